What follows belongs to an exercise in optimizing a design on an open flow for a short achievable clock period; a production flow would make more cautious choices.
Where RTL was checked, it was by simulation tests only, not by an equivalence proof against the original.
The runs stand in the order in which they began. Some may have run side by side, so a run need not build on the results above it, and the first need not be the original design.
Not every run is shown, and edits may drop behaviour that the tests do not exercise.
For runs 1 to 6, 9 to 13, 17, 18, 20 to 25, 27 to 32 and 38, only the layout was checked, not whether the RTL still works.
No driver is modelled on the clock port, so clocking that relies on it looks cheaper here than on a real chip.
No activity file was given, so power comes from the tool's default toggle rates.

`flow/run.sh`:
```
#!/bin/bash
# synth_recipe.tcl (not shown) runs the flow's synth.tcl, then flattens the netlist and writes it again
# the make line also repeats each setting of config.mk as NAME=value (left out here)
make -C /OpenROAD-flow-scripts/flow DESIGN_CONFIG=/design/flow/config.mk WORK_HOME=/design/flow/orfs CLKGATE_MAP_FILE= SYNTH_SCRIPT=/design/flow/synth_recipe.tcl finish
```
`flow/config.mk`:
```
export PLATFORM = sky130hd
export DESIGN_NAME = branch_predictor
export DESIGN_NICKNAME = branch_predictor
export VERILOG_FILES = /design/flow/design.v
export SDC_FILE = /design/flow/constraint.sdc
export NUM_CORES = 4
export LEC_CHECK = 0
export ABC_CLOCK_PERIOD_IN_PS = 4000
export CAP_MARGIN = 20
export CORE_MARGIN = 2
export CORE_UTILIZATION = 40
export SETUP_SLACK_MARGIN = 2.0
export SLEW_MARGIN = 20
```
`flow/constraint.sdc`:
```
create_clock -name core_clock -period 7.0 [get_ports {clk_i}]
set_input_delay 1.4000 -clock core_clock [delete_from_list [all_inputs] [get_ports {clk_i}]]
set_output_delay 1.4000 -clock core_clock [all_outputs]
set_load 0.01 [all_outputs]
```
`flow/design.v`:
```
module branch_predictor #(
  parameter int ENTRIES = 16,
  parameter int INDEX_W = 4
) (
  input  logic        clk_i,
  input  logic        rst_i,
  input  logic [31:0] fetch_pc_i,
  output logic [31:0] next_pc_o,
  output logic        pred_taken_o,
  output logic [31:0] pred_target_o,
  input  logic        mem_stall_i,
  input  logic        upd_valid_i,
  input  logic [31:0] upd_pc_i,
  input  logic        upd_taken_i,
  input  logic [31:0] upd_target_i,
  input  logic        upd_pred_taken_i,
  input  logic [31:0] upd_pred_target_i,
  output logic        mispredict_o,
  output logic [31:0] redirect_pc_o,
  output logic [31:0] branch_cnt_o,
  output logic [31:0] mispred_cnt_o
);
  localparam int TAG_W = 30 - INDEX_W;
  typedef enum logic [1:0] {
    CTR_SN = 2'b00,
    CTR_WN = 2'b01,
    CTR_WT = 2'b10,
    CTR_ST = 2'b11
  } ctr_e;
  logic [ENTRIES-1:0]       valid_q;
  logic [ENTRIES-1:0][1:0]  ctr_q;
  logic [TAG_W-1:0]         tag_q    [ENTRIES];
  logic [31:0]              target_q [ENTRIES];
  logic [31:0] branch_cnt_q;
  logic [31:0] mispred_cnt_q;
  logic [INDEX_W-1:0] fetch_idx;
  logic [TAG_W-1:0]   fetch_tag;
  logic               fetch_hit;
  assign fetch_idx = fetch_pc_i[INDEX_W+1:2];
  assign fetch_tag = fetch_pc_i[31:INDEX_W+2];
  assign fetch_hit = valid_q[fetch_idx] && (tag_q[fetch_idx] == fetch_tag);
  assign pred_taken_o  = fetch_hit && ctr_q[fetch_idx][1];
  assign pred_target_o = fetch_hit ? target_q[fetch_idx] : 32'd0;
  assign next_pc_o     = pred_taken_o ? target_q[fetch_idx] : fetch_pc_i + 32'd4;
  assign mispredict_o  = upd_valid_i &&
                         ((upd_taken_i != upd_pred_taken_i) ||
                          (upd_taken_i && (upd_target_i != upd_pred_target_i)));
  assign redirect_pc_o = upd_taken_i ? upd_target_i : upd_pc_i + 32'd4;
  logic [INDEX_W-1:0] upd_idx;
  logic [TAG_W-1:0]   upd_tag;
  logic               upd_hit;
  logic               upd_en;
  assign upd_idx = upd_pc_i[INDEX_W+1:2];
  assign upd_tag = upd_pc_i[31:INDEX_W+2];
  assign upd_hit = valid_q[upd_idx] && (tag_q[upd_idx] == upd_tag);
  assign upd_en  = upd_valid_i && !mem_stall_i;
  logic unused_pc_bits;
  assign unused_pc_bits = ^{fetch_pc_i[1:0], upd_pc_i[1:0]};
  always_ff @(posedge clk_i or posedge rst_i) begin
    if (rst_i) begin
      valid_q       <= '0;
      ctr_q         <= {ENTRIES{CTR_WN}};
      branch_cnt_q  <= '0;
      mispred_cnt_q <= '0;
    end else if (upd_en) begin
      branch_cnt_q <= branch_cnt_q + 32'd1;
      if (mispredict_o) begin
        mispred_cnt_q <= mispred_cnt_q + 32'd1;
      end
      if (upd_hit) begin
        if (upd_taken_i) begin
          if (ctr_q[upd_idx] != CTR_ST) ctr_q[upd_idx] <= ctr_q[upd_idx] + 2'd1;
        end else begin
          if (ctr_q[upd_idx] != CTR_SN) ctr_q[upd_idx] <= ctr_q[upd_idx] - 2'd1;
        end
      end else if (upd_taken_i) begin
        valid_q[upd_idx] <= 1'b1;
        ctr_q[upd_idx]   <= CTR_WT;
      end
    end
  end
  always_ff @(posedge clk_i) begin
    if (!rst_i && upd_en && upd_taken_i) begin
      target_q[upd_idx] <= upd_target_i;
      if (!upd_hit) begin
        tag_q[upd_idx] <= upd_tag;
      end
    end
  end
  assign branch_cnt_o  = branch_cnt_q;
  assign mispred_cnt_o = mispred_cnt_q;
endmodule
```
==> flow_summary.json, run 1 <==
{
  "clock_latency_ps": 720,
  "initial_core_util": 0.404,
  "nNetsFinal": 3304,
  "areaGrowthSynthToFinish_pct": 23.3,
  "drc_errors": 0,
  "synth_flop_cell": "edfxtp_1",
  "most-common-layout-cells": "edfxtp_1 (928), mux4_2 (344), buf_4 (179)",
  "path_clk_slew_ps": 60,
  "fin_skew_ps": 34.8,
  "io_buffer_count": 295,
  "highest_layer": "met5",
  "yosysTopAreaCell": "edfxtp_1",
  "seq_area_frac_synth": 0.643,
  "final-hold-violation-count": 0,
  "crit_type": "input port to primary output",
  "crit_fanout": 9,
  "ant_nets": 0,
  "antenna_found_initial": 7,
  "wl_per_cell_um": 33.1,
  "fin_cells": 4792,
  "syn_nets": 2808,
  "startpoint_type": "input port",
  "cap_violations": 0,
  "core_area_um2": 118000,
  "clock.fmax_mhz": 157,
  "worst_ep_arrival_time_ps": 4980,
  "mostFrequentLayoutCell": "edfxtp_1",
  "gp_congestion": 0.938,
  "grt-ovfl-total": 0,
  "hold_class": "flip-flop to flip-flop",
  "grt_pass1_wl_um": 223000,
  "wirelength_um": 159000,
  "post-route-min-period_ps": 6380,
  "wl_met3_um": 15200,
  "drive_above_1_share": 0.336,
  "cts.root.buffer_cell": "clkbuf_16",
  "cts.sinks": 1040,
  "async_reset_ff_frac": 0.108,
  "clockBufferDepth": 3,
  "finalSetupViolCount": 0,
  "powerDensity_nw_per_um2": 241,
  "placedCellCount": 4485,
  "cp_data_required_time_ps": 5600,
  "slew_violations": 0,
  "vdd_drop_max_v": 0.000207,
  "drt_first_pass_iters": 6,
  "status": "no timing/DRC/antenna violations",
  "grt_max_degree": 65,
  "dpl_cell_area_um2": 53400,
  "syn_area_um2": 47700,
  "power_leakage_uw": 0.0203,
  "hpwl_um": 103000,
  "postLayoutCellArea_um2": 58900,
  "synth_cells": 2664,
  "ctsHtreeMaxLevel": 3,
  "routed_via_density": 6.14,
  "vias": 29400,
  "std_cell_rows": 126,
  "synth_area_leaders": "edfxtp_1 (58%), mux4_2 (16%), dfrtp_1 (5.0%), mux2i_1 (3.0%), xnor2_1 (2.2%)",
  "synth-edff-count": 928,
  "whs_path_depth": 1,
  "yosysWarningCount": 1,
  "grt_usage": 0.257,
  "crit_path_end_kind": "primary output",
  "ioPinCount": 296,
  "synth_cell_types": 76,
  "wl_met2_um": 75200,
  "drtIter0Drc": 3763,
  "wl_met1_um": 61300,
  "die_y_um": 349,
  "synth_top_area_frac": 0.584,
  "tightest_slew_ps": 1090,
  "first_global_vias": 29700,
  "ff2ff_path_depth": 10,
  "syn_area_per_cell_um2": 17.9,
  "cts_tree": "done",
  "dieArea_um2": 122000,
  "slew-limit-headroom": 0.269,
  "synth_seq_cells": 1040,
  "cts_buffers": 110,
  "final.period_utilization": 0.912,
  "die_w_um": 349,
  "rsz0062_at_grt": "true"
}
==> registers in the layout (all words and copies together), names as in the netlist <==
name,flops
valid_q,16
tag_q,416
branch_cnt_q,32
ctr_q,32
target_q,512
mispred_cnt_q,32
==> critical path, stage by stage <==
cell	delay, ps
buf_16	120
buf_6	180
mux4_2	550
mux4_2	490
xor2_1	180
nor4_2	410
nand4_1	250
nor3_4	280
buf_12	150
and2_4	200
buf_12	120
buf_16	110
buf_8	110
mux2_4	300
buf_6	120
==> layer usage <==
layer,vias to the layer above,GRT usage
met5,-,0
met4,10,0.103
met3,340,0.0563
met2,1665,0.411
met1,15500,0.342
li1,11900,-
==> kinds of logic after synthesis <==
| family | Yosys count | share of synthesized area |
|---|---|---|
| DFF | 1040 | 0.643 |
| muxes | 580 | 0.219 |
| and+or+nand+nor | 478 | 0.0517 |
| xor gates and xnor gates | 198 | 0.0363 |
| AOI/OAI and AO/OA | 181 | 0.0272 |
| buffers and inverters | 177 | 0.0207 |
| adders and majority gates | 10 | 0.00262 |
==> report_power, final <==
group          leakage, uW  internal, uW  switching (uW)
sequential         0.00979          6860            87.1
clock              0.00172          3280            2460
combinational      0.00883           664             847
==> cells in the mapped netlist (31+ instances only) <==
cell,count
o21ai_0,56
buf_2,42
nor2_1,71
mux2_2,55
mux4_2,344
mux2i_1,141
nor3_1,35
and2_1,47
clkbuf_1,70
edfxtp_1,928
nand2_1,122
dfrtp_1,96
nand3_1,72
xor2_1,77
xnor2_1,121
nand4_1,31
==> layout make-up <==
type	instances	area, um^2
clock inverters	64	598
diodes	1	2.50
well taps	1536	1920
inverters	18	70.1
fillers	9602	59400
flip-flops and latches	1040	30700
multi-input cells	1447	17000
repair buffers	543	5670
clock buffers	143	2930
==> worst paths after layout <==
kind | to | slack (ps) | start
worst max-delay path | next_pc_o[14] | 620 | fetch_pc_i[2]
worst min-delay path | mispred_cnt_q[31] | 480 | mispred_cnt_q[31]
min in group asynchronous | valid_q[3] | 1330 | rst_i
worst min register to register | mispred_cnt_q[31] | 480 | mispred_cnt_q[31]
worst max register to register | tag_q[6][0] | 3180 | tag_q[1][17]
max in group asynchronous | branch_cnt_q[20] | 4420 | rst_i
==> stage by stage <==
step                      worst slack [ps]   util  power, uW  setup TNS [ps]  hold slack, ps
after detailed placement              -171  0.451       8520           -4140             468
after global placement                34.7  0.451       8490               0             461
final                                  617  0.498      14200               0             478
after CTS                              658  0.495      14200               0             478
after floorplan                       1540      -       7820               0             448
after global routing                   498  0.498      14600               0             492
==> timing repair <==
action | CTS | global route
resized for setup | 537 | 130
gates cloned | 9 | 0
hold buffers | 0 | 0
pin swaps | 36 | 18
setup buffers | 76 | 13
endpoints found under the setup margin | 453 | 527
==> inputs of run 2 (changes only) <==
--- a/flow/design.v
+++ b/flow/design.v
@@ -35,13 +35,28 @@
   logic [31:0] mispred_cnt_q;
   logic [INDEX_W-1:0] fetch_idx;
   logic [TAG_W-1:0]   fetch_tag;
+  logic [ENTRIES-1:0] fetch_dec;
+  logic [ENTRIES-1:0] fetch_eq;
+  logic [ENTRIES-1:0] fetch_pt;
   logic               fetch_hit;
+  logic [31:0]        fetch_tgt;
+  logic [31:0]        fetch_seq;
   assign fetch_idx = fetch_pc_i[INDEX_W+1:2];
   assign fetch_tag = fetch_pc_i[31:INDEX_W+2];
-  assign fetch_hit = valid_q[fetch_idx] && (tag_q[fetch_idx] == fetch_tag);
-  assign pred_taken_o  = fetch_hit && ctr_q[fetch_idx][1];
-  assign pred_target_o = fetch_hit ? target_q[fetch_idx] : 32'd0;
-  assign next_pc_o     = pred_taken_o ? target_q[fetch_idx] : fetch_pc_i + 32'd4;
+  always_comb begin
+    fetch_tgt = '0;
+    for (int i = 0; i < ENTRIES; i++) begin
+      fetch_dec[i] = (fetch_idx == i[INDEX_W-1:0]);
+      fetch_eq[i]  = (tag_q[i] == fetch_tag);
+      fetch_pt[i]  = ctr_q[i][1];
+      fetch_tgt    = fetch_tgt | ({32{fetch_dec[i]}} & target_q[i]);
+    end
+  end
+  assign fetch_hit     = |(fetch_dec & valid_q & fetch_eq);
+  assign pred_taken_o  = |(fetch_dec & valid_q & fetch_eq & fetch_pt);
+  assign pred_target_o = fetch_hit ? fetch_tgt : 32'd0;
+  assign fetch_seq     = {fetch_pc_i[31:2] + 30'd1, fetch_pc_i[1:0]};
+  assign next_pc_o     = pred_taken_o ? fetch_tgt : fetch_seq;
   assign mispredict_o  = upd_valid_i &&
                          ((upd_taken_i != upd_pred_taken_i) ||
                           (upd_taken_i && (upd_target_i != upd_pred_target_i)));
==> flow_summary.json, run 2 <==
{
  "postLayoutCellArea_um2": 60100,
  "synth_area_leaders": "edfxtp_1 (58%), xnor2_1 (8.2%), mux4_2 (5.3%), dfrtp_1 (5.0%), a22oi_1 (2.7%)",
  "r2r_slack_ps": 2850,
  "dieArea_um2": 122000,
  "wl_per_cell_um": 34.8,
  "fin_skew_ps": 91.3,
  "slew-limit-headroom": 0.278,
  "core_area_um2": 118000,
  "clock_latency_ps": 770,
  "mostFrequentLayoutCell": "edfxtp_1",
  "std_cell_rows": 126,
  "die_w_um": 349,
  "crit_fanout": 4,
  "drtIter0Drc": 5415,
  "antenna_found_initial": 10,
  "areaGrowthSynthToFinish_pct": 26.2,
  "power_leakage_uw": 0.0206,
  "crit_type": "input port to primary output",
  "ant_nets": 0,
  "async_reset_ff_frac": 0.108,
  "r2r_end": "tag_q[2][18]",
  "finalSetupViolCount": 0,
  "grt_max_degree": 71,
  "final-hold-violation-count": 0,
  "powerDensity_nw_per_um2": 236,
  "hold_class": "flip-flop to flip-flop",
  "nNetsFinal": 3978,
  "cts_tree": "done",
  "clock.fmax_mhz": 179,
  "postCtsHoldBufs": 0,
  "grt_usage": 0.306,
  "yosysTopAreaCell": "edfxtp_1",
  "initial_core_util": 0.404,
  "worst_ep_arrival_time_ps": 4170,
  "synth_top_area_frac": 0.585,
  "crit_path_end_kind": "primary output",
  "cts.root.buffer_cell": "clkbuf_16",
  "most-common-layout-cells": "edfxtp_1 (928), xnor2_1 (394), buf_4 (241)",
  "synth_flop_cell": "edfxtp_1",
  "synth_cell_types": 71,
  "cp_data_required_time_ps": 5600,
  "syn_area_um2": 47700,
  "hp-start": "ctr_q[6]",
  "synth-edff-count": 928,
  "regToRegStartpoint": "tag_q[11][0]",
  "synth_seq_cells": 1040,
  "synth_cells": 3266,
  "path_clk_slew_ps": 60,
  "yosysWarningCount": 1,
  "startpoint_type": "input port",
  "routed_via_density": 6.22,
  "vdd_drop_max_v": 0.000211,
  "drt_first_pass_iters": 6,
  "setup_tns_ps": 0,
  "first_global_vias": 32000,
  "cap_violations": 0,
  "dpl_cell_area_um2": 53800,
  "syn_nets": 3413,
  "post-route-min-period_ps": 5570,
  "hold_end": "ctr_q[6]",
  "yosysMostFrequentCell": "edfxtp_1",
  "vias": 34000,
  "cts_buffers": 108,
  "grt_pass1_wl_um": 259000,
  "ioPinCount": 296,
  "clockBufferDepth": 3,
  "die_y_um": 349,
  "grt-ovfl-total": 0,
  "syn_area_per_cell_um2": 14.6,
  "wirelength_um": 190000,
  "hpwl_um": 128000,
  "gp_congestion": 1.03,
  "drc_errors": 0,
  "largest_registers": "target_q (512), tag_q (416)",
  "tightest_slew_ps": 1080,
  "cts.sinks": 1040,
  "slew_violations": 0,
  "synth_common_cells": "edfxtp_1 (928), xnor2_1 (447), a22oi_1 (171)",
  "io_buffer_count": 295,
  "seq_area_frac_synth": 0.644,
  "status": "no timing/DRC/antenna violations",
  "rsz0062_at_grt": "true",
  "whs_path_depth": 2,
  "ff2ff_path_depth": 10,
  "drive_above_1_share": 0.259,
  "regMostFlops": "target_q",
  "final.period_utilization": 0.796,
  "largest_register_ffs": 512,
  "ctsHtreeMaxLevel": 3
}
-- run 2: changes by cell type after synthesis, moves of 73 or more --
cell	before	now
a22oi_1	24	171
nand4_1	31	153
mux2i_1	141	68
xnor2_1	121	447
mux4_2	344	113
nor2_1	71	148
-- run 2: final cells by class --
| type | instances | area [um^2] |
|---|---|---|
| fillers | 9870 | 57900 |
| diodes | 3 | 7.51 |
| repair buffers | 647 | 6290 |
| well taps | 1536 | 1920 |
| clock inverters | 61 | 514 |
| inverters | 40 | 175 |
| multi-input cells | 1994 | 17700 |
| flip-flops and latches | 1040 | 30700 |
| clock buffers | 140 | 2870 |
-- run 2: kinds of logic (layout without fill, tap and decap cells) --
family / count (synthesis) / after routing / synth area share
flops: 1040 / 1040 / 0.644
simple gates: 780 / 783 / 0.0844
xor+xnor: 592 / 592 / 0.109
compound gates: 401 / 401 / 0.0641
buf+inv: 235 / 888 / 0.0220
mux: 205 / 205 / 0.0734
fa+ha+maj: 13 / 13 / 0.00341
other cells: 0 / 3 / 0
-- run 2: critical path, cell delays in order --
cell,delay [ps]
buf_6,120
inv_4,60
ha_4,140
nor3b_4,260
nand4_1,200
nor4_2,340
and4_1,290
nand2_1,90
and4_1,190
nand4_1,160
nor4_4,60
buf_12,150
buf_12,130
buf_16,140
mux2i_4,290
buf_6,150
-- run 2: timing repair --
item,CTS,global route
setup endpoints to repair,520,482
pin swaps,93,26
setup buffers,97,15
gates cloned,13,1
gates resized for setup,833,94
-- run 2: stage by stage --
step	util	total power, uW	setup slack [ps]	std cells	hold slack (ps)
4_1_cts	0.506	14200	1490	5441	463
3_5_place_dp	0.456	8610	55.7	5130	454
6_report	0.509	14200	1430	5461	463
2_1_floorplan	-	7790	1620	3266	442
3_3_place_gp	0.456	8610	-11.7	5130	450
5_1_grt	0.509	14500	1340	5459	486
-- run 2: worst max-delay path by stage --
stage,startpoint,endpoint,slack (ps),cells after the start
6_report,fetch_pc_i[3],next_pc_o[2],1430,16
5_1_grt,fetch_pc_i[3],next_pc_o[30],1340,17
4_1_cts,fetch_pc_i[22],next_pc_o[2],1490,15
3_5_place_dp,fetch_pc_i[11],next_pc_o[2],60,12
3_3_place_gp,fetch_pc_i[11],next_pc_o[2],-10,12
2_1_floorplan,upd_pc_i[2],tag_q[12][0],1620,14
-- run 2: layer usage --
layer	vias up	GRT usage	wire, um	part of all wire
li1	13700	-	-	-
met1	17400	0.428	74000	0.39
met4	6	0.106	6890	0.036
met3	359	0.0860	24900	0.13
met5	-	0	185	0.00097
met2	2481	0.457	84000	0.44
-- run 2: where the power goes --
part | total (uW) | switching, uW | leakage, uW | internal, uW
Sequential | 7040 | 156 | 0.00978 | 6880
Clock | 5550 | 2530 | 0.00163 | 3020
Combinational | 1610 | 965 | 0.00921 | 650
Total | 14200 | 3650 | 0.0206 | 10600
==> inputs of run 3 (changes only) <==
--- a/flow/design.v
+++ b/flow/design.v
@@ -35,10 +35,12 @@
   logic [31:0] mispred_cnt_q;
   logic [INDEX_W-1:0] fetch_idx;
   logic [TAG_W-1:0]   fetch_tag;
-  logic [ENTRIES-1:0] fetch_dec;
-  logic [ENTRIES-1:0] fetch_eq;
-  logic [ENTRIES-1:0] fetch_pt;
+  logic [ENTRIES-1:0] fetch_sv;    
+  logic [ENTRIES-1:0] fetch_st;    
+  logic [ENTRIES-1:0] fetch_nh;    
+  logic [ENTRIES-1:0] fetch_nt;    
   logic               fetch_hit;
+  logic               fetch_take;
   logic [31:0]        fetch_tgt;
   logic [31:0]        fetch_seq;
   assign fetch_idx = fetch_pc_i[INDEX_W+1:2];
@@ -46,17 +48,33 @@
   always_comb begin
     fetch_tgt = '0;
     for (int i = 0; i < ENTRIES; i++) begin
-      fetch_dec[i] = (fetch_idx == i[INDEX_W-1:0]);
-      fetch_eq[i]  = (tag_q[i] == fetch_tag);
-      fetch_pt[i]  = ctr_q[i][1];
-      fetch_tgt    = fetch_tgt | ({32{fetch_dec[i]}} & target_q[i]);
+      fetch_sv[i] = (fetch_idx == i[INDEX_W-1:0]) && valid_q[i];
+      fetch_st[i] = (fetch_idx == i[INDEX_W-1:0]) && valid_q[i] && ctr_q[i][1];
+      fetch_tgt   = fetch_tgt | ({32{fetch_idx == i[INDEX_W-1:0]}} & target_q[i]);
     end
   end
-  assign fetch_hit     = |(fetch_dec & valid_q & fetch_eq);
-  assign pred_taken_o  = |(fetch_dec & valid_q & fetch_eq & fetch_pt);
-  assign pred_target_o = fetch_hit ? fetch_tgt : 32'd0;
-  assign fetch_seq     = {fetch_pc_i[31:2] + 30'd1, fetch_pc_i[1:0]};
-  assign next_pc_o     = pred_taken_o ? fetch_tgt : fetch_seq;
+  for (genvar i = 0; i < ENTRIES; i++) begin : g_cmp
+    bp_tag_cmp #(.W(TAG_W)) u_cmp (
+      .a_i  (fetch_tag),
+      .b_i  (tag_q[i]),
+      .sv_i (fetch_sv[i]),
+      .st_i (fetch_st[i]),
+      .nh_o (fetch_nh[i]),
+      .nt_o (fetch_nt[i])
+    );
+  end
+  bp_any #(.N(ENTRIES)) u_hit  (.n_i(fetch_nh), .any_o(fetch_hit));
+  bp_any #(.N(ENTRIES)) u_take (.n_i(fetch_nt), .any_o(fetch_take));
+  assign fetch_seq = {fetch_pc_i[31:2] + 30'd1, fetch_pc_i[1:0]};
+  bp_out_sel u_out (
+    .hit_i      (fetch_hit),
+    .take_i     (fetch_take),
+    .tgt_i      (fetch_tgt),
+    .seq_i      (fetch_seq),
+    .next_pc_o  (next_pc_o),
+    .pred_tgt_o (pred_target_o)
+  );
+  assign pred_taken_o = fetch_take;
   assign mispredict_o  = upd_valid_i &&
                          ((upd_taken_i != upd_pred_taken_i) ||
                           (upd_taken_i && (upd_target_i != upd_pred_target_i)));
@@ -105,3 +123,37 @@
   assign branch_cnt_o  = branch_cnt_q;
   assign mispred_cnt_o = mispred_cnt_q;
 endmodule
+module bp_tag_cmp #(
+  parameter int W = 26
+) (
+  input  logic [W-1:0] a_i,
+  input  logic [W-1:0] b_i,
+  input  logic         sv_i,
+  input  logic         st_i,
+  output logic         nh_o,
+  output logic         nt_o
+);
+  logic eq;
+  assign eq   = (a_i == b_i);
+  assign nh_o = !(eq && sv_i);
+  assign nt_o = !(eq && st_i);
+endmodule
+module bp_any #(
+  parameter int N = 16
+) (
+  input  logic [N-1:0] n_i,
+  output logic         any_o
+);
+  assign any_o = !(&n_i);
+endmodule
+module bp_out_sel (
+  input  logic        hit_i,
+  input  logic        take_i,
+  input  logic [31:0] tgt_i,
+  input  logic [31:0] seq_i,
+  output logic [31:0] next_pc_o,
+  output logic [31:0] pred_tgt_o
+);
+  assign next_pc_o  = take_i ? tgt_i : seq_i;
+  assign pred_tgt_o = hit_i ? tgt_i : 32'd0;
+endmodule
--- a/flow/config.mk
+++ b/flow/config.mk
@@ -11,3 +11,4 @@
 export CORE_UTILIZATION = 40
 export SETUP_SLACK_MARGIN = 2.0
 export SLEW_MARGIN = 20
+export SYNTH_HIERARCHICAL = 1
==> flow_summary.json, run 3 <==
{
  "status": "no timing/DRC/antenna violations",
  "clock.fmax_mhz": 189,
  "slew-limit-headroom": 0.206,
  "synth_seq_cells": 1040,
  "std_cell_rows": 126,
  "busiest_layer": "met2",
  "power_leakage_uw": 0.0208,
  "synth_cell_types": 65,
  "routed_via_density": 5.95,
  "powerDensity_nw_per_um2": 233,
  "drc_errors": 0,
  "path_clk_slew_ps": 60,
  "cts.root.buffer_cell": "clkbuf_16",
  "initial_core_util": 0.404,
  "setup_tns_ps": 0,
  "gp_congestion": 0.936,
  "largest_registers": "target_q (512), tag_q (416)",
  "clock_latency_ps": 710,
  "finalSetupViolCount": 0,
  "die_w_um": 350,
  "synth_flop_cell": "edfxtp_1",
  "ioPinCount": 296,
  "cts_tree": "done",
  "drtIter0Drc": 4098,
  "cts_buffers": 111,
  "ant_nets": 0,
  "fin_cells": 5455,
  "rsz0062_at_grt": "true",
  "areaGrowthSynthToFinish_pct": 27.0,
  "vdd_drop_max_v": 0.000244,
  "met2_usage": 0.446,
  "wirelength_um": 176000,
  "startpoint_type": "input port",
  "core_area_um2": 118000,
  "synth_common_cells": "edfxtp_1 (928), xnor2_1 (458), nand4_1 (190)",
  "grt_usage": 0.283,
  "mostFrequentLayoutCell": "edfxtp_1",
  "grt_max_degree": 71,
  "setup_ws_ps": 1720,
  "cap_violations": 0,
  "nNetsFinal": 3909,
  "final.period_utilization": 0.754,
  "crit_fanout": 8,
  "ctsHtreeMaxLevel": 3,
  "drive_above_1_share": 0.259,
  "die_y_um": 350,
  "synth_cells": 3174,
  "tightest_slew_ps": 1190,
  "vias": 32500,
  "grt_use_met1": 0.384,
  "synth-edff-count": 928,
  "syn_area_um2": 47900,
  "yosysTopAreaCell": "edfxtp_1",
  "io_buffer_count": 295,
  "grt-ovfl-total": 0,
  "slew_violations": 0,
  "wl_per_cell_um": 32.2,
  "syn_area_per_cell_um2": 15.1,
  "largest_register_ffs": 512,
  "final-hold-violation-count": 0,
  "crit_path_end_kind": "primary output",
  "fin_skew_ps": 31.6,
  "hold_class": "flip-flop to flip-flop",
  "most-common-layout-cells": "edfxtp_1 (928), xnor2_1 (429), buf_4 (209)",
  "first_global_vias": 31900,
  "grt_pass1_wl_um": 244000,
  "yosysWarningCount": 7,
  "pre_cts_slack_ps": 428,
  "use_met3": 0.0672,
  "synth_top_area_frac": 0.582,
  "post-route-min-period_ps": 5280,
  "regMostFlops": "target_q",
  "crit_type": "input port to primary output",
  "seq_area_frac_synth": 0.641,
  "syn_nets": 3321,
  "cts.sinks": 1040,
  "clockBufferDepth": 3,
  "worst_ep_arrival_time_ps": 3880,
  "drt_first_pass_iters": 5,
  "yosysMostFrequentCell": "edfxtp_1",
  "antenna_found_initial": 8,
  "dieArea_um2": 122000,
  "cp_data_required_time_ps": 5600,
  "synth_area_leaders": "edfxtp_1 (58%), xnor2_1 (8.4%), dfrtp_1 (5.0%), mux4_2 (4.3%), xor2_1 (2.5%)",
  "placedCellCount": 5122,
  "async_reset_ff_frac": 0.108,
  "hpwl_um": 115000
}
[run 3: layout make-up]
cell class / instances / area (um^2)
fill: 9900 / 57600
clock inverter: 64 / 602
tap: 1600 / 2000
inverter: 32 / 125
timing repair buffer: 615 / 6880
sequential: 1040 / 30700
clock buffer: 139 / 2880
multi-input combinational: 1962 / 17600
antenna: 3 / 7.51
[run 3: final timing paths]
check                                  startpoint           endpoint  slack, ps  cells after the start
worst max-delay path                fetch_pc_i[9]       next_pc_o[3]       1720                     14
worst min-delay path            mispred_cnt_q[31]  mispred_cnt_q[31]        460                      1
worst max register to register        tag_q[7][7]           ctr_q[7]       2830                     10
worst min register to register  mispred_cnt_q[31]  mispred_cnt_q[31]        460                      1
max in group asynchronous                   rst_i   branch_cnt_q[29]       4210                      3
min in group asynchronous                   rst_i        valid_q[11]       1630                      2
[run 3: power by group]
part | internal [uW] | switching (uW)
Sequential | 6850 | 97.4
Clock | 3220 | 2500
Combinational | 663 | 866
Total | 10700 | 3460
[run 3: what timing repair did]
item,in CTS,in global routing
cloned,29,1
gates resized for setup,890,60
setup buffers,92,4
hold buffers,0,0
pin swaps,108,25
endpoints found under the setup margin,551,450
[run 3: logic make-up (layout without fill, tap and decap cells)]
group                      count (synthesis)  in the layout  synth area share
buffers and inverters                    174            850            0.0170
muxes                                    237            237            0.0795
DFF                                     1040           1040             0.641
xor gates and xnor gates                 594            594             0.109
and+or+nand+nor                          723            725            0.0842
other                                      0              3                 0
adders and majority gates                 13             13           0.00340
AOI/OAI and AO/OA                        393            393            0.0663
[run 3: Yosys stat by module (local to each module, per instance), a selection]
module	flops+latches	times used	cell area [um^2]	cells inside
bp_out_sel	0	1	756	71
branch_predictor	1040	1	42300	2501
[run 3: layer usage]
metal	vias up	wire (um)
li1	13600	-
met1	16700	69000
met2	1835	81100
met3	271	19300
met4	4	6440
met5	-	34
[run 3: metrics by stage]
| stage | utilization | cell area, um^2 | power [uW] | hold slack [ps] |
|---|---|---|---|---|
| final | 0.514 | 60800 | 14200 | 462 |
| after floorplan | - | 48400 | 7680 | 445 |
| after CTS | 0.512 | 60600 | 14200 | 469 |
| after detailed placement | 0.458 | 54300 | 8420 | 462 |
| after global routing | 0.514 | 60800 | 14600 | 500 |
| after global placement | 0.458 | 54300 | 8410 | 457 |
[run 3: worst max-delay path: stages]
cell and delay [ps]:
buf_6 100, buf_12 140, buf_16 150, xnor2_4 120, nand4_1 190, nor4_4 50, buf_4 170, nand4_1 70
nand4_1 110, or4_4 570, buf_12 190, buf_16 170, mux2_4 310, buf_6 120
==> inputs of run 4 (changes only) <==
--- a/flow/config.mk
+++ b/flow/config.mk
@@ -8,7 +8,7 @@
 export ABC_CLOCK_PERIOD_IN_PS = 4000
 export CAP_MARGIN = 20
 export CORE_MARGIN = 2
-export CORE_UTILIZATION = 40
+export CORE_UTILIZATION = 65
 export SETUP_SLACK_MARGIN = 2.0
 export SLEW_MARGIN = 20
 export SYNTH_HIERARCHICAL = 1
==> flow_summary.json, run 4 <==
{
  "path_clk_slew_ps": 60,
  "status": "no timing/DRC/antenna violations",
  "yosysMostFrequentCell": "edfxtp_1",
  "cts_buffers": 103,
  "final-hold-violation-count": 0,
  "critPathTopFamily": "buffers and inverters",
  "use_met3": 0.135,
  "rsz0062_at_grt": "true",
  "drive_above_1_share": 0.266,
  "met2_usage": 0.711,
  "ioPinCount": 296,
  "cts.sinks": 1040,
  "syn_area_per_cell_um2": 15.1,
  "io_buffer_count": 295,
  "crit_type": "input port to primary output",
  "power_leakage_uw": 0.0212,
  "hold_class": "flip-flop to flip-flop",
  "yosysTopAreaCell": "edfxtp_1",
  "worst_ep_arrival_time_ps": 4250,
  "synth_flop_cell": "edfxtp_1",
  "synth_cells": 3174,
  "wirelength_um": 179000,
  "vdd_drop_max_v": 0.000276,
  "largest_registers": "target_q (512), tag_q (416)",
  "async_reset_ff_frac": 0.108,
  "initial_core_util": 0.656,
  "mostFrequentLayoutCell": "edfxtp_1",
  "fin_cells": 4854,
  "seq_area_frac_synth": 0.641,
  "finalSetupViolCount": 0,
  "path_cells": "buf_8, buf_12, buf_12, buf_4, xnor2_1, nand4_1, nor2_2, nand4_1, nand4_1, or4_4, buf_12, buf_8, buf_16, buf_8, buf_6, mux2_4, buf_6",
  "slew-limit-headroom": 0.185,
  "gp_congestion": 0.987,
  "busiest_layer": "met2",
  "yosysWarningCount": 7,
  "setup_tns_ps": 0,
  "cpPeakStageDelay_ps": 630,
  "clock.fmax_mhz": 177,
  "synth_cell_types": 65,
  "post-route-util": 0.829,
  "clock_latency_ps": 700,
  "post-route-min-period_ps": 5650,
  "drc_errors": 0,
  "most-common-layout-cells": "edfxtp_1 (928), xnor2_1 (427), buf_4 (234)",
  "routed_via_density": 7.25,
  "grt_usage": 0.462,
  "hpwl_um": 107000,
  "crit_slowest_cell": "or4_4",
  "grt_use_met1": 0.570,
  "slew_violations": 0,
  "cap_violations": 0,
  "dieArea_um2": 75900,
  "setup_ws_ps": 1350,
  "synth_area_leaders": "edfxtp_1 (58%), xnor2_1 (8.4%), dfrtp_1 (5.0%), mux4_2 (4.3%), xor2_1 (2.5%)",
  "ctsHtreeMaxLevel": 3,
  "synth_seq_cells": 1040,
  "largest_register_ffs": 512,
  "grt-ovfl-total": 0,
  "grt_pass1_wl_um": 245000,
  "core_area_um2": 73000,
  "fin_skew_ps": 42.8,
  "drtIter0Drc": 5655,
  "final.period_utilization": 0.808,
  "startpoint_type": "input port",
  "cts.root.buffer_cell": "clkbuf_16",
  "die_w_um": 275,
  "ant_nets": 0,
  "crit_path_end_kind": "primary output",
  "synth-edff-count": 928,
  "pre_cts_slack_ps": 352,
  "grt_max_degree": 91,
  "tightest_slew_ps": 1220,
  "nNetsFinal": 3953,
  "synth_top_area_frac": 0.582,
  "crit_fanout": 7,
  "placedCellCount": 4470,
  "first_global_vias": 34200,
  "powerDensity_nw_per_um2": 232,
  "die_y_um": 275,
  "cp_num_buf_inv": 10,
  "wl_per_cell_um": 36.8,
  "cts_tree": "done",
  "antenna_found_initial": 11,
  "regMostFlops": "target_q",
  "std_cell_rows": 99,
  "cp_data_required_time_ps": 5600,
  "vias": 35200,
  "synth_common_cells": "edfxtp_1 (928), xnor2_1 (458), nand4_1 (190)",
  "clockBufferDepth": 3,
  "syn_area_um2": 47900,
  "drt_first_pass_iters": 6,
  "areaGrowthSynthToFinish_pct": 26.3,
  "syn_nets": 3321,
  "postCtsHoldBufs": 0
}
[run 4: layer usage]
metal | vias up | wire (um) | part of all wire
met5 | - | 47 | 0.00026
met4 | 8 | 16100 | 0.090
met3 | 804 | 25300 | 0.14
met2 | 3369 | 80600 | 0.45
met1 | 17300 | 56600 | 0.32
li1 | 13700 | - | -
[run 4: timing repair]
item / in CTS / in global routing
cloned: 35 / 1
pin swaps: 93 / 31
setup endpoints to repair: 558 / 189
gates resized for setup: 843 / 122
setup buffers: 121 / 32
[run 4: path summary, 6_finish.rpt]
kind	slack, ps	depth (start not counted)	start	to
worst min register to register	480	1	mispred_cnt_q[31]	mispred_cnt_q[31]
max in group asynchronous	4620	3	rst_i	branch_cnt_q[10]
worst max-delay path	1350	17	fetch_pc_i[13]	next_pc_o[26]
worst max register to register	2690	10	tag_q[7][7]	ctr_q[9]
min in group asynchronous	1290	2	rst_i	ctr_q[15]
worst min-delay path	480	1	mispred_cnt_q[31]	mispred_cnt_q[31]
[run 4: cell families (layout without fill, tap and decap cells)]
logic type                 count (synthesis)  in the layout  synth area share
AOI/OAI and AO/OA                        393            393            0.0663
xor gates and xnor gates                 594            594             0.109
adders and majority gates                 13             13           0.00340
buffers and inverters                    174            888            0.0170
DFF                                     1040           1040             0.641
muxes                                    237            237            0.0795
other                                      0              6                 0
and+or+nand+nor                          723            724            0.0842
[run 4: layout make-up]
cell class	instances	area, um^2
antenna	6	15.0
clock buffer	129	2730
clock inverter	59	524
fill	3595	12500
inverter	32	129
multi-input combinational	1961	17600
sequential	1040	30700
tap	959	1200
timing repair buffer	668	7600
[run 4: power breakdown]
part	switching (uW)	internal (uW)
clock	2450	3020
sequential	92.4	6850
combinational	910	680
total	3450	10600
[run 4: modules after synthesis (local to each module, per instance), a selection]
module            flops+latches  cells  copies in the design  cell area (um^2)
bp_out_sel                    0     71                     1               756
branch_predictor           1040   2501                     1             42300
[run 4: per-stage QoR]
step	hold WS (ps)	power (uW)	cell area, um^2
6_report	478	14000	60500
5_1_grt	499	14200	60500
4_1_cts	481	13800	59800
3_5_place_dp	470	8390	53400
3_3_place_gp	459	8360	53400
2_1_floorplan	445	7680	48400
==> inputs of run 5 (changes only) <==
--- a/flow/config.mk
+++ b/flow/config.mk
@@ -8,7 +8,7 @@
 export ABC_CLOCK_PERIOD_IN_PS = 4000
 export CAP_MARGIN = 20
 export CORE_MARGIN = 2
-export CORE_UTILIZATION = 65
-export SETUP_SLACK_MARGIN = 2.0
+export CORE_UTILIZATION = 40
+export SETUP_SLACK_MARGIN = 3.0
 export SLEW_MARGIN = 20
 export SYNTH_HIERARCHICAL = 1
==> flow_summary.json, run 5 <==
{
  "clock.fmax_mhz": 180,
  "finalSetupViolCount": 0,
  "io_buffer_count": 295,
  "synth_common_cells": "edfxtp_1 (928), xnor2_1 (458), nand4_1 (190)",
  "ctsHtreeMaxLevel": 3,
  "highest_layer": "met5",
  "syn_area_per_cell_um2": 15.1,
  "ioPinCount": 296,
  "clock_latency_ps": 740,
  "drive_above_1_share": 0.339,
  "dieArea_um2": 122000,
  "path_clk_slew_ps": 60,
  "drtIter0Drc": 4928,
  "cap_violations": 0,
  "vdd_drop_max_v": 0.000253,
  "gp_congestion": 0.985,
  "startpoint_type": "input port",
  "die_y_um": 350,
  "crit_fanout": 8,
  "synth_top_area_frac": 0.582,
  "die_w_um": 350,
  "slew-limit-headroom": 0.195,
  "hp-start": "mispred_cnt_q[31]",
  "cpPeakStageDelay_ps": 540,
  "postCtsHoldBufs": 0,
  "seq_area_frac_synth": 0.641,
  "post-route-util": 0.553,
  "yosysTopAreaCell": "edfxtp_1",
  "setup_tns_ps": 0,
  "wl_met3_um": 22000,
  "slew_violations": 0,
  "postLayoutCellArea_um2": 65400,
  "yosysMostFrequentCell": "edfxtp_1",
  "path_cells": "buf_12, buf_12, buf_6, xnor2_2, nand4_1, nor4_4, nand4_1, nand4_1, or4_4, buf_12, buf_6, mux2_4, buf_6",
  "grt-ovfl-total": 0,
  "largest_register_ffs": 512,
  "vias": 34700,
  "final-hold-violation-count": 0,
  "async_reset_ff_frac": 0.108,
  "synth_area_leaders": "edfxtp_1 (58%), xnor2_1 (8.4%), dfrtp_1 (5.0%), mux4_2 (4.3%), xor2_1 (2.5%)",
  "areaGrowthSynthToFinish_pct": 36.7,
  "mostFrequentLayoutCell": "edfxtp_1",
  "tightest_slew_ps": 1210,
  "synth_seq_cells": 1040,
  "power_leakage_uw": 0.0230,
  "crit_type": "input port to primary output",
  "cellInternalPower_uw": 11000,
  "grt_pass1_wl_um": 265000,
  "pwr-share-clk": 0.407,
  "final.period_utilization": 0.793,
  "nNetsFinal": 4149,
  "routed_via_density": 6.10,
  "hpwl_um": 118000,
  "post-route-min-period_ps": 5550,
  "yosysWarningCount": 7,
  "nFillCells": 9406,
  "wl_met2_um": 86900,
  "powerDensity_nw_per_um2": 223,
  "largest_registers": "target_q (512), tag_q (416)",
  "dpl_cell_area_um2": 54400,
  "synth_cells": 3174,
  "std_cell_rows": 126,
  "ant_nets": 0,
  "pwr-share-seq": 0.477,
  "drc_errors": 0,
  "cts_buffers": 109,
  "cts.root.buffer_cell": "clkbuf_16",
  "cts_tree": "done",
  "cp_data_required_time_ps": 5600,
  "grt_usage": 0.311,
  "regMostFlops": "target_q",
  "drt_first_pass_iters": 6,
  "core_area_um2": 118000,
  "rsz0062_at_grt": "true",
  "worst_ep_arrival_time_ps": 4150,
  "synth_flop_cell": "edfxtp_1",
  "cp_num_buf_inv": 6,
  "p_sw_uw": 3570,
  "syn_nets": 3321,
  "synth-edff-count": 928,
  "whs_ps": 463,
  "crit_path_end_kind": "primary output",
  "cts.sinks": 1040,
  "clockBufferDepth": 3,
  "status": "no timing/DRC/antenna violations",
  "most-common-layout-cells": "edfxtp_1 (928), xnor2_1 (418), buf_4 (292)",
  "wirelength_um": 194000,
  "combPwrFrac": 0.116,
  "grt_max_degree": 68,
  "regToRegStartpoint": "tag_q[8][11]",
  "synth_cell_types": 65,
  "antenna_found_initial": 7,
  "wl_per_cell_um": 34.1,
  "critPathTopFamily": "simple AND/OR/NAND/NOR gates",
  "first_global_vias": 33600,
  "initial_core_util": 0.404,
  "startpoint": "fetch_pc_i[23]",
  "syn_area_um2": 47900,
  "fin_skew_ps": 45.0,
  "sw_frac_of_total": 0.245,
  "wl_met1_um": 71800,
  "crit_slowest_cell": "nor4_4",
  "hold_class": "flip-flop to flip-flop"
}
## run 5: cell counts after synthesis
Identical to the previous run, type by type.
## run 5: path summary, 6_finish.rpt
path | cells past startpoint | slack, ps | end
max | 13 | 1450 | next_pc_o[15]
min | 1 | 460 | mispred_cnt_q[31]
max reg2reg | 14 | 2660 | tag_q[1][20]
min reg2reg | 1 | 460 | mispred_cnt_q[31]
max in group asynchronous | 3 | 4700 | ctr_q[24]
min in group asynchronous | 2 | 1590 | ctr_q[23]
## run 5: per-layer routing
layer | track usage | vias up
met3 | 0.0820 | 572
met4 | 0.177 | 6
met5 | 0 | -
li1 | - | 14100
met1 | 0.400 | 17700
met2 | 0.477 | 2369
## run 5: cells by family (layout without fill, tap and decap cells)
family | after synthesis | count (layout) | share of synthesized area
AO/OA/AOI/OAI | 393 | 393 | 0.0663
AND/OR/NAND/NOR | 723 | 733 | 0.0842
XOR/XNOR | 594 | 594 | 0.109
adder cells (fa/ha/maj) | 13 | 13 | 0.00340
buffers and inverters | 174 | 1083 | 0.0170
other | 0 | 4 | 0
multiplexers | 237 | 237 | 0.0795
flip-flops | 1040 | 1040 | 0.641
## run 5: worst register-to-register path: stages (launching register included)
cell and delay [ps]:
edfxtp_1 440, mux4_2 560, and2_0 190, a31oi_1 190
o22ai_2 120, o32a_1 380, or4b_4 540, or4b_4 560
or2_1 250, buf_6 150, nand3_4 110, buf_12 120
buf_12 100, nor2_4 70, buf_12 240
## run 5: power by group through the flow
stage | sequential (uW) | clock, uW | combinational, uW
4_1_cts | 6950 | 5960 | 1620
6_report | 6950 | 5930 | 1690
2_1_floorplan | 7050 | 0 | 644
5_1_grt | 6960 | 6200 | 1750
3_5_place_dp | 7080 | 0 | 1370
3_3_place_gp | 7080 | 0 | 1360
## run 5: final cells by class
type                            count  area [um^2]  share of cell area
Timing Repair Buffer              849        10300               0.157
Sequential cell                  1040        30700               0.469
Clock inverter                     56          711              0.0109
Multi-Input combinational cell   1970        18700               0.286
Antenna cell                        4         10.0            0.000153
Inverter                           32          153             0.00233
Tap cell                         1600         2000              0.0306
Clock buffer                      146         2910              0.0444
## run 5: metrics by stage
stage	instances	power, uW	setup slack (ps)
2_1_floorplan	3174	7700	1960
3_3_place_gp	5113	8440	412
3_5_place_dp	5116	8450	346
4_1_cts	5609	14500	1670
5_1_grt	5694	14900	1470
6_report	5697	14600	1450
## run 5: Yosys stat by module, one instance, submodules excluded, excerpt
module            flip-flops and latches  cells inside
bp_out_sel                             0            71
branch_predictor                    1040          2501
## run 5: timing repair
| action | CTS | global route |
|---|---|---|
| setup buffers | 214 | 80 |
| setup endpoints to repair | 674 | 716 |
| endpoints found under the hold margin | 0 | 0 |
| gates cloned | 77 | 3 |
| pin swaps | 174 | 72 |
| resized for setup | 1497 | 119 |
==> inputs of run 6 (changes only) <==
--- a/flow/design.v
+++ b/flow/design.v
@@ -39,8 +39,6 @@
   logic [ENTRIES-1:0] fetch_st;    
   logic [ENTRIES-1:0] fetch_nh;    
   logic [ENTRIES-1:0] fetch_nt;    
-  logic               fetch_hit;
-  logic               fetch_take;
   logic [31:0]        fetch_tgt;
   logic [31:0]        fetch_seq;
   assign fetch_idx = fetch_pc_i[INDEX_W+1:2];
@@ -54,31 +52,54 @@
     end
   end
   for (genvar i = 0; i < ENTRIES; i++) begin : g_cmp
-    bp_tag_cmp #(.W(TAG_W)) u_cmp (
-      .a_i  (fetch_tag),
-      .b_i  (tag_q[i]),
-      .sv_i (fetch_sv[i]),
-      .st_i (fetch_st[i]),
-      .nh_o (fetch_nh[i]),
-      .nt_o (fetch_nt[i])
-    );
+    logic [TAG_W-1:0] x;
+    logic [6:0]       a;
+    logic [2:0]       e;
+    for (genvar b = 0; b < TAG_W; b++) begin : g_x
+      bp_xnor2 u_x (.a(fetch_tag[b]), .b(tag_q[i][b]), .y(x[b]));
+    end
+    for (genvar j = 0; j < 6; j++) begin : g_a
+      bp_nand4 u_a (.a(x[4*j]), .b(x[4*j+1]), .c(x[4*j+2]), .d(x[4*j+3]), .y(a[j]));
+    end
+    bp_nand2 u_a6 (.a(x[24]), .b(x[25]), .y(a[6]));
+    bp_nor2  u_e0 (.a(a[0]), .b(a[1]), .y(e[0]));
+    bp_nor2  u_e1 (.a(a[2]), .b(a[3]), .y(e[1]));
+    bp_nor3  u_e2 (.a(a[4]), .b(a[5]), .c(a[6]), .y(e[2]));
+    bp_nand4 u_nh (.a(e[0]), .b(e[1]), .c(e[2]), .d(fetch_sv[i]), .y(fetch_nh[i]));
+    bp_nand4 u_nt (.a(e[0]), .b(e[1]), .c(e[2]), .d(fetch_st[i]), .y(fetch_nt[i]));
   end
-  bp_any #(.N(ENTRIES)) u_hit  (.n_i(fetch_nh), .any_o(fetch_hit));
-  bp_any #(.N(ENTRIES)) u_take (.n_i(fetch_nt), .any_o(fetch_take));
-  assign fetch_seq = {fetch_pc_i[31:2] + 30'd1, fetch_pc_i[1:0]};
-  bp_out_sel u_out (
-    .hit_i      (fetch_hit),
-    .take_i     (fetch_take),
-    .tgt_i      (fetch_tgt),
-    .seq_i      (fetch_seq),
-    .next_pc_o  (next_pc_o),
-    .pred_tgt_o (pred_target_o)
-  );
-  assign pred_taken_o = fetch_take;
+  logic [3:0] hq, tq;
+  logic [1:0] hr, tr;
+  logic [3:0] hit_c, take_c;
+  for (genvar j = 0; j < 4; j++) begin : g_q
+    bp_nand4 u_hq (.a(fetch_nh[4*j]), .b(fetch_nh[4*j+1]), .c(fetch_nh[4*j+2]), .d(fetch_nh[4*j+3]), .y(hq[j]));
+    bp_nand4 u_tq (.a(fetch_nt[4*j]), .b(fetch_nt[4*j+1]), .c(fetch_nt[4*j+2]), .d(fetch_nt[4*j+3]), .y(tq[j]));
+  end
+  for (genvar j = 0; j < 2; j++) begin : g_r
+    bp_nor2 u_hr (.a(hq[2*j]), .b(hq[2*j+1]), .y(hr[j]));
+    bp_nor2 u_tr (.a(tq[2*j]), .b(tq[2*j+1]), .y(tr[j]));
+  end
+  for (genvar c = 0; c < 4; c++) begin : g_c
+    bp_nand2 u_hit  (.a(hr[0]), .b(hr[1]), .y(hit_c[c]));
+    bp_nand2 u_take (.a(tr[0]), .b(tr[1]), .y(take_c[c]));
+  end
+  bp_nand2 u_taken (.a(tr[0]), .b(tr[1]), .y(pred_taken_o));
+  bp_inc #(.W(30)) u_fetch_inc (.a_i(fetch_pc_i[31:2]), .y_o(fetch_seq[31:2]));
+  assign fetch_seq[1:0] = fetch_pc_i[1:0];
+  logic [31:0] fetch_tgt_n, fetch_seq_n;
+  assign fetch_tgt_n = ~fetch_tgt;
+  assign fetch_seq_n = ~fetch_seq;
+  for (genvar k = 0; k < 32; k++) begin : g_o
+    bp_mux2i u_next (.s(take_c[k/8]), .a1(fetch_tgt_n[k]), .a0(fetch_seq_n[k]), .y(next_pc_o[k]));
+    bp_and2  u_ptgt (.a(hit_c[k/8]), .b(fetch_tgt[k]), .y(pred_target_o[k]));
+  end
   assign mispredict_o  = upd_valid_i &&
                          ((upd_taken_i != upd_pred_taken_i) ||
                           (upd_taken_i && (upd_target_i != upd_pred_target_i)));
-  assign redirect_pc_o = upd_taken_i ? upd_target_i : upd_pc_i + 32'd4;
+  logic [31:0] upd_seq;
+  bp_inc #(.W(30)) u_upd_inc (.a_i(upd_pc_i[31:2]), .y_o(upd_seq[31:2]));
+  assign upd_seq[1:0]  = upd_pc_i[1:0];
+  assign redirect_pc_o = upd_taken_i ? upd_target_i : upd_seq;
   logic [INDEX_W-1:0] upd_idx;
   logic [TAG_W-1:0]   upd_tag;
   logic               upd_hit;
@@ -123,37 +144,40 @@
   assign branch_cnt_o  = branch_cnt_q;
   assign mispred_cnt_o = mispred_cnt_q;
 endmodule
-module bp_tag_cmp #(
-  parameter int W = 26
+module bp_inc #(
+  parameter int W = 30
 ) (
   input  logic [W-1:0] a_i,
-  input  logic [W-1:0] b_i,
-  input  logic         sv_i,
-  input  logic         st_i,
-  output logic         nh_o,
-  output logic         nt_o
+  output logic [W-1:0] y_o
 );
-  logic eq;
-  assign eq   = (a_i == b_i);
-  assign nh_o = !(eq && sv_i);
-  assign nt_o = !(eq && st_i);
+  always_comb begin
+    logic [W-1:0] p;
+    p = a_i;
+    for (int d = 1; d < W; d = 2 * d) begin
+      for (int k = W - 1; k >= d; k--) p[k] = p[k] & p[k-d];
+    end
+    y_o[0] = !a_i[0];
+    for (int k = 1; k < W; k++) y_o[k] = a_i[k] ^ p[k-1];
+  end
 endmodule
-module bp_any #(
-  parameter int N = 16
-) (
-  input  logic [N-1:0] n_i,
-  output logic         any_o
-);
-  assign any_o = !(&n_i);
+module bp_xnor2 (input logic a, input logic b, output logic y);
+  assign y = !(a ^ b);
 endmodule
-module bp_out_sel (
-  input  logic        hit_i,
-  input  logic        take_i,
-  input  logic [31:0] tgt_i,
-  input  logic [31:0] seq_i,
-  output logic [31:0] next_pc_o,
-  output logic [31:0] pred_tgt_o
-);
-  assign next_pc_o  = take_i ? tgt_i : seq_i;
-  assign pred_tgt_o = hit_i ? tgt_i : 32'd0;
+module bp_nand2 (input logic a, input logic b, output logic y);
+  assign y = !(a && b);
 endmodule
+module bp_nand4 (input logic a, input logic b, input logic c, input logic d, output logic y);
+  assign y = !(a && b && c && d);
+endmodule
+module bp_nor2 (input logic a, input logic b, output logic y);
+  assign y = !(a || b);
+endmodule
+module bp_nor3 (input logic a, input logic b, input logic c, output logic y);
+  assign y = !(a || b || c);
+endmodule
+module bp_and2 (input logic a, input logic b, output logic y);
+  assign y = a && b;
+endmodule
+module bp_mux2i (input logic s, input logic a1, input logic a0, output logic y);
+  assign y = !(s ? a1 : a0);
+endmodule
--- a/flow/config.mk
+++ b/flow/config.mk
@@ -9,6 +9,6 @@
 export CAP_MARGIN = 20
 export CORE_MARGIN = 2
 export CORE_UTILIZATION = 40
-export SETUP_SLACK_MARGIN = 3.0
+export SETUP_SLACK_MARGIN = 2.0
 export SLEW_MARGIN = 20
 export SYNTH_HIERARCHICAL = 1
==> flow_summary.json, run 6 <==
{
  "async_reset_ff_frac": 0.108,
  "grt_pass1_wl_um": 250000,
  "synth_top_area_frac": 0.578,
  "slew_violations": 0,
  "io_buffer_count": 295,
  "status": "no timing/DRC/antenna violations",
  "wl_per_cell_um": 32.4,
  "power_leakage_uw": 0.0212,
  "syn_area_um2": 48200,
  "first_global_vias": 32400,
  "postCtsHoldBufs": 0,
  "yosysTopAreaCell": "edfxtp_1",
  "tightest_slew_ps": 1130,
  "die_w_um": 351,
  "clock_latency_ps": 750,
  "fin_skew_ps": 49.6,
  "wl_met1_um": 70300,
  "clockBufferDepth": 3,
  "initial_core_util": 0.403,
  "synth_area_leaders": "edfxtp_1 (58%), xnor2_1 (9.3%), dfrtp_1 (5.0%), mux4_2 (4.9%), a22oi_1 (4.2%)",
  "areaGrowthSynthToFinish_pct": 27.2,
  "finalSetupViolCount": 0,
  "path_clk_slew_ps": 60,
  "whs_ps": 474,
  "crit_slowest_cell": "nor3_4",
  "setup_ws_ps": 1820,
  "combPwrFrac": 0.107,
  "crit_path_end_kind": "primary output",
  "syn_nets": 3433,
  "cts.root.buffer_cell": "clkbuf_16",
  "pre_cts_slack_ps": 390,
  "grt_usage": 0.289,
  "ant_nets": 0,
  "yosysMostFrequentCell": "edfxtp_1",
  "cts.sinks": 1040,
  "std_cell_rows": 127,
  "regMostFlops": "target_q",
  "startpoint_type": "input port",
  "die_y_um": 351,
  "synth_cells": 3288,
  "cts_buffers": 111,
  "routed_via_density": 6.03,
  "drive_above_1_share": 0.250,
  "synth_flop_cell": "edfxtp_1",
  "antenna_found_initial": 7,
  "final.period_utilization": 0.740,
  "drc_errors": 0,
  "ctsHtreeMaxLevel": 3,
  "hold_class": "flip-flop to flip-flop",
  "seq_area_frac_synth": 0.637,
  "synth_common_cells": "edfxtp_1 (928), xnor2_1 (513), a22oi_1 (272)",
  "core_area_um2": 120000,
  "clock.fmax_mhz": 193,
  "largest_registers": "target_q (512), tag_q (416)",
  "ioPinCount": 296,
  "nNetsFinal": 4009,
  "wl_met2_um": 80100,
  "wl_met3_um": 22000,
  "cts_tree": "done",
  "path_cells": "buf_8, buf_12, buf_12, xnor2_2, nand4_1, nor3_4, nand4_1, nand4_1, nor2_4, nand2_2, buf_12, mux2i_4, buf_2",
  "grt_max_degree": 60,
  "drtIter0Drc": 4525,
  "grt-ovfl-total": 0,
  "most-common-layout-cells": "edfxtp_1 (928), xnor2_1 (483), a22oi_1 (269)",
  "mostFrequentLayoutCell": "edfxtp_1",
  "synth_seq_cells": 1040,
  "sw_frac_of_total": 0.247,
  "synth_cell_types": 76,
  "pwr-share-seq": 0.480,
  "final-hold-violation-count": 0,
  "gp_congestion": 0.995,
  "synth-edff-count": 928,
  "slew-limit-headroom": 0.240,
  "rsz0062_at_grt": "true",
  "drt_first_pass_iters": 7,
  "syn_area_per_cell_um2": 14.7,
  "wirelength_um": 181000,
  "hpwl_um": 117000,
  "cellInternalPower_uw": 10900,
  "highest_layer": "met5",
  "cpPeakStageDelay_ps": 390,
  "worst_ep_arrival_time_ps": 3780,
  "cp_data_required_time_ps": 5600,
  "vdd_drop_max_v": 0.000202,
  "vias": 33600,
  "dieArea_um2": 123000,
  "cap_violations": 0,
  "powerDensity_nw_per_um2": 237,
  "largest_register_ffs": 512,
  "setup_tns_ps": 0,
  "pwr-share-clk": 0.413,
  "crit_type": "input port to primary output",
  "post-route-min-period_ps": 5180,
  "yosysWarningCount": 8,
  "crit_fanout": 8,
  "p_sw_uw": 3590
}
-- run 6: cell count changes after synthesis, moves of 17 or more --
cell and change:
o21ai_0 -44, mux2_2 +25, nor3_1 +22, or3_1 +17, nand2_1 +53, a22o_1 -119, inv_1 +62, mux2_4 -52
a22oi_1 +252, a221oi_1 -132, xor2_1 -56, xnor2_1 +55
-- run 6: final timing paths --
kind / start / end / slack, ps / depth (start not counted)
setup reg to reg: tag_q[7][15] / ctr_q[21] / 2860 / 9
max in group asynchronous: rst_i / mispred_cnt_q[25] / 4360 / 3
hold reg to reg: mispred_cnt_q[31] / mispred_cnt_q[31] / 470 / 1
min in group asynchronous: rst_i / ctr_q[27] / 1320 / 2
setup / recovery: fetch_pc_i[26] / next_pc_o[24] / 1820 / 13
hold / removal: mispred_cnt_q[31] / mispred_cnt_q[31] / 470 / 1
-- run 6: power groups by stage --
| stage | registers [uW] | clock network [uW] | logic [uW] |
|---|---|---|---|
| after floorplan | 7060 | 0 | 624 |
| after global placement | 7090 | 0 | 1370 |
| after detailed placement | 7090 | 0 | 1380 |
| after CTS | 6970 | 6070 | 1510 |
| after global routing | 6980 | 6300 | 1620 |
| final | 6980 | 6010 | 1550 |
-- run 6: worst max-delay path, delay by kind of cell --
kind                      cells  cell delay (ps)
muxes                         1              310
and+or+nand+nor               6             1100
buffers and inverters         5              760
xor gates and xnor gates      1              170
-- run 6: cell families (layout without fill, tap and decap cells) --
| logic type | count (synthesis) | in the layout | synth area share |
|---|---|---|---|
| DFF | 1040 | 1040 | 0.637 |
| and+or+nand+nor | 828 | 829 | 0.0973 |
| xor gates and xnor gates | 593 | 593 | 0.108 |
| AOI/OAI and AO/OA | 378 | 378 | 0.0600 |
| muxes | 221 | 221 | 0.0754 |
| buffers and inverters | 217 | 886 | 0.0198 |
| adders and majority gates | 11 | 11 | 0.00286 |
| other | 0 | 2 | 0 |
-- run 6: per-stage QoR --
step	utilization	cells	total power, uW	cell area, um^2
after floorplan	-	3288	7680	48300
after global placement	0.457	5262	8460	54700
after detailed placement	0.457	5263	8470	54700
after CTS	0.510	5553	14600	61000
after global routing	0.512	5570	14900	61300
final	0.512	5572	14500	61300
-- run 6: metal layers --
| metal | global-route usage | vias up |
|---|---|---|
| li1 | - | 13900 |
| met1 | 0.396 | 17100 |
| met2 | 0.437 | 2194 |
| met3 | 0.0772 | 402 |
| met4 | 0.121 | 4 |
| met5 | 0 | - |
-- run 6: area by class of cell --
cell class | count | area [um^2]
Tap cell | 1612 | 2020
Clock buffer | 131 | 2850
Timing Repair Buffer | 584 | 6090
Sequential cell | 1040 | 30700
Multi-Input combinational cell | 2032 | 18400
Fill cell | 10000 | 58400
Antenna cell | 2 | 5.00
Clock inverter | 76 | 862
Inverter | 95 | 359
-- run 6: modules after synthesis (local to each module, per instance), a selection --
module            area (um^2)  times used
bp_nand4                 6.26         136
bp_mux2i                 10.0          32
bp_nand2                 3.75          25
bp_and2                  6.26          32
bp_xnor2                 8.76         416
branch_predictor        41500           1
-- run 6: repair_timing --
action                     in CTS  in global routing
setup buffers                  61                 15
gates resized for setup       740                142
setup endpoints to repair     141                113
pin swaps                     107                 54
cloned                         22                  2
==> inputs of run 7 (changes only) <==
--- a/flow/design.v
+++ b/flow/design.v
@@ -40,7 +40,6 @@
   logic [ENTRIES-1:0] fetch_nh;    
   logic [ENTRIES-1:0] fetch_nt;    
   logic [31:0]        fetch_tgt;
-  logic [31:0]        fetch_seq;
   assign fetch_idx = fetch_pc_i[INDEX_W+1:2];
   assign fetch_tag = fetch_pc_i[31:INDEX_W+2];
   always_comb begin
@@ -84,11 +83,10 @@
     bp_nand2 u_take (.a(tr[0]), .b(tr[1]), .y(take_c[c]));
   end
   bp_nand2 u_taken (.a(tr[0]), .b(tr[1]), .y(pred_taken_o));
-  bp_inc #(.W(30)) u_fetch_inc (.a_i(fetch_pc_i[31:2]), .y_o(fetch_seq[31:2]));
-  assign fetch_seq[1:0] = fetch_pc_i[1:0];
   logic [31:0] fetch_tgt_n, fetch_seq_n;
+  bp_inc_n #(.W(30)) u_fetch_inc (.a_i(fetch_pc_i[31:2]), .yn_o(fetch_seq_n[31:2]));
+  assign fetch_seq_n[1:0] = ~fetch_pc_i[1:0];
   assign fetch_tgt_n = ~fetch_tgt;
-  assign fetch_seq_n = ~fetch_seq;
   for (genvar k = 0; k < 32; k++) begin : g_o
     bp_mux2i u_next (.s(take_c[k/8]), .a1(fetch_tgt_n[k]), .a0(fetch_seq_n[k]), .y(next_pc_o[k]));
     bp_and2  u_ptgt (.a(hit_c[k/8]), .b(fetch_tgt[k]), .y(pred_target_o[k]));
@@ -96,10 +94,14 @@
   assign mispredict_o  = upd_valid_i &&
                          ((upd_taken_i != upd_pred_taken_i) ||
                           (upd_taken_i && (upd_target_i != upd_pred_target_i)));
-  logic [31:0] upd_seq;
-  bp_inc #(.W(30)) u_upd_inc (.a_i(upd_pc_i[31:2]), .y_o(upd_seq[31:2]));
-  assign upd_seq[1:0]  = upd_pc_i[1:0];
-  assign redirect_pc_o = upd_taken_i ? upd_target_i : upd_seq;
+  logic [31:0] upd_seq_n;
+  logic [31:0] upd_target_n;
+  bp_inc_n #(.W(30)) u_upd_inc (.a_i(upd_pc_i[31:2]), .yn_o(upd_seq_n[31:2]));
+  assign upd_seq_n[1:0] = ~upd_pc_i[1:0];
+  assign upd_target_n   = ~upd_target_i;
+  for (genvar k = 0; k < 32; k++) begin : g_redirect
+    bp_mux2i u_mux (.s(upd_taken_i), .a1(upd_target_n[k]), .a0(upd_seq_n[k]), .y(redirect_pc_o[k]));
+  end
   logic [INDEX_W-1:0] upd_idx;
   logic [TAG_W-1:0]   upd_tag;
   logic               upd_hit;
@@ -144,11 +146,11 @@
   assign branch_cnt_o  = branch_cnt_q;
   assign mispred_cnt_o = mispred_cnt_q;
 endmodule
-module bp_inc #(
+module bp_inc_n #(
   parameter int W = 30
 ) (
   input  logic [W-1:0] a_i,
-  output logic [W-1:0] y_o
+  output logic [W-1:0] yn_o
 );
   always_comb begin
     logic [W-1:0] p;
@@ -156,8 +158,8 @@
     for (int d = 1; d < W; d = 2 * d) begin
       for (int k = W - 1; k >= d; k--) p[k] = p[k] & p[k-d];
     end
-    y_o[0] = !a_i[0];
-    for (int k = 1; k < W; k++) y_o[k] = a_i[k] ^ p[k-1];
+    yn_o[0] = a_i[0];
+    for (int k = 1; k < W; k++) yn_o[k] = !(a_i[k] ^ p[k-1]);
   end
 endmodule
 module bp_xnor2 (input logic a, input logic b, output logic y);
--- a/flow/config.mk
+++ b/flow/config.mk
@@ -9,6 +9,6 @@
 export CAP_MARGIN = 20
 export CORE_MARGIN = 2
 export CORE_UTILIZATION = 40
-export SETUP_SLACK_MARGIN = 2.0
+export SETUP_SLACK_MARGIN = 3.0
 export SLEW_MARGIN = 20
 export SYNTH_HIERARCHICAL = 1
==> flow_summary.json, run 7 <==
{
  "status": "no timing/DRC/antenna violations",
  "die_w_um": 352,
  "dpl_cell_area_um2": 54900,
  "grt_pass1_wl_um": 262000,
  "cp_data_required_time_ps": 5600,
  "seq_area_frac_synth": 0.635,
  "regToRegStartpoint": "tag_q[11][2]",
  "setup_tns_ps": 0,
  "finalSetupViolCount": 0,
  "most-common-layout-cells": "edfxtp_1 (928), xnor2_1 (438), a22oi_1 (260)",
  "crit_slowest_cell": "mux2i_4",
  "largest_registers": "target_q (512), tag_q (416)",
  "cap_violations": 0,
  "wl_per_cell_um": 33.1,
  "nFillCells": 9518,
  "vias": 35000,
  "routed_via_density": 6.01,
  "cts.root.buffer_cell": "clkbuf_16",
  "cts.sinks": 1040,
  "hold_class": "flip-flop to flip-flop",
  "largest_register_ffs": 512,
  "cts_buffers": 108,
  "areaGrowthSynthToFinish_pct": 38.0,
  "cpPeakStageDelay_ps": 280,
  "mostFrequentLayoutCell": "edfxtp_1",
  "synth_top_area_frac": 0.576,
  "clock.fmax_mhz": 194,
  "drt_first_pass_iters": 7,
  "grt_max_degree": 65,
  "cts_tree": "done",
  "ioPinCount": 296,
  "drc_errors": 0,
  "post-route-min-period_ps": 5160,
  "fin_skew_ps": 37.2,
  "slew_violations": 0,
  "syn_nets": 3480,
  "core_area_um2": 120000,
  "std_cell_rows": 127,
  "path_clk_slew_ps": 60,
  "ant_nets": 0,
  "crit_fanout": 7,
  "die_y_um": 352,
  "hp-start": "ctr_q[0]",
  "cp_num_buf_inv": 6,
  "critPathTopFamily": "simple AND/OR/NAND/NOR gates",
  "grt_usage": 0.303,
  "clockBufferDepth": 3,
  "async_reset_ff_frac": 0.108,
  "synth_common_cells": "edfxtp_1 (928), xnor2_1 (510), a22oi_1 (278)",
  "final.period_utilization": 0.737,
  "grt-ovfl-total": 0,
  "gp_congestion": 0.946,
  "drive_above_1_share": 0.348,
  "synth_seq_cells": 1040,
  "first_global_vias": 33800,
  "worst_ep_arrival_time_ps": 3760,
  "regMostFlops": "target_q",
  "syn_area_per_cell_um2": 14.5,
  "drtIter0Drc": 5069,
  "crit_type": "input port to primary output",
  "clock_latency_ps": 730,
  "startpoint_type": "input port",
  "synth_flop_cell": "edfxtp_1",
  "power_leakage_uw": 0.0237,
  "syn_area_um2": 48300,
  "slew-limit-headroom": 0.201,
  "postCtsHoldBufs": 0,
  "path_cells": "buf_12, buf_12, xnor2_1, nand4_1, nor3_4, buf_4, nand4_1, nand4_1, nor2_4, buf_12, nand2_8, buf_6, mux2i_4, buf_2",
  "initial_core_util": 0.403,
  "startpoint": "fetch_pc_i[28]",
  "vdd_drop_max_v": 0.000240,
  "final-hold-violation-count": 0,
  "synth_cell_types": 75,
  "postLayoutCellArea_um2": 66700,
  "tightest_slew_ps": 1200,
  "synth-edff-count": 928,
  "nNetsFinal": 4276,
  "wirelength_um": 193000,
  "yosysTopAreaCell": "edfxtp_1",
  "yosysMostFrequentCell": "edfxtp_1",
  "finalPower_uw": 14900,
  "synth_cells": 3335,
  "io_buffer_count": 295,
  "antenna_found_initial": 8,
  "hpwl_um": 120000,
  "synth_area_leaders": "edfxtp_1 (58%), xnor2_1 (9.2%), dfrtp_1 (5.0%), a22oi_1 (4.3%), mux4_2 (4.1%)",
  "rsz0062_at_grt": "true",
  "crit_path_end_kind": "primary output",
  "yosysWarningCount": 8,
  "dieArea_um2": 124000,
  "ctsHtreeMaxLevel": 3,
  "powerDensity_nw_per_um2": 223
}
[run 7: cells by family (layout without fill, tap and decap cells)]
logic type	Yosys count	count (layout)	synth area share
AOI/OAI and AO/OA	428	428	0.0666
other	0	2	0
muxes	241	241	0.0731
adders and majority gates	11	11	0.00285
xor gates and xnor gates	596	596	0.108
buffers and inverters	219	1099	0.0207
and+or+nand+nor	800	800	0.0940
DFF	1040	1040	0.635
[run 7: cell type report]
type,instances,area [um^2],area share
inverters,93,353,0.00529
repair buffers,812,10000,0.150
flip-flops and latches,1040,30700,0.460
multi-input cells,2076,20000,0.299
well taps,1612,2020,0.0302
clock buffers,137,2850,0.0427
diodes,2,5.00,0.0000750
clock inverters,57,818,0.0123
[run 7: repair_timing]
action | in CTS | in global routing
endpoints found under the setup margin | 590 | 573
resized for setup | 1466 | 187
setup buffers | 207 | 52
cloned | 64 | 19
hold endpoints to repair | 0 | 0
pin swaps | 197 | 108
[run 7: Yosys stat by module (local to each module, per instance), excerpt]
| module | cells | flip-flops and latches | cell area [um^2] |
|---|---|---|---|
| bp_nand2 | 1 | 0 | 3.75 |
| bp_nor2 | 1 | 0 | 3.75 |
| bp_nor3 | 1 | 0 | 10.0 |
| branch_predictor | 2442 | 1040 | 41200 |
| bp_and2 | 1 | 0 | 6.26 |
| bp_nand4 | 1 | 0 | 6.26 |
| bp_mux2i | 1 | 0 | 10.0 |
| bp_xnor2 | 1 | 0 | 8.76 |
[run 7: power by group]
| group | internal, uW | leakage, uW | switching (uW) | total [uW] |
|---|---|---|---|---|
| logic | 831 | 0.0122 | 1010 | 1840 |
| clock network | 3520 | 0.00178 | 2530 | 6050 |
| registers | 6860 | 0.00975 | 110 | 6970 |
| total | 11200 | 0.0237 | 3650 | 14900 |
[run 7: path summary, 6_finish.rpt]
| path | end | slack (ps) | depth (start not counted) |
|---|---|---|---|
| worst max-delay path | next_pc_o[30] | 1840 | 14 |
| worst min-delay path | ctr_q[0] | 470 | 2 |
| worst max register to register | ctr_q[10] | 3490 | 12 |
| worst min register to register | ctr_q[0] | 470 | 2 |
| max in group asynchronous | branch_cnt_q[30] | 4410 | 4 |
| min in group asynchronous | ctr_q[11] | 1310 | 3 |
[run 7: per-layer routing]
layer  GRT usage  vias to the layer above  share of wire
li1            -                    14500              -
met1       0.402                    17900           0.38
met2       0.476                     2270           0.46
met3      0.0755                      393           0.12
met4       0.123                        8          0.048
met5           0                        -        0.00024
[run 7: worst reg2reg max path, stage by stage (launching register included)]
cell	delay (ps)
edfxtp_1	440
mux4_2	510
o22ai_1	190
a211oi_2	90
xor2_2	210
a2111o_1	410
a211oi_4	350
buf_4	180
buf_6	110
a41oi_4	140
buf_12	180
or3_4	400
o31ai_2	200
[run 7: per-stage QoR]
step | utilization | worst slack [ps] | std cells | hold slack [ps]
floorplan | - | 2400 | 3335 | 442
global placement | 0.457 | 658 | 5290 | 460
detailed placement | 0.457 | 642 | 5291 | 463
CTS | 0.543 | 1920 | 5756 | 475
global route | 0.556 | 1820 | 5828 | 482
finish | 0.556 | 1840 | 5829 | 473
==> inputs of run 8 (changes only) <==
--- a/flow/config.mk
+++ b/flow/config.mk
@@ -9,6 +9,6 @@
 export CAP_MARGIN = 20
 export CORE_MARGIN = 2
 export CORE_UTILIZATION = 40
-export SETUP_SLACK_MARGIN = 3.0
+export SETUP_SLACK_MARGIN = 2.0
 export SLEW_MARGIN = 20
 export SYNTH_HIERARCHICAL = 1
==> flow_summary.json, run 8 <==
{
  "fin_skew_ps": 68.9,
  "pwr-share-clk": 0.406,
  "synth_flop_cell": "edfxtp_1",
  "first_global_vias": 32900,
  "vdd_drop_max_v": 0.000229,
  "initial_core_util": 0.403,
  "grt_usage": 0.290,
  "dpl_cell_area_um2": 54700,
  "ant_nets": 0,
  "cts_tree": "done",
  "synth-edff-count": 928,
  "powerDensity_nw_per_um2": 236,
  "postLayoutCellArea_um2": 61100,
  "crit_type": "input port to primary output",
  "cellInternalPower_uw": 10800,
  "grt_max_degree": 65,
  "most-common-layout-cells": "edfxtp_1 (928), xnor2_1 (454), a22oi_1 (270)",
  "syn_area_um2": 48300,
  "cts.root.buffer_cell": "clkbuf_16",
  "hpwl_um": 121000,
  "slew_violations": 0,
  "ctsHtreeMaxLevel": 3,
  "yosysMostFrequentCell": "edfxtp_1",
  "synth_seq_cells": 1040,
  "slew-limit-headroom": 0.232,
  "ioPinCount": 296,
  "power_leakage_uw": 0.0212,
  "multi_input_area_um2": 18300,
  "synth_cells": 3335,
  "worst_ep_arrival_time_ps": 3730,
  "crit_fanout": 6,
  "finalSetupViolCount": 0,
  "clock.fmax_mhz": 195,
  "tightest_slew_ps": 1150,
  "largest_register_ffs": 512,
  "io_buffer_count": 295,
  "syn_area_per_cell_um2": 14.5,
  "nNetsFinal": 4050,
  "nFillCells": 10200,
  "combPwrFrac": 0.110,
  "synth_common_cells": "edfxtp_1 (928), xnor2_1 (510), a22oi_1 (278)",
  "gp_congestion": 0.966,
  "drc_errors": 0,
  "antenna_found_initial": 11,
  "die_w_um": 352,
  "cts.sinks": 1040,
  "async_reset_ff_frac": 0.108,
  "routed_via_density": 6.00,
  "post-route-min-period_ps": 5130,
  "cts_buffers": 110,
  "rsz0062_at_grt": "true",
  "startpoint_type": "input port",
  "cap_violations": 0,
  "grt-ovfl-total": 0,
  "regArea_um2": 30700,
  "setup_tns_ps": 0,
  "grt_pass1_wl_um": 252000,
  "clockBufferDepth": 3,
  "largest_registers": "target_q (512), tag_q (416)",
  "dieArea_um2": 124000,
  "path_clk_slew_ps": 60,
  "syn_nets": 3480,
  "drt_first_pass_iters": 6,
  "yosysWarningCount": 8,
  "status": "no timing/DRC/antenna violations",
  "wirelength_um": 181000,
  "yosysTopAreaCell": "edfxtp_1",
  "die_y_um": 352,
  "core_area_um2": 120000,
  "vias": 33700,
  "final-hold-violation-count": 0,
  "synth_top_area_frac": 0.576,
  "seq_area_frac_synth": 0.635,
  "synth_cell_types": 75,
  "synth_area_leaders": "edfxtp_1 (58%), xnor2_1 (9.2%), dfrtp_1 (5.0%), a22oi_1 (4.3%), mux4_2 (4.1%)",
  "hold_class": "flip-flop to flip-flop",
  "clock_latency_ps": 750,
  "areaGrowthSynthToFinish_pct": 26.4,
  "cp_data_required_time_ps": 5600,
  "wl_per_cell_um": 32.3,
  "pwr-share-seq": 0.484,
  "p_sw_uw": 3570,
  "final.period_utilization": 0.733,
  "crit_path_end_kind": "primary output",
  "std_cell_rows": 127,
  "drive_above_1_share": 0.239,
  "drtIter0Drc": 4695,
  "regMostFlops": "target_q",
  "finalPower_uw": 14400,
  "mostFrequentLayoutCell": "edfxtp_1",
  "sw_frac_of_total": 0.248
}
==> run 8: cell type report <==
class	count	share of cell area
well taps	1612	0.0330
diodes	2	0.0000819
repair buffers	584	0.101
clock buffers	126	0.0460
flip-flops and latches	1040	0.502
inverters	93	0.00596
clock inverters	75	0.0127
multi-input cells	2076	0.299
==> run 8: worst max-delay path: stages <==
cell and delay [ps]:
buf_12 110, buf_12 140, buf_12 150, xnor2_2 120, nand4_1 240, nor3_4 350
nand4_1 130, nand4_1 150, nor2_4 70, buf_12 160, nand2_8 140, buf_6 150
mux2i_4 260, buf_6 130
==> run 8: power by group through the flow <==
| stage | clock [uW] | sequential, uW | combinational, uW |
|---|---|---|---|
| after floorplan | 0 | 7060 | 614 |
| after global placement | 0 | 7090 | 1380 |
| after detailed placement | 0 | 7090 | 1390 |
| after CTS | 5890 | 6960 | 1530 |
| after global routing | 6140 | 6980 | 1640 |
| final | 5840 | 6970 | 1580 |
==> run 8: per-layer routing <==
layer,up-vias,global-route usage,part of all wire
met3,341,0.0727,0.11
met5,-,0,0.00061
met1,17300,0.403,0.40
met2,2067,0.434,0.44
li1,14000,-,-
met4,8,0.122,0.043
==> run 8: worst paths after layout <==
check	slack, ps	startpoint	endpoint	cells after the start
worst max-delay path	1870	fetch_pc_i[26]	next_pc_o[28]	14
max in group asynchronous	4460	rst_i	mispred_cnt_q[23]	4
worst min-delay path	460	ctr_q[0]	ctr_q[0]	2
min in group asynchronous	1310	rst_i	valid_q[15]	3
worst min register to register	460	ctr_q[0]	ctr_q[0]	2
worst max register to register	2700	tag_q[14][6]	tag_q[2][3]	9
==> run 8: logic make-up (layout without fill, tap and decap cells) <==
logic type               count (synthesis)  count (layout)  synth area share
adder cells (fa/ha/maj)                 11              11           0.00285
buffers and inverters                  219             878            0.0207
AO/OA/AOI/OAI                          428             428            0.0666
AND/OR/NAND/NOR                        800             800            0.0940
flip-flops                            1040            1040             0.635
multiplexers                           241             241            0.0731
other                                    0               2                 0
XOR/XNOR                               596             596             0.108
==> run 8: Yosys stat by module, one instance, submodules excluded, a selection <==
module	area [um^2]	flops+latches
bp_and2	6.26	0
bp_mux2i	10.0	0
bp_nand2	3.75	0
bp_nand4	6.26	0
bp_nor2	3.75	0
bp_nor3	10.0	0
bp_xnor2	8.76	0
branch_predictor	41200	1040
==> run 8: metrics by stage <==
step	setup WS, ps	hold WS, ps	utilization	std cells
2_1_floorplan	1840	442	-	3335
3_3_place_gp	15.1	453	0.455	5318
3_5_place_dp	46.0	463	0.456	5319
4_1_cts	1900	467	0.507	5587
5_1_grt	1850	477	0.509	5606
6_report	1870	464	0.509	5608
==> run 8: timing repair <==
| item | in CTS | in global routing |
|---|---|---|
| gates resized for setup | 694 | 158 |
| setup buffers | 42 | 15 |
| hold buffers | 0 | 0 |
| gates cloned | 25 | 2 |
| endpoints found under the setup margin | 444 | 398 |
| pin swaps | 77 | 57 |
==> inputs of run 9 (changes only) <==
--- a/flow/design.v
+++ b/flow/design.v
@@ -42,34 +42,49 @@
   logic [31:0]        fetch_tgt;
   assign fetch_idx = fetch_pc_i[INDEX_W+1:2];
   assign fetch_tag = fetch_pc_i[31:INDEX_W+2];
+  logic [ENTRIES-1:0] fetch_dec;
+  logic [31:0]        fetch_tgt_n;
   always_comb begin
-    fetch_tgt = '0;
     for (int i = 0; i < ENTRIES; i++) begin
-      fetch_sv[i] = (fetch_idx == i[INDEX_W-1:0]) && valid_q[i];
-      fetch_st[i] = (fetch_idx == i[INDEX_W-1:0]) && valid_q[i] && ctr_q[i][1];
-      fetch_tgt   = fetch_tgt | ({32{fetch_idx == i[INDEX_W-1:0]}} & target_q[i]);
-    end
-  end
+      fetch_dec[i] = (fetch_idx == i[INDEX_W-1:0]);
+      fetch_sv[i]  = fetch_dec[i] && valid_q[i];
+      fetch_st[i]  = fetch_dec[i] && valid_q[i] && ctr_q[i][1];
+    end
+  end
+  for (genvar k = 0; k < 32; k++) begin : g_tgt
+    logic [7:0] u;
+    logic [1:0] w;
+    for (genvar p = 0; p < 8; p++) begin : g_u
+      bp_a22oi u_u (.a1(fetch_dec[2*p]), .a2(target_q[2*p][k]),
+                    .b1(fetch_dec[2*p+1]), .b2(target_q[2*p+1][k]), .y(u[p]));
+    end
+    bp_nand4 u_w0 (.a(u[0]), .b(u[1]), .c(u[2]), .d(u[3]), .y(w[0]));
+    bp_nand4 u_w1 (.a(u[4]), .b(u[5]), .c(u[6]), .d(u[7]), .y(w[1]));
+    bp_nor2  u_t  (.a(w[0]), .b(w[1]), .y(fetch_tgt_n[k]));
+  end
+  assign fetch_tgt = ~fetch_tgt_n;
   for (genvar i = 0; i < ENTRIES; i++) begin : g_cmp
     logic [TAG_W-1:0] x;
-    logic [6:0]       a;
+    logic [5:0]       a;
     logic [2:0]       e;
+    logic             eh, et;
     for (genvar b = 0; b < TAG_W; b++) begin : g_x
       bp_xnor2 u_x (.a(fetch_tag[b]), .b(tag_q[i][b]), .y(x[b]));
     end
     for (genvar j = 0; j < 6; j++) begin : g_a
       bp_nand4 u_a (.a(x[4*j]), .b(x[4*j+1]), .c(x[4*j+2]), .d(x[4*j+3]), .y(a[j]));
     end
-    bp_nand2 u_a6 (.a(x[24]), .b(x[25]), .y(a[6]));
-    bp_nor2  u_e0 (.a(a[0]), .b(a[1]), .y(e[0]));
-    bp_nor2  u_e1 (.a(a[2]), .b(a[3]), .y(e[1]));
-    bp_nor3  u_e2 (.a(a[4]), .b(a[5]), .c(a[6]), .y(e[2]));
-    bp_nand4 u_nh (.a(e[0]), .b(e[1]), .c(e[2]), .d(fetch_sv[i]), .y(fetch_nh[i]));
-    bp_nand4 u_nt (.a(e[0]), .b(e[1]), .c(e[2]), .d(fetch_st[i]), .y(fetch_nt[i]));
+    for (genvar j = 0; j < 3; j++) begin : g_e
+      bp_nor2 u_e (.a(a[2*j]), .b(a[2*j+1]), .y(e[j]));
+    end
+    bp_and3  u_eh (.a(x[24]), .b(x[25]), .c(fetch_sv[i]), .y(eh));
+    bp_and3  u_et (.a(x[24]), .b(x[25]), .c(fetch_st[i]), .y(et));
+    bp_nand4 u_nh (.a(e[0]), .b(e[1]), .c(e[2]), .d(eh), .y(fetch_nh[i]));
+    bp_nand4 u_nt (.a(e[0]), .b(e[1]), .c(e[2]), .d(et), .y(fetch_nt[i]));
   end
   logic [3:0] hq, tq;
   logic [1:0] hr, tr;
-  logic [3:0] hit_c, take_c;
+  logic [7:0] hit_c, take_c;
   for (genvar j = 0; j < 4; j++) begin : g_q
     bp_nand4 u_hq (.a(fetch_nh[4*j]), .b(fetch_nh[4*j+1]), .c(fetch_nh[4*j+2]), .d(fetch_nh[4*j+3]), .y(hq[j]));
     bp_nand4 u_tq (.a(fetch_nt[4*j]), .b(fetch_nt[4*j+1]), .c(fetch_nt[4*j+2]), .d(fetch_nt[4*j+3]), .y(tq[j]));
@@ -78,18 +93,17 @@
     bp_nor2 u_hr (.a(hq[2*j]), .b(hq[2*j+1]), .y(hr[j]));
     bp_nor2 u_tr (.a(tq[2*j]), .b(tq[2*j+1]), .y(tr[j]));
   end
-  for (genvar c = 0; c < 4; c++) begin : g_c
+  for (genvar c = 0; c < 8; c++) begin : g_c
     bp_nand2 u_hit  (.a(hr[0]), .b(hr[1]), .y(hit_c[c]));
     bp_nand2 u_take (.a(tr[0]), .b(tr[1]), .y(take_c[c]));
   end
   bp_nand2 u_taken (.a(tr[0]), .b(tr[1]), .y(pred_taken_o));
-  logic [31:0] fetch_tgt_n, fetch_seq_n;
+  logic [31:0] fetch_seq_n;
   bp_inc_n #(.W(30)) u_fetch_inc (.a_i(fetch_pc_i[31:2]), .yn_o(fetch_seq_n[31:2]));
   assign fetch_seq_n[1:0] = ~fetch_pc_i[1:0];
-  assign fetch_tgt_n = ~fetch_tgt;
   for (genvar k = 0; k < 32; k++) begin : g_o
-    bp_mux2i u_next (.s(take_c[k/8]), .a1(fetch_tgt_n[k]), .a0(fetch_seq_n[k]), .y(next_pc_o[k]));
-    bp_and2  u_ptgt (.a(hit_c[k/8]), .b(fetch_tgt[k]), .y(pred_target_o[k]));
+    bp_mux2i u_next (.s(take_c[k/4]), .a1(fetch_tgt_n[k]), .a0(fetch_seq_n[k]), .y(next_pc_o[k]));
+    bp_and2  u_ptgt (.a(hit_c[k/4]), .b(fetch_tgt[k]), .y(pred_target_o[k]));
   end
   assign mispredict_o  = upd_valid_i &&
                          ((upd_taken_i != upd_pred_taken_i) ||
@@ -171,6 +185,9 @@
 module bp_nand4 (input logic a, input logic b, input logic c, input logic d, output logic y);
   assign y = !(a && b && c && d);
 endmodule
+module bp_and3 (input logic a, input logic b, input logic c, output logic y);
+  assign y = a && b && c;
+endmodule
 module bp_nor2 (input logic a, input logic b, output logic y);
   assign y = !(a || b);
 endmodule
@@ -180,6 +197,9 @@
 module bp_and2 (input logic a, input logic b, output logic y);
   assign y = a && b;
 endmodule
+module bp_a22oi (input logic a1, input logic a2, input logic b1, input logic b2, output logic y);
+  assign y = !(a1 && a2 || b1 && b2);
+endmodule
 module bp_mux2i (input logic s, input logic a1, input logic a0, output logic y);
   assign y = !(s ? a1 : a0);
 endmodule
==> flow_summary.json, run 9 <==
{
  "finalPower_uw": 14300,
  "clockBufferDepth": 3,
  "drtIter0Drc": 3421,
  "yosysMostFrequentCell": "edfxtp_1",
  "ff2ff_path_depth": 9,
  "vdd_drop_max_v": 0.000200,
  "die_w_um": 356,
  "cts_buffers": 110,
  "setup_ws_ps": 1940,
  "syn_nets": 3417,
  "crit_path_end_kind": "primary output",
  "std_cell_rows": 129,
  "cts.sinks": 1040,
  "core_area_um2": 123000,
  "synth_seq_cells": 1040,
  "cp_num_buf_inv": 2,
  "finalSetupViolCount": 0,
  "ant_nets": 0,
  "powerDensity_nw_per_um2": 228,
  "crit_type": "input port to primary output",
  "antenna_found_initial": 6,
  "r2r_end": "ctr_q[19]",
  "io_buffer_count": 295,
  "synth-edff-count": 928,
  "mostFrequentLayoutCell": "edfxtp_1",
  "ioPinCount": 296,
  "fin_skew_ps": 70.5,
  "cp_data_required_time_ps": 5600,
  "first_global_vias": 33000,
  "seq_area_frac_synth": 0.621,
  "synth_area_leaders": "edfxtp_1 (56%), xnor2_1 (9.6%), a22oi_2 (6.5%), dfrtp_1 (4.9%), mux4_2 (4.1%)",
  "areaGrowthSynthToFinish_pct": 27.0,
  "tightest_slew_ps": 1030,
  "largest_registers": "target_q (512), tag_q (416)",
  "worst_ep_arrival_time_ps": 3660,
  "clock_latency_ps": 720,
  "drt_first_pass_iters": 5,
  "yosysWarningCount": 8,
  "power_leakage_uw": 0.0212,
  "die_y_um": 356,
  "cts.root.buffer_cell": "clkbuf_16",
  "regToRegStartpoint": "tag_q[8][7]",
  "path_cells": "buf_16, ha_2, and3_4, nand3_1, xor2_1, mux2i_1, clkdlybuf4s50_1",
  "regMostFlops": "target_q",
  "post-route-util": 0.510,
  "grt_usage": 0.272,
  "vias": 32900,
  "routed_via_density": 5.83,
  "gp_congestion": 0.965,
  "wl_per_cell_um": 30.9,
  "status": "no timing/DRC/antenna violations",
  "cp_num_cells": 7,
  "final.period_utilization": 0.723,
  "clock.fmax_mhz": 198,
  "final-hold-violation-count": 0,
  "grt_max_degree": 62,
  "post-route-min-period_ps": 5060,
  "whs_ps": 474,
  "yosysTopAreaCell": "edfxtp_1",
  "drc_errors": 0,
  "synth_flop_cell": "edfxtp_1",
  "rsz0062_at_grt": "true",
  "cap_violations": 0,
  "initial_core_util": 0.402,
  "path_clk_slew_ps": 60,
  "wirelength_um": 174000,
  "startpoint_type": "input port",
  "startpoint": "upd_pc_i[2]",
  "synth_common_cells": "edfxtp_1 (928), xnor2_1 (544), a22oi_2 (256)",
  "worstSetupEndpoint": "redirect_pc_o[8]",
  "synth_cells": 3273,
  "crit_fanout": 25,
  "crit_slowest_cell": "clkdlybuf4s50_1",
  "synth_cell_types": 82,
  "r2r_slack_ps": 2970,
  "synth_top_area_frac": 0.564,
  "critPathTopFamily": "buffers and inverters",
  "slew_violations": 0,
  "async_reset_ff_frac": 0.108,
  "ctsHtreeMaxLevel": 3,
  "cpPeakStageDelay_ps": 670,
  "largest_register_ffs": 512,
  "pre_cts_slack_ps": 259,
  "grt_pass1_wl_um": 247000,
  "syn_area_per_cell_um2": 15.1,
  "dieArea_um2": 126000,
  "hold_class": "flip-flop to flip-flop",
  "grt-ovfl-total": 0,
  "hpwl_um": 118000,
  "drive_above_1_share": 0.313,
  "syn_area_um2": 49400,
  "nNetsFinal": 4059,
  "most-common-layout-cells": "edfxtp_1 (928), xnor2_1 (495), a22oi_2 (257)",
  "cts_tree": "done",
  "slew-limit-headroom": 0.315
}
==> run 9: cell count changes in the layout (fill, tap and decap cells not counted), sizes merged, moves of 17 or more <==
| cell | change |
|---|---|
| nand4 | +56 |
| and3 | +38 |
| buf | +17 |
| nand2 | -91 |
| xor2 | -41 |
| o31ai | -38 |
| nor2 | +66 |
| nor3 | -18 |
| xnor2 | +34 |
==> run 9: kinds of logic after synthesis <==
logic type	after synthesis	synth area share
simple gates	825	0.0947
mux	255	0.0752
buf+inv	165	0.0163
flops	1040	0.621
xor+xnor	589	0.104
compound gates	389	0.0864
fa+ha+maj	10	0.00253
==> run 9: per-layer routing <==
layer  up-vias  wire length (um)  GRT usage  share of wire
li1      14100                 -          -              -
met1     17100             71000      0.366           0.41
met2      1458             82800      0.446           0.48
met3       300             14300     0.0500          0.082
met4         2              6110     0.0853          0.035
met5         -                 8          0       0.000046
==> run 9: final cells by class <==
type / instances / area (um^2)
Multi-Input combinational cell: 2068 / 19900
Antenna cell: 1 / 2.50
Tap cell: 1637 / 2050
Clock buffer: 143 / 2910
Sequential cell: 1040 / 30700
Timing Repair Buffer: 597 / 6390
Inverter: 98 / 370
Fill cell: 10400 / 60300
Clock inverter: 58 / 551
==> run 9: stage by stage <==
| step | cell area, um^2 | TNS (ps) | cells |
|---|---|---|---|
| 3_5_place_dp | 56300 | 0 | 5326 |
| 5_1_grt | 62800 | 0 | 5641 |
| 3_3_place_gp | 56300 | -2770 | 5325 |
| 2_1_floorplan | 49900 | 0 | 3273 |
| 6_report | 62800 | 0 | 5642 |
| 4_1_cts | 62100 | 0 | 5621 |
==> run 9: power breakdown <==
group	switching, uW	total (uW)	internal [uW]
Combinational	929	1630	698
Clock	2520	5710	3190
Sequential	104	6960	6860
Total	3550	14300	10700
==> run 9: timing repair <==
action	in CTS	in global routing
gates cloned	25	4
hold buffers	0	0
gates resized for setup	703	173
pin swaps	103	86
endpoints found under the setup margin	160	122
setup buffers	69	16
==> run 9: Yosys stat by module (local to each module, per instance), a selection <==
module,flops+latches,cells inside,times used,cell area (um^2)
branch_predictor,1040,2004,1,38500
bp_a22oi,0,1,256,12.5
bp_mux2i,0,1,64,10.0
bp_xnor2,0,1,416,8.76
bp_and2,0,1,32,6.26
bp_and3,0,1,32,6.26
bp_nand4,0,1,200,6.26
bp_nand2,0,1,17,3.75
bp_nor2,0,1,84,3.75
==> run 9: worst min path at each step <==
stage	from	to	slack (ps)	cells after the start
5_1_grt	ctr_q[12]	ctr_q[12]	510	2
3_3_place_gp	ctr_q[12]	ctr_q[12]	460	2
6_report	ctr_q[12]	ctr_q[12]	470	2
4_1_cts	ctr_q[12]	ctr_q[12]	480	2
2_1_floorplan	ctr_q[12]	ctr_q[12]	440	2
3_5_place_dp	ctr_q[12]	ctr_q[12]	470	2
==> run 9: tightest hold or removal path: cells and delay by family (launching register included) <==
family | cells | cell delay [ps]
flip-flops | 1 | 370
AO/OA/AOI/OAI | 1 | 50
buffers and inverters | 1 | 40
==> inputs of run 10 (changes only) <==
--- a/flow/design.v
+++ b/flow/design.v
@@ -63,13 +63,19 @@
     bp_nor2  u_t  (.a(w[0]), .b(w[1]), .y(fetch_tgt_n[k]));
   end
   assign fetch_tgt = ~fetch_tgt_n;
+  logic [TAG_W-1:0] fetch_tag_n [4];
+  for (genvar c = 0; c < 4; c++) begin : g_tag_n
+    for (genvar b = 0; b < TAG_W; b++) begin : g_b
+      bp_inv u_inv (.a(fetch_tag[b]), .y(fetch_tag_n[c][b]));
+    end
+  end
   for (genvar i = 0; i < ENTRIES; i++) begin : g_cmp
     logic [TAG_W-1:0] x;
     logic [5:0]       a;
     logic [2:0]       e;
     logic             eh, et;
     for (genvar b = 0; b < TAG_W; b++) begin : g_x
-      bp_xnor2 u_x (.a(fetch_tag[b]), .b(tag_q[i][b]), .y(x[b]));
+      bp_xor2 u_x (.a(fetch_tag_n[i/4][b]), .b(tag_q[i][b]), .y(x[b]));
     end
     for (genvar j = 0; j < 6; j++) begin : g_a
       bp_nand4 u_a (.a(x[4*j]), .b(x[4*j+1]), .c(x[4*j+2]), .d(x[4*j+3]), .y(a[j]));
@@ -83,21 +89,27 @@
     bp_nand4 u_nt (.a(e[0]), .b(e[1]), .c(e[2]), .d(et), .y(fetch_nt[i]));
   end
   logic [3:0] hq, tq;
-  logic [1:0] hr, tr;
   logic [7:0] hit_c, take_c;
+  logic [1:0] tr0;
   for (genvar j = 0; j < 4; j++) begin : g_q
     bp_nand4 u_hq (.a(fetch_nh[4*j]), .b(fetch_nh[4*j+1]), .c(fetch_nh[4*j+2]), .d(fetch_nh[4*j+3]), .y(hq[j]));
     bp_nand4 u_tq (.a(fetch_nt[4*j]), .b(fetch_nt[4*j+1]), .c(fetch_nt[4*j+2]), .d(fetch_nt[4*j+3]), .y(tq[j]));
   end
-  for (genvar j = 0; j < 2; j++) begin : g_r
-    bp_nor2 u_hr (.a(hq[2*j]), .b(hq[2*j+1]), .y(hr[j]));
-    bp_nor2 u_tr (.a(tq[2*j]), .b(tq[2*j+1]), .y(tr[j]));
-  end
-  for (genvar c = 0; c < 8; c++) begin : g_c
-    bp_nand2 u_hit  (.a(hr[0]), .b(hr[1]), .y(hit_c[c]));
-    bp_nand2 u_take (.a(tr[0]), .b(tr[1]), .y(take_c[c]));
-  end
-  bp_nand2 u_taken (.a(tr[0]), .b(tr[1]), .y(pred_taken_o));
+  for (genvar c = 0; c < 4; c++) begin : g_r
+    logic [1:0] hr, tr;
+    for (genvar j = 0; j < 2; j++) begin : g_j
+      bp_nor2 u_hr (.a(hq[2*j]), .b(hq[2*j+1]), .y(hr[j]));
+      bp_nor2 u_tr (.a(tq[2*j]), .b(tq[2*j+1]), .y(tr[j]));
+    end
+    for (genvar d = 0; d < 2; d++) begin : g_c
+      bp_nand2 u_hit  (.a(hr[0]), .b(hr[1]), .y(hit_c[2*c+d]));
+      bp_nand2 u_take (.a(tr[0]), .b(tr[1]), .y(take_c[2*c+d]));
+    end
+  end
+  for (genvar j = 0; j < 2; j++) begin : g_tr0
+    bp_nor2 u_tr (.a(tq[2*j]), .b(tq[2*j+1]), .y(tr0[j]));
+  end
+  bp_nand2 u_taken (.a(tr0[0]), .b(tr0[1]), .y(pred_taken_o));
   logic [31:0] fetch_seq_n;
   bp_inc_n #(.W(30)) u_fetch_inc (.a_i(fetch_pc_i[31:2]), .yn_o(fetch_seq_n[31:2]));
   assign fetch_seq_n[1:0] = ~fetch_pc_i[1:0];
@@ -179,6 +191,12 @@
 module bp_xnor2 (input logic a, input logic b, output logic y);
   assign y = !(a ^ b);
 endmodule
+module bp_inv (input logic a, output logic y);
+  assign y = !a;
+endmodule
+module bp_xor2 (input logic a, input logic b, output logic y);
+  assign y = a ^ b;
+endmodule
 module bp_nand2 (input logic a, input logic b, output logic y);
   assign y = !(a && b);
 endmodule
==> flow_summary.json, run 10 <==
{
  "status": "no timing/DRC/antenna violations",
  "startpoint": "fetch_pc_i[22]",
  "drc_errors": 0,
  "clock.fmax_mhz": 198,
  "synth_cells": 3426,
  "std_cell_rows": 129,
  "drt_first_pass_iters": 5,
  "crit_fanout": 5,
  "cts_buffers": 111,
  "r2r_end": "ctr_q[1]",
  "slew-limit-headroom": 0.297,
  "seq_area_frac_synth": 0.615,
  "drtIter0Drc": 3882,
  "power_leakage_uw": 0.0220,
  "startpoint_type": "input port",
  "regToRegStartpoint": "tag_q[9][2]",
  "finalPower_uw": 14500,
  "ff2ff_path_depth": 9,
  "cp_num_buf_inv": 7,
  "syn_nets": 3570,
  "cp_data_required_time_ps": 5600,
  "final.period_utilization": 0.721,
  "synth_seq_cells": 1040,
  "drive_above_1_share": 0.316,
  "setup_tns_ps": 0,
  "grt-ovfl-total": 0,
  "ctsHtreeMaxLevel": 3,
  "clock_latency_ps": 750,
  "syn_area_um2": 49900,
  "vias": 33600,
  "wl_per_cell_um": 30.7,
  "nNetsFinal": 4170,
  "finalSetupViolCount": 0,
  "grt_max_degree": 68,
  "cts.sinks": 1040,
  "cp_common_cell": "nand4_1",
  "yosysTopAreaCell": "edfxtp_1",
  "path_cells": "buf_6, buf_8, buf_4, inv_4, xor2_1, nand4_1, nor2_4, nand4_1, nand4_1, buf_6, nor2_4, nand2_4, buf_12, mux2i_4, buf_2",
  "cpPeakStageDelay_ps": 240,
  "vdd_drop_max_v": 0.000207,
  "regMostFlops": "target_q",
  "grt_usage": 0.274,
  "fin_skew_ps": 24.1,
  "io_buffer_count": 295,
  "areaGrowthSynthToFinish_pct": 25.7,
  "crit_type": "input port to primary output",
  "most-common-layout-cells": "edfxtp_1 (928), xor2_1 (435), a22oi_2 (256)",
  "cts.root.buffer_cell": "clkbuf_16",
  "first_global_vias": 33100,
  "gp_congestion": 0.951,
  "post-route-util": 0.507,
  "largest_registers": "target_q (512), tag_q (416)",
  "dieArea_um2": 128000,
  "cap_violations": 0,
  "die_y_um": 357,
  "post-route-min-period_ps": 5050,
  "wirelength_um": 177000,
  "hold_end": "mispred_cnt_q[31]",
  "hold_class": "flip-flop to flip-flop",
  "synth_top_area_frac": 0.559,
  "whs_ps": 471,
  "synth-edff-count": 928,
  "synth_common_cells": "edfxtp_1 (928), xor2_1 (475), a22oi_2 (256)",
  "path_clk_slew_ps": 60,
  "synth_flop_cell": "edfxtp_1",
  "postCtsHoldBufs": 0,
  "mostFrequentLayoutCell": "edfxtp_1",
  "largest_register_ffs": 512,
  "cts_tree": "done",
  "synth_area_leaders": "edfxtp_1 (56%), xor2_1 (8.3%), a22oi_2 (6.4%), dfrtp_1 (4.8%), mux4_2 (4.2%)",
  "critPathTopFamily": "buffers and inverters",
  "antenna_found_initial": 5,
  "ant_nets": 0,
  "yosysMostFrequentCell": "edfxtp_1",
  "yosysWarningCount": 9,
  "powerDensity_nw_per_um2": 231,
  "crit_path_end_kind": "primary output",
  "worst_ep_arrival_time_ps": 3650,
  "slew_violations": 0,
  "whs_path_depth": 1,
  "hp-start": "mispred_cnt_q[31]",
  "clockBufferDepth": 3,
  "die_w_um": 357,
  "initial_core_util": 0.403,
  "grt_pass1_wl_um": 246000,
  "async_reset_ff_frac": 0.108,
  "ioPinCount": 296,
  "final-hold-violation-count": 0,
  "tightest_slew_ps": 1050,
  "cp_num_cells": 15,
  "syn_area_per_cell_um2": 14.6,
  "core_area_um2": 124000,
  "routed_via_density": 5.84,
  "hpwl_um": 123000,
  "crit_slowest_cell": "mux2i_4",
  "r2r_slack_ps": 2700,
  "rsz0062_at_grt": "true",
  "synth_cell_types": 72
}
-- run 10: cell types whose count changed in the layout (fill, tap and decap cells not counted), moves of 24 or more --
cell / delta
xnor2_1: -384
xor2_2: +32
inv_1: +41
xnor2_2: -32
dlygate4sd2_1: +24
xor2_1: +399
inv_2: +39
-- run 10: Yosys stat by module (local to each module, per instance), a selection --
module | flip-flops and latches | times used | cells inside
bp_nor2 | 0 | 98 | 1
bp_inv | 0 | 104 | 1
branch_predictor | 1040 | 1 | 2039
bp_nand2 | 0 | 17 | 1
bp_and3 | 0 | 32 | 1
bp_nand4 | 0 | 200 | 1
bp_and2 | 0 | 32 | 1
bp_a22oi | 0 | 256 | 1
bp_xor2 | 0 | 416 | 1
bp_mux2i | 0 | 64 | 1
-- run 10: stage by stage --
step	std cells	setup WS, ps	cell area (um^2)
global placement	5467	485	56700
floorplan	3426	1300	50300
detailed placement	5468	472	56800
finish	5761	1950	62700
CTS	5742	1860	62100
global route	5759	1920	62700
-- run 10: power by group --
group,internal [uW],switching [uW],total [uW]
clock,3400,2570,5970
combinational,597,925,1520
sequential,6870,99.2,6960
-- run 10: timing repair --
action | CTS | global route
gates resized for setup | 760 | 158
setup buffers | 60 | 16
setup endpoints to repair | 183 | 84
pin swaps | 136 | 61
gates cloned | 5 | 1
-- run 10: worst max-delay path by stage --
stage	to
finish	next_pc_o[6]
CTS	redirect_pc_o[30]
floorplan	next_pc_o[0]
global placement	next_pc_o[7]
detailed placement	next_pc_o[4]
global route	next_pc_o[6]
-- run 10: cell type report --
| class | instances | area, um^2 |
|---|---|---|
| flip-flops and latches | 1040 | 30700 |
| clock buffers | 137 | 2900 |
| repair buffers | 559 | 5380 |
| fillers | 10500 | 61000 |
| clock inverters | 72 | 768 |
| well taps | 1637 | 2050 |
| diodes | 2 | 5.00 |
| inverters | 209 | 913 |
| multi-input cells | 2105 | 20000 |
-- run 10: cells by family (layout without fill, tap and decap cells) --
family / after synthesis / count (layout) / share of synthesized area
xor gates and xnor gates: 600 / 600 / 0.105
DFF: 1040 / 1040 / 0.615
adders and majority gates: 10 / 10 / 0.00251
muxes: 246 / 246 / 0.0734
and+or+nand+nor: 854 / 854 / 0.0954
buffers and inverters: 281 / 977 / 0.0238
other: 0 / 2 / 0
AOI/OAI and AO/OA: 395 / 395 / 0.0842
-- run 10: per-layer routing --
metal  GRT usage  vias to the layer above  wire length, um
li1            -                    14300                -
met1       0.371                    17300            71100
met2       0.433                     1700            82300
met3      0.0568                      309            16100
met4       0.105                        2             7490
met5           0                        -               11
==> inputs of run 11 (changes only) <==
--- a/flow/config.mk
+++ b/flow/config.mk
@@ -9,6 +9,7 @@
 export CAP_MARGIN = 20
 export CORE_MARGIN = 2
 export CORE_UTILIZATION = 40
+export PLACE_DENSITY = 0.85
 export SETUP_SLACK_MARGIN = 2.0
 export SLEW_MARGIN = 20
 export SYNTH_HIERARCHICAL = 1
==> flow_summary.json, run 11 <==
{
  "cts.root.buffer_cell": "clkbuf_16",
  "whs_ps": 476,
  "ioPinCount": 296,
  "grt_usage": 0.268,
  "final-hold-violation-count": 0,
  "hold_class": "flip-flop to flip-flop",
  "std_cell_rows": 129,
  "seq_area_frac_synth": 0.615,
  "synth_flop_cell": "edfxtp_1",
  "drive_above_1_share": 0.318,
  "path_cells": "buf_2, buf_6, clkinvlp_4, xor2_1, nand4_1, nor2_2, nand4_1, nand4_1, buf_6, nor2_4, buf_4, nand2_8, buf_12, mux2i_2, buf_2",
  "vdd_drop_max_v": 0.000216,
  "fin_skew_ps": 61.0,
  "status": "no timing/DRC/antenna violations",
  "async_reset_ff_frac": 0.108,
  "post-route-util": 0.504,
  "synth_common_cells": "edfxtp_1 (928), xor2_1 (475), a22oi_2 (256)",
  "die_w_um": 357,
  "synth_top_area_frac": 0.559,
  "setup_tns_ps": 0,
  "io_buffer_count": 295,
  "cts.sinks": 1040,
  "hpwl_um": 120000,
  "antenna_found_initial": 16,
  "grt_max_degree": 78,
  "wl_per_cell_um": 30.7,
  "synth-edff-count": 928,
  "cap_violations": 0,
  "routed_via_density": 6.06,
  "multi_input_area_um2": 20000,
  "drc_errors": 0,
  "areaGrowthSynthToFinish_pct": 24.9,
  "path_clk_slew_ps": 60,
  "tightest_slew_ps": 1130,
  "slew-limit-headroom": 0.246,
  "clockBufferDepth": 3,
  "slew_violations": 0,
  "regMostFlops": "target_q",
  "yosysMostFrequentCell": "edfxtp_1",
  "finalSetupViolCount": 0,
  "first_global_vias": 34500,
  "gp_congestion": 0.995,
  "synth_area_leaders": "edfxtp_1 (56%), xor2_1 (8.3%), a22oi_2 (6.4%), dfrtp_1 (4.8%), mux4_2 (4.2%)",
  "post-route-min-period_ps": 5140,
  "largest_register_ffs": 512,
  "grt-ovfl-total": 0,
  "clock_latency_ps": 720,
  "powerDensity_nw_per_um2": 229,
  "crit_path_end_kind": "primary output",
  "rsz0062_at_grt": "true",
  "most-common-layout-cells": "edfxtp_1 (928), xor2_1 (436), a22oi_2 (256)",
  "yosysWarningCount": 9,
  "regArea_um2": 30700,
  "nNetsFinal": 4154,
  "cts_tree": "done",
  "worst_ep_arrival_time_ps": 3740,
  "drtIter0Drc": 5155,
  "syn_nets": 3570,
  "die_y_um": 357,
  "crit_fanout": 5,
  "core_area_um2": 124000,
  "synth_cells": 3426,
  "synth_seq_cells": 1040,
  "cts_buffers": 107,
  "vias": 34800,
  "power_leakage_uw": 0.0218,
  "syn_area_per_cell_um2": 14.6,
  "crit_slowest_cell": "nor2_2",
  "cp_common_cell": "nand4_1",
  "syn_area_um2": 49900,
  "startpoint_type": "input port",
  "cp_data_required_time_ps": 5600,
  "wirelength_um": 176000,
  "finalPower_uw": 14300,
  "nFillCells": 9928,
  "ant_nets": 0,
  "ctsHtreeMaxLevel": 3,
  "mostFrequentLayoutCell": "edfxtp_1",
  "crit_type": "input port to primary output",
  "drt_first_pass_iters": 6,
  "cpPeakStageDelay_ps": 250,
  "clock.fmax_mhz": 194,
  "largest_registers": "target_q (512), tag_q (416)",
  "final.period_utilization": 0.735,
  "initial_core_util": 0.403,
  "synth_cell_types": 72,
  "fin_cells": 5741,
  "placedCellCount": 5453,
  "grt_pass1_wl_um": 246000,
  "yosysTopAreaCell": "edfxtp_1",
  "dieArea_um2": 128000
}
-- run 11: cell counts after synthesis --
Identical to the previous run, type by type.
-- run 11: report_power, final --
part	internal [uW]	total, uW	switching, uW
sequential	6860	6990	122
combinational	600	1550	946
clock	3240	5750	2510
-- run 11: through the flow --
step	area, um^2	worst slack [ps]
2_1_floorplan	50300	1300
3_3_place_gp	56600	617
3_5_place_dp	56600	658
4_1_cts	61800	1940
5_1_grt	62300	1800
6_report	62300	1860
-- run 11: final timing paths --
kind	start	endpoint	slack (ps)	cells after the start
max in group asynchronous	rst_i	branch_cnt_q[15]	4350	3
min in group asynchronous	rst_i	ctr_q[11]	1590	2
setup reg to reg	tag_q[7][2]	ctr_q[1]	2890	9
setup / recovery	fetch_pc_i[20]	next_pc_o[4]	1860	15
hold reg to reg	ctr_q[10]	ctr_q[10]	480	2
hold / removal	ctr_q[10]	ctr_q[10]	480	2
-- run 11: Yosys stat by module (local to each module, per instance), a selection --
| module | times used | flip-flops and latches | cell area (um^2) | cells inside |
|---|---|---|---|---|
| bp_inv | 104 | 0 | 3.75 | 1 |
| bp_nand4 | 200 | 0 | 6.26 | 1 |
| branch_predictor | 1 | 1040 | 38500 | 2039 |
| bp_mux2i | 64 | 0 | 10.0 | 1 |
| bp_xor2 | 416 | 0 | 8.76 | 1 |
| bp_and2 | 32 | 0 | 6.26 | 1 |
-- run 11: per-layer routing --
metal / GRT usage / part of all wire / up-vias
li1: - / - / 14200
met1: 0.342 / 0.35 / 17300
met2: 0.416 / 0.45 / 2649
met3: 0.0927 / 0.15 / 559
met4: 0.116 / 0.050 / 16
met5: 0 / 0.00058 / -
-- run 11: cell type report --
| class | count | share of cell area |
|---|---|---|
| diodes | 5 | 0.000201 |
| clock buffers | 134 | 0.0453 |
| clock inverters | 64 | 0.0107 |
| inverters | 209 | 0.0140 |
| multi-input cells | 2105 | 0.321 |
| flip-flops and latches | 1040 | 0.493 |
| well taps | 1637 | 0.0329 |
| repair buffers | 547 | 0.0831 |
-- run 11: logic make-up after synthesis --
family	share of synthesized area
simple gates	0.0954
buf+inv	0.0238
flops	0.615
fa+ha+maj	0.00251
xor+xnor	0.105
compound gates	0.0842
mux	0.0734
-- run 11: what timing repair did --
| item | 4_1_cts | 5_1_grt |
|---|---|---|
| gates resized for setup | 712 | 173 |
| setup buffers | 65 | 13 |
| hold buffers | 0 | 0 |
| cloned | 4 | 3 |
| pin swaps | 107 | 65 |
| endpoints found under the setup margin | 242 | 82 |
-- run 11: critical path: cells and delay by family --
kind                      cells  cell delay, ps
buffers and inverters         7            1060
and+or+nand+nor               6             860
muxes                         1             220
xor gates and xnor gates      1             180
==> inputs of run 12 (changes only) <==
==> flow/design.v: back to that of run 9 <==
--- a/flow/config.mk
+++ b/flow/config.mk
@@ -9,7 +9,6 @@
 export CAP_MARGIN = 20
 export CORE_MARGIN = 2
 export CORE_UTILIZATION = 40
-export PLACE_DENSITY = 0.85
-export SETUP_SLACK_MARGIN = 2.0
+export SETUP_SLACK_MARGIN = 2.5
 export SLEW_MARGIN = 20
 export SYNTH_HIERARCHICAL = 1
==> flow_summary.json, run 12 <==
{
  "status": "no timing/DRC/antenna violations",
  "highest_layer": "met5",
  "slew-limit-headroom": 0.224,
  "synth_compound_area_frac": 0.0864,
  "slew_violations": 0,
  "crit_path_end_kind": "primary output",
  "power_leakage_uw": 0.0227,
  "drive_above_1_share": 0.374,
  "synth_comb_area_leader": "XOR/XNOR gates",
  "vdd_drop_max_v": 0.000207,
  "ctsHtreeMaxLevel": 3,
  "die_y_um": 356,
  "synth_top_area_frac": 0.564,
  "path_clk_slew_ps": 50,
  "io_buffer_count": 295,
  "synth_flop_cell": "edfxtp_1",
  "clockBufferDepth": 3,
  "cap_violations": 0,
  "synth-edff-count": 928,
  "post-route-min-period_ps": 5120,
  "cts.sinks": 1040,
  "setup_tns_ps": 0,
  "synth_cells": 3273,
  "core_area_um2": 123000,
  "largest_registers": "target_q (512), tag_q (416)",
  "mostFrequentLayoutCell": "edfxtp_1",
  "dieArea_um2": 126000,
  "most-common-layout-cells": "edfxtp_1 (928), xnor2_1 (475), a22oi_2 (258), buf_4 (258), nand4_1 (239)",
  "yosys-mux-area-fraction": 0.0752,
  "grt-ovfl-total": 0,
  "crit_type": "input port to primary output",
  "syn_nets": 3417,
  "tightest_slew_ps": 1160,
  "hold_class": "flip-flop to flip-flop",
  "grt_max_degree": 59,
  "vias": 34400,
  "fin_skew_ps": 57.0,
  "wl_met2_um": 84700,
  "grt_usage": 0.282,
  "nNetsFinal": 4209,
  "wl_per_cell_um": 31.3,
  "first_global_vias": 34000,
  "postCtsHoldBufs": 0,
  "syn_area_um2": 49400,
  "wl_met3_um": 15800,
  "yosysWarningCount": 8,
  "combPwrFrac": 0.123,
  "std_cell_rows": 129,
  "drc_errors": 0,
  "async_reset_ff_frac": 0.108,
  "antenna_found_initial": 8,
  "startpoint_type": "input port",
  "synth_simple_gate_area_share": 0.0947,
  "seq_area_frac_synth": 0.621,
  "drt_first_pass_iters": 5,
  "synth_cell_types": 82,
  "cts.root.buffer_cell": "clkbuf_16",
  "yosysTopAreaCell": "edfxtp_1",
  "ioPinCount": 296,
  "largest_register_ffs": 512,
  "regMostFlops": "target_q",
  "finalPower_uw": 14600,
  "gp_congestion": 0.944,
  "syn_area_per_cell_um2": 15.1,
  "routed_via_density": 5.94,
  "cts_buffers": 113,
  "wirelength_um": 181000,
  "grt_pass1_wl_um": 255000,
  "cp_data_required_time_ps": 5600,
  "synth-xor-area-share": 0.104,
  "clock_latency_ps": 730,
  "synth_seq_cells": 1040,
  "clock.fmax_mhz": 195,
  "cellInternalPower_uw": 11000,
  "wl_met1_um": 73000,
  "rsz0062_at_grt": "true",
  "final.period_utilization": 0.731,
  "sw_frac_of_total": 0.249,
  "ant_nets": 0,
  "synth_area_leaders": "edfxtp_1 (56%), xnor2_1 (9.6%), a22oi_2 (6.5%), dfrtp_1 (4.9%), mux4_2 (4.1%)",
  "initial_core_util": 0.402,
  "p_sw_uw": 3640,
  "hpwl_um": 121000,
  "synth_common_cells": "edfxtp_1 (928), xnor2_1 (544), a22oi_2 (256)",
  "pwr-share-seq": 0.476,
  "powerDensity_nw_per_um2": 222,
  "cts_tree": "done",
  "synth_adder_area_share": 0.00253,
  "crit_fanout": 7,
  "finalSetupViolCount": 0,
  "drtIter0Drc": 4158,
  "die_w_um": 356,
  "areaGrowthSynthToFinish_pct": 33.1,
  "yosysMostFrequentCell": "edfxtp_1",
  "final-hold-violation-count": 0,
  "pwr-share-clk": 0.401,
  "worst_ep_arrival_time_ps": 3720
}
## run 12: layer usage
layer | up-vias | global-route usage
li1 | 14400 | -
met1 | 17800 | 0.387
met2 | 1852 | 0.447
met3 | 335 | 0.0464
met4 | 8 | 0.116
met5 | - | 0
## run 12: layout make-up
class / instances / area [um^2]
Sequential cell: 1040 / 30700
Clock buffer: 146 / 2970
Clock inverter: 64 / 643
Fill cell: 10000 / 57400
Antenna cell: 1 / 2.50
Timing Repair Buffer: 744 / 8500
Inverter: 98 / 373
Tap cell: 1637 / 2050
Multi-Input combinational cell: 2068 / 20600
## run 12: power groups by stage
| stage | clock network, uW | logic (uW) | registers (uW) |
|---|---|---|---|
| finish | 5860 | 1790 | 6960 |
| global route | 6180 | 1860 | 6960 |
| CTS | 5920 | 1720 | 6960 |
| detailed placement | 0 | 1470 | 7080 |
| global placement | 0 | 1450 | 7080 |
| floorplan | 0 | 695 | 7060 |
## run 12: what timing repair did
| action | in CTS | in global routing |
|---|---|---|
| gates cloned | 38 | 1 |
| setup endpoints to repair | 553 | 347 |
| pin swaps | 199 | 106 |
| setup buffers | 134 | 45 |
| gates resized for setup | 1187 | 191 |
## run 12: logic make-up after synthesis
logic type,count (synthesis)
DFF,1040
xor gates and xnor gates,589
AOI/OAI and AO/OA,389
adders and majority gates,10
and+or+nand+nor,825
buffers and inverters,165
muxes,255
## run 12: worst paths after layout
kind | depth (start not counted) | slack, ps | endpoint | start
hold reg to reg | 2 | 470 | ctr_q[12] | ctr_q[12]
hold / removal | 2 | 470 | ctr_q[12] | ctr_q[12]
setup reg to reg | 11 | 3000 | ctr_q[7] | tag_q[11][7]
setup / recovery | 14 | 1880 | next_pc_o[29] | fetch_pc_i[15]
max in group asynchronous | 3 | 4370 | branch_cnt_q[30] | rst_i
min in group asynchronous | 2 | 1300 | mispred_cnt_q[4] | rst_i
## run 12: modules after synthesis, one instance, submodules excluded, excerpt
| module | cells inside | flops+latches | cell area, um^2 | copies in the design |
|---|---|---|---|---|
| bp_a22oi | 1 | 0 | 12.5 | 256 |
| bp_and2 | 1 | 0 | 6.26 | 32 |
| bp_and3 | 1 | 0 | 6.26 | 32 |
| bp_mux2i | 1 | 0 | 10.0 | 64 |
| bp_nand2 | 1 | 0 | 3.75 | 17 |
| bp_nand4 | 1 | 0 | 6.26 | 200 |
| bp_nor2 | 1 | 0 | 3.75 | 84 |
| branch_predictor | 2004 | 1040 | 38500 | 1 |
## run 12: metrics by stage
stage / cell area (um^2) / worst slack (ps) / util / hold WS, ps / cells
final: 65800 / 1880 / 0.534 / 475 / 5798
after global routing: 65800 / 1840 / 0.534 / 493 / 5798
after CTS: 64700 / 1920 / 0.526 / 481 / 5751
after detailed placement: 56800 / 713 / 0.461 / 472 / 5369
after global placement: 56800 / 677 / 0.461 / 465 / 5368
after floorplan: 50100 / 1310 / - / 442 / 3273
## run 12: worst max-delay path, stage by stage
cell and delay, ps:
buf_2 200, bufbuf_16 310, xnor2_1 120, nand4_1 180, nor2_4 200, nand4_1 90, nand4_1 260, nor2_4 60
buf_12 170, buf_12 140, nand2_8 110, buf_12 120, mux2i_4 210, buf_6 120
==> inputs of run 13 (changes only) <==
--- a/flow/config.mk
+++ b/flow/config.mk
@@ -9,6 +9,6 @@
 export CAP_MARGIN = 20
 export CORE_MARGIN = 2
 export CORE_UTILIZATION = 40
-export SETUP_SLACK_MARGIN = 2.5
+export SETUP_SLACK_MARGIN = 3.0
 export SLEW_MARGIN = 20
 export SYNTH_HIERARCHICAL = 1
==> flow_summary.json, run 13 <==
{
  "status": "no timing/DRC/antenna violations",
  "synth_top_area_frac": 0.564,
  "worst_ep_arrival_time_ps": 3660,
  "gp_congestion": 0.946,
  "cts.root.buffer_cell": "clkbuf_16",
  "final-hold-violation-count": 0,
  "dieArea_um2": 126000,
  "async_reset_ff_frac": 0.108,
  "cp_common_cell": "buf_12",
  "sw_frac_of_total": 0.255,
  "synth_common_cells": "edfxtp_1 (928), xnor2_1 (544), a22oi_2 (256)",
  "cp_num_buf_inv": 6,
  "synth_area_leaders": "edfxtp_1 (56%), xnor2_1 (9.6%), a22oi_2 (6.5%), dfrtp_1 (4.9%), mux4_2 (4.1%)",
  "clock_latency_ps": 730,
  "synth_cell_types": 82,
  "mostFrequentLayoutCell": "edfxtp_1",
  "cts_tree": "done",
  "grt_use_met1": 0.396,
  "tightest_slew_ps": 854,
  "synth_cells": 3273,
  "vias": 35700,
  "std_cell_rows": 129,
  "wl_per_cell_um": 32.7,
  "cp_data_required_time_ps": 5600,
  "crit_slowest_cell": "nor2_4",
  "io_buffer_count": 295,
  "drtIter0Drc": 4309,
  "cpPeakStageDelay_ps": 320,
  "setup_tns_ps": 0,
  "synth_adder_area_share": 0.00253,
  "startpoint_type": "input port",
  "syn_area_per_cell_um2": 15.1,
  "core_area_um2": 123000,
  "synth-xor-area-share": 0.104,
  "die_w_um": 356,
  "whs_ps": 470,
  "regToRegStartpoint": "tag_q[11][7]",
  "die_y_um": 356,
  "multi_input_area_um2": 21700,
  "cts_buffers": 111,
  "synth_flop_cell": "edfxtp_1",
  "ioPinCount": 296,
  "cellInternalPower_uw": 11000,
  "met2_usage": 0.464,
  "synth-edff-count": 928,
  "crit_path_end_kind": "primary output",
  "routed_via_density": 6.03,
  "postCtsHoldBufs": 0,
  "power_leakage_uw": 0.0241,
  "synth_comb_area_leader": "XOR/XNOR gates",
  "final.period_utilization": 0.723,
  "synth_seq_cells": 1040,
  "cts.sinks": 1040,
  "hold_class": "flip-flop to flip-flop",
  "grt_usage": 0.297,
  "clock.fmax_mhz": 197,
  "drc_errors": 0,
  "ant_nets": 0,
  "antenna_found_initial": 4,
  "crit_fanout": 5,
  "powerDensity_nw_per_um2": 213,
  "syn_area_um2": 49400,
  "post-route-min-period_ps": 5060,
  "hp-start": "mispred_cnt_q[31]",
  "synth_compound_area_frac": 0.0864,
  "grt_max_degree": 65,
  "first_global_vias": 34700,
  "p_sw_uw": 3760,
  "vdd_drop_max_v": 0.000234,
  "largest_registers": "target_q (512), tag_q (416)",
  "regMostFlops": "target_q",
  "fin_skew_ps": 46.4,
  "pwr-share-seq": 0.473,
  "slew_violations": 0,
  "ctsHtreeMaxLevel": 3,
  "pwr-share-clk": 0.396,
  "yosysTopAreaCell": "edfxtp_1",
  "grt-ovfl-total": 0,
  "hpwl_um": 116000,
  "busiest_layer": "met2",
  "initial_core_util": 0.402,
  "cap_violations": 0,
  "largest_register_ffs": 512,
  "slew-limit-headroom": 0.429,
  "combPwrFrac": 0.131,
  "syn_nets": 3417,
  "rsz0062_at_grt": "true",
  "drive_above_1_share": 0.421,
  "crit_type": "input port to primary output",
  "regArea_um2": 30700,
  "startpoint": "fetch_pc_i[23]",
  "seq_area_frac_synth": 0.621,
  "yosysMostFrequentCell": "edfxtp_1",
  "areaGrowthSynthToFinish_pct": 39.7,
  "wirelength_um": 194000,
  "most-common-layout-cells": "edfxtp_1 (928), xnor2_1 (432), a22oi_2 (262)",
  "path_cells": "buf_12, buf_12, xnor2_2, nand4_1, nor2_4, nand4_1, nand4_1, nor2_4, buf_6, buf_12, buf_12, nand2_8, mux2i_4, buf_6",
  "yosysWarningCount": 8,
  "grt_pass1_wl_um": 265000,
  "synth_simple_gate_area_share": 0.0947,
  "yosys-mux-area-fraction": 0.0752,
  "path_clk_slew_ps": 50,
  "drt_first_pass_iters": 7,
  "finalSetupViolCount": 0,
  "critPathTopFamily": "simple AND/OR/NAND/NOR gates",
  "clockBufferDepth": 3,
  "use_met3": 0.0657,
  "nFillCells": 9623,
  "nNetsFinal": 4327
}
[run 13: cell families after synthesis]
family / Yosys count
flip-flops: 1040
AND/OR/NAND/NOR: 825
XOR/XNOR: 589
AO/OA/AOI/OAI: 389
multiplexers: 255
buffers and inverters: 165
adder cells (fa/ha/maj): 10
[run 13: timing repair]
action,4_1_cts,5_1_grt
pin swaps,253,137
setup buffers,231,63
gates cloned,74,12
gates resized for setup,1555,225
hold endpoints to repair,0,0
endpoints found under the setup margin,859,728
[run 13: worst paths after layout]
path                       slack (ps)                end  cells after the start
min reg2reg                       470  mispred_cnt_q[31]                      1
min                               470  mispred_cnt_q[31]                      1
max reg2reg                      3190           ctr_q[7]                     11
max in group asynchronous        4460  mispred_cnt_q[23]                      3
min in group asynchronous        1260          ctr_q[27]                      2
max                              1940       next_pc_o[2]                     14
[run 13: layer usage]
layer	wire length, um	vias to the layer above
met3	19800	512
li1	-	14700
met2	88800	2118
met1	73900	18400
met4	11100	2
met5	13	-
[run 13: area by class of cell]
cell class	count	share of cell area
tap	1637	0.0296
inverter	98	0.00549
sequential	1040	0.444
timing repair inverter	1	0.0000724
clock inverter	75	0.00987
timing repair buffer	856	0.154
antenna	1	0.0000362
clock buffer	131	0.0420
multi-input combinational	2075	0.315
[run 13: metrics by stage]
stage               area (um^2)  instances  utilization  power, uW  setup slack, ps
global route              69100       5913        0.561      15100             1910
global placement          56500       5325        0.459       8520              574
CTS                       67100       5838        0.545      14600             1990
floorplan                 50200       3273            -       7770             1310
detailed placement        56500       5327        0.459       8530              543
finish                    69100       5914        0.561      14700             1940
[run 13: power by group through the flow]
stage | Clock (uW) | Combinational [uW] | Sequential (uW)
after detailed placement | 0 | 1450 | 7090
final | 5840 | 1930 | 6960
after floorplan | 0 | 701 | 7060
after global routing | 6110 | 1990 | 6970
after CTS | 5880 | 1810 | 6960
after global placement | 0 | 1440 | 7080
[run 13: modules after synthesis, one instance, submodules excluded, excerpt]
module	cell area (um^2)	copies in the design	flops+latches
branch_predictor	38500	1	1040
bp_a22oi	12.5	256	0
bp_mux2i	10.0	64	0
bp_xnor2	8.76	416	0
bp_and2	6.26	32	0
bp_and3	6.26	32	0
bp_nand4	6.26	200	0
bp_nand2	3.75	17	0
bp_nor2	3.75	84	0
==> inputs of run 14 (changes only) <==
--- a/flow/design.v
+++ b/flow/design.v
@@ -63,13 +63,19 @@
     bp_nor2  u_t  (.a(w[0]), .b(w[1]), .y(fetch_tgt_n[k]));
   end
   assign fetch_tgt = ~fetch_tgt_n;
+  logic [TAG_W-1:0] fetch_tag_n [4];
+  for (genvar c = 0; c < 4; c++) begin : g_tag_n
+    for (genvar b = 0; b < TAG_W; b++) begin : g_b
+      bp_inv u_inv (.a(fetch_tag[b]), .y(fetch_tag_n[c][b]));
+    end
+  end
   for (genvar i = 0; i < ENTRIES; i++) begin : g_cmp
     logic [TAG_W-1:0] x;
     logic [5:0]       a;
     logic [2:0]       e;
     logic             eh, et;
     for (genvar b = 0; b < TAG_W; b++) begin : g_x
-      bp_xnor2 u_x (.a(fetch_tag[b]), .b(tag_q[i][b]), .y(x[b]));
+      bp_xor2 u_x (.a(fetch_tag_n[i/4][b]), .b(tag_q[i][b]), .y(x[b]));
     end
     for (genvar j = 0; j < 6; j++) begin : g_a
       bp_nand4 u_a (.a(x[4*j]), .b(x[4*j+1]), .c(x[4*j+2]), .d(x[4*j+3]), .y(a[j]));
@@ -83,21 +89,27 @@
     bp_nand4 u_nt (.a(e[0]), .b(e[1]), .c(e[2]), .d(et), .y(fetch_nt[i]));
   end
   logic [3:0] hq, tq;
-  logic [1:0] hr, tr;
   logic [7:0] hit_c, take_c;
+  logic [1:0] tr0;
   for (genvar j = 0; j < 4; j++) begin : g_q
     bp_nand4 u_hq (.a(fetch_nh[4*j]), .b(fetch_nh[4*j+1]), .c(fetch_nh[4*j+2]), .d(fetch_nh[4*j+3]), .y(hq[j]));
     bp_nand4 u_tq (.a(fetch_nt[4*j]), .b(fetch_nt[4*j+1]), .c(fetch_nt[4*j+2]), .d(fetch_nt[4*j+3]), .y(tq[j]));
   end
-  for (genvar j = 0; j < 2; j++) begin : g_r
-    bp_nor2 u_hr (.a(hq[2*j]), .b(hq[2*j+1]), .y(hr[j]));
-    bp_nor2 u_tr (.a(tq[2*j]), .b(tq[2*j+1]), .y(tr[j]));
-  end
-  for (genvar c = 0; c < 8; c++) begin : g_c
-    bp_nand2 u_hit  (.a(hr[0]), .b(hr[1]), .y(hit_c[c]));
-    bp_nand2 u_take (.a(tr[0]), .b(tr[1]), .y(take_c[c]));
-  end
-  bp_nand2 u_taken (.a(tr[0]), .b(tr[1]), .y(pred_taken_o));
+  for (genvar c = 0; c < 4; c++) begin : g_r
+    logic [1:0] hr, tr;
+    for (genvar j = 0; j < 2; j++) begin : g_j
+      bp_nor2 u_hr (.a(hq[2*j]), .b(hq[2*j+1]), .y(hr[j]));
+      bp_nor2 u_tr (.a(tq[2*j]), .b(tq[2*j+1]), .y(tr[j]));
+    end
+    for (genvar d = 0; d < 2; d++) begin : g_c
+      bp_nand2 u_hit  (.a(hr[0]), .b(hr[1]), .y(hit_c[2*c+d]));
+      bp_nand2 u_take (.a(tr[0]), .b(tr[1]), .y(take_c[2*c+d]));
+    end
+  end
+  for (genvar j = 0; j < 2; j++) begin : g_tr0
+    bp_nor2 u_tr (.a(tq[2*j]), .b(tq[2*j+1]), .y(tr0[j]));
+  end
+  bp_nand2 u_taken (.a(tr0[0]), .b(tr0[1]), .y(pred_taken_o));
   logic [31:0] fetch_seq_n;
   bp_inc_n #(.W(30)) u_fetch_inc (.a_i(fetch_pc_i[31:2]), .yn_o(fetch_seq_n[31:2]));
   assign fetch_seq_n[1:0] = ~fetch_pc_i[1:0];
@@ -166,19 +178,38 @@
   input  logic [W-1:0] a_i,
   output logic [W-1:0] yn_o
 );
+  logic [W-1:0] cn;
+  bp_carry_n #(.W(W)) u_carry (.a_i(a_i), .cn_o(cn));
+  assign yn_o[0] = a_i[0];
+  for (genvar k = 1; k < W; k++) begin : g_x
+    bp_xor2 u_x (.a(a_i[k]), .b(cn[k]), .y(yn_o[k]));
+  end
+endmodule
+module bp_carry_n #(
+  parameter int W = 30
+) (
+  input  logic [W-1:0] a_i,
+  output logic [W-1:0] cn_o
+);
   always_comb begin
     logic [W-1:0] p;
     p = a_i;
     for (int d = 1; d < W; d = 2 * d) begin
       for (int k = W - 1; k >= d; k--) p[k] = p[k] & p[k-d];
     end
-    yn_o[0] = a_i[0];
-    for (int k = 1; k < W; k++) yn_o[k] = !(a_i[k] ^ p[k-1]);
+    cn_o[0] = 1'b0;
+    for (int k = 1; k < W; k++) cn_o[k] = !p[k-1];
   end
 endmodule
 module bp_xnor2 (input logic a, input logic b, output logic y);
   assign y = !(a ^ b);
 endmodule
+module bp_inv (input logic a, output logic y);
+  assign y = !a;
+endmodule
+module bp_xor2 (input logic a, input logic b, output logic y);
+  assign y = a ^ b;
+endmodule
 module bp_nand2 (input logic a, input logic b, output logic y);
   assign y = !(a && b);
 endmodule
==> flow/flow/run.sh (new file) <==
#!/bin/bash
# Standard layout, with the delay cells (clkdlybuf4s*, dlygate*, dlymetal*,
# dlybuf*) kept out of port buffering and timing repair. Synthesis is the
# standard one, run unchanged first; the later steps source flow/dont_use.tcl
# through ORFS's PRE_<step>_TCL hooks. Each tool's output goes to a log here.
set -euo pipefail
H="$PWD/flow/dont_use.tcl"
bash standard.sh synth > synth.log 2>&1
bash standard.sh \
  PRE_FLOORPLAN_TCL="$H" PRE_GLOBAL_PLACE_TCL="$H" PRE_RESIZE_TCL="$H" \
  PRE_DETAIL_PLACE_TCL="$H" PRE_CTS_TCL="$H" PRE_GLOBAL_ROUTE_TCL="$H" \
  PRE_DETAIL_ROUTE_TCL="$H" PRE_FILLCELL_TCL="$H" \
  POST_CTS_TCL="$PWD/flow/cts_post.tcl" \
  finish > layout.log 2>&1
==> flow/flow/cts_post.tcl (new file) <==
# Extra setup repair after CTS's own, with a larger margin, then legalize.
estimate_parasitics -placement
repair_timing -setup -setup_margin 3.0 -verbose
detailed_placement
check_placement -verbose
estimate_parasitics -placement
puts "after extra cts repair: worst slack [worst_slack -max]"
==> flow/flow/dont_use.tcl (new file) <==
# Keep delay cells out of port buffering and timing repair.
set_dont_use [get_lib_cells {sky130_fd_sc_hd__clkdlybuf4s* sky130_fd_sc_hd__dlygate* sky130_fd_sc_hd__dlymetal* sky130_fd_sc_hd__dlybuf*}]
==> flow/standard.sh (new file) <==
#!/bin/bash
# synth_recipe.tcl (not shown) runs the flow's synth.tcl, then flattens the netlist and writes it again
# the make line also repeats each setting of config.mk as NAME=value (left out here)
make -C /OpenROAD-flow-scripts/flow DESIGN_CONFIG=/design/flow/config.mk WORK_HOME=/design/flow/orfs CLKGATE_MAP_FILE= SYNTH_SCRIPT=/design/flow/synth_recipe.tcl "${@:-finish}"
--- a/flow/config.mk
+++ b/flow/config.mk
@@ -9,6 +9,6 @@
 export CAP_MARGIN = 20
 export CORE_MARGIN = 2
 export CORE_UTILIZATION = 40
-export SETUP_SLACK_MARGIN = 3.0
+export SETUP_SLACK_MARGIN = 2.5
 export SLEW_MARGIN = 20
 export SYNTH_HIERARCHICAL = 1
removed: flow/run.sh
==> flow_summary.json, run 14 <==
{
  "status": "no timing/DRC/antenna violations",
  "dieArea_um2": 127000,
  "path_cells": "buf_4, inv_2, xor2_1, nand4_1, nor2_4, nand4_1, nand4_1, buf_6, nor2_4, buf_6, nand2_8, mux2i_4, buf_6",
  "areaGrowthSynthToFinish_pct": 31.8,
  "critPathTopFamily": "simple AND/OR/NAND/NOR gates",
  "grt-ovfl-total": 0,
  "setup_tns_ps": 0,
  "worst_ep_arrival_time_ps": 3500,
  "wirelength_um": 184000,
  "pwr-share-clk": 0.401,
  "routed_via_density": 5.88,
  "regArea_um2": 30700,
  "nFillCells": 10100,
  "cpPeakStageDelay_ps": 300,
  "post-route-util": 0.530,
  "die_w_um": 356,
  "crit_slowest_cell": "mux2i_4",
  "cellInternalPower_uw": 10700,
  "startpoint_type": "input port",
  "ant_nets": 0,
  "fin_skew_ps": 37.5,
  "clock_latency_ps": 730,
  "drtIter0Drc": 3944,
  "grt_max_degree": 72,
  "powerDensity_nw_per_um2": 218,
  "cts_tree": "done",
  "std_cell_rows": 129,
  "vdd_drop_max_v": 0.000190,
  "yosysWarningCount": 9,
  "combPwrFrac": 0.110,
  "rsz0062_at_grt": "true",
  "cts.sinks": 1040,
  "whs_ps": 463,
  "syn_area_per_cell_um2": 14.5,
  "io_buffer_count": 295,
  "finalPower_uw": 14300,
  "pwr-share-seq": 0.489,
  "mostFrequentLayoutCell": "edfxtp_1",
  "most-common-layout-cells": "edfxtp_1 (928), xor2_1 (459), buf_1 (258)",
  "slew_violations": 0,
  "cp_data_required_time_ps": 5600,
  "initial_core_util": 0.402,
  "ioPinCount": 296,
  "path_clk_slew_ps": 60,
  "gp_congestion": 0.951,
  "drt_first_pass_iters": 7,
  "crit_type": "input port to primary output",
  "nNetsFinal": 4430,
  "grt_usage": 0.283,
  "first_global_vias": 34300,
  "regMostFlops": "target_q",
  "die_y_um": 356,
  "largest_register_ffs": 512,
  "wl_per_cell_um": 30.6,
  "post-route-min-period_ps": 4900,
  "largest_registers": "target_q (512), tag_q (416)",
  "slew-limit-headroom": 0.248,
  "synth_cells": 3415,
  "hold_class": "flip-flop to flip-flop",
  "hpwl_um": 122000,
  "cp_num_buf_inv": 5,
  "vias": 35300,
  "final.period_utilization": 0.700,
  "tightest_slew_ps": 1120,
  "sw_frac_of_total": 0.250,
  "dpl_cell_area_um2": 54200,
  "crit_fanout": 5,
  "drive_above_1_share": 0.366,
  "postLayoutCellArea_um2": 65400,
  "p_sw_uw": 3560,
  "r2r_slack_ps": 3190,
  "multi_input_area_um2": 20800,
  "grt_pass1_wl_um": 255000,
  "core_area_um2": 123000,
  "drc_errors": 0,
  "num_antenna_cells": 0,
  "power_leakage_uw": 0.0231,
  "finalSetupViolCount": 0,
  "crit_path_end_kind": "primary output",
  "syn_area_um2": 49600,
  "clock.fmax_mhz": 204,
  "cap_violations": 0,
  "antenna_found_initial": 4,
  "final-hold-violation-count": 0,
  "syn_nets": 3557
}
run 14: metrics by stage:
stage / instances / worst slack, ps
after global placement: 5462 / 643
after floorplan: 3415 / 1300
after global routing: 6016 / 2070
after detailed placement: 5463 / 613
final: 6016 / 2100
run 14: power by group through the flow:
| stage | clock (uW) | sequential [uW] | combinational, uW |
|---|---|---|---|
| final | 5720 | 6970 | 1570 |
| after global placement | 0 | 7090 | 1230 |
| after floorplan | 0 | 7070 | 686 |
| after global routing | 6030 | 6970 | 1650 |
| after detailed placement | 0 | 7090 | 1240 |
run 14: final timing paths:
kind,depth (start not counted),endpoint,from
setup / recovery,13,next_pc_o[25],fetch_pc_i[14]
hold / removal,1,mispred_cnt_q[31],mispred_cnt_q[31]
setup reg to reg,15,tag_q[0][14],tag_q[1][2]
hold reg to reg,1,mispred_cnt_q[31],mispred_cnt_q[31]
max in group asynchronous,3,ctr_q[11],rst_i
min in group asynchronous,2,valid_q[8],rst_i
run 14: area by class of cell:
| cell class | count | area share |
|---|---|---|
| flip-flops and latches | 1040 | 0.469 |
| multi-input cells | 2098 | 0.317 |
| repair buffers | 823 | 0.114 |
| clock buffers | 142 | 0.0452 |
| well taps | 1637 | 0.0313 |
| inverters | 215 | 0.0146 |
| clock inverters | 61 | 0.00821 |
run 14: worst register-to-register path: stages (launching register included):
cell      delay [ps]
edfxtp_1         480
mux4_2           530
mux4_2           540
xnor2_4          220
nand2_2          110
or3_4            410
nor4b_4          290
buf_6            160
buf_6            110
buf_12           110
buf_12           100
buf_6             90
buf_6             90
buf_8            110
nor2b_4           50
buf_12           150
run 14: metal layers:
layer | GRT usage | wire length [um]
met1 | 0.375 | 70400
met4 | 0.132 | 9860
met5 | 0 | 0
met3 | 0.0469 | 16800
met2 | 0.456 | 87200
==> inputs of run 15 (changes only) <==
--- a/flow/flow/run.sh
+++ b/flow/flow/run.sh
@@ -10,5 +10,5 @@
   PRE_FLOORPLAN_TCL="$H" PRE_GLOBAL_PLACE_TCL="$H" PRE_RESIZE_TCL="$H" \
   PRE_DETAIL_PLACE_TCL="$H" PRE_CTS_TCL="$H" PRE_GLOBAL_ROUTE_TCL="$H" \
   PRE_DETAIL_ROUTE_TCL="$H" PRE_FILLCELL_TCL="$H" \
-  POST_CTS_TCL="$PWD/flow/cts_post.tcl" \
+  POST_CTS_TCL="$PWD/flow/cts_post.tcl" POST_GLOBAL_ROUTE_TCL="$PWD/flow/grt_post.tcl" \
   finish > layout.log 2>&1
==> flow/flow/grt_post.tcl (new file) <==
# Extra setup repair after global routing's own, then legalize and reroute
# the nets that changed.
global_route -start_incremental
estimate_parasitics -global_routing
repair_timing -setup -setup_margin 3.0 -verbose
detailed_placement
global_route -end_incremental
estimate_parasitics -global_routing
puts "after extra grt repair: worst slack [worst_slack -max]"
==> flow_summary.json, run 15 <==
{
  "syn_nets": 3557,
  "clock.fmax_mhz": 204,
  "wirelength_um": 186000,
  "fin_skew_ps": 39.7,
  "gp_congestion": 0.951,
  "first_global_vias": 34300,
  "wl_per_cell_um": 30.7,
  "synth_cells": 3415,
  "cp_data_required_time_ps": 5600,
  "startpoint_type": "input port",
  "slew-limit-headroom": 0.227,
  "initial_core_util": 0.402,
  "power_leakage_uw": 0.0235,
  "slew_violations": 0,
  "regMostFlops": "target_q",
  "cts_tree": "done",
  "syn_area_um2": 49600,
  "hpwl_um": 122000,
  "crit_type": "input port to primary output",
  "most-common-layout-cells": "edfxtp_1 (928), xor2_1 (453), buf_1 (258)",
  "cap_violations": 0,
  "post-route-util": 0.538,
  "largest_registers": "target_q (512), tag_q (416)",
  "die_y_um": 356,
  "drive_above_1_share": 0.380,
  "vias": 35700,
  "post-route-min-period_ps": 4900,
  "final-hold-violation-count": 0,
  "drtIter0Drc": 4202,
  "io_buffer_count": 295,
  "areaGrowthSynthToFinish_pct": 33.9,
  "yosysWarningCount": 9,
  "ant_nets": 0,
  "setup_tns_ps": 0,
  "status": "no timing/DRC/antenna violations",
  "grt-ovfl-total": 0,
  "routed_via_density": 5.89,
  "hold_class": "flip-flop to flip-flop",
  "crit_path_end_kind": "primary output",
  "std_cell_rows": 129,
  "nFillCells": 9988,
  "finalSetupViolCount": 0,
  "grt_max_degree": 72,
  "powerDensity_nw_per_um2": 215,
  "drc_errors": 0,
  "final.period_utilization": 0.700,
  "crit_fanout": 6,
  "path_clk_slew_ps": 60,
  "grt_pass1_wl_um": 255000,
  "mostFrequentLayoutCell": "edfxtp_1",
  "vdd_drop_max_v": 0.000190,
  "clock_latency_ps": 730,
  "finalPower_uw": 14300,
  "largest_register_ffs": 512,
  "worst_ep_arrival_time_ps": 3500,
  "fin_cells": 6061,
  "postLayoutCellArea_um2": 66500,
  "grt_usage": 0.283,
  "cts.sinks": 1040,
  "dieArea_um2": 127000,
  "dpl_cell_area_um2": 54200,
  "syn_area_per_cell_um2": 14.5,
  "core_area_um2": 123000,
  "tightest_slew_ps": 1150,
  "placedCellCount": 5463,
  "drt_first_pass_iters": 6,
  "nNetsFinal": 4474,
  "antenna_found_initial": 4,
  "die_w_um": 356,
  "ioPinCount": 296
}
## run 15: changes by cell type in the layout (fill, tap and decap cells not counted), moves of 8 or more
cell | previous run | this run
clkbuf_16 | 136 | 145
o21ai_1 | 20 | 12
buf_12 | 58 | 66
o21ai_2 | 6 | 14
buf_8 | 45 | 60
buf_6 | 219 | 233
## run 15: final timing paths
check / startpoint / slack [ps] / cells after the start / endpoint
max reg2reg: tag_q[1][2] / 3160 / 14 / tag_q[8][14]
min reg2reg: mispred_cnt_q[31] / 460 / 1 / mispred_cnt_q[31]
min: mispred_cnt_q[31] / 460 / 1 / mispred_cnt_q[31]
max in group asynchronous: rst_i / 4480 / 3 / ctr_q[11]
max: fetch_pc_i[3] / 2100 / 14 / next_pc_o[3]
min in group asynchronous: rst_i / 1010 / 2 / valid_q[8]
## run 15: worst max-delay path: stages
cell and delay [ps]:
buf_16 120, buf_6 110, nor2_4 140, and3_4 220
and2_4 130, and3_4 190, nand4_1 100, nand4_1 140
buf_6 190, nor2_4 70, buf_6 130, nand2_8 130
mux2i_4 280, buf_6 130
## run 15: layer usage
metal | vias to the layer above | routed length [um] | global-route usage
met3 | 422 | 18500 | 0.0469
met2 | 2121 | 87300 | 0.456
met4 | 0 | 11100 | 0.132
li1 | 14900 | - | -
met1 | 18200 | 69300 | 0.375
met5 | - | 0 | 0
## run 15: through the flow
stage | setup slack (ps) | hold WS, ps
finish | 2100 | 463
detailed placement | 613 | 461
global placement | 643 | 456
floorplan | 1300 | 442
## run 15: area by class of cell
class | count | area [um^2] | area share
inverters | 215 | 1000 | 0.0151
repair buffers | 867 | 8220 | 0.124
clock inverters | 61 | 537 | 0.00808
flip-flops and latches | 1040 | 30700 | 0.462
clock buffers | 142 | 2960 | 0.0445
well taps | 1637 | 2050 | 0.0308
diodes | 1 | 2.50 | 0.0000377
multi-input cells | 2098 | 21000 | 0.316
## run 15: where the power goes
part | switching, uW | leakage (uW) | internal [uW]
sequential | 102 | 0.00975 | 6860
combinational | 986 | 0.0121 | 634
clock | 2490 | 0.00170 | 3230
==> inputs of run 16 (changes only) <==
--- a/flow/flow/run.sh
+++ b/flow/flow/run.sh
@@ -10,5 +10,4 @@
   PRE_FLOORPLAN_TCL="$H" PRE_GLOBAL_PLACE_TCL="$H" PRE_RESIZE_TCL="$H" \
   PRE_DETAIL_PLACE_TCL="$H" PRE_CTS_TCL="$H" PRE_GLOBAL_ROUTE_TCL="$H" \
   PRE_DETAIL_ROUTE_TCL="$H" PRE_FILLCELL_TCL="$H" \
-  POST_CTS_TCL="$PWD/flow/cts_post.tcl" POST_GLOBAL_ROUTE_TCL="$PWD/flow/grt_post.tcl" \
   finish > layout.log 2>&1
removed: flow/flow/cts_post.tcl
removed: flow/flow/grt_post.tcl
==> flow_summary.json, run 16 <==
{
  "dpl_cell_area_um2": 54200,
  "largest_registers": "target_q (512), tag_q (416)",
  "hold_class": "flip-flop to flip-flop",
  "cts_tree": "done",
  "dieArea_um2": 127000,
  "cp_data_required_time_ps": 5600,
  "core_area_um2": 123000,
  "final-hold-violation-count": 0,
  "grt-ovfl-total": 0,
  "whs_path_depth": 1,
  "yosysWarningCount": 9,
  "postCtsHoldBufs": 0,
  "drtIter0Drc": 3974,
  "path_clk_slew_ps": 60,
  "wirelength_um": 178000,
  "wl_per_cell_um": 30.2,
  "power_leakage_uw": 0.0222,
  "startpoint_type": "input port",
  "pwr-share-seq": 0.490,
  "mostFrequentLayoutCell": "edfxtp_1",
  "ioPinCount": 296,
  "postLayoutCellArea_um2": 63500,
  "most-common-layout-cells": "edfxtp_1 (928), xor2_1 (454), buf_1 (266)",
  "combPwrFrac": 0.107,
  "hp-start": "mispred_cnt_q[31]",
  "ant_nets": 0,
  "cts.sinks": 1040,
  "syn_nets": 3557,
  "first_global_vias": 33100,
  "drc_errors": 0,
  "fin_skew_ps": 38.5,
  "crit_path_end_kind": "primary output",
  "syn_area_um2": 49600,
  "pwr-share-clk": 0.403,
  "regMostFlops": "target_q",
  "worst_ep_arrival_time_ps": 3520,
  "vdd_drop_max_v": 0.000191,
  "sw_frac_of_total": 0.249,
  "clock.fmax_mhz": 203,
  "areaGrowthSynthToFinish_pct": 28.0,
  "ff2ff_path_depth": 12,
  "rsz0062_at_grt": "true",
  "crit_fanout": 5,
  "die_w_um": 356,
  "finalSetupViolCount": 0,
  "vias": 34600,
  "grt_usage": 0.272,
  "initial_core_util": 0.402,
  "slew_violations": 0,
  "clock_latency_ps": 730,
  "cellInternalPower_uw": 10700,
  "die_y_um": 356,
  "drive_above_1_share": 0.342,
  "grt_max_degree": 72,
  "crit_type": "input port to primary output",
  "grt_pass1_wl_um": 245000,
  "setup_tns_ps": 0,
  "hpwl_um": 122000,
  "powerDensity_nw_per_um2": 224,
  "status": "no timing/DRC/antenna violations",
  "tightest_slew_ps": 1200,
  "slew-limit-headroom": 0.194,
  "r2r_slack_ps": 3220,
  "cts_buffers": 110,
  "cap_violations": 0,
  "synth_cells": 3415,
  "final.period_utilization": 0.703,
  "nNetsFinal": 4322,
  "p_sw_uw": 3540,
  "largest_register_ffs": 512,
  "r2r_end": "tag_q[10][1]",
  "post-route-min-period_ps": 4920,
  "io_buffer_count": 295,
  "regToRegStartpoint": "tag_q[1][2]",
  "std_cell_rows": 129,
  "gp_congestion": 0.951,
  "syn_area_per_cell_um2": 14.5,
  "routed_via_density": 5.86,
  "antenna_found_initial": 3,
  "drt_first_pass_iters": 5,
  "hold_end": "mispred_cnt_q[31]"
}
run 16: layer usage:
| layer | part of all wire | global-route usage |
|---|---|---|
| met2 | 0.47 | 0.435 |
| met1 | 0.39 | 0.366 |
| met4 | 0.050 | 0.118 |
| met3 | 0.089 | 0.0456 |
| met5 | 0 | 0 |
run 16: what timing repair did:
action	CTS	global route
setup endpoints to repair	607	518
resized for setup	844	353
pin swaps	206	148
setup buffers	140	84
gates cloned	8	10
run 16: worst max path at each step:
stage                         startpoint            end  slack [ps]  cells after the start
after floorplan            fetch_pc_i[4]   next_pc_o[0]        1300                      9
after global placement       upd_pc_i[2]   tag_q[7][12]         640                     12
after detailed placement     upd_pc_i[2]   tag_q[15][4]         610                     12
after CTS                  fetch_pc_i[2]   next_pc_o[3]        2150                     13
after global routing      fetch_pc_i[15]   next_pc_o[3]        2050                     14
final                     fetch_pc_i[10]  next_pc_o[25]        2080                     13
run 16: final cells by class:
class | count | area, um^2
antenna | 1 | 2.50
clock buffer | 142 | 2960
clock inverter | 61 | 537
fill | 10300 | 59900
inverter | 215 | 953
multi-input combinational | 2096 | 20500
sequential | 1040 | 30700
tap | 1637 | 2050
timing repair buffer | 717 | 5830
run 16: critical path: stages:
cell	delay, ps
buf_8	130
inv_2	110
xor2_1	210
nand4_1	200
nor2_4	260
nand4_1	120
nand4_1	130
buf_6	180
nor2_4	60
buf_6	120
nand2_8	120
mux2i_4	300
buf_6	140
run 16: power groups by stage:
stage	clock, uW	combinational (uW)	sequential [uW]
4_1_cts	5790	1420	6960
5_1_grt	6030	1610	6970
2_1_floorplan	0	686	7070
6_report	5720	1530	6960
3_3_place_gp	0	1230	7090
3_5_place_dp	0	1240	7090
run 16: per-stage QoR:
stage | setup slack [ps] | power, uW | utilization | std cells | hold WS (ps)
2_1_floorplan | 1300 | 7760 | - | 3415 | 442
3_3_place_gp | 643 | 8320 | 0.438 | 5462 | 456
3_5_place_dp | 613 | 8330 | 0.439 | 5463 | 461
4_1_cts | 2150 | 14200 | 0.499 | 5814 | 469
5_1_grt | 2050 | 14600 | 0.515 | 5909 | 496
6_report | 2080 | 14200 | 0.515 | 5909 | 463
==> inputs of run 17 (changes only) <==
--- a/flow/design.v
+++ b/flow/design.v
@@ -114,7 +114,9 @@
   bp_inc_n #(.W(30)) u_fetch_inc (.a_i(fetch_pc_i[31:2]), .yn_o(fetch_seq_n[31:2]));
   assign fetch_seq_n[1:0] = ~fetch_pc_i[1:0];
   for (genvar k = 0; k < 32; k++) begin : g_o
-    bp_mux2i u_next (.s(take_c[k/4]), .a1(fetch_tgt_n[k]), .a0(fetch_seq_n[k]), .y(next_pc_o[k]));
+    logic tn;
+    bp_nand2 u_tn   (.a(take_c[k/4]), .b(fetch_tgt[k]), .y(tn));
+    bp_o21ai u_next (.a1(take_c[k/4]), .a2(fetch_seq_n[k]), .b1(tn), .y(next_pc_o[k]));
     bp_and2  u_ptgt (.a(hit_c[k/4]), .b(fetch_tgt[k]), .y(pred_target_o[k]));
   end
   assign mispredict_o  = upd_valid_i &&
@@ -231,6 +233,9 @@
 module bp_a22oi (input logic a1, input logic a2, input logic b1, input logic b2, output logic y);
   assign y = !(a1 && a2 || b1 && b2);
 endmodule
+module bp_o21ai (input logic a1, input logic a2, input logic b1, output logic y);
+  assign y = !((a1 || a2) && b1);
+endmodule
 module bp_mux2i (input logic s, input logic a1, input logic a0, output logic y);
   assign y = !(s ? a1 : a0);
 endmodule
==> flow_summary.json, run 17 <==
{
  "status": "no timing/DRC/antenna violations",
  "regArea_um2": 30700,
  "first_global_vias": 32900,
  "clock.fmax_mhz": 206,
  "multi_input_area_um2": 20100,
  "grt_max_degree": 64,
  "grt_usage": 0.270,
  "worst_ep_arrival_time_ps": 3450,
  "finalPower_uw": 14200,
  "cts_tree": "done",
  "ant_nets": 0,
  "crit_type": "input port to primary output",
  "antenna_found_initial": 2,
  "largest_register_ffs": 512,
  "std_cell_rows": 129,
  "crit_fanout": 8,
  "cp_data_required_time_ps": 5600,
  "drive_above_1_share": 0.316,
  "final.period_utilization": 0.693,
  "die_w_um": 356,
  "gp_congestion": 0.917,
  "vias": 34000,
  "crit_path_end_kind": "primary output",
  "ioPinCount": 296,
  "yosysWarningCount": 9,
  "synth_cells": 3447,
  "hold_class": "flip-flop to flip-flop",
  "powerDensity_nw_per_um2": 230,
  "nNetsFinal": 4240,
  "syn_nets": 3589,
  "setup_ws_ps": 2150,
  "initial_core_util": 0.402,
  "hpwl_um": 122000,
  "syn_area_um2": 49600,
  "sw_frac_of_total": 0.246,
  "tightest_slew_ps": 986,
  "slew-limit-headroom": 0.341,
  "cts.sinks": 1040,
  "regMostFlops": "target_q",
  "vdd_drop_max_v": 0.000239,
  "cap_violations": 0,
  "cellInternalPower_uw": 10700,
  "dieArea_um2": 127000,
  "pwr-share-seq": 0.492,
  "pwr-share-clk": 0.406,
  "pre_cts_slack_ps": 739,
  "die_y_um": 356,
  "drtIter0Drc": 4091,
  "routed_via_density": 5.84,
  "path_clk_slew_ps": 60,
  "clock_latency_ps": 710,
  "most-common-layout-cells": "edfxtp_1 (928), xor2_1 (477), a22oi_2 (256)",
  "wirelength_um": 175000,
  "areaGrowthSynthToFinish_pct": 24.1,
  "startpoint_type": "input port",
  "cts_buffers": 109,
  "setup_tns_ps": 0,
  "drt_first_pass_iters": 5,
  "drc_errors": 0,
  "syn_area_per_cell_um2": 14.4,
  "power_leakage_uw": 0.0215,
  "post-route-min-period_ps": 4850,
  "fin_skew_ps": 20.4,
  "slew_violations": 0,
  "mostFrequentLayoutCell": "edfxtp_1",
  "core_area_um2": 123000,
  "io_buffer_count": 295,
  "wl_per_cell_um": 30.1,
  "combPwrFrac": 0.102,
  "finalSetupViolCount": 0,
  "whs_ps": 470,
  "grt-ovfl-total": 0,
  "largest_registers": "target_q (512), tag_q (416)",
  "rsz0062_at_grt": "true",
  "p_sw_uw": 3480,
  "final-hold-violation-count": 0,
  "nFillCells": 10600,
  "grt_pass1_wl_um": 243000
}
-- run 17: cell types whose count changed in the layout (fill, tap and decap cells not counted), moves of 21 or more --
cell,change
inv_4,-27
inv_1,+30
buf_1,-41
clkbuf_2,+21
xor2_1,+23
nor2_4,-30
nor2_1,+25
xor2_2,-24
buf_6,-77
-- run 17: worst paths after layout --
check	start	end	slack [ps]	cells after the start
max in group asynchronous	rst_i	mispred_cnt_q[18]	4710	3
worst min-delay path	branch_cnt_q[31]	branch_cnt_q[31]	470	1
min in group asynchronous	rst_i	ctr_q[29]	1030	2
worst max-delay path	fetch_pc_i[2]	next_pc_o[14]	2150	12
worst max register to register	tag_q[4][22]	tag_q[6][21]	3250	12
worst min register to register	branch_cnt_q[31]	branch_cnt_q[31]	470	1
-- run 17: power groups by stage --
stage | clock, uW | combinational [uW] | sequential [uW]
2_1_floorplan | 0 | 687 | 7070
3_3_place_gp | 0 | 1240 | 7090
3_5_place_dp | 0 | 1250 | 7090
4_1_cts | 5830 | 1360 | 6970
5_1_grt | 6060 | 1520 | 6980
6_report | 5750 | 1440 | 6970
-- run 17: repair_timing --
| action | in CTS | in global routing |
|---|---|---|
| resized for setup | 492 | 348 |
| cloned | 8 | 2 |
| endpoints found under the hold margin | 0 | 0 |
| pin swaps | 91 | 113 |
| setup buffers | 86 | 40 |
| setup endpoints to repair | 565 | 485 |
| hold buffers | 0 | 0 |
-- run 17: layout make-up --
cell class	instances	area share
inverter	215	0.0140
sequential	1040	0.498
tap	1637	0.0333
multi-input combinational	2128	0.326
clock buffer	131	0.0463
antenna	3	0.000122
clock inverter	64	0.0106
timing repair buffer	604	0.0713
-- run 17: metrics by stage --
step                instances  area (um^2)   util
floorplan                3447        50400      -
global placement         5482        54200  0.439
detailed placement       5486        54300  0.440
CTS                      5775        60100  0.487
global route             5819        61600  0.499
finish                   5822        61600  0.499
-- run 17: per-layer routing --
layer | vias up | GRT usage | share of wire | wire, um
met5 | - | 0 | 0 | 0
met4 | 0 | 0.110 | 0.046 | 8010
li1 | 14400 | - | - | -
met3 | 358 | 0.0457 | 0.085 | 14900
met2 | 1725 | 0.430 | 0.47 | 81600
met1 | 17500 | 0.368 | 0.40 | 70800
-- run 17: worst max-delay path: stages --
cell and delay [ps]:
buf_12 120, and2_4 190, and3_4 190, and2_4 150, and3_4 200, nand4_1 100, nand4_1 120, buf_6 180
nor2_4 260, nand2_4 170, o21ai_2 180, buf_2 150
==> inputs of run 18 (changes only) <==
--- a/flow/design.v
+++ b/flow/design.v
@@ -63,19 +63,13 @@
     bp_nor2  u_t  (.a(w[0]), .b(w[1]), .y(fetch_tgt_n[k]));
   end
   assign fetch_tgt = ~fetch_tgt_n;
-  logic [TAG_W-1:0] fetch_tag_n [4];
-  for (genvar c = 0; c < 4; c++) begin : g_tag_n
-    for (genvar b = 0; b < TAG_W; b++) begin : g_b
-      bp_inv u_inv (.a(fetch_tag[b]), .y(fetch_tag_n[c][b]));
-    end
-  end
   for (genvar i = 0; i < ENTRIES; i++) begin : g_cmp
     logic [TAG_W-1:0] x;
     logic [5:0]       a;
     logic [2:0]       e;
     logic             eh, et;
     for (genvar b = 0; b < TAG_W; b++) begin : g_x
-      bp_xor2 u_x (.a(fetch_tag_n[i/4][b]), .b(tag_q[i][b]), .y(x[b]));
+      bp_xnor2 u_x (.a(fetch_tag[b]), .b(tag_q[i][b]), .y(x[b]));
     end
     for (genvar j = 0; j < 6; j++) begin : g_a
       bp_nand4 u_a (.a(x[4*j]), .b(x[4*j+1]), .c(x[4*j+2]), .d(x[4*j+3]), .y(a[j]));
==> flow_summary.json, run 18 <==
{
  "finalSetupViolCount": 0,
  "antenna_found_initial": 4,
  "status": "no timing/DRC/antenna violations",
  "syn_area_um2": 49300,
  "grt-ovfl-total": 0,
  "cp_data_required_time_ps": 5600,
  "hpwl_um": 121000,
  "ioPinCount": 296,
  "setup_tns_ps": 0,
  "worst_ep_arrival_time_ps": 3530,
  "core_area_um2": 122000,
  "setup_ws_ps": 2070,
  "path_clk_slew_ps": 60,
  "clock.fmax_mhz": 203,
  "tightest_slew_ps": 1080,
  "grt_pass1_wl_um": 249000,
  "cts.sinks": 1040,
  "wirelength_um": 178000,
  "final-hold-violation-count": 0,
  "io_buffer_count": 295,
  "combPwrFrac": 0.107,
  "die_y_um": 355,
  "largest_register_ffs": 512,
  "slew-limit-headroom": 0.278,
  "routed_via_density": 5.88,
  "crit_path_end_kind": "primary output",
  "pwr-share-clk": 0.412,
  "pwr-share-seq": 0.480,
  "most-common-layout-cells": "edfxtp_1 (928), xnor2_1 (445), a22oi_2 (256)",
  "cap_violations": 0,
  "clock_latency_ps": 730,
  "cellInternalPower_uw": 10900,
  "sw_frac_of_total": 0.249,
  "post-route-min-period_ps": 4930,
  "crit_type": "input port to primary output",
  "drive_above_1_share": 0.339,
  "mostFrequentLayoutCell": "edfxtp_1",
  "startpoint_type": "input port",
  "regMostFlops": "target_q",
  "yosysWarningCount": 8,
  "vias": 34200,
  "cts_tree": "done",
  "whs_ps": 464,
  "vdd_drop_max_v": 0.000202,
  "crit_fanout": 8,
  "drtIter0Drc": 3703,
  "cts_buffers": 111,
  "synth_cells": 3346,
  "drt_first_pass_iters": 8,
  "slew_violations": 0,
  "dieArea_um2": 126000,
  "postCtsHoldBufs": 0,
  "p_sw_uw": 3630,
  "ant_nets": 0,
  "syn_area_per_cell_um2": 14.7,
  "grt_usage": 0.277,
  "final.period_utilization": 0.704,
  "powerDensity_nw_per_um2": 232,
  "first_global_vias": 33600,
  "hold_class": "flip-flop to flip-flop",
  "wl_per_cell_um": 30.5,
  "die_w_um": 355,
  "largest_registers": "target_q (512), tag_q (416)",
  "std_cell_rows": 128,
  "fin_skew_ps": 29.5,
  "syn_nets": 3488,
  "pre_cts_slack_ps": 899,
  "nNetsFinal": 4239,
  "areaGrowthSynthToFinish_pct": 27.3,
  "r2r_slack_ps": 3270,
  "drc_errors": 0,
  "rsz0062_at_grt": "true",
  "initial_core_util": 0.404,
  "gp_congestion": 0.899,
  "grt_max_degree": 64,
  "power_leakage_uw": 0.0212
}
-- run 18: power groups by stage --
stage | clock (uW) | sequential, uW | combinational, uW
finish | 5990 | 6980 | 1560
global route | 6270 | 6990 | 1640
CTS | 6060 | 6980 | 1500
detailed placement | 0 | 7100 | 1300
global placement | 0 | 7100 | 1290
floorplan | 0 | 7080 | 690
-- run 18: worst max-delay path, stage by stage --
cell	delay, ps
buf_12	120
buf_12	140
buf_8	120
xnor2_1	140
nand4_1	190
nor2_4	280
nand4_1	120
nand4_1	130
buf_6	180
buf_6	120
nor2_4	40
buf_12	140
nand2_8	120
nand2_4	50
o21ai_2	50
buf_2	140
-- run 18: per-stage QoR --
step | util | total power [uW] | instances | instance area (um^2)
after floorplan | - | 7770 | 3346 | 49800
after global placement | 0.442 | 8390 | 5391 | 53900
after detailed placement | 0.442 | 8410 | 5392 | 54000
after CTS | 0.506 | 14500 | 5776 | 61800
after global routing | 0.514 | 14900 | 5817 | 62800
final | 0.514 | 14500 | 5818 | 62800
-- run 18: routing by layer --
metal	GRT usage	wire, um
met1	0.363	69400
met2	0.449	84300
met3	0.0508	15100
met4	0.124	8940
met5	0	16
-- run 18: layout make-up --
class                           instances  area (um^2)
Timing Repair Buffer                  703         5780
Clock buffer                          145         3050
Antenna cell                            1         2.50
Clock inverter                         63          656
Fill cell                           10200        59300
Sequential cell                      1040        30700
Inverter                              115          435
Multi-Input combinational cell       2126        20100
Tap cell                             1625         2030
-- run 18: repair_timing --
| action | CTS | global route |
|---|---|---|
| gates cloned | 22 | 1 |
| setup buffers | 154 | 40 |
| pin swaps | 193 | 80 |
| setup endpoints to repair | 648 | 457 |
| gates resized for setup | 654 | 233 |
-- run 18: worst paths after layout --
path | start | end | cells after the start
min reg2reg | ctr_q[0] | ctr_q[0] | 2
min in group asynchronous | rst_i | ctr_q[9] | 2
min | ctr_q[0] | ctr_q[0] | 2
max | fetch_pc_i[18] | next_pc_o[26] | 16
max in group asynchronous | rst_i | branch_cnt_q[28] | 3
max reg2reg | tag_q[15][20] | ctr_q[7] | 11
==> inputs of run 19 (changes only) <==
--- a/flow/design.v
+++ b/flow/design.v
@@ -35,8 +35,6 @@
   logic [31:0] mispred_cnt_q;
   logic [INDEX_W-1:0] fetch_idx;
   logic [TAG_W-1:0]   fetch_tag;
-  logic [ENTRIES-1:0] fetch_sv;    
-  logic [ENTRIES-1:0] fetch_st;    
   logic [ENTRIES-1:0] fetch_nh;    
   logic [ENTRIES-1:0] fetch_nt;    
   logic [31:0]        fetch_tgt;
@@ -44,12 +42,23 @@
   assign fetch_tag = fetch_pc_i[31:INDEX_W+2];
   logic [ENTRIES-1:0] fetch_dec;
   logic [31:0]        fetch_tgt_n;
+  logic [ENTRIES-1:0] valid_taken;    
   always_comb begin
     for (int i = 0; i < ENTRIES; i++) begin
-      fetch_dec[i] = (fetch_idx == i[INDEX_W-1:0]);
-      fetch_sv[i]  = fetch_dec[i] && valid_q[i];
-      fetch_st[i]  = fetch_dec[i] && valid_q[i] && ctr_q[i][1];
-    end
+      fetch_dec[i]   = (fetch_idx == i[INDEX_W-1:0]);
+      valid_taken[i] = valid_q[i] && ctr_q[i][1];
+    end
+  end
+  logic [INDEX_W-1:0] fetch_idx_n;
+  logic [3:0]         idx_lo, idx_hi;
+  for (genvar b = 0; b < INDEX_W; b++) begin : g_idx_n
+    bp_inv u_inv (.a(fetch_idx[b]), .y(fetch_idx_n[b]));
+  end
+  for (genvar m = 0; m < 4; m++) begin : g_pre
+    bp_nor2 u_lo (.a(m % 2 ? fetch_idx_n[0] : fetch_idx[0]),
+                  .b(m / 2 ? fetch_idx_n[1] : fetch_idx[1]), .y(idx_lo[m]));
+    bp_nor2 u_hi (.a(m % 2 ? fetch_idx_n[2] : fetch_idx[2]),
+                  .b(m / 2 ? fetch_idx_n[3] : fetch_idx[3]), .y(idx_hi[m]));
   end
   for (genvar k = 0; k < 32; k++) begin : g_tgt
     logic [7:0] u;
@@ -63,13 +72,19 @@
     bp_nor2  u_t  (.a(w[0]), .b(w[1]), .y(fetch_tgt_n[k]));
   end
   assign fetch_tgt = ~fetch_tgt_n;
+  logic [TAG_W-1:0] fetch_tag_n [4];
+  for (genvar c = 0; c < 4; c++) begin : g_tag_n
+    for (genvar b = 0; b < TAG_W; b++) begin : g_b
+      bp_inv u_inv (.a(fetch_tag[b]), .y(fetch_tag_n[c][b]));
+    end
+  end
   for (genvar i = 0; i < ENTRIES; i++) begin : g_cmp
     logic [TAG_W-1:0] x;
     logic [5:0]       a;
     logic [2:0]       e;
     logic             eh, et;
     for (genvar b = 0; b < TAG_W; b++) begin : g_x
-      bp_xnor2 u_x (.a(fetch_tag[b]), .b(tag_q[i][b]), .y(x[b]));
+      bp_xor2 u_x (.a(fetch_tag_n[i/4][b]), .b(tag_q[i][b]), .y(x[b]));
     end
     for (genvar j = 0; j < 6; j++) begin : g_a
       bp_nand4 u_a (.a(x[4*j]), .b(x[4*j+1]), .c(x[4*j+2]), .d(x[4*j+3]), .y(a[j]));
@@ -77,8 +92,12 @@
     for (genvar j = 0; j < 3; j++) begin : g_e
       bp_nor2 u_e (.a(a[2*j]), .b(a[2*j+1]), .y(e[j]));
     end
-    bp_and3  u_eh (.a(x[24]), .b(x[25]), .c(fetch_sv[i]), .y(eh));
-    bp_and3  u_et (.a(x[24]), .b(x[25]), .c(fetch_st[i]), .y(et));
+    logic g, sh_n, st_n;
+    bp_nand2 u_g  (.a(x[24]), .b(x[25]), .y(g));
+    bp_nand3 u_sh (.a(idx_lo[i%4]), .b(idx_hi[i/4]), .c(valid_q[i]), .y(sh_n));
+    bp_nand3 u_st (.a(idx_lo[i%4]), .b(idx_hi[i/4]), .c(valid_taken[i]), .y(st_n));
+    bp_nor2  u_eh (.a(g), .b(sh_n), .y(eh));
+    bp_nor2  u_et (.a(g), .b(st_n), .y(et));
     bp_nand4 u_nh (.a(e[0]), .b(e[1]), .c(e[2]), .d(eh), .y(fetch_nh[i]));
     bp_nand4 u_nt (.a(e[0]), .b(e[1]), .c(e[2]), .d(et), .y(fetch_nt[i]));
   end
@@ -209,6 +228,9 @@
 module bp_nand2 (input logic a, input logic b, output logic y);
   assign y = !(a && b);
 endmodule
+module bp_nand3 (input logic a, input logic b, input logic c, output logic y);
+  assign y = !(a && b && c);
+endmodule
 module bp_nand4 (input logic a, input logic b, input logic c, input logic d, output logic y);
   assign y = !(a && b && c && d);
 endmodule
==> flow_summary.json, run 19 <==
{
  "vdd_drop_max_v": 0.000196,
  "pwr-share-seq": 0.477,
  "slew-limit-headroom": 0.320,
  "drive_above_1_share": 0.337,
  "whs_path_depth": 1,
  "die_y_um": 357,
  "hp-start": "mispred_cnt_q[31]",
  "regMostFlops": "target_q",
  "grt_use_met1": 0.371,
  "cellInternalPower_uw": 10900,
  "clock.fmax_mhz": 210,
  "crit_path_end_kind": "primary output",
  "crit_type": "input port to primary output",
  "power_leakage_uw": 0.0221,
  "slew_violations": 0,
  "pre_cts_slack_ps": 637,
  "dieArea_um2": 127000,
  "cts.sinks": 1040,
  "regArea_um2": 30700,
  "syn_nets": 3617,
  "routed_via_density": 5.82,
  "worst_ep_arrival_time_ps": 3360,
  "powerDensity_nw_per_um2": 231,
  "vias": 34600,
  "areaGrowthSynthToFinish_pct": 26.4,
  "multi_input_area_um2": 20100,
  "tightest_slew_ps": 1020,
  "clock_latency_ps": 750,
  "gp_congestion": 0.978,
  "rsz0062_at_grt": "true",
  "drc_errors": 0,
  "grt_max_degree": 81,
  "cts_buffers": 112,
  "finalSetupViolCount": 0,
  "r2r_slack_ps": 3080,
  "initial_core_util": 0.403,
  "largest_register_ffs": 512,
  "fin_skew_ps": 48.1,
  "std_cell_rows": 129,
  "r2r_end": "tag_q[6][12]",
  "largest_registers": "target_q (512), tag_q (416)",
  "ioPinCount": 296,
  "hpwl_um": 122000,
  "startpoint": "fetch_pc_i[21]",
  "post-route-min-period_ps": 4760,
  "final-hold-violation-count": 0,
  "combPwrFrac": 0.103,
  "cp_data_required_time_ps": 5600,
  "ff2ff_path_depth": 8,
  "met2_usage": 0.443,
  "core_area_um2": 124000,
  "nFillCells": 10500,
  "grt_usage": 0.274,
  "wl_per_cell_um": 30.2,
  "syn_area_um2": 49800,
  "ant_nets": 0,
  "cts_tree": "done",
  "busiest_layer": "met2",
  "drtIter0Drc": 4058,
  "synth_cells": 3474,
  "pwr-share-clk": 0.420,
  "setup_tns_ps": 0,
  "path_clk_slew_ps": 60,
  "most-common-layout-cells": "edfxtp_1 (928), xor2_1 (485), a22oi_2 (256)",
  "use_met3": 0.0396,
  "first_global_vias": 33600,
  "syn_area_per_cell_um2": 14.3,
  "postCtsHoldBufs": 0,
  "io_buffer_count": 295,
  "drt_first_pass_iters": 6,
  "regToRegStartpoint": "tag_q[7][6]",
  "yosysWarningCount": 9,
  "mostFrequentLayoutCell": "edfxtp_1",
  "grt_pass1_wl_um": 248000,
  "startpoint_type": "input port",
  "final.period_utilization": 0.680,
  "hold_end": "mispred_cnt_q[31]",
  "grt-ovfl-total": 0,
  "cap_violations": 0,
  "nNetsFinal": 4350,
  "crit_fanout": 7,
  "status": "no timing/DRC/antenna violations",
  "wirelength_um": 179000,
  "sw_frac_of_total": 0.249,
  "p_sw_uw": 3640,
  "die_w_um": 357,
  "setup_ws_ps": 2240,
  "hold_class": "flip-flop to flip-flop",
  "antenna_found_initial": 9
}
-- run 19: worst max-delay path by stage --
stage / depth (start not counted) / endpoint
final: 13 / next_pc_o[19]
after detailed placement: 12 / tag_q[13][6]
after global placement: 12 / tag_q[13][5]
after global routing: 15 / next_pc_o[20]
after floorplan: 6 / pred_target_o[0]
after CTS: 14 / next_pc_o[20]
-- run 19: critical path, cell delays in order --
cell and delay, ps:
buf_4 190, inv_6 110, xor2_2 160, nand4_1 200
nor2_2 260, nand4_1 130, nand4_1 140, buf_6 180
nor2_4 60, nand2_4 160, nand2_2 100, o21ai_4 110
buf_6 140
-- run 19: cell type report --
type,instances,area share
clock inverter,76,0.0138
clock buffer,133,0.0466
tap,1637,0.0325
sequential,1040,0.487
antenna,3,0.000119
multi-input combinational,2160,0.319
inverter,207,0.0142
timing repair buffer,686,0.0862
-- run 19: metrics by stage --
| stage | cell area [um^2] | power, uW | hold slack (ps) | util | instances |
|---|---|---|---|---|---|
| finish | 63000 | 14600 | 475 | 0.509 | 5942 |
| global route | 63000 | 15000 | 480 | 0.509 | 5939 |
| CTS | 62200 | 14600 | 477 | 0.503 | 5901 |
| detailed placement | 54400 | 8340 | 461 | 0.440 | 5545 |
| global placement | 54300 | 8320 | 457 | 0.439 | 5539 |
| floorplan | 50400 | 7750 | 458 | - | 3474 |
-- run 19: layer usage --
metal | share of wire | wire [um] | up-vias
met5 | 0.00016 | 28 | -
met4 | 0.045 | 8160 | 4
met3 | 0.085 | 15300 | 368
met2 | 0.47 | 85100 | 1769
met1 | 0.40 | 70900 | 17700
li1 | - | - | 14700
-- run 19: power groups by stage --
stage               combinational [uW]  sequential [uW]  clock (uW)
floorplan                          683             7070           0
detailed placement                1260             7080           0
global placement                  1250             7080           0
global route                      1570             6960        6430
finish                            1500             6950        6130
CTS                               1440             6950        6190
-- run 19: timing repair --
| action | CTS | global route |
|---|---|---|
| pin swaps | 242 | 68 |
| endpoints found under the setup margin | 570 | 257 |
| resized for setup | 901 | 119 |
| hold endpoints to repair | 0 | 0 |
| setup buffers | 137 | 33 |
| cloned | 10 | 4 |
==> inputs of run 20 (changes only) <==
--- a/flow/design.v
+++ b/flow/design.v
@@ -101,36 +101,35 @@
     bp_nand4 u_nh (.a(e[0]), .b(e[1]), .c(e[2]), .d(eh), .y(fetch_nh[i]));
     bp_nand4 u_nt (.a(e[0]), .b(e[1]), .c(e[2]), .d(et), .y(fetch_nt[i]));
   end
-  logic [3:0] hq, tq;
-  logic [7:0] hit_c, take_c;
-  logic [1:0] tr0;
-  for (genvar j = 0; j < 4; j++) begin : g_q
-    bp_nand4 u_hq (.a(fetch_nh[4*j]), .b(fetch_nh[4*j+1]), .c(fetch_nh[4*j+2]), .d(fetch_nh[4*j+3]), .y(hq[j]));
-    bp_nand4 u_tq (.a(fetch_nt[4*j]), .b(fetch_nt[4*j+1]), .c(fetch_nt[4*j+2]), .d(fetch_nt[4*j+3]), .y(tq[j]));
-  end
-  for (genvar c = 0; c < 4; c++) begin : g_r
-    logic [1:0] hr, tr;
+  logic [3:0] hq [2];
+  logic [3:0] tq [2];
+  logic [1:0] hr [8];
+  logic [1:0] tr [8];
+  logic [1:0] tr_p;
+  for (genvar c = 0; c < 2; c++) begin : g_q
+    for (genvar j = 0; j < 4; j++) begin : g_j
+      bp_nand4 u_hq (.a(fetch_nh[4*j]), .b(fetch_nh[4*j+1]), .c(fetch_nh[4*j+2]), .d(fetch_nh[4*j+3]), .y(hq[c][j]));
+      bp_nand4 u_tq (.a(fetch_nt[4*j]), .b(fetch_nt[4*j+1]), .c(fetch_nt[4*j+2]), .d(fetch_nt[4*j+3]), .y(tq[c][j]));
+    end
+  end
+  for (genvar c = 0; c < 8; c++) begin : g_r
     for (genvar j = 0; j < 2; j++) begin : g_j
-      bp_nor2 u_hr (.a(hq[2*j]), .b(hq[2*j+1]), .y(hr[j]));
-      bp_nor2 u_tr (.a(tq[2*j]), .b(tq[2*j+1]), .y(tr[j]));
-    end
-    for (genvar d = 0; d < 2; d++) begin : g_c
-      bp_nand2 u_hit  (.a(hr[0]), .b(hr[1]), .y(hit_c[2*c+d]));
-      bp_nand2 u_take (.a(tr[0]), .b(tr[1]), .y(take_c[2*c+d]));
-    end
-  end
-  for (genvar j = 0; j < 2; j++) begin : g_tr0
-    bp_nor2 u_tr (.a(tq[2*j]), .b(tq[2*j+1]), .y(tr0[j]));
-  end
-  bp_nand2 u_taken (.a(tr0[0]), .b(tr0[1]), .y(pred_taken_o));
+      bp_nor2 u_hr (.a(hq[c/4][2*j]), .b(hq[c/4][2*j+1]), .y(hr[c][j]));
+      bp_nor2 u_tr (.a(tq[c/4][2*j]), .b(tq[c/4][2*j+1]), .y(tr[c][j]));
+    end
+  end
+  for (genvar j = 0; j < 2; j++) begin : g_tr_p
+    bp_nor2 u_tr (.a(tq[1][2*j]), .b(tq[1][2*j+1]), .y(tr_p[j]));
+  end
+  bp_nand2 u_taken (.a(tr_p[0]), .b(tr_p[1]), .y(pred_taken_o));
   logic [31:0] fetch_seq_n;
   bp_inc_n #(.W(30)) u_fetch_inc (.a_i(fetch_pc_i[31:2]), .yn_o(fetch_seq_n[31:2]));
   assign fetch_seq_n[1:0] = ~fetch_pc_i[1:0];
   for (genvar k = 0; k < 32; k++) begin : g_o
-    logic tn;
-    bp_nand2 u_tn   (.a(take_c[k/4]), .b(fetch_tgt[k]), .y(tn));
-    bp_o21ai u_next (.a1(take_c[k/4]), .a2(fetch_seq_n[k]), .b1(tn), .y(next_pc_o[k]));
-    bp_and2  u_ptgt (.a(hit_c[k/4]), .b(fetch_tgt[k]), .y(pred_target_o[k]));
+    logic v;
+    bp_a21oi u_v    (.a1(tr[k/4][0]), .a2(tr[k/4][1]), .b1(fetch_tgt[k]), .y(v));
+    bp_a31oi u_next (.a1(tr[k/4][0]), .a2(tr[k/4][1]), .a3(fetch_seq_n[k]), .b1(v), .y(next_pc_o[k]));
+    bp_a21oi u_ptgt (.a1(hr[k/4][0]), .a2(hr[k/4][1]), .b1(fetch_tgt_n[k]), .y(pred_target_o[k]));
   end
   assign mispredict_o  = upd_valid_i &&
                          ((upd_taken_i != upd_pred_taken_i) ||
@@ -249,6 +248,12 @@
 module bp_a22oi (input logic a1, input logic a2, input logic b1, input logic b2, output logic y);
   assign y = !(a1 && a2 || b1 && b2);
 endmodule
+module bp_a21oi (input logic a1, input logic a2, input logic b1, output logic y);
+  assign y = !(a1 && a2 || b1);
+endmodule
+module bp_a31oi (input logic a1, input logic a2, input logic a3, input logic b1, output logic y);
+  assign y = !(a1 && a2 && a3 || b1);
+endmodule
 module bp_o21ai (input logic a1, input logic a2, input logic b1, output logic y);
   assign y = !((a1 || a2) && b1);
 endmodule
==> flow_summary.json, run 20 <==
{
  "status": "no timing/DRC/antenna violations",
  "crit_slowest_cell": "xor2_1",
  "tightest_slew_ps": 1130,
  "largest_register_ffs": 512,
  "ioPinCount": 296,
  "vdd_drop_max_v": 0.000203,
  "nNetsFinal": 4413,
  "startpoint_type": "input port",
  "slew-limit-headroom": 0.248,
  "cp_data_required_time_ps": 5600,
  "syn_area_per_cell_um2": 14.6,
  "whs_path_depth": 1,
  "regMostFlops": "target_q",
  "drt_first_pass_iters": 6,
  "grt_max_degree": 79,
  "regToRegStartpoint": "tag_q[14][14]",
  "final.period_utilization": 0.719,
  "postCtsHoldBufs": 0,
  "finalPower_uw": 14400,
  "critPathTopFamily": "buffers and inverters",
  "rsz0062_at_grt": "true",
  "die_y_um": 357,
  "die_w_um": 357,
  "post-route-min-period_ps": 5030,
  "wl_per_cell_um": 31.6,
  "grt_pass1_wl_um": 254000,
  "wirelength_um": 190000,
  "path_cells": "buf_4, buf_1, nand3_1, nor4_4, buf_6, nand3_1, xor2_1, a31oi_4, buf_6",
  "final-hold-violation-count": 0,
  "power_leakage_uw": 0.0223,
  "clock_latency_ps": 730,
  "hold_end": "mispred_cnt_q[31]",
  "setup_tns_ps": 0,
  "worst_ep_arrival_time_ps": 3630,
  "syn_nets": 3566,
  "placedCellCount": 5488,
  "core_area_um2": 124000,
  "ff2ff_path_depth": 14,
  "areaGrowthSynthToFinish_pct": 29.8,
  "std_cell_rows": 129,
  "yosysWarningCount": 13,
  "syn_area_um2": 50000,
  "grt_usage": 0.281,
  "fin_cells": 6005,
  "largest_registers": "target_q (512), tag_q (416)",
  "crit_type": "input port to primary output",
  "hpwl_um": 129000,
  "nFillCells": 10300,
  "dieArea_um2": 128000,
  "hp-start": "mispred_cnt_q[31]",
  "cp_num_buf_inv": 4,
  "routed_via_density": 5.95,
  "fin_skew_ps": 55.1,
  "cts_buffers": 108,
  "gp_congestion": 0.969,
  "synth_cells": 3423,
  "path_clk_slew_ps": 50,
  "crit_path_end_kind": "primary output",
  "vias": 35700,
  "ant_nets": 0,
  "antenna_found_initial": 9,
  "slew_violations": 0,
  "r2r_end": "tag_q[7][4]",
  "crit_fanout": 5,
  "most-common-layout-cells": "edfxtp_1 (928), xor2_1 (483), buf_1 (289)",
  "hold_class": "flip-flop to flip-flop",
  "mostFrequentLayoutCell": "edfxtp_1",
  "cts_tree": "done",
  "cp_num_cells": 9,
  "grt-ovfl-total": 0,
  "finalSetupViolCount": 0,
  "initial_core_util": 0.404,
  "powerDensity_nw_per_um2": 223,
  "cap_violations": 0,
  "clock.fmax_mhz": 199,
  "io_buffer_count": 295,
  "drtIter0Drc": 4725,
  "first_global_vias": 33500,
  "r2r_slack_ps": 3060,
  "cts.sinks": 1040,
  "drive_above_1_share": 0.363,
  "drc_errors": 0,
  "cpPeakStageDelay_ps": 390,
  "whs_ps": 466
}
## run 20: final cells by class
| class | count | area [um^2] | area share |
|---|---|---|---|
| well taps | 1637 | 2050 | 0.0316 |
| repair buffers | 798 | 6410 | 0.0989 |
| flip-flops and latches | 1040 | 30700 | 0.473 |
| clock buffers | 129 | 2810 | 0.0433 |
| multi-input cells | 2114 | 21200 | 0.326 |
| inverters | 208 | 898 | 0.0139 |
| diodes | 2 | 5.00 | 0.0000772 |
| clock inverters | 77 | 826 | 0.0127 |
## run 20: worst reg2reg max path, stage by stage, from the launching register on
cell,delay (ps)
edfxtp_1,420
mux4_2,490
mux2i_2,200
xor2_1,230
nand4_1,300
a2111o_1,430
a2111oi_4,380
buf_6,180
and3_4,240
buf_16,130
buf_12,120
buf_6,110
nor3_4,50
buf_6,210
clkbuf_16,210
## run 20: worst max path at each step
stage | from | endpoint
after global placement | fetch_pc_i[5] | next_pc_o[28]
after CTS | fetch_pc_i[13] | next_pc_o[29]
after detailed placement | fetch_pc_i[5] | next_pc_o[28]
after global routing | fetch_pc_i[26] | next_pc_o[8]
after floorplan | fetch_pc_i[4] | next_pc_o[0]
final | fetch_pc_i[25] | next_pc_o[31]
## run 20: report_power, final
group	switching, uW	internal, uW
Combinational	983	564
Sequential	109	6850
Clock	2560	3370
## run 20: through the flow
| stage | utilization | cell area (um^2) | worst slack (ps) |
|---|---|---|---|
| after floorplan | - | 50600 | 2080 |
| after global placement | 0.441 | 54600 | 744 |
| after detailed placement | 0.441 | 54600 | 701 |
| after CTS | 0.502 | 62100 | 2080 |
| after global routing | 0.524 | 64900 | 1980 |
| final | 0.524 | 64900 | 1970 |
## run 20: routing by layer
| layer | up-vias | track usage | wire length (um) |
|---|---|---|---|
| met5 | - | 0 | 107 |
| met4 | 16 | 0.106 | 8760 |
| met3 | 456 | 0.0681 | 21400 |
| met2 | 2211 | 0.433 | 85100 |
| met1 | 18200 | 0.386 | 74300 |
| li1 | 14900 | - | - |
## run 20: what timing repair did
action / 4_1_cts / 5_1_grt
setup buffers: 150 / 128
gates cloned: 9 / 21
setup endpoints to repair: 602 / 330
resized for setup: 738 / 418
pin swaps: 164 / 198
==> inputs of run 21 (changes only) <==
--- a/flow/design.v
+++ b/flow/design.v
@@ -131,24 +131,49 @@
     bp_a31oi u_next (.a1(tr[k/4][0]), .a2(tr[k/4][1]), .a3(fetch_seq_n[k]), .b1(v), .y(next_pc_o[k]));
     bp_a21oi u_ptgt (.a1(hr[k/4][0]), .a2(hr[k/4][1]), .b1(fetch_tgt_n[k]), .y(pred_target_o[k]));
   end
-  assign mispredict_o  = upd_valid_i &&
-                         ((upd_taken_i != upd_pred_taken_i) ||
-                          (upd_taken_i && (upd_target_i != upd_pred_target_i)));
-  logic [31:0] upd_seq_n;
-  logic [31:0] upd_target_n;
-  bp_inc_n #(.W(30)) u_upd_inc (.a_i(upd_pc_i[31:2]), .yn_o(upd_seq_n[31:2]));
-  assign upd_seq_n[1:0] = ~upd_pc_i[1:0];
-  assign upd_target_n   = ~upd_target_i;
-  for (genvar k = 0; k < 32; k++) begin : g_redirect
-    bp_mux2i u_mux (.s(upd_taken_i), .a1(upd_target_n[k]), .a0(upd_seq_n[k]), .y(redirect_pc_o[k]));
+  logic [31:0] tm;
+  logic [7:0]  tg4;
+  logic [3:0]  th8;
+  logic [1:0]  tq16;
+  logic        t_same, mp_a_n, mp_b_n;
+  for (genvar b = 0; b < 32; b++) begin : g_tm
+    bp_xnor2 u_m (.a(upd_target_i[b]), .b(upd_pred_target_i[b]), .y(tm[b]));
+  end
+  for (genvar g = 0; g < 8; g++) begin : g_tg4
+    bp_nand4 u_g (.a(tm[4*g]), .b(tm[4*g+1]), .c(tm[4*g+2]), .d(tm[4*g+3]), .y(tg4[g]));
+  end
+  for (genvar p = 0; p < 4; p++) begin : g_th8
+    bp_nor2 u_h (.a(tg4[2*p]), .b(tg4[2*p+1]), .y(th8[p]));
+  end
+  for (genvar r = 0; r < 2; r++) begin : g_tq16
+    bp_nand2 u_q (.a(th8[2*r]), .b(th8[2*r+1]), .y(tq16[r]));
+  end
+  bp_nor2 u_same (.a(tq16[0]), .b(tq16[1]), .y(t_same));
+  assign mp_a_n = !(upd_valid_i && (upd_taken_i != upd_pred_taken_i));
+  assign mp_b_n = !(upd_valid_i && upd_taken_i);
+  bp_o21ai u_mispredict (.a1(mp_b_n), .a2(t_same), .b1(mp_a_n), .y(mispredict_o));
+  logic [29:0] upd_cn;
+  bp_carry_n #(.W(30)) u_upd_carry (.a_i(upd_pc_i[31:2]), .cn_o(upd_cn));
+  assign redirect_pc_o[2:0] = upd_taken_i ? upd_target_i[2:0] : {~upd_pc_i[2], upd_pc_i[1:0]};
+  for (genvar k = 3; k < 32; k++) begin : g_redirect
+    logic r_c0_n, r_c1_n;
+    assign r_c0_n = upd_taken_i ? !upd_target_i[k] : !upd_pc_i[k];
+    assign r_c1_n = upd_taken_i ? !upd_target_i[k] : upd_pc_i[k];
+    bp_mux2i u_mux (.s(upd_cn[k-2]), .a1(r_c0_n), .a0(r_c1_n), .y(redirect_pc_o[k]));
   end
   logic [INDEX_W-1:0] upd_idx;
   logic [TAG_W-1:0]   upd_tag;
-  logic               upd_hit;
+  logic [ENTRIES-1:0] upd_dec;
+  logic [ENTRIES-1:0] upd_hit;     
   logic               upd_en;
   assign upd_idx = upd_pc_i[INDEX_W+1:2];
   assign upd_tag = upd_pc_i[31:INDEX_W+2];
-  assign upd_hit = valid_q[upd_idx] && (tag_q[upd_idx] == upd_tag);
+  always_comb begin
+    for (int i = 0; i < ENTRIES; i++) begin
+      upd_dec[i] = (upd_idx == i[INDEX_W-1:0]);
+      upd_hit[i] = valid_q[i] && (tag_q[i] == upd_tag);
+    end
+  end
   assign upd_en  = upd_valid_i && !mem_stall_i;
   logic unused_pc_bits;
   assign unused_pc_bits = ^{fetch_pc_i[1:0], upd_pc_i[1:0]};
@@ -163,23 +188,31 @@
       if (mispredict_o) begin
         mispred_cnt_q <= mispred_cnt_q + 32'd1;
       end
-      if (upd_hit) begin
-        if (upd_taken_i) begin
-          if (ctr_q[upd_idx] != CTR_ST) ctr_q[upd_idx] <= ctr_q[upd_idx] + 2'd1;
-        end else begin
-          if (ctr_q[upd_idx] != CTR_SN) ctr_q[upd_idx] <= ctr_q[upd_idx] - 2'd1;
+      for (int i = 0; i < ENTRIES; i++) begin
+        if (upd_dec[i]) begin
+          if (upd_hit[i]) begin
+            if (upd_taken_i) begin
+              if (ctr_q[i] != CTR_ST) ctr_q[i] <= ctr_q[i] + 2'd1;
+            end else begin
+              if (ctr_q[i] != CTR_SN) ctr_q[i] <= ctr_q[i] - 2'd1;
+            end
+          end else if (upd_taken_i) begin
+            valid_q[i] <= 1'b1;
+            ctr_q[i]   <= CTR_WT;
+          end
         end
-      end else if (upd_taken_i) begin
-        valid_q[upd_idx] <= 1'b1;
-        ctr_q[upd_idx]   <= CTR_WT;
       end
     end
   end
   always_ff @(posedge clk_i) begin
     if (!rst_i && upd_en && upd_taken_i) begin
-      target_q[upd_idx] <= upd_target_i;
-      if (!upd_hit) begin
-        tag_q[upd_idx] <= upd_tag;
+      for (int i = 0; i < ENTRIES; i++) begin
+        if (upd_dec[i]) begin
+          target_q[i] <= upd_target_i;
+          if (!upd_hit[i]) begin
+            tag_q[i] <= upd_tag;
+          end
+        end
       end
     end
   end
==> flow_summary.json, run 21 <==
{
  "startpoint_type": "input port",
  "slew_violations": 0,
  "clock.fmax_mhz": 200,
  "routed_via_density": 5.70,
  "fin_cells": 6210,
  "largest_register_ffs": 512,
  "wirelength_um": 182000,
  "largest_registers": "target_q (512), tag_q (416)",
  "finalPower_uw": 14300,
  "ant_nets": 0,
  "worst_ep_arrival_time_ps": 3600,
  "tightest_slew_ps": 1170,
  "areaGrowthSynthToFinish_pct": 22.5,
  "core_area_um2": 126000,
  "clock_latency_ps": 760,
  "dieArea_um2": 130000,
  "first_global_vias": 34300,
  "gp_congestion": 0.921,
  "placedCellCount": 5850,
  "worstSetupEndpoint": "next_pc_o[23]",
  "cpPeakStageDelay_ps": 240,
  "drc_errors": 0,
  "vdd_drop_max_v": 0.000215,
  "regMostFlops": "target_q",
  "initial_core_util": 0.404,
  "power_leakage_uw": 0.0206,
  "syn_area_per_cell_um2": 13.5,
  "crit_type": "input port to primary output",
  "path_clk_slew_ps": 60,
  "synth_cells": 3783,
  "ioPinCount": 296,
  "std_cell_rows": 130,
  "cts_buffers": 111,
  "final-hold-violation-count": 0,
  "drtIter0Drc": 3859,
  "fin_skew_ps": 57.7,
  "hold_class": "flip-flop to flip-flop",
  "cts.sinks": 1040,
  "final.period_utilization": 0.714,
  "regToRegStartpoint": "tag_q[12][16]",
  "finalSetupViolCount": 0,
  "grt_usage": 0.272,
  "io_buffer_count": 295,
  "startpoint": "fetch_pc_i[18]",
  "crit_fanout": 8,
  "nNetsFinal": 4596,
  "die_y_um": 361,
  "crit_slowest_cell": "nor2_2",
  "rsz0062_at_grt": "true",
  "syn_nets": 3919,
  "yosysWarningCount": 17,
  "cap_violations": 0,
  "status": "no timing/DRC/antenna violations",
  "syn_area_um2": 50900,
  "post-route-min-period_ps": 5000,
  "drive_above_1_share": 0.256,
  "die_w_um": 361,
  "cp_common_cell": "nand4_1",
  "cts_tree": "done",
  "post-route-util": 0.495,
  "hpwl_um": 128000,
  "setup_tns_ps": 0,
  "most-common-layout-cells": "edfxtp_1 (928), xor2_1 (512), xnor2_1 (429)",
  "vias": 35400,
  "grt_max_degree": 69,
  "ff2ff_path_depth": 6,
  "drt_first_pass_iters": 6,
  "grt-ovfl-total": 0,
  "grt_pass1_wl_um": 253000,
  "antenna_found_initial": 6,
  "mostFrequentLayoutCell": "edfxtp_1",
  "r2r_slack_ps": 3840,
  "cp_data_required_time_ps": 5600,
  "r2r_end": "tag_q[12][16]",
  "powerDensity_nw_per_um2": 229,
  "wl_per_cell_um": 29.3,
  "crit_path_end_kind": "primary output",
  "slew-limit-headroom": 0.223,
  "path_cells": "buf_8, buf_12, clkinvlp_4, buf_1, xor2_1, nand4_1, nor2_2, nand4_1, nand4_1, buf_6, nor2_4, buf_12, a21oi_4, a31oi_4, buf_6"
}
==> run 21: worst min-delay path by stage <==
stage                      start           endpoint  slack [ps]  cells after the start
3_3_place_gp   mispred_cnt_q[31]  mispred_cnt_q[31]         460                      1
5_1_grt        mispred_cnt_q[31]  mispred_cnt_q[31]         480                      1
6_report       mispred_cnt_q[31]  mispred_cnt_q[31]         470                      1
2_1_floorplan         valid_q[0]         valid_q[0]         470                      1
3_5_place_dp   mispred_cnt_q[31]  mispred_cnt_q[31]         460                      1
4_1_cts        mispred_cnt_q[31]  mispred_cnt_q[31]         470                      1
==> run 21: where the power goes <==
| part | switching, uW | total, uW | internal, uW |
|---|---|---|---|
| Clock | 2570 | 5960 | 3390 |
| Combinational | 916 | 1370 | 453 |
| Sequential | 100 | 6950 | 6850 |
==> run 21: per-layer routing <==
layer | up-vias | share of wire | track usage
met5 | - | 0.00023 | 0
met4 | 6 | 0.042 | 0.104
met3 | 352 | 0.097 | 0.0614
met2 | 1715 | 0.46 | 0.434
met1 | 17800 | 0.40 | 0.360
li1 | 15500 | - | -
==> run 21: cell type report <==
type | count | area, um^2
diodes | 4 | 10.0
clock inverters | 68 | 711
clock buffers | 141 | 2970
flip-flops and latches | 1040 | 30700
multi-input cells | 2490 | 20700
inverters | 165 | 756
repair buffers | 652 | 4440
fillers | 11000 | 63600
well taps | 1650 | 2060
==> run 21: repair_timing <==
item                       CTS  global route
setup endpoints to repair  193            83
hold buffers                 0             0
resized for setup          481           234
cloned                       1             0
setup buffers              109            36
pin swaps                  102            64
==> run 21: critical path: cells and delay by family <==
kind / cells / cell delay (ps)
AOI/OAI and AO/OA: 2 / 230
xor gates and xnor gates: 1 / 160
buffers and inverters: 7 / 990
and+or+nand+nor: 5 / 760
==> run 21: through the flow <==
step	area, um^2	hold slack [ps]	worst slack, ps
3_3_place_gp	55400	455	777
5_1_grt	62300	484	1890
2_1_floorplan	51300	471	2010
3_5_place_dp	55400	461	757
6_report	62300	469	2000
4_1_cts	61300	470	2060
==> inputs of run 22 (changes only) <==
--- a/flow/design.v
+++ b/flow/design.v
@@ -153,7 +153,7 @@
   assign mp_b_n = !(upd_valid_i && upd_taken_i);
   bp_o21ai u_mispredict (.a1(mp_b_n), .a2(t_same), .b1(mp_a_n), .y(mispredict_o));
   logic [29:0] upd_cn;
-  bp_carry_n #(.W(30)) u_upd_carry (.a_i(upd_pc_i[31:2]), .cn_o(upd_cn));
+  bp_carry_gl u_upd_carry (.a_i(upd_pc_i[31:2]), .cn_o(upd_cn));
   assign redirect_pc_o[2:0] = upd_taken_i ? upd_target_i[2:0] : {~upd_pc_i[2], upd_pc_i[1:0]};
   for (genvar k = 3; k < 32; k++) begin : g_redirect
     logic r_c0_n, r_c1_n;
@@ -226,27 +226,64 @@
   output logic [W-1:0] yn_o
 );
   logic [W-1:0] cn;
-  bp_carry_n #(.W(W)) u_carry (.a_i(a_i), .cn_o(cn));
+  bp_carry_gl u_carry (.a_i(a_i), .cn_o(cn));
   assign yn_o[0] = a_i[0];
   for (genvar k = 1; k < W; k++) begin : g_x
     bp_xor2 u_x (.a(a_i[k]), .b(cn[k]), .y(yn_o[k]));
   end
 endmodule
-module bp_carry_n #(
-  parameter int W = 30
-) (
-  input  logic [W-1:0] a_i,
-  output logic [W-1:0] cn_o
+module bp_carry_gl (
+  input  logic [29:0] a_i,
+  output logic [29:0] cn_o
 );
-  always_comb begin
-    logic [W-1:0] p;
-    p = a_i;
-    for (int d = 1; d < W; d = 2 * d) begin
-      for (int k = W - 1; k >= d; k--) p[k] = p[k] & p[k-d];
+  logic [6:0] b4;       
+  logic [4:1] p;        
+  logic       p4b;      
+  logic [7:5] q;        
+  logic [6:5] q3;       
+  logic [6:5] n3;       
+  for (genvar m = 0; m < 7; m++) begin : g_b4
+    bp_nand4 u_b4 (.a(a_i[4*m]), .b(a_i[4*m+1]), .c(a_i[4*m+2]), .d(a_i[4*m+3]), .y(b4[m]));
+  end
+  bp_inv  u_p1  (.a(b4[0]), .y(p[1]));
+  bp_nor2 u_p2  (.a(b4[0]), .b(b4[1]), .y(p[2]));
+  bp_nor3 u_p3  (.a(b4[0]), .b(b4[1]), .c(b4[2]), .y(p[3]));
+  bp_nor4 u_p4  (.a(b4[0]), .b(b4[1]), .c(b4[2]), .d(b4[3]), .y(p[4]));
+  bp_nor4 u_p4b (.a(b4[0]), .b(b4[1]), .c(b4[2]), .d(b4[3]), .y(p4b));
+  bp_inv  u_q5  (.a(b4[4]), .y(q[5]));
+  bp_nor2 u_q6  (.a(b4[4]), .b(b4[5]), .y(q[6]));
+  bp_nor3 u_q7  (.a(b4[4]), .b(b4[5]), .c(b4[6]), .y(q[7]));
+  for (genvar m = 5; m < 7; m++) begin : g_n3
+    bp_nand3 u_n3 (.a(a_i[4*m]), .b(a_i[4*m+1]), .c(a_i[4*m+2]), .y(n3[m]));
+  end
+  bp_nor2 u_q35 (.a(b4[4]), .b(n3[5]), .y(q3[5]));
+  bp_nor3 u_q36 (.a(b4[4]), .b(b4[5]), .c(n3[6]), .y(q3[6]));
+  assign cn_o[0] = 1'b0;
+  bp_inv   u_c1 (.a(a_i[0]), .y(cn_o[1]));
+  bp_nand2 u_c2 (.a(a_i[0]), .b(a_i[1]), .y(cn_o[2]));
+  bp_nand3 u_c3 (.a(a_i[0]), .b(a_i[1]), .c(a_i[2]), .y(cn_o[3]));
+  for (genvar m = 1; m < 5; m++) begin : g_lo
+    logic pm;
+    assign pm = p[m];
+    bp_inv   u_c0 (.a(pm), .y(cn_o[4*m]));
+    bp_nand2 u_c1 (.a(pm), .b(a_i[4*m]), .y(cn_o[4*m+1]));
+    bp_nand3 u_c2 (.a(pm), .b(a_i[4*m]), .c(a_i[4*m+1]), .y(cn_o[4*m+2]));
+    bp_nand4 u_c3 (.a(pm), .b(a_i[4*m]), .c(a_i[4*m+1]), .d(a_i[4*m+2]), .y(cn_o[4*m+3]));
+  end
+  for (genvar m = 5; m < 7; m++) begin : g_hi
+    logic pm;
+    if (m == 5) begin : g_p
+      assign pm = p[4];
+    end else begin : g_pb
+      assign pm = p4b;
     end
-    cn_o[0] = 1'b0;
-    for (int k = 1; k < W; k++) cn_o[k] = !p[k-1];
+    bp_nand2 u_c0 (.a(pm), .b(q[m]), .y(cn_o[4*m]));
+    bp_nand3 u_c1 (.a(pm), .b(q[m]), .c(a_i[4*m]), .y(cn_o[4*m+1]));
+    bp_nand4 u_c2 (.a(pm), .b(q[m]), .c(a_i[4*m]), .d(a_i[4*m+1]), .y(cn_o[4*m+2]));
+    bp_nand2 u_c3 (.a(pm), .b(q3[m]), .y(cn_o[4*m+3]));
   end
+  bp_nand2 u_c28 (.a(p4b), .b(q[7]), .y(cn_o[28]));
+  bp_nand3 u_c29 (.a(p4b), .b(q[7]), .c(a_i[28]), .y(cn_o[29]));
 endmodule
 module bp_xnor2 (input logic a, input logic b, output logic y);
   assign y = !(a ^ b);
@@ -269,6 +306,9 @@
 module bp_and3 (input logic a, input logic b, input logic c, output logic y);
   assign y = a && b && c;
 endmodule
+module bp_nor4 (input logic a, input logic b, input logic c, input logic d, output logic y);
+  assign y = !(a || b || c || d);
+endmodule
 module bp_nor2 (input logic a, input logic b, output logic y);
   assign y = !(a || b);
 endmodule
==> flow_summary.json, run 22 <==
{
  "cap_violations": 0,
  "cp_num_buf_inv": 5,
  "drive_above_1_share": 0.263,
  "first_global_vias": 34500,
  "cp_common_cell": "nand4_1",
  "critPathTopFamily": "simple AND/OR/NAND/NOR gates",
  "finalSetupViolCount": 0,
  "ioPinCount": 296,
  "fin_cells": 6201,
  "syn_area_per_cell_um2": 13.4,
  "std_cell_rows": 130,
  "powerDensity_nw_per_um2": 230,
  "crit_type": "input port to primary output",
  "rsz0062_at_grt": "true",
  "wl_met2_um": 83700,
  "wl_met3_um": 17200,
  "vias": 35800,
  "vdd_drop_max_v": 0.000219,
  "crit_path_end_kind": "primary output",
  "setup_ws_ps": 2070,
  "cts_tree": "done",
  "ant_nets": 0,
  "postLayoutCellArea_um2": 62300,
  "routed_via_density": 5.77,
  "areaGrowthSynthToFinish_pct": 22.7,
  "grt_max_degree": 113,
  "regToRegStartpoint": "tag_q[14][25]",
  "wl_per_cell_um": 29.3,
  "largest_registers": "target_q (512), tag_q (416)",
  "gp_congestion": 0.941,
  "io_buffer_count": 295,
  "pre_cts_slack_ps": 728,
  "crit_slowest_cell": "nand4_1",
  "drtIter0Drc": 3906,
  "grt-ovfl-total": 0,
  "clock_latency_ps": 750,
  "final.period_utilization": 0.705,
  "slew-limit-headroom": 0.263,
  "regMostFlops": "target_q",
  "syn_nets": 3917,
  "post-route-min-period_ps": 4930,
  "synth_cells": 3781,
  "nNetsFinal": 4588,
  "clock.fmax_mhz": 203,
  "setup_tns_ps": 0,
  "grt_pass1_wl_um": 254000,
  "path_clk_slew_ps": 60,
  "die_w_um": 360,
  "cpPeakStageDelay_ps": 230,
  "initial_core_util": 0.403,
  "placedCellCount": 5846,
  "cts_buffers": 113,
  "wl_met1_um": 72600,
  "cp_data_required_time_ps": 5600,
  "highest_layer": "met5",
  "fin_skew_ps": 37.9,
  "drc_errors": 0,
  "largest_register_ffs": 512,
  "tightest_slew_ps": 1100,
  "mostFrequentLayoutCell": "edfxtp_1",
  "final-hold-violation-count": 0,
  "core_area_um2": 126000,
  "startpoint": "fetch_pc_i[27]",
  "most-common-layout-cells": "edfxtp_1 (928), xor2_1 (505), xnor2_1 (429)",
  "cts.sinks": 1040,
  "wirelength_um": 182000,
  "grt_usage": 0.274,
  "hp-start": "mispred_cnt_q[31]",
  "die_y_um": 360,
  "drt_first_pass_iters": 6,
  "hpwl_um": 127000,
  "antenna_found_initial": 5,
  "status": "no timing/DRC/antenna violations",
  "hold_class": "flip-flop to flip-flop",
  "crit_fanout": 8,
  "slew_violations": 0,
  "power_leakage_uw": 0.0205,
  "worst_ep_arrival_time_ps": 3530,
  "dieArea_um2": 130000,
  "path_cells": "buf_8, clkinvlp_4, xor2_1, nand4_1, nor2_4, nand4_1, nand4_1, buf_8, nor2_4, buf_6, a21oi_2, a31oi_2, buf_2",
  "syn_area_um2": 50800,
  "yosysWarningCount": 16,
  "dpl_cell_area_um2": 55300,
  "startpoint_type": "input port"
}
run 22: where the power goes:
part	switching, uW	internal, uW
Clock	2580	3410
Sequential	108	6850
Combinational	919	450
run 22: layout make-up:
cell class,count,area (um^2)
fillers,11000,63600
flip-flops and latches,1040,30700
diodes,1,2.50
well taps,1650,2060
clock buffers,162,3160
repair buffers,641,4380
multi-input cells,2489,20700
clock inverters,51,534
inverters,167,811
run 22: routing by layer:
| metal | GRT usage | up-vias |
|---|---|---|
| met1 | 0.363 | 18100 |
| met2 | 0.433 | 1790 |
| met4 | 0.116 | 6 |
| li1 | - | 15500 |
| met3 | 0.0617 | 333 |
| met5 | 0.00629 | - |
run 22: per-stage QoR:
step                utilization  hold slack [ps]  total power, uW
global route              0.495              492            14700
detailed placement        0.439              470             8310
global placement          0.439              457             8290
finish                    0.495              482            14300
floorplan                     -              471             7710
CTS                       0.489              481            14300
run 22: worst reg2reg max path: stages, from the launching register on:
cell	delay, ps
edfxtp_1	430
xnor2_1	230
nand4_1	200
nor4_1	810
and3_1	380
nor3_4	50
buf_6	180
buf_1	320
run 22: path summary, 6_finish.rpt:
kind / end / slack (ps) / depth (start not counted)
setup / recovery: next_pc_o[20] / 2070 / 13
hold / removal: mispred_cnt_q[31] / 480 / 1
setup reg to reg: tag_q[14][4] / 4050 / 7
hold reg to reg: mispred_cnt_q[31] / 480 / 1
max in group asynchronous: valid_q[7] / 4320 / 4
min in group asynchronous: valid_q[3] / 1190 / 3
run 22: what timing repair did:
action | in CTS | in global routing
gates resized for setup | 566 | 156
hold buffers | 0 | 0
gates cloned | 2 | 1
pin swaps | 140 | 67
endpoints found under the setup margin | 135 | 134
setup buffers | 96 | 42
==> inputs of run 23 (changes only) <==
==> flow/flow/dont_use.tcl (replaced) <==
# Keep delay cells, the weakest buffers and low-power clock inverters out of
# port buffering and timing repair.
set_dont_use [get_lib_cells {sky130_fd_sc_hd__clkdlybuf4s* sky130_fd_sc_hd__dlygate* sky130_fd_sc_hd__dlymetal* sky130_fd_sc_hd__dlybuf* sky130_fd_sc_hd__buf_1 sky130_fd_sc_hd__clkinvlp_* sky130_fd_sc_hd__bufbuf_*}]
==> flow_summary.json, run 23 <==
{
  "cts_tree": "done",
  "dieArea_um2": 130000,
  "drc_errors": 0,
  "grt-ovfl-total": 0,
  "initial_core_util": 0.403,
  "ff2ff_path_depth": 6,
  "vdd_drop_max_v": 0.000205,
  "nNetsFinal": 4531,
  "crit_slowest_cell": "nor2_2",
  "power_leakage_uw": 0.0215,
  "pwr-share-clk": 0.425,
  "areaGrowthSynthToFinish_pct": 24.0,
  "status": "no timing/DRC/antenna violations",
  "clock.fmax_mhz": 209,
  "grt_pass1_wl_um": 255000,
  "syn_area_um2": 50800,
  "largest_registers": "target_q (512), tag_q (416)",
  "r2r_slack_ps": 4030,
  "hold_end": "mispred_cnt_q[31]",
  "ioPinCount": 296,
  "grt_usage": 0.272,
  "cp_common_cell": "nand4_1",
  "syn_area_per_cell_um2": 13.4,
  "cts.sinks": 1040,
  "tightest_slew_ps": 1110,
  "routed_via_density": 5.81,
  "wl_per_cell_um": 29.4,
  "most-common-layout-cells": "edfxtp_1 (928), xor2_1 (495), xnor2_1 (428)",
  "crit_fanout": 8,
  "cpPeakStageDelay_ps": 240,
  "cellInternalPower_uw": 10900,
  "syn_nets": 3917,
  "setup_ws_ps": 2220,
  "whs_path_depth": 1,
  "rsz0062_at_grt": "true",
  "pre_cts_slack_ps": 707,
  "cp_data_required_time_ps": 5600,
  "die_w_um": 360,
  "final-hold-violation-count": 0,
  "crit_path_end_kind": "primary output",
  "std_cell_rows": 130,
  "worst_ep_arrival_time_ps": 3380,
  "finalSetupViolCount": 0,
  "cap_violations": 0,
  "antenna_found_initial": 9,
  "setup_tns_ps": 0,
  "wirelength_um": 181000,
  "path_cells": "buf_16, inv_8, xor2_1, nand4_1, nor2_2, nand4_1, nand4_1, clkbuf_16, nor2_4, buf_12, a21oi_4, a31oi_2, buf_2",
  "combPwrFrac": 0.098,
  "regToRegStartpoint": "tag_q[3][12]",
  "dpl_cell_area_um2": 55300,
  "hpwl_um": 128000,
  "startpoint_type": "input port",
  "drive_above_1_share": 0.324,
  "cts_buffers": 112,
  "gp_congestion": 0.959,
  "powerDensity_nw_per_um2": 231,
  "crit_type": "input port to primary output",
  "sw_frac_of_total": 0.249,
  "core_area_um2": 126000,
  "path_clk_slew_ps": 60,
  "post-route-min-period_ps": 4780,
  "largest_register_ffs": 512,
  "mostFrequentLayoutCell": "edfxtp_1",
  "hold_class": "flip-flop to flip-flop",
  "p_sw_uw": 3630,
  "yosysWarningCount": 16,
  "r2r_end": "tag_q[3][22]",
  "grt_max_degree": 94,
  "synth_cells": 3781,
  "ant_nets": 0,
  "first_global_vias": 34600,
  "drt_first_pass_iters": 5,
  "fin_skew_ps": 39.3,
  "slew-limit-headroom": 0.259,
  "hp-start": "mispred_cnt_q[31]",
  "regMostFlops": "target_q",
  "slew_violations": 0,
  "drtIter0Drc": 4049,
  "io_buffer_count": 295,
  "clock_latency_ps": 760,
  "final.period_utilization": 0.683,
  "postLayoutCellArea_um2": 63000,
  "pwr-share-seq": 0.477,
  "vias": 35700,
  "die_y_um": 360
}
[run 23: cell types whose count changed in the layout (fill, tap and decap cells not counted), sizes merged, moves of 6 or more]
cell,delta
clkinvlp,-52
inv,+52
clkbuf,-47
buf,-22
bufinv,+8
clkinv,+6
[run 23: how the worst max path moves through the flow]
stage | start | slack, ps | cells past startpoint | endpoint
floorplan | fetch_pc_i[4] | 2080 | 7 | next_pc_o[0]
global placement | fetch_pc_i[2] | 760 | 12 | next_pc_o[17]
detailed placement | fetch_pc_i[2] | 710 | 12 | next_pc_o[16]
CTS | fetch_pc_i[27] | 2300 | 13 | next_pc_o[17]
global route | fetch_pc_i[28] | 2180 | 13 | next_pc_o[24]
finish | fetch_pc_i[28] | 2220 | 13 | next_pc_o[24]
[run 23: routing by layer]
layer,global-route usage,share of wire,up-vias
li1,-,-,15300
met1,0.360,0.40,18200
met2,0.439,0.47,1772
met3,0.0619,0.094,355
met4,0.0962,0.039,8
met5,0,0.00025,-
[run 23: per-stage QoR]
stage | cells | power (uW) | utilization | hold WS, ps
final | 6145 | 14600 | 0.500 | 467
after global routing | 6144 | 15000 | 0.500 | 488
after CTS | 6118 | 14600 | 0.494 | 468
after detailed placement | 5770 | 8310 | 0.439 | 456
after global placement | 5768 | 8300 | 0.439 | 451
after floorplan | 3781 | 7710 | - | 471
[run 23: cell type report]
cell class,count,area (um^2)
Multi-Input combinational cell,2486,20900
Clock buffer,146,3000
Tap cell,1650,2060
Timing Repair Buffer,588,4660
Sequential cell,1040,30700
Fill cell,10800,62900
Inverter,167,885
Clock inverter,65,821
Antenna cell,3,7.51
[run 23: repair_timing]
action                                  4_1_cts  5_1_grt
pin swaps                                   156       99
hold buffers                                  0        0
setup buffers                               137       24
resized for setup                           612      133
endpoints found under the setup margin       97       80
cloned                                        0        0
[run 23: power groups by stage]
stage | Combinational, uW | Clock [uW] | Sequential, uW
2_1_floorplan | 656 | 0 | 7060
3_3_place_gp | 1230 | 0 | 7070
3_5_place_dp | 1240 | 0 | 7070
4_1_cts | 1390 | 6270 | 6950
5_1_grt | 1510 | 6510 | 6960
6_report | 1440 | 6190 | 6950
[run 23: worst max-delay path, delay by kind of cell]
family / cells / cell delay, ps
compound gates: 2 / 180
xor+xnor: 1 / 170
buf+inv: 5 / 760
simple gates: 5 / 840
==> inputs of run 24 (changes only) <==
==> flow/design.v: back to that of run 21 <==
==> flow_summary.json, run 24 <==
{
  "io_buffer_count": 295,
  "hold_class": "flip-flop to flip-flop",
  "startpoint_type": "input port",
  "pwr-share-clk": 0.431,
  "setup_tns_ps": 0,
  "areaGrowthSynthToFinish_pct": 27.7,
  "postCtsHoldBufs": 0,
  "pwr-share-seq": 0.468,
  "power_leakage_uw": 0.0225,
  "grt-ovfl-total": 0,
  "ioPinCount": 296,
  "r2r_end": "tag_q[4][20]",
  "tightest_slew_ps": 1260,
  "syn_area_per_cell_um2": 13.5,
  "cts_tree": "done",
  "finalSetupViolCount": 0,
  "core_area_um2": 126000,
  "rsz0062_at_grt": "true",
  "crit_type": "input port to primary output",
  "most-common-layout-cells": "edfxtp_1 (928), xor2_1 (495), xnor2_1 (429)",
  "largest_registers": "target_q (512), tag_q (416)",
  "clock_latency_ps": 760,
  "hold_end": "mispred_cnt_q[31]",
  "postLayoutCellArea_um2": 65000,
  "vias": 36100,
  "crit_fanout": 8,
  "first_global_vias": 34800,
  "sw_frac_of_total": 0.249,
  "cellInternalPower_uw": 11200,
  "whs_path_depth": 1,
  "cap_violations": 0,
  "yosysWarningCount": 17,
  "drtIter0Drc": 3822,
  "fin_skew_ps": 55.2,
  "regMostFlops": "target_q",
  "grt_max_degree": 90,
  "path_clk_slew_ps": 60,
  "ff2ff_path_depth": 7,
  "die_y_um": 361,
  "worst_ep_arrival_time_ps": 3460,
  "regToRegStartpoint": "tag_q[4][13]",
  "combPwrFrac": 0.101,
  "status": "no timing/DRC/antenna violations",
  "cts.sinks": 1040,
  "dpl_cell_area_um2": 55600,
  "cp_data_required_time_ps": 5600,
  "drive_above_1_share": 0.353,
  "syn_nets": 3919,
  "pre_cts_slack_ps": 770,
  "hpwl_um": 126000,
  "largest_register_ffs": 512,
  "initial_core_util": 0.404,
  "synth_cells": 3783,
  "grt_usage": 0.272,
  "antenna_found_initial": 13,
  "hp-start": "mispred_cnt_q[31]",
  "crit_path_end_kind": "primary output",
  "drc_errors": 0,
  "std_cell_rows": 130,
  "slew-limit-headroom": 0.153,
  "powerDensity_nw_per_um2": 228,
  "nNetsFinal": 4655,
  "vdd_drop_max_v": 0.000239,
  "clock.fmax_mhz": 206,
  "dieArea_um2": 130000,
  "post-route-min-period_ps": 4860,
  "ant_nets": 0,
  "final.period_utilization": 0.694,
  "wl_per_cell_um": 28.8,
  "syn_area_um2": 50900,
  "routed_via_density": 5.75,
  "drt_first_pass_iters": 7,
  "wirelength_um": 181000,
  "mostFrequentLayoutCell": "edfxtp_1",
  "cts_buffers": 113,
  "p_sw_uw": 3700,
  "setup_ws_ps": 2140,
  "r2r_slack_ps": 4210,
  "die_w_um": 361,
  "grt_pass1_wl_um": 255000,
  "final-hold-violation-count": 0,
  "slew_violations": 0,
  "gp_congestion": 0.979
}
run 24: critical path, stage by stage:
cell	delay [ps]
buf_16	130
buf_12	140
nand4_4	220
buf_6	200
nor4_4	140
buf_6	170
nand3_1	130
xor2_2	570
a31oi_2	160
buf_2	170
run 24: area by class of cell:
| cell class | instances | area [um^2] |
|---|---|---|
| fillers | 10600 | 60900 |
| flip-flops and latches | 1040 | 30700 |
| multi-input cells | 2491 | 21200 |
| repair buffers | 708 | 6120 |
| clock buffers | 139 | 2990 |
| well taps | 1650 | 2060 |
| clock inverters | 75 | 1010 |
| inverters | 165 | 980 |
| diodes | 3 | 7.51 |
run 24: per-stage QoR:
step	util	total power, uW	std cells	hold WS, ps
2_1_floorplan	-	7720	3783	471
3_3_place_gp	0.441	8300	5788	456
3_5_place_dp	0.441	8310	5791	454
4_1_cts	0.508	14900	6220	466
5_1_grt	0.516	15300	6271	496
6_report	0.516	14900	6271	461
run 24: what timing repair did:
action | CTS | global route
resized for setup | 788 | 161
setup buffers | 209 | 46
cloned | 6 | 0
hold endpoints to repair | 0 | 0
endpoints found under the setup margin | 94 | 81
pin swaps | 184 | 88
run 24: metal layers:
layer  global-route usage  wire, um  up-vias
li1                     -         -    15600
met1                0.359     72500    18400
met2                0.432     84000     1721
met3               0.0659     17300      349
met4                0.108      7090        4
met5                    0        21        -
run 24: worst max path at each step:
stage	start	to	slack, ps	depth (start not counted)
after floorplan	fetch_pc_i[4]	next_pc_o[0]	2080	7
after global placement	fetch_pc_i[4]	next_pc_o[5]	840	11
after detailed placement	fetch_pc_i[4]	next_pc_o[5]	770	11
after CTS	fetch_pc_i[15]	next_pc_o[12]	2270	13
after global routing	fetch_pc_i[4]	next_pc_o[27]	2130	16
final	fetch_pc_i[2]	next_pc_o[13]	2140	10
run 24: power groups by stage:
stage / clock, uW / combinational (uW) / sequential, uW
6_report: 6400 / 1500 / 6950
3_5_place_dp: 0 / 1240 / 7080
3_3_place_gp: 0 / 1220 / 7080
5_1_grt: 6720 / 1570 / 6960
4_1_cts: 6480 / 1430 / 6950
2_1_floorplan: 0 / 659 / 7060
==> inputs of run 25 (changes only) <==
==> flow/design.v: back to that of run 22 <==
==> flow/flow/run.sh (replaced) <==
#!/bin/bash
# Standard layout, with the delay cells (clkdlybuf4s*, dlygate*, dlymetal*,
# dlybuf*), buf_1, bufbuf_* and clkinvlp_* kept out of port buffering and
# timing repair. Synthesis is the
# standard one, run unchanged first; the later steps source flow/dont_use.tcl
# through ORFS's PRE_<step>_TCL hooks, and flow/io.tcl sets pin regions
# before pin placement. Each tool's output goes to a log here.
set -euo pipefail
H="$PWD/flow/dont_use.tcl"
bash standard.sh synth > synth.log 2>&1
bash standard.sh \
  PRE_FLOORPLAN_TCL="$H" PRE_GLOBAL_PLACE_TCL="$H" PRE_RESIZE_TCL="$H" \
  PRE_DETAIL_PLACE_TCL="$H" PRE_CTS_TCL="$H" PRE_GLOBAL_ROUTE_TCL="$H" \
  PRE_DETAIL_ROUTE_TCL="$H" PRE_FILLCELL_TCL="$H" \
  PRE_IO_PLACEMENT_TCL="$PWD/flow/io.tcl" \
  finish > layout.log 2>&1
==> flow/flow/io.tcl (new file) <==
# Pin regions: the fetch lookup's ports in one corner of the die, the
# resolve/update ports along the opposite edges.
set die [ord::get_die_area]
set w [lindex $die 2]
set h [lindex $die 3]
set hw [expr {int($w / 2)}]
set hh [expr {int($h / 2)}]
proc bp_ports {pats} {
  set names {}
  foreach p $pats {
    foreach port [get_ports $p] { lappend names [get_full_name $port] }
  }
  return $names
}
set_io_pin_constraint -pin_names [bp_ports {fetch_pc_i[*] pred_taken_o}] -region left:0-$hh
set_io_pin_constraint -pin_names [bp_ports {next_pc_o[*] pred_target_o[*]}] -region bottom:0-$hw
set_io_pin_constraint -pin_names [bp_ports {upd_pc_i[*] upd_target_i[*] upd_taken_i redirect_pc_o[*]}] -region right:*
set_io_pin_constraint -pin_names [bp_ports {upd_pred_target_i[*] upd_pred_taken_i upd_valid_i mem_stall_i mispredict_o}] -region top:*
==> flow_summary.json, run 25 <==
{
  "vias": 36100,
  "die_y_um": 360,
  "crit_type": "input port to primary output",
  "fin_skew_ps": 55.3,
  "die_w_um": 360,
  "path_clk_slew_ps": 60,
  "crit_path_end_kind": "primary output",
  "syn_area_per_cell_um2": 13.4,
  "wirelength_um": 193000,
  "mostFrequentLayoutCell": "edfxtp_1",
  "cap_violations": 0,
  "drive_above_1_share": 0.332,
  "p_sw_uw": 3750,
  "ff2ff_path_depth": 6,
  "hpwl_um": 135000,
  "cpPeakStageDelay_ps": 370,
  "post-route-min-period_ps": 4780,
  "nFillCells": 10800,
  "clock.fmax_mhz": 209,
  "tightest_slew_ps": 1110,
  "grt_pass1_wl_um": 266000,
  "cp_data_required_time_ps": 5600,
  "whs_path_depth": 1,
  "areaGrowthSynthToFinish_pct": 24.1,
  "crit_slowest_cell": "nor2_4",
  "power_leakage_uw": 0.0217,
  "antenna_found_initial": 9,
  "regMostFlops": "target_q",
  "syn_nets": 3917,
  "pwr-share-clk": 0.421,
  "cts_buffers": 110,
  "dieArea_um2": 130000,
  "startpoint_type": "input port",
  "first_global_vias": 34900,
  "yosysWarningCount": 16,
  "vdd_drop_max_v": 0.000250,
  "path_cells": "buf_16, nand2b_4, nor2_4, buf_8, buf_2, a22oi_2, nand4_1, nor2_4, inv_2, a21oi_2, a31oi_2, buf_2",
  "setup_tns_ps": 0,
  "final.period_utilization": 0.683,
  "most-common-layout-cells": "edfxtp_1 (928), xor2_1 (509), xnor2_1 (429)",
  "core_area_um2": 126000,
  "largest_registers": "target_q (512), tag_q (416)",
  "finalSetupViolCount": 0,
  "nNetsFinal": 4561,
  "wl_per_cell_um": 31.2,
  "ioPinCount": 296,
  "final-hold-violation-count": 0,
  "crit_fanout": 8,
  "grt_usage": 0.290,
  "powerDensity_nw_per_um2": 232,
  "rsz0062_at_grt": "true",
  "status": "no timing/DRC/antenna violations",
  "drt_first_pass_iters": 6,
  "cellInternalPower_uw": 10900,
  "drtIter0Drc": 3728,
  "pwr-share-seq": 0.475,
  "initial_core_util": 0.403,
  "std_cell_rows": 130,
  "ant_nets": 0,
  "synth_cells": 3781,
  "hold_class": "flip-flop to flip-flop",
  "largest_register_ffs": 512,
  "grt_max_degree": 92,
  "grt-ovfl-total": 0,
  "drc_errors": 0,
  "post-route-util": 0.501,
  "cts_tree": "done",
  "combPwrFrac": 0.104,
  "sw_frac_of_total": 0.256,
  "gp_congestion": 0.952,
  "io_buffer_count": 295,
  "clock_latency_ps": 750,
  "syn_area_um2": 50800,
  "slew-limit-headroom": 0.261,
  "cts.sinks": 1040,
  "r2r_slack_ps": 4050,
  "worst_ep_arrival_time_ps": 3380,
  "slew_violations": 0,
  "routed_via_density": 5.84
}
[run 25: cell count changes in the layout (fill, tap and decap cells not counted), moves of 14 or more]
cell,delta
buf_4,-24
buf_6,-53
inv_2,+43
inv_6,-14
nor2_2,-16
xor2_1,+14
[run 25: layout make-up]
class,instances,area (um^2),area share
antenna,9,22.5,0.000357
clock buffer,134,2930,0.0465
clock inverter,74,905,0.0143
inverter,167,802,0.0127
multi-input combinational,2489,20500,0.326
sequential,1040,30700,0.487
tap,1650,2060,0.0327
timing repair buffer,617,5100,0.0809
[run 25: path summary, 6_finish.rpt]
kind                                       start                to
worst max-delay path               fetch_pc_i[3]     next_pc_o[23]
worst min-delay path            branch_cnt_q[31]  branch_cnt_q[31]
worst max register to register     tag_q[10][12]     tag_q[10][25]
worst min register to register  branch_cnt_q[31]  branch_cnt_q[31]
max in group asynchronous                  rst_i        valid_q[9]
min in group asynchronous                  rst_i   branch_cnt_q[2]
[run 25: power groups by stage]
stage | Sequential (uW) | Clock [uW] | Combinational [uW]
finish | 6950 | 6160 | 1530
global route | 6960 | 6470 | 1590
CTS | 6950 | 6240 | 1450
detailed placement | 7080 | 0 | 1300
global placement | 7080 | 0 | 1290
floorplan | 7060 | 0 | 656
[run 25: routing by layer]
layer  wire [um]  GRT usage  vias to the layer above
li1            -          -                    15500
met1       74600      0.372                    18400
met2       91000      0.472                     1821
met3       16100     0.0514                      415
met4       11300      0.144                        0
met5           0          0                        -
[run 25: what timing repair did]
item / CTS / global route
gates resized for setup: 458 / 198
setup endpoints to repair: 98 / 87
hold buffers: 0 / 0
setup buffers: 132 / 57
cloned: 13 / 3
pin swaps: 112 / 150
[run 25: worst max-delay path, delay by kind of cell]
family | cells | cell delay [ps]
simple gates | 4 | 960
buf+inv | 5 | 680
compound gates | 3 | 290
[run 25: metrics by stage]
| stage | setup slack [ps] | hold slack (ps) | power (uW) | std cells | instance area, um^2 |
|---|---|---|---|---|---|
| after global routing | 2230 | 490 | 15000 | 6177 | 63000 |
| after CTS | 2250 | 472 | 14600 | 6111 | 62000 |
| after detailed placement | 1020 | 461 | 8380 | 5758 | 55500 |
| final | 2220 | 470 | 14600 | 6180 | 63100 |
| after floorplan | 2080 | 471 | 7710 | 3781 | 51200 |
| after global placement | 1000 | 454 | 8370 | 5748 | 55200 |
==> inputs of run 26 (changes only) <==
==> flow/design.v: back to that of run 19 <==
==> flow/flow/run.sh (replaced) <==
#!/bin/bash
# Standard layout, with the delay cells (clkdlybuf4s*, dlygate*, dlymetal*,
# dlybuf*), buf_1, bufbuf_* and clkinvlp_* kept out of port buffering and
# timing repair. Synthesis is the
# standard one, run unchanged first; the later steps source flow/dont_use.tcl
# through ORFS's PRE_<step>_TCL hooks. Each tool's output goes to a log here.
set -euo pipefail
H="$PWD/flow/dont_use.tcl"
bash standard.sh synth > synth.log 2>&1
bash standard.sh \
  PRE_FLOORPLAN_TCL="$H" PRE_GLOBAL_PLACE_TCL="$H" PRE_RESIZE_TCL="$H" \
  PRE_DETAIL_PLACE_TCL="$H" PRE_CTS_TCL="$H" PRE_GLOBAL_ROUTE_TCL="$H" \
  PRE_DETAIL_ROUTE_TCL="$H" PRE_FILLCELL_TCL="$H" \
  finish > layout.log 2>&1
removed: flow/flow/io.tcl
==> flow_summary.json, run 26 <==
{
  "status": "no timing/DRC/antenna violations",
  "ioPinCount": 296,
  "hp-start": "mispred_cnt_q[31]",
  "crit_type": "input port to primary output",
  "hold_class": "flip-flop to flip-flop",
  "antenna_found_initial": 8,
  "final.period_utilization": 0.683,
  "gp_congestion": 0.963,
  "largest_register_ffs": 512,
  "grt_usage": 0.271,
  "ff2ff_path_depth": 9,
  "yosysWarningCount": 9,
  "regMostFlops": "target_q",
  "syn_area_per_cell_um2": 14.3,
  "drtIter0Drc": 3998,
  "dieArea_um2": 127000,
  "drc_errors": 0,
  "hold_end": "mispred_cnt_q[31]",
  "crit_fanout": 8,
  "drt_first_pass_iters": 6,
  "drive_above_1_share": 0.387,
  "slew_violations": 0,
  "nFillCells": 10400,
  "wirelength_um": 176000,
  "syn_area_um2": 49800,
  "syn_nets": 3617,
  "nNetsFinal": 4267,
  "cts_buffers": 113,
  "mostFrequentLayoutCell": "edfxtp_1",
  "clock_latency_ps": 730,
  "whs_ps": 465,
  "largest_registers": "target_q (512), tag_q (416)",
  "post-route-min-period_ps": 4780,
  "whs_path_depth": 1,
  "die_w_um": 357,
  "initial_core_util": 0.403,
  "grt_pass1_wl_um": 245000,
  "setup_tns_ps": 0,
  "grt-ovfl-total": 0,
  "ant_nets": 0,
  "vias": 34100,
  "worst_ep_arrival_time_ps": 3380,
  "routed_via_density": 5.82,
  "path_clk_slew_ps": 60,
  "r2r_slack_ps": 3170,
  "clock.fmax_mhz": 209,
  "slew-limit-headroom": 0.297,
  "fin_skew_ps": 49.4,
  "core_area_um2": 124000,
  "crit_slowest_cell": "nor2_4",
  "cap_violations": 0,
  "power_leakage_uw": 0.0227,
  "finalSetupViolCount": 0,
  "cts.sinks": 1040,
  "io_buffer_count": 295,
  "grt_max_degree": 73,
  "std_cell_rows": 129,
  "startpoint_type": "input port",
  "most-common-layout-cells": "edfxtp_1 (928), xor2_1 (466), buf_2 (318)",
  "areaGrowthSynthToFinish_pct": 26.6,
  "final-hold-violation-count": 0,
  "first_global_vias": 33400,
  "rsz0062_at_grt": "true",
  "cts_tree": "done",
  "powerDensity_nw_per_um2": 229,
  "cp_common_cell": "nand4_1",
  "cpPeakStageDelay_ps": 300,
  "tightest_slew_ps": 1050,
  "post-route-util": 0.510,
  "crit_path_end_kind": "primary output",
  "synth_cells": 3474,
  "path_cells": "buf_16, inv_8, xor2_1, nand4_1, nor2_4, nand4_1, nand4_1, buf_6, buf_8, nor2_4, nand2_8, nand2_2, o21ai_2, buf_2",
  "wl_per_cell_um": 30.1,
  "die_y_um": 357,
  "regToRegStartpoint": "tag_q[7][5]",
  "cp_data_required_time_ps": 5600,
  "r2r_end": "ctr_q[5]",
  "vdd_drop_max_v": 0.000251,
  "hpwl_um": 119000
}
run 26: timing repair:
item / 4_1_cts / 5_1_grt
pin swaps: 223 / 125
hold buffers: 0 / 0
setup buffers: 141 / 31
endpoints found under the setup margin: 562 / 553
cloned: 9 / 0
resized for setup: 712 / 224
run 26: worst max-delay path by stage:
stage,start,endpoint,slack [ps],cells after the start
after global routing,fetch_pc_i[12],next_pc_o[10],2170,14
after detailed placement,upd_pc_i[2],tag_q[0][9],670,13
after global placement,upd_pc_i[2],tag_q[0][9],690,13
after floorplan,fetch_pc_i[4],pred_target_o[0],2210,6
after CTS,fetch_pc_i[15],next_pc_o[0],2310,14
final,fetch_pc_i[20],next_pc_o[10],2220,14
run 26: layer usage:
metal / track usage / routed length (um)
met5: 0 / 11
met4: 0.107 / 7520
met3: 0.0477 / 14700
met1: 0.358 / 70000
met2: 0.444 / 84300
run 26: area by class of cell:
| cell class | count | area (um^2) | area share |
|---|---|---|---|
| inverters | 207 | 988 | 0.0157 |
| clock buffers | 145 | 3040 | 0.0482 |
| repair buffers | 601 | 5240 | 0.0830 |
| multi-input cells | 2161 | 20400 | 0.323 |
| diodes | 3 | 7.51 | 0.000119 |
| well taps | 1637 | 2050 | 0.0325 |
| clock inverters | 68 | 666 | 0.0106 |
| flip-flops and latches | 1040 | 30700 | 0.487 |
run 26: report_power, final:
group | internal (uW) | leakage, uW | switching, uW
Combinational | 565 | 0.0111 | 918
Clock | 3420 | 0.00183 | 2590
Sequential | 6860 | 0.00977 | 108
Total | 10800 | 0.0227 | 3610
run 26: metrics by stage:
stage | total power [uW] | std cells | instance area (um^2) | worst slack (ps)
CTS | 14400 | 5828 | 61900 | 2310
global route | 14900 | 5861 | 63100 | 2170
finish | 14500 | 5862 | 63100 | 2220
detailed placement | 8340 | 5465 | 54400 | 668
global placement | 8330 | 5465 | 54400 | 686
floorplan | 7750 | 3474 | 50400 | 2210
run 26: worst max-delay path, delay by kind of cell:
kind            cells  cell delay (ps)
compound gates      1               60
xor+xnor            1              150
buf+inv             5              640
simple gates        7             1100
==> inputs of run 27 (changes only) <==
--- a/flow/design.v
+++ b/flow/design.v
@@ -40,12 +40,10 @@
   logic [31:0]        fetch_tgt;
   assign fetch_idx = fetch_pc_i[INDEX_W+1:2];
   assign fetch_tag = fetch_pc_i[31:INDEX_W+2];
-  logic [ENTRIES-1:0] fetch_dec;
   logic [31:0]        fetch_tgt_n;
   logic [ENTRIES-1:0] valid_taken;    
   always_comb begin
     for (int i = 0; i < ENTRIES; i++) begin
-      fetch_dec[i]   = (fetch_idx == i[INDEX_W-1:0]);
       valid_taken[i] = valid_q[i] && ctr_q[i][1];
     end
   end
@@ -60,12 +58,25 @@
     bp_nor2 u_hi (.a(m % 2 ? fetch_idx_n[2] : fetch_idx[2]),
                   .b(m / 2 ? fetch_idx_n[3] : fetch_idx[3]), .y(idx_hi[m]));
   end
+  logic [3:0]         dec_lo_n, dec_hi_n;
+  logic [ENTRIES-1:0] fetch_dec [4];
+  for (genvar m = 0; m < 4; m++) begin : g_dec_pre
+    bp_nand2 u_lo (.a(m % 2 ? fetch_idx[0] : fetch_idx_n[0]),
+                   .b(m / 2 ? fetch_idx[1] : fetch_idx_n[1]), .y(dec_lo_n[m]));
+    bp_nand2 u_hi (.a(m % 2 ? fetch_idx[2] : fetch_idx_n[2]),
+                   .b(m / 2 ? fetch_idx[3] : fetch_idx_n[3]), .y(dec_hi_n[m]));
+  end
+  for (genvar c = 0; c < 4; c++) begin : g_dec
+    for (genvar i = 0; i < ENTRIES; i++) begin : g_i
+      bp_nor2 u_dec (.a(dec_lo_n[i%4]), .b(dec_hi_n[i/4]), .y(fetch_dec[c][i]));
+    end
+  end
   for (genvar k = 0; k < 32; k++) begin : g_tgt
     logic [7:0] u;
     logic [1:0] w;
     for (genvar p = 0; p < 8; p++) begin : g_u
-      bp_a22oi u_u (.a1(fetch_dec[2*p]), .a2(target_q[2*p][k]),
-                    .b1(fetch_dec[2*p+1]), .b2(target_q[2*p+1][k]), .y(u[p]));
+      bp_a22oi u_u (.a1(fetch_dec[k/8][2*p]), .a2(target_q[2*p][k]),
+                    .b1(fetch_dec[k/8][2*p+1]), .b2(target_q[2*p+1][k]), .y(u[p]));
     end
     bp_nand4 u_w0 (.a(u[0]), .b(u[1]), .c(u[2]), .d(u[3]), .y(w[0]));
     bp_nand4 u_w1 (.a(u[4]), .b(u[5]), .c(u[6]), .d(u[7]), .y(w[1]));
@@ -101,55 +112,79 @@
     bp_nand4 u_nh (.a(e[0]), .b(e[1]), .c(e[2]), .d(eh), .y(fetch_nh[i]));
     bp_nand4 u_nt (.a(e[0]), .b(e[1]), .c(e[2]), .d(et), .y(fetch_nt[i]));
   end
-  logic [3:0] hq, tq;
-  logic [7:0] hit_c, take_c;
-  logic [1:0] tr0;
-  for (genvar j = 0; j < 4; j++) begin : g_q
-    bp_nand4 u_hq (.a(fetch_nh[4*j]), .b(fetch_nh[4*j+1]), .c(fetch_nh[4*j+2]), .d(fetch_nh[4*j+3]), .y(hq[j]));
-    bp_nand4 u_tq (.a(fetch_nt[4*j]), .b(fetch_nt[4*j+1]), .c(fetch_nt[4*j+2]), .d(fetch_nt[4*j+3]), .y(tq[j]));
+  logic [3:0] hq [2];
+  logic [3:0] tq [2];
+  logic [1:0] hr [8];
+  logic [1:0] tr [8];
+  logic [1:0] tr_p;
+  for (genvar c = 0; c < 2; c++) begin : g_q
+    for (genvar j = 0; j < 4; j++) begin : g_j
+      bp_nand4 u_hq (.a(fetch_nh[4*j]), .b(fetch_nh[4*j+1]), .c(fetch_nh[4*j+2]), .d(fetch_nh[4*j+3]), .y(hq[c][j]));
+      bp_nand4 u_tq (.a(fetch_nt[4*j]), .b(fetch_nt[4*j+1]), .c(fetch_nt[4*j+2]), .d(fetch_nt[4*j+3]), .y(tq[c][j]));
+    end
   end
-  for (genvar c = 0; c < 4; c++) begin : g_r
-    logic [1:0] hr, tr;
+  for (genvar c = 0; c < 8; c++) begin : g_r
     for (genvar j = 0; j < 2; j++) begin : g_j
-      bp_nor2 u_hr (.a(hq[2*j]), .b(hq[2*j+1]), .y(hr[j]));
-      bp_nor2 u_tr (.a(tq[2*j]), .b(tq[2*j+1]), .y(tr[j]));
-    end
-    for (genvar d = 0; d < 2; d++) begin : g_c
-      bp_nand2 u_hit  (.a(hr[0]), .b(hr[1]), .y(hit_c[2*c+d]));
-      bp_nand2 u_take (.a(tr[0]), .b(tr[1]), .y(take_c[2*c+d]));
+      bp_nor2 u_hr (.a(hq[c/4][2*j]), .b(hq[c/4][2*j+1]), .y(hr[c][j]));
+      bp_nor2 u_tr (.a(tq[c/4][2*j]), .b(tq[c/4][2*j+1]), .y(tr[c][j]));
     end
   end
-  for (genvar j = 0; j < 2; j++) begin : g_tr0
-    bp_nor2 u_tr (.a(tq[2*j]), .b(tq[2*j+1]), .y(tr0[j]));
+  for (genvar j = 0; j < 2; j++) begin : g_tr_p
+    bp_nor2 u_tr (.a(tq[1][2*j]), .b(tq[1][2*j+1]), .y(tr_p[j]));
   end
-  bp_nand2 u_taken (.a(tr0[0]), .b(tr0[1]), .y(pred_taken_o));
+  bp_nand2 u_taken (.a(tr_p[0]), .b(tr_p[1]), .y(pred_taken_o));
   logic [31:0] fetch_seq_n;
   bp_inc_n #(.W(30)) u_fetch_inc (.a_i(fetch_pc_i[31:2]), .yn_o(fetch_seq_n[31:2]));
   assign fetch_seq_n[1:0] = ~fetch_pc_i[1:0];
   for (genvar k = 0; k < 32; k++) begin : g_o
-    logic tn;
-    bp_nand2 u_tn   (.a(take_c[k/4]), .b(fetch_tgt[k]), .y(tn));
-    bp_o21ai u_next (.a1(take_c[k/4]), .a2(fetch_seq_n[k]), .b1(tn), .y(next_pc_o[k]));
-    bp_and2  u_ptgt (.a(hit_c[k/4]), .b(fetch_tgt[k]), .y(pred_target_o[k]));
-  end
-  assign mispredict_o  = upd_valid_i &&
-                         ((upd_taken_i != upd_pred_taken_i) ||
-                          (upd_taken_i && (upd_target_i != upd_pred_target_i)));
-  logic [31:0] upd_seq_n;
-  logic [31:0] upd_target_n;
-  bp_inc_n #(.W(30)) u_upd_inc (.a_i(upd_pc_i[31:2]), .yn_o(upd_seq_n[31:2]));
-  assign upd_seq_n[1:0] = ~upd_pc_i[1:0];
-  assign upd_target_n   = ~upd_target_i;
-  for (genvar k = 0; k < 32; k++) begin : g_redirect
-    bp_mux2i u_mux (.s(upd_taken_i), .a1(upd_target_n[k]), .a0(upd_seq_n[k]), .y(redirect_pc_o[k]));
+    logic v;
+    bp_a21oi u_v    (.a1(tr[k/4][0]), .a2(tr[k/4][1]), .b1(fetch_tgt[k]), .y(v));
+    bp_a31oi u_next (.a1(tr[k/4][0]), .a2(tr[k/4][1]), .a3(fetch_seq_n[k]), .b1(v), .y(next_pc_o[k]));
+    bp_a21oi u_ptgt (.a1(hr[k/4][0]), .a2(hr[k/4][1]), .b1(fetch_tgt_n[k]), .y(pred_target_o[k]));
+  end
+  logic [31:0] tm;
+  logic [7:0]  tg4;
+  logic [3:0]  th8;
+  logic [1:0]  tq16;
+  logic        t_same, mp_a_n, mp_b_n;
+  for (genvar b = 0; b < 32; b++) begin : g_tm
+    bp_xnor2 u_m (.a(upd_target_i[b]), .b(upd_pred_target_i[b]), .y(tm[b]));
+  end
+  for (genvar g = 0; g < 8; g++) begin : g_tg4
+    bp_nand4 u_g (.a(tm[4*g]), .b(tm[4*g+1]), .c(tm[4*g+2]), .d(tm[4*g+3]), .y(tg4[g]));
+  end
+  for (genvar p = 0; p < 4; p++) begin : g_th8
+    bp_nor2 u_h (.a(tg4[2*p]), .b(tg4[2*p+1]), .y(th8[p]));
+  end
+  for (genvar r = 0; r < 2; r++) begin : g_tq16
+    bp_nand2 u_q (.a(th8[2*r]), .b(th8[2*r+1]), .y(tq16[r]));
+  end
+  bp_nor2 u_same (.a(tq16[0]), .b(tq16[1]), .y(t_same));
+  assign mp_a_n = !(upd_valid_i && (upd_taken_i != upd_pred_taken_i));
+  assign mp_b_n = !(upd_valid_i && upd_taken_i);
+  bp_o21ai u_mispredict (.a1(mp_b_n), .a2(t_same), .b1(mp_a_n), .y(mispredict_o));
+  logic [29:0] upd_cn;
+  bp_carry_gl u_upd_carry (.a_i(upd_pc_i[31:2]), .cn_o(upd_cn));
+  assign redirect_pc_o[2:0] = upd_taken_i ? upd_target_i[2:0] : {~upd_pc_i[2], upd_pc_i[1:0]};
+  for (genvar k = 3; k < 32; k++) begin : g_redirect
+    logic r_c0_n, r_c1_n;
+    assign r_c0_n = upd_taken_i ? !upd_target_i[k] : !upd_pc_i[k];
+    assign r_c1_n = upd_taken_i ? !upd_target_i[k] : upd_pc_i[k];
+    bp_mux2i u_mux (.s(upd_cn[k-2]), .a1(r_c0_n), .a0(r_c1_n), .y(redirect_pc_o[k]));
   end
   logic [INDEX_W-1:0] upd_idx;
   logic [TAG_W-1:0]   upd_tag;
-  logic               upd_hit;
+  logic [ENTRIES-1:0] upd_dec;
+  logic [ENTRIES-1:0] upd_hit;     
   logic               upd_en;
   assign upd_idx = upd_pc_i[INDEX_W+1:2];
   assign upd_tag = upd_pc_i[31:INDEX_W+2];
-  assign upd_hit = valid_q[upd_idx] && (tag_q[upd_idx] == upd_tag);
+  always_comb begin
+    for (int i = 0; i < ENTRIES; i++) begin
+      upd_dec[i] = (upd_idx == i[INDEX_W-1:0]);
+      upd_hit[i] = valid_q[i] && (tag_q[i] == upd_tag);
+    end
+  end
   assign upd_en  = upd_valid_i && !mem_stall_i;
   logic unused_pc_bits;
   assign unused_pc_bits = ^{fetch_pc_i[1:0], upd_pc_i[1:0]};
@@ -164,23 +199,31 @@
       if (mispredict_o) begin
         mispred_cnt_q <= mispred_cnt_q + 32'd1;
       end
-      if (upd_hit) begin
-        if (upd_taken_i) begin
-          if (ctr_q[upd_idx] != CTR_ST) ctr_q[upd_idx] <= ctr_q[upd_idx] + 2'd1;
-        end else begin
-          if (ctr_q[upd_idx] != CTR_SN) ctr_q[upd_idx] <= ctr_q[upd_idx] - 2'd1;
+      for (int i = 0; i < ENTRIES; i++) begin
+        if (upd_dec[i]) begin
+          if (upd_hit[i]) begin
+            if (upd_taken_i) begin
+              if (ctr_q[i] != CTR_ST) ctr_q[i] <= ctr_q[i] + 2'd1;
+            end else begin
+              if (ctr_q[i] != CTR_SN) ctr_q[i] <= ctr_q[i] - 2'd1;
+            end
+          end else if (upd_taken_i) begin
+            valid_q[i] <= 1'b1;
+            ctr_q[i]   <= CTR_WT;
+          end
         end
-      end else if (upd_taken_i) begin
-        valid_q[upd_idx] <= 1'b1;
-        ctr_q[upd_idx]   <= CTR_WT;
       end
     end
   end
   always_ff @(posedge clk_i) begin
     if (!rst_i && upd_en && upd_taken_i) begin
-      target_q[upd_idx] <= upd_target_i;
-      if (!upd_hit) begin
-        tag_q[upd_idx] <= upd_tag;
+      for (int i = 0; i < ENTRIES; i++) begin
+        if (upd_dec[i]) begin
+          target_q[i] <= upd_target_i;
+          if (!upd_hit[i]) begin
+            tag_q[i] <= upd_tag;
+          end
+        end
       end
     end
   end
@@ -194,27 +237,64 @@
   output logic [W-1:0] yn_o
 );
   logic [W-1:0] cn;
-  bp_carry_n #(.W(W)) u_carry (.a_i(a_i), .cn_o(cn));
+  bp_carry_gl u_carry (.a_i(a_i), .cn_o(cn));
   assign yn_o[0] = a_i[0];
   for (genvar k = 1; k < W; k++) begin : g_x
     bp_xor2 u_x (.a(a_i[k]), .b(cn[k]), .y(yn_o[k]));
   end
 endmodule
-module bp_carry_n #(
-  parameter int W = 30
-) (
-  input  logic [W-1:0] a_i,
-  output logic [W-1:0] cn_o
+module bp_carry_gl (
+  input  logic [29:0] a_i,
+  output logic [29:0] cn_o
 );
-  always_comb begin
-    logic [W-1:0] p;
-    p = a_i;
-    for (int d = 1; d < W; d = 2 * d) begin
-      for (int k = W - 1; k >= d; k--) p[k] = p[k] & p[k-d];
-    end
-    cn_o[0] = 1'b0;
-    for (int k = 1; k < W; k++) cn_o[k] = !p[k-1];
+  logic [6:0] b4;       
+  logic [4:1] p;        
+  logic       p4b;      
+  logic [7:5] q;        
+  logic [6:5] q3;       
+  logic [6:5] n3;       
+  for (genvar m = 0; m < 7; m++) begin : g_b4
+    bp_nand4 u_b4 (.a(a_i[4*m]), .b(a_i[4*m+1]), .c(a_i[4*m+2]), .d(a_i[4*m+3]), .y(b4[m]));
+  end
+  bp_inv  u_p1  (.a(b4[0]), .y(p[1]));
+  bp_nor2 u_p2  (.a(b4[0]), .b(b4[1]), .y(p[2]));
+  bp_nor3 u_p3  (.a(b4[0]), .b(b4[1]), .c(b4[2]), .y(p[3]));
+  bp_nor4 u_p4  (.a(b4[0]), .b(b4[1]), .c(b4[2]), .d(b4[3]), .y(p[4]));
+  bp_nor4 u_p4b (.a(b4[0]), .b(b4[1]), .c(b4[2]), .d(b4[3]), .y(p4b));
+  bp_inv  u_q5  (.a(b4[4]), .y(q[5]));
+  bp_nor2 u_q6  (.a(b4[4]), .b(b4[5]), .y(q[6]));
+  bp_nor3 u_q7  (.a(b4[4]), .b(b4[5]), .c(b4[6]), .y(q[7]));
+  for (genvar m = 5; m < 7; m++) begin : g_n3
+    bp_nand3 u_n3 (.a(a_i[4*m]), .b(a_i[4*m+1]), .c(a_i[4*m+2]), .y(n3[m]));
+  end
+  bp_nor2 u_q35 (.a(b4[4]), .b(n3[5]), .y(q3[5]));
+  bp_nor3 u_q36 (.a(b4[4]), .b(b4[5]), .c(n3[6]), .y(q3[6]));
+  assign cn_o[0] = 1'b0;
+  bp_inv   u_c1 (.a(a_i[0]), .y(cn_o[1]));
+  bp_nand2 u_c2 (.a(a_i[0]), .b(a_i[1]), .y(cn_o[2]));
+  bp_nand3 u_c3 (.a(a_i[0]), .b(a_i[1]), .c(a_i[2]), .y(cn_o[3]));
+  for (genvar m = 1; m < 5; m++) begin : g_lo
+    logic pm;
+    assign pm = p[m];
+    bp_inv   u_c0 (.a(pm), .y(cn_o[4*m]));
+    bp_nand2 u_c1 (.a(pm), .b(a_i[4*m]), .y(cn_o[4*m+1]));
+    bp_nand3 u_c2 (.a(pm), .b(a_i[4*m]), .c(a_i[4*m+1]), .y(cn_o[4*m+2]));
+    bp_nand4 u_c3 (.a(pm), .b(a_i[4*m]), .c(a_i[4*m+1]), .d(a_i[4*m+2]), .y(cn_o[4*m+3]));
+  end
+  for (genvar m = 5; m < 7; m++) begin : g_hi
+    logic pm;
+    if (m == 5) begin : g_p
+      assign pm = p[4];
+    end else begin : g_pb
+      assign pm = p4b;
+    end
+    bp_nand2 u_c0 (.a(pm), .b(q[m]), .y(cn_o[4*m]));
+    bp_nand3 u_c1 (.a(pm), .b(q[m]), .c(a_i[4*m]), .y(cn_o[4*m+1]));
+    bp_nand4 u_c2 (.a(pm), .b(q[m]), .c(a_i[4*m]), .d(a_i[4*m+1]), .y(cn_o[4*m+2]));
+    bp_nand2 u_c3 (.a(pm), .b(q3[m]), .y(cn_o[4*m+3]));
   end
+  bp_nand2 u_c28 (.a(p4b), .b(q[7]), .y(cn_o[28]));
+  bp_nand3 u_c29 (.a(p4b), .b(q[7]), .c(a_i[28]), .y(cn_o[29]));
 endmodule
 module bp_xnor2 (input logic a, input logic b, output logic y);
   assign y = !(a ^ b);
@@ -237,6 +317,9 @@
 module bp_and3 (input logic a, input logic b, input logic c, output logic y);
   assign y = a && b && c;
 endmodule
+module bp_nor4 (input logic a, input logic b, input logic c, input logic d, output logic y);
+  assign y = !(a || b || c || d);
+endmodule
 module bp_nor2 (input logic a, input logic b, output logic y);
   assign y = !(a || b);
 endmodule
@@ -249,6 +332,12 @@
 module bp_a22oi (input logic a1, input logic a2, input logic b1, input logic b2, output logic y);
   assign y = !(a1 && a2 || b1 && b2);
 endmodule
+module bp_a21oi (input logic a1, input logic a2, input logic b1, output logic y);
+  assign y = !(a1 && a2 || b1);
+endmodule
+module bp_a31oi (input logic a1, input logic a2, input logic a3, input logic b1, output logic y);
+  assign y = !(a1 && a2 && a3 || b1);
+endmodule
 module bp_o21ai (input logic a1, input logic a2, input logic b1, output logic y);
   assign y = !((a1 || a2) && b1);
 endmodule
==> flow_summary.json, run 27 <==
{
  "mostFrequentLayoutCell": "edfxtp_1",
  "grt_usage": 0.276,
  "critPathTopFamily": "buffers and inverters",
  "drtIter0Drc": 4342,
  "status": "no timing/DRC/antenna violations",
  "ant_nets": 0,
  "syn_area_um2": 51900,
  "vdd_drop_max_v": 0.000200,
  "largest_register_ffs": 512,
  "setup_tns_ps": 0,
  "crit_fanout": 8,
  "worst_ep_arrival_time_ps": 3490,
  "die_y_um": 364,
  "cts_buffers": 113,
  "postCtsHoldBufs": 0,
  "finalPower_uw": 14500,
  "tightest_slew_ps": 1230,
  "dieArea_um2": 133000,
  "drive_above_1_share": 0.317,
  "hpwl_um": 133000,
  "post-route-min-period_ps": 4890,
  "path_clk_slew_ps": 60,
  "powerDensity_nw_per_um2": 227,
  "core_area_um2": 129000,
  "power_leakage_uw": 0.0220,
  "cp_common_cell": "buf_6",
  "whs_ps": 462,
  "vias": 36900,
  "postLayoutCellArea_um2": 63900,
  "cts.sinks": 1040,
  "ioPinCount": 296,
  "pwr-share-seq": 0.477,
  "setup_ws_ps": 2110,
  "pre_cts_slack_ps": 903,
  "grt-ovfl-total": 0,
  "pwr-share-clk": 0.420,
  "r2r_slack_ps": 4050,
  "largest_registers": "target_q (512), tag_q (416)",
  "drc_errors": 0,
  "combPwrFrac": 0.103,
  "synth_cells": 3962,
  "num_antenna_cells": 0,
  "fin_skew_ps": 61.5,
  "startpoint_type": "input port",
  "p_sw_uw": 3690,
  "crit_slowest_cell": "xor2_1",
  "areaGrowthSynthToFinish_pct": 23.0,
  "nNetsFinal": 4702,
  "gp_congestion": 0.960,
  "slew_violations": 0,
  "std_cell_rows": 132,
  "crit_path_end_kind": "primary output",
  "hold_class": "flip-flop to flip-flop",
  "wl_per_cell_um": 29.2,
  "wirelength_um": 187000,
  "grt_max_degree": 52,
  "clock_latency_ps": 770,
  "slew-limit-headroom": 0.177,
  "regArea_um2": 30700,
  "io_buffer_count": 295,
  "finalSetupViolCount": 0,
  "cp_num_buf_inv": 5,
  "grt_pass1_wl_um": 260000,
  "most-common-layout-cells": "edfxtp_1 (928), xor2_1 (520), xnor2_1 (391)",
  "cellInternalPower_uw": 10800,
  "syn_nets": 4098,
  "yosysWarningCount": 17,
  "cpPeakStageDelay_ps": 570,
  "initial_core_util": 0.402,
  "nFillCells": 11300,
  "rsz0062_at_grt": "true",
  "sw_frac_of_total": 0.254,
  "routed_via_density": 5.76,
  "multi_input_area_um2": 21900,
  "final.period_utilization": 0.699,
  "final-hold-violation-count": 0,
  "first_global_vias": 35200,
  "antenna_found_initial": 10,
  "crit_type": "input port to primary output",
  "syn_area_per_cell_um2": 13.1,
  "die_w_um": 364,
  "drt_first_pass_iters": 6,
  "dpl_cell_area_um2": 56100,
  "regMostFlops": "target_q",
  "path_cells": "buf_16, buf_2, nand4_1, buf_6, nor4_4, buf_6, nand2_1, xor2_1, a31oi_1, buf_4",
  "cp_data_required_time_ps": 5600,
  "cap_violations": 0,
  "cts_tree": "done",
  "clock.fmax_mhz": 204
}
-- run 27: what timing repair did --
action	in CTS	in global routing
gates resized for setup	752	131
pin swaps	162	97
setup buffers	85	39
cloned	1	0
setup endpoints to repair	170	151
-- run 27: layer usage --
metal | up-vias | track usage | share of wire
li1 | 15900 | - | -
met1 | 18600 | 0.374 | 0.41
met2 | 1931 | 0.419 | 0.44
met3 | 400 | 0.0681 | 0.10
met4 | 12 | 0.123 | 0.048
met5 | - | 0 | 0.00040
-- run 27: stage by stage --
stage / utilization / cells
detailed placement: 0.435 / 6067
finish: 0.495 / 6405
global placement: 0.435 / 6067
floorplan: - / 3962
global route: 0.495 / 6405
CTS: 0.488 / 6365
-- run 27: power groups by stage --
stage          sequential [uW]  clock, uW  combinational [uW]
6_report                  6920       6100                1490
5_1_grt                   6930       6420                1560
4_1_cts                   6920       6170                1440
3_5_place_dp              7050          0                1280
3_3_place_gp              7040          0                1270
2_1_floorplan             7040          0                 666
-- run 27: area by class of cell --
cell class                      instances  share of cell area
Tap cell                             1742              0.0341
Clock inverter                         63              0.0118
Sequential cell                      1040               0.480
Clock buffer                          149              0.0470
Inverter                              173              0.0153
Timing Repair Buffer                  578              0.0689
Multi-Input combinational cell       2660               0.342
-- run 27: path summary, 6_finish.rpt --
| kind | startpoint | endpoint | depth (start not counted) |
|---|---|---|---|
| hold reg to reg | branch_cnt_q[31] | branch_cnt_q[31] | 1 |
| min in group asynchronous | rst_i | ctr_q[23] | 2 |
| max in group asynchronous | rst_i | branch_cnt_q[3] | 4 |
| hold / removal | branch_cnt_q[31] | branch_cnt_q[31] | 1 |
| setup reg to reg | tag_q[11][11] | tag_q[11][21] | 6 |
| setup / recovery | fetch_pc_i[11] | next_pc_o[22] | 10 |
==> inputs of run 28 (changes only) <==
--- a/flow/config.mk
+++ b/flow/config.mk
@@ -8,7 +8,7 @@
 export ABC_CLOCK_PERIOD_IN_PS = 4000
 export CAP_MARGIN = 20
 export CORE_MARGIN = 2
-export CORE_UTILIZATION = 40
+export CORE_UTILIZATION = 55
 export SETUP_SLACK_MARGIN = 2.5
 export SLEW_MARGIN = 20
 export SYNTH_HIERARCHICAL = 1
==> flow_summary.json, run 28 <==
{
  "largest_registers": "target_q (512), tag_q (416)",
  "areaGrowthSynthToFinish_pct": 21.5,
  "regToRegStartpoint": "tag_q[10][5]",
  "routed_via_density": 6.27,
  "nNetsFinal": 4745,
  "tightest_slew_ps": 1150,
  "sw_frac_of_total": 0.249,
  "drt_first_pass_iters": 6,
  "largest_register_ffs": 512,
  "vias": 37300,
  "regMostFlops": "target_q",
  "syn_area_per_cell_um2": 13.1,
  "crit_fanout": 4,
  "finalSetupViolCount": 0,
  "syn_nets": 4098,
  "regArea_um2": 30700,
  "pwr-share-seq": 0.489,
  "final-hold-violation-count": 0,
  "pwr-share-clk": 0.408,
  "powerDensity_nw_per_um2": 224,
  "rsz0062_at_grt": "true",
  "crit_type": "input port to primary output",
  "grt_max_degree": 101,
  "yosysWarningCount": 17,
  "cts_tree": "done",
  "drc_errors": 0,
  "whs_ps": 465,
  "r2r_slack_ps": 3970,
  "r2r_end": "tag_q[10][2]",
  "hold_class": "flip-flop to flip-flop",
  "grt-ovfl-total": 0,
  "startpoint_type": "input port",
  "ioPinCount": 296,
  "final.period_utilization": 0.684,
  "cp_common_cell": "nand4_1",
  "drtIter0Drc": 4538,
  "slew-limit-headroom": 0.232,
  "first_global_vias": 35700,
  "syn_area_um2": 51900,
  "p_sw_uw": 3530,
  "most-common-layout-cells": "edfxtp_1 (928), xor2_1 (540), buf_2 (405)",
  "hpwl_um": 129000,
  "critPathTopFamily": "simple AND/OR/NAND/NOR gates",
  "mostFrequentLayoutCell": "edfxtp_1",
  "cp_num_cells": 13,
  "dieArea_um2": 96900,
  "worstSetupEndpoint": "pred_target_o[28]",
  "drive_above_1_share": 0.320,
  "clock.fmax_mhz": 209,
  "grt_usage": 0.371,
  "cts_buffers": 108,
  "gp_congestion": 0.975,
  "vdd_drop_max_v": 0.000214,
  "cp_num_buf_inv": 6,
  "std_cell_rows": 112,
  "path_cells": "buf_12, buf_12, buf_8, inv_8, xor2_1, nand4_1, nor2_4, nand4_1, nand4_1, buf_6, nor2_4, a21oi_4, buf_6",
  "synth_cells": 3962,
  "status": "no timing/DRC/antenna violations",
  "die_y_um": 311,
  "fin_skew_ps": 19.2,
  "ant_nets": 0,
  "path_clk_slew_ps": 60,
  "wl_per_cell_um": 30.5,
  "postCtsHoldBufs": 0,
  "wirelength_um": 182000,
  "cts.sinks": 1040,
  "slew_violations": 0,
  "clock_latency_ps": 710,
  "multi_input_area_um2": 21800,
  "post-route-min-period_ps": 4780,
  "setup_tns_ps": 0,
  "nFillCells": 6945,
  "io_buffer_count": 295,
  "initial_core_util": 0.555,
  "cap_violations": 0,
  "crit_path_end_kind": "primary output",
  "core_area_um2": 93500,
  "cpPeakStageDelay_ps": 250,
  "antenna_found_initial": 8,
  "power_leakage_uw": 0.0221,
  "crit_slowest_cell": "a21oi_4",
  "ff2ff_path_depth": 6,
  "cp_data_required_time_ps": 5600,
  "combPwrFrac": 0.103,
  "die_w_um": 311,
  "worst_ep_arrival_time_ps": 3380,
  "startpoint": "fetch_pc_i[18]",
  "cellInternalPower_uw": 10600,
  "grt_pass1_wl_um": 258000
}
==> run 28: worst min path at each step <==
stage,start,end,slack [ps],depth (start not counted)
final,mispred_cnt_q[31],mispred_cnt_q[31],470,1
after global routing,mispred_cnt_q[31],mispred_cnt_q[31],490,1
after CTS,mispred_cnt_q[31],mispred_cnt_q[31],470,1
after detailed placement,mispred_cnt_q[31],mispred_cnt_q[31],460,1
after global placement,mispred_cnt_q[31],mispred_cnt_q[31],450,1
after floorplan,valid_q[10],valid_q[10],460,1
==> run 28: per-stage QoR <==
stage / power [uW] / cells / worst slack [ps] / area, um^2 / util
2_1_floorplan: 7700 / 3962 / 2300 / 52000 / -
3_3_place_gp: 8280 / 5584 / 1140 / 55500 / 0.594
3_5_place_dp: 8280 / 5584 / 1050 / 55500 / 0.594
4_1_cts: 14100 / 5918 / 2320 / 62400 / 0.667
5_1_grt: 14500 / 5954 / 2210 / 63100 / 0.675
6_report: 14200 / 5955 / 2220 / 63100 / 0.675
==> run 28: layout make-up <==
class                           instances  share of cell area
Antenna cell                            1           0.0000397
Clock buffer                          145              0.0467
Clock inverter                         56             0.00908
Inverter                              173              0.0143
Multi-Input combinational cell       2664               0.345
Sequential cell                      1040               0.486
Tap cell                             1254              0.0249
Timing Repair Buffer                  622              0.0736
==> run 28: worst register-to-register path, delay by kind of cell, from the launching register on <==
family	cells	cell delay (ps)
xor gates and xnor gates	1	360
and+or+nand+nor	4	1630
DFF	1	430
buffers and inverters	1	310
==> run 28: layer usage <==
| layer | GRT usage | vias to the layer above | share of wire | wire [um] |
|---|---|---|---|---|
| met4 | 0.170 | 8 | 0.051 | 9270 |
| li1 | - | 16100 | - | - |
| met2 | 0.559 | 2100 | 0.45 | 81200 |
| met3 | 0.0702 | 405 | 0.10 | 18300 |
| met1 | 0.524 | 18800 | 0.40 | 72900 |
| met5 | 0 | - | 0.00027 | 49 |
==> run 28: timing repair <==
action	CTS	global route
endpoints found under the setup margin	172	250
pin swaps	169	92
cloned	4	0
gates resized for setup	697	118
setup buffers	129	34
==> run 28: power groups by stage <==
stage | Clock (uW) | Sequential [uW] | Combinational (uW)
after floorplan | 0 | 7040 | 666
final | 5770 | 6930 | 1450
after CTS | 5820 | 6920 | 1400
after global routing | 6060 | 6930 | 1530
after global placement | 0 | 7050 | 1230
after detailed placement | 0 | 7050 | 1230
==> inputs of run 29 (changes only) <==
--- a/flow/config.mk
+++ b/flow/config.mk
@@ -8,7 +8,8 @@
 export ABC_CLOCK_PERIOD_IN_PS = 4000
 export CAP_MARGIN = 20
 export CORE_MARGIN = 2
-export CORE_UTILIZATION = 55
+export CORE_UTILIZATION = 40
+export PLACE_DENSITY = 0.8
 export SETUP_SLACK_MARGIN = 2.5
 export SLEW_MARGIN = 20
 export SYNTH_HIERARCHICAL = 1
==> flow_summary.json, run 29 <==
{
  "grt-ovfl-total": 0,
  "die_y_um": 364,
  "wl_per_cell_um": 29.3,
  "largest_register_ffs": 512,
  "grt_max_degree": 81,
  "cp_data_required_time_ps": 5600,
  "critPathTopFamily": "simple AND/OR/NAND/NOR gates",
  "grt_usage": 0.270,
  "std_cell_rows": 132,
  "vdd_drop_max_v": 0.000212,
  "multi_input_area_um2": 22300,
  "hpwl_um": 128000,
  "finalSetupViolCount": 0,
  "drc_errors": 0,
  "regArea_um2": 30700,
  "nNetsFinal": 4775,
  "hp-start": "mispred_cnt_q[31]",
  "cts.sinks": 1040,
  "clock.fmax_mhz": 199,
  "cpPeakStageDelay_ps": 280,
  "drtIter0Drc": 6114,
  "gp_congestion": 1.06,
  "path_cells": "buf_16, nor2_4, buf_2, nand3_1, nor2_1, nand4_1, nand4_1, buf_6, nor2_4, buf_12, buf_2, a31oi_4, buf_6",
  "cts_tree": "done",
  "hold_end": "mispred_cnt_q[31]",
  "fin_cells": 6473,
  "whs_ps": 480,
  "grt_pass1_wl_um": 260000,
  "ant_nets": 0,
  "path_clk_slew_ps": 60,
  "setup_ws_ps": 1980,
  "r2r_end": "tag_q[11][12]",
  "crit_slowest_cell": "a31oi_4",
  "placedCellCount": 6036,
  "dieArea_um2": 133000,
  "final.period_utilization": 0.717,
  "final-hold-violation-count": 0,
  "regToRegStartpoint": "tag_q[11][11]",
  "startpoint_type": "input port",
  "tightest_slew_ps": 1160,
  "syn_area_per_cell_um2": 13.1,
  "cts_buffers": 103,
  "antenna_found_initial": 11,
  "initial_core_util": 0.402,
  "drive_above_1_share": 0.334,
  "nFillCells": 10400,
  "cap_violations": 0,
  "rsz0062_at_grt": "true",
  "postCtsHoldBufs": 0,
  "slew-limit-headroom": 0.227,
  "areaGrowthSynthToFinish_pct": 25.5,
  "setup_tns_ps": 0,
  "die_w_um": 364,
  "wirelength_um": 190000,
  "synth_cells": 3962,
  "fin_skew_ps": 82.1,
  "crit_type": "input port to primary output",
  "first_global_vias": 37400,
  "powerDensity_nw_per_um2": 222,
  "slew_violations": 0,
  "mostFrequentLayoutCell": "edfxtp_1",
  "power_leakage_uw": 0.0225,
  "crit_path_end_kind": "primary output",
  "pre_cts_slack_ps": 966,
  "clock_latency_ps": 750,
  "core_area_um2": 129000,
  "largest_registers": "target_q (512), tag_q (416)",
  "cp_num_buf_inv": 6,
  "yosysWarningCount": 17,
  "syn_nets": 4098,
  "regMostFlops": "target_q",
  "syn_area_um2": 51900,
  "status": "no timing/DRC/antenna violations",
  "vias": 39500,
  "ff2ff_path_depth": 6,
  "r2r_slack_ps": 4000,
  "drt_first_pass_iters": 12,
  "ioPinCount": 296,
  "whs_path_depth": 1,
  "most-common-layout-cells": "edfxtp_1 (928), xor2_1 (535), buf_2 (396)",
  "worst_ep_arrival_time_ps": 3620,
  "post-route-min-period_ps": 5020,
  "crit_fanout": 7,
  "routed_via_density": 6.10,
  "post-route-util": 0.504,
  "hold_class": "flip-flop to flip-flop",
  "io_buffer_count": 295
}
## run 29: worst max path at each step
stage | start | to | slack [ps] | depth (start not counted)
global route | fetch_pc_i[11] | next_pc_o[17] | 2000 | 8
detailed placement | fetch_pc_i[2] | next_pc_o[20] | 970 | 11
CTS | fetch_pc_i[7] | next_pc_o[16] | 2200 | 13
finish | fetch_pc_i[2] | next_pc_o[17] | 1980 | 13
global placement | fetch_pc_i[2] | next_pc_o[17] | 1060 | 11
floorplan | rst_i | tag_q[2][0] | 2300 | 5
## run 29: report_power, final
| group | total [uW] | internal, uW | switching [uW] | leakage [uW] |
|---|---|---|---|---|
| logic | 1550 | 534 | 1020 | 0.0110 |
| registers | 6930 | 6830 | 93.7 | 0.00973 |
| clock network | 5950 | 3400 | 2560 | 0.00175 |
| total | 14400 | 10800 | 3670 | 0.0225 |
## run 29: stage by stage
| stage | cell area [um^2] | power, uW |
|---|---|---|
| after floorplan | 52000 | 7700 |
| after global placement | 55900 | 8250 |
| after detailed placement | 56000 | 8280 |
| after CTS | 63600 | 14300 |
| after global routing | 65100 | 14800 |
| final | 65200 | 14400 |
## run 29: repair_timing
item / CTS / global route
resized for setup: 804 / 185
setup buffers: 148 / 88
endpoints found under the setup margin: 135 / 136
cloned: 0 / 1
pin swaps: 139 / 109
## run 29: routing by layer
metal,track usage,part of all wire,vias to the layer above
li1,-,-,16100
met1,0.348,0.35,19400
met5,0,0.00069,-
met2,0.403,0.43,3182
met4,0.137,0.066,20
met3,0.0931,0.15,812
## run 29: layout make-up
type                            instances  share of cell area
Antenna cell                            1           0.0000384
Multi-Input combinational cell       2661               0.342
Tap cell                             1742              0.0335
Clock buffer                          131              0.0415
Inverter                              173              0.0150
Sequential cell                      1040               0.471
Clock inverter                         65              0.0137
Timing Repair Buffer                  660              0.0833
==> inputs of run 30 (changes only) <==
==> flow/flow/run.sh (replaced) <==
#!/bin/bash
# Standard layout, with the delay cells (clkdlybuf4s*, dlygate*, dlymetal*,
# dlybuf*), buf_1, bufbuf_* and clkinvlp_* kept out of port buffering and
# timing repair. Synthesis is the
# standard one, run unchanged first; the later steps source flow/dont_use.tcl
# through ORFS's PRE_<step>_TCL hooks, and flow/io.tcl sets pin regions
# before pin placement. Each tool's output goes to a log here.
set -euo pipefail
H="$PWD/flow/dont_use.tcl"
bash standard.sh synth > synth.log 2>&1
bash standard.sh \
  PRE_FLOORPLAN_TCL="$H" PRE_GLOBAL_PLACE_TCL="$H" PRE_RESIZE_TCL="$H" \
  PRE_DETAIL_PLACE_TCL="$H" PRE_CTS_TCL="$H" PRE_GLOBAL_ROUTE_TCL="$H" \
  PRE_DETAIL_ROUTE_TCL="$H" PRE_FILLCELL_TCL="$H" \
  PRE_IO_PLACEMENT_TCL="$PWD/flow/io.tcl" \
  finish > layout.log 2>&1
==> flow/flow/io.tcl (new file) <==
# Pin regions: the fetch lookup's ports in one corner of the die, the
# resolve/update ports along the opposite edges.
set die [ord::get_die_area]
set w [lindex $die 2]
set h [lindex $die 3]
set hw [expr {int($w / 2)}]
set hh [expr {int($h / 2)}]
proc bp_ports {pats} {
  set names {}
  foreach p $pats {
    foreach port [get_ports $p] { lappend names [get_full_name $port] }
  }
  return $names
}
set_io_pin_constraint -pin_names [bp_ports {fetch_pc_i[*] pred_taken_o}] -region left:0-$hh
set_io_pin_constraint -pin_names [bp_ports {next_pc_o[*] pred_target_o[*]}] -region bottom:0-$hw
set_io_pin_constraint -pin_names [bp_ports {upd_pc_i[*] upd_target_i[*] upd_taken_i redirect_pc_o[*]}] -region right:*
set_io_pin_constraint -pin_names [bp_ports {upd_pred_target_i[*] upd_pred_taken_i upd_valid_i mem_stall_i mispredict_o}] -region top:*
--- a/flow/config.mk
+++ b/flow/config.mk
@@ -9,7 +9,6 @@
 export CAP_MARGIN = 20
 export CORE_MARGIN = 2
 export CORE_UTILIZATION = 40
-export PLACE_DENSITY = 0.8
 export SETUP_SLACK_MARGIN = 2.5
 export SLEW_MARGIN = 20
 export SYNTH_HIERARCHICAL = 1
==> flow_summary.json, run 30 <==
{
  "status": "no timing/DRC/antenna violations",
  "gp_congestion": 1.00,
  "dieArea_um2": 133000,
  "setup_ws_ps": 2230,
  "largest_register_ffs": 512,
  "syn_area_per_cell_um2": 13.1,
  "areaGrowthSynthToFinish_pct": 22.3,
  "crit_type": "input port to primary output",
  "clock_latency_ps": 750,
  "tightest_slew_ps": 1110,
  "drc_errors": 0,
  "largest_registers": "target_q (512), tag_q (416)",
  "final-hold-violation-count": 0,
  "yosysWarningCount": 17,
  "synth_cells": 3962,
  "regToRegStartpoint": "tag_q[11][18]",
  "most-common-layout-cells": "edfxtp_1 (928), xor2_1 (547), buf_2 (406)",
  "cts_buffers": 110,
  "grt_use_met1": 0.393,
  "whs_path_depth": 1,
  "cp_data_required_time_ps": 5600,
  "finalPower_uw": 14500,
  "path_clk_slew_ps": 60,
  "slew_violations": 0,
  "grt_usage": 0.297,
  "vdd_drop_max_v": 0.000238,
  "std_cell_rows": 132,
  "ioPinCount": 296,
  "core_area_um2": 129000,
  "cap_violations": 0,
  "syn_area_um2": 51900,
  "hpwl_um": 144000,
  "antenna_found_initial": 17,
  "met2_usage": 0.454,
  "initial_core_util": 0.402,
  "crit_fanout": 8,
  "final.period_utilization": 0.682,
  "post-route-util": 0.492,
  "r2r_slack_ps": 3890,
  "post-route-min-period_ps": 4770,
  "finalSetupViolCount": 0,
  "worstSetupEndpoint": "next_pc_o[4]",
  "powerDensity_nw_per_um2": 229,
  "startpoint_type": "input port",
  "wl_per_cell_um": 31.3,
  "wirelength_um": 201000,
  "busiest_layer": "met2",
  "slew-limit-headroom": 0.258,
  "grt_pass1_wl_um": 275000,
  "syn_nets": 4098,
  "routed_via_density": 5.84,
  "ant_nets": 0,
  "drt_first_pass_iters": 6,
  "power_leakage_uw": 0.0219,
  "clock.fmax_mhz": 210,
  "grt_max_degree": 56,
  "die_w_um": 364,
  "setup_tns_ps": 0,
  "nNetsFinal": 4700,
  "worst_ep_arrival_time_ps": 3370,
  "drtIter0Drc": 4305,
  "nFillCells": 11300,
  "drive_above_1_share": 0.315,
  "pre_cts_slack_ps": 855,
  "ff2ff_path_depth": 6,
  "crit_path_end_kind": "primary output",
  "io_buffer_count": 295,
  "whs_ps": 471,
  "fin_skew_ps": 62.2,
  "cts.sinks": 1040,
  "hold_class": "flip-flop to flip-flop",
  "rsz0062_at_grt": "true",
  "regMostFlops": "target_q",
  "cts_tree": "done",
  "use_met3": 0.0581,
  "startpoint": "fetch_pc_i[3]",
  "die_y_um": 364,
  "first_global_vias": 35900,
  "vias": 37400,
  "grt-ovfl-total": 0,
  "postCtsHoldBufs": 0,
  "r2r_end": "tag_q[11][23]",
  "mostFrequentLayoutCell": "edfxtp_1"
}
-- run 30: cell types whose count changed in the layout (fill, tap and decap cells not counted), moves of 12 or more --
cell | previous run | this run
inv_6 | 19 | 5
a21oi_4 | 18 | 1
buf_6 | 124 | 80
xor2_1 | 535 | 547
buf_4 | 49 | 24
nor2_2 | 74 | 54
mux2i_1 | 45 | 58
inv_2 | 36 | 72
a21oi_2 | 46 | 63
buf_16 | 23 | 10
-- run 30: worst min path at each step --
stage                       endpoint  slack (ps)              from
floorplan                valid_q[10]         460       valid_q[10]
global placement    branch_cnt_q[31]         460  branch_cnt_q[31]
detailed placement  branch_cnt_q[31]         470  branch_cnt_q[31]
CTS                 branch_cnt_q[31]         480  branch_cnt_q[31]
global route        branch_cnt_q[28]         500  branch_cnt_q[28]
finish              branch_cnt_q[31]         470  branch_cnt_q[31]
-- run 30: critical path: stages --
cell	delay (ps)
buf_16	140
inv_12	100
nor2_4	50
buf_12	140
buf_8	130
nand3_4	70
nor2_2	30
nand4_1	110
nand4_1	160
buf_6	190
nor2_4	270
a21oi_2	100
a31oi_2	240
buf_2	180
-- run 30: final cells by class --
cell class / instances / area (um^2) / share of cell area
multi-input cells: 2661 / 21800 / 0.343
clock inverters: 67 / 787 / 0.0124
diodes: 11 / 27.5 / 0.000433
inverters: 173 / 808 / 0.0127
clock buffers: 136 / 2930 / 0.0461
repair buffers: 578 / 4330 / 0.0681
well taps: 1742 / 2180 / 0.0343
flip-flops and latches: 1040 / 30700 / 0.483
-- run 30: where the power goes --
group          internal, uW  switching, uW
sequential             6830           89.4
combinational           505           1040
clock                  3430           2620
total                 10800           3750
-- run 30: timing repair --
item / in CTS / in global routing
gates resized for setup: 604 / 117
gates cloned: 1 / 0
pin swaps: 114 / 73
setup buffers: 119 / 42
setup endpoints to repair: 125 / 121
-- run 30: metal layers --
metal | vias to the layer above | wire length [um]
met2 | 2072 | 90200
met5 | - | 21
met3 | 449 | 18300
li1 | 16000 | -
met4 | 4 | 12300
met1 | 18900 | 79800
-- run 30: per-stage QoR --
stage / std cells / cell area, um^2
global placement: 6030 / 56000
finish: 6408 / 63500
detailed placement: 6032 / 56000
floorplan: 3962 / 52000
global route: 6406 / 63500
CTS: 6355 / 62800
==> inputs of run 31 (changes only) <==
==> flow/flow/run.sh (replaced) <==
#!/bin/bash
# Standard layout, with the delay cells (clkdlybuf4s*, dlygate*, dlymetal*,
# dlybuf*), buf_1, bufbuf_* and clkinvlp_* kept out of port buffering and
# timing repair. Synthesis is the
# standard one, run unchanged first; the later steps source flow/dont_use.tcl
# through ORFS's PRE_<step>_TCL hooks. Each tool's output goes to a log here.
set -euo pipefail
H="$PWD/flow/dont_use.tcl"
bash standard.sh synth > synth.log 2>&1
bash standard.sh \
  PRE_FLOORPLAN_TCL="$H" PRE_GLOBAL_PLACE_TCL="$H" PRE_RESIZE_TCL="$H" \
  PRE_DETAIL_PLACE_TCL="$H" PRE_CTS_TCL="$H" PRE_GLOBAL_ROUTE_TCL="$H" \
  PRE_DETAIL_ROUTE_TCL="$H" PRE_FILLCELL_TCL="$H" \
  finish > layout.log 2>&1
--- a/flow/config.mk
+++ b/flow/config.mk
@@ -8,7 +8,7 @@
 export ABC_CLOCK_PERIOD_IN_PS = 4000
 export CAP_MARGIN = 20
 export CORE_MARGIN = 2
-export CORE_UTILIZATION = 40
+export CORE_UTILIZATION = 65
 export SETUP_SLACK_MARGIN = 2.5
 export SLEW_MARGIN = 20
 export SYNTH_HIERARCHICAL = 1
removed: flow/flow/io.tcl
==> flow_summary.json, run 31 <==
{
  "cap_violations": 0,
  "initial_core_util": 0.657,
  "die_y_um": 287,
  "tightest_slew_ps": 1140,
  "gp_congestion": 1.00,
  "cts_tree": "done",
  "post-route-min-period_ps": 4820,
  "syn_nets": 4098,
  "hp-start": "branch_cnt_q[31]",
  "std_cell_rows": 103,
  "synth_cells": 3962,
  "final-hold-violation-count": 0,
  "regToRegStartpoint": "tag_q[7][21]",
  "grt_max_degree": 83,
  "setup_tns_ps": 0,
  "sw_frac_of_total": 0.248,
  "io_buffer_count": 295,
  "p_sw_uw": 3550,
  "regArea_um2": 30700,
  "pwr-share-clk": 0.413,
  "clock.fmax_mhz": 207,
  "mostFrequentLayoutCell": "edfxtp_1",
  "r2r_slack_ps": 3890,
  "syn_area_um2": 51900,
  "grt-ovfl-total": 0,
  "dieArea_um2": 82200,
  "cpPeakStageDelay_ps": 240,
  "cts.sinks": 1040,
  "cts_buffers": 105,
  "largest_registers": "target_q (512), tag_q (416)",
  "rsz0062_at_grt": "true",
  "slew_violations": 0,
  "vdd_drop_max_v": 0.000250,
  "crit_slowest_cell": "nand4_1",
  "drtIter0Drc": 4882,
  "yosysWarningCount": 17,
  "status": "no timing/DRC/antenna violations",
  "largest_register_ffs": 512,
  "slew-limit-headroom": 0.232,
  "critPathTopFamily": "simple AND/OR/NAND/NOR gates",
  "wirelength_um": 179000,
  "nNetsFinal": 4696,
  "grt_usage": 0.422,
  "crit_fanout": 8,
  "ant_nets": 0,
  "crit_path_end_kind": "primary output",
  "startpoint": "fetch_pc_i[26]",
  "cp_num_buf_inv": 5,
  "hpwl_um": 120000,
  "core_area_um2": 79000,
  "vias": 38100,
  "path_clk_slew_ps": 60,
  "finalPower_uw": 14300,
  "path_cells": "buf_16, inv_8, xor2_1, nand4_1, nor2_4, nand4_1, nand4_1, buf_6, nor2_4, buf_6, a21oi_4, a31oi_4, buf_6",
  "clock_latency_ps": 690,
  "postCtsHoldBufs": 0,
  "worst_ep_arrival_time_ps": 3420,
  "drc_errors": 0,
  "combPwrFrac": 0.103,
  "drive_above_1_share": 0.318,
  "grt_pass1_wl_um": 248000,
  "multi_input_area_um2": 22000,
  "drt_first_pass_iters": 6,
  "first_global_vias": 37100,
  "powerDensity_nw_per_um2": 227,
  "areaGrowthSynthToFinish_pct": 21.4,
  "pwr-share-seq": 0.484,
  "most-common-layout-cells": "edfxtp_1 (928), xor2_1 (520), buf_2 (397)",
  "nFillCells": 4441,
  "cp_data_required_time_ps": 5600,
  "crit_type": "input port to primary output",
  "final.period_utilization": 0.689,
  "wl_per_cell_um": 31.4,
  "ioPinCount": 296,
  "num_antenna_cells": 0,
  "regMostFlops": "target_q",
  "syn_area_per_cell_um2": 13.1,
  "dpl_cell_area_um2": 54900,
  "hold_class": "flip-flop to flip-flop",
  "fin_skew_ps": 48.0,
  "postLayoutCellArea_um2": 63000,
  "startpoint_type": "input port",
  "antenna_found_initial": 5,
  "routed_via_density": 6.68,
  "finalSetupViolCount": 0,
  "die_w_um": 287,
  "power_leakage_uw": 0.0220,
  "cellInternalPower_uw": 10800
}
[run 31: metal layers]
| layer | part of all wire | vias up | GRT usage |
|---|---|---|---|
| met4 | 0.089 | 10 | 0.318 |
| met2 | 0.46 | 2628 | 0.656 |
| met3 | 0.11 | 719 | 0.0971 |
| met1 | 0.34 | 18800 | 0.518 |
| li1 | - | 15900 | - |
| met5 | 0.00034 | - | 0 |
[run 31: final timing paths]
path / end / cells past startpoint
max: next_pc_o[8] / 13
min: branch_cnt_q[31] / 1
max reg2reg: tag_q[7][24] / 6
min reg2reg: branch_cnt_q[31] / 1
max in group asynchronous: ctr_q[19] / 3
min in group asynchronous: valid_q[11] / 2
[run 31: final cells by class]
class	instances	share of cell area
clock inverters	65	0.0134
well taps	1050	0.0208
repair buffers	573	0.0687
flip-flops and latches	1040	0.487
clock buffers	130	0.0440
multi-input cells	2667	0.349
inverters	173	0.0171
[run 31: what timing repair did]
| item | 4_1_cts | 5_1_grt |
|---|---|---|
| endpoints found under the setup margin | 299 | 391 |
| gates cloned | 5 | 2 |
| setup buffers | 114 | 61 |
| pin swaps | 134 | 109 |
| resized for setup | 711 | 158 |
[run 31: stage by stage]
stage | hold slack, ps | setup WS, ps | cells | utilization
floorplan | 463 | 2300 | 3962 | -
finish | 472 | 2180 | 5698 | 0.798
global route | 475 | 2090 | 5698 | 0.798
CTS | 469 | 2330 | 5633 | 0.783
detailed placement | 454 | 1010 | 5319 | 0.695
global placement | 454 | 1180 | 5319 | 0.695
[run 31: worst register-to-register path, delay by kind of cell (launching register included)]
family | cells | cell delay, ps
AND/OR/NAND/NOR | 4 | 1490
XOR/XNOR | 1 | 390
flip-flops | 1 | 460
buffers and inverters | 1 | 390
[run 31: power by group through the flow]
stage               clock, uW  combinational [uW]  sequential [uW]
floorplan                   0                 666             7040
global placement            0                1180             7050
detailed placement          0                1200             7050
CTS                      5910                1380             6920
global route             6160                1530             6930
finish                   5920                1480             6930
==> inputs of run 32 (changes only) <==
==> flow/flow/run.sh (replaced) <==
#!/bin/bash
# Standard layout, with the delay cells (clkdlybuf4s*, dlygate*, dlymetal*,
# dlybuf*), buf_1, bufbuf_* and clkinvlp_* kept out of port buffering and
# timing repair. Synthesis is the
# standard one, run unchanged first; the later steps source flow/dont_use.tcl
# through ORFS's PRE_<step>_TCL hooks, and flow/io.tcl sets pin regions
# before pin placement. Each tool's output goes to a log here.
set -euo pipefail
H="$PWD/flow/dont_use.tcl"
bash standard.sh synth > synth.log 2>&1
bash standard.sh \
  PRE_FLOORPLAN_TCL="$H" PRE_GLOBAL_PLACE_TCL="$H" PRE_RESIZE_TCL="$H" \
  PRE_DETAIL_PLACE_TCL="$H" PRE_CTS_TCL="$H" PRE_GLOBAL_ROUTE_TCL="$H" \
  PRE_DETAIL_ROUTE_TCL="$H" PRE_FILLCELL_TCL="$H" \
  PRE_IO_PLACEMENT_TCL="$PWD/flow/io.tcl" \
  finish > layout.log 2>&1
==> flow/flow/io.tcl (new file) <==
# Pin regions: the fetch lookup's ports in one corner of the die, the
# resolve/update ports along the opposite edges.
set die [ord::get_die_area]
set w [lindex $die 2]
set h [lindex $die 3]
set hw [expr {int($w / 2)}]
set hh [expr {int($h / 2)}]
proc bp_ports {pats} {
  set names {}
  foreach p $pats {
    foreach port [get_ports $p] { lappend names [get_full_name $port] }
  }
  return $names
}
set_io_pin_constraint -pin_names [bp_ports {fetch_pc_i[*] pred_taken_o}] -region left:0-$hh
set_io_pin_constraint -pin_names [bp_ports {next_pc_o[*] pred_target_o[*]}] -region bottom:0-$hw
set_io_pin_constraint -pin_names [bp_ports {upd_pc_i[*] upd_target_i[*] upd_taken_i redirect_pc_o[*]}] -region right:*
set_io_pin_constraint -pin_names [bp_ports {upd_pred_target_i[*] upd_pred_taken_i upd_valid_i mem_stall_i mispredict_o}] -region top:*
--- a/flow/config.mk
+++ b/flow/config.mk
@@ -8,7 +8,7 @@
 export ABC_CLOCK_PERIOD_IN_PS = 4000
 export CAP_MARGIN = 20
 export CORE_MARGIN = 2
-export CORE_UTILIZATION = 65
+export CORE_UTILIZATION = 55
 export SETUP_SLACK_MARGIN = 2.5
 export SLEW_MARGIN = 20
 export SYNTH_HIERARCHICAL = 1
==> flow_summary.json, run 32 <==
{
  "vdd_drop_max_v": 0.000213,
  "drc_errors": 0,
  "regMostFlops": "target_q",
  "largest_registers": "target_q (512), tag_q (416)",
  "wl_per_cell_um": 32.5,
  "tightest_slew_ps": 1130,
  "hold_class": "flip-flop to flip-flop",
  "finalPower_uw": 14300,
  "cts_tree": "done",
  "startpoint_type": "input port",
  "finalSetupViolCount": 0,
  "crit_type": "input port to primary output",
  "clock.fmax_mhz": 208,
  "rsz0062_at_grt": "true",
  "cpPeakStageDelay_ps": 360,
  "syn_area_um2": 51900,
  "cap_violations": 0,
  "mostFrequentLayoutCell": "edfxtp_1",
  "dpl_cell_area_um2": 55400,
  "grt_usage": 0.388,
  "powerDensity_nw_per_um2": 230,
  "die_w_um": 311,
  "first_global_vias": 35700,
  "dieArea_um2": 96900,
  "path_cells": "buf_16, buf_6, nand2_8, nor2_4, a22oi_2, nand4_1, nor2_4, inv_1, a21oi_4, a31oi_2, buf_2",
  "fin_skew_ps": 41.1,
  "clock_latency_ps": 730,
  "cts_buffers": 110,
  "routed_via_density": 6.40,
  "cp_data_required_time_ps": 5600,
  "slew_violations": 0,
  "setup_tns_ps": 0,
  "ioPinCount": 296,
  "std_cell_rows": 112,
  "largest_register_ffs": 512,
  "io_buffer_count": 295,
  "drt_first_pass_iters": 6,
  "slew-limit-headroom": 0.246,
  "crit_fanout": 9,
  "grt_pass1_wl_um": 266000,
  "drtIter0Drc": 4862,
  "syn_nets": 4098,
  "grt-ovfl-total": 0,
  "syn_area_per_cell_um2": 13.1,
  "ant_nets": 0,
  "worst_ep_arrival_time_ps": 3410,
  "core_area_um2": 93500,
  "postCtsHoldBufs": 0,
  "crit_slowest_cell": "nand4_1",
  "antenna_found_initial": 7,
  "vias": 37600,
  "path_clk_slew_ps": 60,
  "final.period_utilization": 0.687,
  "status": "no timing/DRC/antenna violations",
  "cts.sinks": 1040,
  "initial_core_util": 0.555,
  "gp_congestion": 1.01,
  "drive_above_1_share": 0.303,
  "power_leakage_uw": 0.0218,
  "most-common-layout-cells": "edfxtp_1 (928), xor2_1 (548), xnor2_1 (391)",
  "post-route-min-period_ps": 4810,
  "yosysWarningCount": 17,
  "cp_common_cell": "nor2_4",
  "wirelength_um": 191000,
  "postLayoutCellArea_um2": 62500,
  "die_y_um": 311,
  "final-hold-violation-count": 0,
  "areaGrowthSynthToFinish_pct": 20.3,
  "crit_path_end_kind": "primary output",
  "whs_ps": 462,
  "synth_cells": 3962,
  "grt_max_degree": 95,
  "hpwl_um": 135000,
  "nNetsFinal": 4669
}
-- run 32: cell types whose count changed in the layout (fill, tap and decap cells not counted), moves of 7 or more --
cell	change
inv_8	-20
buf_2	-15
xor2_4	-8
buf_4	-18
xor2_2	-20
inv_2	+28
nand3_2	-7
buf_8	+10
xor2_1	+28
-- run 32: path summary, 6_finish.rpt --
check,startpoint,endpoint,slack [ps],cells after the start
worst max-delay path,fetch_pc_i[3],next_pc_o[0],2190,11
worst min-delay path,mispred_cnt_q[31],mispred_cnt_q[31],460,1
worst max register to register,tag_q[7][2],tag_q[7][25],3960,6
worst min register to register,mispred_cnt_q[31],mispred_cnt_q[31],460,1
max in group asynchronous,rst_i,mispred_cnt_q[22],4230,4
min in group asynchronous,rst_i,ctr_q[19],970,2
-- run 32: area by class of cell --
type | count | area (um^2)
Sequential cell | 1040 | 30700
Timing Repair Buffer | 544 | 4110
Tap cell | 1254 | 1570
Clock buffer | 138 | 2880
Multi-Input combinational cell | 2664 | 21600
Fill cell | 6932 | 31000
Clock inverter | 63 | 703
Inverter | 173 | 887
Antenna cell | 2 | 5.00
-- run 32: worst max-delay path, delay by kind of cell --
family / cells / cell delay (ps)
AOI/OAI and AO/OA: 3 / 450
and+or+nand+nor: 4 / 940
buffers and inverters: 4 / 580
-- run 32: repair_timing --
action                                  CTS  global route
gates cloned                              4             0
endpoints found under the setup margin   93           259
hold endpoints to repair                  0             0
setup buffers                           110            22
resized for setup                       634            72
pin swaps                               130            73
-- run 32: metrics by stage --
step	setup slack, ps	std cells	util
3_3_place_gp	856	5537	0.592
2_1_floorplan	2300	3962	-
6_report	2190	5878	0.668
3_5_place_dp	780	5538	0.592
5_1_grt	2180	5876	0.668
4_1_cts	2330	5853	0.663
-- run 32: power by group --
group / total [uW] / switching, uW / internal (uW)
Sequential: 6920 / 88.5 / 6840
Combinational: 1520 / 1020 / 499
Clock: 5900 / 2530 / 3360
-- run 32: routing by layer --
layer	GRT usage	up-vias	wire [um]
met4	0.209	2	12300
met2	0.587	2326	85300
li1	-	15900	-
met1	0.522	18900	72300
met3	0.0900	461	20900
met5	0	-	13
==> inputs of run 33 (changes only) <==
--- a/flow/design.v
+++ b/flow/design.v
@@ -48,15 +48,18 @@
     end
   end
   logic [INDEX_W-1:0] fetch_idx_n;
-  logic [3:0]         idx_lo, idx_hi;
+  logic [3:0]         idx_lo [2];
+  logic [3:0]         idx_hi [2];
   for (genvar b = 0; b < INDEX_W; b++) begin : g_idx_n
     bp_inv u_inv (.a(fetch_idx[b]), .y(fetch_idx_n[b]));
   end
-  for (genvar m = 0; m < 4; m++) begin : g_pre
-    bp_nor2 u_lo (.a(m % 2 ? fetch_idx_n[0] : fetch_idx[0]),
-                  .b(m / 2 ? fetch_idx_n[1] : fetch_idx[1]), .y(idx_lo[m]));
-    bp_nor2 u_hi (.a(m % 2 ? fetch_idx_n[2] : fetch_idx[2]),
-                  .b(m / 2 ? fetch_idx_n[3] : fetch_idx[3]), .y(idx_hi[m]));
+  for (genvar c = 0; c < 2; c++) begin : g_pre
+    for (genvar m = 0; m < 4; m++) begin : g_m
+      bp_nor2 u_lo (.a(m % 2 ? fetch_idx_n[0] : fetch_idx[0]),
+                    .b(m / 2 ? fetch_idx_n[1] : fetch_idx[1]), .y(idx_lo[c][m]));
+      bp_nor2 u_hi (.a(m % 2 ? fetch_idx_n[2] : fetch_idx[2]),
+                    .b(m / 2 ? fetch_idx_n[3] : fetch_idx[3]), .y(idx_hi[c][m]));
+    end
   end
   logic [3:0]         dec_lo_n, dec_hi_n;
   logic [ENTRIES-1:0] fetch_dec [4];
@@ -105,8 +108,8 @@
     end
     logic g, sh_n, st_n;
     bp_nand2 u_g  (.a(x[24]), .b(x[25]), .y(g));
-    bp_nand3 u_sh (.a(idx_lo[i%4]), .b(idx_hi[i/4]), .c(valid_q[i]), .y(sh_n));
-    bp_nand3 u_st (.a(idx_lo[i%4]), .b(idx_hi[i/4]), .c(valid_taken[i]), .y(st_n));
+    bp_nand3 u_sh (.a(idx_lo[i/8][i%4]), .b(idx_hi[(i/2)%2][i/4]), .c(valid_q[i]), .y(sh_n));
+    bp_nand3 u_st (.a(idx_lo[i/8][i%4]), .b(idx_hi[(i/2)%2][i/4]), .c(valid_taken[i]), .y(st_n));
     bp_nor2  u_eh (.a(g), .b(sh_n), .y(eh));
     bp_nor2  u_et (.a(g), .b(st_n), .y(et));
     bp_nand4 u_nh (.a(e[0]), .b(e[1]), .c(e[2]), .d(eh), .y(fetch_nh[i]));
--- a/flow/flow/io.tcl
+++ b/flow/flow/io.tcl
@@ -1,10 +1,10 @@
-# Pin regions: the fetch lookup's ports in one corner of the die, the
-# resolve/update ports along the opposite edges.
+# Pin regions: the fetch lookup's ports packed into one corner of the die,
+# the resolve/update ports along the opposite edges.
 set die [ord::get_die_area]
 set w [lindex $die 2]
 set h [lindex $die 3]
-set hw [expr {int($w / 2)}]
-set hh [expr {int($h / 2)}]
+set hw [expr {int($w / 3)}]
+set hh [expr {int($h / 4)}]
 proc bp_ports {pats} {
   set names {}
   foreach p $pats {
--- a/flow/config.mk
+++ b/flow/config.mk
@@ -8,7 +8,7 @@
 export ABC_CLOCK_PERIOD_IN_PS = 4000
 export CAP_MARGIN = 20
 export CORE_MARGIN = 2
-export CORE_UTILIZATION = 55
+export CORE_UTILIZATION = 40
 export SETUP_SLACK_MARGIN = 2.5
 export SLEW_MARGIN = 20
 export SYNTH_HIERARCHICAL = 1
==> flow_summary.json, run 33 <==
{
  "ant_nets": 0,
  "clock_latency_ps": 770,
  "finalSetupViolCount": 0,
  "cts_tree": "done",
  "std_cell_rows": 132,
  "grt_pass1_wl_um": 271000,
  "setup_ws_ps": 2200,
  "drtIter0Drc": 4591,
  "fin_skew_ps": 77.8,
  "crit_path_end_kind": "primary output",
  "cp_data_required_time_ps": 5600,
  "p_sw_uw": 3690,
  "slew-limit-headroom": 0.255,
  "grt-ovfl-total": 0,
  "cp_num_buf_inv": 6,
  "tightest_slew_ps": 1120,
  "synth_cells": 3970,
  "wl_met2_um": 88800,
  "nFillCells": 11200,
  "drt_first_pass_iters": 5,
  "powerDensity_nw_per_um2": 223,
  "crit_slowest_cell": "nand4_1",
  "vdd_drop_max_v": 0.000231,
  "pwr-share-clk": 0.402,
  "postLayoutCellArea_um2": 64100,
  "slew_violations": 0,
  "cap_violations": 0,
  "mostFrequentLayoutCell": "edfxtp_1",
  "first_global_vias": 36200,
  "vias": 37400,
  "initial_core_util": 0.402,
  "startpoint": "fetch_pc_i[29]",
  "syn_area_um2": 51900,
  "cellInternalPower_uw": 10600,
  "hpwl_um": 140000,
  "pwr-share-seq": 0.485,
  "most-common-layout-cells": "edfxtp_1 (928), xor2_1 (550), buf_2 (424)",
  "hp-start": "mispred_cnt_q[31]",
  "wl_per_cell_um": 30.4,
  "cpPeakStageDelay_ps": 250,
  "status": "no timing/DRC/antenna violations",
  "hold_class": "flip-flop to flip-flop",
  "yosysWarningCount": 19,
  "regMostFlops": "target_q",
  "drive_above_1_share": 0.315,
  "areaGrowthSynthToFinish_pct": 23.4,
  "pre_cts_slack_ps": 676,
  "grt_max_degree": 83,
  "final.period_utilization": 0.685,
  "final-hold-violation-count": 0,
  "sw_frac_of_total": 0.259,
  "largest_register_ffs": 512,
  "largest_registers": "target_q (512), tag_q (416)",
  "core_area_um2": 129000,
  "die_w_um": 364,
  "power_leakage_uw": 0.0222,
  "drc_errors": 0,
  "dieArea_um2": 133000,
  "cts.sinks": 1040,
  "syn_area_per_cell_um2": 13.1,
  "crit_type": "input port to primary output",
  "multi_input_area_um2": 21800,
  "wl_met3_um": 17200,
  "setup_tns_ps": 0,
  "regToRegStartpoint": "tag_q[7][21]",
  "combPwrFrac": 0.113,
  "grt_usage": 0.291,
  "wirelength_um": 196000,
  "syn_nets": 4106,
  "startpoint_type": "input port",
  "post-route-min-period_ps": 4800,
  "regArea_um2": 30700,
  "wl_met1_um": 77800,
  "routed_via_density": 5.79,
  "nNetsFinal": 4753,
  "rsz0062_at_grt": "true",
  "path_clk_slew_ps": 60,
  "die_y_um": 364,
  "finalPower_uw": 14300,
  "ioPinCount": 296,
  "gp_congestion": 0.990,
  "antenna_found_initial": 16,
  "postCtsHoldBufs": 0,
  "dpl_cell_area_um2": 56000,
  "crit_fanout": 4,
  "critPathTopFamily": "buffers and inverters",
  "cts_buffers": 109,
  "io_buffer_count": 295,
  "clock.fmax_mhz": 208,
  "worst_ep_arrival_time_ps": 3400,
  "highest_layer": "met5",
  "path_cells": "buf_16, inv_12, xor2_2, nand4_1, nor2_1, buf_2, buf_2, nand4_1, nand4_1, buf_6, nor2_4, a21oi_2, buf_2"
}
## run 33: worst paths after layout
| check | slack (ps) | cells past startpoint | to |
|---|---|---|---|
| worst max-delay path | 2200 | 13 | pred_target_o[7] |
| worst min-delay path | 470 | 1 | mispred_cnt_q[31] |
| worst max register to register | 4130 | 6 | tag_q[7][12] |
| worst min register to register | 470 | 1 | mispred_cnt_q[31] |
| max in group asynchronous | 4450 | 3 | valid_q[3] |
| min in group asynchronous | 1220 | 2 | valid_q[4] |
## run 33: timing repair
action                     CTS  global route
setup buffers              179            17
cloned                       3             0
pin swaps                  231            61
gates resized for setup    779            68
setup endpoints to repair  378           106
## run 33: layout make-up
class	instances	area share
tap	1742	0.0340
clock inverter	65	0.0102
sequential	1040	0.479
clock buffer	138	0.0446
timing repair buffer	623	0.0770
inverter	173	0.0148
antenna	4	0.000156
multi-input combinational	2670	0.341
## run 33: metrics by stage
| stage | hold WS [ps] | std cells | utilization |
|---|---|---|---|
| 2_1_floorplan | 463 | 3970 | - |
| 3_3_place_gp | 452 | 6048 | 0.433 |
| 3_5_place_dp | 465 | 6049 | 0.434 |
| 4_1_cts | 481 | 6434 | 0.493 |
| 5_1_grt | 502 | 6454 | 0.496 |
| 6_report | 470 | 6455 | 0.496 |
## run 33: power groups by stage
stage / sequential [uW] / combinational, uW / clock [uW]
after detailed placement: 7050 / 1330 / 0
after global placement: 7050 / 1320 / 0
after floorplan: 7040 / 667 / 0
after CTS: 6920 / 1580 / 5820
after global routing: 6930 / 1690 / 6060
final: 6920 / 1620 / 5740
## run 33: metal layers
metal | vias up | GRT usage
li1 | 16100 | -
met1 | 18800 | 0.384
met2 | 2024 | 0.454
met3 | 459 | 0.0505
met4 | 4 | 0.164
met5 | - | 0
## run 33: worst reg2reg max path: cells and delay by family, from the launching register on
kind / cells / cell delay (ps)
xor+xnor: 1 / 230
buf+inv: 1 / 390
flops: 1 / 430
simple gates: 4 / 1440
==> inputs of run 34 (changes only) <==
--- a/flow/flow/io.tcl
+++ b/flow/flow/io.tcl
@@ -1,10 +1,10 @@
-# Pin regions: the fetch lookup's ports packed into one corner of the die,
-# the resolve/update ports along the opposite edges.
+# Pin regions: the fetch lookup's ports in one corner of the die, the
+# resolve/update ports along the opposite edges.
 set die [ord::get_die_area]
 set w [lindex $die 2]
 set h [lindex $die 3]
-set hw [expr {int($w / 3)}]
-set hh [expr {int($h / 4)}]
+set hw [expr {int($w / 2)}]
+set hh [expr {int($h / 2)}]
 proc bp_ports {pats} {
   set names {}
   foreach p $pats {
==> flow_summary.json, run 34 <==
{
  "status": "no timing/DRC/antenna violations",
  "worst_ep_arrival_time_ps": 3320,
  "yosysWarningCount": 19,
  "crit_path_end_kind": "primary output",
  "crit_type": "input port to primary output",
  "grt-ovfl-total": 0,
  "core_area_um2": 129000,
  "ioPinCount": 296,
  "whs_ps": 468,
  "wirelength_um": 201000,
  "fin_skew_ps": 39.1,
  "clock.fmax_mhz": 212,
  "mostFrequentLayoutCell": "edfxtp_1",
  "tightest_slew_ps": 1140,
  "cts_buffers": 110,
  "powerDensity_nw_per_um2": 226,
  "r2r_end": "tag_q[9][10]",
  "ant_nets": 0,
  "cap_violations": 0,
  "dieArea_um2": 133000,
  "regToRegStartpoint": "tag_q[9][22]",
  "drtIter0Drc": 4448,
  "final-hold-violation-count": 0,
  "wl_per_cell_um": 30.8,
  "vias": 38000,
  "cellInternalPower_uw": 10900,
  "largest_registers": "target_q (512), tag_q (416)",
  "post-route-min-period_ps": 4720,
  "cp_data_required_time_ps": 5600,
  "die_y_um": 364,
  "path_clk_slew_ps": 60,
  "sw_frac_of_total": 0.257,
  "hold_class": "flip-flop to flip-flop",
  "drive_above_1_share": 0.338,
  "areaGrowthSynthToFinish_pct": 25.1,
  "grt_pass1_wl_um": 277000,
  "rsz0062_at_grt": "true",
  "syn_area_um2": 51900,
  "regMostFlops": "target_q",
  "whs_path_depth": 1,
  "postLayoutCellArea_um2": 65000,
  "slew_violations": 0,
  "r2r_slack_ps": 3920,
  "power_leakage_uw": 0.0226,
  "syn_area_per_cell_um2": 13.1,
  "worstSetupEndpoint": "next_pc_o[5]",
  "startpoint_type": "input port",
  "post-route-util": 0.503,
  "hpwl_um": 141000,
  "final.period_utilization": 0.675,
  "slew-limit-headroom": 0.240,
  "startpoint": "fetch_pc_i[4]",
  "routed_via_density": 5.84,
  "gp_congestion": 1.04,
  "pwr-share-clk": 0.418,
  "cts.sinks": 1040,
  "vdd_drop_max_v": 0.000226,
  "syn_nets": 4106,
  "grt_usage": 0.296,
  "most-common-layout-cells": "edfxtp_1 (928), xor2_1 (540), buf_2 (441)",
  "io_buffer_count": 295,
  "p_sw_uw": 3780,
  "dpl_cell_area_um2": 56000,
  "grt_max_degree": 59,
  "die_w_um": 364,
  "largest_register_ffs": 512,
  "combPwrFrac": 0.111,
  "ff2ff_path_depth": 6,
  "synth_cells": 3970,
  "cts_tree": "done",
  "nNetsFinal": 4804,
  "drt_first_pass_iters": 8,
  "antenna_found_initial": 17,
  "setup_tns_ps": 0,
  "std_cell_rows": 132,
  "clock_latency_ps": 770,
  "first_global_vias": 37100,
  "finalSetupViolCount": 0,
  "crit_fanout": 8,
  "nFillCells": 11100,
  "initial_core_util": 0.402,
  "drc_errors": 0,
  "pwr-share-seq": 0.471
}
run 34: power by group through the flow:
stage               clock [uW]  combinational [uW]  sequential, uW
detailed placement           0                1310            7050
global placement             0                1310            7050
global route              6450                1710            6930
CTS                       6210                1570            6920
floorplan                    0                 667            7040
finish                    6140                1640            6920
run 34: through the flow:
step	power, uW	instances	setup slack, ps
floorplan	7700	3970	2300
global placement	8360	6036	521
detailed placement	8370	6037	499
CTS	14700	6446	2350
global route	15100	6508	2260
finish	14700	6510	2280
run 34: timing repair:
item                       CTS  global route
hold buffers                 0             0
setup endpoints to repair  131            93
gates resized for setup    776           127
setup buffers              201            54
cloned                       4             0
pin swaps                  212           105
run 34: how the worst min path moves through the flow:
stage                                 start                end
after floorplan                 valid_q[10]        valid_q[10]
after global placement    mispred_cnt_q[31]  mispred_cnt_q[31]
after detailed placement  mispred_cnt_q[31]  mispred_cnt_q[31]
after CTS                 mispred_cnt_q[31]  mispred_cnt_q[31]
after global routing      mispred_cnt_q[31]  mispred_cnt_q[31]
final                     mispred_cnt_q[31]  mispred_cnt_q[31]
run 34: final cells by class:
class	count	area (um^2)	share of cell area
sequential	1040	30700	0.472
inverter	173	938	0.0144
clock buffer	130	2840	0.0437
multi-input combinational	2670	22100	0.340
clock inverter	74	943	0.0145
antenna	8	20.0	0.000308
timing repair buffer	673	5310	0.0817
tap	1742	2180	0.0335
run 34: critical path, stage by stage:
cell     delay [ps]
buf_16          140
inv_16           70
nand2_8         100
buf_6           120
nor2_4           40
buf_12          130
buf_2           120
a22oi_2         180
nand4_1         250
nor2_4          180
buf_8           130
inv_1            50
a21oi_2         110
a31oi_2          70
buf_2           180
run 34: routing by layer:
metal,routed length (um),vias to the layer above,share of wire,global-route usage
li1,-,16200,-,-
met1,77400,19100,0.39,0.376
met2,91500,2169,0.46,0.466
met3,17200,542,0.086,0.0557
met4,14400,2,0.072,0.192
met5,13,-,0.000065,0
==> inputs of run 35 (changes only) <==
--- a/flow/config.mk
+++ b/flow/config.mk
@@ -8,7 +8,7 @@
 export ABC_CLOCK_PERIOD_IN_PS = 4000
 export CAP_MARGIN = 20
 export CORE_MARGIN = 2
-export CORE_UTILIZATION = 40
+export CORE_UTILIZATION = 55
 export SETUP_SLACK_MARGIN = 2.5
 export SLEW_MARGIN = 20
 export SYNTH_HIERARCHICAL = 1
==> flow_summary.json, run 35 <==
{
  "syn_area_per_cell_um2": 13.1,
  "p_sw_uw": 3620,
  "crit_type": "input port to primary output",
  "clock_latency_ps": 700,
  "largest_registers": "target_q (512), tag_q (416)",
  "drive_above_1_share": 0.305,
  "drc_errors": 0,
  "hold_class": "flip-flop to flip-flop",
  "nFillCells": 6937,
  "grt-ovfl-total": 0,
  "fin_skew_ps": 31.7,
  "powerDensity_nw_per_um2": 233,
  "synth_cells": 3970,
  "dpl_cell_area_um2": 55400,
  "finalPower_uw": 14600,
  "gp_congestion": 0.976,
  "drt_first_pass_iters": 5,
  "regMostFlops": "target_q",
  "wirelength_um": 185000,
  "hpwl_um": 131000,
  "power_leakage_uw": 0.0219,
  "slew_violations": 0,
  "grt_max_degree": 61,
  "syn_nets": 4106,
  "ant_nets": 0,
  "worst_ep_arrival_time_ps": 3370,
  "sw_frac_of_total": 0.249,
  "die_w_um": 311,
  "first_global_vias": 35900,
  "drtIter0Drc": 4235,
  "crit_fanout": 8,
  "vias": 37300,
  "initial_core_util": 0.556,
  "combPwrFrac": 0.105,
  "pwr-share-clk": 0.420,
  "cts.sinks": 1040,
  "postCtsHoldBufs": 0,
  "grt_usage": 0.376,
  "final-hold-violation-count": 0,
  "core_area_um2": 93500,
  "crit_slowest_cell": "nor2_4",
  "cap_violations": 0,
  "cp_data_required_time_ps": 5600,
  "die_y_um": 311,
  "most-common-layout-cells": "edfxtp_1 (928), xor2_1 (553), buf_2 (401)",
  "cts_tree": "done",
  "clock.fmax_mhz": 209,
  "path_clk_slew_ps": 60,
  "vdd_drop_max_v": 0.000307,
  "dieArea_um2": 96900,
  "nNetsFinal": 4702,
  "antenna_found_initial": 5,
  "yosysWarningCount": 19,
  "largest_register_ffs": 512,
  "tightest_slew_ps": 1230,
  "crit_path_end_kind": "primary output",
  "pwr-share-seq": 0.475,
  "cts_buffers": 111,
  "startpoint_type": "input port",
  "routed_via_density": 6.30,
  "status": "no timing/DRC/antenna violations",
  "cpPeakStageDelay_ps": 300,
  "cellInternalPower_uw": 10900,
  "rsz0062_at_grt": "true",
  "postLayoutCellArea_um2": 62600,
  "grt_pass1_wl_um": 259000,
  "areaGrowthSynthToFinish_pct": 20.6,
  "path_cells": "buf_16, buf_2, nand2_8, nor2_4, buf_2, a22oi_2, nand4_1, nor2_4, inv_1, a21oi_4, a31oi_4, buf_6",
  "final.period_utilization": 0.682,
  "io_buffer_count": 295,
  "mostFrequentLayoutCell": "edfxtp_1",
  "slew-limit-headroom": 0.166,
  "wl_per_cell_um": 31.3,
  "setup_tns_ps": 0,
  "ioPinCount": 296,
  "syn_area_um2": 51900,
  "post-route-min-period_ps": 4770,
  "std_cell_rows": 112,
  "finalSetupViolCount": 0
}
## run 35: per-layer routing
layer,up-vias,track usage,wire length (um)
met5,-,0,42
met4,4,0.221,12600
met3,507,0.0693,16500
met2,2034,0.599,86000
met1,18700,0.483,69900
li1,16000,-,-
## run 35: per-stage QoR
step	cells	hold slack [ps]	worst slack (ps)	utilization
finish	5915	466	2230	0.670
global route	5914	495	2200	0.670
CTS	5886	467	2320	0.665
detailed placement	5562	456	863	0.593
global placement	5560	448	893	0.592
floorplan	3970	463	2300	-
## run 35: final timing paths
kind,start,endpoint,slack (ps),cells after the start
setup / recovery,fetch_pc_i[4],next_pc_o[2],2230,12
hold / removal,mispred_cnt_q[31],mispred_cnt_q[31],470,1
setup reg to reg,tag_q[7][19],tag_q[7][9],4160,6
hold reg to reg,mispred_cnt_q[31],mispred_cnt_q[31],470,1
max in group asynchronous,rst_i,ctr_q[23],4870,3
min in group asynchronous,rst_i,ctr_q[27],770,2
## run 35: power groups by stage
| stage | Combinational, uW | Sequential [uW] | Clock [uW] |
|---|---|---|---|
| after global placement | 1280 | 7050 | 0 |
| after CTS | 1470 | 6920 | 6160 |
| after floorplan | 667 | 7040 | 0 |
| final | 1520 | 6930 | 6120 |
| after detailed placement | 1290 | 7050 | 0 |
| after global routing | 1580 | 6930 | 6420 |
## run 35: timing repair
item                                    in CTS  in global routing
setup buffers                              112                 27
cloned                                       5                  0
endpoints found under the setup margin      87                122
hold endpoints to repair                     0                  0
resized for setup                          585                 93
pin swaps                                  158                 58
## run 35: cell type report
class	count	area [um^2]	area share
Inverter	173	861	0.0137
Multi-Input combinational cell	2673	21600	0.345
Tap cell	1254	1570	0.0250
Clock inverter	73	822	0.0131
Antenna cell	1	2.50	0.0000399
Timing Repair Buffer	567	4130	0.0660
Sequential cell	1040	30700	0.490
Clock buffer	134	2940	0.0469
## run 35: critical path, delay by kind of cell
| kind | cells | cell delay [ps] |
|---|---|---|
| AO/OA/AOI/OAI | 3 | 450 |
| buffers and inverters | 5 | 800 |
| AND/OR/NAND/NOR | 4 | 700 |
==> inputs of run 36 (changes only) <==
--- a/flow/config.mk
+++ b/flow/config.mk
@@ -8,7 +8,7 @@
 export ABC_CLOCK_PERIOD_IN_PS = 4000
 export CAP_MARGIN = 20
 export CORE_MARGIN = 2
-export CORE_UTILIZATION = 55
-export SETUP_SLACK_MARGIN = 2.5
+export CORE_UTILIZATION = 40
+export SETUP_SLACK_MARGIN = 3.0
 export SLEW_MARGIN = 20
 export SYNTH_HIERARCHICAL = 1
==> flow_summary.json, run 36 <==
{
  "wl_per_cell_um": 31.1,
  "grt_max_degree": 115,
  "ant_nets": 0,
  "final-hold-violation-count": 0,
  "rsz0062_at_grt": "true",
  "syn_area_per_cell_um2": 13.1,
  "tightest_slew_ps": 1180,
  "power_leakage_uw": 0.0228,
  "most-common-layout-cells": "edfxtp_1 (928), xor2_1 (536), buf_2 (411)",
  "yosysWarningCount": 19,
  "vdd_drop_max_v": 0.000238,
  "cts.sinks": 1040,
  "pwr-share-clk": 0.424,
  "cellInternalPower_uw": 11100,
  "io_buffer_count": 295,
  "r2r_slack_ps": 4060,
  "clock_latency_ps": 760,
  "gp_congestion": 1.05,
  "regToRegStartpoint": "tag_q[7][19]",
  "mostFrequentLayoutCell": "edfxtp_1",
  "path_cells": "buf_12, inv_8, xor2_1, nand4_1, nor2_2, nand4_1, nand4_1, buf_6, nor2_4, buf_4, a21oi_2, a31oi_2, buf_2",
  "clock.fmax_mhz": 212,
  "crit_type": "input port to primary output",
  "grt-ovfl-total": 0,
  "largest_register_ffs": 512,
  "worstSetupEndpoint": "next_pc_o[1]",
  "postCtsHoldBufs": 0,
  "ioPinCount": 296,
  "post-route-min-period_ps": 4720,
  "syn_nets": 4106,
  "die_w_um": 364,
  "cp_num_cells": 13,
  "regMostFlops": "target_q",
  "powerDensity_nw_per_um2": 228,
  "grt_usage": 0.298,
  "crit_fanout": 7,
  "status": "no timing/DRC/antenna violations",
  "slew_violations": 0,
  "wirelength_um": 202000,
  "cts_buffers": 109,
  "drive_above_1_share": 0.339,
  "setup_tns_ps": 0,
  "cp_data_required_time_ps": 5600,
  "first_global_vias": 36800,
  "crit_path_end_kind": "primary output",
  "die_y_um": 364,
  "sw_frac_of_total": 0.255,
  "cts_tree": "done",
  "drt_first_pass_iters": 6,
  "vias": 38100,
  "drc_errors": 0,
  "ff2ff_path_depth": 6,
  "dieArea_um2": 133000,
  "cp_common_cell": "nand4_1",
  "cap_violations": 0,
  "drtIter0Drc": 4823,
  "worst_ep_arrival_time_ps": 3320,
  "finalSetupViolCount": 0,
  "combPwrFrac": 0.111,
  "startpoint": "fetch_pc_i[12]",
  "fin_skew_ps": 72.6,
  "whs_ps": 476,
  "grt_pass1_wl_um": 279000,
  "core_area_um2": 129000,
  "nFillCells": 11100,
  "final.period_utilization": 0.675,
  "critPathTopFamily": "simple AND/OR/NAND/NOR gates",
  "hold_class": "flip-flop to flip-flop",
  "nNetsFinal": 4779,
  "slew-limit-headroom": 0.215,
  "startpoint_type": "input port",
  "pwr-share-seq": 0.465,
  "std_cell_rows": 132,
  "largest_registers": "target_q (512), tag_q (416)",
  "initial_core_util": 0.402,
  "routed_via_density": 5.88,
  "path_clk_slew_ps": 60,
  "cp_num_buf_inv": 5,
  "antenna_found_initial": 15,
  "cpPeakStageDelay_ps": 240,
  "syn_area_um2": 51900,
  "r2r_end": "tag_q[7][11]",
  "synth_cells": 3970,
  "areaGrowthSynthToFinish_pct": 25.8,
  "p_sw_uw": 3790,
  "hpwl_um": 141000,
  "crit_slowest_cell": "nor2_2"
}
## run 36: power by group through the flow
stage / Clock (uW) / Combinational (uW) / Sequential [uW]
after floorplan: 0 / 670 / 7040
after global placement: 0 / 1300 / 7050
after detailed placement: 0 / 1310 / 7050
after CTS: 6380 / 1570 / 6920
after global routing: 6620 / 1720 / 6930
final: 6320 / 1650 / 6920
## run 36: repair_timing
item	in CTS	in global routing
pin swaps	190	88
setup buffers	171	60
endpoints found under the setup margin	515	277
cloned	13	1
gates resized for setup	817	173
## run 36: cell type report
cell class              count  area [um^2]  share of cell area
diodes                     11         27.5            0.000421
clock buffers             141         2960              0.0453
clock inverters            64          963              0.0147
inverters                 173          970              0.0148
multi-input cells        2675        22200               0.339
flip-flops and latches   1040        30700               0.470
well taps                1742         2180              0.0333
repair buffers            644         5400              0.0826
## run 36: layer usage
metal,vias to the layer above,global-route usage,share of wire
met5,-,0,0.00012
met2,2291,0.474,0.46
met3,544,0.0587,0.099
met4,4,0.170,0.066
li1,16200,-,-
met1,19100,0.381,0.38
## run 36: worst min path at each step
stage                            startpoint           endpoint  slack (ps)  cells past startpoint
after floorplan                 valid_q[10]        valid_q[10]         460                      1
after global placement    mispred_cnt_q[31]  mispred_cnt_q[31]         450                      1
after detailed placement  mispred_cnt_q[31]  mispred_cnt_q[31]         460                      1
after CTS                 mispred_cnt_q[31]  mispred_cnt_q[31]         470                      1
after global routing      mispred_cnt_q[31]  mispred_cnt_q[31]         480                      1
final                     mispred_cnt_q[31]  mispred_cnt_q[31]         480                      1
## run 36: stage by stage
step	setup slack [ps]	cell area [um^2]	instances	util	power, uW
2_1_floorplan	2600	52100	3970	-	7710
3_3_place_gp	640	56000	6028	0.433	8350
3_5_place_dp	559	56000	6029	0.434	8360
4_1_cts	2390	64200	6418	0.497	14900
5_1_grt	2200	65300	6483	0.506	15300
6_report	2280	65400	6490	0.506	14900
==> inputs of run 37 (changes only) <==
--- a/flow/flow/run.sh
+++ b/flow/flow/run.sh
@@ -4,7 +4,8 @@
 # timing repair. Synthesis is the
 # standard one, run unchanged first; the later steps source flow/dont_use.tcl
 # through ORFS's PRE_<step>_TCL hooks, and flow/io.tcl sets pin regions
-# before pin placement. Each tool's output goes to a log here.
+# before pin placement; timing-driven global placement weights the critical
+# nets more than by default. Each tool's output goes to a log here.
 set -euo pipefail
 H="$PWD/flow/dont_use.tcl"
 bash standard.sh synth > synth.log 2>&1
@@ -13,4 +14,5 @@
   PRE_DETAIL_PLACE_TCL="$H" PRE_CTS_TCL="$H" PRE_GLOBAL_ROUTE_TCL="$H" \
   PRE_DETAIL_ROUTE_TCL="$H" PRE_FILLCELL_TCL="$H" \
   PRE_IO_PLACEMENT_TCL="$PWD/flow/io.tcl" \
+  GLOBAL_PLACEMENT_ARGS="-timing_driven_net_weight_max 5 -timing_driven_nets_percentage 20" \
   finish > layout.log 2>&1
--- a/flow/config.mk
+++ b/flow/config.mk
@@ -9,6 +9,6 @@
 export CAP_MARGIN = 20
 export CORE_MARGIN = 2
 export CORE_UTILIZATION = 40
-export SETUP_SLACK_MARGIN = 3.0
+export SETUP_SLACK_MARGIN = 2.5
 export SLEW_MARGIN = 20
 export SYNTH_HIERARCHICAL = 1
==> flow_summary.json, run 37 <==
{
  "gp_congestion": 0.983,
  "cap_violations": 0,
  "ant_nets": 0,
  "largest_registers": "target_q (512), tag_q (416)",
  "die_w_um": 364,
  "power_leakage_uw": 0.0224,
  "path_clk_slew_ps": 60,
  "tightest_slew_ps": 1180,
  "first_global_vias": 36700,
  "syn_area_um2": 51900,
  "grt_usage": 0.297,
  "startpoint_type": "input port",
  "slew-limit-headroom": 0.213,
  "core_area_um2": 129000,
  "routed_via_density": 5.85,
  "drtIter0Drc": 4481,
  "fin_skew_ps": 75.3,
  "dieArea_um2": 133000,
  "clock.fmax_mhz": 208,
  "drt_first_pass_iters": 6,
  "mostFrequentLayoutCell": "edfxtp_1",
  "crit_type": "input port to primary output",
  "worst_ep_arrival_time_ps": 3400,
  "die_y_um": 364,
  "setup_ws_ps": 2200,
  "wl_per_cell_um": 31.1,
  "most-common-layout-cells": "edfxtp_1 (928), xor2_1 (536), buf_2 (399)",
  "largest_register_ffs": 512,
  "vdd_drop_max_v": 0.000217,
  "final-hold-violation-count": 0,
  "powerDensity_nw_per_um2": 227,
  "hold_class": "flip-flop to flip-flop",
  "std_cell_rows": 132,
  "setup_tns_ps": 0,
  "grt-ovfl-total": 0,
  "syn_nets": 4106,
  "regMostFlops": "target_q",
  "clock_latency_ps": 770,
  "cp_data_required_time_ps": 5600,
  "synth_cells": 3970,
  "yosysWarningCount": 19,
  "finalSetupViolCount": 0,
  "syn_area_per_cell_um2": 13.1,
  "cts.sinks": 1040,
  "cts_buffers": 111,
  "crit_path_end_kind": "primary output",
  "slew_violations": 0,
  "hpwl_um": 143000,
  "use_met3": 0.0543,
  "areaGrowthSynthToFinish_pct": 24.6,
  "met2_usage": 0.472,
  "postLayoutCellArea_um2": 64700,
  "whs_ps": 463,
  "crit_fanout": 5,
  "drive_above_1_share": 0.332,
  "busiest_layer": "met2",
  "grt_pass1_wl_um": 278000,
  "post-route-min-period_ps": 4800,
  "initial_core_util": 0.402,
  "antenna_found_initial": 17,
  "final.period_utilization": 0.686,
  "cts_tree": "done",
  "grt_max_degree": 58,
  "pre_cts_slack_ps": 1010,
  "io_buffer_count": 295,
  "post-route-util": 0.501,
  "status": "no timing/DRC/antenna violations",
  "dpl_cell_area_um2": 56000,
  "drc_errors": 0,
  "vias": 37800,
  "nNetsFinal": 4754,
  "grt_use_met1": 0.380,
  "wirelength_um": 201000,
  "ioPinCount": 296,
  "rsz0062_at_grt": "true",
  "postCtsHoldBufs": 0
}
## run 37: power by group
part	leakage, uW	internal (uW)	switching [uW]
combinational	0.0108	548	1070
clock	0.00188	3540	2640
sequential	0.00973	6830	92.3
total	0.0224	10900	3800
## run 37: through the flow
step / power (uW) / instances
after floorplan: 7700 / 3970
after global placement: 8360 / 6037
after detailed placement: 8370 / 6042
after CTS: 14700 / 6404
after global routing: 15100 / 6461
final: 14700 / 6464
## run 37: critical path: stages
cell and delay, ps:
buf_16 100, buf_8 100, buf_6 90, nand4_1 100, buf_6 160, nor4_4 290, buf_6 170, nand4_1 240
xor2_4 450, a31oi_1 130, buf_2 160
## run 37: metal layers
metal | up-vias | share of wire
met5 | - | 0
met4 | 0 | 0.068
met3 | 535 | 0.089
met2 | 2171 | 0.46
met1 | 19000 | 0.38
li1 | 16100 | -
## run 37: path summary, 6_finish.rpt
path / start / end / slack, ps / cells past startpoint
worst max-delay path: fetch_pc_i[6] / next_pc_o[24] / 2200 / 11
worst min-delay path: branch_cnt_q[31] / branch_cnt_q[31] / 460 / 1
worst max register to register: tag_q[11][11] / tag_q[11][18] / 3900 / 6
worst min register to register: branch_cnt_q[31] / branch_cnt_q[31] / 460 / 1
max in group asynchronous: rst_i / branch_cnt_q[6] / 3630 / 4
min in group asynchronous: rst_i / valid_q[1] / 1240 / 2
## run 37: cell type report
| type | count | area, um^2 |
|---|---|---|
| Fill cell | 11100 | 64400 |
| Antenna cell | 9 | 22.5 |
| Tap cell | 1742 | 2180 |
| Clock inverter | 75 | 925 |
| Inverter | 173 | 898 |
| Timing Repair Buffer | 619 | 4980 |
| Sequential cell | 1040 | 30700 |
| Clock buffer | 133 | 2900 |
| Multi-Input combinational cell | 2673 | 22100 |
## run 37: what timing repair did
| action | CTS | global route |
|---|---|---|
| setup buffers | 149 | 51 |
| gates cloned | 5 | 0 |
| gates resized for setup | 777 | 101 |
| pin swaps | 209 | 125 |
| endpoints found under the setup margin | 103 | 133 |
==> inputs of run 38 (changes only) <==
--- a/flow/design.v
+++ b/flow/design.v
@@ -84,8 +84,8 @@
     bp_nand4 u_w0 (.a(u[0]), .b(u[1]), .c(u[2]), .d(u[3]), .y(w[0]));
     bp_nand4 u_w1 (.a(u[4]), .b(u[5]), .c(u[6]), .d(u[7]), .y(w[1]));
     bp_nor2  u_t  (.a(w[0]), .b(w[1]), .y(fetch_tgt_n[k]));
+    bp_or2   u_tp (.a(w[0]), .b(w[1]), .y(fetch_tgt[k]));
   end
-  assign fetch_tgt = ~fetch_tgt_n;
   logic [TAG_W-1:0] fetch_tag_n [4];
   for (genvar c = 0; c < 4; c++) begin : g_tag_n
     for (genvar b = 0; b < TAG_W; b++) begin : g_b
@@ -323,6 +323,9 @@
 module bp_nor4 (input logic a, input logic b, input logic c, input logic d, output logic y);
   assign y = !(a || b || c || d);
 endmodule
+module bp_or2 (input logic a, input logic b, output logic y);
+  assign y = a || b;
+endmodule
 module bp_nor2 (input logic a, input logic b, output logic y);
   assign y = !(a || b);
 endmodule
==> flow/flow/run.sh (replaced) <==
#!/bin/bash
# Standard layout, with the delay cells (clkdlybuf4s*, dlygate*, dlymetal*,
# dlybuf*), buf_1, bufbuf_* and clkinvlp_* kept out of port buffering and
# timing repair. Synthesis is the
# standard one, run unchanged first; the later steps source flow/dont_use.tcl
# through ORFS's PRE_<step>_TCL hooks, and flow/io.tcl sets pin regions
# before pin placement. Each tool's output goes to a log here.
set -euo pipefail
H="$PWD/flow/dont_use.tcl"
bash standard.sh synth > synth.log 2>&1
bash standard.sh \
  PRE_FLOORPLAN_TCL="$H" PRE_GLOBAL_PLACE_TCL="$H" PRE_RESIZE_TCL="$H" \
  PRE_DETAIL_PLACE_TCL="$H" PRE_CTS_TCL="$H" PRE_GLOBAL_ROUTE_TCL="$H" \
  PRE_DETAIL_ROUTE_TCL="$H" PRE_FILLCELL_TCL="$H" \
  PRE_IO_PLACEMENT_TCL="$PWD/flow/io.tcl" \
  finish > layout.log 2>&1
==> flow_summary.json, run 38 <==
{
  "status": "no timing/DRC/antenna violations",
  "crit_type": "input port to primary output",
  "grt-ovfl-total": 0,
  "syn_area_um2": 51000,
  "startpoint_type": "input port",
  "slew-limit-headroom": 0.219,
  "dieArea_um2": 130000,
  "pwr-share-seq": 0.477,
  "core_area_um2": 127000,
  "ant_nets": 0,
  "path_cells": "buf_16, inv_2, xor2_1, nand4_1, nor2_2, nand4_1, nand4_1, buf_8, nor2_1, buf_6, a21oi_4, a31oi_4, buf_6",
  "drt_first_pass_iters": 7,
  "crit_path_end_kind": "primary output",
  "cp_data_required_time_ps": 5600,
  "cellInternalPower_uw": 10800,
  "sw_frac_of_total": 0.257,
  "path_clk_slew_ps": 60,
  "whs_path_depth": 1,
  "clock.fmax_mhz": 205,
  "cp_num_buf_inv": 5,
  "grt_max_degree": 93,
  "vdd_drop_max_v": 0.000218,
  "combPwrFrac": 0.108,
  "mostFrequentLayoutCell": "edfxtp_1",
  "nNetsFinal": 4648,
  "cp_common_cell": "nand4_1",
  "r2r_slack_ps": 3640,
  "die_w_um": 361,
  "finalSetupViolCount": 0,
  "p_sw_uw": 3740,
  "hold_class": "flip-flop to flip-flop",
  "syn_area_per_cell_um2": 13.3,
  "std_cell_rows": 131,
  "clock_latency_ps": 800,
  "yosysWarningCount": 19,
  "ff2ff_path_depth": 6,
  "gp_congestion": 0.987,
  "syn_nets": 3974,
  "powerDensity_nw_per_um2": 228,
  "vias": 37200,
  "drtIter0Drc": 5058,
  "die_y_um": 361,
  "most-common-layout-cells": "edfxtp_1 (928), xor2_1 (536), buf_2 (414)",
  "cp_num_cells": 13,
  "hpwl_um": 137000,
  "routed_via_density": 5.93,
  "final.period_utilization": 0.697,
  "grt_usage": 0.291,
  "grt_pass1_wl_um": 267000,
  "areaGrowthSynthToFinish_pct": 25.0,
  "post-route-min-period_ps": 4880,
  "regMostFlops": "target_q",
  "first_global_vias": 35300,
  "initial_core_util": 0.402,
  "cts_tree": "done",
  "antenna_found_initial": 21,
  "slew_violations": 0,
  "drive_above_1_share": 0.335,
  "crit_fanout": 8,
  "wirelength_um": 195000,
  "tightest_slew_ps": 1170,
  "setup_tns_ps": 0,
  "crit_slowest_cell": "nand4_1",
  "io_buffer_count": 295,
  "wl_per_cell_um": 31.0,
  "cap_violations": 0,
  "fin_skew_ps": 96.1,
  "final-hold-violation-count": 0,
  "nFillCells": 10800,
  "pwr-share-clk": 0.415,
  "cpPeakStageDelay_ps": 230,
  "largest_registers": "target_q (512), tag_q (416)",
  "ioPinCount": 296,
  "drc_errors": 0,
  "critPathTopFamily": "simple AND/OR/NAND/NOR gates",
  "worst_ep_arrival_time_ps": 3480,
  "cts.sinks": 1040,
  "rsz0062_at_grt": "true",
  "power_leakage_uw": 0.0220,
  "synth_cells": 3838,
  "cts_buffers": 111,
  "largest_register_ffs": 512,
  "finalPower_uw": 14600
}
[run 38: final cells by class]
type	count	area [um^2]	share of cell area
multi-input cells	2583	21400	0.335
well taps	1662	2080	0.0326
flip-flops and latches	1040	30700	0.481
clock buffers	134	2900	0.0456
inverters	130	778	0.0122
repair buffers	646	5070	0.0795
clock inverters	76	821	0.0129
diodes	11	27.5	0.000432
[run 38: worst paths after layout]
check	start	end
worst min-delay path	mispred_cnt_q[31]	mispred_cnt_q[31]
worst max-delay path	fetch_pc_i[28]	next_pc_o[16]
worst max register to register	tag_q[3][22]	tag_q[3][24]
worst min register to register	mispred_cnt_q[31]	mispred_cnt_q[31]
min in group asynchronous	rst_i	ctr_q[19]
max in group asynchronous	rst_i	branch_cnt_q[20]
[run 38: layer usage]
layer	global-route usage	vias to the layer above	share of wire	wire length [um]
met3	0.0598	521	0.10	20000
met5	0	-	0	0
met1	0.392	18700	0.39	76700
li1	-	15600	-	-
met2	0.441	2411	0.44	86200
met4	0.158	0	0.061	11800
[run 38: what timing repair did]
item,in CTS,in global routing
endpoints found under the setup margin,124,102
hold buffers,0,0
resized for setup,754,138
setup buffers,161,42
gates cloned,6,0
pin swaps,148,93
[run 38: through the flow]
step | hold WS [ps] | area, um^2 | std cells | worst slack [ps] | utilization
floorplan | 463 | 51200 | 3838 | 2120 | -
global placement | 456 | 55200 | 5852 | 500 | 0.434
detailed placement | 458 | 55200 | 5852 | 520 | 0.434
CTS | 470 | 62900 | 6229 | 2300 | 0.495
global route | 496 | 63700 | 6280 | 2100 | 0.502
finish | 468 | 63700 | 6282 | 2120 | 0.502
[run 38: worst reg2reg max path: stages, from the launching register on]
cell and delay, ps:
edfxtp_1 430, xnor2_1 350, nand4_1 170, or4_1 610, nor4_1 940, nor2b_2 70, buf_2 400
[run 38: power by group through the flow]
| stage | combinational (uW) | sequential (uW) | clock (uW) |
|---|---|---|---|
| floorplan | 659 | 7050 | 0 |
| global placement | 1290 | 7070 | 0 |
| detailed placement | 1300 | 7070 | 0 |
| CTS | 1510 | 6940 | 6110 |
| global route | 1640 | 6960 | 6320 |
| finish | 1570 | 6950 | 6040 |
==> inputs of run 39 (changes only) <==
--- a/flow/design.v
+++ b/flow/design.v
@@ -84,8 +84,8 @@
     bp_nand4 u_w0 (.a(u[0]), .b(u[1]), .c(u[2]), .d(u[3]), .y(w[0]));
     bp_nand4 u_w1 (.a(u[4]), .b(u[5]), .c(u[6]), .d(u[7]), .y(w[1]));
     bp_nor2  u_t  (.a(w[0]), .b(w[1]), .y(fetch_tgt_n[k]));
-    bp_or2   u_tp (.a(w[0]), .b(w[1]), .y(fetch_tgt[k]));
   end
+  assign fetch_tgt = ~fetch_tgt_n;
   logic [TAG_W-1:0] fetch_tag_n [4];
   for (genvar c = 0; c < 4; c++) begin : g_tag_n
     for (genvar b = 0; b < TAG_W; b++) begin : g_b
@@ -323,9 +323,6 @@
 module bp_nor4 (input logic a, input logic b, input logic c, input logic d, output logic y);
   assign y = !(a || b || c || d);
 endmodule
-module bp_or2 (input logic a, input logic b, output logic y);
-  assign y = a || b;
-endmodule
 module bp_nor2 (input logic a, input logic b, output logic y);
   assign y = !(a || b);
 endmodule
==> flow/flow/io.tcl (replaced) <==
# Pin regions: the fetch lookup's ports in the lower left corner of the die,
# with the update ports that write the tag and target registers on the same
# two edges, so that the registers the lookup reads sit near it.
set die [ord::get_die_area]
set w [lindex $die 2]
set h [lindex $die 3]
set hw [expr {int($w / 2)}]
set hh [expr {int($h / 2)}]
set ww [expr {int($w)}]
set hhh [expr {int($h)}]
proc bp_ports {pats} {
  set names {}
  foreach p $pats {
    foreach port [get_ports $p] { lappend names [get_full_name $port] }
  }
  return $names
}
set_io_pin_constraint -pin_names [bp_ports {fetch_pc_i[*] pred_taken_o}] -region left:0-$hh
set_io_pin_constraint -pin_names [bp_ports {upd_pc_i[*] redirect_pc_o[*]}] -region left:$hh-$hhh
set_io_pin_constraint -pin_names [bp_ports {next_pc_o[*] pred_target_o[*]}] -region bottom:0-$hw
set_io_pin_constraint -pin_names [bp_ports {upd_target_i[*] upd_taken_i}] -region bottom:$hw-$ww
set_io_pin_constraint -pin_names [bp_ports {upd_pred_target_i[*] upd_pred_taken_i upd_valid_i mem_stall_i mispredict_o}] -region top:*
==> flow_summary.json, run 39 <==
{
  "status": "no timing/DRC/antenna violations",
  "die_w_um": 364,
  "grt_max_degree": 103,
  "powerDensity_nw_per_um2": 225,
  "syn_area_per_cell_um2": 13.1,
  "setup_ws_ps": 2260,
  "ant_nets": 0,
  "areaGrowthSynthToFinish_pct": 23.2,
  "tightest_slew_ps": 1180,
  "power_leakage_uw": 0.0221,
  "drt_first_pass_iters": 5,
  "path_clk_slew_ps": 60,
  "nFillCells": 11200,
  "cp_data_required_time_ps": 5600,
  "crit_path_end_kind": "primary output",
  "whs_ps": 469,
  "final-hold-violation-count": 0,
  "grt_pass1_wl_um": 274000,
  "most-common-layout-cells": "edfxtp_1 (928), xor2_1 (527), buf_2 (419)",
  "yosysWarningCount": 19,
  "vias": 37800,
  "nNetsFinal": 4740,
  "antenna_found_initial": 20,
  "cts.sinks": 1040,
  "crit_fanout": 9,
  "vdd_drop_max_v": 0.000226,
  "first_global_vias": 36300,
  "std_cell_rows": 132,
  "pre_cts_slack_ps": 800,
  "routed_via_density": 5.87,
  "crit_type": "input port to primary output",
  "slew-limit-headroom": 0.205,
  "setup_tns_ps": 0,
  "grt-ovfl-total": 0,
  "core_area_um2": 129000,
  "drtIter0Drc": 4597,
  "gp_congestion": 0.981,
  "die_y_um": 364,
  "drc_errors": 0,
  "wl_per_cell_um": 30.8,
  "worst_ep_arrival_time_ps": 3340,
  "dieArea_um2": 133000,
  "rsz0062_at_grt": "true",
  "clock_latency_ps": 770,
  "largest_registers": "target_q (512), tag_q (416)",
  "post-route-min-period_ps": 4740,
  "cap_violations": 0,
  "grt_usage": 0.294,
  "cts_tree": "done",
  "slew_violations": 0,
  "finalSetupViolCount": 0,
  "ioPinCount": 296,
  "fin_skew_ps": 75.1,
  "hpwl_um": 141000,
  "mostFrequentLayoutCell": "edfxtp_1",
  "final.period_utilization": 0.677,
  "clock.fmax_mhz": 211,
  "post-route-util": 0.496,
  "cts_buffers": 111,
  "wirelength_um": 199000,
  "regMostFlops": "target_q",
  "initial_core_util": 0.402,
  "hold_class": "flip-flop to flip-flop",
  "syn_nets": 4106,
  "startpoint_type": "input port",
  "syn_area_um2": 51900,
  "largest_register_ffs": 512,
  "synth_cells": 3970,
  "drive_above_1_share": 0.322,
  "io_buffer_count": 295
}
## run 39: worst paths after layout
| path | slack, ps | to | cells past startpoint | start |
|---|---|---|---|---|
| max | 2260 | next_pc_o[24] | 8 | fetch_pc_i[6] |
| min | 470 | branch_cnt_q[31] | 1 | branch_cnt_q[31] |
| max reg2reg | 3950 | tag_q[11][8] | 6 | tag_q[11][11] |
| min reg2reg | 470 | branch_cnt_q[31] | 1 | branch_cnt_q[31] |
| max in group asynchronous | 4710 | branch_cnt_q[25] | 3 | rst_i |
| min in group asynchronous | 1010 | mispred_cnt_q[11] | 2 | rst_i |
## run 39: repair_timing
item | CTS | global route
gates cloned | 5 | 1
hold buffers | 0 | 0
endpoints found under the setup margin | 156 | 286
setup buffers | 118 | 63
pin swaps | 131 | 124
gates resized for setup | 696 | 174
## run 39: routing by layer
metal	global-route usage	routed length [um]	vias to the layer above
li1	-	-	16100
met1	0.374	74300	19100
met2	0.450	89100	2142
met3	0.0577	19600	536
met4	0.208	15400	2
met5	0	7	-
## run 39: critical path, cell delays in order
cell	delay (ps)
buf_16	140
nand4_1	340
nor4_4	290
buf_6	180
nand4_1	180
xor2_2	400
a31oi_1	190
buf_2	180
## run 39: area by class of cell
type | count | area, um^2 | share of cell area
flip-flops and latches | 1040 | 30700 | 0.479
multi-input cells | 2671 | 21900 | 0.342
well taps | 1742 | 2180 | 0.0340
clock inverters | 58 | 572 | 0.00893
inverters | 173 | 1040 | 0.0162
repair buffers | 607 | 4590 | 0.0718
diodes | 11 | 27.5 | 0.000430
clock buffers | 144 | 3010 | 0.0470
## run 39: power breakdown
group | switching, uW | internal (uW) | leakage (uW) | total, uW
Clock | 2590 | 3300 | 0.00175 | 5890
Combinational | 1060 | 520 | 0.0106 | 1580
Sequential | 92.0 | 6840 | 0.00973 | 6930
Total | 3740 | 10700 | 0.0221 | 14400
## run 39: metrics by stage
stage / power (uW) / instance area, um^2 / std cells
global route: 14800 / 64000 / 6445
detailed placement: 8360 / 56000 / 6046
CTS: 14400 / 62900 / 6371
global placement: 8350 / 55900 / 6042
floorplan: 7700 / 52000 / 3970
finish: 14400 / 64000 / 6446
==> inputs of run 40 (changes only) <==
--- a/flow/design.v
+++ b/flow/design.v
@@ -317,9 +317,6 @@
 module bp_nand4 (input logic a, input logic b, input logic c, input logic d, output logic y);
   assign y = !(a && b && c && d);
 endmodule
-module bp_and3 (input logic a, input logic b, input logic c, output logic y);
-  assign y = a && b && c;
-endmodule
 module bp_nor4 (input logic a, input logic b, input logic c, input logic d, output logic y);
   assign y = !(a || b || c || d);
 endmodule
@@ -329,9 +326,6 @@
 module bp_nor3 (input logic a, input logic b, input logic c, output logic y);
   assign y = !(a || b || c);
 endmodule
-module bp_and2 (input logic a, input logic b, output logic y);
-  assign y = a && b;
-endmodule
 module bp_a22oi (input logic a1, input logic a2, input logic b1, input logic b2, output logic y);
   assign y = !(a1 && a2 || b1 && b2);
 endmodule
==> flow/flow/run.sh (replaced) <==
#!/bin/bash
# Standard layout with two changes: the delay cells (clkdlybuf4s*, dlygate*,
# dlymetal*, dlybuf*), buf_1, bufbuf_* and clkinvlp_* are kept out of port
# buffering and timing repair (flow/dont_use.tcl, sourced through ORFS's
# PRE_<step>_TCL hooks), and flow/io.tcl sets pin regions before pin
# placement. Synthesis is the standard one, run unchanged first. Each tool's
# output goes to a log here.
set -euo pipefail
H="$PWD/flow/dont_use.tcl"
bash standard.sh synth > synth.log 2>&1
bash standard.sh \
  PRE_FLOORPLAN_TCL="$H" PRE_GLOBAL_PLACE_TCL="$H" PRE_RESIZE_TCL="$H" \
  PRE_DETAIL_PLACE_TCL="$H" PRE_CTS_TCL="$H" PRE_GLOBAL_ROUTE_TCL="$H" \
  PRE_DETAIL_ROUTE_TCL="$H" PRE_FILLCELL_TCL="$H" \
  PRE_IO_PLACEMENT_TCL="$PWD/flow/io.tcl" \
  finish > layout.log 2>&1
==> flow/flow/io.tcl (replaced) <==
# Pin regions: the fetch lookup's ports in one corner of the die, the
# resolve/update ports along the opposite edges.
set die [ord::get_die_area]
set w [lindex $die 2]
set h [lindex $die 3]
set hw [expr {int($w / 2)}]
set hh [expr {int($h / 2)}]
proc bp_ports {pats} {
  set names {}
  foreach p $pats {
    foreach port [get_ports $p] { lappend names [get_full_name $port] }
  }
  return $names
}
set_io_pin_constraint -pin_names [bp_ports {fetch_pc_i[*] pred_taken_o}] -region left:0-$hh
set_io_pin_constraint -pin_names [bp_ports {next_pc_o[*] pred_target_o[*]}] -region bottom:0-$hw
set_io_pin_constraint -pin_names [bp_ports {upd_pc_i[*] upd_target_i[*] upd_taken_i redirect_pc_o[*]}] -region right:*
set_io_pin_constraint -pin_names [bp_ports {upd_pred_target_i[*] upd_pred_taken_i upd_valid_i mem_stall_i mispredict_o}] -region top:*
==> flow_summary.json, run 40 <==
{
  "status": "no timing/DRC/antenna violations",
  "drtIter0Drc": 4448,
  "largest_register_ffs": 512,
  "setup_tns_ps": 0,
  "std_cell_rows": 132,
  "powerDensity_nw_per_um2": 226,
  "regArea_um2": 30700,
  "multi_input_area_um2": 22100,
  "routed_via_density": 5.84,
  "path_clk_slew_ps": 60,
  "finalPower_uw": 14700,
  "crit_type": "input port to primary output",
  "syn_area_per_cell_um2": 13.1,
  "most-common-layout-cells": "edfxtp_1 (928), xor2_1 (540), buf_2 (441)",
  "hpwl_um": 141000,
  "initial_core_util": 0.402,
  "syn_area_um2": 51900,
  "cp_data_required_time_ps": 5600,
  "first_global_vias": 37100,
  "worst_ep_arrival_time_ps": 3320,
  "cellInternalPower_uw": 10900,
  "largest_registers": "target_q (512), tag_q (416)",
  "final-hold-violation-count": 0,
  "crit_path_end_kind": "primary output",
  "hold_class": "flip-flop to flip-flop",
  "rsz0062_at_grt": "true",
  "core_area_um2": 129000,
  "gp_congestion": 1.04,
  "cts_tree": "done",
  "finalSetupViolCount": 0,
  "regMostFlops": "target_q",
  "nNetsFinal": 4804,
  "areaGrowthSynthToFinish_pct": 25.1,
  "grt-ovfl-total": 0,
  "wl_per_cell_um": 30.8,
  "post-route-min-period_ps": 4720,
  "mostFrequentLayoutCell": "edfxtp_1",
  "dpl_cell_area_um2": 56000,
  "power_leakage_uw": 0.0226,
  "vias": 38000,
  "grt_pass1_wl_um": 277000,
  "grt_usage": 0.296,
  "drc_errors": 0,
  "wirelength_um": 201000,
  "pwr-share-seq": 0.471,
  "grt_max_degree": 59,
  "crit_fanout": 8,
  "ant_nets": 0,
  "pwr-share-clk": 0.418,
  "cts_buffers": 110,
  "p_sw_uw": 3780,
  "dieArea_um2": 133000,
  "placedCellCount": 6037,
  "nFillCells": 11100,
  "ioPinCount": 296,
  "clock.fmax_mhz": 212,
  "sw_frac_of_total": 0.257,
  "fin_cells": 6510,
  "slew_violations": 0,
  "whs_ps": 468,
  "tightest_slew_ps": 1140,
  "die_y_um": 364,
  "drt_first_pass_iters": 8,
  "postCtsHoldBufs": 0,
  "startpoint_type": "input port",
  "syn_nets": 4106,
  "io_buffer_count": 295,
  "synth_cells": 3970,
  "die_w_um": 364,
  "final.period_utilization": 0.675,
  "fin_skew_ps": 39.1,
  "yosysWarningCount": 19,
  "antenna_found_initial": 17,
  "clock_latency_ps": 770,
  "vdd_drop_max_v": 0.000226,
  "cts.sinks": 1040,
  "cap_violations": 0,
  "postLayoutCellArea_um2": 65000,
  "drive_above_1_share": 0.338,
  "combPwrFrac": 0.111,
  "slew-limit-headroom": 0.240
}
## run 40: per-stage QoR
stage / utilization / worst slack [ps]
2_1_floorplan: - / 2300
3_3_place_gp: 0.433 / 521
3_5_place_dp: 0.433 / 499
4_1_cts: 0.496 / 2350
5_1_grt: 0.503 / 2260
6_report: 0.503 / 2280
## run 40: power groups by stage
stage / logic, uW / registers [uW] / clock network (uW)
after floorplan: 667 / 7040 / 0
after global placement: 1310 / 7050 / 0
after detailed placement: 1310 / 7050 / 0
after CTS: 1570 / 6920 / 6210
after global routing: 1710 / 6930 / 6450
final: 1640 / 6920 / 6140
## run 40: per-layer routing
metal | wire length [um] | vias up | track usage | share of wire
met2 | 91500 | 2169 | 0.466 | 0.46
met5 | 13 | - | 0 | 0.000065
met3 | 17200 | 542 | 0.0557 | 0.086
met1 | 77400 | 19100 | 0.376 | 0.39
met4 | 14400 | 2 | 0.192 | 0.072
li1 | - | 16200 | - | -
## run 40: repair_timing
| item | in CTS | in global routing |
|---|---|---|
| setup endpoints to repair | 131 | 93 |
| pin swaps | 212 | 105 |
| gates resized for setup | 776 | 127 |
| gates cloned | 4 | 0 |
| setup buffers | 201 | 54 |
## run 40: area by class of cell
cell class                 count  area share
clock inverter                74      0.0145
inverter                     173      0.0144
clock buffer                 130      0.0437
antenna                        8    0.000308
multi-input combinational   2670       0.340
tap                         1742      0.0335
sequential                  1040       0.472
timing repair buffer         673      0.0817
## run 40: worst max-delay path: stages
cell and delay (ps):
buf_16 140, inv_16 70, nand2_8 100, buf_6 120
nor2_4 40, buf_12 130, buf_2 120, a22oi_2 180
nand4_1 250, nor2_4 180, buf_8 130, inv_1 50
a21oi_2 110, a31oi_2 70, buf_2 180
## run 40: worst paths after layout
kind                                   startpoint                end  slack, ps  cells past startpoint
min in group asynchronous                   rst_i         valid_q[0]       1160                      2
worst max-delay path                fetch_pc_i[4]       next_pc_o[5]       2280                     15
max in group asynchronous                   rst_i   branch_cnt_q[31]       4520                      3
worst min-delay path            mispred_cnt_q[31]  mispred_cnt_q[31]        470                      1
worst min register to register  mispred_cnt_q[31]  mispred_cnt_q[31]        470                      1
worst max register to register       tag_q[9][22]       tag_q[9][10]       3920                      6
==> inputs of run 41 (changes only) <==
--- a/flow/config.mk
+++ b/flow/config.mk
@@ -9,6 +9,7 @@
 export CAP_MARGIN = 20
 export CORE_MARGIN = 2
 export CORE_UTILIZATION = 40
+export GPL_ROUTABILITY_DRIVEN = 0
 export SETUP_SLACK_MARGIN = 2.5
 export SLEW_MARGIN = 20
 export SYNTH_HIERARCHICAL = 1
==> flow_summary.json, run 41 <==
{
  "clock_latency_ps": 770,
  "cts_buffers": 113,
  "setup_tns_ps": 0,
  "powerDensity_nw_per_um2": 226,
  "multi_input_area_um2": 22100,
  "dieArea_um2": 133000,
  "tightest_slew_ps": 1110,
  "die_y_um": 364,
  "path_clk_slew_ps": 60,
  "postCtsHoldBufs": 0,
  "setup_ws_ps": 2200,
  "ant_nets": 0,
  "crit_type": "input port to primary output",
  "nFillCells": 11100,
  "post-route-min-period_ps": 4800,
  "first_global_vias": 36500,
  "crit_fanout": 8,
  "cellInternalPower_uw": 10800,
  "status": "no timing/DRC/antenna violations",
  "cts.sinks": 1040,
  "whs_ps": 460,
  "regToRegStartpoint": "tag_q[10][8]",
  "wirelength_um": 202000,
  "initial_core_util": 0.402,
  "worst_ep_arrival_time_ps": 3400,
  "mostFrequentLayoutCell": "edfxtp_1",
  "cts_tree": "done",
  "ff2ff_path_depth": 6,
  "final.period_utilization": 0.686,
  "startpoint_type": "input port",
  "rsz0062_at_grt": "true",
  "regArea_um2": 30700,
  "hpwl_um": 142000,
  "grt_use_met1": 0.381,
  "finalSetupViolCount": 0,
  "sw_frac_of_total": 0.259,
  "slew_violations": 0,
  "final-hold-violation-count": 0,
  "slew-limit-headroom": 0.258,
  "hp-start": "mispred_cnt_q[31]",
  "hold_end": "mispred_cnt_q[31]",
  "synth_cells": 3970,
  "whs_path_depth": 1,
  "drtIter0Drc": 4867,
  "fin_cells": 6468,
  "routed_via_density": 5.88,
  "syn_nets": 4106,
  "grt_max_degree": 94,
  "regMostFlops": "target_q",
  "met2_usage": 0.471,
  "syn_area_um2": 51900,
  "ioPinCount": 296,
  "cap_violations": 0,
  "r2r_slack_ps": 4000,
  "placedCellCount": 6032,
  "largest_register_ffs": 512,
  "drc_errors": 0,
  "grt_pass1_wl_um": 278000,
  "fin_skew_ps": 77.5,
  "vias": 38000,
  "power_leakage_uw": 0.0223,
  "vdd_drop_max_v": 0.000196,
  "pwr-share-seq": 0.477,
  "grt_usage": 0.298,
  "crit_path_end_kind": "primary output",
  "combPwrFrac": 0.112,
  "pwr-share-clk": 0.411,
  "clock.fmax_mhz": 208,
  "largest_registers": "target_q (512), tag_q (416)",
  "most-common-layout-cells": "edfxtp_1 (928), xor2_1 (542), buf_2 (417)",
  "areaGrowthSynthToFinish_pct": 24.0,
  "wl_per_cell_um": 31.3,
  "std_cell_rows": 132,
  "syn_area_per_cell_um2": 13.1,
  "grt-ovfl-total": 0,
  "hold_class": "flip-flop to flip-flop",
  "antenna_found_initial": 20,
  "core_area_um2": 129000,
  "cp_data_required_time_ps": 5600,
  "use_met3": 0.0623,
  "io_buffer_count": 295,
  "nNetsFinal": 4767,
  "busiest_layer": "met2",
  "post-route-util": 0.499,
  "pre_cts_slack_ps": 602,
  "drt_first_pass_iters": 6,
  "die_w_um": 364,
  "yosysWarningCount": 19,
  "r2r_end": "tag_q[10][4]",
  "drive_above_1_share": 0.327,
  "p_sw_uw": 3760
}
[run 41: cell types whose count changed in the layout (fill, tap and decap cells not counted), sizes merged, moves of 2 or more]
| cell | delta |
|---|---|
| buf | -47 |
| nand2 | +4 |
| clkinv | -6 |
| diode | -2 |
| bufinv | -5 |
| clkbuf | +14 |
[run 41: critical path, stage by stage]
cell and delay, ps:
buf_16 140, inv_8 80, xor2_1 190, nand4_1 290, nor2_2 270, nand4_1 150
nand4_1 120, buf_6 190, nor2_4 100, buf_6 130, a31oi_4 200, buf_6 130
[run 41: final cells by class]
class                      count  area share
multi-input combinational   2675       0.343
antenna                        6    0.000233
clock inverter                62      0.0111
clock buffer                 142      0.0456
sequential                  1040       0.477
inverter                     173      0.0131
timing repair buffer         628      0.0764
tap                         1742      0.0338
[run 41: power by group through the flow]
stage / Sequential, uW / Combinational (uW) / Clock [uW]
CTS: 6920 / 1560 / 6040
global route: 6930 / 1700 / 6290
global placement: 7050 / 1310 / 0
detailed placement: 7050 / 1320 / 0
floorplan: 7040 / 667 / 0
finish: 6930 / 1630 / 5980
[run 41: repair_timing]
item	in CTS	in global routing
hold endpoints to repair	0	0
setup buffers	180	37
gates resized for setup	691	117
pin swaps	190	118
cloned	8	1
setup endpoints to repair	289	204
[run 41: through the flow]
step | cell area [um^2] | total power [uW]
after floorplan | 52000 | 7700
after global placement | 55900 | 8360
after detailed placement | 56000 | 8370
after CTS | 63600 | 14500
after global routing | 64400 | 14900
final | 64400 | 14500
[run 41: how the worst max path moves through the flow]
| stage | startpoint | to | cells after the start |
|---|---|---|---|
| after global placement | fetch_pc_i[2] | next_pc_o[0] | 11 |
| after detailed placement | fetch_pc_i[2] | next_pc_o[0] | 11 |
| after floorplan | rst_i | tag_q[2][0] | 5 |
| after global routing | fetch_pc_i[3] | pred_target_o[11] | 14 |
| final | fetch_pc_i[29] | next_pc_o[6] | 12 |
| after CTS | fetch_pc_i[3] | next_pc_o[5] | 13 |
[run 41: routing by layer]
layer	share of wire	wire [um]
met2	0.46	92900
met3	0.094	19000
met4	0.065	13100
met1	0.38	77100
met5	0.000064	13
==> inputs of run 42 (changes only) <==
--- a/flow/config.mk
+++ b/flow/config.mk
@@ -9,7 +9,6 @@
 export CAP_MARGIN = 20
 export CORE_MARGIN = 2
 export CORE_UTILIZATION = 40
-export GPL_ROUTABILITY_DRIVEN = 0
-export SETUP_SLACK_MARGIN = 2.5
+export SETUP_SLACK_MARGIN = 2.2
 export SLEW_MARGIN = 20
 export SYNTH_HIERARCHICAL = 1
==> flow_summary.json, run 42 <==
{
  "powerDensity_nw_per_um2": 234,
  "slew_violations": 0,
  "placedCellCount": 6046,
  "grt_pass1_wl_um": 267000,
  "worst_ep_arrival_time_ps": 3460,
  "regMostFlops": "target_q",
  "syn_area_per_cell_um2": 13.1,
  "clock_latency_ps": 760,
  "drtIter0Drc": 4603,
  "finalSetupViolCount": 0,
  "areaGrowthSynthToFinish_pct": 20.6,
  "tightest_slew_ps": 1130,
  "r2r_slack_ps": 4020,
  "fin_cells": 6387,
  "gp_congestion": 0.964,
  "dpl_cell_area_um2": 56000,
  "cts.sinks": 1040,
  "grt_max_degree": 57,
  "hpwl_um": 141000,
  "die_w_um": 364,
  "drc_errors": 0,
  "grt-ovfl-total": 0,
  "startpoint_type": "input port",
  "die_y_um": 364,
  "hold_class": "flip-flop to flip-flop",
  "wirelength_um": 194000,
  "vdd_drop_max_v": 0.000231,
  "crit_fanout": 8,
  "core_area_um2": 129000,
  "cellInternalPower_uw": 10900,
  "most-common-layout-cells": "edfxtp_1 (928), xor2_1 (551), buf_2 (421)",
  "dieArea_um2": 133000,
  "whs_path_depth": 1,
  "initial_core_util": 0.402,
  "hold_end": "branch_cnt_q[31]",
  "final.period_utilization": 0.695,
  "rsz0062_at_grt": "true",
  "regToRegStartpoint": "tag_q[7][24]",
  "post-route-min-period_ps": 4860,
  "crit_path_end_kind": "primary output",
  "antenna_found_initial": 29,
  "final-hold-violation-count": 0,
  "sw_frac_of_total": 0.255,
  "std_cell_rows": 132,
  "cts_tree": "done",
  "mostFrequentLayoutCell": "edfxtp_1",
  "ant_nets": 0,
  "path_clk_slew_ps": 60,
  "power_leakage_uw": 0.0216,
  "pwr-share-seq": 0.473,
  "p_sw_uw": 3740,
  "wl_per_cell_um": 30.3,
  "drive_above_1_share": 0.301,
  "synth_cells": 3970,
  "drt_first_pass_iters": 5,
  "postLayoutCellArea_um2": 62600,
  "status": "no timing/DRC/antenna violations",
  "post-route-util": 0.485,
  "vias": 36900,
  "ioPinCount": 296,
  "nFillCells": 11400,
  "postCtsHoldBufs": 0,
  "ff2ff_path_depth": 6,
  "syn_area_um2": 51900,
  "combPwrFrac": 0.100,
  "hp-start": "branch_cnt_q[31]",
  "cp_data_required_time_ps": 5600,
  "pwr-share-clk": 0.427,
  "first_global_vias": 35100,
  "routed_via_density": 5.79,
  "grt_usage": 0.285,
  "r2r_end": "tag_q[7][20]",
  "syn_nets": 4106,
  "clock.fmax_mhz": 206,
  "largest_register_ffs": 512,
  "fin_skew_ps": 41.5,
  "cts_buffers": 110,
  "slew-limit-headroom": 0.247,
  "setup_tns_ps": 0,
  "finalPower_uw": 14700,
  "io_buffer_count": 295,
  "yosysWarningCount": 19,
  "largest_registers": "target_q (512), tag_q (416)",
  "nNetsFinal": 4667,
  "cap_violations": 0,
  "crit_type": "input port to primary output"
}
## run 42: worst max-delay path by stage
stage	cells past startpoint	slack (ps)	to	start
3_5_place_dp	11	670	next_pc_o[5]	fetch_pc_i[2]
5_1_grt	13	2150	next_pc_o[24]	fetch_pc_i[28]
3_3_place_gp	11	710	next_pc_o[2]	fetch_pc_i[2]
2_1_floorplan	5	2110	tag_q[2][0]	rst_i
6_report	15	2140	next_pc_o[15]	fetch_pc_i[26]
4_1_cts	12	2180	next_pc_o[5]	fetch_pc_i[4]
## run 42: final cells by class
cell class              count  area (um^2)  share of cell area
flip-flops and latches   1040        30700               0.490
well taps                1742         2180              0.0348
inverters                 173          744              0.0119
repair buffers            534         3530              0.0563
clock buffers             146         2980              0.0475
diodes                     17         42.5            0.000679
multi-input cells        2672        21600               0.345
clock inverters            63          890              0.0142
## run 42: power groups by stage
stage / Combinational, uW / Clock [uW] / Sequential, uW
after global placement: 1300 / 0 / 7050
final: 1470 / 6260 / 6930
after detailed placement: 1300 / 0 / 7050
after CTS: 1410 / 6320 / 6920
after floorplan: 666 / 0 / 7040
after global routing: 1540 / 6570 / 6930
## run 42: worst max-delay path, stage by stage
cell and delay [ps]:
buf_12 120, buf_12 140, inv_12 60, buf_6 90, xor2_1 140, nand4_1 230, nor2_4 240, nand4_1 140
nand4_1 150, buf_6 180, buf_6 130, nor2_4 60, a21oi_2 130, a31oi_2 50, buf_2 160
## run 42: layer usage
layer	vias to the layer above	routed length (um)	track usage
met5	-	13	0
met4	2	9140	0.123
met3	357	16600	0.0457
met2	1936	88900	0.450
met1	18700	79000	0.389
li1	15900	-	-
## run 42: repair_timing
item | in CTS | in global routing
endpoints found under the setup margin | 130 | 69
setup buffers | 65 | 44
gates cloned | 3 | 1
gates resized for setup | 415 | 149
pin swaps | 57 | 55
## run 42: per-stage QoR
stage / worst slack (ps) / hold slack, ps
after global placement: 709 / 455
after floorplan: 2110 / 463
after CTS: 2180 / 471
after global routing: 2150 / 503
after detailed placement: 666 / 462
final: 2140 / 462
==> inputs of run 43 (changes only) <==
--- a/flow/config.mk
+++ b/flow/config.mk
@@ -9,6 +9,7 @@
 export CAP_MARGIN = 20
 export CORE_MARGIN = 2
 export CORE_UTILIZATION = 40
-export SETUP_SLACK_MARGIN = 2.2
+export SETUP_SLACK_MARGIN = 2.5
 export SLEW_MARGIN = 20
 export SYNTH_HIERARCHICAL = 1
+export TNS_END_PERCENT = 10
==> flow_summary.json, run 43 <==
{
  "drc_errors": 0,
  "grt-ovfl-total": 0,
  "syn_area_per_cell_um2": 13.1,
  "vias": 37200,
  "std_cell_rows": 132,
  "die_y_um": 364,
  "mostFrequentLayoutCell": "edfxtp_1",
  "wirelength_um": 196000,
  "worst_ep_arrival_time_ps": 3390,
  "wl_per_cell_um": 30.8,
  "drt_first_pass_iters": 8,
  "postLayoutCellArea_um2": 62900,
  "slew_violations": 0,
  "startpoint_type": "input port",
  "first_global_vias": 36000,
  "nNetsFinal": 4648,
  "crit_type": "input port to primary output",
  "cts_tree": "done",
  "cpPeakStageDelay_ps": 420,
  "slew-limit-headroom": 0.211,
  "routed_via_density": 5.86,
  "dieArea_um2": 133000,
  "path_clk_slew_ps": 60,
  "cap_violations": 0,
  "path_cells": "buf_16, buf_6, nand4_1, buf_4, nor4_4, buf_6, buf_2, nand2_1, xor2_1, a31oi_1, buf_2",
  "dpl_cell_area_um2": 55900,
  "gp_congestion": 1.04,
  "largest_register_ffs": 512,
  "clock.fmax_mhz": 209,
  "core_area_um2": 129000,
  "hold_end": "mispred_cnt_q[31]",
  "initial_core_util": 0.402,
  "whs_path_depth": 1,
  "final-hold-violation-count": 0,
  "finalSetupViolCount": 0,
  "ff2ff_path_depth": 7,
  "postCtsHoldBufs": 0,
  "die_w_um": 364,
  "post-route-util": 0.487,
  "grt_max_degree": 53,
  "hold_class": "flip-flop to flip-flop",
  "largest_registers": "target_q (512), tag_q (416)",
  "drtIter0Drc": 4245,
  "syn_area_um2": 51900,
  "rsz0062_at_grt": "true",
  "hpwl_um": 141000,
  "syn_nets": 4106,
  "antenna_found_initial": 25,
  "ioPinCount": 296,
  "clock_latency_ps": 790,
  "most-common-layout-cells": "edfxtp_1 (928), xor2_1 (555), xnor2_1 (391)",
  "crit_fanout": 6,
  "status": "no timing/DRC/antenna violations",
  "r2r_slack_ps": 4180,
  "setup_tns_ps": 0,
  "cts.sinks": 1040,
  "powerDensity_nw_per_um2": 230,
  "startpoint": "fetch_pc_i[3]",
  "hp-start": "mispred_cnt_q[31]",
  "finalPower_uw": 14400,
  "grt_pass1_wl_um": 271000,
  "vdd_drop_max_v": 0.000229,
  "yosysWarningCount": 19,
  "crit_slowest_cell": "xor2_1",
  "synth_cells": 3970,
  "cp_data_required_time_ps": 5600,
  "crit_path_end_kind": "primary output",
  "ant_nets": 0,
  "tightest_slew_ps": 1180,
  "fin_skew_ps": 93.6,
  "final.period_utilization": 0.684,
  "areaGrowthSynthToFinish_pct": 21.1,
  "r2r_end": "tag_q[13][7]",
  "cts_buffers": 111,
  "regToRegStartpoint": "tag_q[13][0]",
  "power_leakage_uw": 0.0216,
  "drive_above_1_share": 0.298,
  "regMostFlops": "target_q",
  "io_buffer_count": 295,
  "post-route-min-period_ps": 4790,
  "grt_usage": 0.290
}
[run 43: changes by cell type in the layout (fill, tap and decap cells not counted), sizes merged]
cell | before | now
buf | 530 | 514
bufinv | 16 | 11
clkbuf | 150 | 143
clkinv | 39 | 51
diode | 17 | 12
inv | 181 | 174
nand2 | 125 | 123
[run 43: layout make-up]
cell class                 count  area [um^2]
fill                       11400        66200
inverter                     173          845
clock inverter                63          728
tap                         1742         2180
multi-input combinational   2670        21700
sequential                  1040        30700
clock buffer                 141         2950
antenna                       12         30.0
timing repair buffer         516         3800
[run 43: where the power goes]
part | switching, uW | internal (uW) | leakage [uW]
clock network | 2590 | 3400 | 0.00180
logic | 1040 | 498 | 0.0101
registers | 89.7 | 6840 | 0.00973
total | 3710 | 10700 | 0.0216
[run 43: worst max-delay path: cells and delay by family]
family                    cells  cell delay, ps
AOI/OAI and AO/OA             1             160
buffers and inverters         6             940
xor gates and xnor gates      1             420
and+or+nand+nor               3             450
[run 43: per-layer routing]
| layer | track usage | wire [um] | vias to the layer above |
|---|---|---|---|
| met5 | 0 | 11 | - |
| met4 | 0.165 | 12500 | 2 |
| met3 | 0.0521 | 17200 | 495 |
| met2 | 0.464 | 90500 | 1997 |
| met1 | 0.372 | 75900 | 18800 |
| li1 | - | - | 15900 |
[run 43: repair_timing]
action,4_1_cts,5_1_grt
setup endpoints to repair,166,174
gates resized for setup,691,1
pin swaps,138,2
gates cloned,3,0
setup buffers,106,2
[run 43: through the flow]
step                      setup WS, ps  hold slack, ps  std cells
after floorplan                   2300             463       3970
after global placement             847             453       6028
after detailed placement           842             455       6029
after CTS                         2280             470       6342
after global routing              2160             498       6353
final                             2210             468       6357
[run 43: worst max-delay path by stage]
stage	end	slack, ps	depth (start not counted)
6_report	next_pc_o[25]	2210	11
5_1_grt	redirect_pc_o[28]	2160	6
4_1_cts	redirect_pc_o[28]	2280	6
3_5_place_dp	next_pc_o[0]	840	11
3_3_place_gp	next_pc_o[0]	850	11
2_1_floorplan	tag_q[2][0]	2300	5

[afterwards: timing with drivers on the ports]
How much do the figures lean on ideal ports? The routed layouts below were timed once more, with nothing changed but the port constraints.
Step 1 assumes that a clkbuf_16 drives the clock port and a buf_2 every other input.
Step 2 times the ports against the registers' clock, not the clock port: input delays grow and output delays shrink by t, the midpoint of the rising clock arrivals with the driver on.
Slacks: ideal / step 1 / step 2; pairs: ideal / step 1.
run | shift t [ns] | setup WS [ns] | worst hold slack (ns)
run 1 | 0.771 | 0.617 / 0.429 / 0.429 | 0.478 / 0.478 / 0.478
run 2 | 0.796 | 1.428 / 1.298 / 1.147 | 0.463 / 0.463 / 0.463
run 3 | 0.764 | 1.720 / 1.668 / 1.223 | 0.462 / 0.462 / 0.462
run 4 | 0.754 | 1.345 / 1.300 / 1.061 | 0.478 / 0.478 / 0.478
run 5 | 0.789 | 1.452 / 1.405 / 1.148 | 0.463 / 0.463 / 0.463
run 6 | 0.800 | 1.821 / 1.777 / 1.194 | 0.474 / 0.474 / 0.474
run 7 | 0.792 | 1.843 / 1.797 / 1.690 | 0.473 / 0.473 / 0.473
run 8 | 0.801 | 1.872 / 1.819 / 1.121 | 0.464 / 0.464 / 0.464
run 9 | 0.766 | 1.938 / 1.635 / 1.063 | 0.474 / 0.474 / 0.474
run 10 | 0.805 | 1.950 / 1.772 / 0.967 | 0.471 / 0.471 / 0.471
run 11 | 0.758 | 1.855 / 1.686 / 1.106 | 0.476 / 0.476 / 0.476
run 12 | 0.790 | 1.881 / 1.845 / 1.336 | 0.475 / 0.475 / 0.475
run 13 | 0.797 | 1.936 / 1.877 / 1.250 | 0.470 / 0.470 / 0.470
run 14 | 0.790 | 2.098 / 1.946 / 1.196 | 0.463 / 0.463 / 0.463
run 15 | 0.790 | 2.100 / 1.911 / 1.121 | 0.463 / 0.463 / 0.463
run 16 | 0.790 | 2.079 / 1.940 / 1.339 | 0.463 / 0.463 / 0.463
run 17 | 0.775 | 2.149 / 1.993 / 1.419 | 0.470 / 0.470 / 0.470
run 18 | 0.792 | 2.072 / 1.982 / 1.458 | 0.464 / 0.464 / 0.464
run 19 | 0.803 | 2.238 / 2.064 / 1.368 | 0.475 / 0.475 / 0.475
run 20 | 0.782 | 1.968 / 1.900 / 1.356 | 0.466 / 0.466 / 0.466
run 21 | 0.806 | 2.000 / 1.945 / 1.747 | 0.469 / 0.469 / 0.469
run 22 | 0.809 | 2.066 / 2.002 / 1.851 | 0.482 / 0.482 / 0.482
run 23 | 0.813 | 2.222 / 2.161 / 1.964 | 0.467 / 0.467 / 0.467
run 24 | 0.807 | 2.144 / 2.054 / 2.028 | 0.461 / 0.461 / 0.461
run 25 | 0.806 | 2.221 / 1.966 / 1.901 | 0.470 / 0.470 / 0.470
run 26 | 0.786 | 2.217 / 2.028 / 1.499 | 0.465 / 0.465 / 0.465
run 27 | 0.820 | 2.109 / 2.016 / 1.716 | 0.462 / 0.462 / 0.462
run 28 | 0.776 | 2.215 / 2.151 / 1.640 | 0.465 / 0.465 / 0.465
run 29 | 0.787 | 1.981 / 1.893 / 1.602 | 0.480 / 0.480 / 0.480
run 30 | 0.806 | 2.229 / 2.092 / 1.796 | 0.471 / 0.471 / 0.471
run 31 | 0.741 | 2.180 / 2.116 / 1.931 | 0.472 / 0.472 / 0.472
run 32 | 0.776 | 2.192 / 2.063 / 2.063 | 0.462 / 0.462 / 0.462
run 33 | 0.805 | 2.202 / 2.083 / 1.839 | 0.470 / 0.470 / 0.470
run 34 | 0.817 | 2.276 / 2.101 / 1.885 | 0.468 / 0.468 / 0.468
run 35 | 0.764 | 2.225 / 2.076 / 1.942 | 0.466 / 0.466 / 0.466
run 36 | 0.813 | 2.278 / 2.141 / 2.061 | 0.476 / 0.476 / 0.476
run 37 | 0.809 | 2.197 / 2.111 / 1.749 | 0.463 / 0.463 / 0.463
run 38 | 0.820 | 2.122 / 1.979 / 1.903 | 0.468 / 0.468 / 0.468
run 39 | 0.809 | 2.264 / 2.108 / 1.816 | 0.469 / 0.469 / 0.469
run 40 | 0.817 | 2.276 / 2.101 / 1.885 | 0.468 / 0.468 / 0.468
run 41 | 0.809 | 2.200 / 1.996 / 1.560 | 0.460 / 0.460 / 0.460
run 42 | 0.819 | 2.137 / 2.049 / 1.635 | 0.462 / 0.462 / 0.462
run 43 | 0.813 | 2.212 / 2.006 / 1.553 | 0.468 / 0.468 / 0.468
After both steps every run listed still meets setup and hold. The setup slack of run 10, which loses most, moves by -0.178 ns with the drivers and by -0.983 ns with both steps.
